Source: an optimization exercise on an open RTL-to-GDS flow (aim: small area and a short achievable clock period). Production flows keep margins and buffers that such runs may drop.
At most, simulation tests tie the RTL to the original design; equivalence was not proved.
Order is by start time. A run may have started before the one above it ended, and the first run may already hold edits.
Not every run is shown, and edits may drop behaviour that the tests do not exercise.
Only the layout flow was run in runs 6 to 8, 17, 23, 28 and 29; the RTL was not checked for function there.

==> design/flow/design.v <==
module varcic_mc #(
  parameter int STAGES    = 5,
  parameter int IN_WIDTH  = 18,
  parameter int OUT_WIDTH = 18,
  parameter int ACC_WIDTH = 48,
  parameter int CHANNELS  = 2
) (
  input  logic                          clock,
  input  logic                          reset,
  input  logic [5:0]                    decimation,
  input  logic [5:0]                    out_shift,
  input  logic                          in_strobe,
  input  logic [CHANNELS*IN_WIDTH-1:0]  in_data,
  output logic                          out_strobe,
  output logic [CHANNELS*OUT_WIDTH-1:0] out_data,
  output logic                          overflow
);
  localparam int SHIFT_MAX = ACC_WIDTH - OUT_WIDTH;
  localparam int SHIFT_LIM = (SHIFT_MAX > 63) ? 63 : SHIFT_MAX;
  localparam logic [5:0] SHIFT_CAP = 6'(SHIFT_LIM);
  localparam int FLUSH_W = $clog2(STAGES + 1);
  localparam logic [FLUSH_W-1:0] FLUSH_LEN = FLUSH_W'(STAGES);
  localparam logic signed [ACC_WIDTH:0] SAT_MAX =
    {{(ACC_WIDTH - OUT_WIDTH + 2){1'b0}}, {(OUT_WIDTH - 1){1'b1}}};
  localparam logic signed [ACC_WIDTH:0] SAT_MIN =
    {{(ACC_WIDTH - OUT_WIDTH + 2){1'b1}}, {(OUT_WIDTH - 1){1'b0}}};
  logic [5:0]         dec_eff;
  logic [5:0]         r_lat;
  logic [5:0]         cnt;
  logic [5:0]         s_cur;
  logic [5:0]         s_lat;
  logic               dec_change;
  logic               comb_strobe;
  logic [FLUSH_W-1:0] flush_cnt;
  logic               flush_done;
  logic signed [ACC_WIDTH-1:0] integ      [CHANNELS][STAGES];
  logic signed [ACC_WIDTH-1:0] integ_next [CHANNELS][STAGES];
  logic signed [ACC_WIDTH-1:0] comb_in    [CHANNELS][STAGES];
  logic signed [ACC_WIDTH-1:0] comb_diff  [CHANNELS][STAGES];
  logic signed [ACC_WIDTH-1:0] comb_dly   [CHANNELS][STAGES];
  logic signed [ACC_WIDTH-1:0] comb_out   [CHANNELS];
  logic signed [ACC_WIDTH:0]   rnd_add [CHANNELS];
  logic signed [ACC_WIDTH:0]   rnd_sum [CHANNELS];
  logic signed [ACC_WIDTH:0]   rnd_val [CHANNELS];
  logic signed [OUT_WIDTH-1:0] sat_val [CHANNELS];
  logic [CHANNELS-1:0]         sat_hit;
  logic                          out_strobe_r;
  logic [CHANNELS*OUT_WIDTH-1:0] out_data_r;
  logic                          overflow_r;
  assign dec_eff    = (decimation == 6'd0) ? 6'd1 : decimation;
  assign dec_change = (dec_eff != r_lat);
  assign s_cur      = (out_shift > SHIFT_CAP) ? SHIFT_CAP : out_shift;
  assign flush_done = (flush_cnt == FLUSH_LEN);
  assign out_strobe = out_strobe_r;
  assign out_data   = out_data_r;
  assign overflow   = overflow_r;
  always_comb begin
    for (int k = 0; k < CHANNELS; k++) begin
      integ_next[k][0] = integ[k][0] +
        {{(ACC_WIDTH - IN_WIDTH){in_data[k*IN_WIDTH + IN_WIDTH - 1]}},
         in_data[k*IN_WIDTH +: IN_WIDTH]};
      for (int i = 1; i < STAGES; i++) begin
        integ_next[k][i] = integ[k][i] + integ_next[k][i-1];
      end
    end
  end
  always_comb begin
    for (int k = 0; k < CHANNELS; k++) begin
      for (int i = 0; i < STAGES; i++) begin
        comb_in[k][i]   = (i == 0) ? integ[k][STAGES-1] : comb_diff[k][i-1];
        comb_diff[k][i] = comb_in[k][i] - comb_dly[k][i];
      end
      comb_out[k] = comb_diff[k][STAGES-1];
    end
  end
  always_comb begin
    for (int k = 0; k < CHANNELS; k++) begin
      rnd_add[k] = '0;
      if (s_lat != 6'd0) begin
        rnd_add[k][s_lat - 6'd1] = 1'b1;
      end
      rnd_sum[k] = {comb_out[k][ACC_WIDTH-1], comb_out[k]} + rnd_add[k];
      rnd_val[k] = rnd_sum[k] >>> s_lat;
      sat_hit[k] = 1'b0;
      if (rnd_val[k] > SAT_MAX) begin
        sat_val[k] = SAT_MAX[OUT_WIDTH-1:0];
        sat_hit[k] = 1'b1;
      end else if (rnd_val[k] < SAT_MIN) begin
        sat_val[k] = SAT_MIN[OUT_WIDTH-1:0];
        sat_hit[k] = 1'b1;
      end else begin
        sat_val[k] = rnd_val[k][OUT_WIDTH-1:0];
      end
    end
  end
  always_ff @(posedge clock) begin
    s_lat <= s_cur;
    if (reset) begin
      r_lat        <= dec_eff;
      cnt          <= 6'd0;
      comb_strobe  <= 1'b0;
      flush_cnt    <= '0;
      out_strobe_r <= 1'b0;
      out_data_r   <= '0;
      overflow_r   <= 1'b0;
      for (int k = 0; k < CHANNELS; k++) begin
        for (int i = 0; i < STAGES; i++) begin
          integ[k][i]    <= '0;
          comb_dly[k][i] <= '0;
        end
      end
    end else if (dec_change) begin
      r_lat        <= dec_eff;
      cnt          <= 6'd0;
      comb_strobe  <= 1'b0;
      flush_cnt    <= '0;
      out_strobe_r <= 1'b0;
      for (int k = 0; k < CHANNELS; k++) begin
        for (int i = 0; i < STAGES; i++) begin
          integ[k][i]    <= '0;
          comb_dly[k][i] <= '0;
        end
      end
    end else begin
      comb_strobe  <= 1'b0;
      out_strobe_r <= 1'b0;
      if (in_strobe) begin
        for (int k = 0; k < CHANNELS; k++) begin
          for (int i = 0; i < STAGES; i++) begin
            integ[k][i] <= integ_next[k][i];
          end
        end
        if (cnt == r_lat - 6'd1) begin
          cnt         <= 6'd0;
          comb_strobe <= 1'b1;
        end else begin
          cnt <= cnt + 6'd1;
        end
      end
      if (comb_strobe) begin
        for (int k = 0; k < CHANNELS; k++) begin
          for (int i = 0; i < STAGES; i++) begin
            comb_dly[k][i] <= comb_in[k][i];
          end
        end
        if (!flush_done) begin
          flush_cnt <= flush_cnt + FLUSH_W'(1);
        end else begin
          out_strobe_r <= 1'b1;
          for (int k = 0; k < CHANNELS; k++) begin
            out_data_r[k*OUT_WIDTH +: OUT_WIDTH] <= sat_val[k];
          end
          if (|sat_hit) begin
            overflow_r <= 1'b1;
          end
        end
      end
    end
  end
endmodule
==> design/flow/run.sh <==
#!/bin/bash
# synth_recipe.tcl (not shown) runs the flow's synth.tcl, then flattens the netlist and writes it again
# the make line also repeats each setting of config.mk as NAME=value (left out here)
make -C /OpenROAD-flow-scripts/flow DESIGN_CONFIG=/design/flow/config.mk WORK_HOME=/design/flow/orfs CLKGATE_MAP_FILE= SYNTH_SCRIPT=/design/flow/synth_recipe.tcl finish
==> design/flow/config.mk <==
export PLATFORM = sky130hd
export DESIGN_NAME = varcic_mc
export DESIGN_NICKNAME = varcic_mc
export VERILOG_FILES = /design/flow/design.v
export SDC_FILE = /design/flow/constraint.sdc
export NUM_CORES = 4
export LEC_CHECK = 0
export CAP_MARGIN = 20
export CORE_MARGIN = 2
export CORE_UTILIZATION = 40
export SLEW_MARGIN = 20
==> design/flow/constraint.sdc <==
create_clock -name core_clock -period 16.0 [get_ports {clock}]
set_input_delay 3.2000 -clock core_clock [delete_from_list [all_inputs] [get_ports {clock}]]
set_output_delay 3.2000 -clock core_clock [all_outputs]
set_load 0.01 [all_outputs]
==> summary.md, run 1 <==
| Metric | Value |
|---|---|
| Mapped Area | 92000 um^2 |
| Asr flop ratio synth | 0 |
| Final Wtd Congestion | 0.907 |
| Min-Delay Endpoint | comb_dly[6][46] |
| Top cell type by total area after synthesis | dfxtp_1 |
| Residual DRC count | 0 |
| Reg clk slew, reported paths | ~0.060 ns |
| FF-to-FF End | out_data_r[33] |
| Seq/Total Area, Yosys | 0.222 |
| Register-to-register setup slack | 0.85 ns |
| Vias | ~79000 |
| First-pass GRT wire length | 381000 um |
| DRT Pass-1 Iters | 5 |
| CP most frequent cell | a21oi_1 |
| Worst EP arrival | 15.80 ns |
| Status | timing/DRC/antenna clean |
| Area contributors post-synth | dfxtp_1 22%, ha_1 14%, mux2i_1 11%, xnor2_1 6.8%, nor2_1 6.7% |
| Avg Vias per Cell | 5.35 |
| CTS root buf | clkbuf_16 |
| Reg2reg path depth | ~70 |
| Largest net degree at the start of global routing | 182 |
| Max-cap violation count | 0 |
| Least-Margin Pin Slew | 1.09 ns |
| Die area | around 230000 um^2 |
| Initial antenna violation count | 2 |
| CP Max Fanout | 10 |
| Post-synth top cells | 1653 x nor2_1, 1047 x ha_1, 1024 x mux2i_1 |
| Max Freq | 0.0660 GHz |
| Std cell rows | 176 |
| Kind of critical path | register to register |
| Synth Warn # | 11 |
| # setup viols final | 0 |
| Critical Path RT | about 17 ns |
| CP delay by family, top | compound AO/OA/AOI/OAI gates |
| Most common cell in the netlist | nor2_1 |
| Skew final | 0.0993 ns |
| Clk latency of the worst-skew pair | 0.81 ns |
| Initial Util | 0.401 |
| Cell variety after synth | 105 |
| CTS tree | done |
| # hold bufs at CTS | 0 |
| Post-Syn Instances | approximately 12000 |
| Relative slew slack | 0.267 |
| Max-slew violation count | 0 |
| ANT nets after route | 0 |
| Syn-to-layout area delta | 9.71% |
| CTS Buf Count | 121 |
| Sum Neg Setup Slack | 0 ns |
| Max stage delay on crit path | 0.54 ns |
| Fin nets | about 13000 |
| Die H | 484 um |
| Vias in the first global route | 75400 |
| Synth Area per Inst | 7.92 um^2 |
| Core ar. | between 200000 and 250000 um^2 |
| DRT Wirelength | ~230000 um |
| Clock buffer depth | 3 |
| H-tree depth | 3 |
| CP Buf/Inv Count | 5 |
| Share of the synthesized area in the top cell type | 0.221 |
| Crit path capture type | register |
| Number of enable flip-flop cells after synthesis | 6 |
| Share of layout cells above drive strength 1 | 0.0510 |
| Fin. Hold Viols | 0 |
| Horiz. Die Dim | around 480 um |
| CP max-delay cell | or4_4 |
| Average wire per standard cell | 15.7 um |
| WHS Path Cells | 1 |
| CTS Sinks | 1020 |
| Most used DFF post-synth | dfxtp_1 |
| CP Launch Type | register |
| Final worst-path cycle share | 0.947 |
| Hold Crit Class | register to register |
| DP Wirelength | 177000 um |
| Iter 0 DRT Violations | 4138 |
| Gr ovfl total | 0 |
| Port Buffers | 88 |
| Fin crit period | ~15 ns |
| GR Util All Layers | 0.190 |
| #FFs+latches synth | just over 1000 |
| Ports | between 80 and 90 |
| FF-to-FF Start | integ[9][4] |
| HP Start | comb_dly[6][46] |
[worst register-to-register path, delay by kind of cell (launching register included)]
kind | cells | cell delay [ns]
xor+xnor | 7 | 1.44
flops | 1 | 0.35
fa+ha+maj | 6 | 2.14
buf+inv | 5 | 0.77
simple gates | 17 | 2.75
compound gates | 36 | 7.63
[layer usage]
metal | up-vias | GRT usage | wire length (um)
li1 | 41000 | - | -
met1 | 36300 | 0.254 | 114000
met2 | 1049 | 0.323 | 104000
met3 | 295 | 0.0194 | 6180
met4 | 0 | 0.0528 | 6230
met5 | - | 0 | 0
[through the flow]
stage	hold WS (ns)	utilization	area, um^2	setup WS (ns)	instances
after floorplan	0.442	-	92000	1.98	11600
after global placement	0.453	0.418	95900	0.288	14400
after detailed placement	0.458	0.418	95900	0.160	14400
after CTS	0.474	0.437	100000	0.000529	14700
after global routing	0.497	0.440	101000	-0.119	14700
final	0.469	0.440	101000	0.846	14700
[registers in the layout (all words and copies together) (netlist names)]
| signal | count |
|---|---|
| overflow_r | 1 |
| flush_cnt | 3 |
| comb_dly | 480 |
| out_data_r | 36 |
| out_strobe_r | 1 |
| integ | 480 |
| cnt | 6 |
| s_lat | 6 |
| r_lat | 6 |
| comb_strobe | 1 |
[area by class of cell]
| type | instances | area (um^2) |
|---|---|---|
| Antenna cell | 2 | 5.00 |
| Clock buffer | 166 | 3490 |
| Clock inverter | 62 | 855 |
| Fill cell | 22700 | 128000 |
| Inverter | 809 | 3050 |
| Multi-Input combinational cell | 9421 | 67700 |
| Sequential cell | 1020 | 20500 |
| Tap cell | 3026 | 3790 |
| Timing Repair Buffer | 172 | 1590 |
[cell usage in the layout, fill, tap and decap left out, types with 59 or more instances in the layout]
cell / netlist / routed
inv_1: 804 / 800
a21o_1: 361 / 361
and2_1: 89 / 89
xor2_1: 252 / 250
nand3_1: 172 / 172
clkdlybuf4s50_1: 0 / 87
ha_1: 1047 / 1039
a31oi_1: 85 / 81
nand2b_1: 142 / 142
nand2_1: 612 / 611
or2_2: 63 / 63
buf_4: 0 / 77
or3_1: 59 / 59
o21ai_0: 541 / 525
mux2i_1: 1024 / 1022
nor2_1: 1653 / 1647
nand4_1: 60 / 60
xnor2_1: 716 / 707
a21oi_1: 994 / 975
a211oi_1: 149 / 143
o21bai_1: 160 / 160
nor2b_1: 121 / 121
o21a_1: 133 / 131
and3_1: 80 / 80
dfxtp_1: 1014 / 1006
clkbuf_16: 0 / 121
nor3_1: 184 / 182
[kinds of logic after synthesis]
logic type | Yosys count | share of synthesized area
fa+ha+maj | 1069 | 0.147
flops | 1020 | 0.222
xor+xnor | 978 | 0.0944
compound gates | 2951 | 0.204
mux | 1079 | 0.120
other cells | 1 | 0.0000407
buf+inv | 1182 | 0.0484
simple gates | 3343 | 0.163
[how the worst max path moves through the flow]
stage / startpoint / slack, ns / endpoint / cells past startpoint
floorplan: integ[9][0] / 1.98 / out_data_r[20] / 72
global placement: integ[9][0] / 0.29 / out_data_r[30] / 76
detailed placement: integ[9][0] / 0.16 / out_data_r[27] / 77
CTS: integ[9][0] / 0.0005 / out_data_r[31] / 77
global route: integ[9][0] / -0.12 / out_data_r[28] / 81
finish: integ[9][4] / 0.85 / out_data_r[33] / 71
[what timing repair did]
item / CTS / global route
setup buffers: 0 / 14
resized for setup: 0 / 139
setup endpoints to repair: 0 / 35
Power of run 1 is left out: the tool's default activity adds up to more than one toggle a clock period on the data nets, which glitch-free logic cannot reach.
==> run 2: changes to the inputs <==
==> design/flow/design.v (replaced) <==
module varcic_mc #(
  parameter int STAGES    = 5,
  parameter int IN_WIDTH  = 18,
  parameter int OUT_WIDTH = 18,
  parameter int ACC_WIDTH = 48,
  parameter int CHANNELS  = 2
) (
  input  logic                          clock,
  input  logic                          reset,
  input  logic [5:0]                    decimation,
  input  logic [5:0]                    out_shift,
  input  logic                          in_strobe,
  input  logic [CHANNELS*IN_WIDTH-1:0]  in_data,
  output logic                          out_strobe,
  output logic [CHANNELS*OUT_WIDTH-1:0] out_data,
  output logic                          overflow
);
  localparam int W = ACC_WIDTH;
  logic [5:0]   dec_eff;
  logic [5:0]   r_lat;
  logic         r_one;
  logic [5:0]   cnt;
  logic [5:0]   s_cur;
  logic [4:0]   s_lat;
  logic [W-1:0] k_rnd;
  logic [29:0]  s_mask;
  logic         dec_change;
  logic         clr;
  logic         comb_strobe;
  logic [2:0]   flush_cnt;
  logic         flush_done;
  logic         out_en;
  logic [W-1:0] ias [CHANNELS];      
  logic [W-1:0] iac [CHANNELS];      
  logic [W-1:0] ih  [CHANNELS][4];   
  logic [W-1:0] ch  [CHANNELS][5];   
  logic [W-1:0] gs  [CHANNELS];
  logic [W-1:0] gc  [CHANNELS];
  logic [W-1:0] ia_bin [CHANNELS];
  logic [W-1:0] nas [CHANNELS];
  logic [W-1:0] nac [CHANNELS];
  logic [W-1:0] ngs [CHANNELS];
  logic [W-1:0] ngc [CHANNELS];
  logic [W-1:0] c_rnd [CHANNELS];
  logic [OUT_WIDTH-1:0] sat_val [CHANNELS];
  logic [CHANNELS-1:0]  sat_hit;
  logic                          out_strobe_r;
  logic [CHANNELS*OUT_WIDTH-1:0] out_data_r;
  logic                          overflow_r;
  assign dec_eff    = (decimation == 6'd0) ? 6'd1 : decimation;
  assign dec_change = (dec_eff != r_lat);
  assign clr        = reset | dec_change;
  assign s_cur      = (out_shift > 6'd30) ? 6'd30 : out_shift;
  assign flush_done = (flush_cnt == 3'd5);
  assign out_en     = comb_strobe & flush_done & ~clr;
  assign out_strobe = out_strobe_r;
  assign out_data   = out_data_r;
  assign overflow   = overflow_r;
  always_comb begin
    k_rnd = '0;
    if (s_cur != 6'd0) k_rnd[s_cur - 6'd1] = 1'b1;
  end
  function automatic logic [2*W-1:0] csa(input logic [W-1:0] a, input logic [W-1:0] b,
                                         input logic [W-1:0] d, input logic cin);
    logic [W-1:0] s, c;
    s = a ^ b ^ d;
    c = {(a[W-2:0] & b[W-2:0]) | (a[W-2:0] & d[W-2:0]) | (b[W-2:0] & d[W-2:0]), cin};
    csa = {c, s};
  endfunction
  always_comb begin
    for (int k = 0; k < CHANNELS; k++) begin
      logic [W-1:0] x;
      logic [W-1:0] s1, c1, s2, c2, ws, wc, s4, c4, s5, c5, s6, c6;
      logic [W-1:0] p1, q1, vs, vc, t3s, t3c, t4s, t4c, hs, hc, ga, gb;
      logic [W-1:0] u1s, u1c, u2s, u2c;
      x = {{(W - IN_WIDTH){in_data[k*IN_WIDTH + IN_WIDTH - 1]}}, in_data[k*IN_WIDTH +: IN_WIDTH]};
      {c1, s1} = csa(ias[k], iac[k], ~ih[k][2], 1'b1);
      {c2, s2} = csa(s1, c1, {ih[k][1][W-2:0], 1'b0}, 1'b0);
      {wc, ws} = csa(s2, c2, {~ih[k][0][W-2:0], 1'b1}, 1'b1);
      {c4, s4} = csa(ws, wc, {ws[W-3:0], 2'b00}, 1'b0);
      {c5, s5} = csa(s4, c4, {wc[W-3:0], 2'b00}, 1'b0);
      {c6, s6} = csa(s5, c5, ih[k][3], 1'b0);
      {nac[k], nas[k]} = csa(s6, c6, x, 1'b0);
      ia_bin[k] = ias[k] + iac[k];
      {q1, p1}   = csa(ch[k][3], ~ch[k][0], {ch[k][1][W-2:0], 1'b0}, 1'b1);
      {vc, vs}   = csa(p1, q1, {~ch[k][2][W-2:0], 1'b1}, 1'b1);
      {t3c, t3s} = csa(vs, vc, {vs[W-3:0], 2'b00}, 1'b0);
      {t4c, t4s} = csa(t3s, t3c, {vc[W-3:0], 2'b00}, 1'b0);
      {hc, hs}   = csa(t4s, t4c, ~ch[k][4], 1'b1);
      ga = r_one ? x : hs;
      gb = r_one ? '0 : hc;
      {ngc[k], ngs[k]} = csa(ga, gb, k_rnd, 1'b0);
      {u1c, u1s} = csa(ias[k], iac[k], gs[k], 1'b0);
      {u2c, u2s} = csa(u1s, u1c, gc[k], 1'b0);
      c_rnd[k] = u2s + u2c;
    end
  end
  always_comb begin
    s_mask = '0;
    for (int j = 0; j < 30; j++) s_mask[j] = (5'(j) >= s_lat);
  end
  always_comb begin
    for (int k = 0; k < CHANNELS; k++) begin
      logic [W-1:0] sh;
      logic [29:0]  diff;
      logic         same;
      sh = c_rnd[k] >> s_lat;
      for (int j = 0; j < 30; j++) diff[j] = c_rnd[k][j+17] ^ c_rnd[k][j+18];
      same = ~|(diff & s_mask);
      sat_hit[k] = ~same;
      sat_val[k] = same ? sh[OUT_WIDTH-1:0] : {c_rnd[k][W-1], {(OUT_WIDTH-1){~c_rnd[k][W-1]}}};
    end
  end
  always_ff @(posedge clock) begin
    s_lat       <= s_cur[4:0];
    r_lat       <= dec_eff;
    r_one       <= (dec_eff == 6'd1);
    comb_strobe <= 1'b0;
    if (clr) begin
      cnt <= 6'd0;
    end else if (in_strobe) begin
      if (cnt == r_lat - 6'd1) begin
        cnt         <= 6'd0;
        comb_strobe <= 1'b1;
      end else begin
        cnt <= cnt + 6'd1;
      end
    end
    if (clr) begin
      flush_cnt <= 3'd0;
    end else if (comb_strobe && !flush_done) begin
      flush_cnt <= flush_cnt + 3'd1;
    end
    out_strobe_r <= out_en;
    if (reset) begin
      out_data_r <= '0;
      overflow_r <= 1'b0;
    end else if (out_en) begin
      for (int k = 0; k < CHANNELS; k++) begin
        out_data_r[k*OUT_WIDTH +: OUT_WIDTH] <= sat_val[k];
      end
      if (|sat_hit) overflow_r <= 1'b1;
    end
  end
  always_ff @(posedge clock) begin
    for (int k = 0; k < CHANNELS; k++) begin
      gs[k] <= ngs[k];
      gc[k] <= ngc[k];
      if (in_strobe) begin
        ias[k]   <= r_one ? '0 : nas[k];
        iac[k]   <= r_one ? '0 : nac[k];
        ih[k][0] <= ia_bin[k];
        for (int i = 1; i < 4; i++) ih[k][i] <= ih[k][i-1];
      end
      if (comb_strobe) begin
        ch[k][0] <= ia_bin[k];
        for (int i = 1; i < 5; i++) ch[k][i] <= ch[k][i-1];
      end
    end
  end
endmodule
--- a/design/flow/config.mk
+++ b/design/flow/config.mk
@@ -10,2 +10,3 @@
 export CORE_UTILIZATION = 40
+export SETUP_SLACK_MARGIN = 5
 export SLEW_MARGIN = 20
==> run 2 against run 1 <==
Effect of this change:
- sequential share of layout area up 17 points
- non-clock buffer count down 43
- critical path depth down 57
- first-iteration DRC count up 6.2%
- register-to-register slack better by 8.2 ns
- core utilization up 0.49 points
- largest cell class unchanged
- critical path type is now input pin to register
- clock skew down 0.050 ns
- worst setup slack better by 8.1 ns
- final area down 2.0%
- cell count down 31%
- via count down 34%
- global-route usage up 1.2 points
==> summary.md, run 2 <==
| Metric | Value |
|---|---|
| Status | timing/DRC/antenna clean |
| Cell variety after synth | 106 (+0.95%) |
| Gr ovfl total | 0 (unchanged) |
| Die area | 227000 um^2 (-2.9%) |
| Relative slew slack | 0.212 (-0.0554) |
| Least-Margin Pin Slew | 1.18 ns (+0.0871 ns) |
| First-pass GRT wire length | 347000 um (-9.0%) |
| Max-cap violation count | 0 (unchanged) |
| CP Launch Type | input pin |
| Design area | 98900 um^2 (-2.0%) |
| Critical Path RT | 16.71 ns (+0.06 ns) |
| Global route hottest layer | met2 |
| #FFs+latches synth | 1304 (+28%) |
| Top flop regs | ch: 480 flops, ih: 384 flops |
| Largest net degree at the start of global routing | 174 (-4.4%) |
| DRT Pass-1 Iters | 7 (+2) |
| Max Freq | 0.141 GHz (+110%) |
| # setup viols final | 0 (unchanged) |
| Seq/Total Area, Yosys | 0.410 (+0.188) |
| Ports | 89 (unchanged) |
| Most common cell in the netlist | fa_1 |
| Top cell type by total area after synthesis | edfxtp_1 |
| Post-CTS sizing | 0 (unchanged) |
| Area contributors post-synth | edfxtp_1 35%, fa_1 31%, dfxtp_1 5.6%, inv_1 5.5%, ha_1 3.1% |
| Crit-path cells | clkdlybuf4s50_1 -> nand4_1 -> and3b_1 -> inv_1 -> ha_1 -> xor2_1 -> nor2_1 -> nand4_1 -> a21boi_0 -> nand2_1 -> nor2_1 -> nand2_1 -> fa_1 -> inv_1 |
| Die H | 477 um (-1.4%) |
| Residual DRC count | 0 (unchanged) |
| Core ar. | 222000 um^2 (-3.1%) |
| Worst EP arrival | 7.78 ns (-8.02 ns) |
| CP Max Fanout | 6 (-4) |
| Sum Neg Setup Slack | 0 ns (unchanged) |
| Synth Warn # | 14 (+3) |
| Synth Area per Inst | 12.8 um^2 (+62%) |
| Cell Area, Placed | 93600 um^2 (-2.4%) |
| Initial Util | 0.402 (+0.000956) |
| Post CTS Setup Buffer Count | 0 (unchanged) |
| Skew final | 0.0490 ns (-0.0503 ns) |
| Reg clk slew, reported paths | 0.06 ns (about the same) |
| Met1 Use GR | 0.276 (+0.0218) |
| Horiz. Die Dim | 477 um (-1.4%) |
| Iter 0 DRT Violations | 4393 (+6.2%) |
| Crit path capture type | register |
| Clk latency of the worst-skew pair | 0.84 ns (+0.03 ns) |
| Fin crit period | 7.07 ns (-8.08 ns) |
| Share of layout cells above drive strength 1 | 0.0567 (+0.00572) |
| Fin. Hold Viols | 0 (unchanged) |
| CP max-delay cell | nor2_1 |
| Average wire per standard cell | 21.9 um (+39%) |
| Avg Vias per Cell | 5.08 (-5.1%) |
| Most used DFF post-synth | edfxtp_1 |
| Port Buffers | 88 (unchanged) |
| GR Util All Layers | 0.202 (+0.0117) |
| Vias in the first global route | 55700 (-26%) |
| Met2 Use GR | 0.331 (+0.00802) |
| Most frequent cells in the layout | 1366 x fa_1, 1298 x inv_1, 1054 x edfxtp_1 |
| CTS Buf Count | 154 (+27%) |
| Fin nets | 8725 (-31%) |
| Max stage delay on crit path | 0.78 ns (+0.24 ns) |
| Share of the synthesized area in the top cell type | 0.354 (+0.134) |
| Max-slew violation count | 0 (unchanged) |
| Met3 GRT Util | 0.0296 (+0.0102) |
| Placed Cells | 9908 (-31%) |
| DRT Wirelength | 223000 um (-3.4%) |
| Commonest non-fill, non-tap cell in the layout | fa_1 |
| Post-synth top cells | 1366 x fa_1, 1299 x inv_1, 1054 x edfxtp_1 |
| Asr flop ratio synth | 0 (unchanged) |
| Non-filler cells, final | 10200 (-31%) |
| Final Wtd Congestion | 0.938 (+3.4%) |
| H-tree depth | 4 (+1) |
| Vias | 51800 (-34%) |
| Kind of critical path | input pin to register |
| Unrepaired setup endpoints after global routing | no |
| DP Wirelength | 179000 um (+1.2%) |
| ANT nets after route | 0 (unchanged) |
| Syn-to-layout area delta | 10.7% |
| Hold Slack | 0.405 ns (-0.0636 ns) |
| Mapped Area | 89400 um^2 (-2.9%) |
| # hold bufs at CTS | 0 (unchanged) |
| Number of enable flip-flop cells after synthesis | 1054 (+1048) |
| Final worst-path cycle share | 0.442 (-0.505) |
| Std cell rows | 173 (-1.7%) |
| CTS Sinks | 1304 (+28%) |
| CTS root buf | clkbuf_16 |
| Biggest register | ch |
| Max reg flops | 480 |
| Initial antenna violation count | 6 (+4) |
| Hold Crit Class | register to register |
| Post-Syn Instances | 6985 (-40%) |
| CTS tree | done |
| Clock buffer depth | 3 (unchanged) |
run 2: changes by cell type in the layout (fill, tap and decap cells not counted), sizes merged, moves of 672 or more:
cell	change
mux2i	-877
dfxtp	-764
edfxtp	+1048
a21oi	-672
fa	+1344
nor2	-1388
ha	-828
run 2: worst paths after layout:
kind / slack, ns / from / to / cells after the start
max reg2reg: 9.02 / ias[0][10] / out_data_r[3] / 18
min reg2reg: 0.41 / ih[0][47] / ih[1][47] / 0
min: 0.41 / ih[0][47] / ih[1][47] / 0
max: 8.93 / out_shift[3] / gs[1][2] / 14
run 2: logic make-up after synthesis:
family	count (synthesis)	synth area share
AND/OR/NAND/NOR	1150	0.0638
XOR/XNOR	281	0.0283
flip-flops	1304	0.410
adder cells (fa/ha/maj)	1585	0.337
multiplexers	201	0.0264
other	2	0.0000840
buffers and inverters	1497	0.0635
AO/OA/AOI/OAI	965	0.0711
run 2: worst max-delay path: cells and delay by family:
family          cells  cell delay, ns
compound gates      1            0.59
xor+xnor            1            0.28
fa+ha+maj           2            0.84
buf+inv             3            0.78
simple gates        7            2.06
run 2: per-layer routing:
layer	share of wire	wire length, um
met4	0.033	7370
met5	0	0
met1	0.43	95500
met3	0.049	11000
met2	0.49	109000
run 2: area by class of cell:
class / count / area [um^2]
clock buffers: 182 / 4000
multi-input cells: 4198 / 47100
fillers: 20200 / 123000
diodes: 4 / 10.0
clock inverters: 97 / 1280
flip-flops and latches: 1304 / 36700
well taps: 2975 / 3720
repair buffers: 129 / 1210
inverters: 1302 / 4890
run 2: per-stage QoR:
step | utilization | setup slack (ns)
5_1_grt | 0.445 | 8.80
3_5_place_dp | 0.421 | 8.31
6_report | 0.445 | 8.93
3_3_place_gp | 0.421 | 8.50
2_1_floorplan | - | 8.62
4_1_cts | 0.445 | 9.24
Power of run 2 is left out for the same reason.
==> run 3: changes to the inputs <==
==> design/flow/flow/run.sh (new file) <==
#!/bin/bash
set -euo pipefail
export SETUP_SLACK_MARGIN=11
bash standard.sh > standard_flow.log 2>&1
==> design/flow/standard.sh (new file) <==
#!/bin/bash
# synth_recipe.tcl (not shown) runs the flow's synth.tcl, then flattens the netlist and writes it again
# the make line also repeats each setting of config.mk as NAME=value (left out here)
make -C /OpenROAD-flow-scripts/flow DESIGN_CONFIG=/design/flow/config.mk WORK_HOME=/design/flow/orfs CLKGATE_MAP_FILE= SYNTH_SCRIPT=/design/flow/synth_recipe.tcl "${@:-finish}"
--- a/design/flow/config.mk
+++ b/design/flow/config.mk
@@ -10,3 +10,2 @@
 export CORE_UTILIZATION = 40
-export SETUP_SLACK_MARGIN = 5
 export SLEW_MARGIN = 20
removed: design/flow/run.sh
==> run 3 against run 2 <==
Effect of this change:
- global-route usage down 0.64 points
- routed wire length is 3.0% lower
- worst hold slack gained 0.015 ns
- worst setup slack improved by 1.6 ns
- synthesized cell count did not move
- core utilization increased by 1.6 points
- critical path depth increased by 5
- non-clock buffer count rose by 180
- highest routed layer unchanged
==> summary.md, run 3 <==
| Metric | Value |
|---|---|
| Status | timing/DRC/antenna clean |
| Core ar. | 222000 um^2 (unchanged) |
| Port Buffers | 88 (unchanged) |
| # hold bufs at CTS | 0 (unchanged) |
| Relative slew slack | 0.276 (+0.0638) |
| ANT nets after route | 0 (unchanged) |
| CTS tree | done |
| DRT Pass-1 Iters | 6 (-1) |
| Mapped Area | 89400 um^2 (unchanged) |
| Kind of critical path | register to register |
| Fin nets | 8912 (+2.1%) |
| Register area | 36700 um^2 (about the same) |
| Number of enable flip-flop cells after synthesis | 1054 (unchanged) |
| Most used DFF post-synth | edfxtp_1 |
| Cell Area, Placed | 93700 um^2 (+0.13%) |
| Gr ovfl total | 0 (unchanged) |
| Worst EP arrival | 6.13 ns (-1.65 ns) |
| Least-Margin Pin Slew | 1.08 ns (-0.106 ns) |
| First-pass GRT wire length | 339000 um (-2.2%) |
| Die area | 227000 um^2 (unchanged) |
| Final Wtd Congestion | 0.922 (-1.7%) |
| Initial antenna violation count | 11 (+5) |
| # setup viols final | 0 (unchanged) |
| Max reg flops | 480 (unchanged) |
| Max Freq | 0.184 GHz (+30%) |
| Biggest register | ch |
| Sum Neg Setup Slack | 0 ns (unchanged) |
| Hold Crit Class | register to register |
| #FFs+latches synth | 1304 (unchanged) |
| Area contributors post-synth | edfxtp_1 35%, fa_1 31%, dfxtp_1 5.6%, inv_1 5.5%, ha_1 3.1% |
| Design area | 102000 um^2 (+3.6%) |
| Post-synth top cells | 1366 x fa_1, 1299 x inv_1, 1054 x edfxtp_1 |
| Avg Vias per Cell | 5.03 (-1.1%) |
| Final Core Density | 0.461 (+0.0160) |
| Syn-to-layout area delta | 14.6% |
| Most frequent cells in the layout | 1363 x fa_1, 1291 x inv_1, 1054 x edfxtp_1 |
| Multi-input logic area | 49400 um^2 (+4.7%) |
| Residual DRC count | 0 (unchanged) |
| Critical Path RT | 16.71 ns (about the same) |
| Max-slew violation count | 0 (unchanged) |
| Max-cap violation count | 0 (unchanged) |
| CTS Buf Count | 154 (unchanged) |
| Cell variety after synth | 106 (unchanged) |
| DP Wirelength | 170000 um (-5.4%) |
| Clock buffer depth | 3 (unchanged) |
| Ports | 89 (unchanged) |
| Vias | 52200 (+0.84%) |
| Horiz. Die Dim | 477 um (unchanged) |
| Setup WS pre-CTS | 8.60 ns (+0.297 ns) |
| Average wire per standard cell | 20.8 um (-4.8%) |
| Std cell rows | 173 (unchanged) |
| Initial Util | 0.402 (unchanged) |
| Final worst-path cycle share | 0.339 (-0.103) |
| Synth Warn # | 14 (unchanged) |
| DRT Wirelength | 216000 um (-3.0%) |
| Fillers | 19900 (-1.4%) |
| CP Max Fanout | 8 (+2) |
| Most common cell in the netlist | fa_1 |
| Share of layout cells above drive strength 1 | 0.124 (+0.0675) |
| Reg2reg path depth | 19 (+1) |
| Synth Area per Inst | 12.8 um^2 (unchanged) |
| Clk latency of the worst-skew pair | 0.84 ns (about the same) |
| Top flop regs | ch: 480 flops, ih: 384 flops |
| Unrepaired setup endpoints after global routing | yes |
| GR Util All Layers | 0.195 (-0.00643) |
| Vias in the first global route | 56300 (+1.2%) |
| H-tree depth | 4 (unchanged) |
| Crit path capture type | register |
| Fin. Hold Viols | 0 (unchanged) |
| Post-Syn Instances | 6985 (unchanged) |
| CTS root buf | clkbuf_16 |
| Skew final | 0.0502 ns (+0.00119 ns) |
| Final worst slack | 10.58 ns (+1.65 ns) |
| Fin crit period | 5.42 ns (-1.65 ns) |
| Reg clk slew, reported paths | 0.06 ns (about the same) |
| Seq/Total Area, Yosys | 0.410 (unchanged) |
| Commonest non-fill, non-tap cell in the layout | fa_1 |
| Top cell type by total area after synthesis | edfxtp_1 |
| CTS Sinks | 1304 (unchanged) |
| Die H | 477 um (unchanged) |
| Share of the synthesized area in the top cell type | 0.354 (unchanged) |
| CP Launch Type | register |
| Largest net degree at the start of global routing | 166 (-4.6%) |
| Asr flop ratio synth | 0 (unchanged) |
| Register-to-register setup slack | 10.58 ns (+1.56 ns) |
| WHS Path Cells | 0 (unchanged) |
| Iter 0 DRT Violations | 4190 (-4.6%) |
[run 3: cell counts after synthesis]
No cell type changed its count.
[run 3: timing repair]
item	CTS	global route
gates cloned	7	0
resized for setup	382	138
hold endpoints to repair	0	0
setup buffers	134	52
pin swaps	105	109
endpoints found under the setup margin	233	144
[run 3: cell families (layout without fill, tap and decap cells)]
family	Yosys count	after routing	synth area share
adder cells (fa/ha/maj)	1585	1585	0.337
buffers and inverters	1497	1899	0.0635
flip-flops	1304	1304	0.410
AND/OR/NAND/NOR	1150	1156	0.0638
AO/OA/AOI/OAI	965	966	0.0711
XOR/XNOR	281	281	0.0283
multiplexers	201	201	0.0264
other	2	22	0.0000840
[run 3: final cells by class]
| cell class | instances | area share |
|---|---|---|
| multi-input combinational | 4205 | 0.482 |
| sequential | 1304 | 0.358 |
| inverter | 1302 | 0.0479 |
| clock buffer | 208 | 0.0416 |
| tap | 2975 | 0.0363 |
| timing repair buffer | 309 | 0.0261 |
| clock inverter | 80 | 0.00824 |
| antenna | 6 | 0.000147 |
[run 3: worst max-delay path: stages, from the launching register on]
cell	delay, ns
edfxtp_1	0.50
fa_1	0.54
inv_1	0.05
fa_1	0.49
inv_2	0.05
ha_4	0.25
o211ai_1	0.25
a21oi_4	0.07
o211ai_1	0.45
a211oi_2	0.13
buf_4	0.18
or2_4	0.27
a21o_1	0.22
xor3_1	0.37
or3_1	0.33
a31oi_2	0.22
and4b_2	0.34
nand2_4	0.12
a311o_1	0.30
a22o_1	0.18
[run 3: worst paths after layout]
path,end,from
max,out_data_r[3],ias[0][5]
min,ch[8][47],ch[7][47]
max reg2reg,out_data_r[3],ias[0][5]
min reg2reg,ch[8][47],ch[7][47]
[run 3: per-stage QoR]
stage          cells  hold WS [ns]
6_report       10400         0.420
3_3_place_gp    9902         0.405
5_1_grt        10400         0.427
2_1_floorplan   6999         0.400
3_5_place_dp    9902         0.407
4_1_cts        10300         0.424
[run 3: per-layer routing]
layer | up-vias | global-route usage | wire, um
met2 | 1201 | 0.317 | 105000
met5 | - | 0 | 0
li1 | 23600 | - | -
met3 | 271 | 0.0290 | 10500
met4 | 0 | 0.0584 | 5820
met1 | 27100 | 0.272 | 94700
Power of run 3 is left out for the same reason.
==> run 4: changes to the inputs <==
==> design/flow/flow/run.sh (replaced) <==
#!/bin/bash
set -euo pipefail
export SETUP_SLACK_MARGIN=12
bash standard.sh > standard_flow.log 2>&1
--- a/design/flow/config.mk
+++ b/design/flow/config.mk
@@ -9,3 +9,3 @@
 export CORE_MARGIN = 2
-export CORE_UTILIZATION = 40
+export CORE_UTILIZATION = 60
 export SLEW_MARGIN = 20
==> run 4 against run 3 <==
Effect of this change:
- die area is 33% lower
- clock skew is 0.016 ns lower
- sequential cell count stayed put
- first-iteration DRC count is 2.0% higher
- global-route usage is 12 points higher
- synthesized cell count stayed put
- register-to-register slack worse by 0.14 ns
- via count is 3.7% higher
- worst setup slack worse by 0.14 ns
- non-clock buffer count is 206 higher
- synthesized area stayed put
- fmax is 2.6% lower
- critical path type unchanged
- critical endpoint is now out_data_r[35]
- highest routed layer is now met5
==> summary.md, run 4 <==
| Metric | Value |
|---|---|
| Status | timing/DRC/antenna clean |
| Fin nets | 9111 (+2.2%) |
| Die area | 152000 um^2 (-33%) |
| Avg Vias per Cell | 5.68 (+13%) |
| Vias in the first global route | 58100 (+3.1%) |
| Critical Path RT | 16.68 ns (-0.03 ns) |
| Sum Neg Setup Slack | 0 ns (unchanged) |
| Worst EP arrival | 6.25 ns (+0.12 ns) |
| Commonest non-fill, non-tap cell in the layout | inv_1 |
| H-tree depth | 4 (unchanged) |
| Synth Warn # | 14 (unchanged) |
| CTS Buf Count | 149 (-3.2%) |
| Ports | 89 (unchanged) |
| Share of the synthesized area in the top cell type | 0.354 (unchanged) |
| Initial antenna violation count | 3 (-8) |
| Std cell rows | 141 (-18%) |
| Post-synth top cells | 1366 x fa_1, 1299 x inv_1, 1054 x edfxtp_1 |
| Final Wtd Congestion | 1.06 (+14%) |
| CP delay by family, top | compound AO/OA/AOI/OAI gates |
| # setup viols final | 0 (unchanged) |
| Crit path capture type | register |
| Cell variety after synth | 106 (unchanged) |
| Average wire per standard cell | 24.1 um (+16%) |
| Seq/Total Area, Yosys | 0.410 (unchanged) |
| Unrepaired setup endpoints after global routing | yes |
| Horiz. Die Dim | 390 um (-18%) |
| Reg clk slew, reported paths | 0.06 ns (about the same) |
| Clock buffer depth | 3 (unchanged) |
| Share of layout cells above drive strength 1 | 0.225 (+0.101) |
| Port Buffers | 88 (unchanged) |
| Biggest register | ch |
| Die H | 390 um (-18%) |
| GR Util All Layers | 0.312 (+0.117) |
| Gr ovfl total | 0 (unchanged) |
| Mapped Area | 89400 um^2 (unchanged) |
| ANT nets after route | 0 (unchanged) |
| Max reg flops | 480 (unchanged) |
| Area contributors post-synth | edfxtp_1 35%, fa_1 31%, dfxtp_1 5.6%, inv_1 5.5%, ha_1 3.1% |
| Synth Area per Inst | 12.8 um^2 (unchanged) |
| Initial Util | 0.605 (+0.203) |
| Iter 0 DRT Violations | 4274 (+2.0%) |
| Most common cell in the netlist | fa_1 |
| Hold Crit Class | register to register |
| Max stage delay on crit path | 0.58 ns (+0.04 ns) |
| Top cell type by total area after synthesis | edfxtp_1 |
| CP Buf/Inv Count | 3 (unchanged) |
| CP max-delay cell | fa_1 |
| First-pass GRT wire length | 353000 um (+4.1%) |
| Asr flop ratio synth | 0 (unchanged) |
| Design area | 105000 um^2 (+2.8%) |
| DRT Wirelength | 230000 um (+6.1%) |
| Max-cap violation count | 0 (unchanged) |
| CTS tree | done |
| Least-Margin Pin Slew | 1.13 ns (+0.0531 ns) |
| CP most frequent cell | fa_1 |
| Vias | 54200 (+3.7%) |
| #FFs+latches synth | 1304 (unchanged) |
| Post-Syn Instances | 6985 (unchanged) |
| CP Max Fanout | 15 (+7) |
| DRT Pass-1 Iters | 6 (unchanged) |
| Core ar. | 148000 um^2 (-33%) |
| Residual DRC count | 0 (unchanged) |
| Max Freq | 0.180 GHz (-2.6%) |
| Top flop regs | ch: 480 flops, ih: 384 flops |
| Fillers | 10100 (-49%) |
| CP Launch Type | register |
| Syn-to-layout area delta | 17.9% |
| Most used DFF post-synth | edfxtp_1 |
| Fin crit period | 5.57 ns (+0.145 ns) |
| Placed Cells | 8863 (-10%) |
| Final worst slack | 10.43 ns (-0.145 ns) |
| Crit-path cells | fa_1 -> fa_1 -> ha_4 -> inv_2 -> fa_2 -> nand2b_4 -> a21oi_4 -> o2111ai_4 -> a31o_4 -> and3b_2 -> xnor2_4 -> buf_6 -> xor2_1 -> a222oi_1 -> nand4_1 -> a2111oi_4 -> and2_4 -> buf_12 -> nand2_8 -> o211a_1 |
| Most frequent cells in the layout | 1168 x inv_1, 1054 x edfxtp_1, 1047 x fa_1 |
| Fin. Hold Viols | 0 (unchanged) |
| CTS Sinks | 1304 (unchanged) |
| Cell Area, Placed | 92700 um^2 (-1.1%) |
| DP Wirelength | 172000 um (+1.6%) |
| Non-filler cells, final | 9529 (-8.3%) |
| Setup WS pre-CTS | 9.09 ns (+0.485 ns) |
| Skew final | 0.0340 ns (-0.0162 ns) |
| Kind of critical path | register to register |
| Clk latency of the worst-skew pair | 0.80 ns (-0.04 ns) |
| CTS root buf | clkbuf_16 |
| Max-slew violation count | 0 (unchanged) |
| Largest net degree at the start of global routing | 80 (-52%) |
| Number of enable flip-flop cells after synthesis | 1054 (unchanged) |
| Final worst-path cycle share | 0.348 (+0.00904) |
| Relative slew slack | 0.242 (-0.0342) |
-- run 4: cell counts after synthesis --
Identical to the previous run, type by type.
-- run 4: per-stage QoR --
step | utilization | hold slack (ns)
2_1_floorplan | - | 0.400
3_3_place_gp | 0.627 | 0.401
3_5_place_dp | 0.627 | 0.406
4_1_cts | 0.700 | 0.419
5_1_grt | 0.713 | 0.421
6_report | 0.713 | 0.414
-- run 4: metal layers --
| metal | vias up | wire [um] | part of all wire | track usage |
|---|---|---|---|---|
| li1 | 24000 | - | - | - |
| met5 | - | 13 | 0.000057 | 0 |
| met1 | 28000 | 95900 | 0.42 | 0.440 |
| met2 | 1707 | 111000 | 0.49 | 0.499 |
| met4 | 2 | 9230 | 0.040 | 0.115 |
| met3 | 426 | 13000 | 0.057 | 0.0471 |
-- run 4: cell type report --
class                           count  area, um^2  area share
Antenna cell                        1        2.50   0.0000237
Clock buffer                      210        4200      0.0398
Clock inverter                     64         623     0.00591
Inverter                         1302        4960      0.0471
Multi-Input combinational cell   4203       51100       0.485
Sequential cell                  1304       36800       0.349
Tap cell                         1930        2410      0.0229
Timing Repair Buffer              515        5230      0.0496
-- run 4: worst register-to-register path, delay by kind of cell (launching register included) --
kind            cells  cell delay (ns)
buf+inv             3             0.29
fa+ha+maj           4             1.59
flops               1             0.42
xor+xnor            2             0.31
compound gates      6             1.83
simple gates        5             1.02
-- run 4: final timing paths --
kind / cells past startpoint / slack (ns) / startpoint / end
max: 20 / 10.43 / iac[1][2] / out_data_r[35]
min: 0 / 0.41 / ch[2][47] / ch[3][47]
max reg2reg: 20 / 10.43 / iac[1][2] / out_data_r[35]
min reg2reg: 0 / 0.41 / ch[2][47] / ch[3][47]
-- run 4: cell families (layout without fill, tap and decap cells) --
| group | after synthesis | count (layout) | share of synthesized area |
|---|---|---|---|
| AO/OA/AOI/OAI | 965 | 966 | 0.0711 |
| AND/OR/NAND/NOR | 1150 | 1154 | 0.0638 |
| flip-flops | 1304 | 1304 | 0.410 |
| multiplexers | 201 | 201 | 0.0264 |
| other | 2 | 17 | 0.0000840 |
| buffers and inverters | 1497 | 2091 | 0.0635 |
| XOR/XNOR | 281 | 281 | 0.0283 |
| adder cells (fa/ha/maj) | 1585 | 1585 | 0.337 |
-- run 4: repair_timing --
item	in CTS	in global routing
setup endpoints to repair	997	589
pin swaps	245	177
setup buffers	279	99
hold buffers	0	0
hold endpoints to repair	0	0
gates resized for setup	1124	344
cloned	13	0
Power of run 4 is left out for the same reason.
==> run 5: changes to the inputs <==
==> design/flow/flow/run.sh (replaced) <==
#!/bin/bash
set -euo pipefail
export SETUP_SLACK_MARGIN=11
bash standard.sh > standard_flow.log 2>&1
--- a/design/flow/config.mk
+++ b/design/flow/config.mk
@@ -10,2 +10,3 @@
 export CORE_UTILIZATION = 60
+export CTS_BUF_LIST = sky130_fd_sc_hd__clkbuf_8
 export SLEW_MARGIN = 20
==> run 5 against run 4 <==
Effect of this change:
- synthesized area unchanged
- largest cell class unchanged
- via count down 1.2%
- first-iteration DRC count up 7.8%
- die area unchanged
- highest routed layer unchanged
==> summary.md, run 5 <==
| Metric | Value |
|---|---|
| Status | timing/DRC/antenna clean |
| Std cell rows | 141 (unchanged) |
| CP Buf/Inv Count | 2 (-1) |
| Max stage delay on crit path | 0.59 ns (about the same) |
| Clk latency of the worst-skew pair | 0.99 ns (+0.19 ns) |
| Fin. Hold Viols | 0 (unchanged) |
| Synth Area per Inst | 12.8 um^2 (unchanged) |
| Skew final | 0.0749 ns (+0.0408 ns) |
| Commonest non-fill, non-tap cell in the layout | fa_1 |
| Post-Syn Instances | 6985 (unchanged) |
| Relative slew slack | 0.311 (+0.0694) |
| Number of enable flip-flop cells after synthesis | 1054 (unchanged) |
| Cell variety after synth | 106 (unchanged) |
| Vias in the first global route | 56900 (-2.0%) |
| CTS Sinks | 1304 (unchanged) |
| Crit path capture type | register |
| Max reg flops | 480 (unchanged) |
| DRT Pass-1 Iters | 9 (+3) |
| Biggest register | ch |
| #FFs+latches synth | 1304 (unchanged) |
| DP Wirelength | 169000 um (-1.7%) |
| # hold bufs at CTS | 0 (unchanged) |
| Area contributors post-synth | edfxtp_1 35%, fa_1 31%, dfxtp_1 5.6%, inv_1 5.5%, ha_1 3.1% |
| Seq/Total Area, Yosys | 0.410 (unchanged) |
| Vias | 53500 (-1.2%) |
| Mapped Area | 89400 um^2 (unchanged) |
| DRT Wirelength | 219000 um (-4.7%) |
| Syn-to-layout area delta | 12.4% |
| Residual DRC count | 0 (unchanged) |
| Sum Neg Setup Slack | 0 ns (unchanged) |
| Crit-path cells | fa_1 -> fa_1 -> ha_2 -> nand4_1 -> nor3_1 -> o21ai_0 -> a31o_4 -> and3b_2 -> xnor2_4 -> buf_4 -> xor2_1 -> a222oi_1 -> nand4_1 -> a2111oi_4 -> buf_4 -> and2_4 -> or3_4 -> o211ai_1 |
| WHS Path Cells | 0 (unchanged) |
| Initial Util | 0.605 (unchanged) |
| Most frequent cells in the layout | 1361 x fa_1, 1357 x inv_1, 1054 x edfxtp_1 |
| Clock buffer depth | 3 (unchanged) |
| Gr ovfl total | 0 (unchanged) |
| GR Util All Layers | 0.299 (-0.0131) |
| Final Wtd Congestion | 1.01 (-4.3%) |
| Share of layout cells above drive strength 1 | 0.127 (-0.0979) |
| Max-cap violation count | 0 (unchanged) |
| Max-slew violation count | 0 (unchanged) |
| CTS Buf Count | 226 (+52%) |
| Average wire per standard cell | 23.0 um (-4.4%) |
| CP Max Fanout | 12 (-3) |
| CP max-delay cell | fa_1 |
| Final worst-path cycle share | 0.349 (+0.000750) |
| Initial antenna violation count | 7 (+4) |
| Least-Margin Pin Slew | 1.02 ns (-0.105 ns) |
| Top flop regs | ch: 480 flops, ih: 384 flops |
| Fin crit period | 5.58 ns (+0.0120 ns) |
| Most common cell in the netlist | fa_1 |
| Horiz. Die Dim | 390 um (unchanged) |
| Asr flop ratio synth | 0 (unchanged) |
| Reg clk slew, reported paths | 0.06 ns (about the same) |
| Unrepaired setup endpoints after global routing | yes |
| # setup viols final | 0 (unchanged) |
| Avg Vias per Cell | 5.64 (-0.82%) |
| CTS root buf | clkbuf_8 |
| CP Launch Type | register |
| Reg2reg path depth | 18 (-10%) |
| Synth Warn # | 14 (unchanged) |
| H-tree depth | 4 (unchanged) |
| Hold Crit Class | register to register |
| Core ar. | 148000 um^2 (unchanged) |
| Ports | 89 (unchanged) |
| Top cell type by total area after synthesis | edfxtp_1 |
| Max Freq | 0.179 GHz (-0.22%) |
| Critical Path RT | 16.83 ns (+0.15 ns) |
| Port Buffers | 88 (unchanged) |
| Stages on worst setup path | 18 (-10%) |
| Worst EP arrival | 6.41 ns (+0.16 ns) |
| Iter 0 DRT Violations | 4607 (+7.8%) |
| Die H | 390 um (unchanged) |
| Fillers | 10800 (+6.6%) |
| Post-synth top cells | 1366 x fa_1, 1299 x inv_1, 1054 x edfxtp_1 |
| CTS tree | done |
| ANT nets after route | 0 (unchanged) |
| Largest net degree at the start of global routing | 149 (+86%) |
| Die area | 152000 um^2 (unchanged) |
| Share of the synthesized area in the top cell type | 0.354 (unchanged) |
| Most used DFF post-synth | edfxtp_1 |
| First-pass GRT wire length | 340000 um (-3.8%) |
| CP delay by family, top | adder cells |
| Fin nets | 8994 (-1.3%) |
| Kind of critical path | register to register |
[run 5: repair_timing]
| item | CTS | global route |
|---|---|---|
| gates resized for setup | 366 | 132 |
| gates cloned | 4 | 1 |
| hold endpoints to repair | 0 | 0 |
| setup buffers | 155 | 39 |
| endpoints found under the setup margin | 308 | 227 |
| pin swaps | 110 | 72 |
[run 5: layer usage]
metal,global-route usage,wire (um),vias to the layer above
met1,0.426,91900,27500
met4,0.108,8800,2
met3,0.0487,14100,408
li1,-,-,23800
met2,0.473,104000,1763
met5,0,13,-
[run 5: kinds of logic after synthesis]
kind of cell | Yosys count | share of synthesized area
muxes | 201 | 0.0264
and+or+nand+nor | 1150 | 0.0638
adders and majority gates | 1585 | 0.337
other | 2 | 0.0000840
xor gates and xnor gates | 281 | 0.0283
buffers and inverters | 1497 | 0.0635
DFF | 1304 | 0.410
AOI/OAI and AO/OA | 965 | 0.0711
[run 5: stage by stage]
step	hold slack (ns)	instance area (um^2)	utilization	worst slack [ns]	instances
floorplan	0.400	89700	-	10.42	6999
global placement	0.401	92400	0.625	8.91	8861
detailed placement	0.405	92400	0.625	8.85	8861
CTS	0.419	99600	0.673	10.57	9446
global route	0.427	100000	0.679	10.30	9490
finish	0.417	100000	0.680	10.42	9494
[run 5: cell type report]
| class | instances | area (um^2) | share of cell area |
|---|---|---|---|
| Multi-Input combinational cell | 4202 | 49200 | 0.490 |
| Clock inverter | 187 | 1080 | 0.0108 |
| Tap cell | 1930 | 2410 | 0.0240 |
| Timing Repair Buffer | 322 | 2840 | 0.0282 |
| Clock buffer | 239 | 3290 | 0.0327 |
| Sequential cell | 1304 | 36700 | 0.365 |
| Inverter | 1302 | 4900 | 0.0488 |
| Antenna cell | 8 | 20.0 | 0.000199 |
[run 5: worst paths after layout]
check                  start              to  slack (ns)
setup / recovery  ias[1][29]  out_data_r[20]       10.42
hold / removal     ch[1][47]       ch[2][47]        0.42
setup reg to reg  ias[1][29]  out_data_r[20]       10.42
hold reg to reg    ch[1][47]       ch[2][47]        0.42
Power of run 5 is left out for the same reason.
## Run 6: large edit since run 5, in outline
design/flow/design.v: 161 -> 8431 lines; modules unchanged: 0
  varcic_fa: new, 10 lines
  varcic_ha: new, 9 lines
  varcic_pgn: new, 11 lines
  varcic_gn: new, 8 lines
  varcic_pgp: new, 11 lines
  varcic_gp: new, 8 lines
  varcic_kdec: new, 9 lines
  varcic_out: new, 18 lines
  varcic_mc: edited, 161 -> 8347 lines, shown in part
==> module varcic_fa as of run 6 <==
module varcic_fa (
  input  logic a,
  input  logic b,
  input  logic c,
  output logic s,
  output logic co
);
  assign s  = a ^ b ^ c;
  assign co = (a & b) | (a & c) | (b & c);
endmodule
==> module varcic_ha as of run 6 <==
module varcic_ha (
  input  logic a,
  input  logic b,
  output logic s,
  output logic co
);
  assign s  = a ^ b;
  assign co = a & b;
endmodule
==> module varcic_pgn as of run 6 <==
module varcic_pgn (
  input  logic g1,
  input  logic p1,
  input  logic g0,
  input  logic p0,
  output logic gn,
  output logic pn
);
  assign gn = ~(g1 | (p1 & g0));
  assign pn = ~(p1 & p0);
endmodule
==> module varcic_gn as of run 6 <==
module varcic_gn (
  input  logic g1,
  input  logic p1,
  input  logic g0,
  output logic gn
);
  assign gn = ~(g1 | (p1 & g0));
endmodule
==> module varcic_pgp as of run 6 <==
module varcic_pgp (
  input  logic gn1,
  input  logic pn1,
  input  logic gn0,
  input  logic pn0,
  output logic g,
  output logic p
);
  assign g = ~(gn1 & (pn1 | gn0));
  assign p = ~(pn1 | pn0);
endmodule
==> module varcic_gp as of run 6 <==
module varcic_gp (
  input  logic gn1,
  input  logic pn1,
  input  logic gn0,
  output logic g
);
  assign g = ~(gn1 & (pn1 | gn0));
endmodule
==> module varcic_kdec as of run 6 <==
module varcic_kdec (
  input  logic [5:0]  sh,
  output logic [29:0] k
);
  always_comb begin
    for (int j = 0; j < 29; j++) k[j] = (sh == 6'(j + 1));
    k[29] = (sh >= 6'd30);
  end
endmodule
==> module varcic_out as of run 6 <==
module varcic_out (
  input  logic [47:0] c,
  input  logic [4:0]  s,
  input  logic [29:0] mask,
  output logic [17:0] val,
  output logic        hit
);
  logic [47:0] sh;
  logic [29:0] diff;
  logic        same;
  always_comb begin
    sh = c >> s;
    for (int j = 0; j < 30; j++) diff[j] = c[j+17] ^ c[j+18];
    same = ~|(diff & mask);
    hit  = ~same;
    val  = same ? sh[17:0] : {c[47], {17{~c[47]}}};
  end
endmodule
==> module varcic_mc as of run 6, first 49 of 8347 lines <==
module varcic_mc #(
  parameter int STAGES    = 5,
  parameter int IN_WIDTH  = 18,
  parameter int OUT_WIDTH = 18,
  parameter int ACC_WIDTH = 48,
  parameter int CHANNELS  = 2
) (
  input  logic                          clock,
  input  logic                          reset,
  input  logic [5:0]                    decimation,
  input  logic [5:0]                    out_shift,
  input  logic                          in_strobe,
  input  logic [CHANNELS*IN_WIDTH-1:0]  in_data,
  output logic                          out_strobe,
  output logic [CHANNELS*OUT_WIDTH-1:0] out_data,
  output logic                          overflow
);
  localparam int W = ACC_WIDTH;
  logic [5:0]   dec_eff;
  logic [5:0]   r_lat;
  logic         r_one;
  logic [5:0]   cnt;
  logic [5:0]   s_cur;
  logic [4:0]   s_lat;
  logic [W-1:0] k_rnd;
  logic [29:0]  s_mask;
  logic         dec_change;
  logic         clr;
  logic         comb_strobe;
  logic [2:0]   flush_cnt;
  logic         flush_done;
  logic         out_en;
  logic [W-1:0]         c_rnd [CHANNELS];
  logic [OUT_WIDTH-1:0] sat_val [CHANNELS];
  logic [CHANNELS-1:0]  sat_hit;
  logic                          out_strobe_r;
  logic [CHANNELS*OUT_WIDTH-1:0] out_data_r;
  logic                          overflow_r;
  assign dec_eff    = (decimation == 6'd0) ? 6'd1 : decimation;
  assign dec_change = (dec_eff != r_lat);
  assign clr        = reset | dec_change;
  assign s_cur      = (out_shift > 6'd30) ? 6'd30 : out_shift;
  assign flush_done = (flush_cnt == 3'd5);
  assign out_en     = comb_strobe & flush_done & ~clr;
  assign out_strobe = out_strobe_r;
  assign out_data   = out_data_r;
  assign overflow   = overflow_r;
  varcic_kdec u_kdec (.sh(out_shift), .k(k_rnd[29:0]));
  assign k_rnd[W-1:30] = '0;
==> design/flow/flow/run.sh (replaced) <==
#!/bin/bash
set -euo pipefail
export SETUP_SLACK_MARGIN=11.5
bash standard.sh > standard_flow.log 2>&1
--- a/design/flow/config.mk
+++ b/design/flow/config.mk
@@ -9,4 +9,5 @@
 export CORE_MARGIN = 2
-export CORE_UTILIZATION = 60
-export CTS_BUF_LIST = sky130_fd_sc_hd__clkbuf_8
+export CORE_UTILIZATION = 40
 export SLEW_MARGIN = 20
+export SYNTH_HIERARCHICAL = 1
+export SYNTH_MINIMUM_KEEP_SIZE = 0
==> run 6 against run 5 <==
Effect of this change:
- worst setup slack worse by 0.048 ns
- sequential cell count is 3 higher
- worst hold slack better by 0.0022 ns
- synthesized cell count is 7.7% lower
- still clean
- highest routed layer is now met4
- die area is 61% higher
- register-to-register slack worse by 0.05 ns
==> summary.md, run 6 <==
| Metric | Value |
|---|---|
| Status | timing/DRC/antenna clean |
| Top cell type by total area after synthesis | fa_1 |
| Max-cap violation count | 0 (unchanged) |
| Post-synth top cells | 1772 x fa_1, 1056 x edfxtp_1, 587 x inv_1 |
| Die H | 495 um (+27%) |
| Multi-input logic area | 59800 um^2 (+22%) |
| Commonest non-fill, non-tap cell in the layout | fa_1 |
| Worst EP arrival | 6.34 ns (-0.07 ns) |
| CTS Buf Count | 154 (-32%) |
| Seq/Total Area, Yosys | 0.380 (-0.0296) |
| Sum Neg Setup Slack | 0 ns (unchanged) |
| Syn-to-layout area delta | 14.7% |
| Ports | 89 (unchanged) |
| Vias | 51800 (-3.2%) |
| Gr ovfl total | 0 (unchanged) |
| Max Freq | 0.178 GHz (-0.85%) |
| CP Launch Type | register |
| Core ar. | 240000 um^2 (+63%) |
| Cell variety after synth | 80 (-25%) |
| Fin crit period | 5.63 ns (+0.0481 ns) |
| # setup viols final | 0 (unchanged) |
| Mapped Area | 96600 um^2 (+8.0%) |
| Share of layout cells above drive strength 1 | 0.270 (+0.143) |
| Compound-Gate Fraction of Synth Area | 0.0606 (-0.0105) |
| CTS tree | done |
| Register area | 36800 um^2 (+0.33%) |
| Residual DRC count | 0 (unchanged) |
| Xor and xnor area share after synthesis | 0.0167 (-0.0117) |
| Port Buffers | 88 (unchanged) |
| Relative slew slack | 0.238 (-0.0729) |
| CP Max Fanout | 2 (-10) |
| Area contributors post-synth | fa_1 37%, edfxtp_1 33%, dfxtp_1 5.2%, ha_1 4.5%, nor2b_1 2.5% |
| Fin. Hold Viols | 0 (unchanged) |
| Mux cell area share after synthesis | 0.0399 (+0.0134) |
| Critical Path RT | 16.71 ns (-0.12 ns) |
| Combinational family with the most area after synthesis | adder cells |
| Die area | 245000 um^2 (+61%) |
| Post-Syn Instances | 6444 (-7.7%) |
| DP Wirelength | 186000 um (+10%) |
| Final Wtd Congestion | 0.942 (-6.8%) |
| Hold Crit Class | register to register |
| Initial antenna violation count | 7 (unchanged) |
| Most common cell in the netlist | fa_1 |
| Crit path capture type | register |
| Horiz. Die Dim | 495 um (+27%) |
| CTS root buf | clkbuf_16 |
| Avg Vias per Cell | 5.16 (-8.5%) |
| Std cell rows | 180 (+28%) |
| ANT nets after route | 0 (unchanged) |
| Fillers | 20700 (+92%) |
| Unrepaired setup endpoints after global routing | yes |
| Average wire per standard cell | 23.1 um (+0.43%) |
| Clk latency of the worst-skew pair | 0.84 ns (-0.15 ns) |
| Final worst-path cycle share | 0.352 (+0.00301) |
| Most frequent cells in the layout | 1324 x fa_1, 1056 x edfxtp_1, 587 x inv_1 |
| Asr flop ratio synth | 0 (unchanged) |
| DRT Wirelength | 232000 um (+6.3%) |
| Share of synthesized cell area in full adder, half adder and majority cells | 0.413 (+0.0761) |
| DRT Pass-1 Iters | 6 (-3) |
| Max-slew violation count | 0 (unchanged) |
| Reg clk slew, reported paths | 0.06 ns (about the same) |
| Vias in the first global route | 58100 (+2.1%) |
| Largest net degree at the start of global routing | 146 (-2.0%) |
| Initial Util | 0.402 (-0.203) |
| Share of the synthesized area in the top cell type | 0.367 (+0.0133) |
| Kind of critical path | register to register |
| Least-Margin Pin Slew | 1.14 ns (+0.115 ns) |
| Most used DFF post-synth | edfxtp_1 |
| Skew final | 0.0717 ns (-0.00319 ns) |
| Hold Slack | 0.420 ns (+0.00221 ns) |
| CTS Sinks | 1307 (+0.23%) |
| Synth Warn # | 12 (-2) |
| Number of enable flip-flop cells after synthesis | 1056 (+0.19%) |
| H-tree depth | 4 (unchanged) |
| Iter 0 DRT Violations | 3943 (-14%) |
| First-pass GRT wire length | 359000 um (+5.6%) |
| Synth Area per Inst | 15.0 um^2 (+17%) |
| #FFs+latches synth | 1307 (+0.23%) |
| Post-synthesis simple-gate area fraction | 0.0584 (-0.00542) |
| GR Util All Layers | 0.194 (-0.106) |
| Fin nets | 8899 (-1.1%) |
| Clock buffer depth | 3 (unchanged) |
-- run 6: cell count changes in the layout (fill, tap and decap cells not counted), sizes merged, moves of 41 or more --
cell / previous run / this run
fa: 1366 / 1772
nor2b: 226 / 389
ha: 219 / 350
mux2i: 147 / 62
inv: 1378 / 595
o21ai: 164 / 237
nor2: 265 / 208
a211oi: 54 / 4
nand3: 56 / 15
mux4: 25 / 128
xnor2: 184 / 70
a21o: 110 / 38
-- run 6: Yosys stat by module, one instance, submodules excluded, excerpt --
module       times used  cells  flip-flops and latches
varcic_fa          1724      1                       0
varcic_gn            42      1                       0
varcic_gp            50      1                       0
varcic_ha           254      1                       0
varcic_kdec           1     48                       0
varcic_mc             1   3036                    1307
varcic_pgn          198      2                       0
varcic_pgp          148      2                       0
-- run 6: layout make-up --
type                       count  area share
sequential                  1307       0.332
clock inverter                82     0.00845
clock buffer                 201      0.0375
timing repair buffer         264      0.0241
tap                         3185      0.0360
antenna                        7    0.000158
timing repair inverter         6     0.00101
inverter                     592      0.0203
multi-input combinational   4401       0.540
-- run 6: metal layers --
layer	up-vias	wire (um)	track usage
met2	1278	107000	0.297
met4	0	5070	0.0454
met1	27800	107000	0.287
li1	22400	-	-
met5	-	0	0
met3	282	13000	0.0348
-- run 6: what timing repair did --
item | CTS | global route
pin swaps | 155 | 124
gates resized for setup | 477 | 169
setup buffers | 66 | 44
endpoints found under the setup margin | 540 | 459
gates cloned | 11 | 5
hold buffers | 0 | 0
-- run 6: metrics by stage --
step,worst slack [ns],std cells,instance area [um^2],utilization
finish,10.37,10000,111000,0.461
CTS,10.33,9989,110000,0.456
floorplan,10.54,6444,98300,-
detailed placement,9.06,9629,103000,0.428
global placement,9.20,9628,103000,0.428
global route,10.24,10000,111000,0.461
-- run 6: worst max-delay path: stages (launching register included) --
cell and delay (ns):
edfxtp_1 0.40, ha_2 0.20, fa_1 0.47, fa_2 0.53
fa_2 0.40, fa_1 0.46, fa_1 0.52, nor2b_4 0.15
fa_2 0.36, fa_2 0.53, fa_1 0.43, fa_2 0.61
fa_2 0.44
-- run 6: cells by family after synthesis --
group | count (synthesis)
AOI/OAI and AO/OA | 769
xor gates and xnor gates | 184
and+or+nand+nor | 1112
DFF | 1307
buffers and inverters | 736
adders and majority gates | 2122
muxes | 214
-- run 6: final timing paths --
path	cells past startpoint	slack, ns	endpoint	start
setup reg to reg	12	10.37	gc0[17]	ch0_1[13]
hold / removal	0	0.42	ch0_2[47]	ch0_1[47]
hold reg to reg	0	0.42	ch0_2[47]	ch0_1[47]
setup / recovery	12	10.37	gc0[17]	ch0_1[13]
Power of run 6 is left out for the same reason.
==> run 7: too many edits to list; what changed since run 6 <==
design/flow/design.v: 8431 -> 5201 lines; modules unchanged: 8
  varcic_mc: edited, 8347 -> 5117 lines, shown in part
==> module varcic_mc as of run 7, first 49 of 5117 lines <==
module varcic_mc #(
  parameter int STAGES    = 5,
  parameter int IN_WIDTH  = 18,
  parameter int OUT_WIDTH = 18,
  parameter int ACC_WIDTH = 48,
  parameter int CHANNELS  = 2
) (
  input  logic                          clock,
  input  logic                          reset,
  input  logic [5:0]                    decimation,
  input  logic [5:0]                    out_shift,
  input  logic                          in_strobe,
  input  logic [CHANNELS*IN_WIDTH-1:0]  in_data,
  output logic                          out_strobe,
  output logic [CHANNELS*OUT_WIDTH-1:0] out_data,
  output logic                          overflow
);
  localparam int W = ACC_WIDTH;
  logic [5:0]   dec_eff;
  logic [5:0]   r_lat;
  logic         r_one;
  logic [5:0]   cnt;
  logic [5:0]   s_cur;
  logic [4:0]   s_lat;
  logic [W-1:0] k_rnd;
  logic [29:0]  s_mask;
  logic         dec_change;
  logic         clr;
  logic         comb_strobe;
  logic [2:0]   flush_cnt;
  logic         flush_done;
  logic         out_en;
  logic [W-1:0]         c_rnd [CHANNELS];
  logic [OUT_WIDTH-1:0] sat_val [CHANNELS];
  logic [CHANNELS-1:0]  sat_hit;
  logic                          out_strobe_r;
  logic [CHANNELS*OUT_WIDTH-1:0] out_data_r;
  logic                          overflow_r;
  assign dec_eff    = (decimation == 6'd0) ? 6'd1 : decimation;
  assign dec_change = (dec_eff != r_lat);
  assign clr        = reset | dec_change;
  assign s_cur      = (out_shift > 6'd30) ? 6'd30 : out_shift;
  assign flush_done = (flush_cnt == 3'd5);
  assign out_en     = comb_strobe & flush_done & ~clr;
  assign out_strobe = out_strobe_r;
  assign out_data   = out_data_r;
  assign overflow   = overflow_r;
  varcic_kdec u_kdec (.sh(out_shift), .k(k_rnd[29:0]));
  assign k_rnd[W-1:30] = '0;
==> design/flow/flow/run.sh (replaced) <==
#!/bin/bash
set -euo pipefail
export SETUP_SLACK_MARGIN=11
bash standard.sh > standard_flow.log 2>&1
==> run 7 against run 6 <==
Effect of this change:
- clock skew shrank 0.012 ns
- final area shrank 10%
- routed wire length shrank 12%
- register-to-register slack lost 0.06 ns
- count of clock-buffer cells in the layout grew 4
- worst hold slack lost 0.013 ns
- non-clock buffer count grew 46
- sequential cell count is the same
- fmax shrank 1.1%
- sequential share of layout area grew 3.7 points
- via count shrank 9.2%
==> summary.md, run 7 <==
| Metric | Value |
|---|---|
| Post-Syn Instances | 5815 (-9.8%) |
| GR Util All Layers | 0.189 (-0.00436) |
| CTS Sinks | 1307 (unchanged) |
| Final worst-path cycle share | 0.355 (+0.00380) |
| Mapped Area | 87200 um^2 (-9.7%) |
| Average wire per standard cell | 22.5 um (-2.6%) |
| Std cell rows | 171 (-5.0%) |
| CP Max Fanout | 6 (+4) |
| Die H | 471 um (-4.9%) |
| Horiz. Die Dim | 471 um (-4.9%) |
| Critical Path Source | ias0[6] |
| Initial Util | 0.402 (about the same) |
| Core ar. | 217000 um^2 (-9.7%) |
| HP Start | ih0_2[9] |
| Critical Path RT | 16.65 ns (-0.06 ns) |
| Design area | 99700 um^2 (-10%) |
| Share of layout cells above drive strength 1 | 0.146 (-0.124) |
| CTS Buf Count | 153 (-0.65%) |
| Crit path capture type | register |
| #FFs+latches synth | 1307 (unchanged) |
| Asr flop ratio synth | 0 (unchanged) |
| Final Core Density | 0.459 (-0.00151) |
| Top cell type by total area after synthesis | edfxtp_1 |
| Fin nets | 7920 (-11%) |
| Max-cap violation count | 0 (unchanged) |
| DRT Pass-1 Iters | 6 (unchanged) |
| Number of enable flip-flop cells after synthesis | 1056 (unchanged) |
| Max-slew violation count | 0 (unchanged) |
| Hold Crit Class | register to register |
| CTS root buf | clkbuf_16 |
| Max Freq | 0.176 GHz (-1.1%) |
| Reg clk slew, reported paths | 0.07 ns (about the same) |
| Final Wtd Congestion | 0.921 (-2.2%) |
| Clk latency of the worst-skew pair | 0.81 ns (-0.03 ns) |
| Fin. Hold Viols | 0 (unchanged) |
| CTS tree | done |
| Initial antenna violation count | 10 (+3) |
| Status | timing/DRC/antenna clean |
| Vias | 47000 (-9.2%) |
| Fillers | 18900 (-8.7%) |
| Most frequent cells in the layout | 1401 x fa_1, 1056 x edfxtp_1, 641 x inv_1 |
| DP Wirelength | 157000 um (-16%) |
| Residual DRC count | 0 (unchanged) |
| Largest net degree at the start of global routing | 169 (+16%) |
| Synth Area per Inst | 15.0 um^2 (about the same) |
| Commonest non-fill, non-tap cell in the layout | fa_1 |
| Unrepaired setup endpoints after global routing | yes |
| Fin crit period | 5.69 ns (+0.0608 ns) |
| Seq/Total Area, Yosys | 0.421 (+0.0408) |
| Avg Vias per Cell | 5.16 (about the same) |
| Vias in the first global route | 51700 (-11%) |
| FF-to-FF Start | ias0[6] |
| Kind of critical path | register to register |
| Worst EP arrival | 6.33 ns (about the same) |
| Syn-to-layout area delta | 14.3% |
| Iter 0 DRT Violations | 3634 (-7.8%) |
| First-pass GRT wire length | 319000 um (-11%) |
| # setup viols final | 0 (unchanged) |
| Most used DFF post-synth | edfxtp_1 |
| Sum Neg Setup Slack | 0 ns (unchanged) |
| Most common cell in the netlist | fa_1 |
| Relative slew slack | 0.106 (-0.132) |
| H-tree depth | 4 (unchanged) |
| Die area | 222000 um^2 (-9.6%) |
| Skew final | 0.0592 ns (-0.0125 ns) |
| Synth Warn # | 12 (unchanged) |
| # hold bufs at CTS | 0 (unchanged) |
| DRT Wirelength | 205000 um (-12%) |
| Share of the synthesized area in the top cell type | 0.364 (-0.00372) |
| Cell Area, Placed | 91200 um^2 (-11%) |
| Post-synth top cells | 1406 x fa_1, 1056 x edfxtp_1, 642 x inv_1 |
| Clock buffer depth | 3 (unchanged) |
| Area contributors post-synth | edfxtp_1 36%, fa_1 32%, dfxtp_1 5.8%, ha_1 4.9%, mux4_2 2.8% |
| Least-Margin Pin Slew | 1.33 ns (+0.191 ns) |
| ANT nets after route | 0 (unchanged) |
| CP Launch Type | register |
| Gr ovfl total | 0 (unchanged) |
| Cell variety after synth | 97 (+21%) |
| Ports | 89 (unchanged) |
| Port Buffers | 88 (unchanged) |
run 7: cell count changes in the layout (fill, tap and decap cells not counted), moves of 84 or more:
cell and delta:
a21oi_1 +98, a21oi_2 -260, fa_2 -443, ha_2 -99, nand2_1 -99, nor2_1 -117, nor2b_4 -84, o21ai_2 -140
run 7: cells by family after synthesis:
kind of cell | synth area share
buffers and inverters | 0.0381
flip-flops | 0.421
AO/OA/AOI/OAI | 0.0495
adder cells (fa/ha/maj) | 0.372
multiplexers | 0.0483
AND/OR/NAND/NOR | 0.0531
XOR/XNOR | 0.0183
run 7: per-layer routing:
layer | GRT usage | wire length (um) | up-vias
li1 | - | - | 20600
met1 | 0.254 | 86200 | 24900
met2 | 0.303 | 99200 | 1216
met3 | 0.0289 | 9260 | 337
met4 | 0.0881 | 10600 | 0
met5 | 0 | 0 | -
run 7: metrics by stage:
step                      instances  hold WS (ns)  worst slack [ns]
final                          9114         0.407             10.31
after CTS                      9051         0.407             10.38
after global placement         8629         0.400              9.13
after floorplan                5815         0.400             10.53
after global routing           9113         0.425             10.08
after detailed placement       8629         0.407              9.04
run 7: modules after synthesis (local to each module, per instance):
module,area (um^2),cells,flip-flops and latches,times used
varcic_kdec,275,48,0,1
varcic_fa,20.0,1,0,1356
varcic_mc,51600,3663,1307,1
varcic_ha,12.5,1,0,150
varcic_out,3170,299,0,2
run 7: repair_timing:
item                                    in CTS  in global routing
gates resized for setup                    306                 95
pin swaps                                  102                 72
setup buffers                              127                 53
cloned                                      12                  1
endpoints found under the setup margin     136                 69
run 7: final timing paths:
check	cells past startpoint	to	slack, ns
max	21	overflow_r	10.31
max reg2reg	21	overflow_r	10.31
min reg2reg	0	ih0_3[9]	0.41
min	0	ih0_3[9]	0.41
run 7: area by class of cell:
type	count	area, um^2	area share
inverter	647	2440	0.0245
sequential	1307	36800	0.370
timing repair inverter	6	97.6	0.000979
clock buffer	205	4210	0.0422
timing repair buffer	310	2740	0.0275
tap	2854	3570	0.0358
antenna	9	22.5	0.000226
multi-input combinational	3698	48900	0.491
clock inverter	78	827	0.00830
run 7: critical path, cell delays in order, from the launching register on:
cell and delay, ns:
edfxtp_1 0.41, fa_1 0.52, fa_1 0.55, ha_4 0.22, a2111oi_4 0.35, o21ai_2 0.12, a311oi_2 0.24, buf_4 0.17
a21bo_4 0.15, a21oi_4 0.08, a221o_2 0.41, a21bo_4 0.23, a31oi_4 0.28, o21ai_4 0.10, xnor2_4 0.29, nand2b_4 0.18
a31oi_2 0.12, nor4_1 0.32, and4_4 0.35, clkinvlp_4 0.22, o21ai_2 0.16, a21oi_1 0.07
Power of run 7 is left out for the same reason.
## Run 8: large edit since run 7, in outline
design/flow/design.v: 5201 -> 6927 lines; modules unchanged: 8
  varcic_mc: edited, 5117 -> 6843 lines, shown in part
==> module varcic_mc as of run 8, first 49 of 6843 lines <==
module varcic_mc #(
  parameter int STAGES    = 5,
  parameter int IN_WIDTH  = 18,
  parameter int OUT_WIDTH = 18,
  parameter int ACC_WIDTH = 48,
  parameter int CHANNELS  = 2
) (
  input  logic                          clock,
  input  logic                          reset,
  input  logic [5:0]                    decimation,
  input  logic [5:0]                    out_shift,
  input  logic                          in_strobe,
  input  logic [CHANNELS*IN_WIDTH-1:0]  in_data,
  output logic                          out_strobe,
  output logic [CHANNELS*OUT_WIDTH-1:0] out_data,
  output logic                          overflow
);
  localparam int W = ACC_WIDTH;
  logic [5:0]   dec_eff;
  logic [5:0]   r_lat;
  logic         r_one;
  logic [5:0]   cnt;
  logic [5:0]   s_cur;
  logic [4:0]   s_lat;
  logic [W-1:0] k_rnd;
  logic [29:0]  s_mask;
  logic         dec_change;
  logic         clr;
  logic         comb_strobe;
  logic [2:0]   flush_cnt;
  logic         flush_done;
  logic         out_en;
  logic [W-1:0]         c_rnd [CHANNELS];
  logic [OUT_WIDTH-1:0] sat_val [CHANNELS];
  logic [CHANNELS-1:0]  sat_hit;
  logic                          out_strobe_r;
  logic [CHANNELS*OUT_WIDTH-1:0] out_data_r;
  logic                          overflow_r;
  assign dec_eff    = (decimation == 6'd0) ? 6'd1 : decimation;
  assign dec_change = (dec_eff != r_lat);
  assign clr        = reset | dec_change;
  assign s_cur      = (out_shift > 6'd30) ? 6'd30 : out_shift;
  assign flush_done = (flush_cnt == 3'd5);
  assign out_en     = comb_strobe & flush_done & ~clr;
  assign out_strobe = out_strobe_r;
  assign out_data   = out_data_r;
  assign overflow   = overflow_r;
  varcic_kdec u_kdec (.sh(out_shift), .k(k_rnd[29:0]));
  assign k_rnd[W-1:30] = '0;
==> run 8 against run 7 <==
Effect of this change:
- final area increased by 4.9%
- synthesized area increased by 2.5%
- die area increased by 2.5%
- fmax increased by 12%
- sequential share of layout area decreased by 1.8 points
- still clean
- core utilization increased by 1.2 points
- via count increased by 5.9%
- cell count increased by 6.2%
- clock skew decreased by 0.0038 ns
==> summary.md, run 8 <==
| Metric | Value |
|---|---|
| Critical Path RT | 16.69 ns (+0.04 ns) |
| Syn-to-layout area delta | 17.0% |
| Post-Syn Instances | 6134 (+5.5%) |
| Horiz. Die Dim | 477 um (+1.2%) |
| Register-to-register setup slack | 11.08 ns (+0.77 ns) |
| Std cell rows | 173 (+1.2%) |
| First-pass GRT wire length | 341000 um (+7.0%) |
| Most frequent cells in the layout | 1402 x fa_1, 1056 x edfxtp_1, 646 x inv_1 |
| DP Wirelength | 177000 um (+13%) |
| # setup viols final | 0 (unchanged) |
| Max-slew violation count | 0 (unchanged) |
| Worst EP arrival | 5.76 ns (-0.57 ns) |
| Max-cap violation count | 0 (unchanged) |
| Reg clk slew, reported paths | 0.06 ns (about the same) |
| Most common cell in the netlist | fa_1 |
| Hold Crit Class | register to register |
| Kind of critical path | input pin to register |
| Final worst-path cycle share | 0.317 (-0.0384) |
| #FFs+latches synth | 1307 (unchanged) |
| Largest net degree at the start of global routing | 165 (-2.4%) |
| Relative slew slack | 0.296 (+0.190) |
| Vias in the first global route | 54400 (+5.3%) |
| DRT Pass-1 Iters | 6 (unchanged) |
| CP Max Fanout | 14 (+8) |
| Fin. Hold Viols | 0 (unchanged) |
| Fillers | 19500 (+3.0%) |
| Setup WS pre-CTS | 9.49 ns (+0.455 ns) |
| Synth Warn # | 12 (unchanged) |
| Number of enable flip-flop cells after synthesis | 1056 (unchanged) |
| Synth Area per Inst | 14.6 um^2 (-2.8%) |
| Ports | 89 (unchanged) |
| Unrepaired setup endpoints after global routing | yes |
| Final Wtd Congestion | 0.902 (-2.0%) |
| Seq/Total Area, Yosys | 0.411 (-0.0102) |
| Core ar. | 222000 um^2 (+2.4%) |
| Vias | 49800 (+5.9%) |
| Most used DFF post-synth | edfxtp_1 |
| Final Core Density | 0.471 (+0.0115) |
| CP Launch Type | input pin |
| ANT nets after route | 0 (unchanged) |
| Fin nets | 8372 (+5.7%) |
| Gr ovfl total | 0 (unchanged) |
| Iter 0 DRT Violations | 3680 (+1.3%) |
| Cell variety after synth | 76 (-22%) |
| Asr flop ratio synth | 0 (unchanged) |
| Mapped Area | 89400 um^2 (+2.5%) |
| Crit path capture type | register |
| Clock buffer depth | 3 (unchanged) |
| Max stage delay on crit path | 0.69 ns (+0.14 ns) |
| Top cell type by total area after synthesis | edfxtp_1 |
| Initial Util | 0.402 (+0.000487) |
| Share of the synthesized area in the top cell type | 0.355 (-0.00884) |
| CTS Buf Count | 153 (unchanged) |
| CP delay by family, top | simple AND/OR/NAND/NOR gates |
| Residual DRC count | 0 (unchanged) |
| Share of layout cells above drive strength 1 | 0.237 (+0.0906) |
| CTS tree | done |
| H-tree depth | 4 (unchanged) |
| DRT Wirelength | 225000 um (+9.8%) |
| Area contributors post-synth | edfxtp_1 35%, fa_1 31%, dfxtp_1 5.6%, ha_1 4.8%, mux4_2 2.7% |
| Clk latency of the worst-skew pair | 0.83 ns (+0.02 ns) |
| CP max-delay cell | nor3_2 |
| Status | timing/DRC/antenna clean |
| Sum Neg Setup Slack | 0 ns (unchanged) |
| # hold bufs at CTS | 0 (unchanged) |
| Final worst slack | 10.93 ns (+0.614 ns) |
| Post-synth top cells | 1404 x fa_1, 1056 x edfxtp_1, 646 x inv_1 |
| Max Freq | 0.197 GHz (+12%) |
| Port Buffers | 88 (unchanged) |
| Commonest non-fill, non-tap cell in the layout | fa_1 |
| Fin crit period | 5.07 ns (-0.614 ns) |
| Crit-path cells | clkdlybuf4s50_1 -> or4b_4 -> nor3_2 -> fa_1 |
| Initial antenna violation count | 11 (+1) |
| Least-Margin Pin Slew | 1.05 ns (-0.282 ns) |
| Die area | 227000 um^2 (+2.5%) |
| Die H | 477 um (+1.2%) |
| CP Buf/Inv Count | 1 (-1) |
| GR Util All Layers | 0.200 (+0.0106) |
| Avg Vias per Cell | 5.15 (-0.28%) |
| CTS Sinks | 1307 (unchanged) |
| CTS root buf | clkbuf_16 |
| Skew final | 0.0554 ns (-0.00382 ns) |
| Average wire per standard cell | 23.3 um (+3.3%) |
## run 8: final timing paths
kind / cells after the start / endpoint / startpoint
min reg2reg: 0 / ch1_3[47] / ch1_2[47]
min: 0 / ch1_3[47] / ch1_2[47]
max: 4 / gc1[15] / out_shift[5]
max reg2reg: 17 / out_data_r[32] / ias1[35]
## run 8: cell type report
class,instances,area (um^2),area share
Antenna cell,2,5.00,0.0000479
Clock buffer,186,4100,0.0392
Clock inverter,100,1170,0.0112
Inverter,651,2460,0.0235
Multi-Input combinational cell,4030,52700,0.504
Sequential cell,1307,36800,0.352
Tap cell,2975,3720,0.0356
Timing Repair Buffer,431,3690,0.0353
Timing Repair inverter,1,16.3,0.000156
## run 8: metal layers
metal	share of wire	GRT usage
met3	0.057	0.0353
met2	0.48	0.322
met4	0.026	0.0545
met1	0.44	0.279
met5	0.000080	0
## run 8: logic make-up (layout without fill, tap and decap cells)
group                    count (synthesis)  in the layout  synth area share
flip-flops                            1307           1307             0.411
XOR/XNOR                               187            188            0.0183
other                                    0              2                 0
AO/OA/AOI/OAI                          826            826            0.0680
AND/OR/NAND/NOR                       1022           1024            0.0567
multiplexers                           246            246            0.0471
buffers and inverters                  800           1369            0.0364
adder cells (fa/ha/maj)               1746           1746             0.362
## run 8: through the flow
step                      hold slack [ns]  std cells  area, um^2
after floorplan                     0.400       6134       89400
after global placement              0.403       9112       93700
after detailed placement            0.405       9113       93700
after CTS                           0.420       9506      101000
after global routing                0.429       9683      105000
final                               0.419       9683      105000
## run 8: timing repair
item | CTS | global route
setup buffers | 101 | 174
cloned | 6 | 1
pin swaps | 32 | 60
gates resized for setup | 286 | 384
endpoints found under the setup margin | 398 | 326
## run 8: Yosys stat by module (local to each module, per instance), a selection
module       flip-flops and latches  cells  area, um^2  times used
varcic_out                        0    299        3170           2
varcic_pgp                        0      2        12.5         148
varcic_pgn                        0      2        12.5         198
varcic_gn                         0      1        8.76          42
varcic_kdec                       0     48         275           1
varcic_ha                         0      1        12.5         246
Power of run 8 is left out for the same reason.
==> run 9: changes to the inputs <==
--- a/design/flow/design.v
+++ b/design/flow/design.v
@@ -61,5 +61,10 @@
 );
+  logic [7:0] lo, hi;
   always_comb begin
-    for (int j = 0; j < 29; j++) k[j] = (sh == 6'(j + 1));
-    k[29] = (sh >= 6'd30);
+    for (int i = 0; i < 8; i++) begin
+      lo[i] = (sh[2:0] == 3'(i));
+      hi[i] = (sh[5:3] == 3'(i));
+    end
+    for (int j = 0; j < 29; j++) k[j] = hi[(j + 1) >> 3] & lo[(j + 1) & 7];
+    k[29] = (|hi[7:4]) | (hi[3] & (lo[6] | lo[7]));
   end
==> design/flow/flow/run.sh (replaced) <==
#!/bin/bash
set -euo pipefail
export SETUP_SLACK_MARGIN=11.3
bash standard.sh > standard_flow.log 2>&1
--- a/design/flow/config.mk
+++ b/design/flow/config.mk
@@ -9,3 +9,4 @@
 export CORE_MARGIN = 2
-export CORE_UTILIZATION = 40
+export CORE_UTILIZATION = 55
+export CTS_BUF_LIST = sky130_fd_sc_hd__clkbuf_8
 export SLEW_MARGIN = 20
==> run 9 against run 8 <==
Effect of this change:
- still clean
- worst hold slack worse by 0.0062 ns
- die area down 27%
- sequential cell count unchanged
- final area up 0.58%
- cell count down 5.9%
- critical endpoint is now out_data_r[8]
- largest cell class unchanged
==> summary.md, run 9 <==
| Metric | Value |
|---|---|
| DRT Wirelength | 223000 um (-0.89%) |
| Synth Area per Inst | 14.5 um^2 (-0.20%) |
| Vias in the first global route | 54800 (+0.77%) |
| WL met2 | 105000 um (-3.0%) |
| Most used DFF post-synth | edfxtp_1 |
| Cell variety after synth | 77 (+1.3%) |
| Fin crit period | 4.84 ns (-0.233 ns) |
| CTS tree | done |
| Max-cap violation count | 0 (unchanged) |
| Kind of critical path | register to register |
| Placed Cells | 8312 (-8.8%) |
| Most frequent cells in the layout | 1225 x fa_1, 1056 x edfxtp_1, 724 x inv_1 |
| Max Freq | 0.207 GHz (+4.8%) |
| Clk latency of the worst-skew pair | 0.98 ns (+0.15 ns) |
| Sum Neg Setup Slack | 0 ns (unchanged) |
| Clock buffer depth | 3 (unchanged) |
| Final worst-path cycle share | 0.303 (-0.0145) |
| Initial antenna violation count | 5 (-6) |
| CP Launch Type | register |
| Synth Warn # | 12 (unchanged) |
| Share of the synthesized area in the top cell type | 0.354 (about the same) |
| Core ar. | 162000 um^2 (-27%) |
| First-pass GRT wire length | 343000 um (+0.46%) |
| Fin. Hold Viols | 0 (unchanged) |
| Share of layout cells above drive strength 1 | 0.297 (+0.0604) |
| Met1 Routed Length | 99900 um (+1.8%) |
| Average wire per standard cell | 24.5 um (+5.3%) |
| Multi-input logic area | 54300 um^2 (+3.2%) |
| Post-synth top cells | 1404 x fa_1, 1056 x edfxtp_1, 654 x inv_1 |
| DRT Pass-1 Iters | 6 (unchanged) |
| Syn-to-layout area delta | 17.6% |
| Max-slew violation count | 0 (unchanged) |
| GR Util All Layers | 0.277 (+0.0774) |
| Critical Path RT | 16.81 ns (+0.12 ns) |
| Post-Syn Instances | 6152 (+0.29%) |
| Hold Crit Class | register to register |
| Avg Vias per Cell | 5.57 (+8.2%) |
| Die H | 407 um (-15%) |
| Design area | 105000 um^2 (+0.58%) |
| Initial Util | 0.551 (+0.149) |
| Area contributors post-synth | edfxtp_1 35%, fa_1 31%, dfxtp_1 5.6%, ha_1 4.8%, inv_1 2.7% |
| CP Buf/Inv Count | 2 (+1) |
| Unrepaired setup endpoints after global routing | yes |
| Largest net degree at the start of global routing | 174 (+5.5%) |
| CP max-delay cell | fa_2 |
| Horiz. Die Dim | 407 um (-15%) |
| Skew final | 0.0524 ns (-0.00301 ns) |
| Gr ovfl total | 0 (unchanged) |
| Fillers | 12200 (-38%) |
| Most common cell in the netlist | fa_1 |
| Die area | 166000 um^2 (-27%) |
| Mapped Area | 89500 um^2 (about the same) |
| Reg clk slew, reported paths | 0.06 ns (about the same) |
| Max stage delay on crit path | 0.62 ns (-0.07 ns) |
| # setup viols final | 0 (unchanged) |
| CTS Sinks | 1307 (unchanged) |
| Final Wtd Congestion | 0.959 (+6.3%) |
| DP Wirelength | 171000 um (-3.4%) |
| CP Max Fanout | 7 (-7) |
| Number of enable flip-flop cells after synthesis | 1056 (unchanged) |
| Vias | 50700 (+1.8%) |
| Fin nets | 8529 (+1.9%) |
| Residual DRC count | 0 (unchanged) |
| Ports | 89 (unchanged) |
| Non-filler cells, final | 9112 (-5.9%) |
| Cell Area, Placed | 93100 um^2 (-0.71%) |
| CTS Buf Count | 225 (+47%) |
| #FFs+latches synth | 1307 (unchanged) |
| CP delay by family, top | compound AO/OA/AOI/OAI gates |
| Status | timing/DRC/antenna clean |
| Asr flop ratio synth | 0 (unchanged) |
| Register area | 36800 um^2 (+0.13%) |
| ANT nets after route | 0 (unchanged) |
| Std cell rows | 148 (-14%) |
| Commonest non-fill, non-tap cell in the layout | fa_1 |
| Least-Margin Pin Slew | 1.02 ns (-0.0320 ns) |
| Highest metal used | met4 |
| WL met3 | 11600 um (-9.4%) |
| Crit path capture type | register |
| Final Core Density | 0.648 (+0.178) |
| Top cell type by total area after synthesis | edfxtp_1 |
| CTS root buf | clkbuf_8 |
| Relative slew slack | 0.316 (+0.0201) |
| H-tree depth | 4 (unchanged) |
| Crit-path cells | fa_2 -> fa_1 -> ha_4 -> a21oi_2 -> o21ai_2 -> a21oi_2 -> o21ai_2 -> a21oi_2 -> o21ai_2 -> xor2_2 -> buf_4 -> a221oi_1 -> a31oi_2 -> nor3_1 -> and4_4 -> clkbuf_16 -> a31oi_1 -> nand2_1 -> a21oi_1 |
| Seq/Total Area, Yosys | 0.411 (about the same) |
| Worst EP arrival | 5.65 ns (-0.11 ns) |
| Iter 0 DRT Violations | 4149 (+13%) |
| Port Buffers | 88 (unchanged) |
==> run 9: what timing repair did <==
action	4_1_cts	5_1_grt
setup buffers	240	117
hold buffers	0	0
resized for setup	759	334
endpoints found under the setup margin	307	280
pin swaps	89	111
gates cloned	10	1
==> run 9: routing by layer <==
| layer | track usage | vias up |
|---|---|---|
| met5 | 0 | - |
| met4 | 0.0802 | 0 |
| met3 | 0.0454 | 335 |
| met2 | 0.428 | 1443 |
| met1 | 0.411 | 26700 |
| li1 | - | 22200 |
==> run 9: modules after synthesis (local to each module, per instance) <==
module / flip-flops and latches / copies in the design / cell area [um^2] / cells inside
varcic_fa: 0 / 1356 / 20.0 / 1
varcic_out: 0 / 2 / 3170 / 299
varcic_ha: 0 / 246 / 12.5 / 1
varcic_gn: 0 / 42 / 8.76 / 1
varcic_pgp: 0 / 148 / 12.5 / 2
varcic_gp: 0 / 50 / 5.00 / 1
varcic_kdec: 0 / 1 / 248 / 45
varcic_pgn: 0 / 198 / 12.5 / 2
varcic_mc: 1307 / 1 / 47700 / 3123
==> run 9: final timing paths <==
kind,start,slack (ns),to,cells after the start
worst max register to register,ias0[35],11.16,out_data_r[8],19
worst max-delay path,ias0[35],11.16,out_data_r[8],19
worst min-delay path,ih1_1[47],0.41,ih1_2[47],0
worst min register to register,ih1_1[47],0.41,ih1_2[47],0
==> run 9: logic make-up (layout without fill, tap and decap cells) <==
family	after synthesis	after routing	share of synthesized area
AOI/OAI and AO/OA	836	836	0.0686
xor gates and xnor gates	187	189	0.0183
adders and majority gates	1746	1746	0.362
buffers and inverters	809	1587	0.0367
DFF	1307	1307	0.411
muxes	246	246	0.0471
other	0	3	0
and+or+nand+nor	1021	1023	0.0566
==> run 9: final cells by class <==
type	count	share of cell area
repair buffers	496	0.0405
repair inverters	3	0.000523
multi-input cells	4040	0.517
well taps	2175	0.0259
inverters	659	0.0236
diodes	3	0.0000714
clock inverters	176	0.00984
clock buffers	253	0.0331
flip-flops and latches	1307	0.350
==> run 9: stage by stage <==
stage          setup slack, ns  hold slack, ns
6_report                 11.16           0.413
5_1_grt                  11.07           0.423
3_5_place_dp              9.36           0.405
3_3_place_gp              9.37           0.403
4_1_cts                  11.24           0.416
2_1_floorplan            10.53           0.400
Power of run 9 is left out for the same reason.
==> run 10: changes to the inputs <==
--- a/design/flow/config.mk
+++ b/design/flow/config.mk
@@ -9,4 +9,3 @@
 export CORE_MARGIN = 2
-export CORE_UTILIZATION = 55
-export CTS_BUF_LIST = sky130_fd_sc_hd__clkbuf_8
+export CORE_UTILIZATION = 40
 export SLEW_MARGIN = 20
==> run 10 against run 9 <==
Effect of this change:
- still clean on timing, DRC and antenna
- non-clock buffer count increased by 37
- core utilization decreased by 16 points
- worst hold slack gained 0.0037 ns
- via count down 0.42%
- clock skew shrank 0.018 ns
- routed wire length grew 1.8%
- global-route usage decreased by 7.5 points
- worst setup slack lost 0.053 ns
- register-to-register slack gained 0.02 ns
- sequential cell count is the same
- count of clock-buffer cells in the layout fell by 59
- synthesized area is the same
- largest cell class unchanged
==> summary.md, run 10 <==
| Metric | Value |
|---|---|
| Status | timing/DRC/antenna clean |
| DP Wirelength | 174000 um (+1.8%) |
| Global route hottest layer | met2 |
| Register-to-register setup slack | 11.18 ns (+0.02 ns) |
| Max stage delay on crit path | 0.68 ns (+0.06 ns) |
| CTS Sinks | 1307 (unchanged) |
| Fin nets | 8490 (-0.46%) |
| Die H | 477 um (+17%) |
| CTS Buf Count | 150 (-33%) |
| # hold bufs at CTS | 0 (unchanged) |
| #FFs+latches synth | 1307 (unchanged) |
| Clock buffer depth | 3 (unchanged) |
| Syn-to-layout area delta | 20.4% |
| Initial Util | 0.402 (-0.149) |
| Horiz. Die Dim | 477 um (+17%) |
| Cell variety after synth | 77 (unchanged) |
| Final Wtd Congestion | 0.941 (-1.9%) |
| Skew final | 0.0348 ns (-0.0176 ns) |
| Least-Margin Pin Slew | 1.30 ns (+0.288 ns) |
| Reg2reg path depth | 20 (+1) |
| First-pass GRT wire length | 347000 um (+1.3%) |
| Final worst-path cycle share | 0.306 (+0.00333) |
| GR Util All Layers | 0.202 (-0.0754) |
| H-tree depth | 4 (unchanged) |
| CP delay by family, top | simple AND/OR/NAND/NOR gates |
| WHS Path Cells | 0 (unchanged) |
| Critical Path RT | 16.67 ns (-0.14 ns) |
| CP Buf/Inv Count | 1 (-1) |
| Initial antenna violation count | 15 (+10) |
| Residual DRC count | 0 (unchanged) |
| Area contributors post-synth | edfxtp_1 35%, fa_1 31%, dfxtp_1 5.6%, ha_1 4.8%, inv_1 2.7% |
| Port Buffers | 88 (unchanged) |
| # setup viols final | 0 (unchanged) |
| Share of layout cells above drive strength 1 | 0.300 (+0.00296) |
| ANT nets after route | 0 (unchanged) |
| DRT Pass-1 Iters | 5 (-1) |
| Asr flop ratio synth | 0 (unchanged) |
| DRT Wirelength | 227000 um (+1.8%) |
| Min-Delay Endpoint | ch1_3[47] |
| Sum Neg Setup Slack | 0 ns (unchanged) |
| Post-Syn Instances | 6152 (unchanged) |
| CTS tree | done |
| Most used DFF post-synth | edfxtp_1 |
| CP max-delay cell | nor2_2 |
| Seq/Total Area, Yosys | 0.411 (unchanged) |
| Unrepaired setup endpoints after global routing | yes |
| Worst EP arrival | 5.56 ns (-0.09 ns) |
| Fin. Hold Viols | 0 (unchanged) |
| Ports | 89 (unchanged) |
| Commonest non-fill, non-tap cell in the layout | fa_1 |
| Iter 0 DRT Violations | 3718 (-10%) |
| Kind of critical path | input pin to register |
| Average wire per standard cell | 23.2 um (-5.3%) |
| Max-cap violation count | 0 (unchanged) |
| Die area | 227000 um^2 (+37%) |
| Clk latency of the worst-skew pair | 0.81 ns (-0.17 ns) |
| Avg Vias per Cell | 5.16 (-7.4%) |
| Synth Area per Inst | 14.5 um^2 (unchanged) |
| Vias in the first global route | 55900 (+1.9%) |
| Vias | 50500 (-0.42%) |
| Most common cell in the netlist | fa_1 |
| HP Start | ch1_2[47] |
| Max-slew violation count | 0 (unchanged) |
| CP Launch Type | input pin |
| Fin crit period | 4.89 ns (+0.0533 ns) |
| Std cell rows | 173 (+17%) |
| Max Freq | 0.204 GHz (-1.1%) |
| Top cell type by total area after synthesis | edfxtp_1 |
| Number of enable flip-flop cells after synthesis | 1056 (unchanged) |
| CP Max Fanout | 8 (+1) |
| FF-to-FF End | out_data_r[24] |
| Met3 GRT Util | 0.0331 (-0.0123) |
| Relative slew slack | 0.122 (-0.194) |
| Mapped Area | 89500 um^2 (unchanged) |
| FF-to-FF Start | ias1[14] |
| Reg clk slew, reported paths | 0.07 ns (about the same) |
| Crit-path cells | clkdlybuf4s50_1 -> nand2b_1 -> nor2_2 -> fa_1 |
| Share of the synthesized area in the top cell type | 0.354 (unchanged) |
| Hold Crit Class | register to register |
| CTS root buf | clkbuf_16 |
| Post-synth top cells | 1404 x fa_1, 1056 x edfxtp_1, 654 x inv_1 |
| Most frequent cells in the layout | 1223 x fa_1, 1056 x edfxtp_1, 649 x inv_1 |
| Gr ovfl total | 0 (unchanged) |
| Largest net degree at the start of global routing | 169 (-2.9%) |
| Met1 Use GR | 0.280 (-0.131) |
| Crit path capture type | register |
| Synth Warn # | 12 (unchanged) |
| Met2 Use GR | 0.330 (-0.0980) |
| Core ar. | 222000 um^2 (+37%) |
## run 10: cell count changes in the layout (fill, tap and decap cells not counted), sizes merged, moves of 10 or more
cell,delta
clkdlybuf4s50,-22
clkinv,-25
inv,-71
buf,+14
dlygate4sd2,+22
clkbuf,-53
dlymetal6s2s,+10
## run 10: kinds of logic (layout without fill, tap and decap cells)
logic type                 after synthesis  in the layout  share of synthesized area
AOI/OAI and AO/OA                      836            836                     0.0686
xor gates and xnor gates               187            189                     0.0183
adders and majority gates             1746           1746                      0.362
buffers and inverters                  809           1471                     0.0367
DFF                                   1307           1307                      0.411
muxes                                  246            246                     0.0471
other                                    0              3                          0
and+or+nand+nor                       1021           1024                     0.0566
## run 10: per-layer routing
layer | vias up | wire (um)
met2 | 1280 | 111000
met5 | - | 0
met4 | 0 | 6240
li1 | 22100 | -
met1 | 26800 | 98600
met3 | 354 | 11600
## run 10: area by class of cell
| type | instances | area, um^2 |
|---|---|---|
| timing repair inverter | 1 | 16.3 |
| timing repair buffer | 533 | 4590 |
| fill | 19000 | 115000 |
| inverter | 659 | 2490 |
| clock inverter | 84 | 776 |
| sequential | 1307 | 36800 |
| antenna | 3 | 7.51 |
| tap | 2975 | 3720 |
| multi-input combinational | 4041 | 55200 |
| clock buffer | 194 | 4070 |
## run 10: Yosys stat by module, one instance, submodules excluded
module	area, um^2	copies in the design	flops+latches
varcic_ha	12.5	246	0
varcic_gn	8.76	42	0
varcic_kdec	248	1	0
varcic_pgp	12.5	148	0
varcic_mc	47700	1	1307
varcic_pgn	12.5	198	0
varcic_fa	20.0	1356	0
varcic_out	3170	2	0
varcic_gp	5.00	50	0
## run 10: metrics by stage
step                      hold slack [ns]   util  instance area (um^2)  setup WS [ns]  cells
final                               0.417  0.484                108000          11.11   9797
after global routing                0.428  0.484                108000          11.00   9796
after floorplan                     0.400      -                 89900          10.53   6152
after global placement              0.402  0.423                 94000           9.70   9107
after CTS                           0.418  0.471                105000          11.10   9662
after detailed placement            0.407  0.423                 94100           9.65   9107
## run 10: how the worst max path moves through the flow
| stage | start | end | slack [ns] | depth (start not counted) |
|---|---|---|---|---|
| floorplan | decimation[2] | out_data_r[10] | 10.53 | 13 |
| global placement | decimation[2] | overflow_r | 9.70 | 10 |
| detailed placement | decimation[2] | overflow_r | 9.65 | 10 |
| CTS | out_shift[5] | gc1[4] | 11.10 | 4 |
| global route | iac1[30] | out_data_r[28] | 11.00 | 21 |
| finish | out_shift[4] | gc1[14] | 11.11 | 4 |
## run 10: repair_timing
action                                  CTS  global route
setup buffers                           267           125
gates cloned                             10             7
resized for setup                       829           373
endpoints found under the setup margin  454           354
pin swaps                               125           211
Power of run 10 is left out for the same reason.
==> run 11: changes to the inputs <==
==> design/flow/flow/run.sh (replaced) <==
#!/bin/bash
set -euo pipefail
export SETUP_SLACK_MARGIN=11.1
bash standard.sh > standard_flow.log 2>&1
--- a/design/flow/config.mk
+++ b/design/flow/config.mk
@@ -7,6 +7,7 @@
 export LEC_CHECK = 0
-export CAP_MARGIN = 20
+export CAP_MARGIN = 10
 export CORE_MARGIN = 2
-export CORE_UTILIZATION = 40
-export SLEW_MARGIN = 20
+export CORE_UTILIZATION = 65
+export CTS_BUF_LIST = sky130_fd_sc_hd__clkbuf_8
+export SLEW_MARGIN = 10
 export SYNTH_HIERARCHICAL = 1
==> run 11 against run 10 <==
Effect of this change:
- non-clock buffer count is 95 lower
- global-route usage grew 11 points
- final area decreased by 4.6%
- register-to-register slack got worse by 0.09 ns
- sequential cell count is the same
- critical path depth did not move
- via count up 1.2%
- synthesized area stayed put
- die area decreased by 38%
- synthesized cell count stayed put
- critical endpoint is now gc1[28]
==> summary.md, run 11 <==
| Metric | Value |
|---|---|
| Most used DFF post-synth | edfxtp_1 |
| Kind of critical path | input pin to register |
| Hold Crit Class | register to register |
| Vias in the first global route | 54900 (-1.7%) |
| FF-to-FF Start | ias1[8] |
| Ports | 89 (unchanged) |
| Mapped Area | 89500 um^2 (unchanged) |
| Final Wtd Congestion | 0.983 (+4.4%) |
| Crit path capture type | register |
| Status | timing/DRC/antenna clean |
| Cell variety after synth | 77 (unchanged) |
| Share of the synthesized area in the top cell type | 0.354 (unchanged) |
| Port Buffers | 88 (unchanged) |
| Gr ovfl total | 0 (unchanged) |
| Clock buffer depth | 3 (unchanged) |
| Seq/Total Area, Yosys | 0.411 (unchanged) |
| Most frequent cells in the layout | 1403 x fa_1, 1056 x edfxtp_1, 738 x inv_1 |
| Fin nets | 8461 (-0.34%) |
| Syn-to-layout area delta | 14.9% |
| Sum Neg Setup Slack | 0 ns (unchanged) |
| Initial Util | 0.653 (+0.251) |
| Avg Vias per Cell | 5.91 (+15%) |
| Residual DRC count | 0 (unchanged) |
| Top cell type by total area after synthesis | edfxtp_1 |
| CP Max Fanout | 14 (+6) |
| CTS root buf | clkbuf_8 |
| ANT nets after route | 0 (unchanged) |
| Initial antenna violation count | 8 (-7) |
| Clk latency of the worst-skew pair | 0.96 ns (+0.15 ns) |
| Share of layout cells above drive strength 1 | 0.245 (-0.0556) |
| Unrepaired setup endpoints after global routing | yes |
| First-pass GRT wire length | 329000 um (-5.2%) |
| CTS Buf Count | 216 (+44%) |
| Least-Margin Pin Slew | 1.17 ns (-0.132 ns) |
| H-tree depth | 4 (unchanged) |
| GR Util All Layers | 0.316 (+0.114) |
| DP Wirelength | 166000 um (-4.9%) |
| Average wire per standard cell | 25.0 um (+7.7%) |
| Die H | 375 um (-21%) |
| Post-Syn Instances | 6152 (unchanged) |
| Die area | 141000 um^2 (-38%) |
| Iter 0 DRT Violations | 4616 (+24%) |
| Reg clk slew, reported paths | 0.06 ns (about the same) |
| Asr flop ratio synth | 0 (unchanged) |
| Critical Path RT | 16.81 ns (+0.14 ns) |
| HP Start | ih1_2[1] |
| Fin crit period | 5.02 ns (+0.129 ns) |
| Vias | 51100 (+1.2%) |
| DRT Wirelength | 216000 um (-4.9%) |
| Max Freq | 0.199 GHz (-2.6%) |
| Number of enable flip-flop cells after synthesis | 1056 (unchanged) |
| CP Launch Type | input pin |
| Placed Cells | 7927 (-13%) |
| Max-slew violation count | 0 (unchanged) |
| Final worst-path cycle share | 0.314 (+0.00809) |
| Critical Path Source | out_shift[5] |
| Final Core Density | 0.750 (+0.266) |
| CTS tree | done |
| Non-filler cells, final | 8650 (-12%) |
| Fin. Hold Viols | 0 (unchanged) |
| #FFs+latches synth | 1307 (unchanged) |
| CTS Sinks | 1307 (unchanged) |
| Commonest non-fill, non-tap cell in the layout | fa_1 |
| Relative slew slack | 0.219 (+0.0972) |
| Synth Warn # | 12 (unchanged) |
| Max-cap violation count | 0 (unchanged) |
| Area contributors post-synth | edfxtp_1 35%, fa_1 31%, dfxtp_1 5.6%, ha_1 4.8%, inv_1 2.7% |
| Core ar. | 137000 um^2 (-38%) |
| Std cell rows | 136 (-21%) |
| DRT Pass-1 Iters | 5 (unchanged) |
| Register-to-register setup slack | 11.09 ns (-0.09 ns) |
| Worst EP arrival | 5.84 ns (+0.28 ns) |
| Synth Area per Inst | 14.5 um^2 (unchanged) |
| Post-synth top cells | 1404 x fa_1, 1056 x edfxtp_1, 654 x inv_1 |
| Skew final | 0.0659 ns (+0.0311 ns) |
| # setup viols final | 0 (unchanged) |
| # hold bufs at CTS | 0 (unchanged) |
| Horiz. Die Dim | 375 um (-21%) |
| Most common cell in the netlist | fa_1 |
| Largest net degree at the start of global routing | 182 (+7.7%) |
[run 11: final timing paths]
kind,end,cells after the start
setup / recovery,gc1[28],4
hold / removal,ih1_3[1],0
setup reg to reg,out_data_r[28],19
hold reg to reg,ih1_3[1],0
[run 11: kinds of logic (layout without fill, tap and decap cells)]
group,count (synthesis),after routing,synth area share
fa+ha+maj,1746,1746,0.362
flops,1307,1307,0.411
simple gates,1021,1023,0.0566
compound gates,836,836,0.0686
buf+inv,809,1506,0.0367
mux,246,246,0.0471
xor+xnor,187,189,0.0183
other cells,0,3,0
[run 11: repair_timing]
item | 4_1_cts | 5_1_grt
setup endpoints to repair | 291 | 188
setup buffers | 165 | 139
gates cloned | 8 | 1
gates resized for setup | 349 | 416
pin swaps | 38 | 68
[run 11: cell type report]
class	instances	area [um^2]
tap	1794	2240
clock buffer	246	3390
timing repair buffer	438	3670
clock inverter	161	1030
timing repair inverter	2	32.5
antenna	3	7.51
inverter	659	2500
fill	8526	34200
sequential	1307	36800
multi-input combinational	4040	53100
[run 11: critical path: stages]
cell             delay [ns]
clkdlybuf4s50_1        0.71
nand4bb_1              0.68
nor2_1                 0.70
fa_1                   0.54
[run 11: routing by layer]
layer | global-route usage | routed length [um] | up-vias
met5 | 0 | 84 | -
met2 | 0.485 | 103000 | 1874
met3 | 0.0622 | 15100 | 384
li1 | - | - | 22000
met4 | 0.109 | 7350 | 8
met1 | 0.461 | 90900 | 26800
[run 11: per-stage QoR]
| step | hold WS [ns] | instance area, um^2 | setup slack [ns] |
|---|---|---|---|
| after floorplan | 0.400 | 89500 | 10.53 |
| after global placement | 0.403 | 92100 | 9.39 |
| final | 0.416 | 103000 | 10.98 |
| after CTS | 0.413 | 99500 | 11.09 |
| after detailed placement | 0.405 | 92100 | 9.39 |
| after global routing | 0.420 | 103000 | 10.95 |
[run 11: Yosys stat by module (local to each module, per instance)]
| module | copies in the design | cells inside |
|---|---|---|
| varcic_gp | 50 | 1 |
| varcic_pgp | 148 | 2 |
| varcic_out | 2 | 299 |
| varcic_gn | 42 | 1 |
| varcic_pgn | 198 | 2 |
| varcic_mc | 1 | 3123 |
| varcic_kdec | 1 | 45 |
| varcic_ha | 246 | 1 |
| varcic_fa | 1356 | 1 |
Power of run 11 is left out for the same reason.
==> run 12: changes to the inputs <==
==> design/flow/flow/run.sh (replaced) <==
#!/bin/bash
set -euo pipefail
export SETUP_SLACK_MARGIN=11.3
bash standard.sh > standard_flow.log 2>&1
--- a/design/flow/config.mk
+++ b/design/flow/config.mk
@@ -10,3 +10,4 @@
 export CORE_UTILIZATION = 65
-export CTS_BUF_LIST = sky130_fd_sc_hd__clkbuf_8
+export CTS_BUF_LIST = sky130_fd_sc_hd__clkbuf_16
+export CTS_CLUSTER_SIZE = 20
 export SLEW_MARGIN = 10
==> run 12 against run 11 <==
Effect of this change:
- the layout now fails its checks (antenna rules)
- global-route usage increased by 0.24 points
- cell count shrank 0.61%
- die area did not move
- non-clock buffer count up 75
- fmax increased by 4.3%
- synthesized cell count unchanged
- routed wire length increased by 0.85%
- synthesized area unchanged
- critical path type is now register to register
- critical endpoint is now out_data_r[10]
==> summary.md, run 12 <==
| Metric | Value |
|---|---|
| Gr ovfl total | 0 (unchanged) |
| CTS Buf Count | 146 (-32%) |
| Unrepaired setup endpoints after global routing | yes |
| Avg Vias per Cell | 5.95 (+0.74%) |
| Final Wtd Congestion | 0.989 (+0.64%) |
| Port Buffers | 88 (unchanged) |
| Final Core Density | 0.768 (+0.0175) |
| Commonest non-fill, non-tap cell in the layout | fa_1 |
| Most frequent cells in the layout | 1222 x fa_1, 1056 x edfxtp_1, 673 x inv_1 |
| Design area | 105000 um^2 (+2.3%) |
| Average wire per standard cell | 25.4 um (+1.5%) |
| Non-filler cells, final | 8597 (-0.61%) |
| Reg clk slew, reported paths | 0.06 ns (about the same) |
| Clk latency of the worst-skew pair | 0.79 ns (-0.17 ns) |
| Least-Margin Pin Slew | 1.07 ns (-0.0973 ns) |
| CTS tree | done |
| H-tree depth | 4 (unchanged) |
| Worst EP arrival | 5.52 ns (-0.32 ns) |
| Post-Syn Instances | 6152 (unchanged) |
| Cell variety after synth | 77 (unchanged) |
| Most used DFF post-synth | edfxtp_1 |
| Post-synth top cells | 1404 x fa_1, 1056 x edfxtp_1, 654 x inv_1 |
| Area contributors post-synth | edfxtp_1 35%, fa_1 31%, dfxtp_1 5.6%, ha_1 4.8%, inv_1 2.7% |
| Clock buffer depth | 3 (unchanged) |
| Residual DRC count | 0 (unchanged) |
| Kind of critical path | register to register |
| First-pass GRT wire length | 333000 um (+1.2%) |
| Fin crit period | 4.82 ns (-0.205 ns) |
| Die H | 375 um (unchanged) |
| DRT Wirelength | 218000 um (+0.85%) |
| Vias in the first global route | 55300 (+0.59%) |
| CTS Sinks | 1307 (unchanged) |
| GR Util All Layers | 0.319 (+0.00238) |
| CTS root buf | clkbuf_16 |
| Iter 0 DRT Violations | 4700 (+1.8%) |
| Skew final | 0.0283 ns (-0.0376 ns) |
| Largest net degree at the start of global routing | 143 (-21%) |
| Critical Path RT | 16.70 ns (-0.11 ns) |
| Hold Crit Class | register to register |
| Max Freq | 0.208 GHz (+4.3%) |
| Synth Warn # | 12 (unchanged) |
| Blocking Checks | antenna rules |
| #FFs+latches synth | 1307 (unchanged) |
| Die area | 141000 um^2 (unchanged) |
| Seq/Total Area, Yosys | 0.411 (unchanged) |
| DP Wirelength | 165000 um (-0.73%) |
| ANT nets after route | 1 (+1) |
| Fin nets | 8468 (+0.083%) |
| Core ar. | 137000 um^2 (unchanged) |
| Vias | 51200 (+0.12%) |
| Number of enable flip-flop cells after synthesis | 1056 (unchanged) |
| CP Launch Type | register |
| Share of layout cells above drive strength 1 | 0.288 (+0.0436) |
| DRT Pass-1 Iters | 6 (+1) |
| # setup viols final | 0 (unchanged) |
| Cell Area, Placed | 92600 um^2 (+0.53%) |
| Initial Util | 0.653 (unchanged) |
| Placed Cells | 7935 (+0.10%) |
| Max-slew violation count | 0 (unchanged) |
| Asr flop ratio synth | 0 (unchanged) |
| Top cell type by total area after synthesis | edfxtp_1 |
| # hold bufs at CTS | 0 (unchanged) |
| Mapped Area | 89500 um^2 (unchanged) |
| Ports | 89 (unchanged) |
| Max-cap violation count | 0 (unchanged) |
| Synth Area per Inst | 14.5 um^2 (unchanged) |
| Initial antenna violation count | 8 (unchanged) |
| Share of the synthesized area in the top cell type | 0.354 (unchanged) |
| Status | finished with violations |
| Relative slew slack | 0.284 (+0.0648) |
| Sum Neg Setup Slack | 0 ns (unchanged) |
| Horiz. Die Dim | 375 um (unchanged) |
| Std cell rows | 136 (unchanged) |
| Fin. Hold Viols | 0 (unchanged) |
| Most common cell in the netlist | fa_1 |
| Crit path capture type | register |
| CP Max Fanout | 15 (+1) |
| Final worst-path cycle share | 0.301 (-0.0128) |
| Syn-to-layout area delta | 17.6% |
-- run 12: cell types whose count changed in the layout (fill, tap and decap cells not counted), moves of 61 or more --
| cell | change |
|---|---|
| fa_2 | +181 |
| clkbuf_8 | -246 |
| fa_1 | -181 |
| buf_4 | +61 |
| clkbuf_16 | +155 |
| inv_1 | -65 |
-- run 12: logic make-up (layout without fill, tap and decap cells) --
kind of cell,after synthesis,in the layout,share of synthesized area
adder cells (fa/ha/maj),1746,1746,0.362
flip-flops,1307,1307,0.411
AND/OR/NAND/NOR,1021,1023,0.0566
AO/OA/AOI/OAI,836,836,0.0686
buffers and inverters,809,1448,0.0367
multiplexers,246,246,0.0471
XOR/XNOR,187,188,0.0183
other,0,9,0
-- run 12: modules after synthesis (local to each module, per instance) --
| module | flops+latches | area, um^2 | cells inside |
|---|---|---|---|
| varcic_ha | 0 | 12.5 | 1 |
| varcic_mc | 1307 | 47700 | 3123 |
| varcic_kdec | 0 | 248 | 45 |
| varcic_pgn | 0 | 12.5 | 2 |
| varcic_gn | 0 | 8.76 | 1 |
| varcic_fa | 0 | 20.0 | 1 |
| varcic_out | 0 | 3170 | 299 |
| varcic_pgp | 0 | 12.5 | 2 |
| varcic_gp | 0 | 5.00 | 1 |
-- run 12: worst max-delay path, stage by stage (launching register included) --
cell      delay [ns]
edfxtp_1        0.51
fa_1            0.61
fa_1            0.46
ha_4            0.40
nand2_8         0.09
nor2_4          0.20
nand2_2         0.12
nor2_2          0.19
nand2_1         0.07
o21ai_1         0.14
xor2_1          0.22
buf_4           0.22
nand2b_1        0.12
a31oi_1         0.09
nor4_2          0.26
buf_4           0.17
a41oi_4         0.12
buf_12          0.18
buf_4           0.13
a41oi_2         0.19
nand2_1         0.08
a21oi_1         0.12
-- run 12: area by class of cell --
cell class,count,area (um^2)
clock buffer,154,3850
inverter,659,2500
sequential,1307,36800
timing repair inverter,5,87.6
antenna,9,22.5
clock inverter,117,1040
fill,8174,31800
tap,1794,2240
multi-input combinational,4039,54300
timing repair buffer,513,4360
-- run 12: what timing repair did --
action,CTS,global route
endpoints found under the setup margin,526,170
gates resized for setup,640,335
pin swaps,102,89
cloned,10,4
setup buffers,261,107
-- run 12: per-stage QoR --
stage,worst slack (ns),hold slack (ns)
final,11.18,0.415
after global routing,11.10,0.426
after CTS,11.26,0.418
after detailed placement,9.21,0.405
after global placement,9.19,0.401
after floorplan,10.53,0.400
-- run 12: worst paths after layout --
path / start / endpoint / slack [ns] / depth (start not counted)
max: ias0[33] / out_data_r[10] / 11.18 / 21
max reg2reg: ias0[33] / out_data_r[10] / 11.18 / 21
min reg2reg: ch0_2[47] / ch0_3[47] / 0.41 / 0
min: ch0_2[47] / ch0_3[47] / 0.41 / 0
-- run 12: layer usage --
| layer | GRT usage | up-vias | part of all wire |
|---|---|---|---|
| met2 | 0.489 | 1888 | 0.47 |
| met4 | 0.101 | 0 | 0.034 |
| met1 | 0.474 | 26800 | 0.42 |
| met5 | 0 | - | 0 |
| met3 | 0.0558 | 406 | 0.071 |
| li1 | - | 22000 | - |
Power of run 12 is left out for the same reason.
==> run 13: too many edits to list; what changed since run 12 <==
design/flow/design.v: 6932 -> 8042 lines; modules unchanged: 7
  varcic_out: edited, 18 -> 25 lines
  varcic_mc: edited, 6843 -> 7946 lines, shown in part
==> module varcic_out as of run 13 <==
module varcic_out (
  input  logic [47:0] c,
  input  logic [4:0]  s,
  input  logic [30:0] mask,
  output logic [17:0] val,
  output logic        hit
);
  logic [32:0] r1;
  logic [24:0] r2;
  logic [20:0] r3;
  logic [18:0] r4;
  logic [17:0] r5;
  logic        same;
  always_comb begin
    for (int i = 0; i < 32; i++) r1[i] = s[4] ? c[i+16] : c[i];
    r1[32] = ~s[4] & c[32];
    for (int i = 0; i < 25; i++) r2[i] = s[3] ? r1[i+8] : r1[i];
    for (int i = 0; i < 21; i++) r3[i] = s[2] ? r2[i+4] : r2[i];
    for (int i = 0; i < 19; i++) r4[i] = s[1] ? r3[i+2] : r3[i];
    for (int i = 0; i < 18; i++) r5[i] = s[0] ? r4[i+1] : r4[i];
    same = (&(c[47:17] | ~mask)) | (&(~c[47:17] | ~mask));
    hit  = ~same;
    val  = same ? r5 : {c[47], {17{~c[47]}}};
  end
endmodule
==> module varcic_mc, changes in run 13, first 61 of 10491 lines <==
@@ -24,4 +24,3 @@
   logic [4:0]   s_lat;
-  logic [W-1:0] k_rnd;
-  logic [29:0]  s_mask;
+  logic [30:0]  s_mask;
   logic         dec_change;
@@ -47,32 +46,8 @@
   assign overflow   = overflow_r;
-  varcic_kdec u_kdec (.sh(out_shift), .k(k_rnd[29:0]));
-  assign k_rnd[W-1:30] = '0;
-  function automatic logic [W-1:0] bk_add(input logic [W-1:0] a, input logic [W-1:0] b);
-    logic [W-1:0] p, g, pp, gg;
-    p  = a ^ b;
-    g  = a & b;
-    pp = p;
-    gg = g;
-    for (int l = 0; l < 6; l++) begin
-      for (int j = 0; j < W; j++) begin
-        if (((j + 1) % (1 << (l + 1))) == 0) begin
-          gg[j] = gg[j] | (pp[j] & gg[j - (1 << l)]);
-          pp[j] = pp[j] & pp[j - (1 << l)];
-        end
-      end
-    end
-    for (int l = 4; l >= 0; l--) begin
-      for (int j = 0; j < W; j++) begin
-        if (((j + 1) % (1 << (l + 1))) == (1 << l) && j >= (1 << (l + 1))) begin
-          gg[j] = gg[j] | (pp[j] & gg[j - (1 << l)]);
-          pp[j] = pp[j] & pp[j - (1 << l)];
-        end
-      end
-    end
-    bk_add[0] = p[0];
-    for (int j = 1; j < W; j++) bk_add[j] = p[j] ^ gg[j-1];
-  endfunction
+  logic [29:0] k_rnd0, k_rnd1;
+  varcic_kdec u_kdec0 (.sh(out_shift), .k(k_rnd0));
+  varcic_kdec u_kdec1 (.sh(out_shift), .k(k_rnd1));
   always_comb begin
     s_mask = '0;
-    for (int j = 0; j < 30; j++) s_mask[j] = (5'(j) >= s_lat);
+    for (int j = 0; j < 31; j++) s_mask[j] = (5'(j) >= s_lat);
   end
@@ -772,64 +747,64 @@
   logic i0_330_c;
-  logic v0_331_s;
-  logic v0_331_c;
-  logic v0_332_s;
-  logic v0_332_c;
-  logic v0_333_s;
-  logic v0_333_c;
-  logic v0_334_s;
-  logic v0_334_c;
-  logic v0_335_s;
-  logic v0_335_c;
-  logic v0_336_s;
-  logic v0_336_c;
-  logic v0_337_s;
-  logic v0_337_c;
-  logic v0_338_s;
-  logic v0_338_c;
==> design/flow/flow/run.sh (replaced) <==
#!/bin/bash
set -euo pipefail
export SETUP_SLACK_MARGIN=11.6
export BUFFER_PORTS_ARGS="-buffer_cell sky130_fd_sc_hd__buf_4"
bash standard.sh > standard_flow.log 2>&1
--- a/design/flow/config.mk
+++ b/design/flow/config.mk
@@ -7,8 +7,7 @@
 export LEC_CHECK = 0
-export CAP_MARGIN = 10
+export CAP_MARGIN = 20
 export CORE_MARGIN = 2
-export CORE_UTILIZATION = 65
-export CTS_BUF_LIST = sky130_fd_sc_hd__clkbuf_16
-export CTS_CLUSTER_SIZE = 20
-export SLEW_MARGIN = 10
+export CORE_UTILIZATION = 55
+export CTS_BUF_LIST = sky130_fd_sc_hd__clkbuf_8
+export SLEW_MARGIN = 20
 export SYNTH_HIERARCHICAL = 1
==> run 13 against run 12 <==
Effect of this change:
- now clean on timing, DRC and antenna
- non-clock buffer count increased by 66
- synthesized area down 1.3%
- critical path depth fell by 2
- critical path type unchanged
- largest cell class unchanged
- via count is 0.64% lower
- synthesized cell count is 1.1% higher
- worst hold slack got worse by 0.023 ns
- fmax is 0.22% lower
- die area is 16% higher
==> summary.md, run 13 <==
| Metric | Value |
|---|---|
| Commonest non-fill, non-tap cell in the layout | fa_1 |
| Kind of critical path | register to register |
| Post-synth top cells | 1356 x fa_1, 1056 x edfxtp_1, 639 x inv_1 |
| Combinational family with the most area after synthesis | adder cells |
| Number of enable flip-flop cells after synthesis | 1056 (unchanged) |
| DRT Wirelength | 225000 um (+3.2%) |
| Area contributors post-synth | edfxtp_1 36%, fa_1 31%, dfxtp_1 5.7%, ha_1 4.9%, a21oi_2 3.5% |
| Crit path capture type | register |
| Skew final | 0.0560 ns (+0.0276 ns) |
| Initial antenna violation count | 1 (-7) |
| Max Freq | 0.207 GHz (-0.22%) |
| Avg Vias per Cell | 5.54 (-7.0%) |
| Most frequent cells in the layout | 1292 x fa_1, 1056 x edfxtp_1, 708 x inv_1 |
| Ports | 89 (unchanged) |
| Die area | 164000 um^2 (+16%) |
| Max-cap violation count | 0 (unchanged) |
| Iter 0 DRT Violations | 3092 (-34%) |
| Std cell rows | 147 (+8.1%) |
| Vias in the first global route | 57700 (+4.4%) |
| Fin crit period | 4.83 ns (+0.0106 ns) |
| Syn-to-layout area delta | 19.6% |
| Xor and xnor area share after synthesis | 0.0200 (+0.00173) |
| First-pass GRT wire length | 349000 um (+4.7%) |
| Compound-Gate Fraction of Synth Area | 0.0819 (+0.0133) |
| Horiz. Die Dim | 405 um (+7.9%) |
| Share of the synthesized area in the top cell type | 0.359 (+0.00470) |
| Residual DRC count | 0 (unchanged) |
| Initial Util | 0.552 (-0.101) |
| DP Wirelength | 173000 um (+5.1%) |
| Clk latency of the worst-skew pair | 1.01 ns (+0.22 ns) |
| CP Launch Type | register |
| Reg clk slew, reported paths | 0.07 ns (about the same) |
| GR Util All Layers | 0.287 (-0.0319) |
| Hold Crit Class | register to register |
| Die H | 405 um (+7.9%) |
| Clock buffer depth | 3 (unchanged) |
| CTS tree | done |
| CTS Buf Count | 230 (+58%) |
| Gr ovfl total | 0 (unchanged) |
| # setup viols final | 0 (unchanged) |
| Seq/Total Area, Yosys | 0.416 (+0.00567) |
| Fin. Hold Viols | 0 (unchanged) |
| Unrepaired setup endpoints after global routing | yes |
| Most common cell in the netlist | fa_1 |
| Fillers | 11700 (+43%) |
| Final Core Density | 0.660 (-0.108) |
| # hold bufs at CTS | 0 (unchanged) |
| Sum Neg Setup Slack | 0 ns (unchanged) |
| Synth Area per Inst | 14.2 um^2 (-2.4%) |
| Cell variety after synth | 70 (-9.1%) |
| Asr flop ratio synth | 0 (unchanged) |
| CTS Sinks | 1308 (+0.077%) |
| Final worst-path cycle share | 0.302 (+0.000663) |
| Most used DFF post-synth | edfxtp_1 |
| Share of synthesized cell area in full adder, half adder and majority cells | 0.357 (-0.00523) |
| Share of layout cells above drive strength 1 | 0.329 (+0.0404) |
| Post-synthesis simple-gate area fraction | 0.0632 (+0.00658) |
| Largest net degree at the start of global routing | 84 (-41%) |
| Post-Syn Instances | 6219 (+1.1%) |
| Relative slew slack | 0.317 (+0.0332) |
| Status | timing/DRC/antenna clean |
| Synth Warn # | 12 (unchanged) |
| DRT Pass-1 Iters | 7 (+1) |
| Worst EP arrival | 5.75 ns (+0.23 ns) |
| #FFs+latches synth | 1308 (+0.077%) |
| Top cell type by total area after synthesis | edfxtp_1 |
| CP Max Fanout | 4 (-11) |
| CTS root buf | clkbuf_8 |
| Mapped Area | 88300 um^2 (-1.3%) |
| H-tree depth | 4 (unchanged) |
| Port Buffers | 88 (unchanged) |
| Mux cell area share after synthesis | 0.0267 (-0.0204) |
| Average wire per standard cell | 24.5 um (-3.3%) |
| Critical Path RT | 16.92 ns (+0.22 ns) |
| Fin nets | 8641 (+2.0%) |
| Vias | 50800 (-0.64%) |
| Max-slew violation count | 0 (unchanged) |
| Final Wtd Congestion | 0.972 (-1.7%) |
| ANT nets after route | 0 (-1) |
| Core ar. | 160000 um^2 (+17%) |
| Least-Margin Pin Slew | 1.02 ns (-0.0499 ns) |
run 13: cell count changes in the layout (fill, tap and decap cells not counted), moves of 50 or more:
cell       change
o21ai_0       -84
buf_4        +101
nand2_1       -84
clkbuf_8     +264
fa_1          +70
or2_2         +61
nor2_1        +54
mux4_2        -86
clkbuf_16    -156
a21oi_2       +81
a21oi_1       -50
fa_2         -118
run 13: Yosys stat by module (local to each module, per instance), a selection:
module       area (um^2)  copies in the design
varcic_gp           5.00                    80
varcic_out          2300                     2
varcic_gn           8.76                   104
varcic_fa           20.0                  1356
varcic_kdec          248                     2
varcic_mc          45200                     1
varcic_pgp          12.5                   170
varcic_ha           12.5                   342
run 13: stage by stage:
step                      worst slack [ns]  hold slack, ns  cell area [um^2]  std cells
after floorplan                      11.12           0.400             88500       6219
after detailed placement              9.49           0.406             91400       8283
after global routing                 10.95           0.411            106000       9177
after CTS                            11.21           0.392            104000       9093
after global placement                9.58           0.405             91400       8283
final                                11.17           0.392            106000       9182
run 13: logic make-up after synthesis:
group / count (synthesis)
buffers and inverters: 785
adders and majority gates: 1704
muxes: 190
xor gates and xnor gates: 202
DFF: 1308
and+or+nand+nor: 1100
AOI/OAI and AO/OA: 930
run 13: timing repair:
action	in CTS	in global routing
pin swaps	293	175
setup buffers	366	81
resized for setup	1074	136
cloned	8	1
setup endpoints to repair	465	267
run 13: area by class of cell:
type / instances / area (um^2) / share of cell area
diodes: 6 / 15.0 / 0.000142
clock buffers: 264 / 3630 / 0.0344
inverters: 639 / 2400 / 0.0227
repair buffers: 579 / 4870 / 0.0461
multi-input cells: 4128 / 54100 / 0.512
well taps: 2086 / 2610 / 0.0247
clock inverters: 172 / 1120 / 0.0106
flip-flops and latches: 1308 / 36800 / 0.349
run 13: worst paths after layout:
check	startpoint	end	slack, ns	depth (start not counted)
hold reg to reg	ih1_2[7]	ih1_3[7]	0.39	0
setup reg to reg	ias0[5]	out_data_r[16]	11.17	19
hold / removal	ih1_2[7]	ih1_3[7]	0.39	0
setup / recovery	ias0[5]	out_data_r[16]	11.17	19
run 13: per-layer routing:
metal	up-vias	track usage	wire length (um)
met5	-	0	0
met4	0	0.110	9380
met3	489	0.0373	7900
met2	1117	0.496	116000
met1	26700	0.370	91800
li1	22500	-	-
run 13: critical path, cell delays in order (launching register included):
cell and delay, ns:
edfxtp_1 0.41, fa_1 0.56, fa_1 0.46, ha_4 0.37, buf_12 0.12, nand2_8 0.06
o21ai_4 0.23, a21oi_4 0.08, o21ai_4 0.26, inv_2 0.08, o21ai_4 0.19, xor2_4 0.24
buf_4 0.16, mux2i_2 0.08, mux4_2 0.51, mux2_4 0.31, mux2_2 0.28, o21ai_2 0.11
nand4_1 0.08, a21oi_1 0.16
Power of run 13 is left out for the same reason.
==> run 14: changes to the inputs <==
==> design/flow/flow/run.sh (replaced) <==
#!/bin/bash
set -euo pipefail
export SETUP_SLACK_MARGIN=11.3
export BUFFER_PORTS_ARGS="-buffer_cell sky130_fd_sc_hd__buf_4"
bash standard.sh > standard_flow.log 2>&1
==> run 14 against run 13 <==
Effect of this change:
- count of clock-buffer cells in the layout is 24 lower
- critical path type unchanged
- die area is the same
- sequential cell count unchanged
==> summary.md, run 14 <==
| Metric | Value |
|---|---|
| Relative slew slack | 0.279 (-0.0384) |
| DP Wirelength | 176000 um (+1.7%) |
| CTS Sinks | 1308 (unchanged) |
| Hold Crit Class | register to register |
| Max-slew violation count | 0 (unchanged) |
| Port Buffers | 88 (unchanged) |
| Fin crit period | 4.83 ns (+0.000400 ns) |
| DRT Pass-1 Iters | 8 (+1) |
| Max-cap violation count | 0 (unchanged) |
| Final Wtd Congestion | 0.991 (+2.0%) |
| Skew final | 0.0599 ns (+0.00394 ns) |
| DRT Wirelength | 226000 um (+0.19%) |
| Number of enable flip-flop cells after synthesis | 1056 (unchanged) |
| Gr ovfl total | 0 (unchanged) |
| Avg Vias per Cell | 5.55 (+0.21%) |
| FF-to-FF Start | ias0[9] |
| Reg2reg path depth | 17 (-2) |
| CP Launch Type | register |
| Status | timing/DRC/antenna clean |
| HP Start | ch0_2[47] |
| Clk latency of the worst-skew pair | 1.00 ns (about the same) |
| Worst EP arrival | 5.72 ns (-0.03 ns) |
| Final worst-path cycle share | 0.302 (about the same) |
| Die H | 405 um (unchanged) |
| Syn-to-layout area delta | 17.8% |
| Final worst slack | 11.17 ns (-0.000400 ns) |
| Kind of critical path | register to register |
| CTS Buf Count | 226 (-1.7%) |
| Largest net degree at the start of global routing | 151 (+80%) |
| CP Max Fanout | 6 (+2) |
| Most frequent cells in the layout | 1290 x fa_1, 1056 x edfxtp_1, 729 x inv_1 |
| Clock buffer depth | 3 (unchanged) |
| Synth Warn # | 12 (unchanged) |
| Vias | 50300 (-0.98%) |
| CTS tree | done |
| #FFs+latches synth | 1308 (unchanged) |
| Share of the synthesized area in the top cell type | 0.359 (unchanged) |
| Asr flop ratio synth | 0 (unchanged) |
| Most common cell in the netlist | fa_1 |
| Max Freq | 0.207 GHz (about the same) |
| Crit path capture type | register |
| Design area | 104000 um^2 (-1.6%) |
| # setup viols final | 0 (unchanged) |
| Fin. Hold Viols | 0 (unchanged) |
| Fillers | 11900 (+1.7%) |
| Cell Area, Placed | 91400 um^2 (about the same) |
| Iter 0 DRT Violations | 3298 (+6.7%) |
| Reg clk slew, reported paths | 0.07 ns (about the same) |
| Die area | 164000 um^2 (unchanged) |
| Vias in the first global route | 56700 (-1.8%) |
| First-pass GRT wire length | 347000 um (-0.38%) |
| CTS root buf | clkbuf_8 |
| Share of layout cells above drive strength 1 | 0.308 (-0.0211) |
| Unrepaired setup endpoints after global routing | yes |
| Horiz. Die Dim | 405 um (unchanged) |
| Top cell type by total area after synthesis | edfxtp_1 |
| Least-Margin Pin Slew | 1.08 ns (+0.0576 ns) |
| Post-Syn Instances | 6219 (unchanged) |
| Core ar. | 160000 um^2 (unchanged) |
| Fin nets | 8546 (-1.1%) |
| Mapped Area | 88300 um^2 (unchanged) |
| Area contributors post-synth | edfxtp_1 36%, fa_1 31%, dfxtp_1 5.7%, ha_1 4.9%, a21oi_2 3.5% |
| Commonest non-fill, non-tap cell in the layout | fa_1 |
| Most used DFF post-synth | edfxtp_1 |
| Critical Path RT | 16.89 ns (-0.03 ns) |
| Cell variety after synth | 70 (unchanged) |
| Initial Util | 0.552 (unchanged) |
| Seq/Total Area, Yosys | 0.416 (unchanged) |
| Post-synth top cells | 1356 x fa_1, 1056 x edfxtp_1, 639 x inv_1 |
| GR Util All Layers | 0.286 (-0.000739) |
| Setup WS pre-CTS | 9.89 ns (+0.401 ns) |
| Average wire per standard cell | 24.9 um (+1.4%) |
| Initial antenna violation count | 3 (+2) |
| Residual DRC count | 0 (unchanged) |
| Ports | 89 (unchanged) |
| Synth Area per Inst | 14.2 um^2 (unchanged) |
| Sum Neg Setup Slack | 0 ns (unchanged) |
| H-tree depth | 4 (unchanged) |
| Std cell rows | 147 (unchanged) |
| Hold Slack | 0.418 ns (+0.0258 ns) |
| WHS Path Cells | 0 (unchanged) |
| Critical Path Source | ias0[9] |
| ANT nets after route | 0 (unchanged) |
run 14: path summary, 6_finish.rpt:
check	slack, ns	to
max	11.17	out_data_r[9]
min	0.42	ch0_3[47]
max reg2reg	11.17	out_data_r[9]
min reg2reg	0.42	ch0_3[47]
run 14: critical path, cell delays in order (launching register included):
cell	delay (ns)
edfxtp_1	0.43
fa_1	0.59
fa_1	0.47
ha_4	0.35
a21oi_4	0.09
o21ai_4	0.26
a21oi_4	0.11
o21ai_2	0.23
a21oi_2	0.08
xnor2_2	0.43
mux2i_1	0.18
mux4_2	0.60
a21oi_2	0.16
o21ai_1	0.08
a21boi_2	0.20
o21ai_1	0.17
nand4_1	0.09
a21oi_1	0.18
run 14: layout make-up:
class / instances / area (um^2) / area share
Clock buffer: 240 / 3300 / 0.0318
Sequential cell: 1308 / 36900 / 0.355
Multi-Input combinational cell: 4128 / 53700 / 0.516
Timing Repair Buffer: 488 / 4080 / 0.0392
Antenna cell: 3 / 7.51 / 0.0000722
Clock inverter: 181 / 1020 / 0.00979
Inverter: 639 / 2400 / 0.0231
Tap cell: 2086 / 2610 / 0.0251
run 14: timing repair:
item                       in CTS  in global routing
hold buffers                    0                  0
setup buffers                 271                 89
gates cloned                    5                  1
pin swaps                     182                140
setup endpoints to repair     151                150
resized for setup             818                315
run 14: per-stage QoR:
stage | util | instances
floorplan | - | 6219
global placement | 0.571 | 8282
detailed placement | 0.571 | 8283
CTS | 0.636 | 8980
global route | 0.650 | 9072
finish | 0.650 | 9073
run 14: logic make-up (layout without fill, tap and decap cells):
family / Yosys count / count (layout) / share of synthesized area
adders and majority gates: 1704 / 1704 / 0.357
DFF: 1308 / 1308 / 0.416
and+or+nand+nor: 1100 / 1102 / 0.0632
AOI/OAI and AO/OA: 930 / 930 / 0.0819
buffers and inverters: 785 / 1548 / 0.0351
xor gates and xnor gates: 202 / 202 / 0.0200
muxes: 190 / 190 / 0.0267
other: 0 / 3 / 0
run 14: modules after synthesis (local to each module, per instance):
module / times used / area [um^2] / cells inside
varcic_fa: 1356 / 20.0 / 1
varcic_gn: 104 / 8.76 / 1
varcic_gp: 80 / 5.00 / 1
varcic_ha: 342 / 12.5 / 1
varcic_kdec: 2 / 248 / 45
varcic_mc: 1 / 45200 / 2813
varcic_out: 2 / 2300 / 297
varcic_pgn: 250 / 12.5 / 2
varcic_pgp: 170 / 12.5 / 2
run 14: routing by layer:
| layer | up-vias | global-route usage | routed length (um) |
|---|---|---|---|
| met2 | 1147 | 0.484 | 115000 |
| met5 | - | 0 | 8 |
| met1 | 26400 | 0.375 | 92600 |
| met4 | 2 | 0.114 | 9490 |
| met3 | 430 | 0.0394 | 8700 |
| li1 | 22300 | - | - |
Power of run 14 is left out for the same reason.
==> run 15: changes to the inputs <==
--- a/design/flow/config.mk
+++ b/design/flow/config.mk
@@ -10,3 +10,5 @@
 export CORE_UTILIZATION = 55
-export CTS_BUF_LIST = sky130_fd_sc_hd__clkbuf_8
+export CTS_BUF_LIST = sky130_fd_sc_hd__clkbuf_16
+export CTS_CLUSTER_DIAMETER = 100
+export CTS_CLUSTER_SIZE = 30
 export SLEW_MARGIN = 20
==> run 15 against run 14 <==
Effect of this change:
- critical path depth is 2 higher
- synthesized area unchanged
- die area is the same
- critical path type unchanged
- largest cell class unchanged
==> summary.md, run 15 <==
| Metric | Value |
|---|---|
| Horiz. Die Dim | 405 um (unchanged) |
| Vias | 49300 (-2.1%) |
| Mapped Area | 88300 um^2 (unchanged) |
| Std cell rows | 147 (unchanged) |
| Iter 0 DRT Violations | 3372 (+2.2%) |
| First-pass GRT wire length | 341000 um (-1.8%) |
| Asr flop ratio synth | 0 (unchanged) |
| Worst EP arrival | 5.49 ns (-0.23 ns) |
| Placed Cells | 8283 (unchanged) |
| Cell Area, Placed | 91400 um^2 (unchanged) |
| Share of layout cells above drive strength 1 | 0.280 (-0.0276) |
| Gr ovfl total | 0 (unchanged) |
| Average wire per standard cell | 25.4 um (+2.1%) |
| Ports | 89 (unchanged) |
| Commonest non-fill, non-tap cell in the layout | fa_1 |
| Vias in the first global route | 54800 (-3.4%) |
| Max Freq | 0.208 GHz (+0.37%) |
| WHS Path Cells | 0 (unchanged) |
| Reg clk slew, reported paths | 0.11 ns (+0.04 ns) |
| Post-Syn Instances | 6219 (unchanged) |
| Relative slew slack | 0.217 (-0.0625) |
| CTS root buf | clkbuf_16 |
| Share of the synthesized area in the top cell type | 0.359 (unchanged) |
| Avg Vias per Cell | 5.62 (+1.4%) |
| Fin. Hold Viols | 0 (unchanged) |
| Most common cell in the netlist | fa_1 |
| GR Util All Layers | 0.279 (-0.00675) |
| Fin crit period | 4.81 ns (-0.0178 ns) |
| DRT Wirelength | 222000 um (-1.4%) |
| Status | timing/DRC/antenna clean |
| Least-Margin Pin Slew | 1.17 ns (+0.0838 ns) |
| CP Max Fanout | 4 (-2) |
| # hold bufs at CTS | 0 (unchanged) |
| DRT Pass-1 Iters | 5 (-3) |
| Number of enable flip-flop cells after synthesis | 1056 (unchanged) |
| ANT nets after route | 0 (unchanged) |
| Sum Neg Setup Slack | 0 ns (unchanged) |
| Largest net degree at the start of global routing | 151 (unchanged) |
| Clk latency of the worst-skew pair | 0.76 ns (-0.24 ns) |
| Kind of critical path | register to register |
| Top cell type by total area after synthesis | edfxtp_1 |
| DP Wirelength | 176000 um (unchanged) |
| Die H | 405 um (unchanged) |
| Register-to-register setup slack | 11.19 ns (+0.02 ns) |
| Residual DRC count | 0 (unchanged) |
| Syn-to-layout area delta | 14.3% |
| Synth Warn # | 12 (unchanged) |
| Non-filler cells, final | 8762 (-3.4%) |
| Reg2reg path depth | 19 (+2) |
| Most frequent cells in the layout | 1294 x fa_1, 1056 x edfxtp_1, 658 x inv_1 |
| # setup viols final | 0 (unchanged) |
| Hold Slack | 0.429 ns (+0.0118 ns) |
| Synth Area per Inst | 14.2 um^2 (unchanged) |
| Unrepaired setup endpoints after global routing | yes |
| Design area | 101000 um^2 (-2.9%) |
| HP Start | ch1_2[45] |
| Seq/Total Area, Yosys | 0.416 (unchanged) |
| Critical Path RT | 16.68 ns (-0.21 ns) |
| Clock buffer depth | 3 (unchanged) |
| Max-slew violation count | 0 (unchanged) |
| CTS Buf Count | 56 (-75%) |
| Post-synth top cells | 1356 x fa_1, 1056 x edfxtp_1, 639 x inv_1 |
| Hold Crit Class | register to register |
| Fin nets | 8384 (-1.9%) |
| H-tree depth | 2 (-2) |
| Area contributors post-synth | edfxtp_1 36%, fa_1 31%, dfxtp_1 5.7%, ha_1 4.9%, a21oi_2 3.5% |
| Final worst-path cycle share | 0.301 (-0.00111) |
| Fillers | 12200 (+2.2%) |
| Die area | 164000 um^2 (unchanged) |
| Final Wtd Congestion | 0.991 (unchanged) |
| FF-to-FF End | out_data_r[9] |
| Port Buffers | 88 (unchanged) |
| Diode count | 0 (-3) |
| CTS tree | done |
| Skew final | 0.0567 ns (-0.00324 ns) |
| Max-cap violation count | 0 (unchanged) |
| Initial Util | 0.552 (unchanged) |
| FF-to-FF Start | ias0[11] |
| #FFs+latches synth | 1308 (unchanged) |
| Min-Delay Endpoint | ch1_3[45] |
| Cell variety after synth | 70 (unchanged) |
| Crit path capture type | register |
| Core ar. | 160000 um^2 (unchanged) |
| Most used DFF post-synth | edfxtp_1 |
| Initial antenna violation count | 3 (unchanged) |
| CTS Sinks | 1308 (unchanged) |
| CP Launch Type | register |
[run 15: worst max path at each step]
stage / from / to / slack [ns]
after floorplan: comb_strobe / out_data_r[10] / 11.12
after global placement: in_strobe / ih0_1[1] / 9.94
after detailed placement: in_strobe / ih0_2[2] / 9.89
after CTS: ias0[7] / out_data_r[9] / 11.21
after global routing: ias0[6] / out_data_r[13] / 11.02
final: ias0[11] / out_data_r[9] / 11.19
[run 15: layer usage]
layer  wire length (um)  track usage  part of all wire  vias to the layer above
met5                 13            0          0.000058                        -
met4               8190       0.0895             0.037                        2
met3               7250       0.0249             0.033                      315
met2             114000        0.483              0.51                     1001
met1              92500        0.375              0.42                    26100
li1                   -            -                 -                    21900
[run 15: area by class of cell]
cell class | instances | area [um^2] | area share
inverters | 639 | 2400 | 0.0238
clock inverters | 46 | 415 | 0.00412
clock buffers | 59 | 1480 | 0.0146
flip-flops and latches | 1308 | 36800 | 0.365
multi-input cells | 4128 | 53300 | 0.528
well taps | 2086 | 2610 | 0.0259
repair buffers | 496 | 3930 | 0.0389
[run 15: logic make-up (layout without fill, tap and decap cells)]
group	count (synthesis)	count (layout)	share of synthesized area
adder cells (fa/ha/maj)	1704	1704	0.357
flip-flops	1308	1308	0.416
AND/OR/NAND/NOR	1100	1102	0.0632
AO/OA/AOI/OAI	930	930	0.0819
buffers and inverters	785	1240	0.0351
XOR/XNOR	202	202	0.0200
multiplexers	190	190	0.0267
[run 15: stage by stage]
step	setup WS (ns)	utilization
2_1_floorplan	11.12	-
3_3_place_gp	9.94	0.571
3_5_place_dp	9.89	0.571
4_1_cts	11.21	0.618
5_1_grt	11.02	0.631
6_report	11.19	0.631
[run 15: per-module statistics from Yosys, one instance, submodules excluded]
module,cells inside,flops+latches,times used
varcic_pgn,2,0,250
varcic_mc,2813,1308,1
varcic_gp,1,0,80
varcic_gn,1,0,104
varcic_kdec,45,0,2
varcic_ha,1,0,342
varcic_out,297,0,2
varcic_pgp,2,0,170
varcic_fa,1,0,1356
[run 15: timing repair]
action                     CTS  global route
setup endpoints to repair  251           101
resized for setup          690           265
gates cloned                 5             3
setup buffers              269            97
pin swaps                  142           112
[run 15: critical path: stages, from the launching register on]
cell,delay (ns)
edfxtp_1,0.44
fa_1,0.58
fa_1,0.47
ha_4,0.35
nand2_2,0.13
o21ai_4,0.27
a21oi_2,0.14
o21ai_2,0.27
a21oi_2,0.09
o21ai_2,0.10
xor2_2,0.20
buf_4,0.15
mux2i_1,0.06
mux4_2,0.59
a21oi_1,0.19
o21ai_0,0.11
a21boi_1,0.19
o21ai_1,0.18
nand4_1,0.09
a21oi_1,0.19
Power of run 15 is left out for the same reason.
==> run 16: changes to the inputs <==
--- a/design/flow/config.mk
+++ b/design/flow/config.mk
@@ -11,4 +11,4 @@
 export CTS_BUF_LIST = sky130_fd_sc_hd__clkbuf_16
-export CTS_CLUSTER_DIAMETER = 100
-export CTS_CLUSTER_SIZE = 30
+export CTS_CLUSTER_DIAMETER = 80
+export CTS_CLUSTER_SIZE = 24
 export SLEW_MARGIN = 20
==> run 16 against run 15 <==
Effect of this change:
- still clean
- clock skew down 0.017 ns
- fmax down 0.11%
- sequential cell count unchanged
- first-iteration DRC count up 2.8%
- synthesized cell count unchanged
- worst setup slack worse by 0.0055 ns
- synthesized area unchanged
- core utilization up 1.3 points
- register-to-register slack about the same
- routed wire length up 0.52%
- critical path type unchanged
- critical endpoint is now out_data_r[12]
- highest routed layer unchanged
==> summary.md, run 16 <==
| Metric | Value |
|---|---|
| Status | timing/DRC/antenna clean |
| Most frequent cells in the layout | 1291 x fa_1, 1056 x edfxtp_1, 644 x inv_1 |
| CTS root buf | clkbuf_16 |
| DP Wirelength | 176000 um (unchanged) |
| Area contributors post-synth | edfxtp_1 36%, fa_1 31%, dfxtp_1 5.7%, ha_1 4.9%, a21oi_2 3.5% |
| Synth Warn # | 12 (unchanged) |
| Diode count | 0 (unchanged) |
| Setup WS pre-CTS | 9.89 ns (unchanged) |
| CTS tree | done |
| Critical Path RT | 16.62 ns (-0.06 ns) |
| Mapped Area | 88300 um^2 (unchanged) |
| CP Launch Type | register |
| Iter 0 DRT Violations | 3468 (+2.8%) |
| Reg clk slew, reported paths | 0.08 ns (-0.03 ns) |
| Initial antenna violation count | 5 (+2) |
| Die area | 164000 um^2 (unchanged) |
| Final worst-path cycle share | 0.301 (+0.000344) |
| Synth Area per Inst | 14.2 um^2 (unchanged) |
| Seq/Total Area, Yosys | 0.416 (unchanged) |
| Commonest non-fill, non-tap cell in the layout | fa_1 |
| First-pass GRT wire length | 343000 um (+0.47%) |
| Vias | 49700 (+0.81%) |
| Port Buffers | 88 (unchanged) |
| ANT nets after route | 0 (unchanged) |
| CP Max Fanout | 4 (unchanged) |
| Residual DRC count | 0 (unchanged) |
| CTS Sinks | 1308 (unchanged) |
| Fin nets | 8431 (+0.56%) |
| DRT Pass-1 Iters | 8 (+3) |
| Max stage delay on crit path | 0.61 ns (+0.02 ns) |
| DRT Wirelength | 224000 um (+0.52%) |
| Vias in the first global route | 55200 (+0.70%) |
| Worst EP arrival | 5.44 ns (-0.05 ns) |
| Std cell rows | 147 (unchanged) |
| Post-Syn Instances | 6219 (unchanged) |
| GR Util All Layers | 0.281 (+0.00192) |
| Fin. Hold Viols | 0 (unchanged) |
| Kind of critical path | register to register |
| Setup crit end | out_data_r[12] |
| Hold Crit Class | register to register |
| Crit path capture type | register |
| Most used DFF post-synth | edfxtp_1 |
| Cell variety after synth | 70 (unchanged) |
| Top cell type by total area after synthesis | edfxtp_1 |
| CP most frequent cell | buf_4 |
| Relative slew slack | 0.224 (+0.00769) |
| Asr flop ratio synth | 0 (unchanged) |
| Clock buffer depth | 3 (unchanged) |
| FF-to-FF Start | ias0[20] |
| Post-synth top cells | 1356 x fa_1, 1056 x edfxtp_1, 639 x inv_1 |
| Critical Path Source | ias0[20] |
| Ports | 89 (unchanged) |
| Max-slew violation count | 0 (unchanged) |
| Least-Margin Pin Slew | 1.15 ns (-0.0114 ns) |
| Reg2reg path depth | 20 (+1) |
| Gr ovfl total | 0 (unchanged) |
| Average wire per standard cell | 25.3 um (-0.38%) |
| Skew final | 0.0394 ns (-0.0172 ns) |
| Number of enable flip-flop cells after synthesis | 1056 (unchanged) |
| Most common cell in the netlist | fa_1 |
| Core ar. | 160000 um^2 (unchanged) |
| Final Wtd Congestion | 0.991 (unchanged) |
| Clk latency of the worst-skew pair | 0.77 ns (about the same) |
| CP delay by family, top | adder cells |
| Crit-path cells | fa_1 -> fa_2 -> ha_4 -> nand2_2 -> nor2_4 -> buf_4 -> a21oi_2 -> o21ai_2 -> a21oi_2 -> o21ai_2 -> xor2_2 -> buf_4 -> buf_4 -> mux4_2 -> mux2_4 -> and3_4 -> a2111oi_4 -> a21oi_1 -> nand4_1 -> a21oi_1 |
| Avg Vias per Cell | 5.62 (about the same) |
| Share of the synthesized area in the top cell type | 0.359 (unchanged) |
| Syn-to-layout area delta | 16.7% |
| Largest net degree at the start of global routing | 151 (unchanged) |
| Final worst slack | 11.18 ns (-0.00550 ns) |
| CTS Buf Count | 91 (+63%) |
| Stages on worst setup path | 20 (+1) |
| #FFs+latches synth | 1308 (unchanged) |
| H-tree depth | 3 (+1) |
| Register-to-register setup slack | 11.18 ns (about the same) |
| Horiz. Die Dim | 405 um (unchanged) |
| Sum Neg Setup Slack | 0 ns (unchanged) |
| Share of layout cells above drive strength 1 | 0.296 (+0.0158) |
| CP max-delay cell | fa_2 |
| FF-to-FF End | out_data_r[12] |
| Die H | 405 um (unchanged) |
| Max-cap violation count | 0 (unchanged) |
| Initial Util | 0.552 (unchanged) |
| CP Buf/Inv Count | 3 (+2) |
| # setup viols final | 0 (unchanged) |
| Fin crit period | 4.82 ns (+0.00550 ns) |
| Unrepaired setup endpoints after global routing | yes |
| Max Freq | 0.208 GHz (-0.11%) |
## run 16: worst min path at each step
| stage | from | end | slack, ns | depth (start not counted) |
|---|---|---|---|---|
| CTS | ih1_0[47] | ih1_1[47] | 0.43 | 0 |
| finish | ih1_0[47] | ih1_1[47] | 0.42 | 0 |
| global route | ih1_0[47] | ih1_1[47] | 0.43 | 0 |
| detailed placement | ih1_0[47] | ih1_1[47] | 0.41 | 0 |
| floorplan | ch0_1[47] | ch0_2[47] | 0.40 | 0 |
| global placement | ih1_1[47] | ih1_2[47] | 0.40 | 0 |
## run 16: area by class of cell
type / count / area, um^2
fillers: 11900 / 57000
clock buffers: 95 / 2380
multi-input cells: 4127 / 53700
inverters: 639 / 2400
well taps: 2086 / 2610
repair buffers: 509 / 4070
flip-flops and latches: 1308 / 36800
clock inverters: 77 / 1110
## run 16: per-stage QoR
| stage | hold slack [ns] | std cells | area, um^2 | utilization |
|---|---|---|---|---|
| final | 0.424 | 8841 | 103000 | 0.644 |
| after global routing | 0.431 | 8841 | 103000 | 0.644 |
| after CTS | 0.427 | 8718 | 100000 | 0.627 |
| after detailed placement | 0.406 | 8283 | 91400 | 0.571 |
| after global placement | 0.402 | 8282 | 91300 | 0.571 |
| after floorplan | 0.400 | 6219 | 88400 | - |
## run 16: kinds of logic (layout without fill, tap and decap cells)
| family | Yosys count | count (layout) | share of synthesized area |
|---|---|---|---|
| multiplexers | 190 | 190 | 0.0267 |
| buffers and inverters | 785 | 1320 | 0.0351 |
| AND/OR/NAND/NOR | 1100 | 1101 | 0.0632 |
| flip-flops | 1308 | 1308 | 0.416 |
| adder cells (fa/ha/maj) | 1704 | 1704 | 0.357 |
| AO/OA/AOI/OAI | 930 | 930 | 0.0819 |
| XOR/XNOR | 202 | 202 | 0.0200 |
## run 16: worst reg2reg max path, stage by stage, from the launching register on
cell	delay, ns
edfxtp_1	0.43
fa_1	0.57
fa_2	0.61
ha_4	0.23
nand2_2	0.16
nor2_4	0.07
buf_4	0.13
a21oi_2	0.17
o21ai_2	0.11
a21oi_2	0.14
o21ai_2	0.09
xor2_2	0.17
buf_4	0.15
buf_4	0.13
mux4_2	0.51
mux2_4	0.30
and3_4	0.19
a2111oi_4	0.33
a21oi_1	0.07
nand4_1	0.08
a21oi_1	0.07
## run 16: Yosys stat by module, one instance, submodules excluded
module | copies in the design | cells | cell area, um^2
varcic_fa | 1356 | 1 | 20.0
varcic_gn | 104 | 1 | 8.76
varcic_gp | 80 | 1 | 5.00
varcic_ha | 342 | 1 | 12.5
varcic_kdec | 2 | 45 | 248
varcic_mc | 1 | 2813 | 45200
varcic_out | 2 | 297 | 2300
varcic_pgn | 250 | 2 | 12.5
varcic_pgp | 170 | 2 | 12.5
## run 16: metal layers
layer  routed length [um]  vias to the layer above  track usage
li1                     -                    22000            -
met1                92600                    26200        0.375
met4                 9460                        4        0.102
met2               114000                     1054        0.480
met5                   22                        -            0
met3                 7720                      369       0.0308
## run 16: timing repair
action,in CTS,in global routing
resized for setup,681,345
hold buffers,0,0
cloned,2,4
pin swaps,127,200
setup buffers,261,119
setup endpoints to repair,251,109
Power of run 16 is left out for the same reason.
==> run 17: changes to the inputs <==
--- a/design/flow/design.v
+++ b/design/flow/design.v
@@ -73,3 +73,4 @@
   input  logic [47:0] c,
-  input  logic [4:0]  s,
+  input  logic [3:0]  oh_lo,
+  input  logic [7:0]  oh_hi,
   input  logic [30:0] mask,
@@ -78,18 +79,21 @@
 );
-  logic [32:0] r1;
-  logic [24:0] r2;
-  logic [20:0] r3;
-  logic [18:0] r4;
-  logic [17:0] r5;
+  logic [45:0] m;
+  logic [17:0] r;
   logic        same;
   always_comb begin
-    for (int i = 0; i < 32; i++) r1[i] = s[4] ? c[i+16] : c[i];
-    r1[32] = ~s[4] & c[32];
-    for (int i = 0; i < 25; i++) r2[i] = s[3] ? r1[i+8] : r1[i];
-    for (int i = 0; i < 21; i++) r3[i] = s[2] ? r2[i+4] : r2[i];
-    for (int i = 0; i < 19; i++) r4[i] = s[1] ? r3[i+2] : r3[i];
-    for (int i = 0; i < 18; i++) r5[i] = s[0] ? r4[i+1] : r4[i];
+    for (int p = 0; p < 46; p++) begin
+      m[p] = 1'b0;
+      for (int u = 0; u < 4; u++) begin
+        if (p + u < 48) m[p] = m[p] | (c[p+u] & oh_lo[u]);
+      end
+    end
+    for (int i = 0; i < 18; i++) begin
+      r[i] = 1'b0;
+      for (int w = 0; w < 8; w++) begin
+        if (i + 4 * w < 46) r[i] = r[i] | (m[i+4*w] & oh_hi[w]);
+      end
+    end
     same = (&(c[47:17] | ~mask)) | (&(~c[47:17] | ~mask));
     hit  = ~same;
-    val  = same ? r5 : {c[47], {17{~c[47]}}};
+    val  = same ? r : {c[47], {17{~c[47]}}};
   end
@@ -121,2 +125,4 @@
   logic [30:0]  s_mask;
+  logic [3:0]   s_lo;
+  logic [7:0]   s_hi;
   logic         dec_change;
@@ -146,2 +152,4 @@
   always_comb begin
+    for (int u = 0; u < 4; u++) s_lo[u] = (s_lat[1:0] == 2'(u));
+    for (int w = 0; w < 8; w++) s_hi[w] = (s_lat[4:2] == 3'(w));
     s_mask = '0;
@@ -150,3 +158,4 @@
   for (genvar k = 0; k < CHANNELS; k++) begin : g_out
-    varcic_out u_out (.c(c_rnd[k]), .s(s_lat), .mask(s_mask), .val(sat_val[k]), .hit(sat_hit[k]));
+    varcic_out u_out (.c(c_rnd[k]), .oh_lo(s_lo), .oh_hi(s_hi), .mask(s_mask), .val(sat_val[k]),
+                      .hit(sat_hit[k]));
   end
--- a/design/flow/config.mk
+++ b/design/flow/config.mk
@@ -10,5 +10,3 @@
 export CORE_UTILIZATION = 55
-export CTS_BUF_LIST = sky130_fd_sc_hd__clkbuf_16
-export CTS_CLUSTER_DIAMETER = 80
-export CTS_CLUSTER_SIZE = 24
+export CTS_BUF_LIST = sky130_fd_sc_hd__clkbuf_8
 export SLEW_MARGIN = 20
==> run 17 against run 16 <==
Effect of this change:
- register-to-register slack got worse by 0.04 ns
- routed wire length rose by 3.4%
- sequential share of layout area fell by 0.31 points
- worst setup slack got worse by 0.036 ns
- synthesized cell count rose by 1.0%
- critical path depth did not move
- non-clock buffer count rose by 2
- die area rose by 0.31%
- count of clock-buffer cells in the layout rose by 160
- synthesized area rose by 0.31%
- first-iteration DRC count rose by 16%
- core utilization rose by 0.71 points
- critical path type unchanged
- critical endpoint is now out_data_r[27]
==> summary.md, run 17 <==
| Metric | Value |
|---|---|
| Status | timing/DRC/antenna clean |
| Post-synth top cells | 1356 x fa_1, 1056 x edfxtp_1, 632 x inv_1 |
| Syn-to-layout area delta | 17.8% |
| Most frequent cells in the layout | 1290 x fa_1, 1056 x edfxtp_1, 685 x inv_1 |
| CTS tree | done |
| Horiz. Die Dim | 405 um (+0.15%) |
| Commonest non-fill, non-tap cell in the layout | fa_1 |
| Met1 Routed Length | 94800 um (+2.4%) |
| Least-Margin Pin Slew | 1.14 ns (-0.00967 ns) |
| Vias in the first global route | 57500 (+4.3%) |
| Crit path capture type | register |
| Post-Syn Instances | 6283 (+1.0%) |
| Initial Util | 0.553 (+0.00106) |
| # setup viols final | 0 (unchanged) |
| Final Wtd Congestion | 0.964 (-2.8%) |
| Critical Path RT | 16.86 ns (+0.24 ns) |
| Average wire per standard cell | 25.0 um (-1.0%) |
| Kind of critical path | register to register |
| WL met3 | 11300 um (+46%) |
| Final Core Density | 0.651 (+0.00711) |
| Hold Crit Class | register to register |
| H-tree depth | 4 (+1) |
| Sum Neg Setup Slack | 0 ns (unchanged) |
| Reg clk slew, reported paths | 0.07 ns (about the same) |
| Fin crit period | 4.85 ns (+0.0357 ns) |
| Fin. Hold Viols | 0 (unchanged) |
| Die area | 164000 um^2 (+0.31%) |
| DRT Wirelength | 231000 um (+3.4%) |
| Max Freq | 0.206 GHz (-0.73%) |
| Seq/Total Area, Yosys | 0.415 (-0.00128) |
| Skew final | 0.0567 ns (+0.0172 ns) |
| Residual DRC count | 0 (unchanged) |
| Largest net degree at the start of global routing | 143 (-5.3%) |
| #FFs+latches synth | 1308 (unchanged) |
| Most used DFF post-synth | edfxtp_1 |
| CTS Sinks | 1308 (unchanged) |
| Share of the synthesized area in the top cell type | 0.358 (-0.00110) |
| GR Util All Layers | 0.293 (+0.0114) |
| Unrepaired setup endpoints after global routing | yes |
| Number of enable flip-flop cells after synthesis | 1056 (unchanged) |
| Std cell rows | 147 (unchanged) |
| Max-slew violation count | 0 (unchanged) |
| Port Buffers | 88 (unchanged) |
| ANT nets after route | 0 (unchanged) |
| Final worst-path cycle share | 0.303 (+0.00223) |
| First-pass GRT wire length | 354000 um (+3.3%) |
| Avg Vias per Cell | 5.59 (-0.42%) |
| DRT Pass-1 Iters | 8 (unchanged) |
| Clock buffer depth | 3 (unchanged) |
| DP Wirelength | 178000 um (+1.0%) |
| Most common cell in the netlist | fa_1 |
| Highest metal used | met4 |
| Share of layout cells above drive strength 1 | 0.303 (+0.00751) |
| Relative slew slack | 0.235 (+0.0112) |
| Core ar. | 160000 um^2 (+0.11%) |
| Die H | 405 um (+0.15%) |
| Worst EP arrival | 5.72 ns (+0.28 ns) |
| CTS Buf Count | 225 (+150%) |
| Fin nets | 8632 (+2.4%) |
| Gr ovfl total | 0 (unchanged) |
| Mapped Area | 88600 um^2 (+0.31%) |
| Iter 0 DRT Violations | 4019 (+16%) |
| Area contributors post-synth | edfxtp_1 36%, fa_1 31%, dfxtp_1 5.7%, ha_1 4.9%, a21oi_2 3.5% |
| Ports | 89 (unchanged) |
| Initial antenna violation count | 7 (+2) |
| Max-cap violation count | 0 (unchanged) |
| Synth Area per Inst | 14.1 um^2 (-0.71%) |
| CTS root buf | clkbuf_8 |
| Vias | 51700 (+4.0%) |
| Asr flop ratio synth | 0 (unchanged) |
| CP Max Fanout | 6 (+2) |
| CP Launch Type | register |
| Clk latency of the worst-skew pair | 1.02 ns (+0.25 ns) |
| WL met2 | 114000 um (+0.43%) |
| Synth Warn # | 12 (unchanged) |
| Cell variety after synth | 62 (-11%) |
| Top cell type by total area after synthesis | edfxtp_1 |
## run 17: cell types whose count changed after synthesis, moves of 16 or more
cell,before,now
a22oi_1,62,255
mux2i_1,98,40
a21oi_1,68,14
nand2b_1,57,7
a22o_1,6,50
o31ai_1,39,0
nand2_1,291,325
o21ai_0,41,7
nor2b_1,300,331
mux4_2,26,0
o21a_1,2,26
a21boi_0,4,23
nor2_1,262,278
o2111ai_1,16,0
## run 17: path summary, 6_finish.rpt
check / slack (ns) / start / cells after the start / endpoint
hold reg to reg: 0.41 / ch0_2[47] / 0 / ch0_3[47]
hold / removal: 0.41 / ch0_2[47] / 0 / ch0_3[47]
setup reg to reg: 11.15 / iac1[30] / 20 / out_data_r[27]
setup / recovery: 11.15 / iac1[30] / 20 / out_data_r[27]
## run 17: Yosys stat by module (local to each module, per instance), excerpt
| module | cell area, um^2 | cells |
|---|---|---|
| varcic_pgn | 12.5 | 2 |
| varcic_kdec | 248 | 45 |
| varcic_out | 2560 | 351 |
| varcic_fa | 20.0 | 1 |
| varcic_ha | 12.5 | 1 |
| varcic_pgp | 12.5 | 2 |
| varcic_gp | 5.00 | 1 |
## run 17: logic make-up after synthesis
family / count (synthesis) / share of synthesized area
AO/OA/AOI/OAI: 1053 / 0.0981
multiplexers: 106 / 0.0135
adder cells (fa/ha/maj): 1704 / 0.356
flip-flops: 1308 / 0.415
buffers and inverters: 792 / 0.0348
AND/OR/NAND/NOR: 1118 / 0.0628
XOR/XNOR: 202 / 0.0200
## run 17: cell type report
class,instances,area (um^2)
fill,12000,55900
multi-input combinational,4189,53500
sequential,1308,36900
timing repair buffer,511,4180
clock buffer,255,3510
tap,2160,2700
inverter,642,2410
clock inverter,164,1100
antenna,4,10.0
## run 17: per-stage QoR
stage | setup WS [ns] | std cells | area [um^2] | hold slack (ns)
2_1_floorplan | 10.93 | 6283 | 88700 | 0.400
4_1_cts | 11.16 | 9155 | 103000 | 0.414
6_report | 11.15 | 9233 | 104000 | 0.414
3_3_place_gp | 9.51 | 8437 | 91900 | 0.400
3_5_place_dp | 9.43 | 8437 | 91900 | 0.407
5_1_grt | 11.00 | 9233 | 104000 | 0.422
## run 17: worst max-delay path: stages (launching register included)
cell and delay [ns]:
edfxtp_1 0.44, fa_2 0.59, fa_1 0.48, ha_4 0.36
nand2_4 0.10, nor2_4 0.15, buf_12 0.13, nand2_4 0.07
nor2_4 0.21, nand2_1 0.09, o21ai_2 0.19, xor2_1 0.09
buf_4 0.17, buf_4 0.16, a221oi_2 0.30, nand4_1 0.20
buf_4 0.19, o22a_4 0.24, mux2_4 0.31, mux2i_2 0.15
nor2_1 0.06
## run 17: repair_timing
item / 4_1_cts / 5_1_grt
endpoints found under the hold margin: 0 / 0
setup buffers: 293 / 73
pin swaps: 185 / 178
gates cloned: 6 / 1
hold buffers: 0 / 0
resized for setup: 865 / 153
setup endpoints to repair: 295 / 281
## run 17: metal layers
metal  vias up  track usage
li1      22700            -
met1     26900        0.390
met2      1524        0.486
met3       528       0.0407
met4         0        0.121
met5         -            0
Power of run 17 is left out for the same reason.
==> run 18: changes to the inputs <==
--- a/design/flow/design.v
+++ b/design/flow/design.v
@@ -73,2 +73,3 @@
   input  logic [47:0] c,
+  input  logic [30:0] cs,
   input  logic [3:0]  oh_lo,
@@ -76,3 +77,6 @@
   input  logic [30:0] mask,
-  output logic [17:0] val,
+  input  logic        load,
+  input  logic        clear,
+  input  logic [17:0] q,
+  output logic [17:0] d,
   output logic        hit
@@ -80,3 +84,3 @@
   logic [45:0] m;
-  logic [17:0] r;
+  logic [17:0] r, dn, ds;
   logic        same;
@@ -95,5 +99,9 @@
     end
-    same = (&(c[47:17] | ~mask)) | (&(~c[47:17] | ~mask));
+    same = (&(cs | ~mask)) | (&(~cs | ~mask));
     hit  = ~same;
-    val  = same ? r : {c[47], {17{~c[47]}}};
+    for (int i = 0; i < 18; i++) begin
+      dn[i] = ~clear & (load ? r[i] : q[i]);
+      ds[i] = ~clear & (load ? ((i == 17) ? cs[30] : ~cs[30]) : q[i]);
+    end
+    d = same ? dn : ds;
   end
@@ -134,3 +142,4 @@
   logic [W-1:0]         c_rnd [CHANNELS];
-  logic [OUT_WIDTH-1:0] sat_val [CHANNELS];
+  logic [30:0]          c_sat [CHANNELS];
+  logic [CHANNELS*OUT_WIDTH-1:0] out_d;
   logic [CHANNELS-1:0]  sat_hit;
@@ -158,4 +167,5 @@
   for (genvar k = 0; k < CHANNELS; k++) begin : g_out
-    varcic_out u_out (.c(c_rnd[k]), .oh_lo(s_lo), .oh_hi(s_hi), .mask(s_mask), .val(sat_val[k]),
-                      .hit(sat_hit[k]));
+    varcic_out u_out (.c(c_rnd[k]), .cs(c_sat[k]), .oh_lo(s_lo), .oh_hi(s_hi), .mask(s_mask),
+                      .load(out_en), .clear(reset), .q(out_data_r[k*OUT_WIDTH +: OUT_WIDTH]),
+                      .d(out_d[k*OUT_WIDTH +: OUT_WIDTH]), .hit(sat_hit[k]));
   end
@@ -182,10 +192,7 @@
     out_strobe_r <= out_en;
+    out_data_r   <= out_d;
     if (reset) begin
-      out_data_r <= '0;
       overflow_r <= 1'b0;
-    end else if (out_en) begin
-      for (int k = 0; k < CHANNELS; k++) begin
-        out_data_r[k*OUT_WIDTH +: OUT_WIDTH] <= sat_val[k];
-      end
-      if (|sat_hit) overflow_r <= 1'b1;
+    end else if (out_en && (|sat_hit)) begin
+      overflow_r <= 1'b1;
     end
@@ -1868,2 +1875,3 @@
   logic [47:0] ub0;
+  logic [30:0] c_sat0;
   logic a0_790_p;
@@ -4305,2 +4313,3 @@
   logic [47:0] ub1;
+  logic [30:0] c_sat1;
   logic a1_2025_p;
@@ -6337,2 +6346,33 @@
   assign c_rnd0[47] = a0_837_p ^ a0_1081_g;
+  assign c_sat0[0] = ~(a0_807_p ^ a0_1020_g);
+  assign c_sat0[1] = ~(a0_808_p ^ a0_1022_g);
+  assign c_sat0[2] = ~(a0_809_p ^ a0_1023_g);
+  assign c_sat0[3] = ~(a0_810_p ^ a0_1024_g);
+  assign c_sat0[4] = ~(a0_811_p ^ a0_1026_g);
+  assign c_sat0[5] = ~(a0_812_p ^ a0_1028_g);
+  assign c_sat0[6] = ~(a0_813_p ^ a0_1030_g);
+  assign c_sat0[7] = ~(a0_814_p ^ a0_1032_g);
+  assign c_sat0[8] = ~(a0_815_p ^ a0_1033_g);
+  assign c_sat0[9] = ~(a0_816_p ^ a0_1034_g);
+  assign c_sat0[10] = ~(a0_817_p ^ a0_1035_g);
+  assign c_sat0[11] = ~(a0_818_p ^ a0_1036_g);
+  assign c_sat0[12] = ~(a0_819_p ^ a0_1037_g);
+  assign c_sat0[13] = ~(a0_820_p ^ a0_1038_g);
+  assign c_sat0[14] = ~(a0_821_p ^ a0_1039_g);
+  assign c_sat0[15] = ~(a0_822_p ^ a0_1040_g);
+  assign c_sat0[16] = a0_823_p ^ a0_1058_g;
+  assign c_sat0[17] = a0_824_p ^ a0_1059_g;
+  assign c_sat0[18] = a0_825_p ^ a0_1061_g;
+  assign c_sat0[19] = a0_826_p ^ a0_1063_g;
+  assign c_sat0[20] = a0_827_p ^ a0_1064_g;
+  assign c_sat0[21] = a0_828_p ^ a0_1065_g;
+  assign c_sat0[22] = a0_829_p ^ a0_1066_g;
+  assign c_sat0[23] = a0_830_p ^ a0_1067_g;
+  assign c_sat0[24] = a0_831_p ^ a0_1069_g;
+  assign c_sat0[25] = a0_832_p ^ a0_1071_g;
+  assign c_sat0[26] = a0_833_p ^ a0_1073_g;
+  assign c_sat0[27] = a0_834_p ^ a0_1075_g;
+  assign c_sat0[28] = a0_835_p ^ a0_1077_g;
+  assign c_sat0[29] = a0_836_p ^ a0_1079_g;
+  assign c_sat0[30] = a0_837_p ^ a0_1081_g;
   varcic_ha u_b0_1084 (.a(ias0[0]), .b(iac0[0]), .s(b0_1084_p), .co(b0_1084_g));
@@ -7800,2 +7840,33 @@
   assign c_rnd1[47] = a1_2072_p ^ a1_2316_g;
+  assign c_sat1[0] = ~(a1_2042_p ^ a1_2255_g);
+  assign c_sat1[1] = ~(a1_2043_p ^ a1_2257_g);
+  assign c_sat1[2] = ~(a1_2044_p ^ a1_2258_g);
+  assign c_sat1[3] = ~(a1_2045_p ^ a1_2259_g);
+  assign c_sat1[4] = ~(a1_2046_p ^ a1_2261_g);
+  assign c_sat1[5] = ~(a1_2047_p ^ a1_2263_g);
+  assign c_sat1[6] = ~(a1_2048_p ^ a1_2265_g);
+  assign c_sat1[7] = ~(a1_2049_p ^ a1_2267_g);
+  assign c_sat1[8] = ~(a1_2050_p ^ a1_2268_g);
+  assign c_sat1[9] = ~(a1_2051_p ^ a1_2269_g);
+  assign c_sat1[10] = ~(a1_2052_p ^ a1_2270_g);
+  assign c_sat1[11] = ~(a1_2053_p ^ a1_2271_g);
+  assign c_sat1[12] = ~(a1_2054_p ^ a1_2272_g);
+  assign c_sat1[13] = ~(a1_2055_p ^ a1_2273_g);
+  assign c_sat1[14] = ~(a1_2056_p ^ a1_2274_g);
+  assign c_sat1[15] = ~(a1_2057_p ^ a1_2275_g);
+  assign c_sat1[16] = a1_2058_p ^ a1_2293_g;
+  assign c_sat1[17] = a1_2059_p ^ a1_2294_g;
+  assign c_sat1[18] = a1_2060_p ^ a1_2296_g;
+  assign c_sat1[19] = a1_2061_p ^ a1_2298_g;
+  assign c_sat1[20] = a1_2062_p ^ a1_2299_g;
+  assign c_sat1[21] = a1_2063_p ^ a1_2300_g;
+  assign c_sat1[22] = a1_2064_p ^ a1_2301_g;
+  assign c_sat1[23] = a1_2065_p ^ a1_2302_g;
+  assign c_sat1[24] = a1_2066_p ^ a1_2304_g;
+  assign c_sat1[25] = a1_2067_p ^ a1_2306_g;
+  assign c_sat1[26] = a1_2068_p ^ a1_2308_g;
+  assign c_sat1[27] = a1_2069_p ^ a1_2310_g;
+  assign c_sat1[28] = a1_2070_p ^ a1_2312_g;
+  assign c_sat1[29] = a1_2071_p ^ a1_2314_g;
+  assign c_sat1[30] = a1_2072_p ^ a1_2316_g;
   varcic_ha u_b1_2319 (.a(ias1[0]), .b(iac1[0]), .s(b1_2319_p), .co(b1_2319_g));
@@ -8007,2 +8078,3 @@
   assign c_rnd[0] = c_rnd0;
+  assign c_sat[0] = c_sat0;
   assign nas1 = {i1_1595_c, i1_1594_c, i1_1593_c, i1_1592_c, i1_1591_c, i1_1590_c, i1_1589_c, i1_1588_c, i1_1587_c, i1_1586_c, i1_1585_c, i1_1584_c, i1_1583_c, i1_1582_c, i1_1581_c, i1_1580_c, i1_1579_c, i1_1578_c, i1_1577_c, i1_1576_c, i1_1575_c, i1_1574_c, i1_1573_c, i1_1572_c, i1_1571_c, i1_1570_c, i1_1569_c, i1_1568_c, i1_1568_s, i1_1566_c, i1_1565_c, i1_1564_c, i1_1563_c, i1_1562_c, i1_1561_c, i1_1560_c, i1_1559_c, i1_1558_c, i1_1557_c, i1_1556_c, i1_1555_c, i1_1554_c, i1_1553_c, i1_1552_c, i1_1551_c, i1_1550_c, i1_1549_c, i1_1549_s};
@@ -8014,2 +8086,3 @@
   assign c_rnd[1] = c_rnd1;
+  assign c_sat[1] = c_sat1;
   always_ff @(posedge clock) begin
--- a/design/flow/config.mk
+++ b/design/flow/config.mk
@@ -10,3 +10,5 @@
 export CORE_UTILIZATION = 55
-export CTS_BUF_LIST = sky130_fd_sc_hd__clkbuf_8
+export CTS_BUF_LIST = sky130_fd_sc_hd__clkbuf_16
+export CTS_CLUSTER_DIAMETER = 80
+export CTS_CLUSTER_SIZE = 24
 export SLEW_MARGIN = 20
==> run 18 against run 17 <==
Effect of this change:
- core utilization shrank 1.2 points
- worst hold slack gained 0.011 ns
- critical path type unchanged
- highest routed layer unchanged
- still clean on timing, DRC and antenna
- final area shrank 2.8%
==> summary.md, run 18 <==
| Metric | Value |
|---|---|
| Vias | 50100 (-2.9%) |
| Avg Vias per Cell | 5.69 (+1.6%) |
| Average wire per standard cell | 24.0 um (-4.2%) |
| Mapped Area | 87800 um^2 (-0.81%) |
| Core ar. | 159000 um^2 (-1.0%) |
| Max Freq | 0.207 GHz (+0.55%) |
| Share of the synthesized area in the top cell type | 0.361 (+0.00292) |
| Share of layout cells above drive strength 1 | 0.275 (-0.0283) |
| Clk latency of the worst-skew pair | 0.75 ns (-0.27 ns) |
| Post-synth top cells | 1356 x fa_1, 1056 x edfxtp_1, 645 x inv_1 |
| Final worst-path cycle share | 0.302 (-0.00167) |
| Most used DFF post-synth | edfxtp_1 |
| Critical Path Source | iac0[13] |
| Fin crit period | 4.83 ns (-0.0268 ns) |
| Setup WS pre-CTS | 9.22 ns (-0.205 ns) |
| Die H | 404 um (-0.40%) |
| Final worst slack | 11.17 ns (+0.0268 ns) |
| #FFs+latches synth | 1308 (unchanged) |
| Clock buffer depth | 3 (unchanged) |
| Final Wtd Congestion | 0.925 (-4.0%) |
| Ports | 89 (unchanged) |
| # setup viols final | 0 (unchanged) |
| Critical Path RT | 16.61 ns (-0.25 ns) |
| Most common cell in the netlist | fa_1 |
| Initial Util | 0.554 (+0.00119) |
| Number of enable flip-flop cells after synthesis | 1056 (unchanged) |
| # hold bufs at CTS | 0 (unchanged) |
| CP Max Fanout | 7 (+1) |
| Register-to-register setup slack | 11.17 ns (+0.03 ns) |
| Area contributors post-synth | edfxtp_1 36%, fa_1 31%, dfxtp_1 5.7%, ha_1 5.0%, a21oi_2 3.5% |
| Skew final | 0.0425 ns (-0.0142 ns) |
| Kind of critical path | register to register |
| Cell variety after synth | 65 (+4.8%) |
| Largest net degree at the start of global routing | 164 (+15%) |
| Max-cap violation count | 0 (unchanged) |
| WHS Path Cells | 0 (unchanged) |
| Crit path capture type | register |
| First-pass GRT wire length | 329000 um (-7.1%) |
| Synth Warn # | 13 (+1) |
| CTS Sinks | 1308 (unchanged) |
| Status | timing/DRC/antenna clean |
| Commonest non-fill, non-tap cell in the layout | fa_1 |
| Hold Crit Class | register to register |
| Most frequent cells in the layout | 1291 x fa_1, 1056 x edfxtp_1, 641 x inv_1 |
| Vias in the first global route | 53900 (-6.3%) |
| Initial antenna violation count | 0 (-7) |
| H-tree depth | 3 (-1) |
| Asr flop ratio synth | 0 (unchanged) |
| Least-Margin Pin Slew | 1.05 ns (-0.0904 ns) |
| Max-slew violation count | 0 (unchanged) |
| DRT Pass-1 Iters | 7 (-1) |
| DP Wirelength | 162000 um (-8.7%) |
| Unrepaired setup endpoints after global routing | yes |
| Std cell rows | 146 (-0.68%) |
| ANT nets after route | 0 (unchanged) |
| Reg clk slew, reported paths | 0.09 ns (+0.02 ns) |
| Sum Neg Setup Slack | 0 ns (unchanged) |
| Die area | 163000 um^2 (-0.80%) |
| Fillers | 11900 (-1.2%) |
| GR Util All Layers | 0.266 (-0.0261) |
| CP Launch Type | register |
| Relative slew slack | 0.297 (+0.0621) |
| Top cell type by total area after synthesis | edfxtp_1 |
| Post-Syn Instances | 6251 (-0.51%) |
| Fin nets | 8427 (-2.4%) |
| CTS tree | done |
| Reg2reg path depth | 18 (-10%) |
| Port Buffers | 88 (unchanged) |
| Diode count | 0 (-4) |
| Horiz. Die Dim | 404 um (-0.40%) |
| Setup crit end | out_data_r[7] |
| Fin. Hold Viols | 0 (unchanged) |
| Gr ovfl total | 0 (unchanged) |
| Synth Area per Inst | 14.1 um^2 (-0.30%) |
| FF-to-FF Start | iac0[13] |
| Worst EP arrival | 5.43 ns (-0.29 ns) |
| CTS Buf Count | 87 (-61%) |
| Syn-to-layout area delta | 15.4% |
| Seq/Total Area, Yosys | 0.418 (+0.00339) |
| CTS root buf | clkbuf_16 |
| Iter 0 DRT Violations | 4443 (+11%) |
| Residual DRC count | 0 (unchanged) |
| FF-to-FF End | out_data_r[7] |
| DRT Wirelength | 212000 um (-8.5%) |
==> run 18: cell count changes after synthesis, sizes merged, moves of 16 or more <==
cell,change
o21ai,+72
nand4,-19
a41oi,+18
a22oi,-93
a221o,+34
a2111oi,-16
mux2i,-40
nand2,+31
nor2,-31
a221oi,+24
o21a,-24
mux2,-32
a21boi,-22
a22o,+30
==> run 18: through the flow <==
step	hold WS, ns	std cells	instance area [um^2]	util
6_report	0.425	8817	101000	0.639
5_1_grt	0.438	8817	101000	0.639
4_1_cts	0.427	8745	99600	0.628
3_3_place_gp	0.401	8298	91000	0.574
3_5_place_dp	0.405	8298	91000	0.574
2_1_floorplan	0.400	6251	88000	-
==> run 18: worst min-delay path by stage <==
stage	start	to	slack, ns
final	ch1_2[47]	ch1_3[47]	0.42
after CTS	ch1_2[47]	ch1_3[47]	0.43
after floorplan	ch0_1[47]	ch0_2[47]	0.40
after detailed placement	ch1_2[47]	ch1_3[47]	0.41
after global routing	ih0_1[47]	ih0_2[47]	0.44
after global placement	ch1_2[47]	ch1_3[47]	0.40
==> run 18: per-layer routing <==
metal	wire length (um)	part of all wire	vias up	global-route usage
met5	0	0	-	0
met4	4010	0.019	0	0.0469
met3	13500	0.064	208	0.0435
met2	91900	0.43	1517	0.381
met1	102000	0.48	26200	0.435
li1	-	-	22200	-
==> run 18: per-module statistics from Yosys, one instance, submodules excluded <==
module,flops+latches,area (um^2),cells,times used
varcic_mc,1308,44400,2691,1
varcic_kdec,0,248,45,2
varcic_fa,0,20.0,1,1356
varcic_pgn,0,12.5,2,250
varcic_out,0,2490,374,2
varcic_ha,0,12.5,1,342
varcic_pgp,0,12.5,2,170
varcic_gn,0,8.76,1,104
varcic_gp,0,5.00,1,80
==> run 18: repair_timing <==
item,CTS,global route
setup buffers,282,68
resized for setup,632,247
setup endpoints to repair,385,207
pin swaps,141,127
cloned,3,4
==> run 18: worst max-delay path, stage by stage, from the launching register on <==
cell	delay (ns)
edfxtp_1	0.44
fa_1	0.62
fa_2	0.49
ha_4	0.30
a21oi_4	0.21
o21ai_2	0.13
a21oi_2	0.26
o21ai_2	0.12
a21oi_2	0.14
o21ai_2	0.08
xor2_2	0.22
buf_4	0.19
a22o_1	0.22
a221oi_1	0.21
nand4_1	0.17
o22a_4	0.27
nor3b_4	0.19
clkbuf_16	0.17
a221o_1	0.26
==> run 18: kinds of logic (layout without fill, tap and decap cells) <==
family | count (synthesis) | in the layout | synth area share
flip-flops | 1308 | 1308 | 0.418
AO/OA/AOI/OAI | 1118 | 1121 | 0.102
adder cells (fa/ha/maj) | 1704 | 1704 | 0.359
AND/OR/NAND/NOR | 1089 | 1089 | 0.0621
buffers and inverters | 794 | 1285 | 0.0344
multiplexers | 34 | 34 | 0.00436
XOR/XNOR | 204 | 204 | 0.0203
==> run 18: layout make-up <==
type | instances | area [um^2] | area share
inverter | 645 | 2420 | 0.0239
tap | 2072 | 2590 | 0.0256
sequential | 1308 | 36800 | 0.363
clock inverter | 75 | 937 | 0.00924
timing repair buffer | 478 | 3820 | 0.0377
clock buffer | 87 | 2180 | 0.0215
multi-input combinational | 4152 | 52700 | 0.520
Power of run 18 is left out for the same reason.
==> run 19: changes to the inputs <==
--- a/design/flow/config.mk
+++ b/design/flow/config.mk
@@ -11,4 +11,4 @@
 export CTS_BUF_LIST = sky130_fd_sc_hd__clkbuf_16
-export CTS_CLUSTER_DIAMETER = 80
-export CTS_CLUSTER_SIZE = 24
+export CTS_CLUSTER_DIAMETER = 90
+export CTS_CLUSTER_SIZE = 27
 export SLEW_MARGIN = 20
==> run 19 against run 18 <==
Effect of this change:
- count of clock-buffer cells in the layout down 15
- clock skew up 0.0073 ns
- final area is 0.92% lower
- cell count is 0.49% lower
- critical path depth rose by 1
- worst hold slack improved by 0.0029 ns
- fmax fell by 0.36%
- critical path type unchanged
- critical endpoint is now out_data_r[6]
==> summary.md, run 19 <==
| Metric | Value |
|---|---|
| Status | timing/DRC/antenna clean |
| Core ar. | 159000 um^2 (unchanged) |
| Average wire per standard cell | 24.0 um (about the same) |
| DP Wirelength | 162000 um (unchanged) |
| Asr flop ratio synth | 0 (unchanged) |
| First-pass GRT wire length | 328000 um (-0.14%) |
| Reg2reg path depth | 19 (+1) |
| CP Launch Type | register |
| Number of enable flip-flop cells after synthesis | 1056 (unchanged) |
| Vias in the first global route | 53900 (+0.082%) |
| Largest net degree at the start of global routing | 164 (unchanged) |
| # hold bufs at CTS | 0 (unchanged) |
| Crit-path cells | fa_1 -> fa_1 -> ha_4 -> a21oi_4 -> o21ai_2 -> a21oi_2 -> o21ai_2 -> a21oi_2 -> o21ai_2 -> xor2_2 -> buf_4 -> buf_4 -> a22o_1 -> a221oi_1 -> nand4_1 -> o22a_4 -> nor3b_4 -> buf_12 -> a221o_1 |
| Port Buffers | 88 (unchanged) |
| Share of the synthesized area in the top cell type | 0.361 (unchanged) |
| CP delay by family, top | compound AO/OA/AOI/OAI gates |
| Cell variety after synth | 65 (unchanged) |
| DRT Wirelength | 210000 um (-0.53%) |
| Die H | 404 um (unchanged) |
| Max-slew violation count | 0 (unchanged) |
| Design area | 100000 um^2 (-0.92%) |
| Area contributors post-synth | edfxtp_1 36%, fa_1 31%, dfxtp_1 5.7%, ha_1 5.0%, a21oi_2 3.5% |
| Top cell type by total area after synthesis | edfxtp_1 |
| Reg clk slew, reported paths | 0.11 ns (+0.02 ns) |
| #FFs+latches synth | 1308 (unchanged) |
| Most used DFF post-synth | edfxtp_1 |
| Synth Area per Inst | 14.1 um^2 (unchanged) |
| FF-to-FF Start | ias0[11] |
| H-tree depth | 3 (unchanged) |
| Gr ovfl total | 0 (unchanged) |
| Post-synth top cells | 1356 x fa_1, 1056 x edfxtp_1, 645 x inv_1 |
| CP max-delay cell | fa_1 |
| Least-Margin Pin Slew | 1.05 ns (+0.000808 ns) |
| Worst EP arrival | 5.43 ns (about the same) |
| CP Buf/Inv Count | 3 (+1) |
| Relative slew slack | 0.297 (-0.000538) |
| Final Wtd Congestion | 0.925 (unchanged) |
| Fin. Hold Viols | 0 (unchanged) |
| ANT nets after route | 0 (unchanged) |
| Commonest non-fill, non-tap cell in the layout | fa_1 |
| HP Start | ch1_2[47] |
| Unrepaired setup endpoints after global routing | yes |
| Cell Area, Placed | 91000 um^2 (unchanged) |
| Skew final | 0.0498 ns (+0.00729 ns) |
| # setup viols final | 0 (unchanged) |
| Vias | 50000 (-0.22%) |
| Clk latency of the worst-skew pair | 0.74 ns (about the same) |
| Hold Crit Class | register to register |
| Post-Syn Instances | 6251 (unchanged) |
| Mapped Area | 87800 um^2 (unchanged) |
| Fin nets | 8397 (-0.36%) |
| Critical Path Source | ias0[11] |
| Max-cap violation count | 0 (unchanged) |
| Hold Slack | 0.428 ns (+0.00287 ns) |
| Syn-to-layout area delta | 14.4% |
| Critical Path RT | 16.59 ns (-0.02 ns) |
| Kind of critical path | register to register |
| Initial antenna violation count | 2 (+2) |
| Ports | 89 (unchanged) |
| CTS Buf Count | 72 (-17%) |
| Clock buffer depth | 3 (unchanged) |
| Horiz. Die Dim | 404 um (unchanged) |
| Fillers | 12000 (+0.95%) |
| Synth Warn # | 13 (unchanged) |
| Most common cell in the netlist | fa_1 |
| Sum Neg Setup Slack | 0 ns (unchanged) |
| Max stage delay on crit path | 0.58 ns (-0.04 ns) |
| CTS tree | done |
| Initial Util | 0.554 (unchanged) |
| Residual DRC count | 0 (unchanged) |
| Crit path capture type | register |
| Most frequent cells in the layout | 1292 x fa_1, 1056 x edfxtp_1, 650 x inv_1 |
| CP Max Fanout | 15 (+8) |
| CTS Sinks | 1308 (unchanged) |
| GR Util All Layers | 0.266 (-0.000558) |
| DRT Pass-1 Iters | 7 (unchanged) |
| WHS Path Cells | 0 (unchanged) |
| Seq/Total Area, Yosys | 0.418 (unchanged) |
| Std cell rows | 146 (unchanged) |
| CTS root buf | clkbuf_16 |
| Avg Vias per Cell | 5.70 (+0.27%) |
| Fin crit period | 4.84 ns (+0.0175 ns) |
| Share of layout cells above drive strength 1 | 0.267 (-0.00800) |
| Iter 0 DRT Violations | 4480 (+0.83%) |
| CP most frequent cell | o21ai_2 |
| Stages on worst setup path | 19 (+1) |
| Max Freq | 0.206 GHz (-0.36%) |
| Die area | 163000 um^2 (unchanged) |
| Final worst-path cycle share | 0.303 (+0.00109) |
-- run 19: Yosys stat by module (local to each module, per instance) --
module	area (um^2)	flip-flops and latches	copies in the design
varcic_gp	5.00	0	80
varcic_pgp	12.5	0	170
varcic_out	2490	0	2
varcic_kdec	248	0	2
varcic_fa	20.0	0	1356
varcic_mc	44400	1308	1
varcic_pgn	12.5	0	250
varcic_ha	12.5	0	342
varcic_gn	8.76	0	104
-- run 19: final cells by class --
| cell class | count | area, um^2 | area share |
|---|---|---|---|
| Multi-Input combinational cell | 4152 | 52500 | 0.522 |
| Sequential cell | 1308 | 36800 | 0.366 |
| Antenna cell | 2 | 5.00 | 0.0000498 |
| Timing Repair Buffer | 463 | 3660 | 0.0365 |
| Tap cell | 2072 | 2590 | 0.0258 |
| Clock buffer | 72 | 1800 | 0.0179 |
| Inverter | 645 | 2420 | 0.0241 |
| Clock inverter | 60 | 727 | 0.00724 |
-- run 19: worst paths after layout --
| path | to | slack [ns] |
|---|---|---|
| max | out_data_r[6] | 11.16 |
| min | ch1_3[47] | 0.43 |
| max reg2reg | out_data_r[6] | 11.16 |
| min reg2reg | ch1_3[47] | 0.43 |
-- run 19: through the flow --
step	utilization	std cells	setup slack, ns
2_1_floorplan	-	6251	10.91
3_3_place_gp	0.574	8298	9.27
3_5_place_dp	0.574	8298	9.22
4_1_cts	0.625	8723	11.29
5_1_grt	0.633	8773	11.02
6_report	0.633	8774	11.16
-- run 19: logic make-up after synthesis --
kind of cell	count (synthesis)	share of synthesized area
AOI/OAI and AO/OA	1118	0.102
and+or+nand+nor	1089	0.0621
buffers and inverters	794	0.0344
xor gates and xnor gates	204	0.0203
adders and majority gates	1704	0.359
DFF	1308	0.418
muxes	34	0.00436
-- run 19: timing repair --
item / 4_1_cts / 5_1_grt
hold endpoints to repair: 0 / 0
setup buffers: 290 / 47
gates cloned: 3 / 2
pin swaps: 148 / 77
gates resized for setup: 665 / 174
setup endpoints to repair: 385 / 207
-- run 19: worst register-to-register path, stage by stage (launching register included) --
cell	delay, ns
edfxtp_1	0.47
fa_1	0.58
fa_1	0.47
ha_4	0.29
a21oi_4	0.21
o21ai_2	0.13
a21oi_2	0.22
o21ai_2	0.11
a21oi_2	0.14
o21ai_2	0.08
xor2_2	0.21
buf_4	0.16
buf_4	0.15
a22o_1	0.19
a221oi_1	0.21
nand4_1	0.18
o22a_4	0.29
nor3b_4	0.18
buf_12	0.15
a221o_1	0.27
-- run 19: metal layers --
layer	GRT usage	routed length (um)	up-vias
li1	-	-	22100
met1	0.435	103000	26200
met4	0.0480	3880	0
met2	0.380	91000	1521
met3	0.0410	13000	212
met5	0	0	-
Power of run 19 is left out for the same reason.
==> run 20: changes to the inputs <==
==> design/flow/flow/run.sh (replaced) <==
#!/bin/bash
set -euo pipefail
export SETUP_SLACK_MARGIN=11.2
export BUFFER_PORTS_ARGS="-buffer_cell sky130_fd_sc_hd__buf_4"
bash standard.sh > standard_flow.log 2>&1
--- a/design/flow/config.mk
+++ b/design/flow/config.mk
@@ -11,4 +11,4 @@
 export CTS_BUF_LIST = sky130_fd_sc_hd__clkbuf_16
-export CTS_CLUSTER_DIAMETER = 90
-export CTS_CLUSTER_SIZE = 27
+export CTS_CLUSTER_DIAMETER = 80
+export CTS_CLUSTER_SIZE = 24
 export SLEW_MARGIN = 20
==> run 20 against run 19 <==
Effect of this change:
- worst setup slack got worse by 0.019 ns
- register-to-register slack lost 0.02 ns
- worst hold slack got worse by 0.0028 ns
- clock skew fell by 0.0017 ns
==> summary.md, run 20 <==
| Metric | Value |
|---|---|
| Ports | 89 (unchanged) |
| Unrepaired setup endpoints after global routing | yes |
| Kind of critical path | register to register |
| Horiz. Die Dim | 404 um (unchanged) |
| Largest net degree at the start of global routing | 162 (-1.2%) |
| CP max-delay cell | fa_1 |
| Status | timing/DRC/antenna clean |
| Crit-path cells | fa_1 -> fa_1 -> ha_4 -> a21oi_2 -> o21ai_2 -> a21oi_2 -> o21ai_2 -> a21oi_2 -> o21ai_4 -> xor2_4 -> buf_4 -> a22o_1 -> a221oi_2 -> nand4_1 -> o22a_4 -> nor3b_4 -> buf_12 -> a221o_1 |
| Die H | 404 um (unchanged) |
| CTS tree | done |
| Average wire per standard cell | 24.5 um (+2.0%) |
| Clk latency of the worst-skew pair | 0.75 ns (about the same) |
| Fillers | 11800 (-1.6%) |
| CTS Buf Count | 88 (+22%) |
| Synth Warn # | 13 (unchanged) |
| Multi-input logic area | 52900 um^2 (+0.88%) |
| Avg Vias per Cell | 5.70 (about the same) |
| DRT Wirelength | 217000 um (+3.0%) |
| Most frequent cells in the layout | 1319 x fa_1, 1056 x edfxtp_1, 639 x inv_1 |
| Crit path capture type | register |
| Worst EP arrival | 5.49 ns (+0.06 ns) |
| Commonest non-fill, non-tap cell in the layout | fa_1 |
| Initial Util | 0.554 (unchanged) |
| Initial antenna violation count | 4 (+2) |
| Std cell rows | 146 (unchanged) |
| Max-cap violation count | 0 (unchanged) |
| H-tree depth | 3 (unchanged) |
| Area contributors post-synth | edfxtp_1 36%, fa_1 31%, dfxtp_1 5.7%, ha_1 5.0%, a21oi_2 3.5% |
| Final Wtd Congestion | 0.940 (+1.7%) |
| Max-slew violation count | 0 (unchanged) |
| CP delay by family, top | compound AO/OA/AOI/OAI gates |
| Share of the synthesized area in the top cell type | 0.361 (unchanged) |
| Fin. Hold Viols | 0 (unchanged) |
| Share of layout cells above drive strength 1 | 0.277 (+0.0101) |
| Cell variety after synth | 65 (unchanged) |
| Register area | 36800 um^2 (unchanged) |
| Post-Syn Instances | 6251 (unchanged) |
| Max stage delay on crit path | 0.59 ns (about the same) |
| CP Launch Type | register |
| Clock buffer depth | 3 (unchanged) |
| Port Buffers | 88 (unchanged) |
| DRT Pass-1 Iters | 7 (unchanged) |
| CTS root buf | clkbuf_16 |
| Top cell type by total area after synthesis | edfxtp_1 |
| GR Util All Layers | 0.272 (+0.00567) |
| Gr ovfl total | 0 (unchanged) |
| Most used DFF post-synth | edfxtp_1 |
| # setup viols final | 0 (unchanged) |
| Final worst-path cycle share | 0.304 (+0.00120) |
| Hold Crit Class | register to register |
| Seq/Total Area, Yosys | 0.418 (unchanged) |
| Synth Area per Inst | 14.1 um^2 (unchanged) |
| Asr flop ratio synth | 0 (unchanged) |
| Syn-to-layout area delta | 16.1% |
| Critical Path RT | 16.62 ns (+0.03 ns) |
| Number of enable flip-flop cells after synthesis | 1056 (unchanged) |
| First-pass GRT wire length | 333000 um (+1.4%) |
| Core ar. | 159000 um^2 (unchanged) |
| DP Wirelength | 166000 um (+2.5%) |
| Mapped Area | 87800 um^2 (unchanged) |
| Least-Margin Pin Slew | 1.08 ns (+0.0244 ns) |
| Fin nets | 8468 (+0.85%) |
| Relative slew slack | 0.279 (-0.0178) |
| Fin crit period | 4.86 ns (+0.0192 ns) |
| Vias | 50500 (+0.91%) |
| Most common cell in the netlist | fa_1 |
| CP Buf/Inv Count | 2 (-1) |
| ANT nets after route | 0 (unchanged) |
| Die area | 163000 um^2 (unchanged) |
| Residual DRC count | 0 (unchanged) |
| Reg clk slew, reported paths | 0.09 ns (-0.02 ns) |
| CP most frequent cell | a21oi_2 |
| Max Freq | 0.206 GHz (-0.39%) |
| Sum Neg Setup Slack | 0 ns (unchanged) |
| CP Max Fanout | 9 (-6) |
| Diode count | 0 (-2) |
| Vias in the first global route | 54000 (+0.080%) |
| CTS Sinks | 1308 (unchanged) |
| Iter 0 DRT Violations | 4487 (+0.16%) |
| Skew final | 0.0481 ns (-0.00169 ns) |
| Hold Slack | 0.425 ns (-0.00282 ns) |
| #FFs+latches synth | 1308 (unchanged) |
| Post-synth top cells | 1356 x fa_1, 1056 x edfxtp_1, 645 x inv_1 |
-- run 20: cell counts after synthesis --
Identical to the previous run, type by type.
-- run 20: cell families after synthesis --
logic type / synth area share
multiplexers: 0.00436
AND/OR/NAND/NOR: 0.0621
buffers and inverters: 0.0344
flip-flops: 0.418
AO/OA/AOI/OAI: 0.102
adder cells (fa/ha/maj): 0.359
XOR/XNOR: 0.0203
-- run 20: worst paths after layout --
check	from	to	slack [ns]	cells after the start
worst max register to register	ias0[27]	out_data_r[11]	11.14	18
worst min-delay path	ih1_0[47]	ih1_1[47]	0.43	0
worst min register to register	ih1_0[47]	ih1_1[47]	0.43	0
worst max-delay path	ias0[27]	out_data_r[11]	11.14	18
-- run 20: per-stage QoR --
stage | setup slack (ns) | instances | util | instance area, um^2
after floorplan | 10.91 | 6251 | - | 87900
after global placement | 9.67 | 8302 | 0.574 | 90900
after detailed placement | 9.65 | 8302 | 0.574 | 90900
after CTS | 11.20 | 8720 | 0.623 | 98800
after global routing | 11.00 | 8859 | 0.643 | 102000
final | 11.14 | 8859 | 0.643 | 102000
-- run 20: modules after synthesis (local to each module, per instance), a selection --
module	times used	flops+latches	cell area, um^2
varcic_mc	1	1308	44400
varcic_out	2	0	2490
varcic_kdec	2	0	248
varcic_fa	1356	0	20.0
varcic_pgn	250	0	12.5
varcic_pgp	170	0	12.5
varcic_gn	104	0	8.76
varcic_gp	80	0	5.00
-- run 20: final cells by class --
type / instances / area share
multi-input cells: 4154 / 0.519
well taps: 2072 / 0.0254
flip-flops and latches: 1308 / 0.361
clock buffers: 89 / 0.0218
repair buffers: 516 / 0.0398
clock inverters: 75 / 0.00952
inverters: 645 / 0.0237
-- run 20: worst register-to-register path, delay by kind of cell (launching register included) --
family	cells	cell delay [ns]
buf+inv	2	0.28
compound gates	10	2.04
flops	1	0.48
fa+ha+maj	3	1.34
simple gates	2	0.39
xor+xnor	1	0.21
-- run 20: timing repair --
item | CTS | global route
pin swaps | 81 | 195
setup buffers | 249 | 137
setup endpoints to repair | 279 | 229
resized for setup | 523 | 400
cloned | 5 | 2
hold buffers | 0 | 0
-- run 20: routing by layer --
| metal | wire (um) | share of wire | global-route usage | vias up |
|---|---|---|---|---|
| met5 | 34 | 0.00016 | 0 | - |
| met4 | 3410 | 0.016 | 0.0435 | 6 |
| met3 | 14300 | 0.066 | 0.0494 | 219 |
| met2 | 96000 | 0.44 | 0.395 | 1431 |
| met1 | 103000 | 0.48 | 0.436 | 26500 |
| li1 | - | - | - | 22300 |
Power of run 20 is left out for the same reason.
==> run 21: changes to the inputs <==
==> design/flow/flow/run.sh (replaced) <==
#!/bin/bash
set -euo pipefail
export SETUP_SLACK_MARGIN=11.6
export BUFFER_PORTS_ARGS="-buffer_cell sky130_fd_sc_hd__buf_4"
bash standard.sh > standard_flow.log 2>&1
--- a/design/flow/config.mk
+++ b/design/flow/config.mk
@@ -11,4 +11,4 @@
 export CTS_BUF_LIST = sky130_fd_sc_hd__clkbuf_16
-export CTS_CLUSTER_DIAMETER = 80
-export CTS_CLUSTER_SIZE = 24
+export CTS_CLUSTER_DIAMETER = 90
+export CTS_CLUSTER_SIZE = 27
 export SLEW_MARGIN = 20
==> run 21 against run 20 <==
Effect of this change:
- still clean
- fmax is 1.1% higher
- sequential cell count unchanged
- synthesized cell count unchanged
- register-to-register slack gained 0.05 ns
- final area down 0.49%
- first-iteration DRC count is 4.4% lower
- critical path depth decreased by 1
- die area stayed put
- sequential share of layout area rose by 0.27 points
- count of clock-buffer cells in the layout is 14 lower
- non-clock buffer count down 20
- routed wire length increased by 0.26%
==> summary.md, run 21 <==
| Metric | Value |
|---|---|
| Final worst-path cycle share | 0.301 (-0.00335) |
| Post-synth top cells | 1356 x fa_1, 1056 x edfxtp_1, 645 x inv_1 |
| Gr ovfl total | 0 (unchanged) |
| # hold bufs at CTS | 0 (unchanged) |
| Unrepaired setup endpoints after global routing | yes |
| Average wire per standard cell | 24.7 um (+0.79%) |
| Reg clk slew, reported paths | 0.10 ns (about the same) |
| Max-slew violation count | 0 (unchanged) |
| DRT Wirelength | 217000 um (+0.26%) |
| Skew final | 0.0526 ns (+0.00456 ns) |
| Residual DRC count | 0 (unchanged) |
| Diode count | 0 (unchanged) |
| Hold Crit Class | register to register |
| Syn-to-layout area delta | 15.5% |
| Number of enable flip-flop cells after synthesis | 1056 (unchanged) |
| Sum Neg Setup Slack | 0 ns (unchanged) |
| Max Freq | 0.208 GHz (+1.1%) |
| Largest net degree at the start of global routing | 190 (+17%) |
| Max-cap violation count | 0 (unchanged) |
| Ports | 89 (unchanged) |
| Commonest non-fill, non-tap cell in the layout | fa_1 |
| Critical Path RT | 16.60 ns (-0.02 ns) |
| DP Wirelength | 169000 um (+1.5%) |
| Iter 0 DRT Violations | 4289 (-4.4%) |
| Top cell type by total area after synthesis | edfxtp_1 |
| Core ar. | 159000 um^2 (unchanged) |
| Horiz. Die Dim | 404 um (unchanged) |
| CTS tree | done |
| Vias | 50500 (-0.026%) |
| GR Util All Layers | 0.276 (+0.00415) |
| CTS Buf Count | 74 (-16%) |
| Mapped Area | 87800 um^2 (unchanged) |
| H-tree depth | 3 (unchanged) |
| Post-Syn Instances | 6251 (unchanged) |
| Clk latency of the worst-skew pair | 0.75 ns (about the same) |
| Register area | 36900 um^2 (+0.27%) |
| Share of the synthesized area in the top cell type | 0.361 (unchanged) |
| Fin nets | 8433 (-0.41%) |
| CP Max Fanout | 7 (-2) |
| Hold Slack | 0.427 ns (+0.00213 ns) |
| Final Wtd Congestion | 0.974 (+3.6%) |
| DRT Pass-1 Iters | 9 (+2) |
| Worst EP arrival | 5.41 ns (-0.08 ns) |
| Most common cell in the netlist | fa_1 |
| Asr flop ratio synth | 0 (unchanged) |
| Least-Margin Pin Slew | 1.28 ns (+0.206 ns) |
| CTS Sinks | 1308 (unchanged) |
| ANT nets after route | 0 (unchanged) |
| Die H | 404 um (unchanged) |
| Multi-input logic area | 52900 um^2 (about the same) |
| Kind of critical path | register to register |
| Fillers | 11900 (+0.48%) |
| Synth Area per Inst | 14.1 um^2 (unchanged) |
| Final Core Density | 0.640 (-0.00313) |
| Relative slew slack | 0.143 (-0.136) |
| Area contributors post-synth | edfxtp_1 36%, fa_1 31%, dfxtp_1 5.7%, ha_1 5.0%, a21oi_2 3.5% |
| Most frequent cells in the layout | 1290 x fa_1, 1056 x edfxtp_1, 649 x inv_1 |
| #FFs+latches synth | 1308 (unchanged) |
| Vias in the first global route | 54400 (+0.86%) |
| Most used DFF post-synth | edfxtp_1 |
| Crit path capture type | register |
| Avg Vias per Cell | 5.73 (+0.51%) |
| # setup viols final | 0 (unchanged) |
| Clock buffer depth | 3 (unchanged) |
| Fin crit period | 4.81 ns (-0.0536 ns) |
| Port Buffers | 88 (unchanged) |
| Std cell rows | 146 (unchanged) |
| First-pass GRT wire length | 338000 um (+1.5%) |
| Initial Util | 0.554 (unchanged) |
| Fin. Hold Viols | 0 (unchanged) |
| Seq/Total Area, Yosys | 0.418 (unchanged) |
| CP Launch Type | register |
| Synth Warn # | 13 (unchanged) |
| Cell variety after synth | 65 (unchanged) |
| Initial antenna violation count | 2 (-2) |
| Die area | 163000 um^2 (unchanged) |
| Share of layout cells above drive strength 1 | 0.284 (+0.00638) |
| CTS root buf | clkbuf_16 |
| Status | timing/DRC/antenna clean |
==> run 21: cell counts after synthesis <==
No cell type changed its count.
==> run 21: worst max-delay path: stages, from the launching register on <==
cell       delay [ns]
edfxtp_1         0.47
fa_1             0.60
fa_1             0.47
ha_4             0.36
nand2_4          0.10
nor2_4           0.18
buf_4            0.15
nand2_4          0.08
o21ai_4          0.26
a21oi_4          0.13
xnor2_4          0.33
nor2b_1          0.10
a2111oi_2        0.34
nand4_1          0.20
o22a_4           0.32
nor3b_4          0.18
buf_6            0.13
a221o_1          0.26
==> run 21: final timing paths <==
path / startpoint / to / slack [ns] / depth (start not counted)
setup reg to reg: ias1[11] / out_data_r[33] / 11.19 / 17
hold / removal: ch0_2[47] / ch0_3[47] / 0.43 / 0
setup / recovery: ias1[11] / out_data_r[33] / 11.19 / 17
hold reg to reg: ch0_2[47] / ch0_3[47] / 0.43 / 0
==> run 21: through the flow <==
step | setup WS (ns) | cells | cell area [um^2]
6_report | 11.19 | 8812 | 101000
5_1_grt | 11.10 | 8812 | 101000
4_1_cts | 11.32 | 8766 | 100000
3_5_place_dp | 9.47 | 8302 | 91100
3_3_place_gp | 9.44 | 8302 | 91100
2_1_floorplan | 10.91 | 6251 | 88000
==> run 21: per-module statistics from Yosys (local to each module, per instance), a selection <==
module	cells inside	flops+latches	cell area, um^2
varcic_fa	1	0	20.0
varcic_gn	1	0	8.76
varcic_gp	1	0	5.00
varcic_ha	1	0	12.5
varcic_kdec	45	0	248
varcic_mc	2691	1308	44400
varcic_out	374	0	2490
varcic_pgn	2	0	12.5
==> run 21: cells by family (layout without fill, tap and decap cells) <==
kind of cell,Yosys count,in the layout,synth area share
and+or+nand+nor,1089,1089,0.0621
xor gates and xnor gates,204,204,0.0203
buffers and inverters,794,1279,0.0344
muxes,34,34,0.00436
AOI/OAI and AO/OA,1118,1122,0.102
DFF,1308,1308,0.418
adders and majority gates,1704,1704,0.359
==> run 21: repair_timing <==
item / 4_1_cts / 5_1_grt
pin swaps: 214 / 105
resized for setup: 863 / 140
hold endpoints to repair: 0 / 0
endpoints found under the setup margin: 291 / 221
cloned: 6 / 1
setup buffers: 320 / 45
==> run 21: cell type report <==
type,count,share of cell area
clock buffers,75,0.0185
inverters,645,0.0239
multi-input cells,4153,0.521
well taps,2072,0.0255
repair buffers,496,0.0401
flip-flops and latches,1308,0.363
clock inverters,63,0.00728
==> run 21: per-layer routing <==
metal | routed length, um | vias up | global-route usage | share of wire
li1 | - | 22200 | - | -
met3 | 13500 | 244 | 0.0453 | 0.062
met2 | 96200 | 1474 | 0.405 | 0.44
met4 | 4520 | 0 | 0.0520 | 0.021
met1 | 103000 | 26500 | 0.439 | 0.47
met5 | 0 | - | 0 | 0
Power of run 21 is left out for the same reason.
==> run 22: changes to the inputs <==
==> design/flow/flow/run.sh (replaced) <==
#!/bin/bash
set -euo pipefail
export SETUP_SLACK_MARGIN=11.8
export BUFFER_PORTS_ARGS="-buffer_cell sky130_fd_sc_hd__buf_4"
bash standard.sh > standard_flow.log 2>&1
==> run 22 against run 21 <==
Effect of this change:
- count of clock-buffer cells in the layout grew 2
- core utilization grew 0.27 points
- die area is the same
- non-clock buffer count grew 7
- sequential share of layout area shrank 0.16 points
- critical path type unchanged
- first-iteration DRC count grew 2.3%
- clock skew grew 0.0039 ns
- highest routed layer unchanged
- still clean on timing, DRC and antenna
==> summary.md, run 22 <==
| Metric | Value |
|---|---|
| Cell Area, Placed | 91200 um^2 (+0.10%) |
| Vias | 50700 (+0.38%) |
| Post-synth top cells | 1356 x fa_1, 1056 x edfxtp_1, 645 x inv_1 |
| Max Freq | 0.209 GHz (+0.32%) |
| Die area | 163000 um^2 (unchanged) |
| Port Buffers | 88 (unchanged) |
| Iter 0 DRT Violations | 4388 (+2.3%) |
| GR Util All Layers | 0.277 (+0.00106) |
| Largest net degree at the start of global routing | 160 (-16%) |
| Seq/Total Area, Yosys | 0.418 (unchanged) |
| Reg clk slew, reported paths | 0.11 ns (about the same) |
| CTS Buf Count | 74 (unchanged) |
| Post-Syn Instances | 6251 (unchanged) |
| Max-slew violation count | 0 (unchanged) |
| Non-filler cells, final | 8817 (+0.057%) |
| Unrepaired setup endpoints after global routing | yes |
| CP Max Fanout | 10 (+3) |
| Syn-to-layout area delta | 16.0% |
| Worst EP arrival | 5.38 ns (-0.03 ns) |
| ANT nets after route | 0 (unchanged) |
| CP most frequent cell | o21ai_4 |
| Hold Crit Class | register to register |
| Design area | 102000 um^2 (+0.43%) |
| Final Wtd Congestion | 0.974 (about the same) |
| Commonest non-fill, non-tap cell in the layout | fa_1 |
| Residual DRC count | 0 (unchanged) |
| # hold bufs at CTS | 0 (unchanged) |
| DRT Wirelength | 218000 um (+0.45%) |
| H-tree depth | 3 (unchanged) |
| CP delay by family, top | compound AO/OA/AOI/OAI gates |
| Most used DFF post-synth | edfxtp_1 |
| Gr ovfl total | 0 (unchanged) |
| # setup viols final | 0 (unchanged) |
| Horiz. Die Dim | 404 um (unchanged) |
| DRT Pass-1 Iters | 8 (-1) |
| CP max-delay cell | fa_1 |
| Max-cap violation count | 0 (unchanged) |
| Die H | 404 um (unchanged) |
| Average wire per standard cell | 24.8 um (+0.39%) |
| Initial Util | 0.554 (unchanged) |
| Number of enable flip-flop cells after synthesis | 1056 (unchanged) |
| Kind of critical path | register to register |
| Share of the synthesized area in the top cell type | 0.361 (unchanged) |
| Synth Area per Inst | 14.1 um^2 (unchanged) |
| Final worst-path cycle share | 0.300 (-0.000944) |
| Final Core Density | 0.643 (+0.00273) |
| CTS tree | done |
| CP Buf/Inv Count | 4 (+2) |
| Relative slew slack | 0.301 (+0.158) |
| Status | timing/DRC/antenna clean |
| Vias in the first global route | 54400 (-0.018%) |
| CP Launch Type | register |
| CTS root buf | clkbuf_16 |
| Least-Margin Pin Slew | 1.05 ns (-0.237 ns) |
| #FFs+latches synth | 1308 (unchanged) |
| HP Start | ih1_2[11] |
| Fin. Hold Viols | 0 (unchanged) |
| Std cell rows | 146 (unchanged) |
| Synth Warn # | 13 (unchanged) |
| DP Wirelength | 169000 um (+0.19%) |
| FF-to-FF Start | ias1[4] |
| Asr flop ratio synth | 0 (unchanged) |
| First-pass GRT wire length | 339000 um (+0.20%) |
| Fin nets | 8440 (+0.083%) |
| CTS Sinks | 1308 (unchanged) |
| Fin crit period | 4.79 ns (-0.0151 ns) |
| Critical Path Source | ias1[4] |
| Area contributors post-synth | edfxtp_1 36%, fa_1 31%, dfxtp_1 5.7%, ha_1 5.0%, a21oi_2 3.5% |
| Max stage delay on crit path | 0.58 ns (-0.02 ns) |
| Sum Neg Setup Slack | 0 ns (unchanged) |
| Crit-path cells | fa_1 -> fa_1 -> ha_4 -> nand2_4 -> o21ai_4 -> a21oi_4 -> buf_4 -> o21ai_4 -> inv_2 -> o21ai_4 -> xor2_2 -> buf_4 -> a22o_1 -> a221oi_2 -> nand4_1 -> o22a_4 -> nor3b_4 -> buf_12 -> a221o_1 |
| Share of layout cells above drive strength 1 | 0.288 (+0.00424) |
| Avg Vias per Cell | 5.75 (+0.33%) |
| Skew final | 0.0565 ns (+0.00387 ns) |
| Clk latency of the worst-skew pair | 0.73 ns (-0.02 ns) |
| Cell variety after synth | 65 (unchanged) |
| Ports | 89 (unchanged) |
| Most common cell in the netlist | fa_1 |
| Clock buffer depth | 3 (unchanged) |
| Most frequent cells in the layout | 1283 x fa_1, 1056 x edfxtp_1, 644 x inv_1 |
| Crit path capture type | register |
| Top cell type by total area after synthesis | edfxtp_1 |
| Placed Cells | 8302 (unchanged) |
| Mapped Area | 87800 um^2 (unchanged) |
| Initial antenna violation count | 1 (-1) |
| Critical Path RT | 16.58 ns (-0.02 ns) |
| Core ar. | 159000 um^2 (unchanged) |
| Diode count | 0 (unchanged) |
## run 22: timing repair
action | CTS | global route
gates resized for setup | 932 | 127
pin swaps | 254 | 127
setup endpoints to repair | 361 | 270
setup buffers | 319 | 53
cloned | 4 | 2
## run 22: path summary, 6_finish.rpt
check                        end  slack (ns)  depth (start not counted)
hold / removal         ih1_3[11]        0.42                          0
hold reg to reg        ih1_3[11]        0.42                          0
setup reg to reg  out_data_r[18]       11.21                         19
setup / recovery  out_data_r[18]       11.21                         19
## run 22: final cells by class
class                      count  area, um^2
fill                       11800       56700
multi-input combinational   4153       53200
sequential                  1308       36900
timing repair buffer         503        4250
tap                         2072        2590
inverter                     645        2420
clock buffer                  77        1930
clock inverter                59         658
## run 22: per-stage QoR
step	hold WS (ns)	setup slack (ns)
finish	0.422	11.21
global route	0.438	11.10
CTS	0.422	11.33
detailed placement	0.411	9.37
global placement	0.404	9.36
floorplan	0.400	10.91
## run 22: cell families (layout without fill, tap and decap cells)
family,after synthesis,in the layout,synth area share
and+or+nand+nor,1089,1089,0.0621
adders and majority gates,1704,1704,0.359
muxes,34,34,0.00436
xor gates and xnor gates,204,204,0.0203
DFF,1308,1308,0.418
buffers and inverters,794,1284,0.0344
AOI/OAI and AO/OA,1118,1122,0.102
## run 22: Yosys stat by module, one instance, submodules excluded
module	cell area (um^2)	flip-flops and latches
varcic_mc	44400	1308
varcic_out	2490	0
varcic_kdec	248	0
varcic_fa	20.0	0
varcic_ha	12.5	0
varcic_pgn	12.5	0
varcic_pgp	12.5	0
varcic_gn	8.76	0
varcic_gp	5.00	0
## run 22: per-layer routing
| metal | track usage | up-vias | routed length [um] |
|---|---|---|---|
| li1 | - | 22200 | - |
| met1 | 0.439 | 26700 | 103000 |
| met2 | 0.408 | 1492 | 97000 |
| met3 | 0.0425 | 279 | 13100 |
| met4 | 0.0571 | 0 | 4990 |
| met5 | 0 | - | 0 |
Power of run 22 is left out for the same reason.
==> run 23: changes to the inputs <==
--- a/design/flow/design.v
+++ b/design/flow/design.v
@@ -71,2 +71,9 @@
 endmodule
+module varcic_same (
+  input  logic [30:0] cs,
+  input  logic [30:0] mask,
+  output logic        same
+);
+  assign same = (&(cs | ~mask)) | (&(~cs | ~mask));
+endmodule
 module varcic_out (
@@ -85,3 +92,5 @@
   logic [17:0] r, dn, ds;
-  logic        same;
+  logic        same_lo, same_hi;
+  varcic_same u_same_lo (.cs(cs), .mask(mask), .same(same_lo));
+  varcic_same u_same_hi (.cs(cs), .mask(mask), .same(same_hi));
   always_comb begin
@@ -99,4 +108,3 @@
     end
-    same = (&(cs | ~mask)) | (&(~cs | ~mask));
-    hit  = ~same;
+    hit  = ~same_hi;
     for (int i = 0; i < 18; i++) begin
@@ -105,3 +113,4 @@
     end
-    d = same ? dn : ds;
+    d[8:0]  = same_lo ? dn[8:0] : ds[8:0];
+    d[17:9] = same_hi ? dn[17:9] : ds[17:9];
   end
==> design/flow/flow/run.sh (replaced) <==
#!/bin/bash
set -euo pipefail
export SETUP_SLACK_MARGIN=11.45
export BUFFER_PORTS_ARGS="-buffer_cell sky130_fd_sc_hd__buf_4"
bash standard.sh > standard_flow.log 2>&1
==> run 23 against run 22 <==
Effect of this change:
- register-to-register slack worse by 0.06 ns
- still clean
- critical endpoint is now out_data_r[15]
- worst hold slack improved by 0.0033 ns
- largest cell class unchanged
- worst setup slack lost 0.065 ns
==> summary.md, run 23 <==
| Metric | Value |
|---|---|
| Reg clk slew, reported paths | 0.11 ns (about the same) |
| Worst EP arrival | 5.49 ns (+0.11 ns) |
| Largest net degree at the start of global routing | 93 (-42%) |
| Initial antenna violation count | 3 (+2) |
| Status | timing/DRC/antenna clean |
| CP Buf/Inv Count | 4 (unchanged) |
| Iter 0 DRT Violations | 4559 (+3.9%) |
| Unrepaired setup endpoints after global routing | yes |
| Fin crit period | 4.86 ns (+0.0646 ns) |
| Crit path capture type | register |
| # hold bufs at CTS | 0 (unchanged) |
| CP max-delay cell | fa_2 |
| Most common cell in the netlist | fa_1 |
| Fillers | 12200 (+3.7%) |
| Post-synth top cells | 1356 x fa_1, 1056 x edfxtp_1, 673 x inv_1 |
| Relative slew slack | 0.159 (-0.142) |
| Max stage delay on crit path | 0.60 ns (+0.02 ns) |
| CTS Buf Count | 73 (-1.4%) |
| Final worst-path cycle share | 0.304 (+0.00404) |
| Top cell type by total area after synthesis | edfxtp_1 |
| CTS tree | done |
| Mapped Area | 89200 um^2 (+1.6%) |
| Most frequent cells in the layout | 1285 x fa_1, 1056 x edfxtp_1, 669 x inv_1 |
| Avg Vias per Cell | 5.67 (-1.4%) |
| Horiz. Die Dim | 407 um (+0.79%) |
| #FFs+latches synth | 1308 (unchanged) |
| Seq/Total Area, Yosys | 0.412 (-0.00658) |
| Std cell rows | 147 (+0.68%) |
| CTS Sinks | 1308 (unchanged) |
| Die H | 407 um (+0.79%) |
| Max Freq | 0.206 GHz (-1.3%) |
| Share of the synthesized area in the top cell type | 0.355 (-0.00568) |
| ANT nets after route | 0 (unchanged) |
| Sum Neg Setup Slack | 0 ns (unchanged) |
| Fin. Hold Viols | 0 (unchanged) |
| GR Util All Layers | 0.272 (-0.00500) |
| DP Wirelength | 170000 um (+0.35%) |
| Ports | 89 (unchanged) |
| Core ar. | 161000 um^2 (+1.5%) |
| Clock buffer depth | 3 (unchanged) |
| Cell variety after synth | 63 (-3.1%) |
| Share of layout cells above drive strength 1 | 0.294 (+0.00609) |
| Post-Syn Instances | 6333 (+1.3%) |
| Fin nets | 8551 (+1.3%) |
| Max-cap violation count | 0 (unchanged) |
| Average wire per standard cell | 24.1 um (-2.6%) |
| Gr ovfl total | 0 (unchanged) |
| # setup viols final | 0 (unchanged) |
| Port Buffers | 88 (unchanged) |
| Least-Margin Pin Slew | 1.26 ns (+0.207 ns) |
| Die area | 165000 um^2 (+1.6%) |
| Crit-path cells | fa_1 -> fa_2 -> ha_4 -> a21oi_4 -> o21ai_1 -> buf_4 -> a21oi_4 -> o21ai_4 -> a21oi_4 -> xnor2_1 -> buf_4 -> buf_6 -> a221oi_4 -> nand4_1 -> o22ai_2 -> inv_2 -> a31oi_4 -> o21ai_1 -> a31oi_1 |
| Vias in the first global route | 54400 (-0.055%) |
| CP Launch Type | register |
| Kind of critical path | register to register |
| Skew final | 0.0514 ns (-0.00505 ns) |
| Critical Path RT | 16.63 ns (+0.05 ns) |
| Residual DRC count | 0 (unchanged) |
| Max-slew violation count | 0 (unchanged) |
| DRT Wirelength | 218000 um (-0.34%) |
| Synth Area per Inst | 14.1 um^2 (+0.28%) |
| Asr flop ratio synth | 0 (unchanged) |
| DRT Pass-1 Iters | 7 (-1) |
| Clk latency of the worst-skew pair | 0.73 ns (about the same) |
| Vias | 51100 (+0.88%) |
| Synth Warn # | 13 (unchanged) |
| Hold Crit Class | register to register |
| CP delay by family, top | compound AO/OA/AOI/OAI gates |
| Commonest non-fill, non-tap cell in the layout | fa_1 |
| Most used DFF post-synth | edfxtp_1 |
| Syn-to-layout area delta | 14.7% |
| Area contributors post-synth | edfxtp_1 36%, fa_1 30%, dfxtp_1 5.7%, ha_1 4.9%, a21oi_2 3.5% |
| CP Max Fanout | 8 (-2) |
| Number of enable flip-flop cells after synthesis | 1056 (unchanged) |
| CP most frequent cell | a21oi_4 |
| Initial Util | 0.555 (about the same) |
| CTS root buf | clkbuf_16 |
| First-pass GRT wire length | 335000 um (-1.1%) |
| H-tree depth | 3 (unchanged) |
| Final Wtd Congestion | 0.941 (-3.4%) |
## run 23: changes by cell type after synthesis, sizes merged, moves of 26 or more
cell,before,now
nor2b,337,379
o21ai,330,290
a222oi,6,38
inv,645,673
a221oi,38,64
a21oi,379,415
a221o,34,0
## run 23: final timing paths
| path | from | to | slack, ns | cells after the start |
|---|---|---|---|---|
| worst max register to register | iac0[1] | out_data_r[15] | 11.14 | 19 |
| worst min-delay path | ih1_0[47] | ih1_1[47] | 0.43 | 0 |
| worst max-delay path | iac0[1] | out_data_r[15] | 11.14 | 19 |
| worst min register to register | ih1_0[47] | ih1_1[47] | 0.43 | 0 |
## run 23: metrics by stage
step	setup WS, ns	cells	util	hold slack [ns]	area, um^2
finish	11.14	9018	0.636	0.426	102000
global route	11.06	9017	0.636	0.439	102000
CTS	11.27	8936	0.626	0.428	101000
detailed placement	9.34	8513	0.575	0.406	92600
global placement	9.39	8513	0.575	0.403	92600
floorplan	10.98	6333	-	0.400	89400
## run 23: cell families after synthesis
kind of cell	Yosys count	synth area share
xor gates and xnor gates	204	0.0200
adders and majority gates	1704	0.353
and+or+nand+nor	1119	0.0634
muxes	34	0.00429
DFF	1308	0.412
AOI/OAI and AO/OA	1150	0.110
buffers and inverters	814	0.0373
## run 23: timing repair
| item | 4_1_cts | 5_1_grt |
|---|---|---|
| resized for setup | 693 | 195 |
| setup endpoints to repair | 378 | 259 |
| setup buffers | 284 | 78 |
| hold endpoints to repair | 0 | 0 |
| gates cloned | 3 | 1 |
| pin swaps | 152 | 144 |
## run 23: final cells by class
class | instances | area, um^2 | area share
diodes | 1 | 2.50 | 0.0000244
clock buffers | 78 | 1950 | 0.0191
clock inverters | 58 | 714 | 0.00698
inverters | 673 | 2530 | 0.0247
multi-input cells | 4212 | 53400 | 0.522
flip-flops and latches | 1308 | 36800 | 0.360
well taps | 2160 | 2700 | 0.0264
repair buffers | 528 | 4250 | 0.0415
## run 23: Yosys stat by module, one instance, submodules excluded
| module | area (um^2) | flops+latches |
|---|---|---|
| varcic_pgn | 12.5 | 0 |
| varcic_gp | 5.00 | 0 |
| varcic_pgp | 12.5 | 0 |
| varcic_kdec | 248 | 0 |
| varcic_out | 2250 | 0 |
| varcic_fa | 20.0 | 0 |
| varcic_mc | 44400 | 1308 |
| varcic_same | 470 | 0 |
| varcic_ha | 12.5 | 0 |
| varcic_gn | 8.76 | 0 |
## run 23: per-layer routing
metal | GRT usage | part of all wire
met1 | 0.432 | 0.47
met2 | 0.390 | 0.43
met3 | 0.0559 | 0.073
met4 | 0.0485 | 0.019
met5 | 0 | 0.00011
Power of run 23 is left out for the same reason.
==> run 24: changes to the inputs <==
--- a/design/flow/design.v
+++ b/design/flow/design.v
@@ -71,9 +71,2 @@
 endmodule
-module varcic_same (
-  input  logic [30:0] cs,
-  input  logic [30:0] mask,
-  output logic        same
-);
-  assign same = (&(cs | ~mask)) | (&(~cs | ~mask));
-endmodule
 module varcic_out (
@@ -92,5 +85,3 @@
   logic [17:0] r, dn, ds;
-  logic        same_lo, same_hi;
-  varcic_same u_same_lo (.cs(cs), .mask(mask), .same(same_lo));
-  varcic_same u_same_hi (.cs(cs), .mask(mask), .same(same_hi));
+  logic        same;
   always_comb begin
@@ -108,3 +99,4 @@
     end
-    hit  = ~same_hi;
+    same = (&(cs | ~mask)) | (&(~cs | ~mask));
+    hit  = ~same;
     for (int i = 0; i < 18; i++) begin
@@ -113,4 +105,3 @@
     end
-    d[8:0]  = same_lo ? dn[8:0] : ds[8:0];
-    d[17:9] = same_hi ? dn[17:9] : ds[17:9];
+    d = same ? dn : ds;
   end
--- a/design/flow/config.mk
+++ b/design/flow/config.mk
@@ -13,2 +13,3 @@
 export CTS_CLUSTER_SIZE = 27
+export PLACE_DENSITY = 0.7
 export SLEW_MARGIN = 20
==> run 24 against run 23 <==
Effect of this change:
- still clean
- synthesized area fell by 1.6%
- critical path depth fell by 1
- non-clock buffer count fell by 7
- count of clock-buffer cells in the layout fell by 9
- worst hold slack got worse by 0.014 ns
- synthesized cell count fell by 1.3%
- largest cell class unchanged
==> summary.md, run 24 <==
| Metric | Value |
|---|---|
| Status | timing/DRC/antenna clean |
| Residual DRC count | 0 (unchanged) |
| Area contributors post-synth | edfxtp_1 36%, fa_1 31%, dfxtp_1 5.7%, ha_1 5.0%, a21oi_2 3.5% |
| Share of the synthesized area in the top cell type | 0.361 (+0.00568) |
| CTS root buf | clkbuf_16 |
| Cell variety after synth | 65 (+3.2%) |
| Asr flop ratio synth | 0 (unchanged) |
| Largest net degree at the start of global routing | 158 (+70%) |
| Worst EP arrival | 5.48 ns (about the same) |
| Mapped Area | 87800 um^2 (-1.6%) |
| Reg clk slew, reported paths | 0.11 ns (about the same) |
| Horiz. Die Dim | 404 um (-0.78%) |
| ANT nets after route | 0 (unchanged) |
| First-pass GRT wire length | 329000 um (-1.7%) |
| Top cell type by total area after synthesis | edfxtp_1 |
| Fin. Hold Viols | 0 (unchanged) |
| DRT Wirelength | 212000 um (-2.8%) |
| Unrepaired setup endpoints after global routing | yes |
| Final worst-path cycle share | 0.305 (+0.00100) |
| Avg Vias per Cell | 5.79 (+2.1%) |
| Relative slew slack | 0.299 (+0.140) |
| # setup viols final | 0 (unchanged) |
| Max-slew violation count | 0 (unchanged) |
| Syn-to-layout area delta | 15.6% |
| GR Util All Layers | 0.266 (-0.00607) |
| Die area | 163000 um^2 (-1.6%) |
| Commonest non-fill, non-tap cell in the layout | fa_1 |
| CTS Buf Count | 66 (-9.6%) |
| DP Wirelength | 162000 um (-4.8%) |
| Gr ovfl total | 0 (unchanged) |
| Port Buffers | 88 (unchanged) |
| Average wire per standard cell | 24.0 um (-0.63%) |
| Ports | 89 (unchanged) |
| Synth Warn # | 13 (unchanged) |
| Most common cell in the netlist | fa_1 |
| Clk latency of the worst-skew pair | 0.72 ns (about the same) |
| Crit path capture type | register |
| # hold bufs at CTS | 0 (unchanged) |
| Vias in the first global route | 55200 (+1.5%) |
| Initial antenna violation count | 0 (-3) |
| Fin nets | 8452 (-1.2%) |
| Post-Syn Instances | 6251 (-1.3%) |
| Std cell rows | 146 (-0.68%) |
| Max Freq | 0.205 GHz (-0.33%) |
| Clock buffer depth | 3 (unchanged) |
| Seq/Total Area, Yosys | 0.418 (+0.00658) |
| Most frequent cells in the layout | 1280 x fa_1, 1056 x edfxtp_1, 655 x inv_1 |
| Final Wtd Congestion | 0.967 (+2.8%) |
| DRT Pass-1 Iters | 12 (+5) |
| Number of enable flip-flop cells after synthesis | 1056 (unchanged) |
| Initial Util | 0.554 (about the same) |
| Least-Margin Pin Slew | 1.05 ns (-0.203 ns) |
| Kind of critical path | register to register |
| #FFs+latches synth | 1308 (unchanged) |
| Iter 0 DRT Violations | 4737 (+3.9%) |
| CP Launch Type | register |
| Core ar. | 159000 um^2 (-1.5%) |
| Share of layout cells above drive strength 1 | 0.283 (-0.0111) |
| Diode count | 0 (-1) |
| H-tree depth | 3 (unchanged) |
| Sum Neg Setup Slack | 0 ns (unchanged) |
| Hold Crit Class | register to register |
| CTS tree | done |
| Skew final | 0.0530 ns (+0.00157 ns) |
| Vias | 51000 (-0.14%) |
| CTS Sinks | 1308 (unchanged) |
| Die H | 404 um (-0.78%) |
| Synth Area per Inst | 14.1 um^2 (-0.28%) |
| Critical Path RT | 16.60 ns (-0.03 ns) |
| CP Max Fanout | 5 (-3) |
| Post-synth top cells | 1356 x fa_1, 1056 x edfxtp_1, 645 x inv_1 |
| Most used DFF post-synth | edfxtp_1 |
| Fin crit period | 4.88 ns (+0.0160 ns) |
| Max-cap violation count | 0 (unchanged) |
run 24: cell types whose count changed in the layout (fill, tap and decap cells not counted), sizes merged, moves of 26 or more:
cell / change
o21ai: +40
a21oi: -36
a222oi: -32
a221o: +34
a221oi: -26
nor2b: -42
run 24: Yosys stat by module (local to each module, per instance), a selection:
module,cells inside,times used,flip-flops and latches
varcic_mc,2691,1,1308
varcic_ha,1,342,0
varcic_out,374,2,0
varcic_pgn,2,250,0
varcic_gn,1,104,0
varcic_kdec,45,2,0
varcic_gp,1,80,0
run 24: metrics by stage:
stage	util	hold WS (ns)	setup WS [ns]	instance area [um^2]	cells
finish	0.640	0.412	11.12	102000	8821
global route	0.640	0.418	11.03	102000	8821
CTS	0.628	0.419	11.29	99600	8732
detailed placement	0.574	0.405	9.83	91000	8297
global placement	0.574	0.401	9.90	91000	8297
floorplan	-	0.400	10.91	88000	6251
run 24: final timing paths:
check	slack (ns)	start	endpoint	cells past startpoint
min reg2reg	0.41	ch0_1[47]	ch0_2[47]	0
min	0.41	ch0_1[47]	ch0_2[47]	0
max	11.12	iac1[5]	out_data_r[31]	18
max reg2reg	11.12	iac1[5]	out_data_r[31]	18
run 24: layout make-up:
cell class              instances  area, um^2
clock buffers                  69        1730
clock inverters                51         405
fillers                     11400       57100
inverters                     645        2420
multi-input cells            4155       53400
flip-flops and latches       1308       36800
well taps                    2072        2590
repair buffers                521        4160
run 24: kinds of logic after synthesis:
family | synth area share
AO/OA/AOI/OAI | 0.102
buffers and inverters | 0.0344
adder cells (fa/ha/maj) | 0.359
flip-flops | 0.418
AND/OR/NAND/NOR | 0.0621
multiplexers | 0.00436
XOR/XNOR | 0.0203
run 24: repair_timing:
| item | CTS | global route |
|---|---|---|
| gates resized for setup | 773 | 238 |
| setup buffers | 306 | 88 |
| endpoints found under the setup margin | 239 | 165 |
| cloned | 9 | 1 |
| pin swaps | 191 | 205 |
run 24: critical path: stages, from the launching register on:
cell	delay, ns
edfxtp_1	0.46
fa_2	0.52
fa_1	0.55
ha_4	0.37
nand2_8	0.08
o21ai_4	0.21
a21oi_4	0.08
o21ai_4	0.27
inv_2	0.06
o21ai_2	0.23
xor2_2	0.21
inv_1	0.08
a2111oi_2	0.38
nand4_1	0.22
o22a_4	0.33
nor3b_4	0.18
buf_4	0.14
buf_12	0.12
a221o_1	0.26
run 24: per-layer routing:
layer  track usage  vias up  share of wire
met5             0        -              0
met4        0.0574        0          0.026
met3        0.0406      352          0.066
met2         0.418     1812           0.47
met1         0.396    26600           0.44
li1              -    22200              -
Power of run 24 is left out for the same reason.
==> run 25: changes to the inputs <==
--- a/design/flow/config.mk
+++ b/design/flow/config.mk
@@ -13,3 +13,2 @@
 export CTS_CLUSTER_SIZE = 27
-export PLACE_DENSITY = 0.7
 export SLEW_MARGIN = 20
==> run 25 against run 24 <==
Effect of this change:
- via count decreased by 1.5%
- global-route usage grew 0.27 points
- critical endpoint unchanged
- routed wire length rose by 0.13%
- largest cell class unchanged
==> summary.md, run 25 <==
| Metric | Value |
|---|---|
| GR Util All Layers | 0.268 (+0.00268) |
| Max-cap violation count | 0 (unchanged) |
| Most frequent cells in the layout | 1287 x fa_1, 1056 x edfxtp_1, 649 x inv_1 |
| Clk latency of the worst-skew pair | 0.73 ns (about the same) |
| Seq/Total Area, Yosys | 0.418 (unchanged) |
| Post-Syn Instances | 6251 (unchanged) |
| CP Max Fanout | 17 (+12) |
| CP Buf/Inv Count | 2 (-2) |
| Top cell type by total area after synthesis | edfxtp_1 |
| Critical Path RT | 16.62 ns (+0.02 ns) |
| Reg clk slew, reported paths | 0.10 ns (about the same) |
| First-pass GRT wire length | 331000 um (+0.49%) |
| CP max-delay cell | fa_2 |
| Max stage delay on crit path | 0.59 ns (+0.04 ns) |
| Die H | 404 um (unchanged) |
| Horiz. Die Dim | 404 um (unchanged) |
| DP Wirelength | 164000 um (+1.4%) |
| Post-synthesis simple-gate area fraction | 0.0621 (unchanged) |
| Max-slew violation count | 0 (unchanged) |
| CP Launch Type | register |
| Asr flop ratio synth | 0 (unchanged) |
| Ports | 89 (unchanged) |
| Most common cell in the netlist | fa_1 |
| Relative slew slack | 0.240 (-0.0587) |
| Synth Area per Inst | 14.1 um^2 (unchanged) |
| Compound-Gate Fraction of Synth Area | 0.102 (unchanged) |
| Register area | 36800 um^2 (+0.11%) |
| #FFs+latches synth | 1308 (unchanged) |
| Xor and xnor area share after synthesis | 0.0203 (unchanged) |
| H-tree depth | 3 (unchanged) |
| Largest net degree at the start of global routing | 163 (+3.2%) |
| Number of enable flip-flop cells after synthesis | 1056 (unchanged) |
| Iter 0 DRT Violations | 4719 (-0.38%) |
| Gr ovfl total | 0 (unchanged) |
| Avg Vias per Cell | 5.72 (-1.1%) |
| Min-Delay Endpoint | ch0_3[47] |
| HP Start | ch0_2[47] |
| Initial antenna violation count | 2 (+2) |
| Share of synthesized cell area in full adder, half adder and majority cells | 0.359 (unchanged) |
| Core ar. | 159000 um^2 (unchanged) |
| CTS Sinks | 1308 (unchanged) |
| Multi-input logic area | 52700 um^2 (-1.4%) |
| Post-synth top cells | 1356 x fa_1, 1056 x edfxtp_1, 645 x inv_1 |
| Initial Util | 0.554 (unchanged) |
| Fillers | 12000 (+5.1%) |
| CTS root buf | clkbuf_16 |
| Cell variety after synth | 65 (unchanged) |
| FF-to-FF End | out_data_r[31] |
| Kind of critical path | register to register |
| Syn-to-layout area delta | 14.7% |
| CTS Buf Count | 71 (+7.6%) |
| Final Wtd Congestion | 0.935 (-3.3%) |
| Most used DFF post-synth | edfxtp_1 |
| Register-to-register setup slack | 11.23 ns (+0.10 ns) |
| DRT Wirelength | 212000 um (+0.13%) |
| Status | timing/DRC/antenna clean |
| Share of the synthesized area in the top cell type | 0.361 (unchanged) |
| Worst EP arrival | 5.39 ns (-0.09 ns) |
| Clock buffer depth | 3 (unchanged) |
| Skew final | 0.0576 ns (+0.00456 ns) |
| Share of layout cells above drive strength 1 | 0.272 (-0.0104) |
| Commonest non-fill, non-tap cell in the layout | fa_1 |
| DRT Pass-1 Iters | 7 (-5) |
| Unrepaired setup endpoints after global routing | yes |
| FF-to-FF Start | iac1[11] |
| Die area | 163000 um^2 (unchanged) |
| Crit path capture type | register |
| ANT nets after route | 0 (unchanged) |
| Vias | 50300 (-1.5%) |
| Std cell rows | 146 (unchanged) |
| Final worst-path cycle share | 0.298 (-0.00646) |
| CP delay by family, top | compound AO/OA/AOI/OAI gates |
| Reg2reg path depth | 17 (-1) |
| Crit-path cells | fa_2 -> fa_2 -> ha_4 -> a21oi_4 -> o21ai_4 -> a21oi_2 -> o21ai_2 -> a21oi_2 -> o21ai_2 -> xor2_2 -> buf_4 -> a221oi_1 -> nand4_1 -> o22a_4 -> nor3b_4 -> buf_12 -> a221o_1 |
| Fin crit period | 4.77 ns (-0.103 ns) |
| Port Buffers | 88 (unchanged) |
| Residual DRC count | 0 (unchanged) |
| WHS Path Cells | 0 (unchanged) |
| Sum Neg Setup Slack | 0 ns (unchanged) |
| Fin. Hold Viols | 0 (unchanged) |
| Synth Warn # | 13 (unchanged) |
| Fin nets | 8408 (-0.52%) |
| Area contributors post-synth | edfxtp_1 36%, fa_1 31%, dfxtp_1 5.7%, ha_1 5.0%, a21oi_2 3.5% |
| Hold Crit Class | register to register |
| Max Freq | 0.210 GHz (+2.2%) |
| Mux cell area share after synthesis | 0.00436 (unchanged) |
| CTS tree | done |
| Mapped Area | 87800 um^2 (unchanged) |
| # setup viols final | 0 (unchanged) |
| Vias in the first global route | 53800 (-2.5%) |
| Average wire per standard cell | 24.1 um (+0.56%) |
| Least-Margin Pin Slew | 1.14 ns (+0.0857 ns) |
| Combinational family with the most area after synthesis | adder cells |
==> run 25: cell types whose count changed in the layout (fill, tap and decap cells not counted), sizes merged, moves of 2 or more <==
cell / change
clkbuf: +8
bufinv: +2
buf: -46
inv: -9
clkinv: +8
nor3b: -2
==> run 25: worst reg2reg max path: stages, from the launching register on <==
cell	delay (ns)
edfxtp_1	0.52
fa_2	0.60
fa_2	0.46
ha_4	0.28
a21oi_4	0.22
o21ai_4	0.10
a21oi_2	0.25
o21ai_2	0.14
a21oi_2	0.15
o21ai_2	0.10
xor2_2	0.17
buf_4	0.18
a221oi_1	0.32
nand4_1	0.24
o22a_4	0.33
nor3b_4	0.18
buf_12	0.14
a221o_1	0.26
==> run 25: kinds of logic after synthesis <==
kind of cell,count (synthesis)
AOI/OAI and AO/OA,1118
xor gates and xnor gates,204
adders and majority gates,1704
buffers and inverters,794
DFF,1308
muxes,34
and+or+nand+nor,1089
==> run 25: worst max-delay path by stage <==
stage | to | startpoint | cells past startpoint
after floorplan | out_data_r[21] | comb_strobe | 5
after global placement | ias1[6] | in_strobe | 4
final | out_data_r[31] | iac1[11] | 17
after detailed placement | ias1[6] | in_strobe | 4
after global routing | out_data_r[19] | ias1[35] | 18
after CTS | out_data_r[22] | iac1[11] | 18
==> run 25: per-module statistics from Yosys, one instance, submodules excluded, a selection <==
module | flip-flops and latches | times used | cells inside
varcic_pgp | 0 | 170 | 2
varcic_pgn | 0 | 250 | 2
varcic_ha | 0 | 342 | 1
varcic_gn | 0 | 104 | 1
varcic_gp | 0 | 80 | 1
varcic_out | 0 | 2 | 374
==> run 25: routing by layer <==
layer	track usage	wire length [um]	part of all wire	up-vias
li1	-	-	-	22200
met1	0.437	103000	0.48	26500
met2	0.389	92600	0.44	1449
met3	0.0364	12500	0.059	215
met4	0.0514	4140	0.020	0
met5	0	0	0	-
==> run 25: area by class of cell <==
type | count | share of cell area
clock buffer | 77 | 0.0191
clock inverter | 53 | 0.00591
tap | 2072 | 0.0257
sequential | 1308 | 0.365
inverter | 645 | 0.0240
timing repair buffer | 474 | 0.0372
multi-input combinational | 4153 | 0.523
antenna | 1 | 0.0000248
==> run 25: stage by stage <==
step / setup WS, ns / hold slack, ns / instances / utilization / cell area [um^2]
3_3_place_gp: 9.25 / 0.406 / 8305 / 0.574 / 91000
4_1_cts: 11.33 / 0.431 / 8739 / 0.628 / 99600
3_5_place_dp: 9.22 / 0.405 / 8305 / 0.574 / 91000
6_report: 11.23 / 0.430 / 8783 / 0.635 / 101000
2_1_floorplan: 10.91 / 0.400 / 6251 / - / 88000
5_1_grt: 11.12 / 0.439 / 8783 / 0.635 / 101000
==> run 25: timing repair <==
action / in CTS / in global routing
gates cloned: 3 / 2
resized for setup: 743 / 165
setup buffers: 301 / 41
pin swaps: 214 / 87
hold buffers: 0 / 0
setup endpoints to repair: 353 / 262
Power of run 25 is left out for the same reason.
==> run 26: changes to the inputs <==
--- a/design/flow/config.mk
+++ b/design/flow/config.mk
@@ -9,3 +9,3 @@
 export CORE_MARGIN = 2
-export CORE_UTILIZATION = 55
+export CORE_UTILIZATION = 50
 export CTS_BUF_LIST = sky130_fd_sc_hd__clkbuf_16
==> run 26 against run 25 <==
Effect of this change:
- sequential share of layout area fell by 0.16 points
- register-to-register slack about the same
- routed wire length rose by 1.9%
- worst setup slack got worse by 0.0099 ns
- synthesized cell count did not move
- global-route usage down 2.0 points
- synthesized area is the same
- sequential cell count unchanged
==> summary.md, run 26 <==
| Metric | Value |
|---|---|
| Cell Area, Placed | 91400 um^2 (+0.39%) |
| Multi-input logic area | 52600 um^2 (-0.10%) |
| CTS Sinks | 1308 (unchanged) |
| Design area | 101000 um^2 (+0.38%) |
| Area contributors post-synth | edfxtp_1 36%, fa_1 31%, dfxtp_1 5.7%, ha_1 5.0%, a21oi_2 3.5% |
| Largest net degree at the start of global routing | 155 (-4.9%) |
| Syn-to-layout area delta | 15.1% |
| Share of the synthesized area in the top cell type | 0.361 (unchanged) |
| Critical Path RT | 16.59 ns (-0.03 ns) |
| Least-Margin Pin Slew | 1.13 ns (-0.00654 ns) |
| Fillers | 13800 (+15%) |
| Max stage delay on crit path | 0.59 ns (about the same) |
| Cell variety after synth | 65 (unchanged) |
| Most used DFF post-synth | edfxtp_1 |
| Clock buffer depth | 3 (unchanged) |
| Seq/Total Area, Yosys | 0.418 (unchanged) |
| Share of layout cells above drive strength 1 | 0.271 (-0.00115) |
| Synth Area per Inst | 14.1 um^2 (unchanged) |
| Mapped Area | 87800 um^2 (unchanged) |
| CP Max Fanout | 10 (-7) |
| Asr flop ratio synth | 0 (unchanged) |
| Vias in the first global route | 54600 (+1.4%) |
| CP max-delay cell | fa_1 |
| Post-Syn Instances | 6251 (unchanged) |
| #FFs+latches synth | 1308 (unchanged) |
| GR Util All Layers | 0.248 (-0.0199) |
| # hold bufs at CTS | 0 (unchanged) |
| Average wire per standard cell | 23.9 um (-1.0%) |
| Commonest non-fill, non-tap cell in the layout | fa_1 |
| Vias | 50000 (-0.47%) |
| Gr ovfl total | 0 (unchanged) |
| Number of enable flip-flop cells after synthesis | 1056 (unchanged) |
| Post-synth top cells | 1356 x fa_1, 1056 x edfxtp_1, 645 x inv_1 |
| Worst EP arrival | 5.37 ns (-0.02 ns) |
| DP Wirelength | 167000 um (+1.8%) |
| Sum Neg Setup Slack | 0 ns (unchanged) |
| Die H | 423 um (+4.8%) |
| CTS tree | done |
| Final worst-path cycle share | 0.299 (+0.000619) |
| Fin crit period | 4.78 ns (+0.00990 ns) |
| Horiz. Die Dim | 423 um (+4.8%) |
| Iter 0 DRT Violations | 4493 (-4.8%) |
| Max-slew violation count | 0 (unchanged) |
| Crit-path cells | fa_1 -> fa_1 -> ha_4 -> nand2_2 -> nor2_4 -> nand2_4 -> o21ai_4 -> a21oi_4 -> xnor2_4 -> nor2b_1 -> a2111oi_2 -> nand4_1 -> o22a_4 -> nor3b_4 -> buf_6 -> a221o_1 |
| Initial antenna violation count | 3 (+1) |
| Kind of critical path | register to register |
| Final Wtd Congestion | 0.939 (+0.44%) |
| Relative slew slack | 0.244 (+0.00437) |
| Synth Warn # | 13 (unchanged) |
| Register area | 36800 um^2 (about the same) |
| Initial Util | 0.504 (-0.0497) |
| Diode count | 0 (-1) |
| DRT Pass-1 Iters | 7 (unchanged) |
| H-tree depth | 3 (unchanged) |
| Most frequent cells in the layout | 1290 x fa_1, 1056 x edfxtp_1, 643 x inv_1 |
| Die area | 179000 um^2 (+9.9%) |
| Std cell rows | 153 (+4.8%) |
| Final Core Density | 0.581 (-0.0549) |
| Reg clk slew, reported paths | 0.10 ns (about the same) |
| First-pass GRT wire length | 336000 um (+1.6%) |
| Max Freq | 0.209 GHz (-0.21%) |
| CP most frequent cell | fa_1 |
| Port Buffers | 88 (unchanged) |
| Status | timing/DRC/antenna clean |
| CTS root buf | clkbuf_16 |
| DRT Wirelength | 216000 um (+1.9%) |
| Fin. Hold Viols | 0 (unchanged) |
| Clk latency of the worst-skew pair | 0.73 ns (about the same) |
| Most common cell in the netlist | fa_1 |
| Crit path capture type | register |
| # setup viols final | 0 (unchanged) |
| ANT nets after route | 0 (unchanged) |
| Avg Vias per Cell | 5.53 (-3.3%) |
| Fin nets | 8418 (+0.12%) |
| Core ar. | 174000 um^2 (+9.9%) |
| Unrepaired setup endpoints after global routing | yes |
| Residual DRC count | 0 (unchanged) |
| Top cell type by total area after synthesis | edfxtp_1 |
| CTS Buf Count | 74 (+4.2%) |
| CP Launch Type | register |
| Ports | 89 (unchanged) |
| Hold Crit Class | register to register |
| Skew final | 0.0438 ns (-0.0138 ns) |
| Max-cap violation count | 0 (unchanged) |
run 26: cell counts after synthesis:
Identical to the previous run, type by type.
run 26: stage by stage:
stage	hold WS, ns	setup WS (ns)	instances
6_report	0.425	11.22	9045
5_1_grt	0.435	11.05	9045
4_1_cts	0.430	11.29	8977
3_5_place_dp	0.405	9.38	8559
3_3_place_gp	0.401	9.44	8559
2_1_floorplan	0.400	10.91	6251
run 26: layout make-up:
class | instances | share of cell area
Sequential cell | 1308 | 0.364
Timing Repair Buffer | 480 | 0.0379
Multi-Input combinational cell | 4154 | 0.520
Clock buffer | 78 | 0.0193
Inverter | 645 | 0.0240
Tap cell | 2325 | 0.0288
Clock inverter | 55 | 0.00628
run 26: per-module statistics from Yosys (local to each module, per instance):
module       cells  copies in the design
varcic_ha        1                   342
varcic_gp        1                    80
varcic_pgn       2                   250
varcic_fa        1                  1356
varcic_pgp       2                   170
varcic_mc     2691                     1
varcic_gn        1                   104
varcic_out     374                     2
varcic_kdec     45                     2
run 26: final timing paths:
kind              slack, ns  startpoint  cells after the start              to
setup / recovery      11.22    ias1[11]                     16  out_data_r[23]
hold / removal         0.42   ih0_1[47]                      0       ih0_2[47]
setup reg to reg      11.22    ias1[11]                     16  out_data_r[23]
hold reg to reg        0.42   ih0_1[47]                      0       ih0_2[47]
run 26: what timing repair did:
item / CTS / global route
pin swaps: 157 / 114
cloned: 7 / 1
setup endpoints to repair: 324 / 103
gates resized for setup: 727 / 151
setup buffers: 278 / 67
run 26: logic make-up (layout without fill, tap and decap cells):
logic type	Yosys count	count (layout)	synth area share
multiplexers	34	34	0.00436
adder cells (fa/ha/maj)	1704	1704	0.359
AND/OR/NAND/NOR	1089	1089	0.0621
XOR/XNOR	204	204	0.0203
AO/OA/AOI/OAI	1118	1123	0.102
flip-flops	1308	1308	0.418
buffers and inverters	794	1258	0.0344
run 26: worst max-delay path: cells and delay by family, from the launching register on:
family	cells	cell delay [ns]
fa+ha+maj	3	1.40
compound gates	5	1.36
flops	1	0.46
simple gates	6	0.97
buf+inv	1	0.14
xor+xnor	1	0.32
run 26: metal layers:
metal | GRT usage | wire length [um]
met1 | 0.390 | 104000
met2 | 0.363 | 94500
met3 | 0.0374 | 12200
met4 | 0.0633 | 5570
met5 | 0 | 0
Power of run 26 is left out for the same reason.
==> run 27: changes to the inputs <==
==> design/flow/flow/run.sh (replaced) <==
#!/bin/bash
set -euo pipefail
export SETUP_SLACK_MARGIN=11.6
export BUFFER_PORTS_ARGS="-buffer_cell sky130_fd_sc_hd__buf_4"
bash standard.sh > standard_flow.log 2>&1
--- a/design/flow/config.mk
+++ b/design/flow/config.mk
@@ -9,3 +9,3 @@
 export CORE_MARGIN = 2
-export CORE_UTILIZATION = 50
+export CORE_UTILIZATION = 55
 export CTS_BUF_LIST = sky130_fd_sc_hd__clkbuf_16
@@ -13,2 +13,3 @@
 export CTS_CLUSTER_SIZE = 27
+export GPL_ROUTABILITY_DRIVEN = 0
 export SLEW_MARGIN = 20
==> run 27 against run 26 <==
Effect of this change:
- global-route usage increased by 1.7 points
- clock skew grew 0.0049 ns
- sequential share of layout area barely moved
- count of clock-buffer cells in the layout is 6 lower
- core utilization up 5.9 points
- synthesized cell count unchanged
- first-iteration DRC count rose by 12%
- non-clock buffer count up 28
- final area is 0.33% higher
- register-to-register slack barely moved
==> summary.md, run 27 <==
| Metric | Value |
|---|---|
| Status | timing/DRC/antenna clean |
| Design area | 101000 um^2 (+0.33%) |
| CTS tree | done |
| Vias | 50500 (+0.88%) |
| Initial antenna violation count | 5 (+2) |
| Hold Crit Class | register to register |
| DRT Pass-1 Iters | 6 (-1) |
| GR Util All Layers | 0.265 (+0.0165) |
| CTS Sinks | 1308 (unchanged) |
| Max stage delay on crit path | 0.58 ns (about the same) |
| Final worst-path cycle share | 0.299 (about the same) |
| FF-to-FF Start | iac0[14] |
| Average wire per standard cell | 23.8 um (-0.25%) |
| Met3 GRT Util | 0.0381 (+0.000747) |
| Vias in the first global route | 53900 (-1.3%) |
| Most frequent cells in the layout | 1283 x fa_1, 1056 x edfxtp_1, 646 x inv_1 |
| Initial Util | 0.554 (+0.0497) |
| CTS root buf | clkbuf_16 |
| Synth Warn # | 13 (unchanged) |
| Fin crit period | 4.78 ns (-0.00170 ns) |
| Avg Vias per Cell | 5.73 (+3.5%) |
| Residual DRC count | 0 (unchanged) |
| Post-synth top cells | 1356 x fa_1, 1056 x edfxtp_1, 645 x inv_1 |
| Synth Area per Inst | 14.1 um^2 (unchanged) |
| DRT Wirelength | 210000 um (-2.8%) |
| Share of the synthesized area in the top cell type | 0.361 (unchanged) |
| Least-Margin Pin Slew | 1.06 ns (-0.0731 ns) |
| CTS Buf Count | 71 (-4.1%) |
| CP max-delay cell | fa_2 |
| H-tree depth | 3 (unchanged) |
| DP Wirelength | 160000 um (-3.8%) |
| Met2 Use GR | 0.391 (+0.0286) |
| Sum Neg Setup Slack | 0 ns (unchanged) |
| Largest net degree at the start of global routing | 171 (+10%) |
| Ports | 89 (unchanged) |
| Unrepaired setup endpoints after global routing | yes |
| Global route hottest layer | met1 |
| Hold Slack | 0.429 ns (+0.00465 ns) |
| Seq/Total Area, Yosys | 0.418 (unchanged) |
| Non-filler cells, final | 8817 (-2.5%) |
| Port Buffers | 88 (unchanged) |
| Asr flop ratio synth | 0 (unchanged) |
| Cell Area, Placed | 91000 um^2 (-0.35%) |
| Max-cap violation count | 0 (unchanged) |
| Share of layout cells above drive strength 1 | 0.287 (+0.0154) |
| Fin nets | 8442 (+0.29%) |
| Crit path capture type | register |
| Crit-path cells | fa_1 -> fa_2 -> ha_4 -> a21oi_4 -> buf_6 -> o21ai_4 -> a21oi_4 -> o21ai_4 -> a21oi_2 -> o21ai_2 -> xor2_2 -> buf_4 -> buf_6 -> buf_4 -> a22oi_1 -> nand2_1 -> a22o_1 -> a221oi_1 -> a31oi_1 -> a221o_1 |
| # setup viols final | 0 (unchanged) |
| Top cell type by total area after synthesis | edfxtp_1 |
| Die area | 163000 um^2 (-9.0%) |
| Max Freq | 0.209 GHz (about the same) |
| Iter 0 DRT Violations | 5044 (+12%) |
| Core ar. | 159000 um^2 (-9.0%) |
| Area contributors post-synth | edfxtp_1 36%, fa_1 31%, dfxtp_1 5.7%, ha_1 5.0%, a21oi_2 3.5% |
| Kind of critical path | register to register |
| CP Launch Type | register |
| ANT nets after route | 0 (unchanged) |
| First-pass GRT wire length | 327000 um (-2.9%) |
| Reg clk slew, reported paths | 0.11 ns (about the same) |
| Worst EP arrival | 5.37 ns (about the same) |
| Clk latency of the worst-skew pair | 0.74 ns (about the same) |
| Die H | 404 um (-4.6%) |
| Number of enable flip-flop cells after synthesis | 1056 (unchanged) |
| Relative slew slack | 0.295 (+0.0503) |
| Met1 Use GR | 0.423 (+0.0329) |
| #FFs+latches synth | 1308 (unchanged) |
| Most used DFF post-synth | edfxtp_1 |
| CP delay by family, top | compound AO/OA/AOI/OAI gates |
| Clock buffer depth | 3 (unchanged) |
| Std cell rows | 146 (-4.6%) |
| CP Buf/Inv Count | 4 (+3) |
| Cell variety after synth | 65 (unchanged) |
| Critical Path RT | 16.59 ns (about the same) |
| Critical Path Source | iac0[14] |
| Max-slew violation count | 0 (unchanged) |
| CP Max Fanout | 4 (-6) |
| Gr ovfl total | 0 (unchanged) |
| Horiz. Die Dim | 404 um (-4.6%) |
| Fin. Hold Viols | 0 (unchanged) |
| Fillers | 11800 (-15%) |
| # hold bufs at CTS | 0 (unchanged) |
| HP Start | ih1_1[47] |
| Skew final | 0.0487 ns (+0.00492 ns) |
| Post-Syn Instances | 6251 (unchanged) |
| Syn-to-layout area delta | 15.5% |
| Commonest non-fill, non-tap cell in the layout | fa_1 |
| Placed Cells | 8300 (-3.0%) |
| Mapped Area | 87800 um^2 (unchanged) |
| Most common cell in the netlist | fa_1 |
## run 27: path summary, 6_finish.rpt
check / endpoint / slack [ns] / cells after the start
setup / recovery: out_data_r[11] / 11.22 / 20
hold reg to reg: ih1_2[47] / 0.43 / 0
setup reg to reg: out_data_r[11] / 11.22 / 20
hold / removal: ih1_2[47] / 0.43 / 0
## run 27: Yosys stat by module (local to each module, per instance)
module | copies in the design | flip-flops and latches | cells inside | area [um^2]
varcic_pgp | 170 | 0 | 2 | 12.5
varcic_kdec | 2 | 0 | 45 | 248
varcic_out | 2 | 0 | 374 | 2490
varcic_gp | 80 | 0 | 1 | 5.00
varcic_ha | 342 | 0 | 1 | 12.5
varcic_pgn | 250 | 0 | 2 | 12.5
varcic_fa | 1356 | 0 | 1 | 20.0
varcic_mc | 1 | 1308 | 2691 | 44400
varcic_gn | 104 | 0 | 1 | 8.76
## run 27: through the flow
stage                     setup slack (ns)  utilization
after floorplan                      10.91            -
after global placement                9.55        0.574
after global routing                 11.09        0.640
after detailed placement              9.50        0.574
final                                11.22        0.640
after CTS                            11.38        0.632
## run 27: cells by family after synthesis
| group | Yosys count | share of synthesized area |
|---|---|---|
| AO/OA/AOI/OAI | 1118 | 0.102 |
| AND/OR/NAND/NOR | 1089 | 0.0621 |
| flip-flops | 1308 | 0.418 |
| XOR/XNOR | 204 | 0.0203 |
| multiplexers | 34 | 0.00436 |
| buffers and inverters | 794 | 0.0344 |
| adder cells (fa/ha/maj) | 1704 | 0.359 |
## run 27: final cells by class
| class | instances | area [um^2] | area share |
|---|---|---|---|
| Sequential cell | 1308 | 36900 | 0.363 |
| Clock buffer | 72 | 1800 | 0.0178 |
| Multi-Input combinational cell | 4153 | 53000 | 0.522 |
| Inverter | 645 | 2420 | 0.0239 |
| Antenna cell | 3 | 7.51 | 0.0000740 |
| Clock inverter | 56 | 601 | 0.00592 |
| Timing Repair Buffer | 508 | 4180 | 0.0412 |
| Tap cell | 2072 | 2590 | 0.0255 |
## run 27: worst register-to-register path, cell delays in order, from the launching register on
cell and delay, ns:
edfxtp_1 0.46, fa_1 0.53, fa_2 0.58, ha_4 0.24, a21oi_4 0.21, buf_6 0.13
o21ai_4 0.07, a21oi_4 0.21, o21ai_4 0.10, a21oi_2 0.16, o21ai_2 0.10, xor2_2 0.20
buf_4 0.16, buf_6 0.13, buf_4 0.13, a22oi_1 0.16, nand2_1 0.15, a22o_1 0.20
a221oi_1 0.21, a31oi_1 0.16, a221o_1 0.34
## run 27: per-layer routing
layer	wire, um	vias up
met1	99700	26300
li1	-	22200
met4	4330	0
met2	92900	1649
met5	0	-
met3	13100	259
## run 27: what timing repair did
| action | CTS | global route |
|---|---|---|
| cloned | 7 | 0 |
| gates resized for setup | 859 | 168 |
| pin swaps | 246 | 166 |
| setup endpoints to repair | 384 | 132 |
| setup buffers | 321 | 58 |
Power of run 27 is left out for the same reason.
==> run 28: changes to the inputs <==
--- a/design/flow/design.v
+++ b/design/flow/design.v
@@ -71,8 +71,36 @@
 endmodule
+module varcic_sat (
+  input  logic [31:0] p,
+  input  logic [31:0] g,
+  input  logic [30:0] cy,
+  input  logic [30:0] at,
+  input  logic [30:0] at1,
+  input  logic [30:0] gt,
+  input  logic [30:0] ge2,
+  input  logic [30:0] ge,
+  output logic        same
+);
+  logic [30:0] pj, zj, m2j, t_z0, t_m1, t_m2;
+  logic        cin, z0, m1, m2;
+  always_comb begin
+    for (int i = 0; i < 31; i++) begin
+      pj[i]  = p[i+1];
+      zj[i]  = ~(p[i+1] ^ (p[i] | g[i]));
+      m2j[i] = p[i+1] ^ g[i];
+      t_z0[i] = (~gt[i] | zj[i]) & (~at[i] | ~pj[i]);
+      t_m1[i] = ~ge[i] | pj[i];
+      t_m2[i] = (~at[i] | ~pj[i]) & (~at1[i] | ~zj[i]) & (~ge2[i] | m2j[i]);
+    end
+    z0   = &t_z0;
+    m1   = &t_m1;
+    m2   = &t_m2;
+    cin  = |(cy & at);
+    same = m1 | (cin ? m2 : z0);
+  end
+endmodule
 module varcic_out (
   input  logic [47:0] c,
-  input  logic [30:0] cs,
+  input  logic        same,
   input  logic [3:0]  oh_lo,
   input  logic [7:0]  oh_hi,
-  input  logic [30:0] mask,
   input  logic        load,
@@ -85,3 +113,2 @@
   logic [17:0] r, dn, ds;
-  logic        same;
   always_comb begin
@@ -99,3 +126,2 @@
     end
-    same = (&(cs | ~mask)) | (&(~cs | ~mask));
     hit  = ~same;
@@ -103,3 +129,3 @@
       dn[i] = ~clear & (load ? r[i] : q[i]);
-      ds[i] = ~clear & (load ? ((i == 17) ? cs[30] : ~cs[30]) : q[i]);
+      ds[i] = ~clear & (load ? ((i == 17) ? c[47] : ~c[47]) : q[i]);
     end
@@ -132,3 +158,3 @@
   logic [4:0]   s_lat;
-  logic [30:0]  s_mask;
+  logic [30:0]  s_mask, s_at, s_at1, s_gt, s_ge2;
   logic [3:0]   s_lo;
@@ -142,3 +168,3 @@
   logic [W-1:0]         c_rnd [CHANNELS];
-  logic [30:0]          c_sat [CHANNELS];
+  logic [CHANNELS-1:0]  c_same;
   logic [CHANNELS*OUT_WIDTH-1:0] out_d;
@@ -163,7 +189,12 @@
     for (int w = 0; w < 8; w++) s_hi[w] = (s_lat[4:2] == 3'(w));
-    s_mask = '0;
-    for (int j = 0; j < 31; j++) s_mask[j] = (5'(j) >= s_lat);
+    for (int j = 0; j < 31; j++) begin
+      s_mask[j] = (5'(j) >= s_lat);
+      s_at[j]   = (5'(j) == s_lat);
+      s_at1[j]  = (6'(j) == 6'(s_lat) + 6'd1);
+      s_gt[j]   = (5'(j) > s_lat);
+      s_ge2[j]  = (6'(j) >= 6'(s_lat) + 6'd2);
+    end
   end
   for (genvar k = 0; k < CHANNELS; k++) begin : g_out
-    varcic_out u_out (.c(c_rnd[k]), .cs(c_sat[k]), .oh_lo(s_lo), .oh_hi(s_hi), .mask(s_mask),
+    varcic_out u_out (.c(c_rnd[k]), .same(c_same[k]), .oh_lo(s_lo), .oh_hi(s_hi),
                       .load(out_en), .clear(reset), .q(out_data_r[k*OUT_WIDTH +: OUT_WIDTH]),
@@ -1875,3 +1906,5 @@
   logic [47:0] ub0;
-  logic [30:0] c_sat0;
+  logic [31:0] c_p0;
+  logic [31:0] c_g0;
+  logic [30:0] c_cy0;
   logic a0_790_p;
@@ -4313,3 +4346,5 @@
   logic [47:0] ub1;
-  logic [30:0] c_sat1;
+  logic [31:0] c_p1;
+  logic [31:0] c_g1;
+  logic [30:0] c_cy1;
   logic a1_2025_p;
@@ -6346,33 +6381,97 @@
   assign c_rnd0[47] = a0_837_p ^ a0_1081_g;
-  assign c_sat0[0] = ~(a0_807_p ^ a0_1020_g);
-  assign c_sat0[1] = ~(a0_808_p ^ a0_1022_g);
-  assign c_sat0[2] = ~(a0_809_p ^ a0_1023_g);
-  assign c_sat0[3] = ~(a0_810_p ^ a0_1024_g);
-  assign c_sat0[4] = ~(a0_811_p ^ a0_1026_g);
-  assign c_sat0[5] = ~(a0_812_p ^ a0_1028_g);
-  assign c_sat0[6] = ~(a0_813_p ^ a0_1030_g);
-  assign c_sat0[7] = ~(a0_814_p ^ a0_1032_g);
-  assign c_sat0[8] = ~(a0_815_p ^ a0_1033_g);
-  assign c_sat0[9] = ~(a0_816_p ^ a0_1034_g);
-  assign c_sat0[10] = ~(a0_817_p ^ a0_1035_g);
-  assign c_sat0[11] = ~(a0_818_p ^ a0_1036_g);
-  assign c_sat0[12] = ~(a0_819_p ^ a0_1037_g);
-  assign c_sat0[13] = ~(a0_820_p ^ a0_1038_g);
-  assign c_sat0[14] = ~(a0_821_p ^ a0_1039_g);
-  assign c_sat0[15] = ~(a0_822_p ^ a0_1040_g);
-  assign c_sat0[16] = a0_823_p ^ a0_1058_g;
-  assign c_sat0[17] = a0_824_p ^ a0_1059_g;
-  assign c_sat0[18] = a0_825_p ^ a0_1061_g;
-  assign c_sat0[19] = a0_826_p ^ a0_1063_g;
-  assign c_sat0[20] = a0_827_p ^ a0_1064_g;
-  assign c_sat0[21] = a0_828_p ^ a0_1065_g;
-  assign c_sat0[22] = a0_829_p ^ a0_1066_g;
-  assign c_sat0[23] = a0_830_p ^ a0_1067_g;
-  assign c_sat0[24] = a0_831_p ^ a0_1069_g;
-  assign c_sat0[25] = a0_832_p ^ a0_1071_g;
-  assign c_sat0[26] = a0_833_p ^ a0_1073_g;
-  assign c_sat0[27] = a0_834_p ^ a0_1075_g;
-  assign c_sat0[28] = a0_835_p ^ a0_1077_g;
-  assign c_sat0[29] = a0_836_p ^ a0_1079_g;
-  assign c_sat0[30] = a0_837_p ^ a0_1081_g;
+  assign c_p0[0] = a0_806_p;
+  assign c_g0[0] = a0_806_g;
+  assign c_p0[1] = a0_807_p;
+  assign c_g0[1] = a0_807_g;
+  assign c_p0[2] = a0_808_p;
+  assign c_g0[2] = a0_808_g;
+  assign c_p0[3] = a0_809_p;
+  assign c_g0[3] = a0_809_g;
+  assign c_p0[4] = a0_810_p;
+  assign c_g0[4] = a0_810_g;
+  assign c_p0[5] = a0_811_p;
+  assign c_g0[5] = a0_811_g;
+  assign c_p0[6] = a0_812_p;
+  assign c_g0[6] = a0_812_g;
+  assign c_p0[7] = a0_813_p;
+  assign c_g0[7] = a0_813_g;
+  assign c_p0[8] = a0_814_p;
+  assign c_g0[8] = a0_814_g;
+  assign c_p0[9] = a0_815_p;
+  assign c_g0[9] = a0_815_g;
+  assign c_p0[10] = a0_816_p;
+  assign c_g0[10] = a0_816_g;
+  assign c_p0[11] = a0_817_p;
+  assign c_g0[11] = a0_817_g;
+  assign c_p0[12] = a0_818_p;
+  assign c_g0[12] = a0_818_g;
+  assign c_p0[13] = a0_819_p;
+  assign c_g0[13] = a0_819_g;
+  assign c_p0[14] = a0_820_p;
+  assign c_g0[14] = a0_820_g;
+  assign c_p0[15] = a0_821_p;
+  assign c_g0[15] = a0_821_g;
+  assign c_p0[16] = a0_822_p;
+  assign c_g0[16] = a0_822_g;
+  assign c_p0[17] = a0_823_p;
+  assign c_g0[17] = a0_823_g;
+  assign c_p0[18] = a0_824_p;
+  assign c_g0[18] = a0_824_g;
+  assign c_p0[19] = a0_825_p;
+  assign c_g0[19] = a0_825_g;
+  assign c_p0[20] = a0_826_p;
+  assign c_g0[20] = a0_826_g;
+  assign c_p0[21] = a0_827_p;
+  assign c_g0[21] = a0_827_g;
+  assign c_p0[22] = a0_828_p;
+  assign c_g0[22] = a0_828_g;
+  assign c_p0[23] = a0_829_p;
+  assign c_g0[23] = a0_829_g;
+  assign c_p0[24] = a0_830_p;
+  assign c_g0[24] = a0_830_g;
+  assign c_p0[25] = a0_831_p;
+  assign c_g0[25] = a0_831_g;
+  assign c_p0[26] = a0_832_p;
+  assign c_g0[26] = a0_832_g;
+  assign c_p0[27] = a0_833_p;
+  assign c_g0[27] = a0_833_g;
+  assign c_p0[28] = a0_834_p;
+  assign c_g0[28] = a0_834_g;
+  assign c_p0[29] = a0_835_p;
+  assign c_g0[29] = a0_835_g;
+  assign c_p0[30] = a0_836_p;
+  assign c_g0[30] = a0_836_g;
+  assign c_p0[31] = a0_837_p;
+  assign c_g0[31] = a0_837_g;
+  assign c_cy0[0] = ~a0_1020_g;
+  assign c_cy0[1] = ~a0_1022_g;
+  assign c_cy0[2] = ~a0_1023_g;
+  assign c_cy0[3] = ~a0_1024_g;
+  assign c_cy0[4] = ~a0_1026_g;
+  assign c_cy0[5] = ~a0_1028_g;
+  assign c_cy0[6] = ~a0_1030_g;
+  assign c_cy0[7] = ~a0_1032_g;
+  assign c_cy0[8] = ~a0_1033_g;
+  assign c_cy0[9] = ~a0_1034_g;
+  assign c_cy0[10] = ~a0_1035_g;
+  assign c_cy0[11] = ~a0_1036_g;
+  assign c_cy0[12] = ~a0_1037_g;
+  assign c_cy0[13] = ~a0_1038_g;
+  assign c_cy0[14] = ~a0_1039_g;
+  assign c_cy0[15] = ~a0_1040_g;
+  assign c_cy0[16] = a0_1058_g;
+  assign c_cy0[17] = a0_1059_g;
+  assign c_cy0[18] = a0_1061_g;
+  assign c_cy0[19] = a0_1063_g;
+  assign c_cy0[20] = a0_1064_g;
+  assign c_cy0[21] = a0_1065_g;
+  assign c_cy0[22] = a0_1066_g;
+  assign c_cy0[23] = a0_1067_g;
+  assign c_cy0[24] = a0_1069_g;
+  assign c_cy0[25] = a0_1071_g;
+  assign c_cy0[26] = a0_1073_g;
+  assign c_cy0[27] = a0_1075_g;
+  assign c_cy0[28] = a0_1077_g;
+  assign c_cy0[29] = a0_1079_g;
+  assign c_cy0[30] = a0_1081_g;
   varcic_ha u_b0_1084 (.a(ias0[0]), .b(iac0[0]), .s(b0_1084_p), .co(b0_1084_g));
@@ -7840,33 +7939,97 @@
   assign c_rnd1[47] = a1_2072_p ^ a1_2316_g;
-  assign c_sat1[0] = ~(a1_2042_p ^ a1_2255_g);
-  assign c_sat1[1] = ~(a1_2043_p ^ a1_2257_g);
-  assign c_sat1[2] = ~(a1_2044_p ^ a1_2258_g);
-  assign c_sat1[3] = ~(a1_2045_p ^ a1_2259_g);
-  assign c_sat1[4] = ~(a1_2046_p ^ a1_2261_g);
-  assign c_sat1[5] = ~(a1_2047_p ^ a1_2263_g);
-  assign c_sat1[6] = ~(a1_2048_p ^ a1_2265_g);
-  assign c_sat1[7] = ~(a1_2049_p ^ a1_2267_g);
-  assign c_sat1[8] = ~(a1_2050_p ^ a1_2268_g);
-  assign c_sat1[9] = ~(a1_2051_p ^ a1_2269_g);
-  assign c_sat1[10] = ~(a1_2052_p ^ a1_2270_g);
-  assign c_sat1[11] = ~(a1_2053_p ^ a1_2271_g);
-  assign c_sat1[12] = ~(a1_2054_p ^ a1_2272_g);
-  assign c_sat1[13] = ~(a1_2055_p ^ a1_2273_g);
-  assign c_sat1[14] = ~(a1_2056_p ^ a1_2274_g);
-  assign c_sat1[15] = ~(a1_2057_p ^ a1_2275_g);
-  assign c_sat1[16] = a1_2058_p ^ a1_2293_g;
-  assign c_sat1[17] = a1_2059_p ^ a1_2294_g;
-  assign c_sat1[18] = a1_2060_p ^ a1_2296_g;
-  assign c_sat1[19] = a1_2061_p ^ a1_2298_g;
-  assign c_sat1[20] = a1_2062_p ^ a1_2299_g;
-  assign c_sat1[21] = a1_2063_p ^ a1_2300_g;
-  assign c_sat1[22] = a1_2064_p ^ a1_2301_g;
-  assign c_sat1[23] = a1_2065_p ^ a1_2302_g;
-  assign c_sat1[24] = a1_2066_p ^ a1_2304_g;
-  assign c_sat1[25] = a1_2067_p ^ a1_2306_g;
-  assign c_sat1[26] = a1_2068_p ^ a1_2308_g;
-  assign c_sat1[27] = a1_2069_p ^ a1_2310_g;
-  assign c_sat1[28] = a1_2070_p ^ a1_2312_g;
-  assign c_sat1[29] = a1_2071_p ^ a1_2314_g;
-  assign c_sat1[30] = a1_2072_p ^ a1_2316_g;
+  assign c_p1[0] = a1_2041_p;
+  assign c_g1[0] = a1_2041_g;
+  assign c_p1[1] = a1_2042_p;
+  assign c_g1[1] = a1_2042_g;
+  assign c_p1[2] = a1_2043_p;
+  assign c_g1[2] = a1_2043_g;
+  assign c_p1[3] = a1_2044_p;
+  assign c_g1[3] = a1_2044_g;
+  assign c_p1[4] = a1_2045_p;
+  assign c_g1[4] = a1_2045_g;
+  assign c_p1[5] = a1_2046_p;
+  assign c_g1[5] = a1_2046_g;
+  assign c_p1[6] = a1_2047_p;
+  assign c_g1[6] = a1_2047_g;
+  assign c_p1[7] = a1_2048_p;
+  assign c_g1[7] = a1_2048_g;
+  assign c_p1[8] = a1_2049_p;
+  assign c_g1[8] = a1_2049_g;
+  assign c_p1[9] = a1_2050_p;
+  assign c_g1[9] = a1_2050_g;
+  assign c_p1[10] = a1_2051_p;
+  assign c_g1[10] = a1_2051_g;
+  assign c_p1[11] = a1_2052_p;
+  assign c_g1[11] = a1_2052_g;
+  assign c_p1[12] = a1_2053_p;
+  assign c_g1[12] = a1_2053_g;
+  assign c_p1[13] = a1_2054_p;
+  assign c_g1[13] = a1_2054_g;
+  assign c_p1[14] = a1_2055_p;
+  assign c_g1[14] = a1_2055_g;
+  assign c_p1[15] = a1_2056_p;
+  assign c_g1[15] = a1_2056_g;
+  assign c_p1[16] = a1_2057_p;
+  assign c_g1[16] = a1_2057_g;
+  assign c_p1[17] = a1_2058_p;
+  assign c_g1[17] = a1_2058_g;
+  assign c_p1[18] = a1_2059_p;
+  assign c_g1[18] = a1_2059_g;
+  assign c_p1[19] = a1_2060_p;
+  assign c_g1[19] = a1_2060_g;
+  assign c_p1[20] = a1_2061_p;
+  assign c_g1[20] = a1_2061_g;
+  assign c_p1[21] = a1_2062_p;
+  assign c_g1[21] = a1_2062_g;
+  assign c_p1[22] = a1_2063_p;
+  assign c_g1[22] = a1_2063_g;
+  assign c_p1[23] = a1_2064_p;
+  assign c_g1[23] = a1_2064_g;
+  assign c_p1[24] = a1_2065_p;
+  assign c_g1[24] = a1_2065_g;
+  assign c_p1[25] = a1_2066_p;
+  assign c_g1[25] = a1_2066_g;
+  assign c_p1[26] = a1_2067_p;
+  assign c_g1[26] = a1_2067_g;
+  assign c_p1[27] = a1_2068_p;
+  assign c_g1[27] = a1_2068_g;
+  assign c_p1[28] = a1_2069_p;
+  assign c_g1[28] = a1_2069_g;
+  assign c_p1[29] = a1_2070_p;
+  assign c_g1[29] = a1_2070_g;
+  assign c_p1[30] = a1_2071_p;
+  assign c_g1[30] = a1_2071_g;
+  assign c_p1[31] = a1_2072_p;
+  assign c_g1[31] = a1_2072_g;
+  assign c_cy1[0] = ~a1_2255_g;
+  assign c_cy1[1] = ~a1_2257_g;
+  assign c_cy1[2] = ~a1_2258_g;
+  assign c_cy1[3] = ~a1_2259_g;
+  assign c_cy1[4] = ~a1_2261_g;
+  assign c_cy1[5] = ~a1_2263_g;
+  assign c_cy1[6] = ~a1_2265_g;
+  assign c_cy1[7] = ~a1_2267_g;
+  assign c_cy1[8] = ~a1_2268_g;
+  assign c_cy1[9] = ~a1_2269_g;
+  assign c_cy1[10] = ~a1_2270_g;
+  assign c_cy1[11] = ~a1_2271_g;
+  assign c_cy1[12] = ~a1_2272_g;
+  assign c_cy1[13] = ~a1_2273_g;
+  assign c_cy1[14] = ~a1_2274_g;
+  assign c_cy1[15] = ~a1_2275_g;
+  assign c_cy1[16] = a1_2293_g;
+  assign c_cy1[17] = a1_2294_g;
+  assign c_cy1[18] = a1_2296_g;
+  assign c_cy1[19] = a1_2298_g;
+  assign c_cy1[20] = a1_2299_g;
+  assign c_cy1[21] = a1_2300_g;
+  assign c_cy1[22] = a1_2301_g;
+  assign c_cy1[23] = a1_2302_g;
+  assign c_cy1[24] = a1_2304_g;
+  assign c_cy1[25] = a1_2306_g;
+  assign c_cy1[26] = a1_2308_g;
+  assign c_cy1[27] = a1_2310_g;
+  assign c_cy1[28] = a1_2312_g;
+  assign c_cy1[29] = a1_2314_g;
+  assign c_cy1[30] = a1_2316_g;
   varcic_ha u_b1_2319 (.a(ias1[0]), .b(iac1[0]), .s(b1_2319_p), .co(b1_2319_g));
@@ -8078,3 +8241,4 @@
   assign c_rnd[0] = c_rnd0;
-  assign c_sat[0] = c_sat0;
+  varcic_sat u_sat0 (.p(c_p0), .g(c_g0), .cy(c_cy0), .at(s_at), .at1(s_at1), .gt(s_gt),
+                      .ge2(s_ge2), .ge(s_mask), .same(c_same[0]));
   assign nas1 = {i1_1595_c, i1_1594_c, i1_1593_c, i1_1592_c, i1_1591_c, i1_1590_c, i1_1589_c, i1_1588_c, i1_1587_c, i1_1586_c, i1_1585_c, i1_1584_c, i1_1583_c, i1_1582_c, i1_1581_c, i1_1580_c, i1_1579_c, i1_1578_c, i1_1577_c, i1_1576_c, i1_1575_c, i1_1574_c, i1_1573_c, i1_1572_c, i1_1571_c, i1_1570_c, i1_1569_c, i1_1568_c, i1_1568_s, i1_1566_c, i1_1565_c, i1_1564_c, i1_1563_c, i1_1562_c, i1_1561_c, i1_1560_c, i1_1559_c, i1_1558_c, i1_1557_c, i1_1556_c, i1_1555_c, i1_1554_c, i1_1553_c, i1_1552_c, i1_1551_c, i1_1550_c, i1_1549_c, i1_1549_s};
@@ -8086,3 +8250,4 @@
   assign c_rnd[1] = c_rnd1;
-  assign c_sat[1] = c_sat1;
+  varcic_sat u_sat1 (.p(c_p1), .g(c_g1), .cy(c_cy1), .at(s_at), .at1(s_at1), .gt(s_gt),
+                      .ge2(s_ge2), .ge(s_mask), .same(c_same[1]));
   always_ff @(posedge clock) begin
==> design/flow/flow/run.sh (replaced) <==
#!/bin/bash
set -euo pipefail
export SETUP_SLACK_MARGIN=11.45
export BUFFER_PORTS_ARGS="-buffer_cell sky130_fd_sc_hd__buf_4"
bash standard.sh > standard_flow.log 2>&1
--- a/design/flow/config.mk
+++ b/design/flow/config.mk
@@ -13,3 +13,2 @@
 export CTS_CLUSTER_SIZE = 27
-export GPL_ROUTABILITY_DRIVEN = 0
 export SLEW_MARGIN = 20
==> run 28 against run 27 <==
Effect of this change:
- worst setup slack got worse by 0.23 ns
- sequential cell count stayed put
- clock skew is 0.0053 ns lower
- register-to-register slack got worse by 0.23 ns
- still clean
- routed wire length up 22%
- core utilization shrank 2.2 points
- sequential share of layout area is 0.71 points lower
- global-route usage up 3.7 points
- count of clock-buffer cells in the layout decreased by 1
- cell count is 8.6% higher
- worst hold slack better by 0.0019 ns
- highest routed layer is now met5
==> summary.md, run 28 <==
| Metric | Value |
|---|---|
| Post-synth top cells | 1356 x fa_1, 1056 x edfxtp_1, 738 x inv_1 |
| Unrepaired setup endpoints after global routing | yes |
| Vias in the first global route | 60300 (+12%) |
| Seq/Total Area, Yosys | 0.397 (-0.0218) |
| Mapped Area | 92700 um^2 (+5.5%) |
| Status | timing/DRC/antenna clean |
| H-tree depth | 3 (unchanged) |
| ANT nets after route | 0 (unchanged) |
| CP Launch Type | register |
| Largest net degree at the start of global routing | 153 (-11%) |
| Synth Area per Inst | 13.3 um^2 (-5.6%) |
| Synth Warn # | 12 (-1) |
| Die area | 172000 um^2 (+5.4%) |
| Max-cap violation count | 0 (unchanged) |
| Most frequent cells in the layout | 1295 x fa_1, 1056 x edfxtp_1, 748 x inv_1 |
| Port Buffers | 88 (unchanged) |
| Max-slew violation count | 0 (unchanged) |
| Clock buffer depth | 3 (unchanged) |
| First-pass GRT wire length | 388000 um (+19%) |
| #FFs+latches synth | 1308 (unchanged) |
| Final worst-path cycle share | 0.313 (+0.0146) |
| Fin nets | 9070 (+7.4%) |
| Avg Vias per Cell | 5.92 (+3.4%) |
| Highest metal used | met5 |
| Std cell rows | 150 (+2.7%) |
| CP Buf/Inv Count | 5 (+1) |
| Reg clk slew, reported paths | 0.11 ns (about the same) |
| Vias | 56700 (+12%) |
| Post-Syn Instances | 6989 (+12%) |
| Hold Crit Class | register to register |
| Register area | 36800 um^2 (-0.24%) |
| Top cell type by total area after synthesis | edfxtp_1 |
| DRT Wirelength | 255000 um (+22%) |
| DRT Pass-1 Iters | 9 (+3) |
| WHS Path Cells | 0 (unchanged) |
| Least-Margin Pin Slew | 1.27 ns (+0.214 ns) |
| GR Util All Layers | 0.302 (+0.0373) |
| Initial Util | 0.554 (about the same) |
| Initial antenna violation count | 2 (-3) |
| CTS tree | done |
| CP delay by family, top | adder cells |
| Kind of critical path | register to register |
| Die H | 414 um (+2.7%) |
| Multi-input logic area | 54800 um^2 (+3.5%) |
| Number of enable flip-flop cells after synthesis | 1056 (unchanged) |
| Max Freq | 0.199 GHz (-4.7%) |
| DP Wirelength | 200000 um (+25%) |
| Worst EP arrival | 5.67 ns (+0.30 ns) |
| Syn-to-layout area delta | 11.4% |
| Share of layout cells above drive strength 1 | 0.230 (-0.0567) |
| WL met3 | 15400 um (+18%) |
| Sum Neg Setup Slack | 0 ns (unchanged) |
| WL met2 | 117000 um (+26%) |
| Skew final | 0.0434 ns (-0.00535 ns) |
| Residual DRC count | 0 (unchanged) |
| # setup viols final | 0 (unchanged) |
| Clk latency of the worst-skew pair | 0.74 ns (about the same) |
| Asr flop ratio synth | 0 (unchanged) |
| Commonest non-fill, non-tap cell in the layout | fa_1 |
| Fin crit period | 5.01 ns (+0.234 ns) |
| Fin. Hold Viols | 0 (unchanged) |
| CTS Sinks | 1308 (unchanged) |
| Core ar. | 167000 um^2 (+5.5%) |
| Fillers | 13000 (+10%) |
| Crit-path cells | fa_1 -> fa_1 -> ha_4 -> buf_12 -> buf_4 -> o21ai_0 -> a21boi_0 -> a2111oi_0 -> nor4bb_1 -> nand4_1 -> nand3_4 -> inv_4 -> a31oi_4 -> buf_6 -> buf_12 -> o21ai_1 -> a31oi_1 |
| Met1 Routed Length | 115000 um (+15%) |
| CP max-delay cell | nor4bb_1 |
| Stages on worst setup path | 17 (-15%) |
| Crit path capture type | register |
| Gr ovfl total | 0 (unchanged) |
| Max stage delay on crit path | 0.83 ns (+0.25 ns) |
| Placed Cells | 9150 (+10%) |
| # hold bufs at CTS | 0 (unchanged) |
| Average wire per standard cell | 26.7 um (+12%) |
| Non-filler cells, final | 9575 (+8.6%) |
| Final Wtd Congestion | 0.986 |
| Critical Path RT | 16.66 ns (+0.07 ns) |
| Iter 0 DRT Violations | 5838 (+16%) |
| CP Max Fanout | 11 (+7) |
| CTS Buf Count | 70 (-1.4%) |
| Ports | 89 (unchanged) |
| Reg2reg path depth | 17 (-15%) |
| Relative slew slack | 0.143 (-0.152) |
| Most used DFF post-synth | edfxtp_1 |
| Area contributors post-synth | edfxtp_1 34%, fa_1 29%, dfxtp_1 5.4%, ha_1 4.8%, a21oi_2 3.3% |
| Cell variety after synth | 89 (+37%) |
| Share of the synthesized area in the top cell type | 0.342 (-0.0188) |
| Horiz. Die Dim | 414 um (+2.7%) |
| Most common cell in the netlist | fa_1 |
| CTS root buf | clkbuf_16 |
run 28: cell count changes after synthesis, sizes merged, moves of 56 or more:
cell / change
a21oi: +63
a22oi: +100
inv: +97
nand2: +56
nor2: +108
xnor2: +82
run 28: cell type report:
class,count,area share
Antenna cell,3,0.0000727
Clock buffer,71,0.0172
Clock inverter,59,0.00656
Inverter,748,0.0273
Multi-Input combinational cell,4745,0.531
Sequential cell,1308,0.356
Tap cell,2204,0.0267
Timing Repair Buffer,437,0.0349
run 28: per-module statistics from Yosys (local to each module, per instance):
module | area [um^2] | flip-flops and latches
varcic_mc | 45600 | 1308
varcic_out | 2160 | 0
varcic_sat | 2110 | 0
varcic_kdec | 248 | 0
varcic_fa | 20.0 | 0
varcic_ha | 12.5 | 0
varcic_pgn | 12.5 | 0
varcic_pgp | 12.5 | 0
varcic_gn | 8.76 | 0
varcic_gp | 5.00 | 0
run 28: worst paths after layout:
kind                                start        endpoint  slack (ns)
worst max register to register   iac1[18]  out_data_r[25]       10.99
worst min-delay path            ch0_1[47]       ch0_2[47]        0.43
worst max-delay path             iac1[18]  out_data_r[25]       10.99
worst min register to register  ch0_1[47]       ch0_2[47]        0.43
run 28: layer usage:
metal  global-route usage  vias up
met5                    0        -
met1                0.458    29600
met2                0.465     2027
met3               0.0386      378
li1                     -    24700
met4               0.0793        2
run 28: repair_timing:
item | 4_1_cts | 5_1_grt
pin swaps | 106 | 68
cloned | 2 | 1
setup buffers | 221 | 68
setup endpoints to repair | 434 | 158
resized for setup | 476 | 110
run 28: metrics by stage:
step	cell area [um^2]	worst slack, ns	util	hold WS (ns)
4_1_cts	102000	11.10	0.612	0.432
3_3_place_gp	95700	9.56	0.572	0.406
2_1_floorplan	92800	10.91	-	0.400
6_report	103000	10.99	0.618	0.431
5_1_grt	103000	10.88	0.617	0.439
3_5_place_dp	95700	9.63	0.572	0.408
run 28: cell families (layout without fill, tap and decap cells):
family,after synthesis,after routing,share of synthesized area
other cells,0,3,0
mux,34,34,0.00413
compound gates,1364,1364,0.117
simple gates,1354,1354,0.0727
fa+ha+maj,1709,1709,0.341
buf+inv,936,1315,0.0417
flops,1308,1308,0.397
xor+xnor,284,284,0.0268
Power of run 28 is left out for the same reason.
==> run 29: changes to the inputs <==
--- a/design/flow/config.mk
+++ b/design/flow/config.mk
@@ -13,2 +13,3 @@
 export CTS_CLUSTER_SIZE = 27
+export GPL_ROUTABILITY_DRIVEN = 0
 export SLEW_MARGIN = 20
==> run 29 against run 28 <==
Effect of this change:
- still clean on timing, DRC and antenna
- highest routed layer unchanged
- routed wire length down 5.1%
- largest cell class unchanged
- critical endpoint is now out_data_r[31]
- worst setup slack got worse by 0.039 ns
- via count rose by 0.55%
- cell count barely moved
- register-to-register slack worse by 0.04 ns
==> summary.md, run 29 <==
| Metric | Value |
|---|---|
| Status | timing/DRC/antenna clean |
| Clk latency of the worst-skew pair | 0.73 ns (about the same) |
| Iter 0 DRT Violations | 6162 (+5.5%) |
| Most frequent cells in the layout | 1294 x fa_1, 1056 x edfxtp_1, 740 x inv_1 |
| Ports | 89 (unchanged) |
| Top cell type by total area after synthesis | edfxtp_1 |
| Max stage delay on crit path | 0.78 ns (-0.05 ns) |
| Most common cell in the netlist | fa_1 |
| Core ar. | 167000 um^2 (unchanged) |
| Max-slew violation count | 0 (unchanged) |
| Stages on worst setup path | 17 (unchanged) |
| CP most frequent cell | nor2_1 |
| Met3 GRT Util | 0.0479 (+0.00935) |
| Asr flop ratio synth | 0 (unchanged) |
| Vias | 57000 (+0.55%) |
| Post-synthesis simple-gate area fraction | 0.0727 (unchanged) |
| Post-synth top cells | 1356 x fa_1, 1056 x edfxtp_1, 738 x inv_1 |
| Area contributors post-synth | edfxtp_1 34%, fa_1 29%, dfxtp_1 5.4%, ha_1 4.8%, a21oi_2 3.3% |
| Average wire per standard cell | 25.3 um (-5.2%) |
| Port Buffers | 88 (unchanged) |
| GR Util All Layers | 0.288 (-0.0146) |
| CTS tree | done |
| #FFs+latches synth | 1308 (unchanged) |
| DRT Wirelength | 242000 um (-5.1%) |
| Fin crit period | 5.05 ns (+0.0394 ns) |
| Initial antenna violation count | 8 (+6) |
| WHS Path Cells | 0 (unchanged) |
| Synth Warn # | 12 (unchanged) |
| Cell variety after synth | 89 (unchanged) |
| Kind of critical path | register to register |
| Least-Margin Pin Slew | 1.31 ns (+0.0374 ns) |
| Largest net degree at the start of global routing | 161 (+5.2%) |
| H-tree depth | 3 (unchanged) |
| Vias in the first global route | 60000 (-0.49%) |
| Skew final | 0.0411 ns (-0.00232 ns) |
| Initial Util | 0.554 (unchanged) |
| CP Max Fanout | 36 (+25) |
| Xor and xnor area share after synthesis | 0.0268 (unchanged) |
| CP max-delay cell | nor2_1 |
| DP Wirelength | 188000 um (-6.0%) |
| Sum Neg Setup Slack | 0 ns (unchanged) |
| CP Buf/Inv Count | 5 (unchanged) |
| Hold Crit Class | register to register |
| Met2 Use GR | 0.431 (-0.0336) |
| # setup viols final | 0 (unchanged) |
| Fin nets | 9079 (+0.099%) |
| CP Launch Type | register |
| Commonest non-fill, non-tap cell in the layout | fa_1 |
| DRT Pass-1 Iters | 17 (+8) |
| Die H | 414 um (unchanged) |
| Reg clk slew, reported paths | 0.11 ns (about the same) |
| Crit-path cells | buf_4 -> clkinv_1 -> nor2_1 -> nand2_1 -> nor2_1 -> nor2b_1 -> a22o_1 -> a21oi_1 -> nand4_1 -> or4_4 -> nand3_4 -> inv_4 -> a31oi_4 -> buf_6 -> buf_12 -> o21ai_0 -> a31oi_1 |
| Mux cell area share after synthesis | 0.00413 (unchanged) |
| Clock buffer depth | 3 (unchanged) |
| Share of synthesized cell area in full adder, half adder and majority cells | 0.341 (unchanged) |
| Most used DFF post-synth | edfxtp_1 |
| Global route hottest layer | met1 |
| Combinational family with the most area after synthesis | adder cells |
| Met1 Use GR | 0.435 (-0.0227) |
| Critical Path RT | 16.66 ns (about the same) |
| Horiz. Die Dim | 414 um (unchanged) |
| Max Freq | 0.198 GHz (-0.78%) |
| CTS root buf | clkbuf_16 |
| Design area | 103000 um^2 (about the same) |
| CP delay by family, top | simple AND/OR/NAND/NOR gates |
| Die area | 172000 um^2 (unchanged) |
| Share of layout cells above drive strength 1 | 0.231 (+0.000731) |
| Hold Slack | 0.430 ns (-0.00185 ns) |
| Mapped Area | 92700 um^2 (unchanged) |
| Max-cap violation count | 0 (unchanged) |
| Compound-Gate Fraction of Synth Area | 0.117 (unchanged) |
| Avg Vias per Cell | 5.95 (+0.46%) |
| Post-Syn Instances | 6989 (unchanged) |
| Fin. Hold Viols | 0 (unchanged) |
| Syn-to-layout area delta | 11.4% (about the same) |
| Number of enable flip-flop cells after synthesis | 1056 (unchanged) |
| Residual DRC count | 0 (unchanged) |
| First-pass GRT wire length | 375000 um (-3.4%) |
| CTS Buf Count | 72 (+2.9%) |
| CTS Sinks | 1308 (unchanged) |
| Share of the synthesized area in the top cell type | 0.342 (unchanged) |
| Seq/Total Area, Yosys | 0.397 (unchanged) |
| ANT nets after route | 0 (unchanged) |
| Unrepaired setup endpoints after global routing | yes |
| Reg2reg path depth | 17 (unchanged) |
| Cell Area, Placed | 95500 um^2 (-0.18%) |
| Relative slew slack | 0.125 (-0.0179) |
| Synth Area per Inst | 13.3 um^2 (unchanged) |
| Gr ovfl total | 0 (unchanged) |
| Std cell rows | 150 (unchanged) |
| Crit path capture type | register |
| Fillers | 13000 (+0.11%) |
| Final worst-path cycle share | 0.316 (+0.00246) |
| Worst EP arrival | 5.71 ns (+0.04 ns) |
| # hold bufs at CTS | 0 (unchanged) |
## run 29: cell counts after synthesis
No cell type changed its count.
## run 29: layer usage
metal	routed length, um	part of all wire
met3	17600	0.073
met5	23	0.000095
met4	8940	0.037
met2	108000	0.45
met1	107000	0.44
## run 29: stage by stage
step	setup slack, ns	std cells	util
2_1_floorplan	10.91	6989	-
3_3_place_gp	9.70	9131	0.571
3_5_place_dp	9.58	9131	0.571
4_1_cts	11.14	9488	0.609
5_1_grt	10.86	9580	0.617
6_report	10.95	9584	0.617
## run 29: Yosys stat by module (local to each module, per instance)
module       flops+latches  area, um^2  times used  cells
varcic_kdec              0         248           2     45
varcic_mc             1308       45600           1   2955
varcic_fa                0        20.0        1356      1
varcic_pgp               0        12.5         170      2
varcic_sat               0        2110           2    320
varcic_pgn               0        12.5         250      2
varcic_out               0        2160           2    291
varcic_gp                0        5.00          80      1
varcic_ha                0        12.5         342      1
varcic_gn                0        8.76         104      1
## run 29: worst paths after layout
path                   from             end  slack, ns
setup / recovery   s_lat[4]  out_data_r[31]      10.95
hold / removal    ch1_2[47]       ch1_3[47]       0.43
setup reg to reg   s_lat[4]  out_data_r[31]      10.95
hold reg to reg   ch1_2[47]       ch1_3[47]       0.43
## run 29: area by class of cell
| class | count | area, um^2 | area share |
|---|---|---|---|
| sequential | 1308 | 36800 | 0.356 |
| inverter | 748 | 2810 | 0.0272 |
| multi-input combinational | 4745 | 54800 | 0.531 |
| clock inverter | 52 | 587 | 0.00568 |
| clock buffer | 78 | 1950 | 0.0189 |
| tap | 2204 | 2760 | 0.0267 |
| timing repair buffer | 444 | 3540 | 0.0343 |
| antenna | 5 | 12.5 | 0.000121 |
## run 29: cell families (layout without fill, tap and decap cells)
family                   Yosys count  after routing
buffers and inverters            936           1322
flip-flops                      1308           1308
AND/OR/NAND/NOR                 1354           1354
other                              0              5
XOR/XNOR                         284            284
multiplexers                      34             34
AO/OA/AOI/OAI                   1364           1364
adder cells (fa/ha/maj)         1709           1709
## run 29: timing repair
item	in CTS	in global routing
gates resized for setup	399	169
setup buffers	226	87
endpoints found under the setup margin	295	370
gates cloned	1	2
pin swaps	103	61
Power of run 29 is left out for the same reason.
==> run 30: changes to the inputs <==
==> design/flow/design.v: back to that of run 18 <==
==> run 30 against run 29 <==
Effect of this change:
- fmax rose by 5.9%
- synthesized cell count fell by 11%
- critical path depth rose by 1
- sequential share of layout area rose by 0.95 points
- via count fell by 11%
- core utilization rose by 1.7 points
- clock skew rose by 0.011 ns
- global-route usage fell by 2.3 points
- routed wire length fell by 14%
- die area fell by 5.2%
- worst setup slack improved by 0.28 ns
- non-clock buffer count rose by 37
==> summary.md, run 30 <==
| Metric | Value |
|---|---|
| Port Buffers | 88 (unchanged) |
| CP Launch Type | register |
| # hold bufs at CTS | 0 (unchanged) |
| Area contributors post-synth | edfxtp_1 36%, fa_1 31%, dfxtp_1 5.7%, ha_1 5.0%, a21oi_2 3.5% |
| Max-slew violation count | 0 (unchanged) |
| Die area | 163000 um^2 (-5.2%) |
| Mapped Area | 87800 um^2 (-5.2%) |
| # setup viols final | 0 (unchanged) |
| CTS root buf | clkbuf_16 |
| First-pass GRT wire length | 328000 um (-13%) |
| Horiz. Die Dim | 404 um (-2.6%) |
| Share of the synthesized area in the top cell type | 0.361 (+0.0188) |
| Final worst slack | 11.23 ns (+0.283 ns) |
| Syn-to-layout area delta | 14.5% |
| Most used DFF post-synth | edfxtp_1 |
| Critical Path RT | 16.61 ns (-0.05 ns) |
| Cell variety after synth | 65 (-27%) |
| Kind of critical path | register to register |
| Seq/Total Area, Yosys | 0.418 (+0.0218) |
| Max Freq | 0.210 GHz (+5.9%) |
| Crit path capture type | register |
| Core ar. | 159000 um^2 (-5.2%) |
| Synth Area per Inst | 14.1 um^2 (+6.0%) |
| Fin. Hold Viols | 0 (unchanged) |
| Status | timing/DRC/antenna clean |
| DP Wirelength | 160000 um (-15%) |
| CP Max Fanout | 17 (-53%) |
| Setup WS pre-CTS | 9.11 ns (-0.465 ns) |
| DRT Pass-1 Iters | 8 (-9) |
| CP max-delay cell | fa_1 |
| Asr flop ratio synth | 0 (unchanged) |
| Post-Syn Instances | 6251 (-11%) |
| Worst EP arrival | 5.38 ns (-0.33 ns) |
| Vias | 50500 (-11%) |
| CTS Sinks | 1308 (unchanged) |
| Reg clk slew, reported paths | 0.12 ns (about the same) |
| Least-Margin Pin Slew | 1.07 ns (-0.236 ns) |
| Clk latency of the worst-skew pair | 0.73 ns (about the same) |
| Diode count | 0 (-5) |
| CTS tree | done |
| Sum Neg Setup Slack | 0 ns (unchanged) |
| Max-cap violation count | 0 (unchanged) |
| Vias in the first global route | 54400 (-9.4%) |
| Relative slew slack | 0.284 (+0.159) |
| Skew final | 0.0525 ns (+0.0114 ns) |
| Fillers | 11900 (-8.1%) |
| Gr ovfl total | 0 (unchanged) |
| Largest net degree at the start of global routing | 136 (-16%) |
| CTS Buf Count | 70 (-2.8%) |
| H-tree depth | 3 (unchanged) |
| Final worst-path cycle share | 0.298 (-0.0177) |
| Avg Vias per Cell | 5.75 (-3.3%) |
| Fin crit period | 4.77 ns (-0.283 ns) |
| Initial Util | 0.554 (about the same) |
| Multi-input logic area | 52600 um^2 (-4.1%) |
| Commonest non-fill, non-tap cell in the layout | fa_1 |
| Most frequent cells in the layout | 1279 x fa_1, 1056 x edfxtp_1, 651 x inv_1 |
| DRT Wirelength | 209000 um (-14%) |
| Ports | 89 (unchanged) |
| Fin nets | 8414 (-7.3%) |
| Crit-path cells | fa_1 -> fa_1 -> ha_4 -> a21oi_4 -> o21ai_4 -> a21oi_4 -> o21ai_2 -> a21oi_2 -> o21ai_2 -> xor2_2 -> buf_6 -> a22o_4 -> a221oi_4 -> nand4_1 -> o22a_4 -> nor3b_4 -> buf_12 -> a221o_1 |
| Residual DRC count | 0 (unchanged) |
| Post-synth top cells | 1356 x fa_1, 1056 x edfxtp_1, 645 x inv_1 |
| Max stage delay on crit path | 0.62 ns (-0.16 ns) |
| Std cell rows | 146 (-2.7%) |
| ANT nets after route | 0 (unchanged) |
| Die H | 404 um (-2.6%) |
| Most common cell in the netlist | fa_1 |
| Synth Warn # | 13 (+1) |
| Initial antenna violation count | 5 (-3) |
| Hold Crit Class | register to register |
| Register area | 36800 um^2 (about the same) |
| #FFs+latches synth | 1308 (unchanged) |
| GR Util All Layers | 0.265 (-0.0231) |
| Unrepaired setup endpoints after global routing | yes |
| Share of layout cells above drive strength 1 | 0.276 (+0.0451) |
| Number of enable flip-flop cells after synthesis | 1056 (unchanged) |
| Clock buffer depth | 3 (unchanged) |
| Iter 0 DRT Violations | 4761 (-23%) |
| Average wire per standard cell | 23.8 um (-5.9%) |
| Top cell type by total area after synthesis | edfxtp_1 |
run 30: changes by cell type after synthesis, moves of 38 or more:
cell      change
xnor2_1      -82
a22o_1       +40
nor2_1      -108
a222oi_1     -38
inv_1        -93
a22oi_1      -72
a21oi_1      -63
run 30: Yosys stat by module, one instance, submodules excluded:
| module | cells inside | times used |
|---|---|---|
| varcic_gn | 1 | 104 |
| varcic_fa | 1 | 1356 |
| varcic_out | 374 | 2 |
| varcic_gp | 1 | 80 |
| varcic_kdec | 45 | 2 |
| varcic_pgn | 2 | 250 |
| varcic_mc | 2691 | 1 |
| varcic_pgp | 2 | 170 |
| varcic_ha | 1 | 342 |
run 30: routing by layer:
metal  share of wire  routed length (um)  GRT usage
met3           0.061               12800     0.0397
met5               0                   0          0
met2            0.44               92300      0.387
met1            0.47               98900      0.422
met4           0.024                4930     0.0560
run 30: repair_timing:
action | CTS | global route
gates cloned | 5 | 4
resized for setup | 778 | 129
pin swaps | 221 | 101
setup buffers | 310 | 36
endpoints found under the hold margin | 0 | 0
setup endpoints to repair | 293 | 273
run 30: area by class of cell:
cell class	count	area share
flip-flops and latches	1308	0.366
well taps	2072	0.0258
clock inverters	57	0.00548
repair buffers	481	0.0384
inverters	645	0.0241
clock buffers	72	0.0179
multi-input cells	4153	0.522
run 30: cell families after synthesis:
logic type                 Yosys count  share of synthesized area
adders and majority gates         1704                      0.359
DFF                               1308                      0.418
AOI/OAI and AO/OA                 1118                      0.102
and+or+nand+nor                   1089                     0.0621
buffers and inverters              794                     0.0344
xor gates and xnor gates           204                     0.0203
muxes                               34                    0.00436
run 30: path summary, 6_finish.rpt:
| path | start | endpoint | slack [ns] | cells past startpoint |
|---|---|---|---|---|
| setup reg to reg | iac1[7] | out_data_r[27] | 11.23 | 18 |
| hold reg to reg | ch0_2[47] | ch0_3[47] | 0.41 | 0 |
| setup / recovery | iac1[7] | out_data_r[27] | 11.23 | 18 |
| hold / removal | ch0_2[47] | ch0_3[47] | 0.41 | 0 |
run 30: worst max-delay path, delay by kind of cell, from the launching register on:
kind                       cells  cell delay, ns
buffers and inverters          2            0.31
xor gates and xnor gates       1            0.23
AOI/OAI and AO/OA             10            1.86
DFF                            1            0.51
adders and majority gates      3            1.36
and+or+nand+nor                2            0.37
run 30: metrics by stage:
step | util | std cells | hold slack [ns] | instance area [um^2]
global route | 0.634 | 8788 | 0.423 | 101000
CTS | 0.628 | 8748 | 0.416 | 99600
detailed placement | 0.574 | 8304 | 0.408 | 91000
floorplan | - | 6251 | 0.400 | 88000
finish | 0.634 | 8788 | 0.411 | 101000
global placement | 0.574 | 8303 | 0.401 | 91000
Power of run 30 is left out for the same reason.

[what the ideal ports hide]
Ports are ideal in the flow. The routed layouts listed here were re-timed in OpenROAD.
Step 1, drivers: a clkbuf_16 drives clock and a buf_2 each remaining input, both assumed.
Step 2 also shifts input and output timing later by t, the mid clock arrival at the registers, as if the neighbouring blocks saw the same clock.
Slacks: ideal ports / drivers / drivers and shift; pairs: ideal ports / drivers.
run	shift t [ns]	setup WS [ns]	clock arrival spread, ns	slew at the worst register clock pin (ns)	pins driven straight from the clock port
run 1	0.852	0.846 / 0.846 / 0.239	0.100 / 0.099	0.07 / 0.07	1
run 2	0.903	8.929 / 8.994 / 8.091	0.050 / 0.050	0.07 / 0.07	1
run 3	0.899	10.578 / 10.578 / 9.774	0.054 / 0.054	0.07 / 0.07	1
run 4	0.859	10.433 / 10.433 / 9.860	0.043 / 0.043	0.07 / 0.07	1
run 5	1.026	10.421 / 10.421 / 9.693	0.076 / 0.076	0.09 / 0.09	1
run 6	0.923	10.373 / 10.373 / 9.803	0.091 / 0.091	0.08 / 0.08	1
run 7	0.873	10.312 / 10.312 / 9.836	0.064 / 0.064	0.07 / 0.07	1
run 8	0.897	10.926 / 10.888 / 9.991	0.056 / 0.055	0.07 / 0.07	1
run 9	1.025	11.159 / 11.159 / 10.201	0.053 / 0.052	0.07 / 0.07	1
run 10	0.883	11.106 / 11.116 / 10.233	0.036 / 0.036	0.07 / 0.07	1
run 11	1.008	10.976 / 10.965 / 9.957	0.066 / 0.066	0.08 / 0.08	1
run 12	0.855	11.181 / 11.142 / 10.286	0.033 / 0.033	0.07 / 0.07	1
run 13	1.054	11.170 / 11.170 / 10.637	0.056 / 0.056	0.07 / 0.07	1
run 14	1.050	11.170 / 11.155 / 10.373	0.067 / 0.067	0.07 / 0.07	1
run 15	0.804	11.188 / 11.188 / 10.669	0.065 / 0.065	0.12 / 0.12	1
run 16	0.832	11.182 / 11.182 / 10.672	0.043 / 0.043	0.10 / 0.10	1
run 17	1.069	11.147 / 11.147 / 10.365	0.058 / 0.058	0.07 / 0.07	1
run 18	0.805	11.173 / 11.173 / 10.511	0.050 / 0.050	0.10 / 0.10	1
run 19	0.797	11.156 / 11.156 / 10.553	0.050 / 0.051	0.11 / 0.11	1
run 20	0.818	11.137 / 11.137 / 10.541	0.049 / 0.048	0.10 / 0.10	1
run 21	0.814	11.190 / 11.190 / 10.556	0.058 / 0.057	0.11 / 0.11	1
run 22	0.793	11.205 / 11.205 / 10.625	0.064 / 0.064	0.11 / 0.11	1
run 23	0.789	11.141 / 11.141 / 10.496	0.061 / 0.061	0.11 / 0.11	1
run 24	0.780	11.125 / 11.125 / 10.615	0.053 / 0.053	0.11 / 0.11	1
run 25	0.783	11.228 / 11.228 / 10.632	0.060 / 0.059	0.11 / 0.11	1
run 26	0.792	11.218 / 11.218 / 10.498	0.047 / 0.047	0.11 / 0.11	1
run 27	0.801	11.220 / 11.220 / 10.679	0.049 / 0.050	0.11 / 0.11	1
run 28	0.798	10.986 / 10.986 / 10.354	0.055 / 0.055	0.11 / 0.11	1
run 29	0.795	10.947 / 10.947 / 10.281	0.048 / 0.048	0.11 / 0.11	1
run 30	0.792	11.229 / 11.229 / 10.597	0.056 / 0.056	0.12 / 0.12	1
The setup slack of run 11, which loses most, moves by -0.011 ns with the drivers and by -1.019 ns with both steps.
